Background: an optimization exercise with open tools, aiming at small area and a short achievable clock period. Do not read the settings as production practice. Where RTL was checked, it was by simulation tests only, not by an equivalence proof against the original. The runs stand in the order in which they began. Some may have run side by side, so a run need not build on the results above it, and the first need not be the original design. Not every run is shown, and edits may drop behaviour that the tests do not exercise. Only the layout flow was run in runs 2 to 7, 9 to 18, 21 and 24 to 31; the RTL was not checked for function there.

### flow/run.sh
#!/bin/bash
# synth_recipe.tcl (not shown) runs the flow's synth.tcl, then flattens the netlist and writes it again
# the make line also repeats each setting of config.mk as NAME=value (left out here)
make -C /OpenROAD-flow-scripts/flow DESIGN_CONFIG=/design/flow/config.mk WORK_HOME=/design/flow/orfs CLKGATE_MAP_FILE= SYNTH_SCRIPT=/design/flow/synth_recipe.tcl finish
### flow/config.mk
export PLATFORM = sky130hd
export DESIGN_NAME = ex_top
export DESIGN_NICKNAME = ex_top
export VERILOG_FILES = /design/flow/design.v
export SDC_FILE = /design/flow/constraint.sdc
export NUM_CORES = 4
export LEC_CHECK = 0
export CAP_MARGIN = 20
export CORE_MARGIN = 2
export CORE_UTILIZATION = 40
export SLEW_MARGIN = 20
### flow/constraint.sdc
create_clock -name core_clock -period 14.0 [get_ports {clk}]
set_input_delay 2.8000 -clock core_clock [delete_from_list [all_inputs] [get_ports {clk}]]
set_output_delay 2.8000 -clock core_clock [all_outputs]
set_load 0.01 [all_outputs]
### flow/design.v
package ex_pkg;
    localparam int WORD_W     = 32;
    localparam int REG_ADDR_W = 5;
    localparam int SHAMT_W    = 5;
    typedef logic [WORD_W-1:0]     word_t;       
    typedef logic [2*WORD_W-1:0]   dword_t;      
    typedef logic [REG_ADDR_W-1:0] reg_addr_t;   
    typedef logic [5:0]            count_t;      
    typedef enum logic [4:0] {
        OP_NOP,
        OP_OR,
        OP_AND,
        OP_NOR,
        OP_XOR,
        OP_SLL,
        OP_SRL,
        OP_SRA,
        OP_ADD,
        OP_ADDU,
        OP_SUB,
        OP_SUBU,
        OP_SLT,
        OP_SLTU,
        OP_CLZ,
        OP_CLO,
        OP_MUL,
        OP_MULT,
        OP_MULTU,
        OP_MFHI,
        OP_MFLO,
        OP_MTHI,
        OP_MTLO
    } alu_op_t;
    typedef enum logic [2:0] {
        CAT_NONE,
        CAT_LOGIC,
        CAT_SHIFT,
        CAT_ARITH,
        CAT_MULT,
        CAT_MOVE
    } alu_cat_t;
    function automatic alu_cat_t op_category(alu_op_t op);
        alu_cat_t cat;
        case (op)
            ex_pkg::OP_OR, ex_pkg::OP_AND, ex_pkg::OP_NOR, ex_pkg::OP_XOR:               cat = ex_pkg::CAT_LOGIC;
            ex_pkg::OP_SLL, ex_pkg::OP_SRL, ex_pkg::OP_SRA:                      cat = ex_pkg::CAT_SHIFT;
            ex_pkg::OP_ADD, ex_pkg::OP_ADDU, ex_pkg::OP_SUB, ex_pkg::OP_SUBU,
            ex_pkg::OP_SLT, ex_pkg::OP_SLTU, ex_pkg::OP_CLZ, ex_pkg::OP_CLO:             cat = ex_pkg::CAT_ARITH;
            ex_pkg::OP_MUL, ex_pkg::OP_MULT, ex_pkg::OP_MULTU:                   cat = ex_pkg::CAT_MULT;
            ex_pkg::OP_MFHI, ex_pkg::OP_MFLO, ex_pkg::OP_MTHI, ex_pkg::OP_MTLO:          cat = ex_pkg::CAT_MOVE;
            default:                                     cat = ex_pkg::CAT_NONE;
        endcase
        op_category = cat;
    endfunction
endpackage
module ex_logic_shift (
    input  ex_pkg::alu_op_t op_bus_op,
    input  ex_pkg::word_t   op_bus_operand1,
    input  ex_pkg::word_t   op_bus_operand2,
    input  logic            op_bus_valid,
    output ex_pkg::word_t  logic_shift_result
);
    logic [ex_pkg::SHAMT_W-1:0] shamt;
    ex_pkg::word_t              sra_value;
    assign shamt = op_bus_operand1[ex_pkg::SHAMT_W-1:0];   
    assign sra_value = ex_pkg::word_t'($signed(op_bus_operand2) >>> shamt);
    always_comb begin
        case (op_bus_op)
            ex_pkg::OP_OR: begin
                logic_shift_result = op_bus_operand1 | op_bus_operand2;
            end
            ex_pkg::OP_AND: begin
                logic_shift_result = op_bus_operand1 & op_bus_operand2;
            end
            ex_pkg::OP_NOR: begin
                logic_shift_result = ~(op_bus_operand1 | op_bus_operand2);
            end
            ex_pkg::OP_XOR: begin
                logic_shift_result = op_bus_operand1 ^ op_bus_operand2;
            end
            ex_pkg::OP_SLL: begin
                logic_shift_result = op_bus_operand2 << shamt;
            end
            ex_pkg::OP_SRL: begin
                logic_shift_result = op_bus_operand2 >> shamt;   
            end
            ex_pkg::OP_SRA: begin
                logic_shift_result = sra_value;
            end
            default: begin
                logic_shift_result = '0;   
            end
        endcase
    end
endmodule
module ex_arith (
    input  ex_pkg::alu_op_t op_bus_op,
    input  ex_pkg::word_t   op_bus_operand1,
    input  ex_pkg::word_t   op_bus_operand2,
    input  logic            op_bus_valid,
    output ex_pkg::word_t  arith_result,
    output logic           overflow
);
    ex_pkg::word_t  operand2_mux;
    ex_pkg::word_t  sum;
    ex_pkg::count_t clz_count;
    ex_pkg::count_t clo_count;
    logic           is_sub;
    logic           slt_bit;
    logic           sltu_bit;
    function automatic ex_pkg::count_t leading_zeros(ex_pkg::word_t w);
        ex_pkg::count_t n;
        n = ex_pkg::count_t'(ex_pkg::WORD_W);
        for (int i = 0; i < ex_pkg::WORD_W; i++) begin
            if (w[i]) begin
                n = ex_pkg::count_t'(ex_pkg::WORD_W - 1 - i);   
            end
        end
        leading_zeros = n;
    endfunction
    assign is_sub = (op_bus_op == ex_pkg::OP_SUB) || (op_bus_op == ex_pkg::OP_SUBU)
        || (op_bus_op == ex_pkg::OP_SLT);
    assign operand2_mux = is_sub ? (~op_bus_operand2 + 1'b1) : op_bus_operand2;
    assign sum = op_bus_operand1 + operand2_mux;   
    assign overflow = (((op_bus_op == ex_pkg::OP_ADD)
            && (op_bus_operand1[ex_pkg::WORD_W-1] == op_bus_operand2[ex_pkg::WORD_W-1]))
        || ((op_bus_op == ex_pkg::OP_SUB)
            && (op_bus_operand1[ex_pkg::WORD_W-1] != op_bus_operand2[ex_pkg::WORD_W-1])))
        && (sum[ex_pkg::WORD_W-1] != op_bus_operand1[ex_pkg::WORD_W-1]);
    assign slt_bit = (op_bus_operand1[ex_pkg::WORD_W-1] && !op_bus_operand2[ex_pkg::WORD_W-1])
        || ((op_bus_operand1[ex_pkg::WORD_W-1] == op_bus_operand2[ex_pkg::WORD_W-1])
            && sum[ex_pkg::WORD_W-1]);   
    assign sltu_bit = op_bus_operand1 < op_bus_operand2;
    assign clz_count = leading_zeros(op_bus_operand1);
    assign clo_count = leading_zeros(~op_bus_operand1);   
    always_comb begin
        case (op_bus_op)
            ex_pkg::OP_ADD, ex_pkg::OP_ADDU, ex_pkg::OP_SUB, ex_pkg::OP_SUBU: begin
                arith_result = sum;
            end
            ex_pkg::OP_SLT: begin
                arith_result = {{(ex_pkg::WORD_W-1){1'b0}}, slt_bit};
            end
            ex_pkg::OP_SLTU: begin
                arith_result = {{(ex_pkg::WORD_W-1){1'b0}}, sltu_bit};
            end
            ex_pkg::OP_CLZ: begin
                arith_result = ex_pkg::word_t'(clz_count);
            end
            ex_pkg::OP_CLO: begin
                arith_result = ex_pkg::word_t'(clo_count);
            end
            default: begin
                arith_result = '0;
            end
        endcase
    end
endmodule
module ex_mult (
    input  ex_pkg::alu_op_t op_bus_op,
    input  ex_pkg::word_t   op_bus_operand1,
    input  ex_pkg::word_t   op_bus_operand2,
    input  logic            op_bus_valid,
    output ex_pkg::dword_t  product
);
    logic           is_signed;
    logic           negate;
    ex_pkg::word_t  mag1;
    ex_pkg::word_t  mag2;
    ex_pkg::dword_t mag_product;
    assign is_signed = (op_bus_op == ex_pkg::OP_MUL) || (op_bus_op == ex_pkg::OP_MULT);
    assign mag1 = (is_signed && op_bus_operand1[ex_pkg::WORD_W-1])
        ? (~op_bus_operand1 + 1'b1) : op_bus_operand1;
    assign mag2 = (is_signed && op_bus_operand2[ex_pkg::WORD_W-1])
        ? (~op_bus_operand2 + 1'b1) : op_bus_operand2;
    assign mag_product = ex_pkg::dword_t'(mag1) * ex_pkg::dword_t'(mag2);
    assign negate = is_signed
        && (op_bus_operand1[ex_pkg::WORD_W-1] ^ op_bus_operand2[ex_pkg::WORD_W-1]);
    always_comb begin
        case (op_bus_op)
            ex_pkg::OP_MUL, ex_pkg::OP_MULT, ex_pkg::OP_MULTU: begin
                product = negate ? (~mag_product + 1'b1) : mag_product;
            end
            default: begin
                product = '0;   
            end
        endcase
    end
endmodule
module ex_hilo (
    input  logic            clk,
    input  logic            reset,
    input  ex_pkg::alu_op_t op_bus_op,
    input  ex_pkg::word_t   op_bus_operand1,
    input  ex_pkg::word_t   op_bus_operand2,
    input  logic            op_bus_valid,
    input  ex_pkg::dword_t  product,
    output ex_pkg::word_t   move_result
);
    ex_pkg::word_t hi;
    ex_pkg::word_t lo;
    ex_pkg::word_t hi_next;
    ex_pkg::word_t lo_next;
    logic          is_move;
    always_comb begin
        hi_next = hi;
        lo_next = lo;
        if (op_bus_valid) begin
            case (op_bus_op)
                ex_pkg::OP_MTHI: begin
                    hi_next = op_bus_operand1;   
                end
                ex_pkg::OP_MTLO: begin
                    lo_next = op_bus_operand1;
                end
                ex_pkg::OP_MULT, ex_pkg::OP_MULTU: begin
                    hi_next = product[2*ex_pkg::WORD_W-1:ex_pkg::WORD_W];
                    lo_next = product[ex_pkg::WORD_W-1:0];
                end
                default: begin
                end
            endcase
        end
    end
    always_ff @(posedge clk) begin
        if (reset) begin
            hi <= '0;
            lo <= '0;
        end else begin
            hi <= hi_next;
            lo <= lo_next;
        end
    end
    assign is_move = ex_pkg::op_category(op_bus_op) == ex_pkg::CAT_MOVE;
    always_comb begin
        move_result = '0;
        if (is_move) begin
            case (op_bus_op)
                ex_pkg::OP_MFHI: begin
                    move_result = hi;
                end
                ex_pkg::OP_MFLO: begin
                    move_result = lo;
                end
                default: begin
                    move_result = '0;   
                end
            endcase
        end
    end
endmodule
module ex_result_stage (
    input  logic               clk,
    input  logic               reset,
    input  ex_pkg::alu_op_t op_bus_op,
    input  ex_pkg::word_t   op_bus_operand1,
    input  ex_pkg::word_t   op_bus_operand2,
    input  logic            op_bus_valid,
    input  ex_pkg::reg_addr_t  dest_addr,
    input  logic               dest_write,
    input  ex_pkg::word_t      logic_shift_result,
    input  ex_pkg::word_t      arith_result,
    input  logic               overflow,
    input  ex_pkg::dword_t     product,
    input  ex_pkg::word_t      move_result,
    output logic               out_valid,
    output ex_pkg::reg_addr_t  write_addr,
    output logic               write_enable,
    output ex_pkg::word_t      write_data
);
    ex_pkg::alu_cat_t category;
    ex_pkg::word_t    data_next;
    logic             enable_next;
    assign category = ex_pkg::op_category(op_bus_op);
    always_comb begin
        case (category)
            ex_pkg::CAT_LOGIC, ex_pkg::CAT_SHIFT: begin
                data_next = logic_shift_result;   
            end
            ex_pkg::CAT_ARITH: begin
                data_next = arith_result;
            end
            ex_pkg::CAT_MULT: begin
                data_next = product[ex_pkg::WORD_W-1:0];   
            end
            ex_pkg::CAT_MOVE: begin
                data_next = move_result;
            end
            default: begin
                data_next = '0;
            end
        endcase
    end
    assign enable_next = op_bus_valid && dest_write && !overflow;
    always_ff @(posedge clk) begin
        if (reset) begin
            out_valid    <= 1'b0;
            write_enable <= 1'b0;
            write_addr   <= '0;
            write_data   <= '0;
        end else begin
            out_valid    <= op_bus_valid;
            write_enable <= enable_next;
            write_addr   <= dest_addr;
            write_data   <= data_next;
        end
    end
endmodule
module ex_top (
    input  logic               clk,
    input  logic               reset,
    input  logic               in_valid,
    input  logic [4:0]         operator,
    input  logic [31:0]        operand1,
    input  logic [31:0]        operand2,
    input  logic [4:0]         dest_addr,
    input  logic               dest_write,
    output logic               out_valid,
    output logic [4:0]         write_addr,
    output logic               write_enable,
    output logic [31:0]        write_data
);
    ex_pkg::word_t  logic_shift_result;
    ex_pkg::word_t  arith_result;
    logic           overflow;
    ex_pkg::dword_t product;
    ex_pkg::word_t  move_result;
    ex_pkg::alu_op_t op_decoded;
    assign op_decoded = ex_pkg::alu_op_t'(operator);
    ex_logic_shift ex_logic_shift_inst (
        .op_bus_op       (op_decoded),
        .op_bus_operand1 (operand1),
        .op_bus_operand2 (operand2),
        .op_bus_valid    (in_valid),
        .logic_shift_result (logic_shift_result)
    );
    ex_arith ex_arith_inst (
        .op_bus_op       (op_decoded),
        .op_bus_operand1 (operand1),
        .op_bus_operand2 (operand2),
        .op_bus_valid    (in_valid),
        .arith_result (arith_result),
        .overflow     (overflow)
    );
    ex_mult ex_mult_inst (
        .op_bus_op       (op_decoded),
        .op_bus_operand1 (operand1),
        .op_bus_operand2 (operand2),
        .op_bus_valid    (in_valid),
        .product (product)
    );
    ex_hilo ex_hilo_inst (
        .clk         (clk),
        .reset       (reset),
        .op_bus_op       (op_decoded),
        .op_bus_operand1 (operand1),
        .op_bus_operand2 (operand2),
        .op_bus_valid    (in_valid),
        .product     (product),       
        .move_result (move_result)
    );
    ex_result_stage ex_result_stage_inst (
        .clk                (clk),
        .reset              (reset),
        .op_bus_op       (op_decoded),
        .op_bus_operand1 (operand1),
        .op_bus_operand2 (operand2),
        .op_bus_valid    (in_valid),
        .dest_addr          (dest_addr),
        .dest_write         (dest_write),
        .logic_shift_result (logic_shift_result),
        .arith_result       (arith_result),
        .overflow           (overflow),
        .product            (product),
        .move_result        (move_result),
        .out_valid          (out_valid),
        .write_addr         (write_addr),
        .write_enable       (write_enable),
        .write_data         (write_data)
    );
endmodule
==> qor.csv, run 1 <==
stage;metric;value;unit
run_status;run_status;finished clean;
setup_path;critical_path_class;in2reg;
layout;area_delta_synth_final;15.8;%
sta;slew_headroom;0.144;
grt;grt_max_degree;73;
layout;final_common_cell;inv_1;
sta;fin_crit_sh;0.968;
floorplan;num_rows;128;
yosys;avgSynthCellArea;7.88;µm²
yosys;yosysWarnings;5;
detailed_routing;drtIter0Drc;4852;
clock_network;path_clk_slew;0.09;ns
sta;finClkSkew;0.0237;ns
setup_path;endpoint_kind;register;
sta;finalWorstSetupSlack;0.451;ns
layout;final_cell_mix;inv_1 (994), fa_1 (897), nor2_1 (846);
sta;rsz0062_at_grt;false;
clock_network;post_cts_buffers;0;
placement;dp_slack;0.169;ns
grt;grt_pass1_vias;49200;
clock_network;cts_tree;done;
sta;worst_pin_slew;1.28;ns
sta;min_period;13.55;ns
grt;grt_pass1_wl;360000;µm
floorplan;coreArea;0.122;mm²
floorplan;start_util;0.404;
detailed_routing;antenna_left;0;
floorplan;dieArea;0.126;mm²
yosys;synth_edf_count;0;
sta;setup_viol;0;
floorplan;fp.dieW;355;µm
placement;port_buffers;116;
yosys;synthCells;6257;
clock_network;insertion_delay;0.39;ns
setup_path;worstPathArrival;13.87;ns
clock_network;ctsHoldBuffers;0;
detailed_routing;wl_per_cell;30.6;µm
setup_path;cp-start-kind;input port;
detailed_routing;drt_wl_total;252000;µm
placement;gp_congestion;1.06;
setup_path;slowest_delay;0.59;ns
grt;track_usage;0.400;
clock_network;clk_path_buf_depth;2;
yosys;ys_types;92;
yosys;syn_nets;7630;
setup_path;path_common_cell;fa_1;
clock_network;h-tree-depth;3;
floorplan;ios;117;
floorplan;fp.dieH;355;µm
placement;dpl.hpwl;211000;µm
clock_network;numCtsBuffers;9;
yosys;async_flop_share;0;
sta;hold_violations;0;
detailed_routing;drc;0;
yosys;netlist_area;0.0493;mm²
setup_path;cp_slowest_cell;fa_1;
layout;post_route_cells_drive_above_1_share;0.115;
job;maxCapViolCount;0;
sta;fmax;73.8;MHz
detailed_routing;via_per_inst;5.86;
min_path;hp-class;reg2reg;
setup_path;worstPathRequired;14.32;ns
grt;grt-ovfl-total;0;
yosys;yosys_register_bits;103;
layout;postLayoutCoreUtil;0.468;
setup_path;critPathMaxFanout;6;
detailed_routing;vias;48400;
sta;maxSlewViolCount;0;
grt;antenna_found_initial;9;
clock_network;clock-sinks;103;
sta;final.setup.tns;0;ns
layout;final_nets;7990;
detailed_routing;drt_first_pass_iters;6;
yosys;synth_ff_type;dfxtp_1;
clock_network;cts_root_buf;clkbuf_16;
clock_network;post_cts_resized;0;
yosys;synth-seq-area-share;0.0418;
## state kept, by name, summed over array words and instances (netlist names)
register                           cells
ex_hilo_inst.hi                       32
ex_result_stage_inst.write_data       32
ex_hilo_inst.lo                       32
ex_result_stage_inst.out_valid         1
ex_result_stage_inst.write_addr        5
ex_result_stage_inst.write_enable      1
## path summary, 6_finish.rpt
path	end	slack, ns	cells past startpoint	from
max	ex_hilo_inst.hi[31]$_SDFFE_PP0P_	0.45	38	operand1[11]
min	ex_hilo_inst.lo[31]$_SDFFE_PP0P_	0.47	2	ex_hilo_inst.lo[31]$_SDFFE_PP0P_
max reg2reg	ex_result_stage_inst.write_data[0]$_SDFF_PP0_	10.98	5	ex_hilo_inst.hi[0]$_SDFFE_PP0P_
min reg2reg	ex_hilo_inst.lo[31]$_SDFFE_PP0P_	0.47	2	ex_hilo_inst.lo[31]$_SDFFE_PP0P_
## cell usage after synthesis (10+ instances only)
library cell / count / area (µm²)
nand2b_1: 41 / 257
o21ai_0: 240 / 1200
ha_1: 398 / 4980
a31oi_1: 37 / 231
nand2_1: 803 / 3010
a22oi_1: 34 / 255
nor3_1: 73 / 365
a21oi_1: 260 / 1300
a311oi_1: 26 / 228
or2_2: 12 / 75.1
o21bai_1: 20 / 150
o21a_1: 24 / 180
a2111oi_0: 21 / 184
or4_1: 16 / 120
clkbuf_1: 329 / 1230
o22ai_1: 15 / 93.8
nor4_1: 23 / 144
mux2i_1: 88 / 881
nor2b_1: 19 / 119
o211ai_1: 38 / 285
o2111ai_1: 12 / 105
a211oi_1: 46 / 345
or3_1: 35 / 219
a211o_1: 10 / 87.6
and3_1: 31 / 194
buf_1: 26 / 97.6
xnor2_1: 200 / 1750
xor2_1: 51 / 447
o21ai_1: 13 / 65.1
and2_1: 33 / 206
nand3_1: 81 / 405
dfxtp_1: 103 / 2060
nor2_1: 846 / 3180
fa_1: 897 / 18000
inv_1: 994 / 3730
nand4_1: 47 / 294
a21o_1: 55 / 413
o31ai_1: 33 / 248
mux4_2: 14 / 315
a41oi_1: 10 / 87.6
a221oi_1: 31 / 272
## critical path: cells and delay by family
family	cells	cell delay, ns
AND/OR/NAND/NOR	13	3.80
adder cells (fa/ha/maj)	9	4.46
buffers and inverters	8	1.02
AO/OA/AOI/OAI	8	1.74
## metrics by stage
stage          hold WS (ns)  cells  cell area [µm²]
5_1_grt               0.499   8247            57100
3_5_place_dp          0.451   8231            56800
2_1_floorplan         0.426   6257            49300
3_3_place_gp          0.439   8229            56800
4_1_cts               0.461   8247            57100
6_report              0.466   8251            57100
## routing by layer
layer / up-vias / routed length, µm / GRT usage
met5: - / 37 / 0
met2: 2569 / 110000 / 0.615
met4: 6 / 24400 / 0.307
li1: 20800 / - / -
met3: 680 / 21800 / 0.0759
met1: 24300 / 96600 / 0.498
## area by class of cell
cell class	count	area, µm²
clock inverter	6	76.3
tap	1625	2030
clock buffer	10	239
antenna	4	10.0
multi-input combinational	4793	42800
inverter	999	3750
sequential	103	2060
fill	12400	64900
timing repair buffer	711	6180
## kinds of logic after synthesis
kind of cell    after synthesis  synth area share
compound gates             1029             0.136
xor+xnor                    251            0.0446
fa+ha+maj                  1295             0.465
buf+inv                    1361             0.104
flops                       103            0.0418
mux                         108            0.0256
simple gates               2110             0.183
Power of run 1 is not shown: default switching activity piles up to over one toggle a cycle in this logic, so the estimate is an artifact.
==> run 2: too many edits to list; what changed since run 1 <==
flow/design.v: 381 -> 2458 lines; modules unchanged: 0
  ex_top: edited, 73 -> 2458 lines, shown in part
  removed: ex_logic_shift, ex_arith, ex_mult, ex_hilo, ex_result_stage
  code outside the modules changed too, not shown
==> module ex_top as of run 2, first 51 of 2458 lines <==
module ex_top (
    input  logic               clk,
    input  logic               reset,
    input  logic               in_valid,
    input  logic [4:0]         operator,
    input  logic [31:0]        operand1,
    input  logic [31:0]        operand2,
    input  logic [4:0]         dest_addr,
    input  logic               dest_write,
    output logic               out_valid,
    output logic [4:0]         write_addr,
    output logic               write_enable,
    output logic [31:0]        write_data
);
    localparam bit SHIFT_MULT = 0;
    logic [4:0] op;
    assign op = operator;
    logic op_or, op_and, op_nor, op_xor, op_sll, op_srl, op_sra;
    logic op_add, op_addu, op_sub, op_subu, op_slt, op_sltu, op_clz, op_clo;
    logic op_mul, op_mult, op_multu, op_mfhi, op_mflo, op_mthi, op_mtlo;
    assign op_or    = op == 5'd1;
    assign op_and   = op == 5'd2;
    assign op_nor   = op == 5'd3;
    assign op_xor   = op == 5'd4;
    assign op_sll   = op == 5'd5;
    assign op_srl   = op == 5'd6;
    assign op_sra   = op == 5'd7;
    assign op_add   = op == 5'd8;
    assign op_addu  = op == 5'd9;
    assign op_sub   = op == 5'd10;
    assign op_subu  = op == 5'd11;
    assign op_slt   = op == 5'd12;
    assign op_sltu  = op == 5'd13;
    assign op_clz   = op == 5'd14;
    assign op_clo   = op == 5'd15;
    assign op_mul   = op == 5'd16;
    assign op_mult  = op == 5'd17;
    assign op_multu = op == 5'd18;
    assign op_mfhi  = op == 5'd19;
    assign op_mflo  = op == 5'd20;
    assign op_mthi  = op == 5'd21;
    assign op_mtlo  = op == 5'd22;
    logic [4:0] shamt;
    assign shamt = operand1[4:0];
    logic        msigned;
    logic [32:0] m;
    logic [33:0] r;
    logic        d16;
    logic [63:0] prod;
    generate
        if (SHIFT_MULT) begin : g_rsel
==> run 2 against run 1 <==
Net effect:
- still clean on timing, DRC and antenna
- routed wire length fell by 0.67%
- via count rose by 7.8%
- count of clock-buffer cells in the layout is 1 lower
- area after synthesis fell by 8.2%
- hold slack better by 0.097 ns
- critical path type unchanged
- critical endpoint is now hi[31]$_SDFFE_PP0P_
==> qor.csv, run 2 <==
stage;metric;value;unit
setup_path;worstPathArrival;12.82;ns
yosys;synth_ff_type;dfxtp_1;
grt;use_met3;0.137;
detailed_routing;drc;0;
yosys;synth-seq-area-share;0.0455;
layout;final_nets;6702;
clock_network;ctsHoldBuffers;0;
clock_network;numCtsBuffers;9;
grt;grt-ovfl-total;0;
grt;grt_use_met1;0.544;
min_path;hp-class;reg2reg;
setup_path;r2r_end;write_data[22]$_DFF_P_;
layout;postLayoutCoreUtil;0.420;
detailed_routing;wl_per_cell;33.8;µm
floorplan;num_rows;123;
setup_path;path_common_cell;fa_1;
placement;dp_slack;1.52;ns
yosys;async_flop_share;0;
sta;setup_viol;0;
setup_path;worstPathRequired;14.32;ns
floorplan;dieArea;0.116;mm²
placement;dpl.hpwl;177000;µm
setup_path;critical_path_class;in2reg;
layout;reg.largest.list;hi x32, lo x32, write_data x32;
yosys;yosys_register_bits;103;
grt;grt_pass1_vias;47000;
yosys;synth.largest_area_cell;fa_1;
setup_path;crit_buf_inv;5;
grt;gr-usage-met2;0.593;
sta;finalWorstSetupSlack;1.50;ns
clock_network;cts_tree;done;
clock_network;clock-sinks;103;
placement;port_buffers;116;
yosys;avgSynthCellArea;7.11;µm²
grt;busiest_layer;met2;
grt;antenna_found_initial;13;
yosys;netlist_area;0.0453;mm²
min_path;min_from;hi[5]$_SDFFE_PP0P_;
layout;final_common_cell;a21oi_1;
setup_path;slowest_delay;0.80;ns
clock_network;post_cts_resized;0;
floorplan;fp.dieH;340;µm
yosys;synth_edf_count;0;
grt;track_usage;0.419;
sta;worst_pin_slew;1.32;ns
job;maxCapViolCount;0;
detailed_routing;vias;52200;
yosys;synthCells;6367;
yosys;yosys-top-cells-area;fa_1 (23%), a21oi_1 (8.9%), ha_1 (5.7%);
setup_path;cp-start-kind;input port;
yosys;ys_types;78;
setup_path;worstReg2RegStart;hi[22]$_SDFFE_PP0P_;
sta;maxSlewViolCount;0;
sta;fmax;80.0;MHz
sta;rsz0062_at_grt;false;
detailed_routing;drt_first_pass_iters;11;
setup_path;crit_family;adder cells;
sta;slew_headroom;0.114;
setup_path;critPathMaxFanout;32;
setup_path;r2r_slack;11.61;ns
clock_network;path_clk_slew;0.09;ns
layout;post_route_cells_drive_above_1_share;0.0732;
layout;area_delta_synth_final;4.30;%
yosys;syn_nets;7168;
setup_path;cp_slowest_cell;o21ai_0;
placement;gp_congestion;1.07;
clock_network;cts_root_buf;clkbuf_16;
min_path;whs_endpoint;hi[5]$_SDFFE_PP0P_;
detailed_routing;via_per_inst;7.03;
floorplan;start_util;0.403;
grt;grt_max_degree;131;
yosys;yosysWarnings;1;
layout;final_cell_mix;a21oi_1 (801), inv_1 (595), nand2_1 (534);
floorplan;ios;117;
clock_network;clk_path_buf_depth;2;
detailed_routing;drtIter0Drc;9548;
clock_network;insertion_delay;0.40;ns
sta;finClkSkew;0.0151;ns
sta;final.setup.tns;0;ns
detailed_routing;drt_wl_total;251000;µm
clock_network;post_cts_buffers;0;
grt;grt_pass1_wl;355000;µm
run_status;run_status;finished clean;
detailed_routing;antenna_left;0;
min_path;hold_depth;2;
setup_path;reg2regPathDepth;6;
sta;hold_violations;0;
yosys;synth_top_area_frac;0.228;
setup_path;endpoint_kind;register;
sta;min_period;12.50;ns
floorplan;coreArea;0.112;mm²
yosys;yosys.cell_count.top_type;a21oi_1;
clock_network;h-tree-depth;3;
floorplan;fp.dieW;340;µm
sta;fin_crit_sh;0.893;
yosys;synthTopCellsByCount;a21oi_1 (801), clkbuf_1 (676), inv_1 (601);
run 2: changes by cell type in the layout (fill, tap and decap cells not counted), moves of 124 or more:
| cell | change |
|---|---|
| fa_1 | -382 |
| a21oi_1 | +543 |
| a22oi_1 | +215 |
| o21ai_0 | +211 |
| nand2_1 | -269 |
| inv_1 | -399 |
| a211oi_1 | +242 |
| a221oi_1 | +180 |
| nor2_1 | -338 |
| o22ai_1 | +124 |
| buf_4 | -302 |
| ha_1 | -190 |
run 2: tightest hold or removal path, stage by stage, from the launching register on:
cell and delay, ns:
dfxtp_1 0.32, mux2i_1 0.12, a211oi_1 0.08
run 2: cell families (layout without fill, tap and decap cells):
family / after synthesis / in the layout / share of synthesized area
compound gates: 2523 / 2523 / 0.360
buf+inv: 1451 / 989 / 0.121
fa+ha+maj: 731 / 731 / 0.287
other cells: 0 / 9 / 0
mux: 149 / 149 / 0.0461
xor+xnor: 116 / 116 / 0.0224
simple gates: 1294 / 1294 / 0.118
flops: 103 / 103 / 0.0455
run 2: how the worst max path moves through the flow:
| stage | end | startpoint | slack, ns | cells after the start |
|---|---|---|---|---|
| 2_1_floorplan | hi[31]$_SDFFE_PP0P_ | operand1[1] | 3.01 | 34 |
| 3_3_place_gp | hi[31]$_SDFFE_PP0P_ | operand1[2] | 1.65 | 32 |
| 3_5_place_dp | hi[31]$_SDFFE_PP0P_ | operator[2] | 1.52 | 31 |
| 4_1_cts | hi[31]$_SDFFE_PP0P_ | operator[2] | 1.94 | 31 |
| 5_1_grt | hi[31]$_SDFFE_PP0P_ | operator[2] | 1.10 | 31 |
| 6_report | hi[31]$_SDFFE_PP0P_ | operator[2] | 1.50 | 31 |
run 2: through the flow:
step | std cells | area, µm² | hold WS (ns)
global placement | 7388 | 46800 | 0.540
detailed placement | 7388 | 46800 | 0.548
finish | 7414 | 47200 | 0.562
global route | 7406 | 47200 | 0.585
floorplan | 6367 | 45300 | 0.440
CTS | 7403 | 47200 | 0.562
run 2: per-layer routing:
| metal | share of wire | wire length, µm |
|---|---|---|
| met3 | 0.15 | 37900 |
| met5 | 0.00018 | 45 |
| met4 | 0.082 | 20500 |
| met2 | 0.40 | 101000 |
| met1 | 0.37 | 91600 |
run 2: layout make-up:
class                   count  area, µm²
diodes                      9       22.5
fillers                 11700      65100
flip-flops and latches    103       2060
repair buffers            349       2700
inverters                 625       2350
clock inverters             6       93.8
well taps                1500       1880
multi-input cells        4813      37900
clock buffers               9        225
Power of run 2 is left out for the same reason.
==> run 3, diff against run 2 <==
--- a/flow/design.v
+++ b/flow/design.v
@@ -14,3 +14,3 @@
 );
-    localparam bit SHIFT_MULT = 0;
+    localparam bit SHIFT_MULT = 1;
     logic [4:0] op;
==> run 3 against run 2 <==
Net effect:
- still clean
- design area fell by 10%
- hold slack worse by 0.056 ns
- clock skew down 0.0023 ns
- sequential share of layout area up 0.49 points
- setup slack got worse by 1.1 ns
- via count is 17% lower
- area after synthesis down 13%
- critical path depth grew 4
- first-iteration DRC count decreased by 26%
==> qor.csv, run 3 <==
stage;metric;value;unit
floorplan;start_util;0.405;
sta;setup_viol;0;
yosys;yosys_register_bits;103;
yosys;synth.largest_area_cell;fa_1;
setup_path;critical_path_class;in2reg;
setup_path;critPathMaxFanout;38;
floorplan;fp.dieH;317;µm
layout;reg.largest.list;hi x32, lo x32, write_data x32;
clock_network;clk_path_buf_depth;2;
setup_path;slowest_delay;0.79;ns
detailed_routing;drc;0;
setup_path;crit_buf_inv;6;
detailed_routing;drtIter0Drc;7050;
yosys;synth_mux_area_frac;0.0165;
grt;track_usage;0.397;
detailed_routing;via_per_inst;6.76;
yosys;yosys-top-cells-area;fa_1 (26%), a221oi_1 (7.4%), a211oi_1 (7.1%);
clock_network;numCtsBuffers;9;
placement;dpl.hpwl;149000;µm
yosys;synth_comb_area_leader;adder cells;
setup_path;cp-start-kind;input port;
layout;fillers;9959;
layout;area_delta_synth_final;7.98;%
yosys;synth-seq-area-share;0.0525;
yosys;synthSimpleGateAreaFrac;0.121;
setup_path;crit_family;compound AO/OA/AOI/OAI gates;
sta;worst_pin_slew;1.20;ns
sta;fin_crit_sh;0.974;
floorplan;coreArea;0.0970;mm²
clock_network;cts_tree;done;
yosys;netlist_area;0.0393;mm²
yosys;synth_top_area_frac;0.262;
yosys;syn_nets;6133;
sta;final.setup.tns;0;ns
yosys;synth_edf_count;0;
sta;rsz0062_at_grt;false;
clock_network;path_clk_slew;0.09;ns
grt;grt_pass1_wl;291000;µm
setup_path;endpoint_kind;register;
placement;gp_congestion;1.07;
run_status;run_status;finished clean;
min_path;hp-class;reg2reg;
clock_network;clock-sinks;103;
setup_path;path_common_cell;fa_1;
detailed_routing;vias;43300;
yosys;synth_ff_type;dfxtp_1;
setup_path;worstPathArrival;13.92;ns
yosys;synth_xor_xnor_area_share;0.0256;
layout;multi_input_area;0.0325;mm²
clock_network;h-tree-depth;3;
sta;fmax;73.3;MHz
sta;finClkSkew;0.0128;ns
setup_path;cp_slowest_cell;o21ai_0;
yosys;synthTopCellsByCount;inv_1 (646), nor2_1 (532), clkbuf_1 (530);
sta;maxSlewViolCount;0;
grt;grt_pass1_vias;40200;
sta;slew_headroom;0.199;
setup_path;worstPathRequired;14.28;ns
clock_network;insertion_delay;0.38;ns
yosys;avgSynthCellArea;7.37;µm²
layout;post_route_cells_drive_above_1_share;0.0890;
layout;regArea;0.00206;mm²
detailed_routing;wl_per_cell;31.8;µm
detailed_routing;antenna_left;0;
grt;antenna_found_initial;5;
detailed_routing;drt_first_pass_iters;8;
yosys;yosysWarnings;1;
yosys;async_flop_share;0;
yosys;synthCells;5332;
floorplan;num_rows;114;
grt;grt_max_degree;66;
yosys;ys_types;76;
clock_network;cts_root_buf;clkbuf_16;
sta;hold_violations;0;
floorplan;ios;117;
layout;postLayoutCoreUtil;0.437;
job;maxCapViolCount;0;
detailed_routing;drt_wl_total;204000;µm
clock_network;post_cts_buffers;0;
layout;final_cell_mix;inv_1 (642), a21oi_1 (519), fa_1 (515);
floorplan;dieArea;0.101;mm²
yosys;yosys.cell_count.top_type;inv_1;
floorplan;fp.dieW;317;µm
yosys;synthAdderAreaFrac;0.329;
grt;grt-ovfl-total;0;
placement;port_buffers;116;
yosys;synth_compound_area_frac;0.328;
layout;final_common_cell;inv_1;
sta;min_period;13.64;ns
layout;final_nets;5929;
[run 3: cell types whose count changed in the layout (fill, tap and decap cells not counted), moves of 38 or more]
cell / before / now
a21oi_1: 801 / 519
o21ai_0: 450 / 231
o22ai_1: 139 / 15
nand2_1: 534 / 414
a221oi_1: 211 / 328
a211oi_1: 288 / 372
o221ai_1: 87 / 11
a22oi_1: 249 / 188
o311a_1: 62 / 1
buf_4: 246 / 303
inv_1: 595 / 642
mux4_2: 47 / 0
mux2i_1: 96 / 58
[run 3: final timing paths]
| path | start | to | slack, ns | depth (start not counted) |
|---|---|---|---|---|
| max | operator[3] | write_data[31]$_DFF_P_ | 0.36 | 35 |
| min | hi[24]$_SDFFE_PP0P_ | write_data[24]$_DFF_P_ | 0.51 | 2 |
| max reg2reg | lo[2]$_SDFFE_PP0P_ | write_data[2]$_DFF_P_ | 12.49 | 4 |
| min reg2reg | hi[24]$_SDFFE_PP0P_ | write_data[24]$_DFF_P_ | 0.51 | 2 |
[run 3: logic make-up after synthesis]
family | count (synthesis)
adders and majority gates | 724
DFF | 103
xor gates and xnor gates | 115
and+or+nand+nor | 1141
AOI/OAI and AO/OA | 1882
buffers and inverters | 1303
muxes | 64
[run 3: area by class of cell]
class,count,share of cell area
multi-input cells,3926,0.767
repair buffers,428,0.0808
inverters,660,0.0584
flip-flops and latches,103,0.0486
well taps,1276,0.0376
clock buffers,10,0.00540
clock inverters,6,0.00177
diodes,5,0.000295
[run 3: per-layer routing]
layer	track usage	routed length [µm]
met5	0	27
met2	0.569	82500
met3	0.111	28000
met4	0.261	17300
met1	0.522	76100
[run 3: through the flow]
step / hold WS [ns] / area, µm² / worst slack (ns) / std cells
2_1_floorplan: 0.447 / 39300 / 2.20 / 5332
3_3_place_gp: 0.478 / 42000 / 0.342 / 6389
3_5_place_dp: 0.479 / 42100 / 0.254 / 6392
4_1_cts: 0.501 / 42400 / 0.632 / 6408
5_1_grt: 0.525 / 42400 / 0.0307 / 6409
6_report: 0.507 / 42400 / 0.360 / 6414
[run 3: worst min-delay path, delay by kind of cell (launching register included)]
| kind | cells | cell delay [ns] |
|---|---|---|
| compound gates | 2 | 0.14 |
| flops | 1 | 0.33 |
[run 3: repair_timing]
item                                    in CTS  in global routing
endpoints found under the setup margin       0                  1
hold buffers                                 0                  0
resized for setup                            0                  1
Power of run 3 is left out for the same reason.
==> run 4, diff against run 3 <==
--- a/flow/config.mk
+++ b/flow/config.mk
@@ -7,2 +7,3 @@
 export LEC_CHECK = 0
+export ABC_AREA = 1
 export CAP_MARGIN = 20
==> run 4 against run 3 <==
Net effect:
- fmax grew 5.7%
- design area is 13% lower
- non-clock buffer count down 157
==> qor.csv, run 4 <==
stage;metric;value;unit
floorplan;num_rows;106;
sta;setup_viol;0;
detailed_routing;drt_wl_total;145000;µm
placement;dpl.hpwl;107000;µm
grt;grt_pass1_vias;31500;
clock_network;path_clk_slew;0.08;ns
sta;fmax;77.5;MHz
sta;maxSlewViolCount;0;
yosys;ys_types;51;
detailed_routing;drt_first_pass_iters;6;
detailed_routing;wl_per_cell;27.0;µm
setup_path;worstReg2RegStart;lo[0]$_SDFFE_PP0P_;
sta;slew_headroom;0.277;
grt;antenna_found_initial;2;
yosys;synth-seq-area-share;0.0609;
floorplan;fp.dieH;295;µm
clock_network;clk_path_buf_depth;2;
floorplan;ios;117;
min_path;whs_endpoint;hi[31]$_SDFFE_PP0P_;
setup_path;reg2regPathDepth;6;
yosys;async_flop_share;0;
sta;hold_violations;0;
clock_network;insertion_delay;0.37;ns
clock_network;cts_tree;done;
detailed_routing;vias;31900;
clock_network;clock-sinks;103;
clock_network;h-tree-depth;3;
layout;final_nets;5034;
setup_path;critPathMaxFanout;35;
floorplan;start_util;0.405;
detailed_routing;antenna_left;0;
sta;worst_pin_slew;1.08;ns
yosys;synth_top_area_frac;0.305;
layout;fillers;8386;
detailed_routing;drc;0;
placement;gp_congestion;1.03;
layout;final_common_cell;inv_1;
detailed_routing;drtIter0Drc;3972;
yosys;yosys.cell_count.top_type;inv_1;
yosys;synth.largest_area_cell;fa_1;
setup_path;r2r_slack;12.39;ns
setup_path;crit_buf_inv;9;
clock_network;ctsHoldBuffers;0;
yosys;synthTopCellsByCount;inv_1 (774), o22ai_1 (548), xor2_1 (540);
grt;track_usage;0.332;
setup_path;endpoint_kind;register;
sta;rsz0062_at_grt;false;
layout;area_delta_synth_final;8.71;%
setup_path;path_common_cell;fa_1;
detailed_routing;via_per_inst;5.93;
grt;grt-ovfl-total;0;
min_path;hp-class;reg2reg;
clock_network;post_cts_buffers;0;
setup_path;cp-start-kind;input port;
setup_path;worstPathArrival;13.12;ns
placement;port_buffers;116;
sta;min_period;12.90;ns
sta;final.setup.tns;0;ns
setup_path;crit_family;adder cells;
sta;finClkSkew;0.00946;ns
min_path;hold_depth;2;
clock_network;numCtsBuffers;9;
layout;reg.largest.list;hi x32, lo x32, write_data x32;
clock_network;cts_root_buf;clkbuf_16;
setup_path;cp_slowest_cell;clkdlybuf4s50_1;
setup_path;r2r_end;write_data[0]$_DFF_P_;
setup_path;critical_path_class;in2reg;
yosys;syn_nets;5077;
grt;grt_pass1_wl;213000;µm
yosys;synthCells;4276;
yosys;synth_ff_type;dfxtp_1;
yosys;yosysWarnings;1;
floorplan;dieArea;0.0870;mm²
yosys;yosys_register_bits;103;
grt;grt_max_degree;48;
floorplan;fp.dieW;295;µm
floorplan;coreArea;0.0837;mm²
yosys;netlist_area;0.0339;mm²
layout;post_route_cells_drive_above_1_share;0.0628;
layout;final_cell_mix;inv_1 (774), o22ai_1 (548), xor2_1 (540);
run_status;run_status;finished clean;
sta;fin_crit_sh;0.921;
yosys;yosys-top-cells-area;fa_1 (30%), xor2_1 (14%), o22ai_1 (10%);
setup_path;slowest_delay;0.66;ns
yosys;synth_edf_count;0;
setup_path;worstPathRequired;14.22;ns
job;maxCapViolCount;0;
clock_network;post_cts_resized;0;
yosys;avgSynthCellArea;7.92;µm²
min_path;min_from;hi[31]$_SDFFE_PP0P_;
run 4: cell types whose count changed after synthesis, sizes merged, moves of 161 or more:
| cell | previous run | this run |
|---|---|---|
| a221oi | 346 | 30 |
| nor2 | 536 | 205 |
| a21oi | 521 | 97 |
| a22oi | 189 | 0 |
| inv | 656 | 819 |
| o21ai | 265 | 104 |
| a211oi | 373 | 6 |
| xor2 | 19 | 541 |
| clkbuf | 530 | 214 |
| o22ai | 15 | 548 |
run 4: stage by stage:
stage               instance area [µm²]  utilization  hold WS [ns]  instances  worst slack [ns]
floorplan                         33900            -         0.439       4276              3.17
global placement                  36500        0.436         0.462       5355              1.08
detailed placement                36500        0.436         0.460       5356             0.980
CTS                               36800        0.440         0.472       5371              1.36
global route                      36800        0.440         0.502       5371             0.563
finish                            36800        0.440         0.471       5373              1.10
run 4: tightest hold or removal path, delay by kind of cell, from the launching register on:
family	cells	cell delay, ns
AO/OA/AOI/OAI	1	0.06
flip-flops	1	0.32
AND/OR/NAND/NOR	1	0.06
run 4: worst max-delay path by stage:
stage                            from  slack (ns)                      to  cells past startpoint
final                     operator[4]        1.10  write_data[30]$_DFF_P_                     40
after floorplan           operator[2]        3.17     hi[31]$_SDFFE_PP0P_                     45
after CTS                 operator[4]        1.36     hi[31]$_SDFFE_PP0P_                     43
after detailed placement  operator[4]        0.98     hi[31]$_SDFFE_PP0P_                     43
after global placement    operator[0]        1.08     hi[31]$_SDFFE_PP0P_                     45
after global routing      operator[0]        0.56     hi[31]$_SDFFE_PP0P_                     45
run 4: logic make-up (layout without fill, tap and decap cells):
logic type / after synthesis / count (layout) / synth area share
AO/OA/AOI/OAI: 938 / 938 / 0.177
XOR/XNOR: 632 / 632 / 0.164
adder cells (fa/ha/maj): 723 / 723 / 0.381
buffers and inverters: 1179 / 1140 / 0.135
flip-flops: 103 / 103 / 0.0609
other: 0 / 2 / 0
AND/OR/NAND/NOR: 701 / 701 / 0.0823
run 4: cell type report:
cell class / count / area [µm²] / share of cell area
Antenna cell: 2 / 5.00 / 0.000136
Clock buffer: 9 / 225 / 0.00612
Clock inverter: 6 / 51.3 / 0.00139
Inverter: 854 / 3210 / 0.0871
Multi-Input combinational cell: 2994 / 27400 / 0.746
Sequential cell: 103 / 2060 / 0.0560
Tap cell: 1134 / 1420 / 0.0385
Timing Repair Buffer: 271 / 2390 / 0.0651
run 4: metal layers:
layer	track usage	vias to the layer above	part of all wire
met5	0	-	0
met4	0.213	0	0.074
met3	0.0810	418	0.13
met2	0.480	2246	0.41
met1	0.443	15500	0.39
li1	-	13700	-
Power of run 4 is left out for the same reason.
==> run 5, diff against run 4 <==
--- a/flow/config.mk
+++ b/flow/config.mk
@@ -10,3 +10,3 @@
 export CORE_MARGIN = 2
-export CORE_UTILIZATION = 40
+export CORE_UTILIZATION = 60
 export SLEW_MARGIN = 20
==> run 5 against run 4 <==
Net effect:
- hold slack better by 0.011 ns
- critical endpoint is now hi[31]$_SDFFE_PP0P_
- cell count down 7.2%
- non-clock buffer count down 9
- sequential share of layout area up 0.085 points
- die area down 33%
- area after synthesis unchanged
- register-to-register slack better by 0.12 ns
- first-iteration DRC count up 11%
- count of clock-buffer cells in the layout unchanged
- flip-flop and latch count unchanged
==> qor.csv, run 5 <==
stage;metric;value;unit
yosys;yosys-top-cells-area;fa_1 (30%), xor2_1 (14%), o22ai_1 (10%);
yosys;netlist_area;0.0339;mm²
sta;fmax;76.6;MHz
yosys;synth_edf_count;0;
sta;rsz0062_at_grt;false;
detailed_routing;via_per_inst;6.44;
clock_network;numCtsBuffers;9;
yosys;avgSynthCellArea;7.92;µm²
detailed_routing;drtIter0Drc;4427;
floorplan;fp.dieW;242;µm
clock_network;insertion_delay;0.38;ns
grt;grt-ovfl-total;0;
floorplan;coreArea;0.0561;mm²
setup_path;reg2regPathDepth;6;
yosys;yosysWarnings;1;
floorplan;fp.dieH;242;µm
setup_path;r2r_slack;12.51;ns
layout;final_nets;5025;
grt;grt_max_degree;63;
yosys;yosys_register_bits;103;
yosys;synth-seq-area-share;0.0609;
placement;port_buffers;116;
detailed_routing;drc;0;
yosys;synth_top_area_frac;0.305;
clock_network;ctsHoldBuffers;0;
layout;final_cell_mix;inv_1 (774), o22ai_1 (548), xor2_1 (540);
sta;maxSlewViolCount;0;
yosys;yosys.cell_count.top_type;inv_1;
placement;dpl.hpwl;103000;µm
floorplan;dieArea;0.0583;mm²
setup_path;slowest_delay;0.57;ns
yosys;synth.largest_area_cell;fa_1;
detailed_routing;drt_first_pass_iters;6;
placement;dp_cells;4968;
sta;hold_violations;0;
layout;final_common_cell;inv_1;
setup_path;cp-start-kind;input port;
grt;grt_pass1_vias;31500;
clock_network;cts_root_buf;clkbuf_16;
setup_path;cp_slowest_cell;fa_1;
sta;final.setup.tns;0;ns
min_path;hold_depth;2;
yosys;synthTopCellsByCount;inv_1 (774), o22ai_1 (548), xor2_1 (540);
yosys;synthCells;4276;
layout;reg.largest.list;hi x32, lo x32, write_data x32;
clock_network;path_clk_slew;0.09;ns
clock_network;post_cts_resized;0;
floorplan;num_rows;87;
setup_path;r2r_end;write_data[0]$_DFF_P_;
layout;instances_no_fill;4986;
setup_path;crit_family;adder cells;
sta;min_period;13.06;ns
layout;post_route_cells_drive_above_1_share;0.0610;
floorplan;start_util;0.604;
setup_path;critical_path_class;in2reg;
sta;worst_pin_slew;1.16;ns
yosys;syn_nets;5077;
setup_path;worstPathArrival;13.31;ns
setup_path;worstReg2RegStart;lo[0]$_SDFFE_PP0P_;
placement;gp_congestion;1.08;
sta;slew_headroom;0.223;
clock_network;h-tree-depth;3;
grt;antenna_found_initial;2;
sta;finClkSkew;0.0122;ns
min_path;hp-class;reg2reg;
setup_path;path_common_cell;fa_1;
run_status;run_status;finished clean;
detailed_routing;wl_per_cell;28.0;µm
yosys;ys_types;51;
clock_network;cts_tree;done;
clock_network;clock-sinks;103;
clock_network;post_cts_buffers;0;
layout;area_delta_synth_final;7.09;%
min_path;min_from;hi[31]$_SDFFE_PP0P_;
job;maxCapViolCount;0;
sta;setup_viol;0;
detailed_routing;antenna_left;0;
grt;track_usage;0.476;
detailed_routing;vias;32100;
grt;grt_pass1_wl;207000;µm
floorplan;ios;117;
yosys;async_flop_share;0;
sta;fin_crit_sh;0.933;
detailed_routing;drt_wl_total;140000;µm
clock_network;clk_path_buf_depth;2;
min_path;whs_endpoint;hi[31]$_SDFFE_PP0P_;
setup_path;crit_buf_inv;13;
setup_path;worstPathRequired;14.25;ns
setup_path;endpoint_kind;register;
setup_path;critPathMaxFanout;43;
yosys;synth_ff_type;dfxtp_1;
==> run 5: area by class of cell <==
cell class              count  area, µm²
diodes                      1       2.50
clock inverters             7       95.1
fillers                  5098      19800
multi-input cells        2994      27400
repair buffers            262       2290
clock buffers               9        225
well taps                 756        946
flip-flops and latches    103       2060
inverters                 854       3210
==> run 5: layer usage <==
metal / global-route usage / wire [µm] / up-vias
li1: - / - / 13600
met3: 0.146 / 21200 / 517
met5: 0.000817 / 0 / -
met1: 0.635 / 51500 / 15300
met2: 0.673 / 56200 / 2627
met4: 0.294 / 10900 / 0
==> run 5: worst min-delay path, stage by stage, from the launching register on <==
cell and delay, ns:
dfxtp_1 0.32, nand2_1 0.06, a21oi_1 0.06
==> run 5: how the worst max path moves through the flow <==
stage,start,end,cells after the start
2_1_floorplan,operator[2],hi[31]$_SDFFE_PP0P_,45
6_report,operator[2],hi[31]$_SDFFE_PP0P_,45
3_3_place_gp,operator[2],hi[31]$_SDFFE_PP0P_,45
4_1_cts,operator[2],hi[31]$_SDFFE_PP0P_,45
5_1_grt,operator[4],hi[31]$_SDFFE_PP0P_,43
3_5_place_dp,operator[2],hi[31]$_SDFFE_PP0P_,45
==> run 5: per-stage QoR <==
| step | instance area (µm²) | hold slack, ns | util | setup WS [ns] |
|---|---|---|---|---|
| after global placement | 35900 | 0.457 | 0.641 | 0.941 |
| after global routing | 36300 | 0.482 | 0.647 | 0.524 |
| final | 36300 | 0.482 | 0.647 | 0.940 |
| after CTS | 36200 | 0.479 | 0.646 | 1.18 |
| after floorplan | 33900 | 0.439 | - | 3.17 |
| after detailed placement | 35900 | 0.468 | 0.641 | 0.830 |
==> run 5: cell families (layout without fill, tap and decap cells) <==
family | after synthesis | after routing | share of synthesized area
other cells | 0 | 1 | 0
buf+inv | 1179 | 1132 | 0.135
xor+xnor | 632 | 632 | 0.164
flops | 103 | 103 | 0.0609
compound gates | 938 | 938 | 0.177
simple gates | 701 | 701 | 0.0823
fa+ha+maj | 723 | 723 | 0.381
Power of run 5 is left out for the same reason.
==> run 6: too many edits to list; what changed since run 5 <==
flow/design.v: 2458 -> 2466 lines; modules unchanged: 0
  ex_top: edited, 2458 -> 2458 lines, shown in part
  ex_fa: new, 4 lines
  ex_ha: new, 4 lines
==> module ex_top as of run 6, first 51 of 2458 lines <==
module ex_top (
    input  logic               clk,
    input  logic               reset,
    input  logic               in_valid,
    input  logic [4:0]         operator,
    input  logic [31:0]        operand1,
    input  logic [31:0]        operand2,
    input  logic [4:0]         dest_addr,
    input  logic               dest_write,
    output logic               out_valid,
    output logic [4:0]         write_addr,
    output logic               write_enable,
    output logic [31:0]        write_data
);
    localparam bit SHIFT_MULT = 1;
    logic [4:0] op;
    assign op = operator;
    logic op_or, op_and, op_nor, op_xor, op_sll, op_srl, op_sra;
    logic op_add, op_addu, op_sub, op_subu, op_slt, op_sltu, op_clz, op_clo;
    logic op_mul, op_mult, op_multu, op_mfhi, op_mflo, op_mthi, op_mtlo;
    assign op_or    = op == 5'd1;
    assign op_and   = op == 5'd2;
    assign op_nor   = op == 5'd3;
    assign op_xor   = op == 5'd4;
    assign op_sll   = op == 5'd5;
    assign op_srl   = op == 5'd6;
    assign op_sra   = op == 5'd7;
    assign op_add   = op == 5'd8;
    assign op_addu  = op == 5'd9;
    assign op_sub   = op == 5'd10;
    assign op_subu  = op == 5'd11;
    assign op_slt   = op == 5'd12;
    assign op_sltu  = op == 5'd13;
    assign op_clz   = op == 5'd14;
    assign op_clo   = op == 5'd15;
    assign op_mul   = op == 5'd16;
    assign op_mult  = op == 5'd17;
    assign op_multu = op == 5'd18;
    assign op_mfhi  = op == 5'd19;
    assign op_mflo  = op == 5'd20;
    assign op_mthi  = op == 5'd21;
    assign op_mtlo  = op == 5'd22;
    logic [4:0] shamt;
    assign shamt = operand1[4:0];
    logic        msigned;
    logic [32:0] m;
    logic [33:0] r;
    logic        d16;
    logic [63:0] prod;
    generate
        if (SHIFT_MULT) begin : g_rsel
==> module ex_fa as of run 6 <==
module ex_fa (input logic a, input logic b, input logic c, output logic s, output logic co);
    assign s  = a ^ b ^ c;
    assign co = (a & b) | (a & c) | (b & c);
endmodule
==> module ex_ha as of run 6 <==
module ex_ha (input logic a, input logic b, output logic s, output logic co);
    assign s  = a ^ b;
    assign co = a & b;
endmodule
--- a/flow/config.mk
+++ b/flow/config.mk
@@ -10,3 +10,4 @@
 export CORE_MARGIN = 2
-export CORE_UTILIZATION = 60
+export CORE_UTILIZATION = 40
 export SLEW_MARGIN = 20
+export SYNTH_HIERARCHICAL = 1
==> run 6 against run 5 <==
Net effect:
- area after synthesis shrank 5.0%
- critical path depth shrank 7
- sequential share of layout area grew 0.26 points
- largest cell class unchanged
- setup slack gained 0.44 ns
- register-to-register slack gained 0.06 ns
- still clean on timing, DRC and antenna
==> qor.csv, run 6 <==
stage;metric;value;unit
clock_network;path_clk_slew;0.08;ns
layout;area_delta_synth_final;7.84;%
detailed_routing;drtIter0Drc;3716;
yosys;avgSynthCellArea;8.46;µm²
yosys;yosys_register_bits;103;
layout;final_nets;4538;
sta;finClkSkew;0.00917;ns
setup_path;endpoint_kind;register;
clock_network;clk_path_buf_depth;2;
setup_path;cp_slowest_cell;clkdlybuf4s50_1;
sta;worst_pin_slew;1.22;ns
sta;maxSlewViolCount;0;
grt;antenna_found_initial;4;
run_status;run_status;finished clean;
yosys;synthTopCellsByCount;xor2_1 (612), o22ai_1 (540), fa_1 (516);
sta;setup_viol;0;
setup_path;endpoint;write_data[31]$_DFF_P_;
setup_path;cp-start-kind;input port;
setup_path;r2r_end;write_data[1]$_DFF_P_;
setup_path;path_common_cell;fa_1;
layout;reg.largest.list;hi x32, lo x32, write_data x32;
yosys;yosysWarnings;7;
floorplan;num_rows;103;
grt;grt-ovfl-total;0;
grt;grt_max_degree;78;
placement;gp_congestion;1.05;
sta;fin_crit_sh;0.902;
detailed_routing;vias;30000;
job;maxCapViolCount;0;
yosys;synth_top_area_frac;0.321;
layout;final_cell_mix;xor2_1 (612), o22ai_1 (540), fa_1 (516);
sta;rsz0062_at_grt;false;
setup_path;critical_path_class;in2reg;
yosys;yosys-top-cells-area;fa_1 (32%), xor2_1 (17%), o22ai_1 (11%);
sta;hold_violations;0;
layout;stdcell_area;0.0347;mm²
setup_path;critPathMaxFanout;25;
sta;min_period;12.62;ns
grt;grt_pass1_wl;202000;µm
floorplan;ios;117;
setup_path;path_depth;38;
yosys;synth.largest_area_cell;fa_1;
floorplan;fp.dieH;288;µm
sta;slew_headroom;0.185;
setup_path;critPathLaunch;operator[1];
yosys;yosys.cell_count.top_type;xor2_1;
clock_network;ctsHoldBuffers;0;
clock_network;post_cts_resized;0;
yosys;synth_ff_type;dfxtp_1;
yosys;netlist_area;0.0322;mm²
detailed_routing;wl_per_cell;28.9;µm
grt;track_usage;0.331;
clock_network;numCtsBuffers;9;
detailed_routing;drc;0;
grt;grt_pass1_vias;29900;
setup_path;worstPathRequired;14.24;ns
floorplan;coreArea;0.0793;mm²
sta;final.setup.tns;0;ns
floorplan;dieArea;0.0827;mm²
detailed_routing;drt_first_pass_iters;7;
setup_path;slowest_delay;0.64;ns
placement;placed_cell_area;0.0344;mm²
setup_path;reg2regPathDepth;5;
clock_network;clock-sinks;103;
floorplan;start_util;0.406;
setup_path;crit_family;adder cells;
floorplan;fp.dieW;288;µm
detailed_routing;via_per_inst;6.27;
yosys;async_flop_share;0;
setup_path;worstPathArrival;12.86;ns
detailed_routing;drt_wl_total;138000;µm
clock_network;cts_root_buf;clkbuf_16;
layout;post_route_cells_drive_above_1_share;0.0647;
setup_path;crit_buf_inv;5;
layout;final_common_cell;xor2_1;
clock_network;h-tree-depth;3;
yosys;synth_edf_count;0;
setup_path;worstReg2RegStart;lo[1]$_SDFFE_PP0P_;
min_path;hp-class;reg2reg;
sta;fmax;79.2;MHz
yosys;synthCells;3802;
yosys;syn_nets;4604;
setup_path;r2r_slack;12.57;ns
yosys;synth-seq-area-share;0.0641;
clock_network;insertion_delay;0.37;ns
clock_network;post_cts_buffers;0;
yosys;ys_types;55;
placement;port_buffers;116;
placement;dpl.hpwl;99600;µm
clock_network;cts_tree;done;
detailed_routing;antenna_left;0;
-- run 6: logic make-up (layout without fill, tap and decap cells) --
kind of cell | after synthesis | after routing | synth area share
fa+ha+maj | 724 | 724 | 0.402
buf+inv | 700 | 639 | 0.0863
simple gates | 704 | 704 | 0.0882
other cells | 0 | 1 | 0
flops | 103 | 103 | 0.0641
xor+xnor | 643 | 643 | 0.176
compound gates | 928 | 928 | 0.184
-- run 6: metal layers --
layer,GRT usage,part of all wire
met3,0.0961,0.13
met4,0.183,0.065
met5,0,0.00022
met1,0.433,0.38
met2,0.489,0.42
-- run 6: modules after synthesis (local to each module, per instance) --
module / cells inside / flip-flops and latches / area, µm² / copies in the design
ex_top: 3292 / 103 / 22300 / 1
ex_fa: 1 / 0 / 20.0 / 469
ex_ha: 1 / 0 / 12.5 / 41
-- run 6: per-stage QoR --
stage               hold slack, ns  instances  worst slack [ns]  utilization
floorplan                    0.443       3802              3.71            -
CTS                          0.490       4791              1.62        0.438
finish                       0.500       4792              1.38        0.438
global placement             0.461       4775              1.30        0.434
global route                 0.512       4791             0.989        0.438
detailed placement           0.472       4775              1.25        0.434
-- run 6: tightest hold or removal path, stage by stage, from the launching register on --
cell and delay, ns:
dfxtp_1 0.34, a211oi_1 0.08, o31ai_1 0.05
-- run 6: layout make-up --
type	instances	area, µm²
multi-input combinational	2999	27500
antenna	1	2.50
inverter	379	1430
sequential	103	2060
clock buffer	10	229
tap	1050	1310
timing repair buffer	244	2120
fill	7910	44600
clock inverter	6	50.0
-- run 6: worst min path at each step --
stage	start	endpoint	slack, ns	cells past startpoint
6_report	lo[4]$_SDFFE_PP0P_	write_data[4]$_DFF_P_	0.50	2
3_5_place_dp	lo[4]$_SDFFE_PP0P_	write_data[4]$_DFF_P_	0.47	2
2_1_floorplan	lo[4]$_SDFFE_PP0P_	write_data[4]$_DFF_P_	0.44	2
5_1_grt	lo[4]$_SDFFE_PP0P_	write_data[4]$_DFF_P_	0.51	2
3_3_place_gp	lo[4]$_SDFFE_PP0P_	write_data[4]$_DFF_P_	0.46	2
4_1_cts	lo[4]$_SDFFE_PP0P_	write_data[4]$_DFF_P_	0.49	2
Power of run 6 is left out for the same reason.
==> run 7, diff against run 6 <==
--- a/flow/config.mk
+++ b/flow/config.mk
@@ -11,2 +11,3 @@
 export CORE_UTILIZATION = 40
+export SETUP_SLACK_MARGIN = 2.0
 export SLEW_MARGIN = 20
==> run 7 against run 6 <==
Net effect:
- utilization increased by 0.55 points
- via count increased by 0.34%
- area after synthesis did not move
- setup slack improved by 0.94 ns
- sequential share of layout area down 0.074 points
- largest cell class unchanged
==> qor.csv, run 7 <==
stage;metric;value;unit
clock_network;path_clk_slew;0.08;ns
sta;slew_headroom;0.184;
floorplan;ios;117;
yosys;netlist_area;0.0322;mm²
setup_path;slowest_delay;0.86;ns
yosys;synthSimpleGateAreaFrac;0.0882;
layout;postLayoutCoreUtil;0.443;
yosys;yosys_register_bits;103;
sta;finClkSkew;0.0108;ns
floorplan;coreArea;0.0793;mm²
detailed_routing;antenna_left;0;
sta;rsz0062_at_grt;false;
sta;fmax;85.6;MHz
setup_path;crit_family;adder cells;
placement;placed_cell_area;0.0344;mm²
grt;antenna_found_initial;3;
yosys;syn_nets;4604;
clock_network;cts_tree;done;
job;maxCapViolCount;0;
detailed_routing;drc;0;
setup_path;critPathMaxFanout;15;
grt;grt-ovfl-total;0;
yosys;yosys-top-cells-area;fa_1 (32%), xor2_1 (17%), o22ai_1 (11%);
yosys;yosysWarnings;7;
setup_path;crit_buf_inv;5;
sta;setup_viol;0;
grt;grt_pass1_wl;202000;µm
placement;port_buffers;116;
yosys;synth_mux_area_frac;0;
layout;post_route_cells_drive_above_1_share;0.0714;
sta;hold_violations;0;
detailed_routing;via_per_inst;6.27;
detailed_routing;drt_wl_total;139000;µm
detailed_routing;wl_per_cell;28.8;µm
layout;stdcell_area;0.0351;mm²
sta;maxSlewViolCount;0;
detailed_routing;drtIter0Drc;3806;
setup_path;critical_path_class;in2reg;
sta;fin_crit_sh;0.834;
setup_path;endpoint_kind;register;
sta;worst_pin_slew;1.22;ns
yosys;async_flop_share;0;
grt;track_usage;0.331;
sta;min_period;11.68;ns
clock_network;cts_root_buf;clkbuf_16;
setup_path;path_common_cell;fa_1;
setup_path;worstPathArrival;11.92;ns
clock_network;insertion_delay;0.37;ns
yosys;yosys.cell_count.top_type;xor2_1;
floorplan;num_rows;103;
placement;gp_congestion;1.05;
layout;final_nets;4552;
setup_path;cp_slowest_cell;o21ai_0;
layout;antenna_cells;0;
yosys;synth_ff_type;dfxtp_1;
yosys;synth_compound_area_frac;0.184;
layout;final_cell_mix;xor2_1 (611), o22ai_1 (540), fa_1 (516);
yosys;avgSynthCellArea;8.46;µm²
yosys;synth_comb_area_leader;adder cells;
grt;grt_pass1_vias;29900;
yosys;synthTopCellsByCount;xor2_1 (612), o22ai_1 (540), fa_1 (516);
layout;final_common_cell;xor2_1;
yosys;synth-seq-area-share;0.0641;
yosys;synth_edf_count;0;
clock_network;clock-sinks;103;
layout;reg.largest.list;hi x32, lo x32, write_data x32;
clock_network;h-tree-depth;3;
setup_path;worstPathRequired;14.24;ns
sta;final.setup.tns;0;ns
min_path;hp-class;reg2reg;
detailed_routing;drt_first_pass_iters;8;
layout;area_delta_synth_final;9.20;%
yosys;synth.largest_area_cell;fa_1;
floorplan;start_util;0.406;
yosys;synthCells;3802;
yosys;synth_top_area_frac;0.321;
yosys;synth_xor_xnor_area_share;0.176;
floorplan;fp.dieH;288;µm
placement;dpl.hpwl;99600;µm
setup_path;cp-start-kind;input port;
clock_network;clk_path_buf_depth;2;
grt;grt_max_degree;78;
floorplan;fp.dieW;288;µm
detailed_routing;vias;30100;
clock_network;numCtsBuffers;9;
floorplan;dieArea;0.0827;mm²
yosys;ys_types;55;
yosys;synthAdderAreaFrac;0.402;
run_status;run_status;finished clean;
run 7: cell types whose count changed in the layout (fill, tap and decap cells not counted), sizes merged:
cell	previous run	this run
buf	128	142
clkdlybuf4s50	116	110
diode	1	0
dlymetal6s2s	0	6
inv	346	345
clkinv	38	39
run 7: path summary, 6_finish.rpt:
path / start / endpoint / slack (ns) / cells after the start
max: operator[2] / write_data[31]$_DFF_P_ / 2.32 / 35
max reg2reg: lo[1]$_SDFFE_PP0P_ / write_data[1]$_DFF_P_ / 12.56 / 5
min reg2reg: lo[4]$_SDFFE_PP0P_ / write_data[4]$_DFF_P_ / 0.50 / 2
min: lo[4]$_SDFFE_PP0P_ / write_data[4]$_DFF_P_ / 0.50 / 2
run 7: worst reg2reg max path, stage by stage (launching register included):
cell and delay [ns]:
dfxtp_1 0.32, a221oi_1 0.27, o2111ai_1 0.15, a2111oi_0 0.32
buf_4 0.19, o21ai_0 0.08
run 7: area by class of cell:
cell class                      count  area [µm²]
Tap cell                         1050        1310
Clock buffer                       10         229
Fill cell                        7877       44100
Sequential cell                   103        2060
Clock inverter                      6        50.0
Timing Repair Buffer              258        2360
Inverter                          379        1440
Multi-Input combinational cell   2999       27700
run 7: metal layers:
layer  vias up  GRT usage  wire [µm]
met5         -          0         15
met4         2      0.177       8570
met3       468     0.0932      18100
met1     14800      0.435      52800
li1      12700          -          -
met2      2171      0.491      59100
run 7: per-stage QoR:
stage / worst slack [ns] / cells / hold slack, ns
after floorplan: 3.71 / 3802 / 0.443
after global placement: 1.30 / 4775 / 0.461
after detailed placement: 1.25 / 4775 / 0.472
after CTS: 2.06 / 4791 / 0.490
after global routing: 1.93 / 4805 / 0.512
final: 2.32 / 4805 / 0.497
run 7: timing repair:
action / CTS / global route
setup buffers: 0 / 14
hold buffers: 0 / 0
gates resized for setup: 9 / 55
pin swaps: 0 / 6
endpoints found under the setup margin: 10 / 38
run 7: Yosys stat by module, one instance, submodules excluded:
module / flops+latches / copies in the design / cells
ex_ha: 0 / 41 / 1
ex_top: 103 / 1 / 3292
ex_fa: 0 / 469 / 1
run 7: logic make-up (layout without fill, tap and decap cells):
kind of cell,after synthesis,after routing
buffers and inverters,700,653
xor gates and xnor gates,643,643
adders and majority gates,724,724
AOI/OAI and AO/OA,928,928
DFF,103,103
and+or+nand+nor,704,704
Power of run 7 is left out for the same reason.
==> run 8, diff against run 7 <==
--- a/flow/design.v
+++ b/flow/design.v
@@ -14,3 +14,3 @@
 );
-    localparam bit SHIFT_MULT = 1;
+    localparam bit SHIFT_MULT = 0;
     logic [4:0] op;
--- a/flow/config.mk
+++ b/flow/config.mk
@@ -11,3 +11,2 @@
 export CORE_UTILIZATION = 40
-export SETUP_SLACK_MARGIN = 2.0
 export SLEW_MARGIN = 20
==> run 8 against run 7 <==
Net effect:
- flip-flop and latch count unchanged
- global-route usage is 1.5 points higher
- first-iteration DRC count rose by 21%
- clock skew shrank 0.0036 ns
- critical endpoint is now hi[31]$_SDFFE_PP0P_
- area after synthesis increased by 3.1%
- synthesized cell count up 6.2%
==> qor.csv, run 8 <==
stage;metric;value;unit
setup_path;cp-start-kind;input port;
yosys;yosys.cell_count.top_type;xor2_1;
placement;dpl.hpwl;104000;µm
yosys;synthCells;4036;
sta;hold_violations;0;
yosys;synth-seq-area-share;0.0622;
setup_path;worstPathArrival;11.10;ns
floorplan;num_rows;105;
setup_path;r2r_slack;12.09;ns
grt;grt_max_degree;72;
sta;final.setup.tns;0;ns
grt;grt_pass1_wl;218000;µm
grt;antenna_found_initial;6;
yosys;async_flop_share;0;
clock_network;clk_path_buf_depth;2;
yosys;syn_nets;4838;
floorplan;ios;117;
setup_path;endpoint_kind;register;
min_path;min_from;lo[25]$_SDFFE_PP0P_;
detailed_routing;vias;32300;
run_status;run_status;finished clean;
clock_network;path_clk_slew;0.09;ns
yosys;ys_types;60;
sta;worst_pin_slew;1.14;ns
placement;gp_congestion;1.05;
detailed_routing;drc;0;
detailed_routing;antenna_left;0;
sta;maxSlewViolCount;0;
clock_network;insertion_delay;0.38;ns
yosys;netlist_area;0.0332;mm²
clock_network;post_cts_resized;0;
yosys;yosys-top-cells-area;fa_1 (31%), xor2_1 (16%), o22ai_1 (9.9%);
clock_network;post_cts_buffers;0;
setup_path;slowest_delay;0.70;ns
sta;min_period;10.76;ns
job;maxCapViolCount;0;
layout;area_delta_synth_final;7.27;%
sta;finClkSkew;0.00717;ns
layout;post_route_cells_drive_above_1_share;0.0608;
clock_network;ctsHoldBuffers;0;
min_path;hold_depth;4;
min_path;hp-class;reg2reg;
grt;track_usage;0.345;
detailed_routing;drt_first_pass_iters;6;
detailed_routing;drt_wl_total;149000;µm
placement;placed_cell_area;0.0353;mm²
yosys;avgSynthCellArea;8.22;µm²
setup_path;critPathMaxFanout;21;
clock_network;numCtsBuffers;9;
yosys;yosys_register_bits;103;
setup_path;r2r_end;write_data[11]$_DFF_P_;
floorplan;fp.dieW;292;µm
setup_path;reg2regPathDepth;4;
yosys;synth_edf_count;0;
layout;final_common_cell;xor2_1;
floorplan;dieArea;0.0852;mm²
setup_path;critical_path_class;in2reg;
sta;fmax;93.0;MHz
placement;port_buffers;116;
floorplan;fp.dieH;292;µm
yosys;yosysWarnings;7;
detailed_routing;via_per_inst;6.45;
min_path;whs_endpoint;lo[25]$_SDFFE_PP0P_;
yosys;synth_top_area_frac;0.311;
sta;hold_ws;0.547;ns
yosys;synthTopCellsByCount;xor2_1 (617), nand2_1 (589), o22ai_1 (526);
layout;final_nets;4729;
setup_path;worstPathRequired;14.34;ns
clock_network;clock-sinks;103;
detailed_routing;wl_per_cell;29.9;µm
sta;setup_viol;0;
layout;reg.largest.list;hi x32, lo x32, write_data x32;
grt;grt_pass1_vias;31500;
sta;rsz0062_at_grt;false;
sta;slew_headroom;0.238;
clock_network;cts_tree;done;
floorplan;coreArea;0.0821;mm²
detailed_routing;drtIter0Drc;4619;
setup_path;cp_slowest_cell;clkdlybuf4s50_1;
floorplan;start_util;0.404;
yosys;synth.largest_area_cell;fa_1;
yosys;synth_ff_type;dfxtp_1;
setup_path;path_common_cell;fa_1;
layout;stdcell_area;0.0356;mm²
clock_network;cts_root_buf;clkbuf_16;
sta;fin_crit_sh;0.768;
layout;final_cell_mix;xor2_1 (617), nand2_1 (588), o22ai_1 (526);
setup_path;worstReg2RegStart;lo[11]$_SDFFE_PP0P_;
clock_network;h-tree-depth;3;
grt;grt-ovfl-total;0;
[run 8: cell count changes in the layout (fill, tap and decap cells not counted), moves of 16 or more]
cell / change
nor2_1: -37
o21ai_0: +62
inv_1: -48
nand3_1: +39
nand2_1: +174
o211ai_1: +16
o21ai_1: +48
[run 8: stage by stage]
| stage | cells | utilization | setup WS (ns) |
|---|---|---|---|
| 2_1_floorplan | 4036 | - | 4.57 |
| 3_3_place_gp | 4986 | 0.429 | 3.07 |
| 3_5_place_dp | 4986 | 0.429 | 3.07 |
| 4_1_cts | 5002 | 0.433 | 3.45 |
| 5_1_grt | 5004 | 0.433 | 2.83 |
| 6_report | 5007 | 0.433 | 3.24 |
[run 8: how the worst max path moves through the flow]
stage,depth (start not counted),startpoint,end
global placement,34,operator[4],hi[31]$_SDFFE_PP0P_
finish,34,operator[4],hi[31]$_SDFFE_PP0P_
CTS,34,operator[4],hi[31]$_SDFFE_PP0P_
floorplan,30,operand1[0],hi[31]$_SDFFE_PP0P_
detailed placement,34,operator[4],hi[31]$_SDFFE_PP0P_
global route,34,operator[4],hi[31]$_SDFFE_PP0P_
[run 8: logic make-up after synthesis]
family | after synthesis | synth area share
buffers and inverters | 682 | 0.0789
adder cells (fa/ha/maj) | 724 | 0.390
multiplexers | 5 | 0.00151
AO/OA/AOI/OAI | 1023 | 0.194
flip-flops | 103 | 0.0622
XOR/XNOR | 640 | 0.169
AND/OR/NAND/NOR | 859 | 0.104
[run 8: routing by layer]
layer	part of all wire	track usage	up-vias
met5	0.00023	0	-
met4	0.077	0.224	4
met3	0.14	0.0940	525
met2	0.41	0.502	2662
met1	0.37	0.451	15700
li1	-	-	13400
[run 8: per-module statistics from Yosys, one instance, submodules excluded]
module  times used  flops+latches
ex_top           1            103
ex_fa          469              0
ex_ha           41              0
[run 8: area by class of cell]
class | count | area [µm²]
well taps | 1070 | 1340
clock inverters | 7 | 86.3
flip-flops and latches | 103 | 2060
clock buffers | 9 | 225
diodes | 5 | 12.5
repair buffers | 240 | 2030
multi-input cells | 3251 | 28600
inverters | 322 | 1210
fillers | 8183 | 46500
[run 8: critical path, delay by kind of cell]
family	cells	cell delay [ns]
AO/OA/AOI/OAI	7	1.41
XOR/XNOR	2	0.73
adder cells (fa/ha/maj)	8	3.31
buffers and inverters	7	1.60
AND/OR/NAND/NOR	10	1.20
Power of run 8 is left out for the same reason.
==> run 9, diff against run 8 <==
--- a/flow/design.v
+++ b/flow/design.v
@@ -69,3 +69,3 @@
         end else begin : g_rsel
-            assign msigned = op_mul | op_mult;
+            assign msigned = ~op[1];
             assign m = {msigned & operand2[31], operand2};
--- a/flow/config.mk
+++ b/flow/config.mk
@@ -11,2 +11,3 @@
 export CORE_UTILIZATION = 40
+export SETUP_SLACK_MARGIN = 4.5
 export SLEW_MARGIN = 20
==> run 9 against run 8 <==
Net effect:
- sequential share of layout area down 0.25 points
- design area up 4.5%
- global-route usage up 0.79 points
- critical path type unchanged
- critical endpoint is now write_data[19]$_DFF_P_
- die area up 0.15%
- via count up 1.7%
- still clean on timing, DRC and antenna
==> qor.csv, run 9 <==
stage;metric;value;unit
sta;finClkSkew;0.0106;ns
grt;track_usage;0.353;
sta;fin_crit_sh;0.675;
sta;maxSlewViolCount;0;
setup_path;critical_path_class;in2reg;
detailed_routing;antenna_left;0;
sta;min_period;9.46;ns
layout;multi_input_area;0.0290;mm²
detailed_routing;wl_per_cell;30.7;µm
layout;final_cell_mix;xor2_1 (608), nand2_1 (584), o22ai_1 (517);
floorplan;coreArea;0.0821;mm²
clock_network;cts_root_buf;clkbuf_16;
yosys;yosys-top-cells-area;fa_1 (31%), xor2_1 (16%), o22ai_1 (9.9%);
floorplan;fp.dieH;292;µm
job;maxCapViolCount;0;
placement;dp_cells;5001;
yosys;synthTopCellsByCount;xor2_1 (612), nand2_1 (592), o22ai_1 (525);
yosys;netlist_area;0.0332;mm²
floorplan;dieArea;0.0854;mm²
setup_path;critical_path.cell_chain;clkdlybuf4s50_1, inv_2, buf_4, o22ai_1, xor2_1, ha_1, fa_1, fa_1, fa_1, ha_1, nand2_1, inv_1, a221oi_1, nand2_2, a21o_2, nand3_1, nand2_1, fa_1, xor2_1, a2111oi_0, o311ai_1;
clock_network;ctsHoldBuffers;0;
clock_network;insertion_delay;0.38;ns
layout;post_route_cells_drive_above_1_share;0.103;
yosys;synth_comb_area_leader;adder cells;
detailed_routing;vias;32800;
yosys;syn_nets;4854;
grt;grt_pass1_vias;32000;
yosys;synth_xor_xnor_area_share;0.167;
yosys;synth_mux_area_frac;0.00158;
layout;regArea;0.00206;mm²
detailed_routing;drt_first_pass_iters;8;
setup_path;endpoint_kind;register;
setup_path;cp-start-kind;input port;
sta;rsz0062_at_grt;true;
floorplan;num_rows;105;
sta;final.setup.tns;0;ns
yosys;avgSynthCellArea;8.20;µm²
setup_path;slowest_delay;1.20;ns
yosys;synth_top_area_frac;0.311;
yosys;synthAdderAreaFrac;0.389;
setup_path;path_common_cell;fa_1;
yosys;yosys_register_bits;103;
sta;fmax;106;MHz
setup_path;cp_slowest_cell;a2111oi_0;
placement;port_buffers;116;
yosys;synth_compound_area_frac;0.196;
layout;final_common_cell;xor2_1;
layout;area_delta_synth_final;11.9;%
yosys;yosysWarnings;7;
layout;instances_no_fill;5068;
detailed_routing;drtIter0Drc;5019;
detailed_routing;drt_wl_total;156000;µm
clock_network;path_clk_slew;0.08;ns
sta;slew_headroom;0.129;
clock_network;cts_tree;done;
grt;grt_pass1_wl;223000;µm
yosys;synthCells;4052;
detailed_routing;via_per_inst;6.48;
layout;final_nets;4791;
yosys;synth_ff_type;dfxtp_1;
yosys;synthSimpleGateAreaFrac;0.104;
setup_path;critPathMaxFanout;37;
sta;hold_ws;0.478;ns
floorplan;ios;117;
grt;grt-ovfl-total;0;
min_path;hp-class;reg2reg;
detailed_routing;drc;0;
run_status;run_status;finished clean;
placement;dpl.hpwl;106000;µm
sta;setup_viol;0;
yosys;synth-seq-area-share;0.0621;
grt;antenna_found_initial;3;
clock_network;clock-sinks;103;
yosys;async_flop_share;0;
setup_path;worstPathRequired;14.15;ns
setup_path;crit_buf_inv;4;
floorplan;start_util;0.405;
clock_network;h-tree-depth;3;
sta;worst_pin_slew;1.27;ns
grt;grt_max_degree;74;
setup_path;crit_family;compound AO/OA/AOI/OAI gates;
sta;hold_violations;0;
layout;fillers;8103;
clock_network;numCtsBuffers;9;
yosys;ys_types;61;
yosys;yosys.cell_count.top_type;xor2_1;
placement;gp_congestion;1.05;
yosys;synth_edf_count;0;
floorplan;fp.dieW;292;µm
clock_network;clk_path_buf_depth;2;
setup_path;worstPathArrival;9.60;ns
yosys;synth.largest_area_cell;fa_1;
layout;reg.largest.list;hi x32, lo x32, write_data x32;
## run 9: cell count changes in the layout (fill, tap and decap cells not counted), sizes merged, moves of 18 or more
cell	change
o211ai	-18
a21oi	+19
clkbuf	+29
clkdlybuf4s50	-35
buf	+27
## run 9: cell type report
cell class / instances / area share
flip-flops and latches: 103 / 0.0555
clock buffers: 9 / 0.00606
well taps: 1070 / 0.0360
multi-input cells: 3256 / 0.781
repair buffers: 283 / 0.0828
repair inverters: 1 / 0.000135
inverters: 335 / 0.0371
diodes: 4 / 0.000269
clock inverters: 7 / 0.00155
## run 9: worst paths after layout
check	startpoint	end	slack [ns]	cells past startpoint
max	operand2[9]	write_data[19]$_DFF_P_	4.54	21
min	lo[10]$_SDFFE_PP0P_	write_data[10]$_DFF_P_	0.48	2
min reg2reg	lo[10]$_SDFFE_PP0P_	write_data[10]$_DFF_P_	0.48	2
max reg2reg	lo[19]$_SDFFE_PP0P_	write_data[19]$_DFF_P_	11.85	4
## run 9: per-stage QoR
stage,instance area (µm²),utilization,setup slack [ns]
final,37200,0.453,4.54
after global routing,37200,0.453,4.38
after CTS,36100,0.440,4.47
after detailed placement,35300,0.430,3.30
after global placement,35300,0.429,3.22
after floorplan,33200,-,4.60
## run 9: per-module statistics from Yosys (local to each module, per instance)
| module | cells inside | copies in the design | flip-flops and latches | cell area (µm²) |
|---|---|---|---|---|
| ex_top | 3542 | 1 | 103 | 23300 |
| ex_fa | 1 | 469 | 0 | 20.0 |
| ex_ha | 1 | 41 | 0 | 12.5 |
## run 9: routing by layer
layer / GRT usage / vias up / routed length (µm) / part of all wire
li1: - / 13600 / - / -
met2: 0.503 / 2670 / 63400 / 0.41
met5: 0 / - / 0 / 0
met4: 0.197 / 0 / 10300 / 0.066
met1: 0.475 / 16100 / 58900 / 0.38
met3: 0.108 / 518 / 22900 / 0.15
## run 9: what timing repair did
item,CTS,global route
pin swaps,2,17
cloned,4,7
setup buffers,12,24
setup endpoints to repair,47,40
resized for setup,121,234
## run 9: worst reg2reg max path, cell delays in order (launching register included)
cell and delay, ns:
dfxtp_1 0.33, nand2_1 0.06, nand4_1 0.11, a2111oi_0 1.00, o311ai_1 0.42
## run 9: cell families (layout without fill, tap and decap cells)
| kind of cell | count (synthesis) | in the layout |
|---|---|---|
| AOI/OAI and AO/OA | 1033 | 1033 |
| and+or+nand+nor | 862 | 862 |
| adders and majority gates | 724 | 724 |
| buffers and inverters | 693 | 635 |
| xor gates and xnor gates | 633 | 633 |
| DFF | 103 | 103 |
| muxes | 4 | 4 |
| other | 0 | 4 |
Power of run 9 is left out for the same reason.
==> run 10, diff against run 9 <==
--- a/flow/design.v
+++ b/flow/design.v
@@ -1920,242 +1920,386 @@
     wire faP1845 = fap1781 & fap1779;
-    wire faG1846 = faG1784 | (faP1785 & faG1782);
-    wire faP1847 = faP1785 & faP1783;
-    wire faG1848 = faG1788 | (faP1789 & faG1786);
-    wire faP1849 = faP1789 & faP1787;
-    wire faG1850 = faG1792 | (faP1793 & faG1790);
-    wire faP1851 = faP1793 & faP1791;
-    wire faG1852 = faG1796 | (faP1797 & faG1794);
-    wire faP1853 = faP1797 & faP1795;
-    wire faG1854 = faG1800 | (faP1801 & faG1798);
-    wire faP1855 = faP1801 & faP1799;
-    wire faG1856 = faG1804 | (faP1805 & faG1802);
-    wire faP1857 = faP1805 & faP1803;
-    wire faG1858 = faG1808 | (faP1809 & faG1806);
-    wire faP1859 = faP1809 & faP1807;
-    wire faG1860 = faG1812 | (faP1813 & faG1810);
-    wire faP1861 = faP1813 & faP1811;
-    wire faG1862 = faG1816 | (faP1817 & faG1814);
-    wire faP1863 = faP1817 & faP1815;
-    wire faG1864 = faG1820 | (faP1821 & faG1818);
-    wire faP1865 = faP1821 & faP1819;
-    wire faG1866 = faG1824 | (faP1825 & faG1822);
-    wire faP1867 = faP1825 & faP1823;
-    wire faG1868 = faG1828 | (faP1829 & faG1826);
-    wire faP1869 = faP1829 & faP1827;
-    wire faG1870 = faG1832 | (faP1833 & faG1830);
-    wire faP1871 = faP1833 & faP1831;
-    wire faG1872 = faG1836 | (faP1837 & faG1834);
-    wire faP1873 = faP1837 & faP1835;
-    wire faG1874 = faG1840 | (faP1841 & faG1838);
-    wire faP1875 = faP1841 & faP1839;
-    wire faG1876 = faG1844 | (faP1845 & faG1842);
-    wire faP1877 = faP1845 & faP1843;
-    wire faG1878 = faG1848 | (faP1849 & faG1846);
-    wire faP1879 = faP1849 & faP1847;
-    wire faG1880 = faG1852 | (faP1853 & faG1850);
-    wire faP1881 = faP1853 & faP1851;
-    wire faG1882 = faG1856 | (faP1857 & faG1854);
-    wire faP1883 = faP1857 & faP1855;
-    wire faG1884 = faG1860 | (faP1861 & faG1858);
-    wire faP1885 = faP1861 & faP1859;
-    wire faG1886 = faG1864 | (faP1865 & faG1862);
-    wire faP1887 = faP1865 & faP1863;
-    wire faG1888 = faG1868 | (faP1869 & faG1866);
-    wire faP1889 = faP1869 & faP1867;
-    wire faG1890 = faG1872 | (faP1873 & faG1870);
-    wire faP1891 = faP1873 & faP1871;
-    wire faG1892 = faG1876 | (faP1877 & faG1874);
-    wire faP1893 = faP1877 & faP1875;
-    wire faG1894 = faG1880 | (faP1881 & faG1878);
-    wire faP1895 = faP1881 & faP1879;
-    wire faG1896 = faG1884 | (faP1885 & faG1882);
-    wire faP1897 = faP1885 & faP1883;
-    wire faG1898 = faG1888 | (faP1889 & faG1886);
-    wire faP1899 = faP1889 & faP1887;
-    wire faG1900 = faG1892 | (faP1893 & faG1890);
-    wire faP1901 = faP1893 & faP1891;
-    wire faG1902 = faG1896 | (faP1897 & faG1894);
-    wire faP1903 = faP1897 & faP1895;
-    wire faG1904 = faG1900 | (faP1901 & faG1898);
-    wire faP1905 = faP1901 & faP1899;
-    wire faG1906 = faG1904 | (faP1905 & faG1902);
-    wire faP1907 = faP1905 & faP1903;
-    wire faG1908 = faG1898 | (faP1899 & faG1902);
-    wire faP1909 = faP1899 & faP1903;
-    wire faG1910 = faG1882 | (faP1883 & faG1894);
-    wire faP1911 = faP1883 & faP1895;
-    wire faG1912 = faG1886 | (faP1887 & faG1902);
-    wire faP1913 = faP1887 & faP1903;
-    wire faG1914 = faG1890 | (faP1891 & faG1908);
-    wire faP1915 = faP1891 & faP1909;
-    wire faG1916 = faG1850 | (faP1851 & faG1878);
-    wire faP1917 = faP1851 & faP1879;
-    wire faG1918 = faG1854 | (faP1855 & faG1894);
-    wire faP1919 = faP1855 & faP1895;
-    wire faG1920 = faG1858 | (faP1859 & faG1910);
-    wire faP1921 = faP1859 & faP1911;
-    wire faG1922 = faG1862 | (faP1863 & faG1902);
-    wire faP1923 = faP1863 & faP1903;
-    wire faG1924 = faG1866 | (faP1867 & faG1912);
-    wire faP1925 = faP1867 & faP1913;
-    wire faG1926 = faG1870 | (faP1871 & faG1908);
-    wire faP1927 = faP1871 & faP1909;
-    wire faG1928 = faG1874 | (faP1875 & faG1914);
-    wire faP1929 = faP1875 & faP1915;
-    wire faG1930 = faG1786 | (faP1787 & faG1846);
-    wire faP1931 = faP1787 & faP1847;
-    wire faG1932 = faG1790 | (faP1791 & faG1878);
-    wire faP1933 = faP1791 & faP1879;
-    wire faG1934 = faG1794 | (faP1795 & faG1916);
-    wire faP1935 = faP1795 & faP1917;
-    wire faG1936 = faG1798 | (faP1799 & faG1894);
-    wire faP1937 = faP1799 & faP1895;
-    wire faG1938 = faG1802 | (faP1803 & faG1918);
-    wire faP1939 = faP1803 & faP1919;
-    wire faG1940 = faG1806 | (faP1807 & faG1910);
-    wire faP1941 = faP1807 & faP1911;
-    wire faG1942 = faG1810 | (faP1811 & faG1920);
-    wire faP1943 = faP1811 & faP1921;
-    wire faG1944 = faG1814 | (faP1815 & faG1902);
-    wire faP1945 = faP1815 & faP1903;
-    wire faG1946 = faG1818 | (faP1819 & faG1922);
-    wire faP1947 = faP1819 & faP1923;
-    wire faG1948 = faG1822 | (faP1823 & faG1912);
-    wire faP1949 = faP1823 & faP1913;
-    wire faG1950 = faG1826 | (faP1827 & faG1924);
-    wire faP1951 = faP1827 & faP1925;
-    wire faG1952 = faG1830 | (faP1831 & faG1908);
-    wire faP1953 = faP1831 & faP1909;
-    wire faG1954 = faG1834 | (faP1835 & faG1926);
-    wire faP1955 = faP1835 & faP1927;
-    wire faG1956 = faG1838 | (faP1839 & faG1914);
-    wire faP1957 = faP1839 & faP1915;
-    wire faG1958 = faG1842 | (faP1843 & faG1928);
-    wire faP1959 = faP1843 & faP1929;
-    wire faG1960 = fag1658 | (fap1659 & faG1782);
-    wire faP1961 = fap1659 & faP1783;
-    wire faG1962 = fag1662 | (fap1663 & faG1846);
-    wire faP1963 = fap1663 & faP1847;
-    wire faG1964 = fag1666 | (fap1667 & faG1930);
-    wire faP1965 = fap1667 & faP1931;
-    wire faG1966 = fag1670 | (fap1671 & faG1878);
-    wire faP1967 = fap1671 & faP1879;
-    wire faG1968 = fag1674 | (fap1675 & faG1932);
-    wire faP1969 = fap1675 & faP1933;
-    wire faG1970 = fag1678 | (fap1679 & faG1916);
-    wire faP1971 = fap1679 & faP1917;
-    wire faG1972 = fag1682 | (fap1683 & faG1934);
-    wire faP1973 = fap1683 & faP1935;
-    wire faG1974 = fag1686 | (fap1687 & faG1894);
-    wire faP1975 = fap1687 & faP1895;
-    wire faG1976 = fag1690 | (fap1691 & faG1936);
-    wire faP1977 = fap1691 & faP1937;
-    wire faG1978 = fag1694 | (fap1695 & faG1918);
-    wire faP1979 = fap1695 & faP1919;
-    wire faG1980 = fag1698 | (fap1699 & faG1938);
-    wire faP1981 = fap1699 & faP1939;
-    wire faG1982 = fag1702 | (fap1703 & faG1910);
-    wire faP1983 = fap1703 & faP1911;
-    wire faG1984 = fag1706 | (fap1707 & faG1940);
-    wire faP1985 = fap1707 & faP1941;
-    wire faG1986 = fag1710 | (fap1711 & faG1920);
-    wire faP1987 = fap1711 & faP1921;
-    wire faG1988 = fag1714 | (fap1715 & faG1942);
-    wire faP1989 = fap1715 & faP1943;
-    wire faG1990 = fag1718 | (fap1719 & faG1902);
-    wire faP1991 = fap1719 & faP1903;
-    wire faG1992 = fag1722 | (fap1723 & faG1944);
-    wire faP1993 = fap1723 & faP1945;
-    wire faG1994 = fag1726 | (fap1727 & faG1922);
-    wire faP1995 = fap1727 & faP1923;
-    wire faG1996 = fag1730 | (fap1731 & faG1946);
-    wire faP1997 = fap1731 & faP1947;
-    wire faG1998 = fag1734 | (fap1735 & faG1912);
-    wire faP1999 = fap1735 & faP1913;
-    wire faG2000 = fag1738 | (fap1739 & faG1948);
-    wire faP2001 = fap1739 & faP1949;
-    wire faG2002 = fag1742 | (fap1743 & faG1924);
-    wire faP2003 = fap1743 & faP1925;
-    wire faG2004 = fag1746 | (fap1747 & faG1950);
-    wire faP2005 = fap1747 & faP1951;
-    wire faG2006 = fag1750 | (fap1751 & faG1908);
-    wire faP2007 = fap1751 & faP1909;
-    wire faG2008 = fag1754 | (fap1755 & faG1952);
-    wire faP2009 = fap1755 & faP1953;
-    wire faG2010 = fag1758 | (fap1759 & faG1926);
-    wire faP2011 = fap1759 & faP1927;
-    wire faG2012 = fag1762 | (fap1763 & faG1954);
-    wire faP2013 = fap1763 & faP1955;
-    wire faG2014 = fag1766 | (fap1767 & faG1914);
-    wire faP2015 = fap1767 & faP1915;
-    wire faG2016 = fag1770 | (fap1771 & faG1956);
-    wire faP2017 = fap1771 & faP1957;
-    wire faG2018 = fag1774 | (fap1775 & faG1928);
-    wire faP2019 = fap1775 & faP1929;
-    wire faG2020 = fag1778 | (fap1779 & faG1958);
-    wire faP2021 = fap1779 & faP1959;
-    wire fas2022 = pp4 ^ fag1656;
-    wire fas2023 = fap1659 ^ faG1782;
-    wire fas2024 = fap1661 ^ faG1960;
-    wire fas2025 = fap1663 ^ faG1846;
-    wire fas2026 = fap1665 ^ faG1962;
-    wire fas2027 = fap1667 ^ faG1930;
-    wire fas2028 = fap1669 ^ faG1964;
-    wire fas2029 = fap1671 ^ faG1878;
-    wire fas2030 = fap1673 ^ faG1966;
-    wire fas2031 = fap1675 ^ faG1932;
-    wire fas2032 = fap1677 ^ faG1968;
-    wire fas2033 = fap1679 ^ faG1916;
-    wire fas2034 = fap1681 ^ faG1970;
-    wire fas2035 = fap1683 ^ faG1934;
-    wire fas2036 = fap1685 ^ faG1972;
-    wire fas2037 = fap1687 ^ faG1894;
-    wire fas2038 = fap1689 ^ faG1974;
-    wire fas2039 = fap1691 ^ faG1936;
-    wire fas2040 = fap1693 ^ faG1976;
-    wire fas2041 = fap1695 ^ faG1918;
-    wire fas2042 = fap1697 ^ faG1978;
-    wire fas2043 = fap1699 ^ faG1938;
-    wire fas2044 = fap1701 ^ faG1980;
-    wire fas2045 = fap1703 ^ faG1910;
-    wire fas2046 = fap1705 ^ faG1982;
-    wire fas2047 = fap1707 ^ faG1940;
-    wire fas2048 = fap1709 ^ faG1984;
-    wire fas2049 = fap1711 ^ faG1920;
-    wire fas2050 = fap1713 ^ faG1986;
-    wire fas2051 = fap1715 ^ faG1942;
-    wire fas2052 = fap1717 ^ faG1988;
-    wire fas2053 = fap1719 ^ faG1902;
-    wire fas2054 = fap1721 ^ faG1990;
-    wire fas2055 = fap1723 ^ faG1944;
-    wire fas2056 = fap1725 ^ faG1992;
-    wire fas2057 = fap1727 ^ faG1922;
-    wire fas2058 = fap1729 ^ faG1994;
-    wire fas2059 = fap1731 ^ faG1946;
-    wire fas2060 = fap1733 ^ faG1996;
-    wire fas2061 = fap1735 ^ faG1912;
-    wire fas2062 = fap1737 ^ faG1998;
-    wire fas2063 = fap1739 ^ faG1948;
-    wire fas2064 = fap1741 ^ faG2000;
-    wire fas2065 = fap1743 ^ faG1924;
-    wire fas2066 = fap1745 ^ faG2002;
-    wire fas2067 = fap1747 ^ faG1950;
-    wire fas2068 = fap1749 ^ faG2004;
-    wire fas2069 = fap1751 ^ faG1908;
-    wire fas2070 = fap1753 ^ faG2006;
-    wire fas2071 = fap1755 ^ faG1952;
-    wire fas2072 = fap1757 ^ faG2008;
-    wire fas2073 = fap1759 ^ faG1926;
-    wire fas2074 = fap1761 ^ faG2010;
-    wire fas2075 = fap1763 ^ faG1954;
-    wire fas2076 = fap1765 ^ faG2012;
-    wire fas2077 = fap1767 ^ faG1914;
-    wire fas2078 = fap1769 ^ faG2014;
-    wire fas2079 = fap1771 ^ faG1956;
-    wire fas2080 = fap1773 ^ faG2016;
-    wire fas2081 = fap1775 ^ faG1928;
-    wire fas2082 = fap1777 ^ faG2018;
-    wire fas2083 = fap1779 ^ faG1958;
-    wire fas2084 = fap1781 ^ faG2020;
-    assign prod = {fas2084, fas2083, fas2082, fas2081, fas2080, fas2079, fas2078, fas2077, fas2076, fas2075, fas2074, fas2073, fas2072, fas2071, fas2070, fas2069, fas2068, fas2067, fas2066, fas2065, fas2064, fas2063, fas2062, fas2061, fas2060, fas2059, fas2058, fas2057, fas2056, fas2055, fas2054, fas2053, fas2052, fas2051, fas2050, fas2049, fas2048, fas2047, fas2046, fas2045, fas2044, fas2043, fas2042, fas2041, fas2040, fas2039, fas2038, fas2037, fas2036, fas2035, fas2034, fas2033, fas2032, fas2031, fas2030, fas2029, fas2028, fas2027, fas2026, fas2025, fas2024, fas2023, fas2022, fap1657};
+    wire faG1846 = fag1658 | (fap1659 & faG1782);
+    wire faP1847 = fap1659 & faP1783;
+    wire faG1848 = faG1784 | (faP1785 & faG1782);
+    wire faP1849 = faP1785 & faP1783;
+    wire faG1850 = fag1666 | (fap1667 & faG1786);
+    wire faP1851 = fap1667 & faP1787;
+    wire faG1852 = faG1788 | (faP1789 & faG1786);
+    wire faP1853 = faP1789 & faP1787;
+    wire faG1854 = fag1674 | (fap1675 & faG1790);
+    wire faP1855 = fap1675 & faP1791;
+    wire faG1856 = faG1792 | (faP1793 & faG1790);
+    wire faP1857 = faP1793 & faP1791;
+    wire faG1858 = fag1682 | (fap1683 & faG1794);
+    wire faP1859 = fap1683 & faP1795;
+    wire faG1860 = faG1796 | (faP1797 & faG1794);
+    wire faP1861 = faP1797 & faP1795;
+    wire faG1862 = fag1690 | (fap1691 & faG1798);
+    wire faP1863 = fap1691 & faP1799;
+    wire faG1864 = faG1800 | (faP1801 & faG1798);
+    wire faP1865 = faP1801 & faP1799;
+    wire faG1866 = fag1698 | (fap1699 & faG1802);
+    wire faP1867 = fap1699 & faP1803;
+    wire faG1868 = faG1804 | (faP1805 & faG1802);
+    wire faP1869 = faP1805 & faP1803;
+    wire faG1870 = fag1706 | (fap1707 & faG1806);
+    wire faP1871 = fap1707 & faP1807;
+    wire faG1872 = faG1808 | (faP1809 & faG1806);
+    wire faP1873 = faP1809 & faP1807;
+    wire faG1874 = fag1714 | (fap1715 & faG1810);
+    wire faP1875 = fap1715 & faP1811;
+    wire faG1876 = faG1812 | (faP1813 & faG1810);
+    wire faP1877 = faP1813 & faP1811;
+    wire faG1878 = fag1722 | (fap1723 & faG1814);
+    wire faP1879 = fap1723 & faP1815;
+    wire faG1880 = faG1816 | (faP1817 & faG1814);
+    wire faP1881 = faP1817 & faP1815;
+    wire faG1882 = fag1730 | (fap1731 & faG1818);
+    wire faP1883 = fap1731 & faP1819;
+    wire faG1884 = faG1820 | (faP1821 & faG1818);
+    wire faP1885 = faP1821 & faP1819;
+    wire faG1886 = fag1738 | (fap1739 & faG1822);
+    wire faP1887 = fap1739 & faP1823;
+    wire faG1888 = faG1824 | (faP1825 & faG1822);
+    wire faP1889 = faP1825 & faP1823;
+    wire faG1890 = fag1746 | (fap1747 & faG1826);
+    wire faP1891 = fap1747 & faP1827;
+    wire faG1892 = faG1828 | (faP1829 & faG1826);
+    wire faP1893 = faP1829 & faP1827;
+    wire faG1894 = fag1754 | (fap1755 & faG1830);
+    wire faP1895 = fap1755 & faP1831;
+    wire faG1896 = faG1832 | (faP1833 & faG1830);
+    wire faP1897 = faP1833 & faP1831;
+    wire faG1898 = fag1762 | (fap1763 & faG1834);
+    wire faP1899 = fap1763 & faP1835;
+    wire faG1900 = faG1836 | (faP1837 & faG1834);
+    wire faP1901 = faP1837 & faP1835;
+    wire faG1902 = fag1770 | (fap1771 & faG1838);
+    wire faP1903 = fap1771 & faP1839;
+    wire faG1904 = faG1840 | (faP1841 & faG1838);
+    wire faP1905 = faP1841 & faP1839;
+    wire faG1906 = fag1778 | (fap1779 & faG1842);
+    wire faP1907 = fap1779 & faP1843;
+    wire faG1908 = faG1844 | (faP1845 & faG1842);
+    wire faP1909 = faP1845 & faP1843;
+    wire faG1910 = fag1662 | (fap1663 & faG1848);
+    wire faP1911 = fap1663 & faP1849;
+    wire faG1912 = faG1786 | (faP1787 & faG1848);
+    wire faP1913 = faP1787 & faP1849;
+    wire faG1914 = faG1850 | (faP1851 & faG1848);
+    wire faP1915 = faP1851 & faP1849;
+    wire faG1916 = faG1852 | (faP1853 & faG1848);
+    wire faP1917 = faP1853 & faP1849;
+    wire faG1918 = fag1678 | (fap1679 & faG1856);
+    wire faP1919 = fap1679 & faP1857;
+    wire faG1920 = faG1794 | (faP1795 & faG1856);
+    wire faP1921 = faP1795 & faP1857;
+    wire faG1922 = faG1858 | (faP1859 & faG1856);
+    wire faP1923 = faP1859 & faP1857;
+    wire faG1924 = faG1860 | (faP1861 & faG1856);
+    wire faP1925 = faP1861 & faP1857;
+    wire faG1926 = fag1694 | (fap1695 & faG1864);
+    wire faP1927 = fap1695 & faP1865;
+    wire faG1928 = faG1802 | (faP1803 & faG1864);
+    wire faP1929 = faP1803 & faP1865;
+    wire faG1930 = faG1866 | (faP1867 & faG1864);
+    wire faP1931 = faP1867 & faP1865;
+    wire faG1932 = faG1868 | (faP1869 & faG1864);
+    wire faP1933 = faP1869 & faP1865;
+    wire faG1934 = fag1710 | (fap1711 & faG1872);
+    wire faP1935 = fap1711 & faP1873;
+    wire faG1936 = faG1810 | (faP1811 & faG1872);
+    wire faP1937 = faP1811 & faP1873;
+    wire faG1938 = faG1874 | (faP1875 & faG1872);
+    wire faP1939 = faP1875 & faP1873;
+    wire faG1940 = faG1876 | (faP1877 & faG1872);
+    wire faP1941 = faP1877 & faP1873;
+    wire faG1942 = fag1726 | (fap1727 & faG1880);
+    wire faP1943 = fap1727 & faP1881;
+    wire faG1944 = faG1818 | (faP1819 & faG1880);
+    wire faP1945 = faP1819 & faP1881;
+    wire faG1946 = faG1882 | (faP1883 & faG1880);
+    wire faP1947 = faP1883 & faP1881;
+    wire faG1948 = faG1884 | (faP1885 & faG1880);
+    wire faP1949 = faP1885 & faP1881;
+    wire faG1950 = fag1742 | (fap1743 & faG1888);
+    wire faP1951 = fap1743 & faP1889;
+    wire faG1952 = faG1826 | (faP1827 & faG1888);
+    wire faP1953 = faP1827 & faP1889;
+    wire faG1954 = faG1890 | (faP1891 & faG1888);
+    wire faP1955 = faP1891 & faP1889;
+    wire faG1956 = faG1892 | (faP1893 & faG1888);
+    wire faP1957 = faP1893 & faP1889;
+    wire faG1958 = fag1758 | (fap1759 & faG1896);
+    wire faP1959 = fap1759 & faP1897;
+    wire faG1960 = faG1834 | (faP1835 & faG1896);
+    wire faP1961 = faP1835 & faP1897;
+    wire faG1962 = faG1898 | (faP1899 & faG1896);
+    wire faP1963 = faP1899 & faP1897;
+    wire faG1964 = faG1900 | (faP1901 & faG1896);
+    wire faP1965 = faP1901 & faP1897;
+    wire faG1966 = fag1774 | (fap1775 & faG1904);
+    wire faP1967 = fap1775 & faP1905;
+    wire faG1968 = faG1842 | (faP1843 & faG1904);
+    wire faP1969 = faP1843 & faP1905;
+    wire faG1970 = faG1906 | (faP1907 & faG1904);
+    wire faP1971 = faP1907 & faP1905;
+    wire faG1972 = faG1908 | (faP1909 & faG1904);
+    wire faP1973 = faP1909 & faP1905;
+    wire faG1974 = fag1670 | (fap1671 & faG1916);
+    wire faP1975 = fap1671 & faP1917;
+    wire faG1976 = faG1790 | (faP1791 & faG1916);
+    wire faP1977 = faP1791 & faP1917;
+    wire faG1978 = faG1854 | (faP1855 & faG1916);
+    wire faP1979 = faP1855 & faP1917;
+    wire faG1980 = faG1856 | (faP1857 & faG1916);
+    wire faP1981 = faP1857 & faP1917;
+    wire faG1982 = faG1918 | (faP1919 & faG1916);
+    wire faP1983 = faP1919 & faP1917;
+    wire faG1984 = faG1920 | (faP1921 & faG1916);
+    wire faP1985 = faP1921 & faP1917;
+    wire faG1986 = faG1922 | (faP1923 & faG1916);
+    wire faP1987 = faP1923 & faP1917;
+    wire faG1988 = faG1924 | (faP1925 & faG1916);
+    wire faP1989 = faP1925 & faP1917;
+    wire faG1990 = fag1702 | (fap1703 & faG1932);
+    wire faP1991 = fap1703 & faP1933;
+    wire faG1992 = faG1806 | (faP1807 & faG1932);
+    wire faP1993 = faP1807 & faP1933;
+    wire faG1994 = faG1870 | (faP1871 & faG1932);
+    wire faP1995 = faP1871 & faP1933;
+    wire faG1996 = faG1872 | (faP1873 & faG1932);
+    wire faP1997 = faP1873 & faP1933;
+    wire faG1998 = faG1934 | (faP1935 & faG1932);
+    wire faP1999 = faP1935 & faP1933;
+    wire faG2000 = faG1936 | (faP1937 & faG1932);
+    wire faP2001 = faP1937 & faP1933;
+    wire faG2002 = faG1938 | (faP1939 & faG1932);
+    wire faP2003 = faP1939 & faP1933;
+    wire faG2004 = faG1940 | (faP1941 & faG1932);
+    wire faP2005 = faP1941 & faP1933;
+    wire faG2006 = fag1734 | (fap1735 & faG1948);
+    wire faP2007 = fap1735 & faP1949;
+    wire faG2008 = faG1822 | (faP1823 & faG1948);
+    wire faP2009 = faP1823 & faP1949;
+    wire faG2010 = faG1886 | (faP1887 & faG1948);
+    wire faP2011 = faP1887 & faP1949;
+    wire faG2012 = faG1888 | (faP1889 & faG1948);
+    wire faP2013 = faP1889 & faP1949;
+    wire faG2014 = faG1950 | (faP1951 & faG1948);
+    wire faP2015 = faP1951 & faP1949;
+    wire faG2016 = faG1952 | (faP1953 & faG1948);
+    wire faP2017 = faP1953 & faP1949;
+    wire faG2018 = faG1954 | (faP1955 & faG1948);
+    wire faP2019 = faP1955 & faP1949;
+    wire faG2020 = faG1956 | (faP1957 & faG1948);
+    wire faP2021 = faP1957 & faP1949;
+    wire faG2022 = fag1766 | (fap1767 & faG1964);
+    wire faP2023 = fap1767 & faP1965;
+    wire faG2024 = faG1838 | (faP1839 & faG1964);
+    wire faP2025 = faP1839 & faP1965;
+    wire faG2026 = faG1902 | (faP1903 & faG1964);
+    wire faP2027 = faP1903 & faP1965;
+    wire faG2028 = faG1904 | (faP1905 & faG1964);
+    wire faP2029 = faP1905 & faP1965;
+    wire faG2030 = faG1966 | (faP1967 & faG1964);
+    wire faP2031 = faP1967 & faP1965;
+    wire faG2032 = faG1968 | (faP1969 & faG1964);
+    wire faP2033 = faP1969 & faP1965;
+    wire faG2034 = faG1970 | (faP1971 & faG1964);
+    wire faP2035 = faP1971 & faP1965;
+    wire faG2036 = faG1972 | (faP1973 & faG1964);
+    wire faP2037 = faP1973 & faP1965;
+    wire faG2038 = fag1686 | (fap1687 & faG1988);
+    wire faP2039 = fap1687 & faP1989;
+    wire faG2040 = faG1798 | (faP1799 & faG1988);
+    wire faP2041 = faP1799 & faP1989;
+    wire faG2042 = faG1862 | (faP1863 & faG1988);
+    wire faP2043 = faP1863 & faP1989;
+    wire faG2044 = faG1864 | (faP1865 & faG1988);
+    wire faP2045 = faP1865 & faP1989;
+    wire faG2046 = faG1926 | (faP1927 & faG1988);
+    wire faP2047 = faP1927 & faP1989;
+    wire faG2048 = faG1928 | (faP1929 & faG1988);
+    wire faP2049 = faP1929 & faP1989;
+    wire faG2050 = faG1930 | (faP1931 & faG1988);
+    wire faP2051 = faP1931 & faP1989;
+    wire faG2052 = faG1932 | (faP1933 & faG1988);
+    wire faP2053 = faP1933 & faP1989;
+    wire faG2054 = faG1990 | (faP1991 & faG1988);
+    wire faP2055 = faP1991 & faP1989;
+    wire faG2056 = faG1992 | (faP1993 & faG1988);
+    wire faP2057 = faP1993 & faP1989;
+    wire faG2058 = faG1994 | (faP1995 & faG1988);
+    wire faP2059 = faP1995 & faP1989;
+    wire faG2060 = faG1996 | (faP1997 & faG1988);
+    wire faP2061 = faP1997 & faP1989;
+    wire faG2062 = faG1998 | (faP1999 & faG1988);
+    wire faP2063 = faP1999 & faP1989;
+    wire faG2064 = faG2000 | (faP2001 & faG1988);
+    wire faP2065 = faP2001 & faP1989;
+    wire faG2066 = faG2002 | (faP2003 & faG1988);
+    wire faP2067 = faP2003 & faP1989;
+    wire faG2068 = faG2004 | (faP2005 & faG1988);
+    wire faP2069 = faP2005 & faP1989;
+    wire faG2070 = fag1750 | (fap1751 & faG2020);
+    wire faP2071 = fap1751 & faP2021;
+    wire faG2072 = faG1830 | (faP1831 & faG2020);
+    wire faP2073 = faP1831 & faP2021;
+    wire faG2074 = faG1894 | (faP1895 & faG2020);
+    wire faP2075 = faP1895 & faP2021;
+    wire faG2076 = faG1896 | (faP1897 & faG2020);
+    wire faP2077 = faP1897 & faP2021;
+    wire faG2078 = faG1958 | (faP1959 & faG2020);
+    wire faP2079 = faP1959 & faP2021;
+    wire faG2080 = faG1960 | (faP1961 & faG2020);
+    wire faP2081 = faP1961 & faP2021;
+    wire faG2082 = faG1962 | (faP1963 & faG2020);
+    wire faP2083 = faP1963 & faP2021;
+    wire faG2084 = faG1964 | (faP1965 & faG2020);
+    wire faP2085 = faP1965 & faP2021;
+    wire faG2086 = faG2022 | (faP2023 & faG2020);
+    wire faP2087 = faP2023 & faP2021;
+    wire faG2088 = faG2024 | (faP2025 & faG2020);
+    wire faP2089 = faP2025 & faP2021;
+    wire faG2090 = faG2026 | (faP2027 & faG2020);
+    wire faP2091 = faP2027 & faP2021;
+    wire faG2092 = faG2028 | (faP2029 & faG2020);
+    wire faP2093 = faP2029 & faP2021;
+    wire faG2094 = faG2030 | (faP2031 & faG2020);
+    wire faP2095 = faP2031 & faP2021;
+    wire faG2096 = faG2032 | (faP2033 & faG2020);
+    wire faP2097 = faP2033 & faP2021;
+    wire faG2098 = faG2034 | (faP2035 & faG2020);
+    wire faP2099 = faP2035 & faP2021;
+    wire faG2100 = faG2036 | (faP2037 & faG2020);
+    wire faP2101 = faP2037 & faP2021;
+    wire faG2102 = fag1718 | (fap1719 & faG2068);
+    wire faP2103 = fap1719 & faP2069;
+    wire faG2104 = faG1814 | (faP1815 & faG2068);
+    wire faP2105 = faP1815 & faP2069;
+    wire faG2106 = faG1878 | (faP1879 & faG2068);
+    wire faP2107 = faP1879 & faP2069;
+    wire faG2108 = faG1880 | (faP1881 & faG2068);
+    wire faP2109 = faP1881 & faP2069;
+    wire faG2110 = faG1942 | (faP1943 & faG2068);
+    wire faP2111 = faP1943 & faP2069;
+    wire faG2112 = faG1944 | (faP1945 & faG2068);
+    wire faP2113 = faP1945 & faP2069;
+    wire faG2114 = faG1946 | (faP1947 & faG2068);
+    wire faP2115 = faP1947 & faP2069;
+    wire faG2116 = faG1948 | (faP1949 & faG2068);
+    wire faP2117 = faP1949 & faP2069;
+    wire faG2118 = faG2006 | (faP2007 & faG2068);
+    wire faP2119 = faP2007 & faP2069;
+    wire faG2120 = faG2008 | (faP2009 & faG2068);
+    wire faP2121 = faP2009 & faP2069;
+    wire faG2122 = faG2010 | (faP2011 & faG2068);
+    wire faP2123 = faP2011 & faP2069;
+    wire faG2124 = faG2012 | (faP2013 & faG2068);
+    wire faP2125 = faP2013 & faP2069;
+    wire faG2126 = faG2014 | (faP2015 & faG2068);
+    wire faP2127 = faP2015 & faP2069;
+    wire faG2128 = faG2016 | (faP2017 & faG2068);
+    wire faP2129 = faP2017 & faP2069;
+    wire faG2130 = faG2018 | (faP2019 & faG2068);
+    wire faP2131 = faP2019 & faP2069;
+    wire faG2132 = faG2020 | (faP2021 & faG2068);
+    wire faP2133 = faP2021 & faP2069;
+    wire faG2134 = faG2070 | (faP2071 & faG2068);
+    wire faP2135 = faP2071 & faP2069;
+    wire faG2136 = faG2072 | (faP2073 & faG2068);
+    wire faP2137 = faP2073 & faP2069;
+    wire faG2138 = faG2074 | (faP2075 & faG2068);
+    wire faP2139 = faP2075 & faP2069;
+    wire faG2140 = faG2076 | (faP2077 & faG2068);
+    wire faP2141 = faP2077 & faP2069;
+    wire faG2142 = faG2078 | (faP2079 & faG2068);
+    wire faP2143 = faP2079 & faP2069;
+    wire faG2144 = faG2080 | (faP2081 & faG2068);
+    wire faP2145 = faP2081 & faP2069;
+    wire faG2146 = faG2082 | (faP2083 & faG2068);
+    wire faP2147 = faP2083 & faP2069;
+    wire faG2148 = faG2084 | (faP2085 & faG2068);
+    wire faP2149 = faP2085 & faP2069;
+    wire faG2150 = faG2086 | (faP2087 & faG2068);
+    wire faP2151 = faP2087 & faP2069;
+    wire faG2152 = faG2088 | (faP2089 & faG2068);
+    wire faP2153 = faP2089 & faP2069;
+    wire faG2154 = faG2090 | (faP2091 & faG2068);
+    wire faP2155 = faP2091 & faP2069;
+    wire faG2156 = faG2092 | (faP2093 & faG2068);
+    wire faP2157 = faP2093 & faP2069;
+    wire faG2158 = faG2094 | (faP2095 & faG2068);
+    wire faP2159 = faP2095 & faP2069;
+    wire faG2160 = faG2096 | (faP2097 & faG2068);
+    wire faP2161 = faP2097 & faP2069;
+    wire faG2162 = faG2098 | (faP2099 & faG2068);
+    wire faP2163 = faP2099 & faP2069;
+    wire faG2164 = faG2100 | (faP2101 & faG2068);
+    wire faP2165 = faP2101 & faP2069;
+    wire fas2166 = pp4 ^ fag1656;
+    wire fas2167 = fap1659 ^ faG1782;
+    wire fas2168 = fap1661 ^ faG1846;
+    wire fas2169 = fap1663 ^ faG1848;
+    wire fas2170 = fap1665 ^ faG1910;
+    wire fas2171 = fap1667 ^ faG1912;
+    wire fas2172 = fap1669 ^ faG1914;
+    wire fas2173 = fap1671 ^ faG1916;
+    wire fas2174 = fap1673 ^ faG1974;
+    wire fas2175 = fap1675 ^ faG1976;
+    wire fas2176 = fap1677 ^ faG1978;
+    wire fas2177 = fap1679 ^ faG1980;
+    wire fas2178 = fap1681 ^ faG1982;
+    wire fas2179 = fap1683 ^ faG1984;
+    wire fas2180 = fap1685 ^ faG1986;
+    wire fas2181 = fap1687 ^ faG1988;
+    wire fas2182 = fap1689 ^ faG2038;
+    wire fas2183 = fap1691 ^ faG2040;
+    wire fas2184 = fap1693 ^ faG2042;
+    wire fas2185 = fap1695 ^ faG2044;
+    wire fas2186 = fap1697 ^ faG2046;
+    wire fas2187 = fap1699 ^ faG2048;
+    wire fas2188 = fap1701 ^ faG2050;
+    wire fas2189 = fap1703 ^ faG2052;
+    wire fas2190 = fap1705 ^ faG2054;
+    wire fas2191 = fap1707 ^ faG2056;
+    wire fas2192 = fap1709 ^ faG2058;
+    wire fas2193 = fap1711 ^ faG2060;
+    wire fas2194 = fap1713 ^ faG2062;
+    wire fas2195 = fap1715 ^ faG2064;
+    wire fas2196 = fap1717 ^ faG2066;
+    wire fas2197 = fap1719 ^ faG2068;
+    wire fas2198 = fap1721 ^ faG2102;
+    wire fas2199 = fap1723 ^ faG2104;
+    wire fas2200 = fap1725 ^ faG2106;
+    wire fas2201 = fap1727 ^ faG2108;
+    wire fas2202 = fap1729 ^ faG2110;
+    wire fas2203 = fap1731 ^ faG2112;
+    wire fas2204 = fap1733 ^ faG2114;
+    wire fas2205 = fap1735 ^ faG2116;
+    wire fas2206 = fap1737 ^ faG2118;
+    wire fas2207 = fap1739 ^ faG2120;
+    wire fas2208 = fap1741 ^ faG2122;
+    wire fas2209 = fap1743 ^ faG2124;
+    wire fas2210 = fap1745 ^ faG2126;
+    wire fas2211 = fap1747 ^ faG2128;
+    wire fas2212 = fap1749 ^ faG2130;
+    wire fas2213 = fap1751 ^ faG2132;
+    wire fas2214 = fap1753 ^ faG2134;
+    wire fas2215 = fap1755 ^ faG2136;
+    wire fas2216 = fap1757 ^ faG2138;
+    wire fas2217 = fap1759 ^ faG2140;
+    wire fas2218 = fap1761 ^ faG2142;
+    wire fas2219 = fap1763 ^ faG2144;
+    wire fas2220 = fap1765 ^ faG2146;
+    wire fas2221 = fap1767 ^ faG2148;
+    wire fas2222 = fap1769 ^ faG2150;
+    wire fas2223 = fap1771 ^ faG2152;
+    wire fas2224 = fap1773 ^ faG2154;
+    wire fas2225 = fap1775 ^ faG2156;
+    wire fas2226 = fap1777 ^ faG2158;
+    wire fas2227 = fap1779 ^ faG2160;
+    wire fas2228 = fap1781 ^ faG2162;
+    assign prod = {fas2228, fas2227, fas2226, fas2225, fas2224, fas2223, fas2222, fas2221, fas2220, fas2219, fas2218, fas2217, fas2216, fas2215, fas2214, fas2213, fas2212, fas2211, fas2210, fas2209, fas2208, fas2207, fas2206, fas2205, fas2204, fas2203, fas2202, fas2201, fas2200, fas2199, fas2198, fas2197, fas2196, fas2195, fas2194, fas2193, fas2192, fas2191, fas2190, fas2189, fas2188, fas2187, fas2186, fas2185, fas2184, fas2183, fas2182, fas2181, fas2180, fas2179, fas2178, fas2177, fas2176, fas2175, fas2174, fas2173, fas2172, fas2171, fas2170, fas2169, fas2168, fas2167, fas2166, fap1657};
     logic        is_sub;
@@ -2166,215 +2310,215 @@
     assign bx = operand2 ^ {32{is_sub}};
-    wire alg2085 = operand1[0] & bx[0];
-    wire alp2086 = operand1[0] ^ bx[0];
-    wire alg2087 = operand1[1] & bx[1];
-    wire alp2088 = operand1[1] ^ bx[1];
-    wire alg2089 = operand1[2] & bx[2];
-    wire alp2090 = operand1[2] ^ bx[2];
-    wire alg2091 = operand1[3] & bx[3];
-    wire alp2092 = operand1[3] ^ bx[3];
-    wire alg2093 = operand1[4] & bx[4];
-    wire alp2094 = operand1[4] ^ bx[4];
-    wire alg2095 = operand1[5] & bx[5];
-    wire alp2096 = operand1[5] ^ bx[5];
-    wire alg2097 = operand1[6] & bx[6];
-    wire alp2098 = operand1[6] ^ bx[6];
-    wire alg2099 = operand1[7] & bx[7];
-    wire alp2100 = operand1[7] ^ bx[7];
-    wire alg2101 = operand1[8] & bx[8];
-    wire alp2102 = operand1[8] ^ bx[8];
-    wire alg2103 = operand1[9] & bx[9];
-    wire alp2104 = operand1[9] ^ bx[9];
-    wire alg2105 = operand1[10] & bx[10];
-    wire alp2106 = operand1[10] ^ bx[10];
-    wire alg2107 = operand1[11] & bx[11];
-    wire alp2108 = operand1[11] ^ bx[11];
-    wire alg2109 = operand1[12] & bx[12];
-    wire alp2110 = operand1[12] ^ bx[12];
-    wire alg2111 = operand1[13] & bx[13];
-    wire alp2112 = operand1[13] ^ bx[13];
-    wire alg2113 = operand1[14] & bx[14];
-    wire alp2114 = operand1[14] ^ bx[14];
-    wire alg2115 = operand1[15] & bx[15];
-    wire alp2116 = operand1[15] ^ bx[15];
-    wire alg2117 = operand1[16] & bx[16];
-    wire alp2118 = operand1[16] ^ bx[16];
-    wire alg2119 = operand1[17] & bx[17];
-    wire alp2120 = operand1[17] ^ bx[17];
-    wire alg2121 = operand1[18] & bx[18];
-    wire alp2122 = operand1[18] ^ bx[18];
-    wire alg2123 = operand1[19] & bx[19];
-    wire alp2124 = operand1[19] ^ bx[19];
-    wire alg2125 = operand1[20] & bx[20];
-    wire alp2126 = operand1[20] ^ bx[20];
-    wire alg2127 = operand1[21] & bx[21];
-    wire alp2128 = operand1[21] ^ bx[21];
-    wire alg2129 = operand1[22] & bx[22];
-    wire alp2130 = operand1[22] ^ bx[22];
-    wire alg2131 = operand1[23] & bx[23];
-    wire alp2132 = operand1[23] ^ bx[23];
-    wire alg2133 = operand1[24] & bx[24];
-    wire alp2134 = operand1[24] ^ bx[24];
-    wire alg2135 = operand1[25] & bx[25];
-    wire alp2136 = operand1[25] ^ bx[25];
-    wire alg2137 = operand1[26] & bx[26];
-    wire alp2138 = operand1[26] ^ bx[26];
-    wire alg2139 = operand1[27] & bx[27];
-    wire alp2140 = operand1[27] ^ bx[27];
-    wire alg2141 = operand1[28] & bx[28];
-    wire alp2142 = operand1[28] ^ bx[28];
-    wire alg2143 = operand1[29] & bx[29];
-    wire alp2144 = operand1[29] ^ bx[29];
-    wire alg2145 = operand1[30] & bx[30];
-    wire alp2146 = operand1[30] ^ bx[30];
-    wire alg2147 = operand1[31] & bx[31];
-    wire alp2148 = operand1[31] ^ bx[31];
-    wire alg2149 = alg2085 | (alp2086 & is_sub);
-    wire alG2150 = alg2087 | (alp2088 & alg2149);
-    wire alP2151 = alp2088 & alp2086;
-    wire alG2152 = alg2091 | (alp2092 & alg2089);
-    wire alP2153 = alp2092 & alp2090;
-    wire alG2154 = alg2095 | (alp2096 & alg2093);
-    wire alP2155 = alp2096 & alp2094;
-    wire alG2156 = alg2099 | (alp2100 & alg2097);
-    wire alP2157 = alp2100 & alp2098;
-    wire alG2158 = alg2103 | (alp2104 & alg2101);
-    wire alP2159 = alp2104 & alp2102;
-    wire alG2160 = alg2107 | (alp2108 & alg2105);
-    wire alP2161 = alp2108 & alp2106;
-    wire alG2162 = alg2111 | (alp2112 & alg2109);
-    wire alP2163 = alp2112 & alp2110;
-    wire alG2164 = alg2115 | (alp2116 & alg2113);
-    wire alP2165 = alp2116 & alp2114;
-    wire alG2166 = alg2119 | (alp2120 & alg2117);
-    wire alP2167 = alp2120 & alp2118;
-    wire alG2168 = alg2123 | (alp2124 & alg2121);
-    wire alP2169 = alp2124 & alp2122;
-    wire alG2170 = alg2127 | (alp2128 & alg2125);
-    wire alP2171 = alp2128 & alp2126;
-    wire alG2172 = alg2131 | (alp2132 & alg2129);
-    wire alP2173 = alp2132 & alp2130;
-    wire alG2174 = alg2135 | (alp2136 & alg2133);
-    wire alP2175 = alp2136 & alp2134;
-    wire alG2176 = alg2139 | (alp2140 & alg2137);
-    wire alP2177 = alp2140 & alp2138;
-    wire alG2178 = alg2143 | (alp2144 & alg2141);
-    wire alP2179 = alp2144 & alp2142;
-    wire alG2180 = alg2147 | (alp2148 & alg2145);
-    wire alP2181 = alp2148 & alp2146;
-    wire alG2182 = alG2152 | (alP2153 & alG2150);
-    wire alP2183 = alP2153 & alP2151;
-    wire alG2184 = alG2156 | (alP2157 & alG2154);
-    wire alP2185 = alP2157 & alP2155;
-    wire alG2186 = alG2160 | (alP2161 & alG2158);
-    wire alP2187 = alP2161 & alP2159;
-    wire alG2188 = alG2164 | (alP2165 & alG2162);
-    wire alP2189 = alP2165 & alP2163;
-    wire alG2190 = alG2168 | (alP2169 & alG2166);
-    wire alP2191 = alP2169 & alP2167;
-    wire alG2192 = alG2172 | (alP2173 & alG2170);
-    wire alP2193 = alP2173 & alP2171;
-    wire alG2194 = alG2176 | (alP2177 & alG2174);
-    wire alP2195 = alP2177 & alP2175;
-    wire alG2196 = alG2180 | (alP2181 & alG2178);
-    wire alP2197 = alP2181 & alP2179;
-    wire alG2198 = alG2184 | (alP2185 & alG2182);
-    wire alP2199 = alP2185 & alP2183;
-    wire alG2200 = alG2188 | (alP2189 & alG2186);
-    wire alP2201 = alP2189 & alP2187;
-    wire alG2202 = alG2192 | (alP2193 & alG2190);
-    wire alP2203 = alP2193 & alP2191;
-    wire alG2204 = alG2196 | (alP2197 & alG2194);
-    wire alP2205 = alP2197 & alP2195;
-    wire alG2206 = alG2200 | (alP2201 & alG2198);
-    wire alP2207 = alP2201 & alP2199;
-    wire alG2208 = alG2204 | (alP2205 & alG2202);
-    wire alP2209 = alP2205 & alP2203;
-    wire alG2210 = alG2208 | (alP2209 & alG2206);
-    wire alP2211 = alP2209 & alP2207;
-    wire alG2212 = alG2202 | (alP2203 & alG2206);
-    wire alP2213 = alP2203 & alP2207;
-    wire alG2214 = alG2186 | (alP2187 & alG2198);
-    wire alP2215 = alP2187 & alP2199;
-    wire alG2216 = alG2190 | (alP2191 & alG2206);
-    wire alP2217 = alP2191 & alP2207;
-    wire alG2218 = alG2194 | (alP2195 & alG2212);
-    wire alP2219 = alP2195 & alP2213;
-    wire alG2220 = alG2154 | (alP2155 & alG2182);
-    wire alP2221 = alP2155 & alP2183;
-    wire alG2222 = alG2158 | (alP2159 & alG2198);
-    wire alP2223 = alP2159 & alP2199;
-    wire alG2224 = alG2162 | (alP2163 & alG2214);
-    wire alP2225 = alP2163 & alP2215;
-    wire alG2226 = alG2166 | (alP2167 & alG2206);
-    wire alP2227 = alP2167 & alP2207;
-    wire alG2228 = alG2170 | (alP2171 & alG2216);
-    wire alP2229 = alP2171 & alP2217;
-    wire alG2230 = alG2174 | (alP2175 & alG2212);
-    wire alP2231 = alP2175 & alP2213;
-    wire alG2232 = alG2178 | (alP2179 & alG2218);
-    wire alP2233 = alP2179 & alP2219;
-    wire alG2234 = alg2089 | (alp2090 & alG2150);
-    wire alP2235 = alp2090 & alP2151;
-    wire alG2236 = alg2093 | (alp2094 & alG2182);
-    wire alP2237 = alp2094 & alP2183;
-    wire alG2238 = alg2097 | (alp2098 & alG2220);
-    wire alP2239 = alp2098 & alP2221;
-    wire alG2240 = alg2101 | (alp2102 & alG2198);
-    wire alP2241 = alp2102 & alP2199;
-    wire alG2242 = alg2105 | (alp2106 & alG2222);
-    wire alP2243 = alp2106 & alP2223;
-    wire alG2244 = alg2109 | (alp2110 & alG2214);
-    wire alP2245 = alp2110 & alP2215;
-    wire alG2246 = alg2113 | (alp2114 & alG2224);
-    wire alP2247 = alp2114 & alP2225;
-    wire alG2248 = alg2117 | (alp2118 & alG2206);
-    wire alP2249 = alp2118 & alP2207;
-    wire alG2250 = alg2121 | (alp2122 & alG2226);
-    wire alP2251 = alp2122 & alP2227;
-    wire alG2252 = alg2125 | (alp2126 & alG2216);
-    wire alP2253 = alp2126 & alP2217;
-    wire alG2254 = alg2129 | (alp2130 & alG2228);
-    wire alP2255 = alp2130 & alP2229;
-    wire alG2256 = alg2133 | (alp2134 & alG2212);
-    wire alP2257 = alp2134 & alP2213;
-    wire alG2258 = alg2137 | (alp2138 & alG2230);
-    wire alP2259 = alp2138 & alP2231;
-    wire alG2260 = alg2141 | (alp2142 & alG2218);
-    wire alP2261 = alp2142 & alP2219;
-    wire alG2262 = alg2145 | (alp2146 & alG2232);
-    wire alP2263 = alp2146 & alP2233;
-    wire als2264 = alp2086 ^ is_sub;
-    wire als2265 = alp2088 ^ alg2149;
-    wire als2266 = alp2090 ^ alG2150;
-    wire als2267 = alp2092 ^ alG2234;
-    wire als2268 = alp2094 ^ alG2182;
-    wire als2269 = alp2096 ^ alG2236;
-    wire als2270 = alp2098 ^ alG2220;
-    wire als2271 = alp2100 ^ alG2238;
-    wire als2272 = alp2102 ^ alG2198;
-    wire als2273 = alp2104 ^ alG2240;
-    wire als2274 = alp2106 ^ alG2222;
-    wire als2275 = alp2108 ^ alG2242;
-    wire als2276 = alp2110 ^ alG2214;
-    wire als2277 = alp2112 ^ alG2244;
-    wire als2278 = alp2114 ^ alG2224;
-    wire als2279 = alp2116 ^ alG2246;
-    wire als2280 = alp2118 ^ alG2206;
-    wire als2281 = alp2120 ^ alG2248;
-    wire als2282 = alp2122 ^ alG2226;
-    wire als2283 = alp2124 ^ alG2250;
-    wire als2284 = alp2126 ^ alG2216;
-    wire als2285 = alp2128 ^ alG2252;
-    wire als2286 = alp2130 ^ alG2228;
-    wire als2287 = alp2132 ^ alG2254;
-    wire als2288 = alp2134 ^ alG2212;
-    wire als2289 = alp2136 ^ alG2256;
-    wire als2290 = alp2138 ^ alG2230;
-    wire als2291 = alp2140 ^ alG2258;
-    wire als2292 = alp2142 ^ alG2218;
-    wire als2293 = alp2144 ^ alG2260;
-    wire als2294 = alp2146 ^ alG2232;
-    wire als2295 = alp2148 ^ alG2262;
-    assign sum = {als2295, als2294, als2293, als2292, als2291, als2290, als2289, als2288, als2287, als2286, als2285, als2284, als2283, als2282, als2281, als2280, als2279, als2278, als2277, als2276, als2275, als2274, als2273, als2272, als2271, als2270, als2269, als2268, als2267, als2266, als2265, als2264};
-    assign sum_cout = alG2210;
+    wire alg2229 = operand1[0] & bx[0];
+    wire alp2230 = operand1[0] ^ bx[0];
+    wire alg2231 = operand1[1] & bx[1];
+    wire alp2232 = operand1[1] ^ bx[1];
+    wire alg2233 = operand1[2] & bx[2];
+    wire alp2234 = operand1[2] ^ bx[2];
+    wire alg2235 = operand1[3] & bx[3];
+    wire alp2236 = operand1[3] ^ bx[3];
+    wire alg2237 = operand1[4] & bx[4];
+    wire alp2238 = operand1[4] ^ bx[4];
+    wire alg2239 = operand1[5] & bx[5];
+    wire alp2240 = operand1[5] ^ bx[5];
+    wire alg2241 = operand1[6] & bx[6];
+    wire alp2242 = operand1[6] ^ bx[6];
+    wire alg2243 = operand1[7] & bx[7];
+    wire alp2244 = operand1[7] ^ bx[7];
+    wire alg2245 = operand1[8] & bx[8];
+    wire alp2246 = operand1[8] ^ bx[8];
+    wire alg2247 = operand1[9] & bx[9];
+    wire alp2248 = operand1[9] ^ bx[9];
+    wire alg2249 = operand1[10] & bx[10];
+    wire alp2250 = operand1[10] ^ bx[10];
+    wire alg2251 = operand1[11] & bx[11];
+    wire alp2252 = operand1[11] ^ bx[11];
+    wire alg2253 = operand1[12] & bx[12];
+    wire alp2254 = operand1[12] ^ bx[12];
+    wire alg2255 = operand1[13] & bx[13];
+    wire alp2256 = operand1[13] ^ bx[13];
+    wire alg2257 = operand1[14] & bx[14];
+    wire alp2258 = operand1[14] ^ bx[14];
+    wire alg2259 = operand1[15] & bx[15];
+    wire alp2260 = operand1[15] ^ bx[15];
+    wire alg2261 = operand1[16] & bx[16];
+    wire alp2262 = operand1[16] ^ bx[16];
+    wire alg2263 = operand1[17] & bx[17];
+    wire alp2264 = operand1[17] ^ bx[17];
+    wire alg2265 = operand1[18] & bx[18];
+    wire alp2266 = operand1[18] ^ bx[18];
+    wire alg2267 = operand1[19] & bx[19];
+    wire alp2268 = operand1[19] ^ bx[19];
+    wire alg2269 = operand1[20] & bx[20];
+    wire alp2270 = operand1[20] ^ bx[20];
+    wire alg2271 = operand1[21] & bx[21];
+    wire alp2272 = operand1[21] ^ bx[21];
+    wire alg2273 = operand1[22] & bx[22];
+    wire alp2274 = operand1[22] ^ bx[22];
+    wire alg2275 = operand1[23] & bx[23];
+    wire alp2276 = operand1[23] ^ bx[23];
+    wire alg2277 = operand1[24] & bx[24];
+    wire alp2278 = operand1[24] ^ bx[24];
+    wire alg2279 = operand1[25] & bx[25];
+    wire alp2280 = operand1[25] ^ bx[25];
+    wire alg2281 = operand1[26] & bx[26];
+    wire alp2282 = operand1[26] ^ bx[26];
+    wire alg2283 = operand1[27] & bx[27];
+    wire alp2284 = operand1[27] ^ bx[27];
+    wire alg2285 = operand1[28] & bx[28];
+    wire alp2286 = operand1[28] ^ bx[28];
+    wire alg2287 = operand1[29] & bx[29];
+    wire alp2288 = operand1[29] ^ bx[29];
+    wire alg2289 = operand1[30] & bx[30];
+    wire alp2290 = operand1[30] ^ bx[30];
+    wire alg2291 = operand1[31] & bx[31];
+    wire alp2292 = operand1[31] ^ bx[31];
+    wire alg2293 = alg2229 | (alp2230 & is_sub);
+    wire alG2294 = alg2231 | (alp2232 & alg2293);
+    wire alP2295 = alp2232 & alp2230;
+    wire alG2296 = alg2235 | (alp2236 & alg2233);
+    wire alP2297 = alp2236 & alp2234;
+    wire alG2298 = alg2239 | (alp2240 & alg2237);
+    wire alP2299 = alp2240 & alp2238;
+    wire alG2300 = alg2243 | (alp2244 & alg2241);
+    wire alP2301 = alp2244 & alp2242;
+    wire alG2302 = alg2247 | (alp2248 & alg2245);
+    wire alP2303 = alp2248 & alp2246;
+    wire alG2304 = alg2251 | (alp2252 & alg2249);
+    wire alP2305 = alp2252 & alp2250;
+    wire alG2306 = alg2255 | (alp2256 & alg2253);
+    wire alP2307 = alp2256 & alp2254;
+    wire alG2308 = alg2259 | (alp2260 & alg2257);
+    wire alP2309 = alp2260 & alp2258;
+    wire alG2310 = alg2263 | (alp2264 & alg2261);
+    wire alP2311 = alp2264 & alp2262;
+    wire alG2312 = alg2267 | (alp2268 & alg2265);
+    wire alP2313 = alp2268 & alp2266;
+    wire alG2314 = alg2271 | (alp2272 & alg2269);
+    wire alP2315 = alp2272 & alp2270;
+    wire alG2316 = alg2275 | (alp2276 & alg2273);
+    wire alP2317 = alp2276 & alp2274;
+    wire alG2318 = alg2279 | (alp2280 & alg2277);
+    wire alP2319 = alp2280 & alp2278;
+    wire alG2320 = alg2283 | (alp2284 & alg2281);
+    wire alP2321 = alp2284 & alp2282;
+    wire alG2322 = alg2287 | (alp2288 & alg2285);
+    wire alP2323 = alp2288 & alp2286;
+    wire alG2324 = alg2291 | (alp2292 & alg2289);
+    wire alP2325 = alp2292 & alp2290;
+    wire alG2326 = alG2296 | (alP2297 & alG2294);
+    wire alP2327 = alP2297 & alP2295;
+    wire alG2328 = alG2300 | (alP2301 & alG2298);
+    wire alP2329 = alP2301 & alP2299;
+    wire alG2330 = alG2304 | (alP2305 & alG2302);
+    wire alP2331 = alP2305 & alP2303;
+    wire alG2332 = alG2308 | (alP2309 & alG2306);
+    wire alP2333 = alP2309 & alP2307;
+    wire alG2334 = alG2312 | (alP2313 & alG2310);
+    wire alP2335 = alP2313 & alP2311;
+    wire alG2336 = alG2316 | (alP2317 & alG2314);
+    wire alP2337 = alP2317 & alP2315;
+    wire alG2338 = alG2320 | (alP2321 & alG2318);
+    wire alP2339 = alP2321 & alP2319;
+    wire alG2340 = alG2324 | (alP2325 & alG2322);
+    wire alP2341 = alP2325 & alP2323;
+    wire alG2342 = alG2328 | (alP2329 & alG2326);
+    wire alP2343 = alP2329 & alP2327;
+    wire alG2344 = alG2332 | (alP2333 & alG2330);
+    wire alP2345 = alP2333 & alP2331;
+    wire alG2346 = alG2336 | (alP2337 & alG2334);
+    wire alP2347 = alP2337 & alP2335;
+    wire alG2348 = alG2340 | (alP2341 & alG2338);
+    wire alP2349 = alP2341 & alP2339;
+    wire alG2350 = alG2344 | (alP2345 & alG2342);
+    wire alP2351 = alP2345 & alP2343;
+    wire alG2352 = alG2348 | (alP2349 & alG2346);
+    wire alP2353 = alP2349 & alP2347;
+    wire alG2354 = alG2352 | (alP2353 & alG2350);
+    wire alP2355 = alP2353 & alP2351;
+    wire alG2356 = alG2346 | (alP2347 & alG2350);
+    wire alP2357 = alP2347 & alP2351;
+    wire alG2358 = alG2330 | (alP2331 & alG2342);
+    wire alP2359 = alP2331 & alP2343;
+    wire alG2360 = alG2334 | (alP2335 & alG2350);
+    wire alP2361 = alP2335 & alP2351;
+    wire alG2362 = alG2338 | (alP2339 & alG2356);
+    wire alP2363 = alP2339 & alP2357;
+    wire alG2364 = alG2298 | (alP2299 & alG2326);
+    wire alP2365 = alP2299 & alP2327;
+    wire alG2366 = alG2302 | (alP2303 & alG2342);
+    wire alP2367 = alP2303 & alP2343;
+    wire alG2368 = alG2306 | (alP2307 & alG2358);
+    wire alP2369 = alP2307 & alP2359;
+    wire alG2370 = alG2310 | (alP2311 & alG2350);
+    wire alP2371 = alP2311 & alP2351;
+    wire alG2372 = alG2314 | (alP2315 & alG2360);
+    wire alP2373 = alP2315 & alP2361;
+    wire alG2374 = alG2318 | (alP2319 & alG2356);
+    wire alP2375 = alP2319 & alP2357;
+    wire alG2376 = alG2322 | (alP2323 & alG2362);
+    wire alP2377 = alP2323 & alP2363;
+    wire alG2378 = alg2233 | (alp2234 & alG2294);
+    wire alP2379 = alp2234 & alP2295;
+    wire alG2380 = alg2237 | (alp2238 & alG2326);
+    wire alP2381 = alp2238 & alP2327;
+    wire alG2382 = alg2241 | (alp2242 & alG2364);
+    wire alP2383 = alp2242 & alP2365;
+    wire alG2384 = alg2245 | (alp2246 & alG2342);
+    wire alP2385 = alp2246 & alP2343;
+    wire alG2386 = alg2249 | (alp2250 & alG2366);
+    wire alP2387 = alp2250 & alP2367;
+    wire alG2388 = alg2253 | (alp2254 & alG2358);
+    wire alP2389 = alp2254 & alP2359;
+    wire alG2390 = alg2257 | (alp2258 & alG2368);
+    wire alP2391 = alp2258 & alP2369;
+    wire alG2392 = alg2261 | (alp2262 & alG2350);
+    wire alP2393 = alp2262 & alP2351;
+    wire alG2394 = alg2265 | (alp2266 & alG2370);
+    wire alP2395 = alp2266 & alP2371;
+    wire alG2396 = alg2269 | (alp2270 & alG2360);
+    wire alP2397 = alp2270 & alP2361;
+    wire alG2398 = alg2273 | (alp2274 & alG2372);
+    wire alP2399 = alp2274 & alP2373;
+    wire alG2400 = alg2277 | (alp2278 & alG2356);
+    wire alP2401 = alp2278 & alP2357;
+    wire alG2402 = alg2281 | (alp2282 & alG2374);
+    wire alP2403 = alp2282 & alP2375;
+    wire alG2404 = alg2285 | (alp2286 & alG2362);
+    wire alP2405 = alp2286 & alP2363;
+    wire alG2406 = alg2289 | (alp2290 & alG2376);
+    wire alP2407 = alp2290 & alP2377;
+    wire als2408 = alp2230 ^ is_sub;
+    wire als2409 = alp2232 ^ alg2293;
+    wire als2410 = alp2234 ^ alG2294;
+    wire als2411 = alp2236 ^ alG2378;
+    wire als2412 = alp2238 ^ alG2326;
+    wire als2413 = alp2240 ^ alG2380;
+    wire als2414 = alp2242 ^ alG2364;
+    wire als2415 = alp2244 ^ alG2382;
+    wire als2416 = alp2246 ^ alG2342;
+    wire als2417 = alp2248 ^ alG2384;
+    wire als2418 = alp2250 ^ alG2366;
+    wire als2419 = alp2252 ^ alG2386;
+    wire als2420 = alp2254 ^ alG2358;
+    wire als2421 = alp2256 ^ alG2388;
+    wire als2422 = alp2258 ^ alG2368;
+    wire als2423 = alp2260 ^ alG2390;
+    wire als2424 = alp2262 ^ alG2350;
+    wire als2425 = alp2264 ^ alG2392;
+    wire als2426 = alp2266 ^ alG2370;
+    wire als2427 = alp2268 ^ alG2394;
+    wire als2428 = alp2270 ^ alG2360;
+    wire als2429 = alp2272 ^ alG2396;
+    wire als2430 = alp2274 ^ alG2372;
+    wire als2431 = alp2276 ^ alG2398;
+    wire als2432 = alp2278 ^ alG2356;
+    wire als2433 = alp2280 ^ alG2400;
+    wire als2434 = alp2282 ^ alG2374;
+    wire als2435 = alp2284 ^ alG2402;
+    wire als2436 = alp2286 ^ alG2362;
+    wire als2437 = alp2288 ^ alG2404;
+    wire als2438 = alp2290 ^ alG2376;
+    wire als2439 = alp2292 ^ alG2406;
+    assign sum = {als2439, als2438, als2437, als2436, als2435, als2434, als2433, als2432, als2431, als2430, als2429, als2428, als2427, als2426, als2425, als2424, als2423, als2422, als2421, als2420, als2419, als2418, als2417, als2416, als2415, als2414, als2413, als2412, als2411, als2410, als2409, als2408};
+    assign sum_cout = alG2354;
     logic ovf, slt_bit, sltu_bit;
==> run 10 against run 9 <==
Net effect:
- still clean on timing, DRC and antenna
- setup slack improved by 0.039 ns
- critical path depth shrank 4
- fmax is 0.42% higher
- non-clock buffer count decreased by 30
==> qor.csv, run 10 <==
stage;metric;value;unit
run_status;run_status;finished clean;
clock_network;insertion_delay;0.37;ns
grt;grt_pass1_vias;32200;
floorplan;dieArea;0.0854;mm²
floorplan;ios;117;
yosys;ys_types;57;
sta;min_period;9.42;ns
layout;instances_no_fill;5140;
yosys;syn_nets;4946;
floorplan;coreArea;0.0821;mm²
min_path;hp-class;reg2reg;
sta;fin_crit_sh;0.673;
setup_path;endpoint_kind;register;
detailed_routing;wl_per_cell;30.2;µm
grt;grt_pass1_wl;223000;µm
detailed_routing;antenna_left;0;
sta;rsz0062_at_grt;false;
floorplan;num_rows;105;
layout;post_route_cells_drive_above_1_share;0.0723;
yosys;netlist_area;0.0332;mm²
setup_path;worstPathArrival;9.59;ns
yosys;synth.largest_area_cell;fa_1;
grt;grt_max_degree;52;
sta;final.setup.tns;0;ns
yosys;synth_edf_count;0;
sta;finClkSkew;0.0136;ns
sta;fmax;106;MHz
setup_path;cp-start-kind;input port;
yosys;avgSynthCellArea;7.97;µm²
yosys;yosys_register_bits;103;
grt;antenna_found_initial;2;
setup_path;worstPathRequired;14.17;ns
job;maxCapViolCount;0;
clock_network;h-tree-depth;3;
clock_network;cts_tree;done;
yosys;yosys-top-cells-area;fa_1 (30%), xor2_1 (16%), o22ai_1 (10%);
detailed_routing;drtIter0Drc;4765;
yosys;synth_ff_type;dfxtp_1;
clock_network;path_clk_slew;0.08;ns
layout;fillers;8260;
sta;hold_violations;0;
clock_network;cts_root_buf;clkbuf_16;
floorplan;fp.dieW;292;µm
detailed_routing;drt_first_pass_iters;9;
layout;final_nets;4841;
sta;maxSlewViolCount;0;
yosys;synthTopCellsByCount;nand2_1 (644), xor2_1 (612), o22ai_1 (535);
clock_network;clock-sinks;103;
placement;dp_cells;5103;
yosys;synthCells;4169;
placement;placed_cell_area;0.0352;mm²
grt;track_usage;0.354;
layout;final_cell_mix;nand2_1 (640), xor2_1 (612), o22ai_1 (535);
yosys;yosys.cell_count.top_type;nand2_1;
detailed_routing;via_per_inst;6.45;
yosys;yosysWarnings;7;
floorplan;start_util;0.405;
placement;dpl.hpwl;106000;µm
sta;slew_headroom;0.155;
layout;final_common_cell;nand2_1;
yosys;async_flop_share;0;
clock_network;ctsHoldBuffers;0;
placement;gp_congestion;1.07;
layout;regArea;0.00206;mm²
layout;stdcell_area;0.0364;mm²
clock_network;numCtsBuffers;9;
sta;setup_viol;0;
floorplan;fp.dieH;292;µm
layout;area_delta_synth_final;9.54;%
sta;worst_pin_slew;1.24;ns
layout;reg.largest.list;hi x32, lo x32, write_data x32;
detailed_routing;vias;33100;
detailed_routing;drc;0;
grt;grt-ovfl-total;0;
yosys;synth-seq-area-share;0.0621;
clock_network;clk_path_buf_depth;2;
yosys;synth_top_area_frac;0.295;
setup_path;critical_path_class;in2reg;
layout;multi_input_area;0.0287;mm²
placement;port_buffers;116;
setup_path;critPathMaxFanout;19;
detailed_routing;drt_wl_total;155000;µm
==> run 10: changes by cell type after synthesis, sizes merged, moves of 20 or more <==
cell   previous run  this run
nand2           600       647
a21oi            96       116
a31oi            10        44
fa              516       490
nor2            157       194
==> run 10: layout make-up <==
| class | instances | share of cell area |
|---|---|---|
| multi-input combinational | 3362 | 0.789 |
| timing repair buffer | 253 | 0.0718 |
| antenna | 2 | 0.000138 |
| clock buffer | 9 | 0.00619 |
| inverter | 335 | 0.0376 |
| tap | 1070 | 0.0368 |
| clock inverter | 6 | 0.00148 |
| sequential | 103 | 0.0567 |
==> run 10: worst max-delay path, cell delays in order <==
cell             delay (ns)
clkdlybuf4s50_1        0.82
inv_4                  0.47
buf_4                  0.38
o22ai_1                0.16
xor2_1                 0.16
ha_1                   0.32
fa_1                   0.46
fa_1                   0.55
fa_1                   0.42
ha_1                   0.36
nand4_1                0.17
o21ai_4                0.31
inv_1                  0.09
fa_1                   0.71
nor2_1                 0.09
a2111oi_0              0.96
o211ai_1               0.31
==> run 10: through the flow <==
step | util | hold WS (ns) | worst slack (ns)
3_5_place_dp | 0.429 | 0.464 | 3.39
6_report | 0.443 | 0.485 | 4.58
5_1_grt | 0.443 | 0.506 | 4.49
4_1_cts | 0.435 | 0.477 | 4.49
2_1_floorplan | - | 0.445 | 4.74
3_3_place_gp | 0.429 | 0.465 | 3.46
==> run 10: kinds of logic after synthesis <==
logic type | after synthesis | synth area share
and+or+nand+nor | 968 | 0.117
DFF | 103 | 0.0621
xor gates and xnor gates | 624 | 0.165
adders and majority gates | 699 | 0.374
AOI/OAI and AO/OA | 1068 | 0.200
buffers and inverters | 704 | 0.0812
muxes | 3 | 0.000904
==> run 10: routing by layer <==
layer | global-route usage | wire length (µm) | vias up
met2 | 0.500 | 63300 | 2538
met3 | 0.0924 | 21100 | 552
li1 | - | - | 13900
met1 | 0.478 | 59900 | 16100
met5 | 0 | 13 | -
met4 | 0.221 | 10800 | 2
==> run 10: Yosys stat by module, one instance, submodules excluded <==
module | cells inside | area [µm²]
ex_ha | 1 | 12.5
ex_top | 3659 | 23300
ex_fa | 1 | 20.0
==> run 10: repair_timing <==
item                       CTS  global route
gates resized for setup     78           166
hold endpoints to repair     0             0
setup endpoints to repair   48            50
cloned                       0             6
pin swaps                    0             3
setup buffers                3            11
==> run 10: path summary, 6_finish.rpt <==
| check | end | slack [ns] | start | cells after the start |
|---|---|---|---|---|
| setup reg to reg | write_data[19]$_DFF_P_ | 11.85 | hi[19]$_SDFFE_PP0P_ | 4 |
| hold / removal | lo[31]$_SDFFE_PP0P_ | 0.48 | lo[31]$_SDFFE_PP0P_ | 2 |
| hold reg to reg | lo[31]$_SDFFE_PP0P_ | 0.48 | lo[31]$_SDFFE_PP0P_ | 2 |
| setup / recovery | write_data[16]$_DFF_P_ | 4.58 | operand2[1] | 17 |
Power of run 10 is left out for the same reason.
==> run 11, diff against run 10 <==
==> flow/design.v: back to that of run 9 <==
--- a/flow/config.mk
+++ b/flow/config.mk
@@ -11,3 +11,2 @@
 export CORE_UTILIZATION = 40
-export SETUP_SLACK_MARGIN = 4.5
 export SLEW_MARGIN = 20
==> run 11 against run 10 <==
Net effect:
- still clean on timing, DRC and antenna
- non-clock buffer count fell by 11
- hold slack improved by 0.021 ns
- setup slack got worse by 1.5 ns
- fmax fell by 13%
- global-route usage rose by 0.21 points
- sequential share of layout area rose by 0.12 points
- flip-flop and latch count did not move
- utilization fell by 0.91 points
- area after synthesis barely moved
==> qor.csv, run 11 <==
stage;metric;value;unit
run_status;run_status;finished clean;
min_path;hp-class;reg2reg;
floorplan;coreArea;0.0821;mm²
floorplan;dieArea;0.0854;mm²
floorplan;num_rows;105;
placement;dp_cells;5006;
sta;hold_violations;0;
yosys;yosysWarnings;7;
yosys;synthCells;4052;
clock_network;cts_tree;done;
yosys;yosys-top-cells-area;fa_1 (31%), xor2_1 (16%), o22ai_1 (9.9%);
layout;final_cell_mix;xor2_1 (611), nand2_1 (592), o22ai_1 (525);
yosys;syn_nets;4854;
clock_network;insertion_delay;0.38;ns
yosys;avgSynthCellArea;8.20;µm²
clock_network;post_cts_buffers;0;
yosys;ys_types;61;
floorplan;start_util;0.405;
placement;placed_cell_area;0.0353;mm²
yosys;netlist_area;0.0332;mm²
clock_network;clk_path_buf_depth;2;
detailed_routing;wl_per_cell;30.7;µm
layout;final_nets;4749;
yosys;yosys_register_bits;103;
yosys;synth_top_area_frac;0.311;
clock_network;h-tree-depth;3;
clock_network;cts_root_buf;clkbuf_16;
sta;hold_ws;0.505;ns
sta;final.setup.tns;0;ns
grt;track_usage;0.356;
detailed_routing;antenna_left;0;
grt;grt_pass1_vias;32100;
layout;post_route_cells_drive_above_1_share;0.0633;
sta;rsz0062_at_grt;false;
setup_path;worstPathRequired;14.32;ns
grt;grt_pass1_wl;224000;µm
yosys;async_flop_share;0;
yosys;synth_edf_count;0;
grt;antenna_found_initial;4;
sta;slew_headroom;0.221;
yosys;synthTopCellsByCount;xor2_1 (612), nand2_1 (592), o22ai_1 (525);
sta;worst_pin_slew;1.17;ns
layout;stdcell_area;0.0356;mm²
sta;maxSlewViolCount;0;
layout;final_common_cell;xor2_1;
setup_path;endpoint_kind;register;
job;maxCapViolCount;0;
grt;grt_max_degree;74;
detailed_routing;drtIter0Drc;4532;
detailed_routing;drt_first_pass_iters;7;
floorplan;fp.dieH;292;µm
floorplan;fp.dieW;292;µm
setup_path;path_common_cell;fa_1;
detailed_routing;via_per_inst;6.49;
layout;instances_no_fill;5022;
grt;grt-ovfl-total;0;
layout;reg.largest.list;hi x32, lo x32, write_data x32;
sta;finClkSkew;0.0109;ns
yosys;synth_ff_type;dfxtp_1;
yosys;synth.largest_area_cell;fa_1;
sta;setup_viol;0;
sta;fin_crit_sh;0.777;
setup_path;slowest_delay;0.82;ns
placement;port_buffers;116;
setup_path;critPathMaxFanout;18;
detailed_routing;drc;0;
placement;gp_congestion;1.05;
detailed_routing;drt_wl_total;154000;µm
placement;dpl.hpwl;107000;µm
setup_path;cp_slowest_cell;clkdlybuf4s50_1;
clock_network;clock-sinks;103;
layout;area_delta_synth_final;7.29;%
yosys;yosys.cell_count.top_type;xor2_1;
clock_network;post_cts_resized;0;
sta;min_period;10.88;ns
clock_network;numCtsBuffers;9;
clock_network;ctsHoldBuffers;0;
yosys;synth-seq-area-share;0.0621;
setup_path;worstPathArrival;11.20;ns
setup_path;critical_path_class;in2reg;
setup_path;cp-start-kind;input port;
sta;fmax;91.9;MHz
detailed_routing;vias;32600;
floorplan;ios;117;
clock_network;path_clk_slew;0.08;ns
## run 11: logic make-up (layout without fill, tap and decap cells)
| kind of cell | count (synthesis) | after routing | synth area share |
|---|---|---|---|
| compound gates | 1033 | 1033 | 0.196 |
| simple gates | 862 | 862 | 0.104 |
| fa+ha+maj | 724 | 724 | 0.389 |
| buf+inv | 693 | 592 | 0.0802 |
| xor+xnor | 633 | 633 | 0.167 |
| flops | 103 | 103 | 0.0621 |
| mux | 4 | 4 | 0.00158 |
| other cells | 0 | 1 | 0 |
## run 11: per-layer routing
layer  vias to the layer above  track usage  share of wire
li1                      13500            -              -
met1                     16000        0.478           0.38
met2                      2601        0.515           0.41
met3                       533       0.0935           0.14
met4                         2        0.205          0.067
met5                         -            0       0.000045
## run 11: stage by stage
step	setup WS, ns	util
final	3.12	0.434
after global routing	2.88	0.434
after CTS	3.34	0.434
after detailed placement	2.98	0.430
after global placement	3.02	0.430
after floorplan	4.49	-
## run 11: layout make-up
class	count	area (µm²)
fillers	8165	46500
multi-input cells	3256	28600
flip-flops and latches	103	2060
repair buffers	242	2050
well taps	1070	1340
inverters	335	1260
clock buffers	12	246
clock inverters	3	67.6
diodes	1	2.50
## run 11: per-module statistics from Yosys (local to each module, per instance)
module  cells inside  flip-flops and latches  area, µm²  copies in the design
ex_ha              1                       0       12.5                    41
ex_fa              1                       0       20.0                   469
ex_top          3542                     103      23300                     1
## run 11: worst paths after layout
check	start	end	slack (ns)	cells after the start
worst max-delay path	operand1[6]	hi[30]$_SDFFE_PP0P_	3.12	33
worst min-delay path	lo[31]$_SDFFE_PP0P_	write_data[31]$_DFF_P_	0.51	2
worst max register to register	lo[4]$_SDFFE_PP0P_	write_data[4]$_DFF_P_	12.02	4
worst min register to register	lo[31]$_SDFFE_PP0P_	write_data[31]$_DFF_P_	0.51	2
## run 11: critical path, delay by kind of cell
kind / cells / cell delay, ns
fa+ha+maj: 8 / 3.69
xor+xnor: 1 / 0.19
compound gates: 7 / 1.01
simple gates: 12 / 1.99
buf+inv: 5 / 1.48
Power of run 11 is left out for the same reason.
==> run 12, diff against run 11 <==
--- a/flow/design.v
+++ b/flow/design.v
@@ -2419,27 +2419,32 @@
     endgenerate
-    logic [31:0] hi, lo;
-    logic        hilo_mul;
-    assign hilo_mul = in_valid & (op_mult | op_multu);
-    always_ff @(posedge clk) begin
-        if (reset) begin
-            hi <= '0;
-            lo <= '0;
-        end else begin
-            if (hilo_mul) begin
-                hi <= prod[63:32];
-                lo <= prod[31:0];
-            end else begin
-                if (in_valid & op_mthi) hi <= operand1;
-                if (in_valid & op_mtlo) lo <= operand1;
-            end
+    logic [31:0] hi, lo, hi_d, lo_d, hi_keep, lo_keep;
+    logic        hilo_mul, hilo_mul_n;
+    assign hilo_mul   = ~reset & in_valid & (op_mult | op_multu);
+    assign hilo_mul_n = ~reset & ~(in_valid & (op_mult | op_multu));
+    assign hi_keep = {32{hilo_mul_n}} & ((in_valid & op_mthi) ? operand1 : hi);
+    assign lo_keep = {32{hilo_mul_n}} & ((in_valid & op_mtlo) ? operand1 : lo);
+    generate
+        for (genvar j = 0; j < 32; j++) begin : g_hilo
+            ex_ao21 u_hi (.a(hi_keep[j]), .b(hilo_mul), .c(prod[32+j]), .y(hi_d[j]));
+            ex_ao21 u_lo (.a(lo_keep[j]), .b(hilo_mul), .c(prod[j]),    .y(lo_d[j]));
         end
+    endgenerate
+    always_ff @(posedge clk) begin
+        hi <= hi_d;
+        lo <= lo_d;
     end
-    logic [31:0] data_next;
-    assign data_next = lres | sres
-                     | ({32{op_add | op_addu | op_sub | op_subu}} & sum)
-                     | {31'd0, (op_slt & slt_bit) | (op_sltu & sltu_bit)}
-                     | ({32{op_clz | op_clo}} & {26'd0, lz_cnt})
-                     | ({32{op_mul | op_mult | op_multu}} & prod[31:0])
-                     | ({32{op_mfhi}} & hi)
-                     | ({32{op_mflo}} & lo);
+    logic [31:0] data_other, data_next;
+    logic        sel_mul;
+    assign sel_mul = op_mul | op_mult | op_multu;
+    assign data_other = lres | sres
+                      | ({32{op_add | op_addu | op_sub | op_subu}} & sum)
+                      | {31'd0, (op_slt & slt_bit) | (op_sltu & sltu_bit)}
+                      | ({32{op_clz | op_clo}} & {26'd0, lz_cnt})
+                      | ({32{op_mfhi}} & hi)
+                      | ({32{op_mflo}} & lo);
+    generate
+        for (genvar j = 0; j < 32; j++) begin : g_wd
+            ex_ao21 u_wd (.a(data_other[j]), .b(sel_mul), .c(prod[j]), .y(data_next[j]));
+        end
+    endgenerate
     always_ff @(posedge clk) begin
@@ -2458,2 +2463,5 @@
 endmodule
+module ex_ao21 (input logic a, input logic b, input logic c, output logic y);
+    assign y = a | (b & c);
+endmodule
 module ex_fa (input logic a, input logic b, input logic c, output logic s, output logic co);
--- a/flow/config.mk
+++ b/flow/config.mk
@@ -11,2 +11,3 @@
 export CORE_UTILIZATION = 40
+export SETUP_SLACK_MARGIN = 4.5
 export SLEW_MARGIN = 20
==> run 12 against run 11 <==
Net effect:
- still clean on timing, DRC and antenna
- register-to-register slack better by 0.09 ns
- setup slack better by 1.4 ns
- non-clock buffer count increased by 82
- synthesized cell count increased by 2.5%
- global-route usage is 0.48 points higher
- sequential share of layout area is 0.32 points lower
- cell count is 3.9% higher
- via count is 2.5% higher
- hold slack improved by 0.086 ns
- count of clock-buffer cells in the layout decreased by 3
- area after synthesis is essentially flat
- die area hardly changed
==> qor.csv, run 12 <==
stage;metric;value;unit
floorplan;fp.dieH;292;µm
clock_network;cts_root_buf;clkbuf_16;
yosys;netlist_area;0.0332;mm²
detailed_routing;drtIter0Drc;4842;
yosys;yosys_register_bits;103;
setup_path;worstPathRequired;14.32;ns
layout;area_delta_synth_final;13.5;%
yosys;avgSynthCellArea;8.00;µm²
floorplan;ios;117;
sta;rsz0062_at_grt;true;
detailed_routing;wl_met2;65600;µm
setup_path;critPathMaxFanout;28;
setup_path;cp-start-kind;input port;
setup_path;cp_slowest_cell;clkdlybuf4s50_1;
clock_network;path_clk_slew;0.09;ns
sta;finClkSkew;0.0161;ns
grt;grt_pass1_wl;225000;µm
sta;setup_viol;0;
clock_network;numCtsBuffers;9;
clock_network;clk_path_buf_depth;2;
layout;final_nets;4944;
grt;grt-ovfl-total;0;
setup_path;reg2regPathDepth;6;
placement;port_buffers;116;
layout;postLayoutCoreUtil;0.459;
clock_network;cts_tree;done;
sta;hold_violations;0;
clock_network;h-tree-depth;3;
setup_path;r2r_slack;12.11;ns
floorplan;dieArea;0.0854;mm²
yosys;yosys-top-cells-area;fa_1 (31%), xor2_1 (15%), o22ai_1 (9.1%);
grt;grt_pass1_vias;32200;
layout;reg.largest.list;hi x32, lo x32, write_data x32;
sta;fin_crit_sh;0.674;
yosys;synth.largest_area_cell;fa_1;
layout;regArea;0.00206;mm²
min_path;hp-class;reg2reg;
layout;final_cell_mix;nand2_1 (771), xor2_1 (588), fa_1 (510);
grt;grt_max_degree;65;
sta;min_period;9.44;ns
setup_path;crit_family;adder cells;
yosys;yosys.cell_count.top_type;nand2_1;
setup_path;slowest_delay;0.76;ns
yosys;synthCells;4154;
layout;stdcell_area;0.0377;mm²
yosys;synth_edf_count;0;
detailed_routing;antenna_left;0;
run_status;run_status;finished clean;
detailed_routing;dr_wl_met3;21600;µm
detailed_routing;drt_first_pass_iters;8;
grt;antenna_found_initial;6;
clock_network;clock-sinks;103;
detailed_routing;drt_wl_total;160000;µm
sta;fmax;106;MHz
sta;final.setup.tns;0;ns
min_path;min_from;hi[6]$_DFF_P_;
job;maxCapViolCount;0;
placement;placed_cell_area;0.0354;mm²
setup_path;worstReg2RegStart;lo[19]$_DFF_P_;
placement;gp_congestion;1.05;
setup_path;critical_path_class;in2reg;
yosys;yosysWarnings;7;
detailed_routing;top_layer_used;met5;
floorplan;fp.dieW;292;µm
detailed_routing;wl_met1;60100;µm
layout;final_common_cell;nand2_1;
grt;track_usage;0.360;
floorplan;coreArea;0.0822;mm²
setup_path;endpoint_kind;register;
yosys;synth_top_area_frac;0.311;
yosys;syn_nets;4956;
clock_network;insertion_delay;0.42;ns
min_path;hold_depth;3;
setup_path;crit_buf_inv;3;
yosys;synth_ff_type;dfxtp_1;
detailed_routing;wl_per_cell;30.7;µm
floorplan;num_rows;105;
yosys;synth-seq-area-share;0.0620;
yosys;async_flop_share;0;
detailed_routing;vias;33400;
setup_path;r2r_end;write_data[19]$_DFF_P_;
min_path;whs_endpoint;write_data[6]$_DFF_P_;
placement;dpl.hpwl;109000;µm
detailed_routing;via_per_inst;6.41;
setup_path;path_common_cell;nand2_1;
layout;post_route_cells_drive_above_1_share;0.0984;
layout;multi_input_area;0.0289;mm²
floorplan;start_util;0.404;
layout;fillers;8209;
yosys;synthTopCellsByCount;nand2_1 (788), xor2_1 (588), fa_1 (516);
sta;worst_pin_slew;1.22;ns
setup_path;worstPathArrival;9.77;ns
detailed_routing;drc;0;
sta;slew_headroom;0.184;
yosys;ys_types;55;
sta;maxSlewViolCount;0;
-- run 12: layout make-up --
class                   instances  area share
multi-input cells            3317       0.765
repair buffers                324      0.0940
flip-flops and latches        103      0.0546
inverters                     385      0.0417
well taps                    1070      0.0355
clock buffers                   9     0.00597
clock inverters                 7     0.00242
repair inverters                2    0.000332
diodes                          2    0.000133
-- run 12: logic make-up (layout without fill, tap and decap cells) --
family / after synthesis / in the layout / synth area share
buffers and inverters: 734 / 727 / 0.0837
flip-flops: 103 / 103 / 0.0620
multiplexers: 4 / 4 / 0.00120
adder cells (fa/ha/maj): 724 / 724 / 0.389
AO/OA/AOI/OAI: 1008 / 1008 / 0.189
XOR/XNOR: 605 / 605 / 0.160
other: 0 / 2 / 0
AND/OR/NAND/NOR: 976 / 976 / 0.115
-- run 12: timing repair --
item | in CTS | in global routing
endpoints found under the setup margin | 44 | 24
setup buffers | 34 | 34
cloned | 7 | 15
hold buffers | 0 | 0
pin swaps | 4 | 16
gates resized for setup | 206 | 161
-- run 12: tightest hold or removal path, stage by stage (launching register included) --
cell     delay [ns]
dfxtp_1        0.34
a221o_1        0.15
inv_1          0.04
nand2_1        0.05
-- run 12: Yosys stat by module, one instance, submodules excluded --
module / cells / area (µm²)
ex_top: 3356 / 22300
ex_fa: 1 / 20.0
ex_ao21: 3 / 11.3
ex_ha: 1 / 12.5
-- run 12: metal layers --
layer / global-route usage / up-vias
li1: - / 13900
met1: 0.465 / 16100
met2: 0.521 / 2732
met3: 0.110 / 683
met4: 0.232 / 10
met5: 0.00964 / -
-- run 12: how the worst max path moves through the flow --
stage,start,endpoint,slack [ns],cells after the start
global route,operand2[26],hi[31]$_DFF_P_,4.27,33
CTS,operand1[12],hi[31]$_DFF_P_,4.50,34
finish,operand1[28],hi[31]$_DFF_P_,4.56,31
global placement,operand1[7],hi[31]$_DFF_P_,2.70,34
detailed placement,operand1[7],hi[31]$_DFF_P_,2.73,34
floorplan,operand1[1],hi[31]$_DFF_P_,4.50,34
-- run 12: metrics by stage --
step | hold WS (ns) | worst slack, ns | cells
after floorplan | 0.527 | 4.50 | 4154
after global placement | 0.582 | 2.70 | 5110
after detailed placement | 0.577 | 2.73 | 5111
after CTS | 0.595 | 4.50 | 5168
after global routing | 0.648 | 4.27 | 5217
final | 0.591 | 4.56 | 5219
Power of run 12 is left out for the same reason.
==> run 13, diff against run 12 <==
--- a/flow/design.v
+++ b/flow/design.v
@@ -1920,242 +1920,386 @@
     wire faP1845 = fap1781 & fap1779;
-    wire faG1846 = faG1784 | (faP1785 & faG1782);
-    wire faP1847 = faP1785 & faP1783;
-    wire faG1848 = faG1788 | (faP1789 & faG1786);
-    wire faP1849 = faP1789 & faP1787;
-    wire faG1850 = faG1792 | (faP1793 & faG1790);
-    wire faP1851 = faP1793 & faP1791;
-    wire faG1852 = faG1796 | (faP1797 & faG1794);
-    wire faP1853 = faP1797 & faP1795;
-    wire faG1854 = faG1800 | (faP1801 & faG1798);
-    wire faP1855 = faP1801 & faP1799;
-    wire faG1856 = faG1804 | (faP1805 & faG1802);
-    wire faP1857 = faP1805 & faP1803;
-    wire faG1858 = faG1808 | (faP1809 & faG1806);
-    wire faP1859 = faP1809 & faP1807;
-    wire faG1860 = faG1812 | (faP1813 & faG1810);
-    wire faP1861 = faP1813 & faP1811;
-    wire faG1862 = faG1816 | (faP1817 & faG1814);
-    wire faP1863 = faP1817 & faP1815;
-    wire faG1864 = faG1820 | (faP1821 & faG1818);
-    wire faP1865 = faP1821 & faP1819;
-    wire faG1866 = faG1824 | (faP1825 & faG1822);
-    wire faP1867 = faP1825 & faP1823;
-    wire faG1868 = faG1828 | (faP1829 & faG1826);
-    wire faP1869 = faP1829 & faP1827;
-    wire faG1870 = faG1832 | (faP1833 & faG1830);
-    wire faP1871 = faP1833 & faP1831;
-    wire faG1872 = faG1836 | (faP1837 & faG1834);
-    wire faP1873 = faP1837 & faP1835;
-    wire faG1874 = faG1840 | (faP1841 & faG1838);
-    wire faP1875 = faP1841 & faP1839;
-    wire faG1876 = faG1844 | (faP1845 & faG1842);
-    wire faP1877 = faP1845 & faP1843;
-    wire faG1878 = faG1848 | (faP1849 & faG1846);
-    wire faP1879 = faP1849 & faP1847;
-    wire faG1880 = faG1852 | (faP1853 & faG1850);
-    wire faP1881 = faP1853 & faP1851;
-    wire faG1882 = faG1856 | (faP1857 & faG1854);
-    wire faP1883 = faP1857 & faP1855;
-    wire faG1884 = faG1860 | (faP1861 & faG1858);
-    wire faP1885 = faP1861 & faP1859;
-    wire faG1886 = faG1864 | (faP1865 & faG1862);
-    wire faP1887 = faP1865 & faP1863;
-    wire faG1888 = faG1868 | (faP1869 & faG1866);
-    wire faP1889 = faP1869 & faP1867;
-    wire faG1890 = faG1872 | (faP1873 & faG1870);
-    wire faP1891 = faP1873 & faP1871;
-    wire faG1892 = faG1876 | (faP1877 & faG1874);
-    wire faP1893 = faP1877 & faP1875;
-    wire faG1894 = faG1880 | (faP1881 & faG1878);
-    wire faP1895 = faP1881 & faP1879;
-    wire faG1896 = faG1884 | (faP1885 & faG1882);
-    wire faP1897 = faP1885 & faP1883;
-    wire faG1898 = faG1888 | (faP1889 & faG1886);
-    wire faP1899 = faP1889 & faP1887;
-    wire faG1900 = faG1892 | (faP1893 & faG1890);
-    wire faP1901 = faP1893 & faP1891;
-    wire faG1902 = faG1896 | (faP1897 & faG1894);
-    wire faP1903 = faP1897 & faP1895;
-    wire faG1904 = faG1900 | (faP1901 & faG1898);
-    wire faP1905 = faP1901 & faP1899;
-    wire faG1906 = faG1904 | (faP1905 & faG1902);
-    wire faP1907 = faP1905 & faP1903;
-    wire faG1908 = faG1898 | (faP1899 & faG1902);
-    wire faP1909 = faP1899 & faP1903;
-    wire faG1910 = faG1882 | (faP1883 & faG1894);
-    wire faP1911 = faP1883 & faP1895;
-    wire faG1912 = faG1886 | (faP1887 & faG1902);
-    wire faP1913 = faP1887 & faP1903;
-    wire faG1914 = faG1890 | (faP1891 & faG1908);
-    wire faP1915 = faP1891 & faP1909;
-    wire faG1916 = faG1850 | (faP1851 & faG1878);
-    wire faP1917 = faP1851 & faP1879;
-    wire faG1918 = faG1854 | (faP1855 & faG1894);
-    wire faP1919 = faP1855 & faP1895;
-    wire faG1920 = faG1858 | (faP1859 & faG1910);
-    wire faP1921 = faP1859 & faP1911;
-    wire faG1922 = faG1862 | (faP1863 & faG1902);
-    wire faP1923 = faP1863 & faP1903;
-    wire faG1924 = faG1866 | (faP1867 & faG1912);
-    wire faP1925 = faP1867 & faP1913;
-    wire faG1926 = faG1870 | (faP1871 & faG1908);
-    wire faP1927 = faP1871 & faP1909;
-    wire faG1928 = faG1874 | (faP1875 & faG1914);
-    wire faP1929 = faP1875 & faP1915;
-    wire faG1930 = faG1786 | (faP1787 & faG1846);
-    wire faP1931 = faP1787 & faP1847;
-    wire faG1932 = faG1790 | (faP1791 & faG1878);
-    wire faP1933 = faP1791 & faP1879;
-    wire faG1934 = faG1794 | (faP1795 & faG1916);
-    wire faP1935 = faP1795 & faP1917;
-    wire faG1936 = faG1798 | (faP1799 & faG1894);
-    wire faP1937 = faP1799 & faP1895;
-    wire faG1938 = faG1802 | (faP1803 & faG1918);
-    wire faP1939 = faP1803 & faP1919;
-    wire faG1940 = faG1806 | (faP1807 & faG1910);
-    wire faP1941 = faP1807 & faP1911;
-    wire faG1942 = faG1810 | (faP1811 & faG1920);
-    wire faP1943 = faP1811 & faP1921;
-    wire faG1944 = faG1814 | (faP1815 & faG1902);
-    wire faP1945 = faP1815 & faP1903;
-    wire faG1946 = faG1818 | (faP1819 & faG1922);
-    wire faP1947 = faP1819 & faP1923;
-    wire faG1948 = faG1822 | (faP1823 & faG1912);
-    wire faP1949 = faP1823 & faP1913;
-    wire faG1950 = faG1826 | (faP1827 & faG1924);
-    wire faP1951 = faP1827 & faP1925;
-    wire faG1952 = faG1830 | (faP1831 & faG1908);
-    wire faP1953 = faP1831 & faP1909;
-    wire faG1954 = faG1834 | (faP1835 & faG1926);
-    wire faP1955 = faP1835 & faP1927;
-    wire faG1956 = faG1838 | (faP1839 & faG1914);
-    wire faP1957 = faP1839 & faP1915;
-    wire faG1958 = faG1842 | (faP1843 & faG1928);
-    wire faP1959 = faP1843 & faP1929;
-    wire faG1960 = fag1658 | (fap1659 & faG1782);
-    wire faP1961 = fap1659 & faP1783;
-    wire faG1962 = fag1662 | (fap1663 & faG1846);
-    wire faP1963 = fap1663 & faP1847;
-    wire faG1964 = fag1666 | (fap1667 & faG1930);
-    wire faP1965 = fap1667 & faP1931;
-    wire faG1966 = fag1670 | (fap1671 & faG1878);
-    wire faP1967 = fap1671 & faP1879;
-    wire faG1968 = fag1674 | (fap1675 & faG1932);
-    wire faP1969 = fap1675 & faP1933;
-    wire faG1970 = fag1678 | (fap1679 & faG1916);
-    wire faP1971 = fap1679 & faP1917;
-    wire faG1972 = fag1682 | (fap1683 & faG1934);
-    wire faP1973 = fap1683 & faP1935;
-    wire faG1974 = fag1686 | (fap1687 & faG1894);
-    wire faP1975 = fap1687 & faP1895;
-    wire faG1976 = fag1690 | (fap1691 & faG1936);
-    wire faP1977 = fap1691 & faP1937;
-    wire faG1978 = fag1694 | (fap1695 & faG1918);
-    wire faP1979 = fap1695 & faP1919;
-    wire faG1980 = fag1698 | (fap1699 & faG1938);
-    wire faP1981 = fap1699 & faP1939;
-    wire faG1982 = fag1702 | (fap1703 & faG1910);
-    wire faP1983 = fap1703 & faP1911;
-    wire faG1984 = fag1706 | (fap1707 & faG1940);
-    wire faP1985 = fap1707 & faP1941;
-    wire faG1986 = fag1710 | (fap1711 & faG1920);
-    wire faP1987 = fap1711 & faP1921;
-    wire faG1988 = fag1714 | (fap1715 & faG1942);
-    wire faP1989 = fap1715 & faP1943;
-    wire faG1990 = fag1718 | (fap1719 & faG1902);
-    wire faP1991 = fap1719 & faP1903;
-    wire faG1992 = fag1722 | (fap1723 & faG1944);
-    wire faP1993 = fap1723 & faP1945;
-    wire faG1994 = fag1726 | (fap1727 & faG1922);
-    wire faP1995 = fap1727 & faP1923;
-    wire faG1996 = fag1730 | (fap1731 & faG1946);
-    wire faP1997 = fap1731 & faP1947;
-    wire faG1998 = fag1734 | (fap1735 & faG1912);
-    wire faP1999 = fap1735 & faP1913;
-    wire faG2000 = fag1738 | (fap1739 & faG1948);
-    wire faP2001 = fap1739 & faP1949;
-    wire faG2002 = fag1742 | (fap1743 & faG1924);
-    wire faP2003 = fap1743 & faP1925;
-    wire faG2004 = fag1746 | (fap1747 & faG1950);
-    wire faP2005 = fap1747 & faP1951;
-    wire faG2006 = fag1750 | (fap1751 & faG1908);
-    wire faP2007 = fap1751 & faP1909;
-    wire faG2008 = fag1754 | (fap1755 & faG1952);
-    wire faP2009 = fap1755 & faP1953;
-    wire faG2010 = fag1758 | (fap1759 & faG1926);
-    wire faP2011 = fap1759 & faP1927;
-    wire faG2012 = fag1762 | (fap1763 & faG1954);
-    wire faP2013 = fap1763 & faP1955;
-    wire faG2014 = fag1766 | (fap1767 & faG1914);
-    wire faP2015 = fap1767 & faP1915;
-    wire faG2016 = fag1770 | (fap1771 & faG1956);
-    wire faP2017 = fap1771 & faP1957;
-    wire faG2018 = fag1774 | (fap1775 & faG1928);
-    wire faP2019 = fap1775 & faP1929;
-    wire faG2020 = fag1778 | (fap1779 & faG1958);
-    wire faP2021 = fap1779 & faP1959;
-    wire fas2022 = pp4 ^ fag1656;
-    wire fas2023 = fap1659 ^ faG1782;
-    wire fas2024 = fap1661 ^ faG1960;
-    wire fas2025 = fap1663 ^ faG1846;
-    wire fas2026 = fap1665 ^ faG1962;
-    wire fas2027 = fap1667 ^ faG1930;
-    wire fas2028 = fap1669 ^ faG1964;
-    wire fas2029 = fap1671 ^ faG1878;
-    wire fas2030 = fap1673 ^ faG1966;
-    wire fas2031 = fap1675 ^ faG1932;
-    wire fas2032 = fap1677 ^ faG1968;
-    wire fas2033 = fap1679 ^ faG1916;
-    wire fas2034 = fap1681 ^ faG1970;
-    wire fas2035 = fap1683 ^ faG1934;
-    wire fas2036 = fap1685 ^ faG1972;
-    wire fas2037 = fap1687 ^ faG1894;
-    wire fas2038 = fap1689 ^ faG1974;
-    wire fas2039 = fap1691 ^ faG1936;
-    wire fas2040 = fap1693 ^ faG1976;
-    wire fas2041 = fap1695 ^ faG1918;
-    wire fas2042 = fap1697 ^ faG1978;
-    wire fas2043 = fap1699 ^ faG1938;
-    wire fas2044 = fap1701 ^ faG1980;
-    wire fas2045 = fap1703 ^ faG1910;
-    wire fas2046 = fap1705 ^ faG1982;
-    wire fas2047 = fap1707 ^ faG1940;
-    wire fas2048 = fap1709 ^ faG1984;
-    wire fas2049 = fap1711 ^ faG1920;
-    wire fas2050 = fap1713 ^ faG1986;
-    wire fas2051 = fap1715 ^ faG1942;
-    wire fas2052 = fap1717 ^ faG1988;
-    wire fas2053 = fap1719 ^ faG1902;
-    wire fas2054 = fap1721 ^ faG1990;
-    wire fas2055 = fap1723 ^ faG1944;
-    wire fas2056 = fap1725 ^ faG1992;
-    wire fas2057 = fap1727 ^ faG1922;
-    wire fas2058 = fap1729 ^ faG1994;
-    wire fas2059 = fap1731 ^ faG1946;
-    wire fas2060 = fap1733 ^ faG1996;
-    wire fas2061 = fap1735 ^ faG1912;
-    wire fas2062 = fap1737 ^ faG1998;
-    wire fas2063 = fap1739 ^ faG1948;
-    wire fas2064 = fap1741 ^ faG2000;
-    wire fas2065 = fap1743 ^ faG1924;
-    wire fas2066 = fap1745 ^ faG2002;
-    wire fas2067 = fap1747 ^ faG1950;
-    wire fas2068 = fap1749 ^ faG2004;
-    wire fas2069 = fap1751 ^ faG1908;
-    wire fas2070 = fap1753 ^ faG2006;
-    wire fas2071 = fap1755 ^ faG1952;
-    wire fas2072 = fap1757 ^ faG2008;
-    wire fas2073 = fap1759 ^ faG1926;
-    wire fas2074 = fap1761 ^ faG2010;
-    wire fas2075 = fap1763 ^ faG1954;
-    wire fas2076 = fap1765 ^ faG2012;
-    wire fas2077 = fap1767 ^ faG1914;
-    wire fas2078 = fap1769 ^ faG2014;
-    wire fas2079 = fap1771 ^ faG1956;
-    wire fas2080 = fap1773 ^ faG2016;
-    wire fas2081 = fap1775 ^ faG1928;
-    wire fas2082 = fap1777 ^ faG2018;
-    wire fas2083 = fap1779 ^ faG1958;
-    wire fas2084 = fap1781 ^ faG2020;
-    assign prod = {fas2084, fas2083, fas2082, fas2081, fas2080, fas2079, fas2078, fas2077, fas2076, fas2075, fas2074, fas2073, fas2072, fas2071, fas2070, fas2069, fas2068, fas2067, fas2066, fas2065, fas2064, fas2063, fas2062, fas2061, fas2060, fas2059, fas2058, fas2057, fas2056, fas2055, fas2054, fas2053, fas2052, fas2051, fas2050, fas2049, fas2048, fas2047, fas2046, fas2045, fas2044, fas2043, fas2042, fas2041, fas2040, fas2039, fas2038, fas2037, fas2036, fas2035, fas2034, fas2033, fas2032, fas2031, fas2030, fas2029, fas2028, fas2027, fas2026, fas2025, fas2024, fas2023, fas2022, fap1657};
+    wire faG1846 = fag1658 | (fap1659 & faG1782);
+    wire faP1847 = fap1659 & faP1783;
+    wire faG1848 = faG1784 | (faP1785 & faG1782);
+    wire faP1849 = faP1785 & faP1783;
+    wire faG1850 = fag1666 | (fap1667 & faG1786);
+    wire faP1851 = fap1667 & faP1787;
+    wire faG1852 = faG1788 | (faP1789 & faG1786);
+    wire faP1853 = faP1789 & faP1787;
+    wire faG1854 = fag1674 | (fap1675 & faG1790);
+    wire faP1855 = fap1675 & faP1791;
+    wire faG1856 = faG1792 | (faP1793 & faG1790);
+    wire faP1857 = faP1793 & faP1791;
+    wire faG1858 = fag1682 | (fap1683 & faG1794);
+    wire faP1859 = fap1683 & faP1795;
+    wire faG1860 = faG1796 | (faP1797 & faG1794);
+    wire faP1861 = faP1797 & faP1795;
+    wire faG1862 = fag1690 | (fap1691 & faG1798);
+    wire faP1863 = fap1691 & faP1799;
+    wire faG1864 = faG1800 | (faP1801 & faG1798);
+    wire faP1865 = faP1801 & faP1799;
+    wire faG1866 = fag1698 | (fap1699 & faG1802);
+    wire faP1867 = fap1699 & faP1803;
+    wire faG1868 = faG1804 | (faP1805 & faG1802);
+    wire faP1869 = faP1805 & faP1803;
+    wire faG1870 = fag1706 | (fap1707 & faG1806);
+    wire faP1871 = fap1707 & faP1807;
+    wire faG1872 = faG1808 | (faP1809 & faG1806);
+    wire faP1873 = faP1809 & faP1807;
+    wire faG1874 = fag1714 | (fap1715 & faG1810);
+    wire faP1875 = fap1715 & faP1811;
+    wire faG1876 = faG1812 | (faP1813 & faG1810);
+    wire faP1877 = faP1813 & faP1811;
+    wire faG1878 = fag1722 | (fap1723 & faG1814);
+    wire faP1879 = fap1723 & faP1815;
+    wire faG1880 = faG1816 | (faP1817 & faG1814);
+    wire faP1881 = faP1817 & faP1815;
+    wire faG1882 = fag1730 | (fap1731 & faG1818);
+    wire faP1883 = fap1731 & faP1819;
+    wire faG1884 = faG1820 | (faP1821 & faG1818);
+    wire faP1885 = faP1821 & faP1819;
+    wire faG1886 = fag1738 | (fap1739 & faG1822);
+    wire faP1887 = fap1739 & faP1823;
+    wire faG1888 = faG1824 | (faP1825 & faG1822);
+    wire faP1889 = faP1825 & faP1823;
+    wire faG1890 = fag1746 | (fap1747 & faG1826);
+    wire faP1891 = fap1747 & faP1827;
+    wire faG1892 = faG1828 | (faP1829 & faG1826);
+    wire faP1893 = faP1829 & faP1827;
+    wire faG1894 = fag1754 | (fap1755 & faG1830);
+    wire faP1895 = fap1755 & faP1831;
+    wire faG1896 = faG1832 | (faP1833 & faG1830);
+    wire faP1897 = faP1833 & faP1831;
+    wire faG1898 = fag1762 | (fap1763 & faG1834);
+    wire faP1899 = fap1763 & faP1835;
+    wire faG1900 = faG1836 | (faP1837 & faG1834);
+    wire faP1901 = faP1837 & faP1835;
+    wire faG1902 = fag1770 | (fap1771 & faG1838);
+    wire faP1903 = fap1771 & faP1839;
+    wire faG1904 = faG1840 | (faP1841 & faG1838);
+    wire faP1905 = faP1841 & faP1839;
+    wire faG1906 = fag1778 | (fap1779 & faG1842);
+    wire faP1907 = fap1779 & faP1843;
+    wire faG1908 = faG1844 | (faP1845 & faG1842);
+    wire faP1909 = faP1845 & faP1843;
+    wire faG1910 = fag1662 | (fap1663 & faG1848);
+    wire faP1911 = fap1663 & faP1849;
+    wire faG1912 = faG1786 | (faP1787 & faG1848);
+    wire faP1913 = faP1787 & faP1849;
+    wire faG1914 = faG1850 | (faP1851 & faG1848);
+    wire faP1915 = faP1851 & faP1849;
+    wire faG1916 = faG1852 | (faP1853 & faG1848);
+    wire faP1917 = faP1853 & faP1849;
+    wire faG1918 = fag1678 | (fap1679 & faG1856);
+    wire faP1919 = fap1679 & faP1857;
+    wire faG1920 = faG1794 | (faP1795 & faG1856);
+    wire faP1921 = faP1795 & faP1857;
+    wire faG1922 = faG1858 | (faP1859 & faG1856);
+    wire faP1923 = faP1859 & faP1857;
+    wire faG1924 = faG1860 | (faP1861 & faG1856);
+    wire faP1925 = faP1861 & faP1857;
+    wire faG1926 = fag1694 | (fap1695 & faG1864);
+    wire faP1927 = fap1695 & faP1865;
+    wire faG1928 = faG1802 | (faP1803 & faG1864);
+    wire faP1929 = faP1803 & faP1865;
+    wire faG1930 = faG1866 | (faP1867 & faG1864);
+    wire faP1931 = faP1867 & faP1865;
+    wire faG1932 = faG1868 | (faP1869 & faG1864);
+    wire faP1933 = faP1869 & faP1865;
+    wire faG1934 = fag1710 | (fap1711 & faG1872);
+    wire faP1935 = fap1711 & faP1873;
+    wire faG1936 = faG1810 | (faP1811 & faG1872);
+    wire faP1937 = faP1811 & faP1873;
+    wire faG1938 = faG1874 | (faP1875 & faG1872);
+    wire faP1939 = faP1875 & faP1873;
+    wire faG1940 = faG1876 | (faP1877 & faG1872);
+    wire faP1941 = faP1877 & faP1873;
+    wire faG1942 = fag1726 | (fap1727 & faG1880);
+    wire faP1943 = fap1727 & faP1881;
+    wire faG1944 = faG1818 | (faP1819 & faG1880);
+    wire faP1945 = faP1819 & faP1881;
+    wire faG1946 = faG1882 | (faP1883 & faG1880);
+    wire faP1947 = faP1883 & faP1881;
+    wire faG1948 = faG1884 | (faP1885 & faG1880);
+    wire faP1949 = faP1885 & faP1881;
+    wire faG1950 = fag1742 | (fap1743 & faG1888);
+    wire faP1951 = fap1743 & faP1889;
+    wire faG1952 = faG1826 | (faP1827 & faG1888);
+    wire faP1953 = faP1827 & faP1889;
+    wire faG1954 = faG1890 | (faP1891 & faG1888);
+    wire faP1955 = faP1891 & faP1889;
+    wire faG1956 = faG1892 | (faP1893 & faG1888);
+    wire faP1957 = faP1893 & faP1889;
+    wire faG1958 = fag1758 | (fap1759 & faG1896);
+    wire faP1959 = fap1759 & faP1897;
+    wire faG1960 = faG1834 | (faP1835 & faG1896);
+    wire faP1961 = faP1835 & faP1897;
+    wire faG1962 = faG1898 | (faP1899 & faG1896);
+    wire faP1963 = faP1899 & faP1897;
+    wire faG1964 = faG1900 | (faP1901 & faG1896);
+    wire faP1965 = faP1901 & faP1897;
+    wire faG1966 = fag1774 | (fap1775 & faG1904);
+    wire faP1967 = fap1775 & faP1905;
+    wire faG1968 = faG1842 | (faP1843 & faG1904);
+    wire faP1969 = faP1843 & faP1905;
+    wire faG1970 = faG1906 | (faP1907 & faG1904);
+    wire faP1971 = faP1907 & faP1905;
+    wire faG1972 = faG1908 | (faP1909 & faG1904);
+    wire faP1973 = faP1909 & faP1905;
+    wire faG1974 = fag1670 | (fap1671 & faG1916);
+    wire faP1975 = fap1671 & faP1917;
+    wire faG1976 = faG1790 | (faP1791 & faG1916);
+    wire faP1977 = faP1791 & faP1917;
+    wire faG1978 = faG1854 | (faP1855 & faG1916);
+    wire faP1979 = faP1855 & faP1917;
+    wire faG1980 = faG1856 | (faP1857 & faG1916);
+    wire faP1981 = faP1857 & faP1917;
+    wire faG1982 = faG1918 | (faP1919 & faG1916);
+    wire faP1983 = faP1919 & faP1917;
+    wire faG1984 = faG1920 | (faP1921 & faG1916);
+    wire faP1985 = faP1921 & faP1917;
+    wire faG1986 = faG1922 | (faP1923 & faG1916);
+    wire faP1987 = faP1923 & faP1917;
+    wire faG1988 = faG1924 | (faP1925 & faG1916);
+    wire faP1989 = faP1925 & faP1917;
+    wire faG1990 = fag1702 | (fap1703 & faG1932);
+    wire faP1991 = fap1703 & faP1933;
+    wire faG1992 = faG1806 | (faP1807 & faG1932);
+    wire faP1993 = faP1807 & faP1933;
+    wire faG1994 = faG1870 | (faP1871 & faG1932);
+    wire faP1995 = faP1871 & faP1933;
+    wire faG1996 = faG1872 | (faP1873 & faG1932);
+    wire faP1997 = faP1873 & faP1933;
+    wire faG1998 = faG1934 | (faP1935 & faG1932);
+    wire faP1999 = faP1935 & faP1933;
+    wire faG2000 = faG1936 | (faP1937 & faG1932);
+    wire faP2001 = faP1937 & faP1933;
+    wire faG2002 = faG1938 | (faP1939 & faG1932);
+    wire faP2003 = faP1939 & faP1933;
+    wire faG2004 = faG1940 | (faP1941 & faG1932);
+    wire faP2005 = faP1941 & faP1933;
+    wire faG2006 = fag1734 | (fap1735 & faG1948);
+    wire faP2007 = fap1735 & faP1949;
+    wire faG2008 = faG1822 | (faP1823 & faG1948);
+    wire faP2009 = faP1823 & faP1949;
+    wire faG2010 = faG1886 | (faP1887 & faG1948);
+    wire faP2011 = faP1887 & faP1949;
+    wire faG2012 = faG1888 | (faP1889 & faG1948);
+    wire faP2013 = faP1889 & faP1949;
+    wire faG2014 = faG1950 | (faP1951 & faG1948);
+    wire faP2015 = faP1951 & faP1949;
+    wire faG2016 = faG1952 | (faP1953 & faG1948);
+    wire faP2017 = faP1953 & faP1949;
+    wire faG2018 = faG1954 | (faP1955 & faG1948);
+    wire faP2019 = faP1955 & faP1949;
+    wire faG2020 = faG1956 | (faP1957 & faG1948);
+    wire faP2021 = faP1957 & faP1949;
+    wire faG2022 = fag1766 | (fap1767 & faG1964);
+    wire faP2023 = fap1767 & faP1965;
+    wire faG2024 = faG1838 | (faP1839 & faG1964);
+    wire faP2025 = faP1839 & faP1965;
+    wire faG2026 = faG1902 | (faP1903 & faG1964);
+    wire faP2027 = faP1903 & faP1965;
+    wire faG2028 = faG1904 | (faP1905 & faG1964);
+    wire faP2029 = faP1905 & faP1965;
+    wire faG2030 = faG1966 | (faP1967 & faG1964);
+    wire faP2031 = faP1967 & faP1965;
+    wire faG2032 = faG1968 | (faP1969 & faG1964);
+    wire faP2033 = faP1969 & faP1965;
+    wire faG2034 = faG1970 | (faP1971 & faG1964);
+    wire faP2035 = faP1971 & faP1965;
+    wire faG2036 = faG1972 | (faP1973 & faG1964);
+    wire faP2037 = faP1973 & faP1965;
+    wire faG2038 = fag1686 | (fap1687 & faG1988);
+    wire faP2039 = fap1687 & faP1989;
+    wire faG2040 = faG1798 | (faP1799 & faG1988);
+    wire faP2041 = faP1799 & faP1989;
+    wire faG2042 = faG1862 | (faP1863 & faG1988);
+    wire faP2043 = faP1863 & faP1989;
+    wire faG2044 = faG1864 | (faP1865 & faG1988);
+    wire faP2045 = faP1865 & faP1989;
+    wire faG2046 = faG1926 | (faP1927 & faG1988);
+    wire faP2047 = faP1927 & faP1989;
+    wire faG2048 = faG1928 | (faP1929 & faG1988);
+    wire faP2049 = faP1929 & faP1989;
+    wire faG2050 = faG1930 | (faP1931 & faG1988);
+    wire faP2051 = faP1931 & faP1989;
+    wire faG2052 = faG1932 | (faP1933 & faG1988);
+    wire faP2053 = faP1933 & faP1989;
+    wire faG2054 = faG1990 | (faP1991 & faG1988);
+    wire faP2055 = faP1991 & faP1989;
+    wire faG2056 = faG1992 | (faP1993 & faG1988);
+    wire faP2057 = faP1993 & faP1989;
+    wire faG2058 = faG1994 | (faP1995 & faG1988);
+    wire faP2059 = faP1995 & faP1989;
+    wire faG2060 = faG1996 | (faP1997 & faG1988);
+    wire faP2061 = faP1997 & faP1989;
+    wire faG2062 = faG1998 | (faP1999 & faG1988);
+    wire faP2063 = faP1999 & faP1989;
+    wire faG2064 = faG2000 | (faP2001 & faG1988);
+    wire faP2065 = faP2001 & faP1989;
+    wire faG2066 = faG2002 | (faP2003 & faG1988);
+    wire faP2067 = faP2003 & faP1989;
+    wire faG2068 = faG2004 | (faP2005 & faG1988);
+    wire faP2069 = faP2005 & faP1989;
+    wire faG2070 = fag1750 | (fap1751 & faG2020);
+    wire faP2071 = fap1751 & faP2021;
+    wire faG2072 = faG1830 | (faP1831 & faG2020);
+    wire faP2073 = faP1831 & faP2021;
+    wire faG2074 = faG1894 | (faP1895 & faG2020);
+    wire faP2075 = faP1895 & faP2021;
+    wire faG2076 = faG1896 | (faP1897 & faG2020);
+    wire faP2077 = faP1897 & faP2021;
+    wire faG2078 = faG1958 | (faP1959 & faG2020);
+    wire faP2079 = faP1959 & faP2021;
+    wire faG2080 = faG1960 | (faP1961 & faG2020);
+    wire faP2081 = faP1961 & faP2021;
+    wire faG2082 = faG1962 | (faP1963 & faG2020);
+    wire faP2083 = faP1963 & faP2021;
+    wire faG2084 = faG1964 | (faP1965 & faG2020);
+    wire faP2085 = faP1965 & faP2021;
+    wire faG2086 = faG2022 | (faP2023 & faG2020);
+    wire faP2087 = faP2023 & faP2021;
+    wire faG2088 = faG2024 | (faP2025 & faG2020);
+    wire faP2089 = faP2025 & faP2021;
+    wire faG2090 = faG2026 | (faP2027 & faG2020);
+    wire faP2091 = faP2027 & faP2021;
+    wire faG2092 = faG2028 | (faP2029 & faG2020);
+    wire faP2093 = faP2029 & faP2021;
+    wire faG2094 = faG2030 | (faP2031 & faG2020);
+    wire faP2095 = faP2031 & faP2021;
+    wire faG2096 = faG2032 | (faP2033 & faG2020);
+    wire faP2097 = faP2033 & faP2021;
+    wire faG2098 = faG2034 | (faP2035 & faG2020);
+    wire faP2099 = faP2035 & faP2021;
+    wire faG2100 = faG2036 | (faP2037 & faG2020);
+    wire faP2101 = faP2037 & faP2021;
+    wire faG2102 = fag1718 | (fap1719 & faG2068);
+    wire faP2103 = fap1719 & faP2069;
+    wire faG2104 = faG1814 | (faP1815 & faG2068);
+    wire faP2105 = faP1815 & faP2069;
+    wire faG2106 = faG1878 | (faP1879 & faG2068);
+    wire faP2107 = faP1879 & faP2069;
+    wire faG2108 = faG1880 | (faP1881 & faG2068);
+    wire faP2109 = faP1881 & faP2069;
+    wire faG2110 = faG1942 | (faP1943 & faG2068);
+    wire faP2111 = faP1943 & faP2069;
+    wire faG2112 = faG1944 | (faP1945 & faG2068);
+    wire faP2113 = faP1945 & faP2069;
+    wire faG2114 = faG1946 | (faP1947 & faG2068);
+    wire faP2115 = faP1947 & faP2069;
+    wire faG2116 = faG1948 | (faP1949 & faG2068);
+    wire faP2117 = faP1949 & faP2069;
+    wire faG2118 = faG2006 | (faP2007 & faG2068);
+    wire faP2119 = faP2007 & faP2069;
+    wire faG2120 = faG2008 | (faP2009 & faG2068);
+    wire faP2121 = faP2009 & faP2069;
+    wire faG2122 = faG2010 | (faP2011 & faG2068);
+    wire faP2123 = faP2011 & faP2069;
+    wire faG2124 = faG2012 | (faP2013 & faG2068);
+    wire faP2125 = faP2013 & faP2069;
+    wire faG2126 = faG2014 | (faP2015 & faG2068);
+    wire faP2127 = faP2015 & faP2069;
+    wire faG2128 = faG2016 | (faP2017 & faG2068);
+    wire faP2129 = faP2017 & faP2069;
+    wire faG2130 = faG2018 | (faP2019 & faG2068);
+    wire faP2131 = faP2019 & faP2069;
+    wire faG2132 = faG2020 | (faP2021 & faG2068);
+    wire faP2133 = faP2021 & faP2069;
+    wire faG2134 = faG2070 | (faP2071 & faG2068);
+    wire faP2135 = faP2071 & faP2069;
+    wire faG2136 = faG2072 | (faP2073 & faG2068);
+    wire faP2137 = faP2073 & faP2069;
+    wire faG2138 = faG2074 | (faP2075 & faG2068);
+    wire faP2139 = faP2075 & faP2069;
+    wire faG2140 = faG2076 | (faP2077 & faG2068);
+    wire faP2141 = faP2077 & faP2069;
+    wire faG2142 = faG2078 | (faP2079 & faG2068);
+    wire faP2143 = faP2079 & faP2069;
+    wire faG2144 = faG2080 | (faP2081 & faG2068);
+    wire faP2145 = faP2081 & faP2069;
+    wire faG2146 = faG2082 | (faP2083 & faG2068);
+    wire faP2147 = faP2083 & faP2069;
+    wire faG2148 = faG2084 | (faP2085 & faG2068);
+    wire faP2149 = faP2085 & faP2069;
+    wire faG2150 = faG2086 | (faP2087 & faG2068);
+    wire faP2151 = faP2087 & faP2069;
+    wire faG2152 = faG2088 | (faP2089 & faG2068);
+    wire faP2153 = faP2089 & faP2069;
+    wire faG2154 = faG2090 | (faP2091 & faG2068);
+    wire faP2155 = faP2091 & faP2069;
+    wire faG2156 = faG2092 | (faP2093 & faG2068);
+    wire faP2157 = faP2093 & faP2069;
+    wire faG2158 = faG2094 | (faP2095 & faG2068);
+    wire faP2159 = faP2095 & faP2069;
+    wire faG2160 = faG2096 | (faP2097 & faG2068);
+    wire faP2161 = faP2097 & faP2069;
+    wire faG2162 = faG2098 | (faP2099 & faG2068);
+    wire faP2163 = faP2099 & faP2069;
+    wire faG2164 = faG2100 | (faP2101 & faG2068);
+    wire faP2165 = faP2101 & faP2069;
+    wire fas2166 = pp4 ^ fag1656;
+    wire fas2167 = fap1659 ^ faG1782;
+    wire fas2168 = fap1661 ^ faG1846;
+    wire fas2169 = fap1663 ^ faG1848;
+    wire fas2170 = fap1665 ^ faG1910;
+    wire fas2171 = fap1667 ^ faG1912;
+    wire fas2172 = fap1669 ^ faG1914;
+    wire fas2173 = fap1671 ^ faG1916;
+    wire fas2174 = fap1673 ^ faG1974;
+    wire fas2175 = fap1675 ^ faG1976;
+    wire fas2176 = fap1677 ^ faG1978;
+    wire fas2177 = fap1679 ^ faG1980;
+    wire fas2178 = fap1681 ^ faG1982;
+    wire fas2179 = fap1683 ^ faG1984;
+    wire fas2180 = fap1685 ^ faG1986;
+    wire fas2181 = fap1687 ^ faG1988;
+    wire fas2182 = fap1689 ^ faG2038;
+    wire fas2183 = fap1691 ^ faG2040;
+    wire fas2184 = fap1693 ^ faG2042;
+    wire fas2185 = fap1695 ^ faG2044;
+    wire fas2186 = fap1697 ^ faG2046;
+    wire fas2187 = fap1699 ^ faG2048;
+    wire fas2188 = fap1701 ^ faG2050;
+    wire fas2189 = fap1703 ^ faG2052;
+    wire fas2190 = fap1705 ^ faG2054;
+    wire fas2191 = fap1707 ^ faG2056;
+    wire fas2192 = fap1709 ^ faG2058;
+    wire fas2193 = fap1711 ^ faG2060;
+    wire fas2194 = fap1713 ^ faG2062;
+    wire fas2195 = fap1715 ^ faG2064;
+    wire fas2196 = fap1717 ^ faG2066;
+    wire fas2197 = fap1719 ^ faG2068;
+    wire fas2198 = fap1721 ^ faG2102;
+    wire fas2199 = fap1723 ^ faG2104;
+    wire fas2200 = fap1725 ^ faG2106;
+    wire fas2201 = fap1727 ^ faG2108;
+    wire fas2202 = fap1729 ^ faG2110;
+    wire fas2203 = fap1731 ^ faG2112;
+    wire fas2204 = fap1733 ^ faG2114;
+    wire fas2205 = fap1735 ^ faG2116;
+    wire fas2206 = fap1737 ^ faG2118;
+    wire fas2207 = fap1739 ^ faG2120;
+    wire fas2208 = fap1741 ^ faG2122;
+    wire fas2209 = fap1743 ^ faG2124;
+    wire fas2210 = fap1745 ^ faG2126;
+    wire fas2211 = fap1747 ^ faG2128;
+    wire fas2212 = fap1749 ^ faG2130;
+    wire fas2213 = fap1751 ^ faG2132;
+    wire fas2214 = fap1753 ^ faG2134;
+    wire fas2215 = fap1755 ^ faG2136;
+    wire fas2216 = fap1757 ^ faG2138;
+    wire fas2217 = fap1759 ^ faG2140;
+    wire fas2218 = fap1761 ^ faG2142;
+    wire fas2219 = fap1763 ^ faG2144;
+    wire fas2220 = fap1765 ^ faG2146;
+    wire fas2221 = fap1767 ^ faG2148;
+    wire fas2222 = fap1769 ^ faG2150;
+    wire fas2223 = fap1771 ^ faG2152;
+    wire fas2224 = fap1773 ^ faG2154;
+    wire fas2225 = fap1775 ^ faG2156;
+    wire fas2226 = fap1777 ^ faG2158;
+    wire fas2227 = fap1779 ^ faG2160;
+    wire fas2228 = fap1781 ^ faG2162;
+    assign prod = {fas2228, fas2227, fas2226, fas2225, fas2224, fas2223, fas2222, fas2221, fas2220, fas2219, fas2218, fas2217, fas2216, fas2215, fas2214, fas2213, fas2212, fas2211, fas2210, fas2209, fas2208, fas2207, fas2206, fas2205, fas2204, fas2203, fas2202, fas2201, fas2200, fas2199, fas2198, fas2197, fas2196, fas2195, fas2194, fas2193, fas2192, fas2191, fas2190, fas2189, fas2188, fas2187, fas2186, fas2185, fas2184, fas2183, fas2182, fas2181, fas2180, fas2179, fas2178, fas2177, fas2176, fas2175, fas2174, fas2173, fas2172, fas2171, fas2170, fas2169, fas2168, fas2167, fas2166, fap1657};
     logic        is_sub;
@@ -2166,215 +2310,215 @@
     assign bx = operand2 ^ {32{is_sub}};
-    wire alg2085 = operand1[0] & bx[0];
-    wire alp2086 = operand1[0] ^ bx[0];
-    wire alg2087 = operand1[1] & bx[1];
-    wire alp2088 = operand1[1] ^ bx[1];
-    wire alg2089 = operand1[2] & bx[2];
-    wire alp2090 = operand1[2] ^ bx[2];
-    wire alg2091 = operand1[3] & bx[3];
-    wire alp2092 = operand1[3] ^ bx[3];
-    wire alg2093 = operand1[4] & bx[4];
-    wire alp2094 = operand1[4] ^ bx[4];
-    wire alg2095 = operand1[5] & bx[5];
-    wire alp2096 = operand1[5] ^ bx[5];
-    wire alg2097 = operand1[6] & bx[6];
-    wire alp2098 = operand1[6] ^ bx[6];
-    wire alg2099 = operand1[7] & bx[7];
-    wire alp2100 = operand1[7] ^ bx[7];
-    wire alg2101 = operand1[8] & bx[8];
-    wire alp2102 = operand1[8] ^ bx[8];
-    wire alg2103 = operand1[9] & bx[9];
-    wire alp2104 = operand1[9] ^ bx[9];
-    wire alg2105 = operand1[10] & bx[10];
-    wire alp2106 = operand1[10] ^ bx[10];
-    wire alg2107 = operand1[11] & bx[11];
-    wire alp2108 = operand1[11] ^ bx[11];
-    wire alg2109 = operand1[12] & bx[12];
-    wire alp2110 = operand1[12] ^ bx[12];
-    wire alg2111 = operand1[13] & bx[13];
-    wire alp2112 = operand1[13] ^ bx[13];
-    wire alg2113 = operand1[14] & bx[14];
-    wire alp2114 = operand1[14] ^ bx[14];
-    wire alg2115 = operand1[15] & bx[15];
-    wire alp2116 = operand1[15] ^ bx[15];
-    wire alg2117 = operand1[16] & bx[16];
-    wire alp2118 = operand1[16] ^ bx[16];
-    wire alg2119 = operand1[17] & bx[17];
-    wire alp2120 = operand1[17] ^ bx[17];
-    wire alg2121 = operand1[18] & bx[18];
-    wire alp2122 = operand1[18] ^ bx[18];
-    wire alg2123 = operand1[19] & bx[19];
-    wire alp2124 = operand1[19] ^ bx[19];
-    wire alg2125 = operand1[20] & bx[20];
-    wire alp2126 = operand1[20] ^ bx[20];
-    wire alg2127 = operand1[21] & bx[21];
-    wire alp2128 = operand1[21] ^ bx[21];
-    wire alg2129 = operand1[22] & bx[22];
-    wire alp2130 = operand1[22] ^ bx[22];
-    wire alg2131 = operand1[23] & bx[23];
-    wire alp2132 = operand1[23] ^ bx[23];
-    wire alg2133 = operand1[24] & bx[24];
-    wire alp2134 = operand1[24] ^ bx[24];
-    wire alg2135 = operand1[25] & bx[25];
-    wire alp2136 = operand1[25] ^ bx[25];
-    wire alg2137 = operand1[26] & bx[26];
-    wire alp2138 = operand1[26] ^ bx[26];
-    wire alg2139 = operand1[27] & bx[27];
-    wire alp2140 = operand1[27] ^ bx[27];
-    wire alg2141 = operand1[28] & bx[28];
-    wire alp2142 = operand1[28] ^ bx[28];
-    wire alg2143 = operand1[29] & bx[29];
-    wire alp2144 = operand1[29] ^ bx[29];
-    wire alg2145 = operand1[30] & bx[30];
-    wire alp2146 = operand1[30] ^ bx[30];
-    wire alg2147 = operand1[31] & bx[31];
-    wire alp2148 = operand1[31] ^ bx[31];
-    wire alg2149 = alg2085 | (alp2086 & is_sub);
-    wire alG2150 = alg2087 | (alp2088 & alg2149);
-    wire alP2151 = alp2088 & alp2086;
-    wire alG2152 = alg2091 | (alp2092 & alg2089);
-    wire alP2153 = alp2092 & alp2090;
-    wire alG2154 = alg2095 | (alp2096 & alg2093);
-    wire alP2155 = alp2096 & alp2094;
-    wire alG2156 = alg2099 | (alp2100 & alg2097);
-    wire alP2157 = alp2100 & alp2098;
-    wire alG2158 = alg2103 | (alp2104 & alg2101);
-    wire alP2159 = alp2104 & alp2102;
-    wire alG2160 = alg2107 | (alp2108 & alg2105);
-    wire alP2161 = alp2108 & alp2106;
-    wire alG2162 = alg2111 | (alp2112 & alg2109);
-    wire alP2163 = alp2112 & alp2110;
-    wire alG2164 = alg2115 | (alp2116 & alg2113);
-    wire alP2165 = alp2116 & alp2114;
-    wire alG2166 = alg2119 | (alp2120 & alg2117);
-    wire alP2167 = alp2120 & alp2118;
-    wire alG2168 = alg2123 | (alp2124 & alg2121);
-    wire alP2169 = alp2124 & alp2122;
-    wire alG2170 = alg2127 | (alp2128 & alg2125);
-    wire alP2171 = alp2128 & alp2126;
-    wire alG2172 = alg2131 | (alp2132 & alg2129);
-    wire alP2173 = alp2132 & alp2130;
-    wire alG2174 = alg2135 | (alp2136 & alg2133);
-    wire alP2175 = alp2136 & alp2134;
-    wire alG2176 = alg2139 | (alp2140 & alg2137);
-    wire alP2177 = alp2140 & alp2138;
-    wire alG2178 = alg2143 | (alp2144 & alg2141);
-    wire alP2179 = alp2144 & alp2142;
-    wire alG2180 = alg2147 | (alp2148 & alg2145);
-    wire alP2181 = alp2148 & alp2146;
-    wire alG2182 = alG2152 | (alP2153 & alG2150);
-    wire alP2183 = alP2153 & alP2151;
-    wire alG2184 = alG2156 | (alP2157 & alG2154);
-    wire alP2185 = alP2157 & alP2155;
-    wire alG2186 = alG2160 | (alP2161 & alG2158);
-    wire alP2187 = alP2161 & alP2159;
-    wire alG2188 = alG2164 | (alP2165 & alG2162);
-    wire alP2189 = alP2165 & alP2163;
-    wire alG2190 = alG2168 | (alP2169 & alG2166);
-    wire alP2191 = alP2169 & alP2167;
-    wire alG2192 = alG2172 | (alP2173 & alG2170);
-    wire alP2193 = alP2173 & alP2171;
-    wire alG2194 = alG2176 | (alP2177 & alG2174);
-    wire alP2195 = alP2177 & alP2175;
-    wire alG2196 = alG2180 | (alP2181 & alG2178);
-    wire alP2197 = alP2181 & alP2179;
-    wire alG2198 = alG2184 | (alP2185 & alG2182);
-    wire alP2199 = alP2185 & alP2183;
-    wire alG2200 = alG2188 | (alP2189 & alG2186);
-    wire alP2201 = alP2189 & alP2187;
-    wire alG2202 = alG2192 | (alP2193 & alG2190);
-    wire alP2203 = alP2193 & alP2191;
-    wire alG2204 = alG2196 | (alP2197 & alG2194);
-    wire alP2205 = alP2197 & alP2195;
-    wire alG2206 = alG2200 | (alP2201 & alG2198);
-    wire alP2207 = alP2201 & alP2199;
-    wire alG2208 = alG2204 | (alP2205 & alG2202);
-    wire alP2209 = alP2205 & alP2203;
-    wire alG2210 = alG2208 | (alP2209 & alG2206);
-    wire alP2211 = alP2209 & alP2207;
-    wire alG2212 = alG2202 | (alP2203 & alG2206);
-    wire alP2213 = alP2203 & alP2207;
-    wire alG2214 = alG2186 | (alP2187 & alG2198);
-    wire alP2215 = alP2187 & alP2199;
-    wire alG2216 = alG2190 | (alP2191 & alG2206);
-    wire alP2217 = alP2191 & alP2207;
-    wire alG2218 = alG2194 | (alP2195 & alG2212);
-    wire alP2219 = alP2195 & alP2213;
-    wire alG2220 = alG2154 | (alP2155 & alG2182);
-    wire alP2221 = alP2155 & alP2183;
-    wire alG2222 = alG2158 | (alP2159 & alG2198);
-    wire alP2223 = alP2159 & alP2199;
-    wire alG2224 = alG2162 | (alP2163 & alG2214);
-    wire alP2225 = alP2163 & alP2215;
-    wire alG2226 = alG2166 | (alP2167 & alG2206);
-    wire alP2227 = alP2167 & alP2207;
-    wire alG2228 = alG2170 | (alP2171 & alG2216);
-    wire alP2229 = alP2171 & alP2217;
-    wire alG2230 = alG2174 | (alP2175 & alG2212);
-    wire alP2231 = alP2175 & alP2213;
-    wire alG2232 = alG2178 | (alP2179 & alG2218);
-    wire alP2233 = alP2179 & alP2219;
-    wire alG2234 = alg2089 | (alp2090 & alG2150);
-    wire alP2235 = alp2090 & alP2151;
-    wire alG2236 = alg2093 | (alp2094 & alG2182);
-    wire alP2237 = alp2094 & alP2183;
-    wire alG2238 = alg2097 | (alp2098 & alG2220);
-    wire alP2239 = alp2098 & alP2221;
-    wire alG2240 = alg2101 | (alp2102 & alG2198);
-    wire alP2241 = alp2102 & alP2199;
-    wire alG2242 = alg2105 | (alp2106 & alG2222);
-    wire alP2243 = alp2106 & alP2223;
-    wire alG2244 = alg2109 | (alp2110 & alG2214);
-    wire alP2245 = alp2110 & alP2215;
-    wire alG2246 = alg2113 | (alp2114 & alG2224);
-    wire alP2247 = alp2114 & alP2225;
-    wire alG2248 = alg2117 | (alp2118 & alG2206);
-    wire alP2249 = alp2118 & alP2207;
-    wire alG2250 = alg2121 | (alp2122 & alG2226);
-    wire alP2251 = alp2122 & alP2227;
-    wire alG2252 = alg2125 | (alp2126 & alG2216);
-    wire alP2253 = alp2126 & alP2217;
-    wire alG2254 = alg2129 | (alp2130 & alG2228);
-    wire alP2255 = alp2130 & alP2229;
-    wire alG2256 = alg2133 | (alp2134 & alG2212);
-    wire alP2257 = alp2134 & alP2213;
-    wire alG2258 = alg2137 | (alp2138 & alG2230);
-    wire alP2259 = alp2138 & alP2231;
-    wire alG2260 = alg2141 | (alp2142 & alG2218);
-    wire alP2261 = alp2142 & alP2219;
-    wire alG2262 = alg2145 | (alp2146 & alG2232);
-    wire alP2263 = alp2146 & alP2233;
-    wire als2264 = alp2086 ^ is_sub;
-    wire als2265 = alp2088 ^ alg2149;
-    wire als2266 = alp2090 ^ alG2150;
-    wire als2267 = alp2092 ^ alG2234;
-    wire als2268 = alp2094 ^ alG2182;
-    wire als2269 = alp2096 ^ alG2236;
-    wire als2270 = alp2098 ^ alG2220;
-    wire als2271 = alp2100 ^ alG2238;
-    wire als2272 = alp2102 ^ alG2198;
-    wire als2273 = alp2104 ^ alG2240;
-    wire als2274 = alp2106 ^ alG2222;
-    wire als2275 = alp2108 ^ alG2242;
-    wire als2276 = alp2110 ^ alG2214;
-    wire als2277 = alp2112 ^ alG2244;
-    wire als2278 = alp2114 ^ alG2224;
-    wire als2279 = alp2116 ^ alG2246;
-    wire als2280 = alp2118 ^ alG2206;
-    wire als2281 = alp2120 ^ alG2248;
-    wire als2282 = alp2122 ^ alG2226;
-    wire als2283 = alp2124 ^ alG2250;
-    wire als2284 = alp2126 ^ alG2216;
-    wire als2285 = alp2128 ^ alG2252;
-    wire als2286 = alp2130 ^ alG2228;
-    wire als2287 = alp2132 ^ alG2254;
-    wire als2288 = alp2134 ^ alG2212;
-    wire als2289 = alp2136 ^ alG2256;
-    wire als2290 = alp2138 ^ alG2230;
-    wire als2291 = alp2140 ^ alG2258;
-    wire als2292 = alp2142 ^ alG2218;
-    wire als2293 = alp2144 ^ alG2260;
-    wire als2294 = alp2146 ^ alG2232;
-    wire als2295 = alp2148 ^ alG2262;
-    assign sum = {als2295, als2294, als2293, als2292, als2291, als2290, als2289, als2288, als2287, als2286, als2285, als2284, als2283, als2282, als2281, als2280, als2279, als2278, als2277, als2276, als2275, als2274, als2273, als2272, als2271, als2270, als2269, als2268, als2267, als2266, als2265, als2264};
-    assign sum_cout = alG2210;
+    wire alg2229 = operand1[0] & bx[0];
+    wire alp2230 = operand1[0] ^ bx[0];
+    wire alg2231 = operand1[1] & bx[1];
+    wire alp2232 = operand1[1] ^ bx[1];
+    wire alg2233 = operand1[2] & bx[2];
+    wire alp2234 = operand1[2] ^ bx[2];
+    wire alg2235 = operand1[3] & bx[3];
+    wire alp2236 = operand1[3] ^ bx[3];
+    wire alg2237 = operand1[4] & bx[4];
+    wire alp2238 = operand1[4] ^ bx[4];
+    wire alg2239 = operand1[5] & bx[5];
+    wire alp2240 = operand1[5] ^ bx[5];
+    wire alg2241 = operand1[6] & bx[6];
+    wire alp2242 = operand1[6] ^ bx[6];
+    wire alg2243 = operand1[7] & bx[7];
+    wire alp2244 = operand1[7] ^ bx[7];
+    wire alg2245 = operand1[8] & bx[8];
+    wire alp2246 = operand1[8] ^ bx[8];
+    wire alg2247 = operand1[9] & bx[9];
+    wire alp2248 = operand1[9] ^ bx[9];
+    wire alg2249 = operand1[10] & bx[10];
+    wire alp2250 = operand1[10] ^ bx[10];
+    wire alg2251 = operand1[11] & bx[11];
+    wire alp2252 = operand1[11] ^ bx[11];
+    wire alg2253 = operand1[12] & bx[12];
+    wire alp2254 = operand1[12] ^ bx[12];
+    wire alg2255 = operand1[13] & bx[13];
+    wire alp2256 = operand1[13] ^ bx[13];
+    wire alg2257 = operand1[14] & bx[14];
+    wire alp2258 = operand1[14] ^ bx[14];
+    wire alg2259 = operand1[15] & bx[15];
+    wire alp2260 = operand1[15] ^ bx[15];
+    wire alg2261 = operand1[16] & bx[16];
+    wire alp2262 = operand1[16] ^ bx[16];
+    wire alg2263 = operand1[17] & bx[17];
+    wire alp2264 = operand1[17] ^ bx[17];
+    wire alg2265 = operand1[18] & bx[18];
+    wire alp2266 = operand1[18] ^ bx[18];
+    wire alg2267 = operand1[19] & bx[19];
+    wire alp2268 = operand1[19] ^ bx[19];
+    wire alg2269 = operand1[20] & bx[20];
+    wire alp2270 = operand1[20] ^ bx[20];
+    wire alg2271 = operand1[21] & bx[21];
+    wire alp2272 = operand1[21] ^ bx[21];
+    wire alg2273 = operand1[22] & bx[22];
+    wire alp2274 = operand1[22] ^ bx[22];
+    wire alg2275 = operand1[23] & bx[23];
+    wire alp2276 = operand1[23] ^ bx[23];
+    wire alg2277 = operand1[24] & bx[24];
+    wire alp2278 = operand1[24] ^ bx[24];
+    wire alg2279 = operand1[25] & bx[25];
+    wire alp2280 = operand1[25] ^ bx[25];
+    wire alg2281 = operand1[26] & bx[26];
+    wire alp2282 = operand1[26] ^ bx[26];
+    wire alg2283 = operand1[27] & bx[27];
+    wire alp2284 = operand1[27] ^ bx[27];
+    wire alg2285 = operand1[28] & bx[28];
+    wire alp2286 = operand1[28] ^ bx[28];
+    wire alg2287 = operand1[29] & bx[29];
+    wire alp2288 = operand1[29] ^ bx[29];
+    wire alg2289 = operand1[30] & bx[30];
+    wire alp2290 = operand1[30] ^ bx[30];
+    wire alg2291 = operand1[31] & bx[31];
+    wire alp2292 = operand1[31] ^ bx[31];
+    wire alg2293 = alg2229 | (alp2230 & is_sub);
+    wire alG2294 = alg2231 | (alp2232 & alg2293);
+    wire alP2295 = alp2232 & alp2230;
+    wire alG2296 = alg2235 | (alp2236 & alg2233);
+    wire alP2297 = alp2236 & alp2234;
+    wire alG2298 = alg2239 | (alp2240 & alg2237);
+    wire alP2299 = alp2240 & alp2238;
+    wire alG2300 = alg2243 | (alp2244 & alg2241);
+    wire alP2301 = alp2244 & alp2242;
+    wire alG2302 = alg2247 | (alp2248 & alg2245);
+    wire alP2303 = alp2248 & alp2246;
+    wire alG2304 = alg2251 | (alp2252 & alg2249);
+    wire alP2305 = alp2252 & alp2250;
+    wire alG2306 = alg2255 | (alp2256 & alg2253);
+    wire alP2307 = alp2256 & alp2254;
+    wire alG2308 = alg2259 | (alp2260 & alg2257);
+    wire alP2309 = alp2260 & alp2258;
+    wire alG2310 = alg2263 | (alp2264 & alg2261);
+    wire alP2311 = alp2264 & alp2262;
+    wire alG2312 = alg2267 | (alp2268 & alg2265);
+    wire alP2313 = alp2268 & alp2266;
+    wire alG2314 = alg2271 | (alp2272 & alg2269);
+    wire alP2315 = alp2272 & alp2270;
+    wire alG2316 = alg2275 | (alp2276 & alg2273);
+    wire alP2317 = alp2276 & alp2274;
+    wire alG2318 = alg2279 | (alp2280 & alg2277);
+    wire alP2319 = alp2280 & alp2278;
+    wire alG2320 = alg2283 | (alp2284 & alg2281);
+    wire alP2321 = alp2284 & alp2282;
+    wire alG2322 = alg2287 | (alp2288 & alg2285);
+    wire alP2323 = alp2288 & alp2286;
+    wire alG2324 = alg2291 | (alp2292 & alg2289);
+    wire alP2325 = alp2292 & alp2290;
+    wire alG2326 = alG2296 | (alP2297 & alG2294);
+    wire alP2327 = alP2297 & alP2295;
+    wire alG2328 = alG2300 | (alP2301 & alG2298);
+    wire alP2329 = alP2301 & alP2299;
+    wire alG2330 = alG2304 | (alP2305 & alG2302);
+    wire alP2331 = alP2305 & alP2303;
+    wire alG2332 = alG2308 | (alP2309 & alG2306);
+    wire alP2333 = alP2309 & alP2307;
+    wire alG2334 = alG2312 | (alP2313 & alG2310);
+    wire alP2335 = alP2313 & alP2311;
+    wire alG2336 = alG2316 | (alP2317 & alG2314);
+    wire alP2337 = alP2317 & alP2315;
+    wire alG2338 = alG2320 | (alP2321 & alG2318);
+    wire alP2339 = alP2321 & alP2319;
+    wire alG2340 = alG2324 | (alP2325 & alG2322);
+    wire alP2341 = alP2325 & alP2323;
+    wire alG2342 = alG2328 | (alP2329 & alG2326);
+    wire alP2343 = alP2329 & alP2327;
+    wire alG2344 = alG2332 | (alP2333 & alG2330);
+    wire alP2345 = alP2333 & alP2331;
+    wire alG2346 = alG2336 | (alP2337 & alG2334);
+    wire alP2347 = alP2337 & alP2335;
+    wire alG2348 = alG2340 | (alP2341 & alG2338);
+    wire alP2349 = alP2341 & alP2339;
+    wire alG2350 = alG2344 | (alP2345 & alG2342);
+    wire alP2351 = alP2345 & alP2343;
+    wire alG2352 = alG2348 | (alP2349 & alG2346);
+    wire alP2353 = alP2349 & alP2347;
+    wire alG2354 = alG2352 | (alP2353 & alG2350);
+    wire alP2355 = alP2353 & alP2351;
+    wire alG2356 = alG2346 | (alP2347 & alG2350);
+    wire alP2357 = alP2347 & alP2351;
+    wire alG2358 = alG2330 | (alP2331 & alG2342);
+    wire alP2359 = alP2331 & alP2343;
+    wire alG2360 = alG2334 | (alP2335 & alG2350);
+    wire alP2361 = alP2335 & alP2351;
+    wire alG2362 = alG2338 | (alP2339 & alG2356);
+    wire alP2363 = alP2339 & alP2357;
+    wire alG2364 = alG2298 | (alP2299 & alG2326);
+    wire alP2365 = alP2299 & alP2327;
+    wire alG2366 = alG2302 | (alP2303 & alG2342);
+    wire alP2367 = alP2303 & alP2343;
+    wire alG2368 = alG2306 | (alP2307 & alG2358);
+    wire alP2369 = alP2307 & alP2359;
+    wire alG2370 = alG2310 | (alP2311 & alG2350);
+    wire alP2371 = alP2311 & alP2351;
+    wire alG2372 = alG2314 | (alP2315 & alG2360);
+    wire alP2373 = alP2315 & alP2361;
+    wire alG2374 = alG2318 | (alP2319 & alG2356);
+    wire alP2375 = alP2319 & alP2357;
+    wire alG2376 = alG2322 | (alP2323 & alG2362);
+    wire alP2377 = alP2323 & alP2363;
+    wire alG2378 = alg2233 | (alp2234 & alG2294);
+    wire alP2379 = alp2234 & alP2295;
+    wire alG2380 = alg2237 | (alp2238 & alG2326);
+    wire alP2381 = alp2238 & alP2327;
+    wire alG2382 = alg2241 | (alp2242 & alG2364);
+    wire alP2383 = alp2242 & alP2365;
+    wire alG2384 = alg2245 | (alp2246 & alG2342);
+    wire alP2385 = alp2246 & alP2343;
+    wire alG2386 = alg2249 | (alp2250 & alG2366);
+    wire alP2387 = alp2250 & alP2367;
+    wire alG2388 = alg2253 | (alp2254 & alG2358);
+    wire alP2389 = alp2254 & alP2359;
+    wire alG2390 = alg2257 | (alp2258 & alG2368);
+    wire alP2391 = alp2258 & alP2369;
+    wire alG2392 = alg2261 | (alp2262 & alG2350);
+    wire alP2393 = alp2262 & alP2351;
+    wire alG2394 = alg2265 | (alp2266 & alG2370);
+    wire alP2395 = alp2266 & alP2371;
+    wire alG2396 = alg2269 | (alp2270 & alG2360);
+    wire alP2397 = alp2270 & alP2361;
+    wire alG2398 = alg2273 | (alp2274 & alG2372);
+    wire alP2399 = alp2274 & alP2373;
+    wire alG2400 = alg2277 | (alp2278 & alG2356);
+    wire alP2401 = alp2278 & alP2357;
+    wire alG2402 = alg2281 | (alp2282 & alG2374);
+    wire alP2403 = alp2282 & alP2375;
+    wire alG2404 = alg2285 | (alp2286 & alG2362);
+    wire alP2405 = alp2286 & alP2363;
+    wire alG2406 = alg2289 | (alp2290 & alG2376);
+    wire alP2407 = alp2290 & alP2377;
+    wire als2408 = alp2230 ^ is_sub;
+    wire als2409 = alp2232 ^ alg2293;
+    wire als2410 = alp2234 ^ alG2294;
+    wire als2411 = alp2236 ^ alG2378;
+    wire als2412 = alp2238 ^ alG2326;
+    wire als2413 = alp2240 ^ alG2380;
+    wire als2414 = alp2242 ^ alG2364;
+    wire als2415 = alp2244 ^ alG2382;
+    wire als2416 = alp2246 ^ alG2342;
+    wire als2417 = alp2248 ^ alG2384;
+    wire als2418 = alp2250 ^ alG2366;
+    wire als2419 = alp2252 ^ alG2386;
+    wire als2420 = alp2254 ^ alG2358;
+    wire als2421 = alp2256 ^ alG2388;
+    wire als2422 = alp2258 ^ alG2368;
+    wire als2423 = alp2260 ^ alG2390;
+    wire als2424 = alp2262 ^ alG2350;
+    wire als2425 = alp2264 ^ alG2392;
+    wire als2426 = alp2266 ^ alG2370;
+    wire als2427 = alp2268 ^ alG2394;
+    wire als2428 = alp2270 ^ alG2360;
+    wire als2429 = alp2272 ^ alG2396;
+    wire als2430 = alp2274 ^ alG2372;
+    wire als2431 = alp2276 ^ alG2398;
+    wire als2432 = alp2278 ^ alG2356;
+    wire als2433 = alp2280 ^ alG2400;
+    wire als2434 = alp2282 ^ alG2374;
+    wire als2435 = alp2284 ^ alG2402;
+    wire als2436 = alp2286 ^ alG2362;
+    wire als2437 = alp2288 ^ alG2404;
+    wire als2438 = alp2290 ^ alG2376;
+    wire als2439 = alp2292 ^ alG2406;
+    assign sum = {als2439, als2438, als2437, als2436, als2435, als2434, als2433, als2432, als2431, als2430, als2429, als2428, als2427, als2426, als2425, als2424, als2423, als2422, als2421, als2420, als2419, als2418, als2417, als2416, als2415, als2414, als2413, als2412, als2411, als2410, als2409, als2408};
+    assign sum_cout = alG2354;
     logic ovf, slt_bit, sltu_bit;
==> run 13 against run 12 <==
Net effect:
- still clean on timing, DRC and antenna
- fmax down 0.23%
- routed wire length down 6.4%
- cell count up 0.61%
- synthesized cell count up 2.4%
- design area down 2.8%
- register-to-register slack worse by 0.33 ns
- critical path depth down 10
- non-clock buffer count down 72
- flip-flop and latch count unchanged
- die area up 1.1%
- global-route usage down 1.8 points
- largest cell class unchanged
- highest routed layer unchanged
==> qor.csv, run 13 <==
stage;metric;value;unit
yosys;yosys.cell_count.top_type;xor2_1;
layout;final_nets;4943;
grt;antenna_found_initial;3;
detailed_routing;drt_first_pass_iters;6;
yosys;synth-seq-area-share;0.0613;
yosys;ys_types;59;
setup_path;r2r_slack;11.78;ns
yosys;synthCells;4254;
clock_network;insertion_delay;0.41;ns
layout;final_common_cell;xor2_1;
detailed_routing;vias;32800;
yosys;synth_top_area_frac;0.292;
grt;grt_pass1_vias;31700;
placement;gp_congestion;1.01;
detailed_routing;wl_per_cell;28.6;µm
yosys;synthSimpleGateAreaFrac;0.106;
clock_network;path_clk_slew;0.09;ns
sta;worst_pin_slew;1.37;ns
clock_network;cts_root_buf;clkbuf_16;
yosys;synth_comb_area_leader;adder cells;
clock_network;h-tree-depth;3;
clock_network;numCtsBuffers;9;
setup_path;cp-start-kind;input port;
yosys;yosys-top-cells-area;fa_1 (29%), xor2_1 (17%), o22ai_1 (9.8%);
clock_network;clock-sinks;103;
clock_network;ctsHoldBuffers;0;
layout;area_delta_synth_final;9.06;%
sta;finClkSkew;0.00733;ns
min_path;hold_depth;4;
floorplan;fp.dieH;294;µm
min_path;hp-class;reg2reg;
detailed_routing;drtIter0Drc;4289;
yosys;async_flop_share;0;
yosys;synth_compound_area_frac;0.198;
setup_path;critical_path_class;in2reg;
floorplan;coreArea;0.0834;mm²
run_status;run_status;finished clean;
setup_path;worstPathArrival;9.81;ns
detailed_routing;drc;0;
setup_path;reg2regPathDepth;6;
grt;grt_pass1_wl;217000;µm
sta;maxSlewViolCount;0;
yosys;synth.largest_area_cell;fa_1;
placement;dpl.hpwl;103000;µm
clock_network;cts_tree;done;
detailed_routing;drt_wl_total;150000;µm
layout;antenna_cells;0;
yosys;netlist_area;0.0336;mm²
floorplan;fp.dieW;294;µm
yosys;synth_edf_count;0;
sta;final.setup.tns;0;ns
layout;reg.largest.list;hi x32, lo x32, write_data x32;
grt;grt_max_degree;65;
yosys;avgSynthCellArea;7.90;µm²
grt;track_usage;0.342;
yosys;synth_ff_type;dfxtp_1;
yosys;synthAdderAreaFrac;0.369;
floorplan;start_util;0.403;
floorplan;dieArea;0.0864;mm²
detailed_routing;via_per_inst;6.24;
layout;fillers;8333;
grt;grt-ovfl-total;0;
sta;setup_viol;0;
sta;fin_crit_sh;0.676;
detailed_routing;antenna_left;0;
layout;final_cell_mix;xor2_1 (631), nand2_1 (624), o22ai_1 (525);
sta;min_period;9.46;ns
yosys;yosysWarnings;7;
yosys;yosys_register_bits;103;
setup_path;critPathMaxFanout;19;
layout;post_route_cells_drive_above_1_share;0.0748;
setup_path;worstPathRequired;14.35;ns
yosys;synth_xor_xnor_area_share;0.171;
layout;regArea;0.00206;mm²
sta;fmax;106;MHz
floorplan;num_rows;106;
yosys;synth_mux_area_frac;0.00119;
placement;port_buffers;116;
yosys;syn_nets;5031;
yosys;synthTopCellsByCount;xor2_1 (635), nand2_1 (631), o22ai_1 (525);
sta;hold_violations;0;
job;maxCapViolCount;0;
floorplan;ios;117;
sta;slew_headroom;0.0812;
setup_path;endpoint_kind;register;
sta;rsz0062_at_grt;true;
layout;multi_input_area;0.0287;mm²
clock_network;clk_path_buf_depth;2;
[run 13: changes by cell type after synthesis, sizes merged, moves of 19 or more]
cell	previous run	this run
nand2	791	644
inv	354	433
a21oi	84	140
nor2	109	158
xor2	589	635
o22ai	484	525
buf	54	93
clkbuf	295	258
nand3	30	61
fa	516	490
o21ai	252	272
o221ai	30	11
[run 13: critical path, cell delays in order]
cell and delay, ns:
clkdlybuf4s50_1 0.85, clkinvlp_4 0.61, buf_4 0.45, o22ai_1 0.24, xor2_1 0.17, ha_1 0.27, fa_1 0.47, fa_1 0.54
fa_1 0.42, ha_1 0.34, a211oi_1 0.36, a22oi_4 0.11, a21oi_4 0.21, inv_2 0.06, nand3_2 0.07, nand3_4 0.13
a21oi_1 0.23, o21ai_0 0.13, xor2_1 1.06, nand2_1 0.15, nand2_1 0.11
[run 13: cell type report]
class / count / area share
Sequential cell: 103 / 0.0562
Inverter: 465 / 0.0499
Tap cell: 1080 / 0.0368
Clock inverter: 7 / 0.00235
Timing Repair Buffer: 252 / 0.0651
Multi-Input combinational cell: 3335 / 0.783
Clock buffer: 9 / 0.00614
[run 13: worst paths after layout]
path,start,end
worst max-delay path,operand2[2],write_data[26]$_DFF_P_
worst min-delay path,lo[6]$_DFF_P_,write_data[6]$_DFF_P_
worst max register to register,lo[16]$_DFF_P_,write_data[16]$_DFF_P_
worst min register to register,lo[6]$_DFF_P_,write_data[6]$_DFF_P_
[run 13: per-module statistics from Yosys, one instance, submodules excluded]
module / times used / flip-flops and latches / area, µm² / cells inside
ex_ha: 41 / 0 / 12.5 / 1
ex_top: 1 / 103 / 22600 / 3456
ex_fa: 469 / 0 / 20.0 / 1
ex_ao21: 96 / 0 / 11.3 / 3
[run 13: cell families (layout without fill, tap and decap cells)]
family	count (synthesis)	in the layout
mux	4	4
xor+xnor	658	658
flops	103	103
buf+inv	816	733
fa+ha+maj	699	699
simple gates	886	886
compound gates	1088	1088
[run 13: what timing repair did]
action,4_1_cts,5_1_grt
pin swaps,2,4
cloned,0,1
setup buffers,3,11
endpoints found under the setup margin,32,33
gates resized for setup,53,121
[run 13: per-layer routing]
layer | global-route usage | share of wire
met1 | 0.468 | 0.40
met2 | 0.494 | 0.41
met3 | 0.0960 | 0.13
met4 | 0.164 | 0.059
met5 | 0.00510 | 0.00059
[run 13: metrics by stage]
| stage | hold slack (ns) | instance area [µm²] | utilization | setup WS [ns] | std cells |
|---|---|---|---|---|---|
| floorplan | 0.520 | 33600 | - | 4.73 | 4254 |
| global placement | 0.564 | 35700 | 0.428 | 3.52 | 5220 |
| detailed placement | 0.568 | 35700 | 0.428 | 3.50 | 5220 |
| CTS | 0.582 | 36200 | 0.434 | 4.50 | 5239 |
| global route | 0.634 | 36700 | 0.440 | 4.48 | 5251 |
| finish | 0.584 | 36700 | 0.440 | 4.54 | 5251 |
Power of run 13 is left out for the same reason.
==> run 14, diff against run 13 <==
--- a/flow/config.mk
+++ b/flow/config.mk
@@ -11,3 +11,3 @@
 export CORE_UTILIZATION = 40
-export SETUP_SLACK_MARGIN = 4.5
+export SETUP_SLACK_MARGIN = 5.0
 export SLEW_MARGIN = 20
==> run 14 against run 13 <==
Net effect:
- via count increased by 5.4%
- die area did not move
- clock skew increased by 0.0070 ns
- utilization up 3.5 points
- area after synthesis did not move
- cell count up 2.5%
- hold slack improved by 0.017 ns
- global-route usage grew 0.95 points
- sequential share of layout area down 0.42 points
- setup slack improved by 0.51 ns
- critical path type unchanged
==> qor.csv, run 14 <==
stage;metric;value;unit
clock_network;clock-sinks;103;
layout;regArea;0.00206;mm²
sta;setup_viol;0;
yosys;yosysWarnings;7;
sta;worst_pin_slew;1.29;ns
setup_path;critical_path_class;in2reg;
sta;rsz0062_at_grt;true;
grt;grt_max_degree;65;
grt;track_usage;0.352;
layout;postLayoutCoreUtil;0.475;
floorplan;start_util;0.403;
yosys;yosys.cell_count.top_type;xor2_1;
sta;fmax;112;MHz
layout;fillers;8106;
detailed_routing;via_per_inst;6.41;
sta;fin_crit_sh;0.640;
layout;post_route_cells_drive_above_1_share;0.132;
yosys;synth_ff_type;dfxtp_1;
grt;antenna_found_initial;4;
min_path;hp-class;reg2reg;
yosys;syn_nets;5031;
setup_path;path_common_cell;nand2_1;
yosys;synthCells;4254;
layout;multi_input_area;0.0294;mm²
run_status;run_status;finished clean;
detailed_routing;wl_per_cell;30.6;µm
sta;hold_violations;0;
layout;final_cell_mix;xor2_1 (625), nand2_1 (610), o22ai_1 (500);
floorplan;dieArea;0.0864;mm²
clock_network;h-tree-depth;3;
detailed_routing;drc;0;
clock_network;cts_tree;done;
clock_network;numCtsBuffers;9;
floorplan;ios;117;
yosys;yosys-top-cells-area;fa_1 (29%), xor2_1 (17%), o22ai_1 (9.8%);
setup_path;cp_slowest_cell;clkdlybuf4s50_1;
sta;hold_ws;0.601;ns
floorplan;fp.dieH;294;µm
job;maxCapViolCount;0;
layout;area_delta_synth_final;17.8;%
sta;final.setup.tns;0;ns
placement;dpl.hpwl;102000;µm
sta;finClkSkew;0.0143;ns
yosys;synth_edf_count;0;
placement;port_buffers;116;
yosys;yosys_register_bits;103;
grt;grt_pass1_vias;32600;
clock_network;insertion_delay;0.40;ns
yosys;netlist_area;0.0336;mm²
grt;grt-ovfl-total;0;
layout;reg.largest.list;hi x32, lo x32, write_data x32;
setup_path;slowest_delay;0.68;ns
clock_network;clk_path_buf_depth;2;
detailed_routing;drt_first_pass_iters;8;
yosys;async_flop_share;0;
layout;final_common_cell;xor2_1;
setup_path;worstPathRequired;14.34;ns
yosys;synth-seq-area-share;0.0613;
detailed_routing;drt_wl_total;165000;µm
clock_network;cts_root_buf;clkbuf_16;
setup_path;cp-start-kind;input port;
clock_network;path_clk_slew;0.09;ns
floorplan;num_rows;106;
setup_path;worstPathArrival;9.30;ns
sta;min_period;8.96;ns
setup_path;endpoint_kind;register;
yosys;synth_top_area_frac;0.292;
sta;slew_headroom;0.114;
yosys;avgSynthCellArea;7.90;µm²
detailed_routing;drtIter0Drc;5482;
yosys;synthTopCellsByCount;xor2_1 (635), nand2_1 (631), o22ai_1 (525);
detailed_routing;antenna_left;0;
placement;gp_congestion;1.03;
floorplan;coreArea;0.0834;mm²
grt;grt_pass1_wl;222000;µm
setup_path;critPathMaxFanout;34;
yosys;ys_types;59;
yosys;synth.largest_area_cell;fa_1;
floorplan;fp.dieW;294;µm
sta;maxSlewViolCount;0;
detailed_routing;vias;34500;
layout;final_nets;5072;
==> run 14: changes by cell type in the layout (fill, tap and decap cells not counted), sizes merged, moves of 10 or more <==
cell,delta
buf,+92
inv,-11
dlymetal6s2s,+15
clkdlybuf4s50,-26
clkinv,+10
clkbuf,+36
==> run 14: metal layers <==
layer / share of wire / vias up / global-route usage / routed length [µm]
met2: 0.40 / 3063 / 0.502 / 66500
met4: 0.068 / 8 / 0.190 / 11200
met1: 0.37 / 16500 / 0.462 / 60200
met5: 0.00071 / - / 0 / 117
li1: - / 14200 / - / -
met3: 0.16 / 679 / 0.124 / 26600
==> run 14: per-stage QoR <==
stage	setup WS, ns	cells	cell area, µm²
floorplan	5.01	4254	33600
global placement	3.65	5218	35700
detailed placement	3.60	5218	35700
CTS	5.00	5269	37000
global route	4.91	5380	39600
finish	5.04	5384	39600
==> run 14: path summary, 6_finish.rpt <==
check | start | end | slack [ns] | cells after the start
min reg2reg | lo[6]$_DFF_P_ | write_data[6]$_DFF_P_ | 0.60 | 4
max reg2reg | hi[25]$_DFF_P_ | write_data[25]$_DFF_P_ | 11.84 | 6
max | operand2[4] | hi[6]$_DFF_P_ | 5.04 | 27
min | lo[6]$_DFF_P_ | write_data[6]$_DFF_P_ | 0.60 | 4
==> run 14: cells by family (layout without fill, tap and decap cells) <==
kind of cell	count (synthesis)	after routing	synth area share
AOI/OAI and AO/OA	1088	1088	0.198
adders and majority gates	699	699	0.369
buffers and inverters	816	858	0.0926
xor gates and xnor gates	658	658	0.171
DFF	103	103	0.0613
muxes	4	4	0.00119
other	0	4	0
and+or+nand+nor	886	890	0.106
==> run 14: modules after synthesis, one instance, submodules excluded <==
module,copies in the design,cell area [µm²],flip-flops and latches,cells inside
ex_ha,41,12.5,0,1
ex_fa,469,20.0,0,1
ex_top,1,22600,103,3456
ex_ao21,96,11.3,0,3
==> run 14: area by class of cell <==
type,instances,share of cell area
clock inverter,7,0.00218
clock buffer,9,0.00569
antenna,4,0.000253
sequential,103,0.0521
timing repair inverter,4,0.00107
multi-input combinational,3339,0.743
tap,1080,0.0341
inverter,465,0.0480
timing repair buffer,373,0.113
==> run 14: worst max-delay path: cells and delay by family <==
kind	cells	cell delay, ns
AO/OA/AOI/OAI	5	0.91
XOR/XNOR	2	0.49
adder cells (fa/ha/maj)	6	2.74
buffers and inverters	3	1.30
AND/OR/NAND/NOR	11	1.02
==> run 14: repair_timing <==
item                                    4_1_cts  5_1_grt
hold buffers                                  0        0
resized for setup                           197      352
endpoints found under the setup margin       50       40
cloned                                        5       34
setup buffers                                30       76
pin swaps                                    11       59
Power of run 14 is left out for the same reason.
==> run 15, diff against run 14 <==
==> flow/flow/run.sh (new file) <==
#!/bin/bash
# Layout flow: the standard flow (standard.sh), with the port buffers
# inserted as sky130_fd_sc_hd__buf_2 cells instead of the default delay-buffer
# cells. Every tool's output goes to flow_run.log; ORFS keeps its per-step logs
# under orfs/logs.
set -euo pipefail
export BUFFER_PORTS_ARGS="-buffer_cell sky130_fd_sc_hd__buf_2"
bash standard.sh finish > flow_run.log 2>&1
==> flow/standard.sh (new file) <==
#!/bin/bash
# synth_recipe.tcl (not shown) runs the flow's synth.tcl, then flattens the netlist and writes it again
# the make line also repeats each setting of config.mk as NAME=value (left out here)
make -C /OpenROAD-flow-scripts/flow DESIGN_CONFIG=/design/flow/config.mk WORK_HOME=/design/flow/orfs CLKGATE_MAP_FILE= SYNTH_SCRIPT=/design/flow/synth_recipe.tcl "${@:-finish}"
--- a/flow/config.mk
+++ b/flow/config.mk
@@ -11,3 +11,3 @@
 export CORE_UTILIZATION = 40
-export SETUP_SLACK_MARGIN = 5.0
+export SETUP_SLACK_MARGIN = 4.5
 export SLEW_MARGIN = 20
removed: flow/run.sh
==> run 15 against run 14 <==
Net effect:
- fmax fell by 3.8%
- global-route usage fell by 1.1 points
- register-to-register slack improved by 0.18 ns
- flip-flop and latch count did not move
- setup slack got worse by 0.36 ns
- first-iteration DRC count fell by 19%
- non-clock buffer count fell by 122
- still clean
- clock skew fell by 0.0086 ns
- cell count fell by 2.5%
- sequential share of layout area rose by 0.51 points
==> qor.csv, run 15 <==
stage;metric;value;unit
run_status;run_status;finished clean;
floorplan;fp.dieW;294;µm
yosys;synthTopCellsByCount;xor2_1 (635), nand2_1 (631), o22ai_1 (525);
setup_path;worstPathRequired;14.31;ns
clock_network;ctsHoldBuffers;0;
yosys;synthCells;4254;
yosys;synth_top_area_frac;0.292;
min_path;hold_depth;4;
setup_path;cp-start-kind;input port;
layout;final_common_cell;xor2_1;
sta;fmax;107;MHz
sta;rsz0062_at_grt;true;
detailed_routing;via_per_inst;6.23;
job;maxCapViolCount;0;
grt;grt_use_met1;0.452;
setup_path;critPathMaxFanout;24;
setup_path;cp_slowest_cell;xor2_1;
yosys;synth_xor_xnor_area_share;0.171;
placement;dpl.hpwl;102000;µm
layout;stdcell_area;0.0361;mm²
layout;fillers;8379;
layout;post_route_cells_drive_above_1_share;0.0916;
setup_path;worstReg2RegStart;hi[9]$_DFF_P_;
sta;min_period;9.31;ns
placement;placed_cell_area;0.0352;mm²
floorplan;dieArea;0.0864;mm²
yosys;synth_edf_count;0;
yosys;netlist_area;0.0336;mm²
layout;area_delta_synth_final;7.21;%
yosys;avgSynthCellArea;7.90;µm²
sta;hold_ws;0.604;ns
layout;final_cell_mix;xor2_1 (631), nand2_1 (627), o22ai_1 (524);
clock_network;clk_path_buf_depth;2;
clock_network;insertion_delay;0.40;ns
yosys;yosys-top-cells-area;fa_1 (29%), xor2_1 (17%), o22ai_1 (9.8%);
floorplan;ios;117;
clock_network;clock-sinks;103;
layout;final_nets;4942;
sta;fin_crit_sh;0.665;
detailed_routing;antenna_left;0;
grt;grt_pass1_wl;217000;µm
yosys;synth_comb_area_leader;adder cells;
sta;setup_viol;0;
clock_network;cts_root_buf;clkbuf_16;
yosys;yosys_register_bits;103;
setup_path;critical_path_class;in2reg;
setup_path;endpoint_kind;register;
yosys;synth_mux_area_frac;0.00119;
detailed_routing;wl_per_cell;28.5;µm
placement;gp_congestion;1.02;
yosys;synth_ff_type;dfxtp_1;
grt;grt-ovfl-total;0;
clock_network;path_clk_slew;0.09;ns
setup_path;reg2regPathDepth;6;
detailed_routing;drt_first_pass_iters;6;
layout;reg.largest.list;hi x32, lo x32, write_data x32;
min_path;min_from;lo[6]$_DFF_P_;
yosys;synth-seq-area-share;0.0613;
sta;worst_pin_slew;1.26;ns
grt;use_met3;0.110;
detailed_routing;drc;0;
yosys;synth_compound_area_frac;0.198;
detailed_routing;drtIter0Drc;4459;
setup_path;worstPathArrival;9.62;ns
grt;gr-usage-met2;0.494;
floorplan;start_util;0.403;
setup_path;r2r_slack;12.02;ns
clock_network;h-tree-depth;3;
sta;slew_headroom;0.159;
min_path;hp-class;reg2reg;
floorplan;fp.dieH;294;µm
sta;hold_violations;0;
grt;grt_pass1_vias;31900;
yosys;async_flop_share;0;
yosys;ys_types;59;
grt;antenna_found_initial;6;
detailed_routing;vias;32700;
clock_network;cts_tree;done;
detailed_routing;drt_wl_total;150000;µm
grt;grt_max_degree;65;
floorplan;num_rows;106;
sta;maxSlewViolCount;0;
yosys;yosysWarnings;7;
grt;track_usage;0.341;
placement;port_buffers;116;
yosys;yosys.cell_count.top_type;xor2_1;
clock_network;numCtsBuffers;9;
yosys;syn_nets;5031;
setup_path;slowest_delay;0.99;ns
yosys;synthSimpleGateAreaFrac;0.106;
yosys;synthAdderAreaFrac;0.369;
yosys;synth.largest_area_cell;fa_1;
min_path;whs_endpoint;write_data[6]$_DFF_P_;
setup_path;critical_path.cell_chain;buf_2, clkinv_1, buf_4, o22ai_1, xor2_1, ha_1, fa_1, fa_1, fa_1, fa_1, ha_1, inv_1, nor3_1, nand2_1, inv_1, nand2_1, nand3_4, inv_1, o21ai_0, xor2_1, nand2_1, nand2_1;
floorplan;coreArea;0.0834;mm²
grt;busiest_layer;met2;
setup_path;r2r_end;write_data[9]$_DFF_P_;
sta;finClkSkew;0.00567;ns
sta;final.setup.tns;0;ns
-- run 15: critical path: cells and delay by family --
kind                       cells  cell delay, ns
adders and majority gates      6            2.45
buffers and inverters          6            1.76
xor gates and xnor gates       2            1.16
and+or+nand+nor                6            0.88
AOI/OAI and AO/OA              2            0.51
-- run 15: per-stage QoR --
stage / std cells / utilization / setup WS (ns)
6_report: 5252 / 0.432 / 4.69
5_1_grt: 5251 / 0.432 / 4.49
3_3_place_gp: 5212 / 0.421 / 3.54
4_1_cts: 5238 / 0.427 / 4.52
2_1_floorplan: 4254 / - / 4.73
3_5_place_dp: 5213 / 0.422 / 3.53
-- run 15: worst max path at each step --
stage                       startpoint                      to  slack (ns)  cells past startpoint
after global placement     operand1[5]          hi[27]$_DFF_P_        3.54                     27
after global routing       operand1[7]          hi[18]$_DFF_P_        4.49                     33
after floorplan            operand1[0]          hi[21]$_DFF_P_        4.73                     27
final                      operand2[8]  write_data[27]$_DFF_P_        4.69                     22
after detailed placement   operand1[5]          hi[27]$_DFF_P_        3.53                     27
after CTS                 operand1[31]          hi[27]$_DFF_P_        4.52                     32
-- run 15: logic make-up (layout without fill, tap and decap cells) --
logic type / after synthesis / in the layout
AO/OA/AOI/OAI: 1088 / 1088
XOR/XNOR: 658 / 658
AND/OR/NAND/NOR: 886 / 886
flip-flops: 103 / 103
buffers and inverters: 816 / 732
adder cells (fa/ha/maj): 699 / 699
other: 0 / 2
multiplexers: 4 / 4
-- run 15: timing repair --
action / in CTS / in global routing
setup endpoints to repair: 32 / 27
gates resized for setup: 20 / 85
pin swaps: 3 / 3
setup buffers: 9 / 11
gates cloned: 0 / 1
-- run 15: layout make-up --
cell class / instances / area [µm²] / share of cell area
clock buffers: 9 / 225 / 0.00625
multi-input cells: 3335 / 28700 / 0.796
flip-flops and latches: 103 / 2060 / 0.0572
inverters: 465 / 1800 / 0.0500
repair buffers: 251 / 1830 / 0.0506
diodes: 2 / 5.00 / 0.000139
well taps: 1080 / 1350 / 0.0375
clock inverters: 7 / 81.3 / 0.00226
-- run 15: modules after synthesis (local to each module, per instance) --
module	cell area, µm²	copies in the design
ex_ao21	11.3	96
ex_ha	12.5	41
ex_fa	20.0	469
ex_top	22600	1
-- run 15: routing by layer --
metal  wire length [µm]  share of wire
met5                 41        0.00027
met3              20600           0.14
met1              58200           0.39
met2              61600           0.41
met4               9360          0.062
Power of run 15 is left out for the same reason.
==> run 16, diff against run 15 <==
--- a/flow/flow/run.sh
+++ b/flow/flow/run.sh
@@ -7,2 +7,3 @@
 export BUFFER_PORTS_ARGS="-buffer_cell sky130_fd_sc_hd__buf_2"
+export SETUP_SLACK_MARGIN=4
 bash standard.sh finish > flow_run.log 2>&1
--- a/flow/config.mk
+++ b/flow/config.mk
@@ -11,3 +11,2 @@
 export CORE_UTILIZATION = 40
-export SETUP_SLACK_MARGIN = 4.5
 export SLEW_MARGIN = 20
==> run 16 against run 15 <==
Net effect:
- first-iteration DRC count is 8.2% lower
- utilization is 0.47 points lower
- critical endpoint is now hi[27]$_DFF_P_
- die area stayed put
- highest routed layer unchanged
- via count hardly changed
- cell count is 0.25% lower
==> qor.csv, run 16 <==
stage;metric;value;unit
grt;track_usage;0.340;
layout;final_common_cell;xor2_1;
sta;final.setup.tns;0;ns
sta;min_period;9.67;ns
grt;antenna_found_initial;6;
yosys;synthTopCellsByCount;xor2_1 (635), nand2_1 (631), o22ai_1 (525);
yosys;async_flop_share;0;
yosys;synth.largest_area_cell;fa_1;
detailed_routing;drt_wl_total;149000;µm
yosys;synth_compound_area_frac;0.198;
floorplan;fp.dieW;294;µm
grt;gr-usage-met2;0.493;
yosys;yosys-top-cells-area;fa_1 (29%), xor2_1 (17%), o22ai_1 (9.8%);
placement;gp_congestion;1.02;
yosys;synthAdderAreaFrac;0.369;
setup_path;critical_path_class;in2reg;
setup_path;worstPathRequired;14.35;ns
sta;fmax;103;MHz
yosys;yosys_register_bits;103;
yosys;synth_top_area_frac;0.292;
grt;grt-ovfl-total;0;
grt;use_met3;0.107;
yosys;synthCells;4254;
yosys;synth_comb_area_leader;adder cells;
detailed_routing;via_per_inst;6.25;
floorplan;fp.dieH;294;µm
yosys;synth_ff_type;dfxtp_1;
yosys;ys_types;59;
detailed_routing;drtIter0Drc;4093;
yosys;yosysWarnings;7;
setup_path;endpoint_kind;register;
grt;busiest_layer;met2;
yosys;synth_mux_area_frac;0.00119;
setup_path;critPathMaxFanout;32;
yosys;avgSynthCellArea;7.90;µm²
clock_network;clock-sinks;103;
sta;slew_headroom;0.181;
sta;rsz0062_at_grt;false;
clock_network;cts_root_buf;clkbuf_16;
floorplan;dieArea;0.0864;mm²
layout;area_delta_synth_final;6.05;%
clock_network;insertion_delay;0.40;ns
detailed_routing;wl_per_cell;28.5;µm
setup_path;critPathLaunch;operand1[13];
yosys;synthSimpleGateAreaFrac;0.106;
sta;fin_crit_sh;0.691;
yosys;synth-seq-area-share;0.0613;
floorplan;num_rows;106;
layout;reg.largest.list;hi x32, lo x32, write_data x32;
setup_path;cp-start-kind;input port;
job;maxCapViolCount;0;
detailed_routing;antenna_left;0;
grt;grt_use_met1;0.452;
detailed_routing;vias;32700;
grt;grt_pass1_wl;216000;µm
clock_network;h-tree-depth;3;
sta;hold_violations;0;
setup_path;worstPathArrival;10.02;ns
placement;dpl.hpwl;102000;µm
grt;grt_pass1_vias;31800;
sta;worst_pin_slew;1.22;ns
yosys;yosys.cell_count.top_type;xor2_1;
yosys;syn_nets;5031;
clock_network;path_clk_slew;0.09;ns
floorplan;coreArea;0.0834;mm²
detailed_routing;drc;0;
run_status;run_status;finished clean;
layout;final_nets;4929;
yosys;netlist_area;0.0336;mm²
clock_network;cts_tree;done;
layout;final_cell_mix;xor2_1 (632), nand2_1 (627), o22ai_1 (525);
grt;grt_max_degree;65;
setup_path;worstReg2RegStart;hi[9]$_DFF_P_;
yosys;synth_edf_count;0;
floorplan;start_util;0.403;
min_path;min_from;lo[6]$_DFF_P_;
placement;port_buffers;116;
clock_network;clk_path_buf_depth;2;
yosys;synth_xor_xnor_area_share;0.171;
min_path;hp-class;reg2reg;
detailed_routing;drt_first_pass_iters;6;
clock_network;numCtsBuffers;9;
sta;setup_viol;0;
floorplan;ios;117;
sta;finClkSkew;0.00896;ns
layout;post_route_cells_drive_above_1_share;0.0842;
setup_path;r2r_slack;12.01;ns
sta;maxSlewViolCount;0;
==> run 16: cell families after synthesis <==
| kind of cell | after synthesis |
|---|---|
| adder cells (fa/ha/maj) | 699 |
| flip-flops | 103 |
| buffers and inverters | 816 |
| XOR/XNOR | 658 |
| AND/OR/NAND/NOR | 886 |
| AO/OA/AOI/OAI | 1088 |
| multiplexers | 4 |
==> run 16: routing by layer <==
metal | share of wire | up-vias
met3 | 0.14 | 465
met2 | 0.41 | 2400
met4 | 0.062 | 4
li1 | - | 13900
met1 | 0.39 | 15900
met5 | 0.00018 | -
==> run 16: layout make-up <==
class                      instances  area [µm²]
timing repair buffer             238        1550
tap                             1080        1350
inverter                         465        1760
antenna                            2        5.00
fill                            8436       47800
multi-input combinational       3335       28600
clock buffer                       9         225
sequential                       103        2060
clock inverter                     7        81.3
==> run 16: Yosys stat by module (local to each module, per instance) <==
module	times used	area (µm²)	flops+latches
ex_ao21	96	11.3	0
ex_fa	469	20.0	0
ex_ha	41	12.5	0
ex_top	1	22600	103
==> run 16: final timing paths <==
kind / end / cells after the start
max reg2reg: write_data[9]$_DFF_P_ / 6
max: hi[27]$_DFF_P_ / 27
min reg2reg: write_data[6]$_DFF_P_ / 4
min: write_data[6]$_DFF_P_ / 4
==> run 16: worst max-delay path: stages <==
cell and delay [ns]:
buf_2 0.08, buf_4 0.43, inv_1 0.37, o21ai_2 0.23, buf_4 0.49, o22ai_1 0.16
xor2_1 0.20, fa_1 0.50, fa_1 0.50, fa_1 0.51, fa_1 0.41, fa_1 0.51
fa_1 0.41, ha_1 0.33, a21oi_1 0.25, o31ai_2 0.14, a21oi_1 0.15, o21ai_0 0.19
a211oi_1 0.32, o21bai_1 0.10, o21bai_4 0.28, inv_2 0.15, nor2_1 0.05, nor2_1 0.10
xor2_1 0.16, nand2_1 0.07, nand2_1 0.08
==> run 16: per-stage QoR <==
| step | hold WS, ns | setup slack [ns] | util | instance area (µm²) | instances |
|---|---|---|---|---|---|
| 2_1_floorplan | 0.520 | 4.73 | - | 33600 | 4254 |
| 3_3_place_gp | 0.594 | 3.54 | 0.421 | 35200 | 5212 |
| 3_5_place_dp | 0.579 | 3.53 | 0.422 | 35200 | 5213 |
| 4_1_cts | 0.593 | 4.15 | 0.426 | 35500 | 5229 |
| 5_1_grt | 0.631 | 4.01 | 0.427 | 35700 | 5238 |
| 6_report | 0.595 | 4.33 | 0.427 | 35700 | 5239 |
==> run 16: what timing repair did <==
action	CTS	global route
setup endpoints to repair	5	17
hold buffers	0	0
resized for setup	3	17
pin swaps	0	3
hold endpoints to repair	0	0
gates cloned	0	0
setup buffers	0	8
Power of run 16 is left out for the same reason.
==> run 17, diff against run 16 <==
--- a/flow/design.v
+++ b/flow/design.v
@@ -2308,101 +2308,102 @@
     logic        sum_cout;
+    logic [31:0] alu_p, alu_g;    
     assign is_sub = op_sub | op_subu | op_slt | op_sltu;
     assign bx = operand2 ^ {32{is_sub}};
-    wire alg2229 = operand1[0] & bx[0];
-    wire alp2230 = operand1[0] ^ bx[0];
-    wire alg2231 = operand1[1] & bx[1];
-    wire alp2232 = operand1[1] ^ bx[1];
-    wire alg2233 = operand1[2] & bx[2];
-    wire alp2234 = operand1[2] ^ bx[2];
-    wire alg2235 = operand1[3] & bx[3];
-    wire alp2236 = operand1[3] ^ bx[3];
-    wire alg2237 = operand1[4] & bx[4];
-    wire alp2238 = operand1[4] ^ bx[4];
-    wire alg2239 = operand1[5] & bx[5];
-    wire alp2240 = operand1[5] ^ bx[5];
-    wire alg2241 = operand1[6] & bx[6];
-    wire alp2242 = operand1[6] ^ bx[6];
-    wire alg2243 = operand1[7] & bx[7];
-    wire alp2244 = operand1[7] ^ bx[7];
-    wire alg2245 = operand1[8] & bx[8];
-    wire alp2246 = operand1[8] ^ bx[8];
-    wire alg2247 = operand1[9] & bx[9];
-    wire alp2248 = operand1[9] ^ bx[9];
-    wire alg2249 = operand1[10] & bx[10];
-    wire alp2250 = operand1[10] ^ bx[10];
-    wire alg2251 = operand1[11] & bx[11];
-    wire alp2252 = operand1[11] ^ bx[11];
-    wire alg2253 = operand1[12] & bx[12];
-    wire alp2254 = operand1[12] ^ bx[12];
-    wire alg2255 = operand1[13] & bx[13];
-    wire alp2256 = operand1[13] ^ bx[13];
-    wire alg2257 = operand1[14] & bx[14];
-    wire alp2258 = operand1[14] ^ bx[14];
-    wire alg2259 = operand1[15] & bx[15];
-    wire alp2260 = operand1[15] ^ bx[15];
-    wire alg2261 = operand1[16] & bx[16];
-    wire alp2262 = operand1[16] ^ bx[16];
-    wire alg2263 = operand1[17] & bx[17];
-    wire alp2264 = operand1[17] ^ bx[17];
-    wire alg2265 = operand1[18] & bx[18];
-    wire alp2266 = operand1[18] ^ bx[18];
-    wire alg2267 = operand1[19] & bx[19];
-    wire alp2268 = operand1[19] ^ bx[19];
-    wire alg2269 = operand1[20] & bx[20];
-    wire alp2270 = operand1[20] ^ bx[20];
-    wire alg2271 = operand1[21] & bx[21];
-    wire alp2272 = operand1[21] ^ bx[21];
-    wire alg2273 = operand1[22] & bx[22];
-    wire alp2274 = operand1[22] ^ bx[22];
-    wire alg2275 = operand1[23] & bx[23];
-    wire alp2276 = operand1[23] ^ bx[23];
-    wire alg2277 = operand1[24] & bx[24];
-    wire alp2278 = operand1[24] ^ bx[24];
-    wire alg2279 = operand1[25] & bx[25];
-    wire alp2280 = operand1[25] ^ bx[25];
-    wire alg2281 = operand1[26] & bx[26];
-    wire alp2282 = operand1[26] ^ bx[26];
-    wire alg2283 = operand1[27] & bx[27];
-    wire alp2284 = operand1[27] ^ bx[27];
-    wire alg2285 = operand1[28] & bx[28];
-    wire alp2286 = operand1[28] ^ bx[28];
-    wire alg2287 = operand1[29] & bx[29];
-    wire alp2288 = operand1[29] ^ bx[29];
-    wire alg2289 = operand1[30] & bx[30];
-    wire alp2290 = operand1[30] ^ bx[30];
-    wire alg2291 = operand1[31] & bx[31];
-    wire alp2292 = operand1[31] ^ bx[31];
-    wire alg2293 = alg2229 | (alp2230 & is_sub);
-    wire alG2294 = alg2231 | (alp2232 & alg2293);
-    wire alP2295 = alp2232 & alp2230;
-    wire alG2296 = alg2235 | (alp2236 & alg2233);
-    wire alP2297 = alp2236 & alp2234;
-    wire alG2298 = alg2239 | (alp2240 & alg2237);
-    wire alP2299 = alp2240 & alp2238;
-    wire alG2300 = alg2243 | (alp2244 & alg2241);
-    wire alP2301 = alp2244 & alp2242;
-    wire alG2302 = alg2247 | (alp2248 & alg2245);
-    wire alP2303 = alp2248 & alp2246;
-    wire alG2304 = alg2251 | (alp2252 & alg2249);
-    wire alP2305 = alp2252 & alp2250;
-    wire alG2306 = alg2255 | (alp2256 & alg2253);
-    wire alP2307 = alp2256 & alp2254;
-    wire alG2308 = alg2259 | (alp2260 & alg2257);
-    wire alP2309 = alp2260 & alp2258;
-    wire alG2310 = alg2263 | (alp2264 & alg2261);
-    wire alP2311 = alp2264 & alp2262;
-    wire alG2312 = alg2267 | (alp2268 & alg2265);
-    wire alP2313 = alp2268 & alp2266;
-    wire alG2314 = alg2271 | (alp2272 & alg2269);
-    wire alP2315 = alp2272 & alp2270;
-    wire alG2316 = alg2275 | (alp2276 & alg2273);
-    wire alP2317 = alp2276 & alp2274;
-    wire alG2318 = alg2279 | (alp2280 & alg2277);
-    wire alP2319 = alp2280 & alp2278;
-    wire alG2320 = alg2283 | (alp2284 & alg2281);
-    wire alP2321 = alp2284 & alp2282;
-    wire alG2322 = alg2287 | (alp2288 & alg2285);
-    wire alP2323 = alp2288 & alp2286;
-    wire alG2324 = alg2291 | (alp2292 & alg2289);
-    wire alP2325 = alp2292 & alp2290;
+    wire alp2229, alg2230;
+    ex_ha u_alp2229 (.a(operand1[0]), .b(bx[0]), .s(alp2229), .co(alg2230));
+    wire alp2231, alg2232;
+    ex_ha u_alp2231 (.a(operand1[1]), .b(bx[1]), .s(alp2231), .co(alg2232));
+    wire alp2233, alg2234;
+    ex_ha u_alp2233 (.a(operand1[2]), .b(bx[2]), .s(alp2233), .co(alg2234));
+    wire alp2235, alg2236;
+    ex_ha u_alp2235 (.a(operand1[3]), .b(bx[3]), .s(alp2235), .co(alg2236));
+    wire alp2237, alg2238;
+    ex_ha u_alp2237 (.a(operand1[4]), .b(bx[4]), .s(alp2237), .co(alg2238));
+    wire alp2239, alg2240;
+    ex_ha u_alp2239 (.a(operand1[5]), .b(bx[5]), .s(alp2239), .co(alg2240));
+    wire alp2241, alg2242;
+    ex_ha u_alp2241 (.a(operand1[6]), .b(bx[6]), .s(alp2241), .co(alg2242));
+    wire alp2243, alg2244;
+    ex_ha u_alp2243 (.a(operand1[7]), .b(bx[7]), .s(alp2243), .co(alg2244));
+    wire alp2245, alg2246;
+    ex_ha u_alp2245 (.a(operand1[8]), .b(bx[8]), .s(alp2245), .co(alg2246));
+    wire alp2247, alg2248;
+    ex_ha u_alp2247 (.a(operand1[9]), .b(bx[9]), .s(alp2247), .co(alg2248));
+    wire alp2249, alg2250;
+    ex_ha u_alp2249 (.a(operand1[10]), .b(bx[10]), .s(alp2249), .co(alg2250));
+    wire alp2251, alg2252;
+    ex_ha u_alp2251 (.a(operand1[11]), .b(bx[11]), .s(alp2251), .co(alg2252));
+    wire alp2253, alg2254;
+    ex_ha u_alp2253 (.a(operand1[12]), .b(bx[12]), .s(alp2253), .co(alg2254));
+    wire alp2255, alg2256;
+    ex_ha u_alp2255 (.a(operand1[13]), .b(bx[13]), .s(alp2255), .co(alg2256));
+    wire alp2257, alg2258;
+    ex_ha u_alp2257 (.a(operand1[14]), .b(bx[14]), .s(alp2257), .co(alg2258));
+    wire alp2259, alg2260;
+    ex_ha u_alp2259 (.a(operand1[15]), .b(bx[15]), .s(alp2259), .co(alg2260));
+    wire alp2261, alg2262;
+    ex_ha u_alp2261 (.a(operand1[16]), .b(bx[16]), .s(alp2261), .co(alg2262));
+    wire alp2263, alg2264;
+    ex_ha u_alp2263 (.a(operand1[17]), .b(bx[17]), .s(alp2263), .co(alg2264));
+    wire alp2265, alg2266;
+    ex_ha u_alp2265 (.a(operand1[18]), .b(bx[18]), .s(alp2265), .co(alg2266));
+    wire alp2267, alg2268;
+    ex_ha u_alp2267 (.a(operand1[19]), .b(bx[19]), .s(alp2267), .co(alg2268));
+    wire alp2269, alg2270;
+    ex_ha u_alp2269 (.a(operand1[20]), .b(bx[20]), .s(alp2269), .co(alg2270));
+    wire alp2271, alg2272;
+    ex_ha u_alp2271 (.a(operand1[21]), .b(bx[21]), .s(alp2271), .co(alg2272));
+    wire alp2273, alg2274;
+    ex_ha u_alp2273 (.a(operand1[22]), .b(bx[22]), .s(alp2273), .co(alg2274));
+    wire alp2275, alg2276;
+    ex_ha u_alp2275 (.a(operand1[23]), .b(bx[23]), .s(alp2275), .co(alg2276));
+    wire alp2277, alg2278;
+    ex_ha u_alp2277 (.a(operand1[24]), .b(bx[24]), .s(alp2277), .co(alg2278));
+    wire alp2279, alg2280;
+    ex_ha u_alp2279 (.a(operand1[25]), .b(bx[25]), .s(alp2279), .co(alg2280));
+    wire alp2281, alg2282;
+    ex_ha u_alp2281 (.a(operand1[26]), .b(bx[26]), .s(alp2281), .co(alg2282));
+    wire alp2283, alg2284;
+    ex_ha u_alp2283 (.a(operand1[27]), .b(bx[27]), .s(alp2283), .co(alg2284));
+    wire alp2285, alg2286;
+    ex_ha u_alp2285 (.a(operand1[28]), .b(bx[28]), .s(alp2285), .co(alg2286));
+    wire alp2287, alg2288;
+    ex_ha u_alp2287 (.a(operand1[29]), .b(bx[29]), .s(alp2287), .co(alg2288));
+    wire alp2289, alg2290;
+    ex_ha u_alp2289 (.a(operand1[30]), .b(bx[30]), .s(alp2289), .co(alg2290));
+    wire alp2291, alg2292;
+    ex_ha u_alp2291 (.a(operand1[31]), .b(bx[31]), .s(alp2291), .co(alg2292));
+    wire alg2293 = alg2230 | (alp2229 & is_sub);
+    wire alG2294 = alg2232 | (alp2231 & alg2293);
+    wire alP2295 = alp2231 & alp2229;
+    wire alG2296 = alg2236 | (alp2235 & alg2234);
+    wire alP2297 = alp2235 & alp2233;
+    wire alG2298 = alg2240 | (alp2239 & alg2238);
+    wire alP2299 = alp2239 & alp2237;
+    wire alG2300 = alg2244 | (alp2243 & alg2242);
+    wire alP2301 = alp2243 & alp2241;
+    wire alG2302 = alg2248 | (alp2247 & alg2246);
+    wire alP2303 = alp2247 & alp2245;
+    wire alG2304 = alg2252 | (alp2251 & alg2250);
+    wire alP2305 = alp2251 & alp2249;
+    wire alG2306 = alg2256 | (alp2255 & alg2254);
+    wire alP2307 = alp2255 & alp2253;
+    wire alG2308 = alg2260 | (alp2259 & alg2258);
+    wire alP2309 = alp2259 & alp2257;
+    wire alG2310 = alg2264 | (alp2263 & alg2262);
+    wire alP2311 = alp2263 & alp2261;
+    wire alG2312 = alg2268 | (alp2267 & alg2266);
+    wire alP2313 = alp2267 & alp2265;
+    wire alG2314 = alg2272 | (alp2271 & alg2270);
+    wire alP2315 = alp2271 & alp2269;
+    wire alG2316 = alg2276 | (alp2275 & alg2274);
+    wire alP2317 = alp2275 & alp2273;
+    wire alG2318 = alg2280 | (alp2279 & alg2278);
+    wire alP2319 = alp2279 & alp2277;
+    wire alG2320 = alg2284 | (alp2283 & alg2282);
+    wire alP2321 = alp2283 & alp2281;
+    wire alG2322 = alg2288 | (alp2287 & alg2286);
+    wire alP2323 = alp2287 & alp2285;
+    wire alG2324 = alg2292 | (alp2291 & alg2290);
+    wire alP2325 = alp2291 & alp2289;
     wire alG2326 = alG2296 | (alP2297 & alG2294);
@@ -2459,64 +2460,66 @@
     wire alP2377 = alP2323 & alP2363;
-    wire alG2378 = alg2233 | (alp2234 & alG2294);
-    wire alP2379 = alp2234 & alP2295;
-    wire alG2380 = alg2237 | (alp2238 & alG2326);
-    wire alP2381 = alp2238 & alP2327;
-    wire alG2382 = alg2241 | (alp2242 & alG2364);
-    wire alP2383 = alp2242 & alP2365;
-    wire alG2384 = alg2245 | (alp2246 & alG2342);
-    wire alP2385 = alp2246 & alP2343;
-    wire alG2386 = alg2249 | (alp2250 & alG2366);
-    wire alP2387 = alp2250 & alP2367;
-    wire alG2388 = alg2253 | (alp2254 & alG2358);
-    wire alP2389 = alp2254 & alP2359;
-    wire alG2390 = alg2257 | (alp2258 & alG2368);
-    wire alP2391 = alp2258 & alP2369;
-    wire alG2392 = alg2261 | (alp2262 & alG2350);
-    wire alP2393 = alp2262 & alP2351;
-    wire alG2394 = alg2265 | (alp2266 & alG2370);
-    wire alP2395 = alp2266 & alP2371;
-    wire alG2396 = alg2269 | (alp2270 & alG2360);
-    wire alP2397 = alp2270 & alP2361;
-    wire alG2398 = alg2273 | (alp2274 & alG2372);
-    wire alP2399 = alp2274 & alP2373;
-    wire alG2400 = alg2277 | (alp2278 & alG2356);
-    wire alP2401 = alp2278 & alP2357;
-    wire alG2402 = alg2281 | (alp2282 & alG2374);
-    wire alP2403 = alp2282 & alP2375;
-    wire alG2404 = alg2285 | (alp2286 & alG2362);
-    wire alP2405 = alp2286 & alP2363;
-    wire alG2406 = alg2289 | (alp2290 & alG2376);
-    wire alP2407 = alp2290 & alP2377;
-    wire als2408 = alp2230 ^ is_sub;
-    wire als2409 = alp2232 ^ alg2293;
-    wire als2410 = alp2234 ^ alG2294;
-    wire als2411 = alp2236 ^ alG2378;
-    wire als2412 = alp2238 ^ alG2326;
-    wire als2413 = alp2240 ^ alG2380;
-    wire als2414 = alp2242 ^ alG2364;
-    wire als2415 = alp2244 ^ alG2382;
-    wire als2416 = alp2246 ^ alG2342;
-    wire als2417 = alp2248 ^ alG2384;
-    wire als2418 = alp2250 ^ alG2366;
-    wire als2419 = alp2252 ^ alG2386;
-    wire als2420 = alp2254 ^ alG2358;
-    wire als2421 = alp2256 ^ alG2388;
-    wire als2422 = alp2258 ^ alG2368;
-    wire als2423 = alp2260 ^ alG2390;
-    wire als2424 = alp2262 ^ alG2350;
-    wire als2425 = alp2264 ^ alG2392;
-    wire als2426 = alp2266 ^ alG2370;
-    wire als2427 = alp2268 ^ alG2394;
-    wire als2428 = alp2270 ^ alG2360;
-    wire als2429 = alp2272 ^ alG2396;
-    wire als2430 = alp2274 ^ alG2372;
-    wire als2431 = alp2276 ^ alG2398;
-    wire als2432 = alp2278 ^ alG2356;
-    wire als2433 = alp2280 ^ alG2400;
-    wire als2434 = alp2282 ^ alG2374;
-    wire als2435 = alp2284 ^ alG2402;
-    wire als2436 = alp2286 ^ alG2362;
-    wire als2437 = alp2288 ^ alG2404;
-    wire als2438 = alp2290 ^ alG2376;
-    wire als2439 = alp2292 ^ alG2406;
+    wire alG2378 = alg2234 | (alp2233 & alG2294);
+    wire alP2379 = alp2233 & alP2295;
+    wire alG2380 = alg2238 | (alp2237 & alG2326);
+    wire alP2381 = alp2237 & alP2327;
+    wire alG2382 = alg2242 | (alp2241 & alG2364);
+    wire alP2383 = alp2241 & alP2365;
+    wire alG2384 = alg2246 | (alp2245 & alG2342);
+    wire alP2385 = alp2245 & alP2343;
+    wire alG2386 = alg2250 | (alp2249 & alG2366);
+    wire alP2387 = alp2249 & alP2367;
+    wire alG2388 = alg2254 | (alp2253 & alG2358);
+    wire alP2389 = alp2253 & alP2359;
+    wire alG2390 = alg2258 | (alp2257 & alG2368);
+    wire alP2391 = alp2257 & alP2369;
+    wire alG2392 = alg2262 | (alp2261 & alG2350);
+    wire alP2393 = alp2261 & alP2351;
+    wire alG2394 = alg2266 | (alp2265 & alG2370);
+    wire alP2395 = alp2265 & alP2371;
+    wire alG2396 = alg2270 | (alp2269 & alG2360);
+    wire alP2397 = alp2269 & alP2361;
+    wire alG2398 = alg2274 | (alp2273 & alG2372);
+    wire alP2399 = alp2273 & alP2373;
+    wire alG2400 = alg2278 | (alp2277 & alG2356);
+    wire alP2401 = alp2277 & alP2357;
+    wire alG2402 = alg2282 | (alp2281 & alG2374);
+    wire alP2403 = alp2281 & alP2375;
+    wire alG2404 = alg2286 | (alp2285 & alG2362);
+    wire alP2405 = alp2285 & alP2363;
+    wire alG2406 = alg2290 | (alp2289 & alG2376);
+    wire alP2407 = alp2289 & alP2377;
+    wire als2408 = alp2229 ^ is_sub;
+    wire als2409 = alp2231 ^ alg2293;
+    wire als2410 = alp2233 ^ alG2294;
+    wire als2411 = alp2235 ^ alG2378;
+    wire als2412 = alp2237 ^ alG2326;
+    wire als2413 = alp2239 ^ alG2380;
+    wire als2414 = alp2241 ^ alG2364;
+    wire als2415 = alp2243 ^ alG2382;
+    wire als2416 = alp2245 ^ alG2342;
+    wire als2417 = alp2247 ^ alG2384;
+    wire als2418 = alp2249 ^ alG2366;
+    wire als2419 = alp2251 ^ alG2386;
+    wire als2420 = alp2253 ^ alG2358;
+    wire als2421 = alp2255 ^ alG2388;
+    wire als2422 = alp2257 ^ alG2368;
+    wire als2423 = alp2259 ^ alG2390;
+    wire als2424 = alp2261 ^ alG2350;
+    wire als2425 = alp2263 ^ alG2392;
+    wire als2426 = alp2265 ^ alG2370;
+    wire als2427 = alp2267 ^ alG2394;
+    wire als2428 = alp2269 ^ alG2360;
+    wire als2429 = alp2271 ^ alG2396;
+    wire als2430 = alp2273 ^ alG2372;
+    wire als2431 = alp2275 ^ alG2398;
+    wire als2432 = alp2277 ^ alG2356;
+    wire als2433 = alp2279 ^ alG2400;
+    wire als2434 = alp2281 ^ alG2374;
+    wire als2435 = alp2283 ^ alG2402;
+    wire als2436 = alp2285 ^ alG2362;
+    wire als2437 = alp2287 ^ alG2404;
+    wire als2438 = alp2289 ^ alG2376;
+    wire als2439 = alp2291 ^ alG2406;
+    assign alu_p = {alp2291, alp2289, alp2287, alp2285, alp2283, alp2281, alp2279, alp2277, alp2275, alp2273, alp2271, alp2269, alp2267, alp2265, alp2263, alp2261, alp2259, alp2257, alp2255, alp2253, alp2251, alp2249, alp2247, alp2245, alp2243, alp2241, alp2239, alp2237, alp2235, alp2233, alp2231, alp2229};
+    assign alu_g = {alg2292, alg2290, alg2288, alg2286, alg2284, alg2282, alg2280, alg2278, alg2276, alg2274, alg2272, alg2270, alg2268, alg2266, alg2264, alg2262, alg2260, alg2258, alg2256, alg2254, alg2252, alg2250, alg2248, alg2246, alg2244, alg2242, alg2240, alg2238, alg2236, alg2234, alg2232, alg2230};
     assign sum = {als2439, als2438, als2437, als2436, als2435, als2434, als2433, als2432, als2431, als2430, als2429, als2428, als2427, als2426, als2425, als2424, als2423, als2422, als2421, als2420, als2419, als2418, als2417, als2416, als2415, als2414, als2413, als2412, als2411, als2410, als2409, als2408};
@@ -2539,6 +2542,7 @@
     logic [31:0] lres;
-    assign lres = ({32{op_or}}  & (operand1 | operand2))
-                | ({32{op_and}} & (operand1 & operand2))
-                | ({32{op_nor}} & ~(operand1 | operand2))
-                | ({32{op_xor}} & (operand1 ^ operand2));
+    logic        kp, kg, kn;
+    assign kp = op_xor | op_or;
+    assign kg = op_and | op_or;
+    assign kn = op_nor;
+    assign lres = ({32{kp}} & alu_p) | ({32{kg}} & alu_g) | ({32{kn}} & ~(alu_p | alu_g));
     logic [31:0] sres;
--- a/flow/flow/run.sh
+++ b/flow/flow/run.sh
@@ -7,3 +7,2 @@
 export BUFFER_PORTS_ARGS="-buffer_cell sky130_fd_sc_hd__buf_2"
-export SETUP_SLACK_MARGIN=4
 bash standard.sh finish > flow_run.log 2>&1
--- a/flow/config.mk
+++ b/flow/config.mk
@@ -11,2 +11,3 @@
 export CORE_UTILIZATION = 40
+export SETUP_SLACK_MARGIN = 4.5
 export SLEW_MARGIN = 20
==> run 17 against run 16 <==
Net effect:
- still clean
- critical path type unchanged
- cell count decreased by 1.1%
- highest routed layer unchanged
- via count down 1.8%
- count of clock-buffer cells in the layout did not move
- global-route usage decreased by 0.53 points
- largest cell class unchanged
- synthesized cell count decreased by 1.2%
==> qor.csv, run 17 <==
stage;metric;value;unit
floorplan;fp.dieW;289;µm
setup_path;worstReg2RegStart;hi[7]$_DFF_P_;
placement;dpl.hpwl;102000;µm
yosys;yosysWarnings;7;
clock_network;ctsHoldBuffers;0;
floorplan;start_util;0.405;
yosys;avgSynthCellArea;7.75;µm²
clock_network;cts_tree;done;
min_path;hold_depth;4;
setup_path;r2r_end;write_data[7]$_DFF_P_;
sta;rsz0062_at_grt;true;
setup_path;reg2regPathDepth;6;
floorplan;num_rows;104;
detailed_routing;drt_wl_total;145000;µm
detailed_routing;via_per_inst;6.20;
sta;finClkSkew;0.0181;ns
clock_network;insertion_delay;0.38;ns
setup_path;worstPathArrival;9.60;ns
detailed_routing;vias;32100;
yosys;synth_edf_count;0;
sta;setup_viol;0;
min_path;hp-class;reg2reg;
clock_network;clk_path_buf_depth;2;
layout;reg.largest.list;hi x32, lo x32, write_data x32;
sta;fmax;107;MHz
yosys;yosys_register_bits;103;
yosys;netlist_area;0.0326;mm²
grt;grt_pass1_vias;30700;
grt;grt_pass1_wl;208000;µm
sta;min_period;9.33;ns
yosys;synthCells;4204;
sta;final.setup.tns;0;ns
placement;port_buffers;116;
sta;maxSlewViolCount;0;
yosys;async_flop_share;0;
grt;grt_max_degree;68;
setup_path;critPathMaxFanout;31;
setup_path;endpoint_kind;register;
setup_path;r2r_slack;12.19;ns
yosys;synthTopCellsByCount;nand2_1 (642), xor2_1 (606), o22ai_1 (504);
grt;antenna_found_initial;5;
yosys;synth_top_area_frac;0.291;
job;maxCapViolCount;0;
min_path;min_from;lo[14]$_DFF_P_;
placement;gp_congestion;1.04;
grt;track_usage;0.335;
sta;slew_headroom;0.247;
sta;fin_crit_sh;0.666;
clock_network;numCtsBuffers;9;
setup_path;critical_path_class;in2reg;
clock_network;cts_root_buf;clkbuf_16;
setup_path;cp-start-kind;input port;
detailed_routing;drtIter0Drc;4370;
layout;post_route_cells_drive_above_1_share;0.0874;
clock_network;h-tree-depth;3;
detailed_routing;wl_per_cell;27.9;µm
sta;worst_pin_slew;1.12;ns
detailed_routing;drc;0;
yosys;syn_nets;4920;
clock_network;clock-sinks;103;
layout;final_nets;4832;
yosys;synth.largest_area_cell;fa_1;
detailed_routing;drt_first_pass_iters;7;
yosys;yosys-top-cells-area;fa_1 (29%), xor2_1 (16%), o22ai_1 (9.7%);
sta;hold_violations;0;
floorplan;coreArea;0.0805;mm²
run_status;run_status;finished clean;
floorplan;fp.dieH;289;µm
yosys;synth_ff_type;dfxtp_1;
min_path;whs_endpoint;write_data[14]$_DFF_P_;
yosys;ys_types;54;
yosys;synth-seq-area-share;0.0633;
layout;final_cell_mix;nand2_1 (636), xor2_1 (603), o22ai_1 (502);
floorplan;ios;117;
layout;final_common_cell;nand2_1;
detailed_routing;antenna_left;0;
clock_network;path_clk_slew;0.08;ns
yosys;yosys.cell_count.top_type;nand2_1;
setup_path;worstPathRequired;14.27;ns
grt;grt-ovfl-total;0;
layout;area_delta_synth_final;8.47;%
floorplan;dieArea;0.0838;mm²
## run 17: cell types whose count changed after synthesis, moves of 16 or more
| cell | delta |
|---|---|
| ha_1 | -45 |
| a21oi_1 | +39 |
| o21ai_1 | -36 |
| clkbuf_1 | +31 |
| xor2_1 | -29 |
| buf_1 | -28 |
| nor3_1 | +28 |
| inv_1 | +25 |
| o221ai_1 | +24 |
| clkinv_1 | -23 |
| o22ai_1 | -21 |
| inv_2 | -18 |
| nand3_1 | +18 |
| fa_1 | -16 |
## run 17: layout make-up
cell class	count	area (µm²)
sequential	103	2060
timing repair buffer	257	2170
clock buffer	9	225
fill	8090	45200
multi-input combinational	3296	27800
timing repair inverter	1	5.00
inverter	448	1710
antenna	1	2.50
tap	1060	1330
clock inverter	7	91.3
## run 17: cell families (layout without fill, tap and decap cells)
family,Yosys count,in the layout,synth area share
AO/OA/AOI/OAI,1079,1080,0.203
AND/OR/NAND/NOR,949,949,0.117
buffers and inverters,806,722,0.0944
adder cells (fa/ha/maj),638,638,0.354
XOR/XNOR,625,625,0.168
flip-flops,103,103,0.0633
multiplexers,4,4,0.00123
other,0,1,0
## run 17: repair_timing
action                                 CTS  global route
setup buffers                            4            24
setup endpoints to repair               34            36
endpoints found under the hold margin    0             0
gates cloned                             1             8
gates resized for setup                 48           111
pin swaps                                1             5
## run 17: worst max-delay path by stage
stage | start | endpoint | depth (start not counted)
after detailed placement | operand1[9] | hi[25]$_DFF_P_ | 26
final | operand2[20] | hi[18]$_DFF_P_ | 26
after global placement | operand1[9] | hi[25]$_DFF_P_ | 26
after floorplan | operand1[1] | hi[24]$_DFF_P_ | 27
after CTS | operand1[23] | hi[25]$_DFF_P_ | 25
after global routing | operand1[1] | hi[31]$_DFF_P_ | 28
## run 17: modules after synthesis, one instance, submodules excluded
module	times used	cells	area, µm²	flip-flops and latches
ex_top	1	3374	21200	103
ex_ao21	96	3	11.3	0
ex_fa	469	1	20.0	0
ex_ha	73	1	12.5	0
## run 17: layer usage
metal  share of wire  global-route usage  wire length, µm
met2            0.42               0.488            60300
met3            0.12              0.0843            18000
met4           0.058               0.163             8340
met5         0.00033                   0               48
met1            0.40               0.461            58000
## run 17: stage by stage
step,setup slack [ns],hold slack [ns],std cells,cell area [µm²],util
floorplan,4.52,0.519,4204,32600,-
global placement,3.05,0.569,5128,34000,0.422
detailed placement,2.91,0.574,5128,34000,0.422
CTS,4.51,0.591,5149,34500,0.429
global route,4.46,0.664,5181,35400,0.439
finish,4.67,0.581,5182,35400,0.439
## run 17: worst max-delay path, stage by stage
cell and delay, ns:
buf_2 0.26, inv_1 0.17, buf_4 0.52, o22ai_1 0.20, xor2_1 0.20, fa_1 0.49
fa_1 0.56, fa_1 0.45, fa_1 0.40, fa_1 0.51, fa_1 0.41, ha_1 0.33
a21o_1 0.22, a21oi_2 0.16, o21bai_2 0.12, a221oi_2 0.25, buf_4 0.17, o21bai_4 0.10
a311oi_4 0.40, buf_4 0.19, o21bai_2 0.14, a21oi_1 0.16, nand2_1 0.08, xor2_1 0.14
nand2_1 0.05, nand2_1 0.05
Power of run 17 is left out for the same reason.
==> run 18, diff against run 17 <==
--- a/flow/design.v
+++ b/flow/design.v
@@ -14,3 +14,3 @@
 );
-    localparam bit SHIFT_MULT = 0;
+    localparam bit SHIFT_MULT = 1;
     logic [4:0] op;
@@ -53,4 +53,5 @@
             logic [32:0] pw;
-            logic        is_shr;
-            assign is_shr = op_srl | op_sra;
+            logic        is_shift, is_shr, sgn1;
+            assign is_shift = ~op[4] & ~op[3] & op[2] & (op[1] | op[0]);
+            assign is_shr   = ~op[4] & ~op[3] & op[2] & op[1];
             for (genvar j = 0; j < 32; j++) begin : g_eq
@@ -63,6 +64,6 @@
             end
-            assign msigned = op_mul | op_mult;
-            assign m = {(msigned | op_sra) & operand2[31], operand2};
-            assign r = {msigned & operand1[31], (msigned & operand1[31]) | pw[32],
-                        (operand1 & {32{~(op_sll | is_shr)}}) | pw[31:0]};
+            assign msigned = ~op[1] | (op[0] & ~op[4]);
+            assign sgn1 = msigned & operand1[31] & ~is_shift;
+            assign m = {msigned & operand2[31], operand2};
+            assign r = {sgn1, sgn1 | pw[32], (operand1 & {32{~is_shift}}) | pw[31:0]};
             assign d16 = (r[31] | r[32]) & ~r[33];
@@ -2550,3 +2551,3 @@
         if (SHIFT_MULT) begin : g_sh
-            assign sres = ({32{op_sll}} & prod[31:0]) | ({32{op_srl | op_sra}} & prod[63:32]);
+            assign sres = '0;   
         end else begin : g_sh
@@ -2593,4 +2594,11 @@
     generate
-        for (genvar j = 0; j < 32; j++) begin : g_wd
-            ex_ao21 u_wd (.a(data_other[j]), .b(sel_mul), .c(prod[j]), .y(data_next[j]));
+        if (SHIFT_MULT) begin : g_wd
+            logic sel_lo, sel_hi;
+            assign sel_lo = sel_mul | op_sll;
+            assign sel_hi = op_srl | op_sra;
+            assign data_next = data_other | ({32{sel_lo}} & prod[31:0]) | ({32{sel_hi}} & prod[63:32]);
+        end else begin : g_wd
+            for (genvar j = 0; j < 32; j++) begin : g_b
+                ex_ao21 u_wd (.a(data_other[j]), .b(sel_mul), .c(prod[j]), .y(data_next[j]));
+            end
         end
==> run 18 against run 17 <==
Net effect:
- routed wire length down 0.59%
- hold slack worse by 0.082 ns
- area after synthesis down 3.9%
- fmax down 8.1%
- sequential share of layout area down 0.49 points
- clock skew down 0.013 ns
- flip-flop and latch count unchanged
- register-to-register slack better by 0.38 ns
==> qor.csv, run 18 <==
stage;metric;value;unit
setup_path;endpoint_kind;register;
sta;rsz0062_at_grt;true;
detailed_routing;via_per_inst;6.27;
yosys;synth_ff_type;dfxtp_1;
floorplan;dieArea;0.0805;mm²
layout;final_nets;4752;
grt;grt_pass1_vias;31100;
layout;fillers;7203;
yosys;yosys_register_bits;103;
sta;setup_viol;0;
yosys;synth_top_area_frac;0.303;
setup_path;critical_path_class;in2reg;
placement;dp_cells;4821;
clock_network;insertion_delay;0.37;ns
detailed_routing;wl_per_cell;28.3;µm
grt;grt-ovfl-total;0;
placement;placed_cell_area;0.0330;mm²
setup_path;worstPathArrival;10.47;ns
detailed_routing;drt_wl_total;144000;µm
sta;slew_headroom;0.310;
setup_path;cp_slowest_cell;fa_2;
yosys;syn_nets;4599;
setup_path;r2r_slack;12.57;ns
layout;final_cell_mix;xor2_1 (599), nand2_1 (492), o22ai_1 (477);
sta;maxSlewViolCount;0;
sta;min_period;10.15;ns
setup_path;critPathMaxFanout;10;
clock_network;cts_tree;done;
layout;antenna_cells;0;
detailed_routing;drt_first_pass_iters;8;
grt;antenna_found_initial;1;
yosys;synthTopCellsByCount;xor2_1 (631), nand2_1 (556), o22ai_1 (517);
yosys;avgSynthCellArea;8.07;µm²
floorplan;fp.dieH;284;µm
floorplan;num_rows;102;
layout;instances_no_fill;5079;
detailed_routing;vias;31800;
setup_path;path_common_cell;nor2_1;
clock_network;path_clk_slew;0.08;ns
setup_path;cp-start-kind;input port;
layout;reg.largest.list;hi x32, lo x32, write_data x32;
yosys;yosysWarnings;7;
yosys;yosys-top-cells-area;fa_1 (30%), xor2_1 (18%), o22ai_1 (10%);
sta;hold_violations;0;
clock_network;ctsHoldBuffers;0;
layout;area_delta_synth_final;23.2;%
placement;port_buffers;116;
layout;stdcell_area;0.0386;mm²
detailed_routing;drc;0;
min_path;hp-class;reg2reg;
clock_network;numCtsBuffers;9;
sta;final.setup.tns;0;ns
layout;regArea;0.00206;mm²
setup_path;slowest_delay;0.60;ns
yosys;synthCells;3883;
floorplan;ios;117;
grt;grt_pass1_wl;207000;µm
clock_network;h-tree-depth;3;
floorplan;start_util;0.404;
yosys;synth-seq-area-share;0.0658;
grt;track_usage;0.342;
placement;dpl.hpwl;92300;µm
sta;worst_pin_slew;1.04;ns
yosys;ys_types;59;
run_status;run_status;finished clean;
sta;fmax;98.5;MHz
grt;grt_max_degree;65;
job;maxCapViolCount;0;
yosys;yosys.cell_count.top_type;xor2_1;
placement;gp_congestion;0.986;
yosys;async_flop_share;0;
yosys;synth.largest_area_cell;fa_1;
clock_network;clk_path_buf_depth;2;
yosys;synth_edf_count;0;
setup_path;worstPathRequired;14.32;ns
clock_network;cts_root_buf;clkbuf_16;
sta;fin_crit_sh;0.725;
floorplan;coreArea;0.0775;mm²
sta;finClkSkew;0.00506;ns
detailed_routing;antenna_left;0;
layout;multi_input_area;0.0289;mm²
floorplan;fp.dieW;284;µm
clock_network;clock-sinks;103;
layout;final_common_cell;xor2_1;
layout;post_route_cells_drive_above_1_share;0.231;
detailed_routing;drtIter0Drc;4774;
yosys;netlist_area;0.0313;mm²
[run 18: what timing repair did]
| item | CTS | global route |
|---|---|---|
| pin swaps | 105 | 161 |
| endpoints found under the setup margin | 82 | 71 |
| gates cloned | 30 | 6 |
| gates resized for setup | 432 | 204 |
| setup buffers | 151 | 57 |
[run 18: final timing paths]
check / start / end / cells after the start
worst min register to register: lo[13]$_DFF_P_ / write_data[13]$_DFF_P_ / 2
worst max-delay path: operator[3] / hi[31]$_DFF_P_ / 44
worst min-delay path: lo[13]$_DFF_P_ / write_data[13]$_DFF_P_ / 2
worst max register to register: lo[26]$_DFF_P_ / write_data[26]$_DFF_P_ / 5
[run 18: cell families after synthesis]
kind of cell    synth area share
fa+ha+maj                  0.369
flops                     0.0658
buf+inv                   0.0880
simple gates               0.120
xor+xnor                   0.180
compound gates             0.173
mux                      0.00431
[run 18: Yosys stat by module, one instance, submodules excluded]
| module | copies in the design | flops+latches |
|---|---|---|
| ex_fa | 469 | 0 |
| ex_ao21 | 64 | 0 |
| ex_ha | 73 | 0 |
| ex_top | 1 | 103 |
[run 18: critical path, delay by kind of cell]
| family | cells | cell delay (ns) |
|---|---|---|
| adders and majority gates | 6 | 2.63 |
| buffers and inverters | 12 | 1.39 |
| xor gates and xnor gates | 2 | 0.41 |
| and+or+nand+nor | 14 | 1.72 |
| AOI/OAI and AO/OA | 10 | 1.50 |
[run 18: cell type report]
cell class / count / share of cell area
Tap cell: 1040 / 0.0337
Clock inverter: 4 / 0.00143
Sequential cell: 103 / 0.0534
Clock buffer: 10 / 0.00619
Inverter: 384 / 0.0408
Multi-Input combinational cell: 3085 / 0.749
Timing Repair inverter: 9 / 0.00207
Timing Repair Buffer: 444 / 0.113
[run 18: through the flow]
stage	util	setup slack (ns)	hold WS, ns
floorplan	-	4.50	0.446
global placement	0.426	1.97	0.467
detailed placement	0.426	1.88	0.475
CTS	0.478	4.08	0.493
global route	0.498	3.61	0.533
finish	0.498	3.85	0.500
[run 18: routing by layer]
layer	part of all wire	GRT usage
met1	0.37	0.447
met4	0.073	0.190
met2	0.42	0.503
met3	0.14	0.104
met5	0	0
Power of run 18 is left out for the same reason.
==> run 19, diff against run 18 <==
--- a/flow/design.v
+++ b/flow/design.v
@@ -14,3 +14,3 @@
 );
-    localparam bit SHIFT_MULT = 1;
+    localparam bit SHIFT_MULT = 0;
     logic [4:0] op;
@@ -2568,14 +2568,11 @@
     endgenerate
-    logic [31:0] hi, lo, hi_d, lo_d, hi_keep, lo_keep;
-    logic        hilo_mul, hilo_mul_n;
-    assign hilo_mul   = ~reset & in_valid & (op_mult | op_multu);
-    assign hilo_mul_n = ~reset & ~(in_valid & (op_mult | op_multu));
-    assign hi_keep = {32{hilo_mul_n}} & ((in_valid & op_mthi) ? operand1 : hi);
-    assign lo_keep = {32{hilo_mul_n}} & ((in_valid & op_mtlo) ? operand1 : lo);
-    generate
-        for (genvar j = 0; j < 32; j++) begin : g_hilo
-            ex_ao21 u_hi (.a(hi_keep[j]), .b(hilo_mul), .c(prod[32+j]), .y(hi_d[j]));
-            ex_ao21 u_lo (.a(lo_keep[j]), .b(hilo_mul), .c(prod[j]),    .y(lo_d[j]));
-        end
-    endgenerate
+    logic [31:0] hi, lo, hi_d, lo_d;
+    logic        hilo_mul, hi_ld, lo_ld, hi_hold, lo_hold;
+    assign hilo_mul = ~reset & in_valid & (op_mult | op_multu);
+    assign hi_ld    = ~reset & in_valid & op_mthi;
+    assign lo_ld    = ~reset & in_valid & op_mtlo;
+    assign hi_hold  = ~reset & ~hilo_mul & ~hi_ld;
+    assign lo_hold  = ~reset & ~hilo_mul & ~lo_ld;
+    assign hi_d = ({32{hilo_mul}} & prod[63:32]) | ({32{hi_ld}} & operand1) | ({32{hi_hold}} & hi);
+    assign lo_d = ({32{hilo_mul}} & prod[31:0])  | ({32{lo_ld}} & operand1) | ({32{lo_hold}} & lo);
     always_ff @(posedge clk) begin
--- a/flow/config.mk
+++ b/flow/config.mk
@@ -8,3 +8,3 @@
 export ABC_AREA = 1
-export CAP_MARGIN = 20
+export CAP_MARGIN = 5
 export CORE_MARGIN = 2
@@ -12,3 +12,3 @@
 export SETUP_SLACK_MARGIN = 4.5
-export SLEW_MARGIN = 20
+export SLEW_MARGIN = 5
 export SYNTH_HIERARCHICAL = 1
==> run 19 against run 18 <==
Net effect:
- still clean
- die area is 2.1% higher
- highest routed layer unchanged
- sequential share of layout area is 0.63 points higher
- global-route usage is 0.41 points higher
- synthesized cell count is 3.2% higher
- design area is 11% lower
==> qor.csv, run 19 <==
stage;metric;value;unit
placement;port_buffers;116;
grt;grt-ovfl-total;0;
floorplan;fp.dieW;287;µm
detailed_routing;drt_first_pass_iters;8;
yosys;avgSynthCellArea;7.98;µm²
placement;placed_cell_area;0.0334;mm²
detailed_routing;drt_wl_total;145000;µm
sta;setup_viol;0;
layout;final_common_cell;xor2_1;
layout;post_route_cells_drive_above_1_share;0.0994;
layout;final_nets;4643;
sta;final.setup.tns;0;ns
setup_path;worstPathRequired;14.33;ns
setup_path;r2r_slack;11.78;ns
yosys;synth_top_area_frac;0.297;
sta;hold_ws;0.485;ns
yosys;synthTopCellsByCount;xor2_1 (599), nand2_1 (581), o22ai_1 (523);
detailed_routing;wl_per_cell;29.0;µm
yosys;yosys-top-cells-area;fa_1 (30%), xor2_1 (16%), o22ai_1 (10%);
setup_path;critPathMaxFanout;32;
yosys;netlist_area;0.0320;mm²
placement;gp_congestion;1.02;
sta;worst_pin_slew;1.05;ns
yosys;synth_comb_area_leader;adder cells;
min_path;hp-class;reg2reg;
floorplan;ios;117;
yosys;ys_types;62;
clock_network;cts_tree;done;
setup_path;critical_path_class;in2reg;
yosys;synth_mux_area_frac;0.000939;
grt;grt_max_degree;73;
grt;track_usage;0.346;
sta;fin_crit_sh;0.659;
yosys;synthSimpleGateAreaFrac;0.116;
detailed_routing;drc;0;
yosys;synth_ff_type;dfxtp_1;
sta;min_period;9.23;ns
detailed_routing;vias;31900;
sta;maxSlewViolCount;0;
clock_network;ctsHoldBuffers;0;
sta;rsz0062_at_grt;true;
yosys;synth.largest_area_cell;fa_1;
sta;hold_violations;0;
yosys;synth_xor_xnor_area_share;0.167;
detailed_routing;via_per_inst;6.40;
clock_network;clk_path_buf_depth;2;
sta;slew_headroom;0.298;
grt;grt_pass1_vias;31500;
setup_path;endpoint_kind;register;
floorplan;fp.dieH;287;µm
clock_network;insertion_delay;0.39;ns
yosys;synth-seq-area-share;0.0645;
sta;finClkSkew;0.0125;ns
floorplan;num_rows;103;
run_status;run_status;finished clean;
yosys;synth_edf_count;0;
clock_network;numCtsBuffers;9;
job;maxCapViolCount;0;
yosys;synthCells;4006;
yosys;yosys_register_bits;103;
placement;dpl.hpwl;98400;µm
clock_network;cts_root_buf;clkbuf_16;
yosys;yosysWarnings;7;
layout;reg.largest.list;hi x32, lo x32, write_data x32;
clock_network;clock-sinks;103;
setup_path;worstPathArrival;9.56;ns
setup_path;cp-start-kind;input port;
layout;postLayoutCoreUtil;0.436;
floorplan;coreArea;0.0791;mm²
yosys;synthAdderAreaFrac;0.361;
layout;stdcell_area;0.0345;mm²
detailed_routing;drtIter0Drc;4789;
layout;area_delta_synth_final;7.92;%
yosys;async_flop_share;0;
yosys;synth_compound_area_frac;0.208;
yosys;syn_nets;4722;
floorplan;dieArea;0.0822;mm²
floorplan;start_util;0.404;
layout;final_cell_mix;xor2_1 (598), nand2_1 (576), o22ai_1 (521);
grt;grt_pass1_wl;211000;µm
sta;fmax;108;MHz
setup_path;cp_slowest_cell;fa_1;
detailed_routing;antenna_left;0;
yosys;yosys.cell_count.top_type;xor2_1;
clock_network;path_clk_slew;0.09;ns
clock_network;h-tree-depth;3;
setup_path;slowest_delay;0.53;ns
grt;antenna_found_initial;3;
-- run 19: changes by cell type in the layout (fill, tap and decap cells not counted), moves of 44 or more --
cell,delta
inv_1,-49
buf_4,-121
o21ai_1,+123
o22ai_1,+44
fa_1,+64
fa_2,-64
nand2_1,+84
-- run 19: modules after synthesis, one instance, submodules excluded --
module / cell area [µm²] / flip-flops and latches / times used
ex_top: 21300 / 103 / 1
ex_ao21: 11.3 / 0 / 32
ex_ha: 12.5 / 0 / 73
ex_fa: 20.0 / 0 / 469
-- run 19: repair_timing --
| item | 4_1_cts | 5_1_grt |
|---|---|---|
| setup buffers | 10 | 18 |
| endpoints found under the setup margin | 44 | 37 |
| pin swaps | 1 | 6 |
| resized for setup | 23 | 120 |
| cloned | 0 | 2 |
-- run 19: path summary, 6_finish.rpt --
| check | startpoint | endpoint | depth (start not counted) |
|---|---|---|---|
| worst max-delay path | operand1[21] | hi[31]$_DFF_P_ | 35 |
| worst min-delay path | lo[2]$_DFF_P_ | lo[2]$_DFF_P_ | 2 |
| worst max register to register | lo[1]$_DFF_P_ | write_data[1]$_DFF_P_ | 7 |
| worst min register to register | lo[2]$_DFF_P_ | lo[2]$_DFF_P_ | 2 |
-- run 19: layout make-up --
| type | count | area (µm²) |
|---|---|---|
| Sequential cell | 103 | 2060 |
| Clock buffer | 10 | 239 |
| Timing Repair Buffer | 255 | 2020 |
| Antenna cell | 1 | 2.50 |
| Tap cell | 1050 | 1310 |
| Clock inverter | 6 | 62.6 |
| Multi-Input combinational cell | 3211 | 27500 |
| Inverter | 347 | 1340 |
| Fill cell | 8110 | 44600 |
-- run 19: per-layer routing --
layer	part of all wire	GRT usage	vias up
li1	-	-	13500
met1	0.40	0.482	15600
met5	0	0	-
met4	0.060	0.174	0
met2	0.40	0.494	2421
met3	0.14	0.0905	446
-- run 19: cells by family (layout without fill, tap and decap cells) --
logic type	count (synthesis)	in the layout
AOI/OAI and AO/OA	1057	1057
xor gates and xnor gates	608	608
adders and majority gates	638	638
buffers and inverters	692	618
DFF	103	103
muxes	3	3
other	0	1
and+or+nand+nor	905	905
-- run 19: worst max-delay path: cells and delay by family --
family                   cells  cell delay, ns
adder cells (fa/ha/maj)      6            2.67
XOR/XNOR                     1            0.17
AO/OA/AOI/OAI                9            1.50
AND/OR/NAND/NOR             10            1.10
buffers and inverters        9            1.20
-- run 19: stage by stage --
step                      std cells  setup slack (ns)
final                          4983              4.77
after global routing           4982              4.47
after CTS                      4962              4.50
after detailed placement       4936              3.40
after global placement         4936              3.55
after floorplan                4006              4.53
Power of run 19 is left out for the same reason.
==> run 20, diff against run 19 <==
--- a/flow/config.mk
+++ b/flow/config.mk
@@ -8,3 +8,3 @@
 export ABC_AREA = 1
-export CAP_MARGIN = 5
+export CAP_MARGIN = 20
 export CORE_MARGIN = 2
@@ -12,3 +12,3 @@
 export SETUP_SLACK_MARGIN = 4.5
-export SLEW_MARGIN = 5
+export SLEW_MARGIN = 20
 export SYNTH_HIERARCHICAL = 1
==> run 20 against run 19 <==
Net effect:
- die area did not move
- area after synthesis unchanged
- fmax unchanged
- still clean
- hold slack did not move
- flip-flop and latch count unchanged
- global-route usage unchanged
- design area unchanged
- first-iteration DRC count did not move
- critical path type unchanged
- cell count unchanged
- utilization unchanged
==> qor.csv, run 20 <==
stage;metric;value;unit
yosys;synthTopCellsByCount;xor2_1 (599), nand2_1 (581), o22ai_1 (523);
layout;fillers;8110;
floorplan;num_rows;103;
clock_network;h-tree-depth;3;
setup_path;endpoint_kind;register;
sta;setup_viol;0;
grt;grt-ovfl-total;0;
yosys;synth.largest_area_cell;fa_1;
grt;grt_pass1_wl;211000;µm
job;maxCapViolCount;0;
detailed_routing;antenna_left;0;
layout;multi_input_area;0.0275;mm²
detailed_routing;drt_wl_total;145000;µm
floorplan;coreArea;0.0791;mm²
sta;slew_headroom;0.298;
clock_network;cts_tree;done;
min_path;min_from;lo[2]$_DFF_P_;
yosys;synth-seq-area-share;0.0645;
layout;final_common_cell;xor2_1;
sta;finClkSkew;0.0125;ns
grt;antenna_found_initial;3;
floorplan;start_util;0.404;
yosys;synth_edf_count;0;
floorplan;fp.dieW;287;µm
yosys;synthCells;4006;
setup_path;r2r_end;write_data[1]$_DFF_P_;
yosys;yosysWarnings;7;
min_path;whs_endpoint;lo[2]$_DFF_P_;
layout;regArea;0.00206;mm²
layout;final_nets;4643;
floorplan;dieArea;0.0822;mm²
detailed_routing;drc;0;
yosys;avgSynthCellArea;7.98;µm²
sta;maxSlewViolCount;0;
clock_network;numCtsBuffers;9;
sta;fin_crit_sh;0.659;
detailed_routing;wl_per_cell;29.0;µm
placement;port_buffers;116;
yosys;yosys_register_bits;103;
layout;final_cell_mix;xor2_1 (598), nand2_1 (576), o22ai_1 (521);
yosys;syn_nets;4722;
grt;grt_max_degree;73;
setup_path;critPathMaxFanout;32;
layout;postLayoutCoreUtil;0.436;
yosys;ys_types;62;
yosys;yosys-top-cells-area;fa_1 (30%), xor2_1 (16%), o22ai_1 (10%);
setup_path;r2r_slack;11.78;ns
min_path;hp-class;reg2reg;
clock_network;path_clk_slew;0.09;ns
sta;hold_violations;0;
floorplan;fp.dieH;287;µm
run_status;run_status;finished clean;
clock_network;insertion_delay;0.39;ns
setup_path;worstReg2RegStart;lo[1]$_DFF_P_;
yosys;synth_top_area_frac;0.297;
clock_network;clock-sinks;103;
grt;grt_pass1_vias;31500;
sta;min_period;9.23;ns
placement;dpl.hpwl;98400;µm
clock_network;clk_path_buf_depth;2;
min_path;hold_depth;2;
yosys;yosys.cell_count.top_type;xor2_1;
grt;track_usage;0.346;
clock_network;cts_root_buf;clkbuf_16;
layout;reg.largest.list;hi x32, lo x32, write_data x32;
detailed_routing;drt_first_pass_iters;8;
setup_path;reg2regPathDepth;7;
setup_path;worstPathArrival;9.56;ns
yosys;async_flop_share;0;
sta;rsz0062_at_grt;true;
detailed_routing;drtIter0Drc;4789;
setup_path;slowest_delay;0.53;ns
sta;fmax;108;MHz
placement;gp_congestion;1.02;
yosys;synth_ff_type;dfxtp_1;
floorplan;ios;117;
sta;final.setup.tns;0;ns
setup_path;worstPathRequired;14.33;ns
layout;post_route_cells_drive_above_1_share;0.0994;
sta;worst_pin_slew;1.05;ns
detailed_routing;vias;31900;
layout;area_delta_synth_final;7.92;%
yosys;netlist_area;0.0320;mm²
clock_network;ctsHoldBuffers;0;
setup_path;critical_path_class;in2reg;
setup_path;cp_slowest_cell;fa_1;
detailed_routing;via_per_inst;6.40;
setup_path;cp-start-kind;input port;
[run 20: worst max-delay path by stage]
stage                 start             end  cells after the start
2_1_floorplan   operand1[1]   hi[1]$_DFF_P_                     34
3_3_place_gp    operand1[0]   hi[1]$_DFF_P_                     33
3_5_place_dp    operand1[3]   hi[1]$_DFF_P_                     32
4_1_cts         operand1[2]   hi[1]$_DFF_P_                     32
5_1_grt         operand1[3]  hi[29]$_DFF_P_                     35
6_report       operand1[21]  hi[31]$_DFF_P_                     35
[run 20: final cells by class]
type | count | area share
Clock inverter | 6 | 0.00181
Antenna cell | 1 | 0.0000725
Tap cell | 1050 | 0.0381
Clock buffer | 10 | 0.00692
Multi-Input combinational cell | 3211 | 0.796
Sequential cell | 103 | 0.0597
Inverter | 347 | 0.0389
Timing Repair Buffer | 255 | 0.0586
[run 20: cells by family after synthesis]
logic type	Yosys count	share of synthesized area
AOI/OAI and AO/OA	1057	0.208
and+or+nand+nor	905	0.116
adders and majority gates	638	0.361
muxes	3	0.000939
xor gates and xnor gates	608	0.167
buffers and inverters	692	0.0834
DFF	103	0.0645
[run 20: routing by layer]
layer	vias to the layer above	wire length (µm)	track usage
li1	13500	-	-
met1	15600	57400	0.482
met2	2421	58200	0.494
met3	446	20200	0.0905
met4	0	8620	0.174
met5	-	0	0
[run 20: worst max-delay path: cells and delay by family]
kind | cells | cell delay (ns)
buf+inv | 9 | 1.20
fa+ha+maj | 6 | 2.67
simple gates | 10 | 1.10
compound gates | 9 | 1.50
xor+xnor | 1 | 0.17
[run 20: repair_timing]
item,CTS,global route
pin swaps,1,6
gates resized for setup,23,120
endpoints found under the setup margin,44,37
gates cloned,0,2
setup buffers,10,18
[run 20: Yosys stat by module, one instance, submodules excluded]
module,area (µm²),copies in the design,cells inside,flip-flops and latches
ex_ha,12.5,73,1,0
ex_top,21300,1,3368,103
ex_ao21,11.3,32,3,0
ex_fa,20.0,469,1,0
[run 20: through the flow]
step                setup WS [ns]  cell area, µm²  hold slack, ns  instances
finish                       4.77           34500           0.485       4983
global route                 4.47           34500           0.515       4982
CTS                          4.50           33900           0.481       4962
detailed placement           3.40           33400           0.450       4936
global placement             3.55           33400           0.458       4936
floorplan                    4.53           32000           0.436       4006
Power of run 20 is left out for the same reason.
==> run 21, diff against run 20 <==
--- a/flow/design.v
+++ b/flow/design.v
@@ -2597,5 +2597,3 @@
         end else begin : g_wd
-            for (genvar j = 0; j < 32; j++) begin : g_b
-                ex_ao21 u_wd (.a(data_other[j]), .b(sel_mul), .c(prod[j]), .y(data_next[j]));
-            end
+            assign data_next = data_other | ({32{sel_mul}} & prod[31:0]);
         end
@@ -2616,5 +2614,2 @@
 endmodule
-module ex_ao21 (input logic a, input logic b, input logic c, output logic y);
-    assign y = a | (b & c);
-endmodule
 module ex_fa (input logic a, input logic b, input logic c, output logic s, output logic co);
==> run 21 against run 20 <==
Net effect:
- count of clock-buffer cells in the layout is the same
- setup slack worse by 0.17 ns
- hold slack got worse by 0.0069 ns
- routed wire length up 6.1%
- non-clock buffer count grew 50
- critical path depth down 7
- die area shrank 0.25%
- flip-flop and latch count stayed put
- area after synthesis is 0.26% lower
- global-route usage rose by 1.5 points
- design area is 2.0% higher
- critical endpoint is now hi[30]$_DFF_P_
==> qor.csv, run 21 <==
stage;metric;value;unit
detailed_routing;drc;0;
sta;min_period;9.40;ns
grt;grt_max_degree;69;
setup_path;endpoint_kind;register;
layout;final_common_cell;xor2_1;
yosys;yosys_register_bits;103;
clock_network;cts_tree;done;
layout;fillers;7896;
yosys;synth_top_area_frac;0.297;
setup_path;critical_path_class;in2reg;
yosys;synth.largest_area_cell;fa_1;
yosys;netlist_area;0.0319;mm²
setup_path;r2r_slack;11.88;ns
grt;grt_pass1_vias;31200;
sta;fin_crit_sh;0.671;
yosys;synthTopCellsByCount;xor2_1 (600), nand2_1 (580), o22ai_1 (520);
grt;grt-ovfl-total;0;
yosys;syn_nets;4679;
layout;final_cell_mix;xor2_1 (597), nand2_1 (568), o22ai_1 (519);
setup_path;worstPathArrival;9.63;ns
layout;reg.largest.list;hi x32, lo x32, write_data x32;
layout;stdcell_area;0.0352;mm²
min_path;hp-class;reg2reg;
setup_path;worstPathRequired;14.24;ns
yosys;yosys.cell_count.top_type;xor2_1;
clock_network;numCtsBuffers;9;
floorplan;fp.dieH;286;µm
setup_path;critPathMaxFanout;22;
sta;finClkSkew;0.0149;ns
yosys;yosys-top-cells-area;fa_1 (30%), xor2_1 (16%), o22ai_1 (10%);
floorplan;fp.dieW;286;µm
yosys;ys_types;60;
detailed_routing;drtIter0Drc;4478;
sta;fmax;106;MHz
floorplan;coreArea;0.0790;mm²
sta;rsz0062_at_grt;true;
setup_path;cp-start-kind;input port;
detailed_routing;via_per_inst;6.47;
detailed_routing;antenna_left;0;
sta;setup_viol;0;
detailed_routing;wl_per_cell;30.8;µm
yosys;synth_edf_count;0;
run_status;run_status;finished clean;
clock_network;path_clk_slew;0.09;ns
sta;worst_pin_slew;1.27;ns
floorplan;dieArea;0.0820;mm²
yosys;async_flop_share;0;
placement;port_buffers;116;
clock_network;cts_root_buf;clkbuf_16;
yosys;synth-seq-area-share;0.0646;
clock_network;clock-sinks;103;
clock_network;h-tree-depth;3;
yosys;yosysWarnings;7;
grt;grt_pass1_wl;217000;µm
detailed_routing;vias;32300;
yosys;synthCells;3963;
sta;maxSlewViolCount;0;
layout;postLayoutCoreUtil;0.446;
clock_network;ctsHoldBuffers;0;
detailed_routing;drt_first_pass_iters;7;
grt;track_usage;0.361;
job;maxCapViolCount;0;
clock_network;clk_path_buf_depth;2;
floorplan;num_rows;103;
detailed_routing;drt_wl_total;153000;µm
layout;area_delta_synth_final;10.4;%
yosys;avgSynthCellArea;8.05;µm²
placement;dpl.hpwl;106000;µm
sta;final.setup.tns;0;ns
grt;antenna_found_initial;6;
sta;slew_headroom;0.151;
placement;gp_congestion;1.05;
placement;placed_cell_area;0.0334;mm²
sta;hold_violations;0;
floorplan;start_util;0.404;
layout;post_route_cells_drive_above_1_share;0.115;
layout;final_nets;4644;
clock_network;insertion_delay;0.39;ns
yosys;synth_ff_type;dfxtp_1;
floorplan;ios;117;
==> run 21: layout make-up <==
class                   count  area [µm²]  area share
multi-input cells        3225       27800       0.789
clock buffers              10         229     0.00650
flip-flops and latches    103        2060      0.0586
diodes                      3        7.51    0.000213
repair buffers            305        2590      0.0737
inverters                 284        1150      0.0326
well taps                1050        1310      0.0373
clock inverters             6        86.3     0.00245
==> run 21: worst max-delay path, cell delays in order <==
cell and delay, ns:
buf_2 0.30, nand2_1 0.19, nand2_4 0.24, buf_8 0.27
o22ai_1 0.12, xor2_1 0.20, fa_1 0.54, fa_2 0.62
fa_1 0.44, fa_1 0.39, fa_1 0.46, fa_1 0.56
ha_4 0.22, a21oi_1 0.12, inv_1 0.08, a21oi_2 0.18
nor2_1 0.07, nor2_2 0.17, o21ai_1 0.12, a21oi_2 0.21
o21ai_1 0.11, a21oi_2 0.18, buf_4 0.16, clkinvlp_4 0.16
a221oi_1 0.29, nand2_1 0.11, o21ai_0 0.18, o211ai_1 0.11
==> run 21: what timing repair did <==
action | CTS | global route
endpoints found under the setup margin | 43 | 33
gates resized for setup | 79 | 129
gates cloned | 1 | 6
setup buffers | 21 | 40
pin swaps | 5 | 19
==> run 21: final timing paths <==
path | startpoint | to | depth (start not counted)
setup / recovery | operand1[10] | hi[30]$_DFF_P_ | 28
hold / removal | lo[14]$_DFF_P_ | lo[14]$_DFF_P_ | 2
setup reg to reg | hi[12]$_DFF_P_ | write_data[12]$_DFF_P_ | 4
hold reg to reg | lo[14]$_DFF_P_ | lo[14]$_DFF_P_ | 2
==> run 21: cell families after synthesis <==
group,synth area share
mux,0.00126
simple gates,0.121
buf+inv,0.0769
compound gates,0.206
fa+ha+maj,0.362
xor+xnor,0.168
flops,0.0646
==> run 21: per-module statistics from Yosys (local to each module, per instance) <==
module / cells / area, µm² / flops+latches
ex_ha: 1 / 12.5 / 0
ex_fa: 1 / 20.0 / 0
ex_top: 3421 / 21600 / 103
==> run 21: per-layer routing <==
metal	wire, µm	track usage
met5	23	0.00291
met2	63600	0.525
met4	10600	0.206
met3	20300	0.0891
met1	58900	0.488
==> run 21: through the flow <==
stage          std cells  hold WS [ns]  setup WS [ns]
6_report            4986         0.478           4.60
5_1_grt             4983         0.501           4.40
4_1_cts             4937         0.474           4.50
3_5_place_dp        4899         0.450           3.21
3_3_place_gp        4899         0.449           3.26
2_1_floorplan       3963         0.434           4.67
Power of run 21 is left out for the same reason.
==> run 22, diff against run 21 <==
--- a/flow/design.v
+++ b/flow/design.v
@@ -2597,3 +2597,5 @@
         end else begin : g_wd
-            assign data_next = data_other | ({32{sel_mul}} & prod[31:0]);
+            for (genvar j = 0; j < 32; j++) begin : g_b
+                ex_ao21 u_wd (.a(data_other[j]), .b(sel_mul), .c(prod[j]), .y(data_next[j]));
+            end
         end
@@ -2614,2 +2616,5 @@
 endmodule
+module ex_ao21 (input logic a, input logic b, input logic c, output logic y);
+    assign y = a | (b & c);
+endmodule
 module ex_fa (input logic a, input logic b, input logic c, output logic s, output logic co);
--- a/flow/config.mk
+++ b/flow/config.mk
@@ -10,3 +10,3 @@
 export CORE_MARGIN = 2
-export CORE_UTILIZATION = 40
+export CORE_UTILIZATION = 60
 export SETUP_SLACK_MARGIN = 4.5
==> run 22 against run 21 <==
Net effect:
- critical path depth fell by 2
- still clean on timing, DRC and antenna
- highest routed layer unchanged
- critical endpoint is now hi[9]$_DFF_P_
- routed wire length fell by 3.2%
- register-to-register slack improved by 0.42 ns
- setup slack got worse by 0.031 ns
- area after synthesis rose by 0.26%
==> qor.csv, run 22 <==
stage;metric;value;unit
run_status;run_status;finished clean;
floorplan;dieArea;0.0552;mm²
yosys;synth_edf_count;0;
setup_path;worstPathArrival;9.68;ns
detailed_routing;drt_wl_total;148000;µm
clock_network;insertion_delay;0.39;ns
detailed_routing;vias;33600;
yosys;avgSynthCellArea;7.98;µm²
layout;final_common_cell;xor2_1;
yosys;ys_types;62;
clock_network;numCtsBuffers;9;
grt;grt_max_degree;50;
grt;grt_pass1_wl;216000;µm
clock_network;cts_tree;done;
setup_path;path_common_cell;fa_1;
clock_network;ctsHoldBuffers;0;
placement;gp_congestion;1.08;
setup_path;critical_path_class;in2reg;
yosys;synth_ff_type;dfxtp_1;
floorplan;num_rows;84;
yosys;yosys.cell_count.top_type;xor2_1;
grt;track_usage;0.524;
grt;antenna_found_initial;6;
placement;port_buffers;116;
job;maxCapViolCount;0;
setup_path;endpoint;hi[9]$_DFF_P_;
detailed_routing;drtIter0Drc;5364;
setup_path;cp_slowest_cell;fa_1;
detailed_routing;wl_per_cell;32.2;µm
yosys;async_flop_share;0;
floorplan;start_util;0.607;
sta;worst_pin_slew;1.09;ns
yosys;synthCells;4006;
clock_network;clock-sinks;103;
min_path;min_from;lo[4]$_DFF_P_;
sta;rsz0062_at_grt;true;
grt;grt_pass1_vias;34500;
yosys;synth-seq-area-share;0.0645;
sta;min_period;9.43;ns
setup_path;r2r_end;write_data[5]$_DFF_P_;
yosys;synthTopCellsByCount;xor2_1 (599), nand2_1 (581), o22ai_1 (523);
yosys;netlist_area;0.0320;mm²
clock_network;h-tree-depth;3;
sta;fin_crit_sh;0.674;
setup_path;worstPathRequired;14.25;ns
layout;final_cell_mix;xor2_1 (596), nand2_1 (573), o22ai_1 (519);
floorplan;fp.dieH;235;µm
yosys;yosysWarnings;7;
grt;grt-ovfl-total;0;
sta;finClkSkew;0.0165;ns
clock_network;path_clk_slew;0.10;ns
detailed_routing;antenna_left;0;
layout;stdcell_area;0.0340;mm²
yosys;yosys-top-cells-area;fa_1 (30%), xor2_1 (16%), o22ai_1 (10%);
clock_network;cts_root_buf;clkbuf_16;
layout;fillers;4614;
setup_path;reg2regPathDepth;8;
setup_path;critPathMaxFanout;24;
yosys;syn_nets;4722;
placement;placed_cell_area;0.0329;mm²
floorplan;ios;117;
setup_path;cp-start-kind;input port;
layout;post_route_cells_drive_above_1_share;0.101;
setup_path;slowest_delay;0.58;ns
sta;fmax;106;MHz
yosys;synth_top_area_frac;0.297;
detailed_routing;drt_first_pass_iters;8;
placement;dp_cells;4570;
floorplan;coreArea;0.0527;mm²
clock_network;clk_path_buf_depth;2;
setup_path;r2r_slack;12.30;ns
layout;area_delta_synth_final;6.22;%
layout;instances_no_fill;4607;
sta;slew_headroom;0.269;
layout;reg.largest.list;hi x32, lo x32, write_data x32;
detailed_routing;via_per_inst;7.28;
setup_path;endpoint_kind;register;
min_path;hp-class;reg2reg;
yosys;yosys_register_bits;103;
setup_path;critPathLaunch;operand1[4];
yosys;synth.largest_area_cell;fa_1;
detailed_routing;drc;0;
sta;hold_ws;0.487;ns
floorplan;fp.dieW;235;µm
sta;maxSlewViolCount;0;
sta;final.setup.tns;0;ns
sta;hold_violations;0;
placement;dpl.hpwl;100000;µm
setup_path;worstReg2RegStart;hi[5]$_DFF_P_;
layout;final_nets;4629;
sta;setup_viol;0;
run 22: cell types whose count changed in the layout (fill, tap and decap cells not counted), moves of 17 or more:
cell,delta
buf_4,-46
nand4_1,-17
inv_2,+25
o21ai_0,-61
inv_1,+33
o211ai_1,-29
o21ai_1,+87
a22oi_1,+23
run 22: how the worst min path moves through the flow:
stage | endpoint | slack (ns) | depth (start not counted)
final | lo[4]$_DFF_P_ | 0.49 | 2
after global routing | lo[2]$_DFF_P_ | 0.51 | 2
after CTS | hi[3]$_DFF_P_ | 0.48 | 2
after detailed placement | lo[4]$_DFF_P_ | 0.46 | 2
after global placement | lo[8]$_DFF_P_ | 0.45 | 2
after floorplan | hi[11]$_DFF_P_ | 0.44 | 2
run 22: critical path: cells and delay by family:
kind / cells / cell delay (ns)
buffers and inverters: 6 / 1.07
AO/OA/AOI/OAI: 5 / 1.38
XOR/XNOR: 1 / 0.21
adder cells (fa/ha/maj): 6 / 2.77
AND/OR/NAND/NOR: 8 / 1.39
run 22: timing repair:
item | CTS | global route
pin swaps | 1 | 5
cloned | 0 | 2
setup buffers | 4 | 14
hold endpoints to repair | 0 | 0
resized for setup | 34 | 106
setup endpoints to repair | 40 | 33
run 22: modules after synthesis, one instance, submodules excluded:
module	cell area (µm²)	cells
ex_ao21	11.3	3
ex_top	21300	3368
ex_ha	12.5	1
ex_fa	20.0	1
run 22: cell families after synthesis:
family | Yosys count | synth area share
fa+ha+maj | 638 | 0.361
flops | 103 | 0.0645
mux | 3 | 0.000939
buf+inv | 692 | 0.0834
compound gates | 1057 | 0.208
xor+xnor | 608 | 0.167
simple gates | 905 | 0.116
run 22: per-stage QoR:
stage                      util  setup slack (ns)
after floorplan               -              4.53
after global placement    0.626              3.59
after detailed placement  0.626              3.57
after CTS                 0.635              4.51
after global routing      0.645              4.48
final                     0.645              4.57
run 22: layout make-up:
type                    count  area (µm²)  area share
diodes                      1        2.50   0.0000737
clock buffers               9         225     0.00663
clock inverters             7        93.8     0.00276
inverters                 347        1350      0.0396
multi-input cells        3211       27600       0.811
flip-flops and latches    103        2060      0.0607
well taps                 688         861      0.0253
repair buffers            241        1830      0.0537
run 22: routing by layer:
layer	up-vias	share of wire	global-route usage
met5	-	0.00019	0
met4	4	0.089	0.355
met3	970	0.17	0.220
met2	3377	0.40	0.736
met1	15800	0.34	0.654
li1	13400	-	-
Power of run 22 is left out for the same reason.
==> run 23, diff against run 22 <==
--- a/flow/config.mk
+++ b/flow/config.mk
@@ -10,4 +10,4 @@
 export CORE_MARGIN = 2
-export CORE_UTILIZATION = 60
-export SETUP_SLACK_MARGIN = 4.5
+export CORE_UTILIZATION = 40
+export SETUP_SLACK_MARGIN = 4.75
 export SLEW_MARGIN = 20
==> run 23 against run 22 <==
Net effect:
- synthesized cell count did not move
- flip-flop and latch count did not move
- non-clock buffer count rose by 50
- design area rose by 5.3%
- first-iteration DRC count fell by 15%
- clock skew rose by 0.0014 ns
==> qor.csv, run 23 <==
stage;metric;value;unit
grt;grt-ovfl-total;0;
setup_path;critPathMaxFanout;22;
floorplan;num_rows;103;
yosys;avgSynthCellArea;7.98;µm²
floorplan;dieArea;0.0822;mm²
detailed_routing;wl_per_cell;30.0;µm
yosys;async_flop_share;0;
setup_path;path_common_cell;fa_1;
yosys;yosysWarnings;7;
clock_network;clock-sinks;103;
grt;use_met3;0.0994;
detailed_routing;drtIter0Drc;4574;
grt;antenna_found_initial;2;
floorplan;fp.dieW;287;µm
grt;grt_use_met1;0.460;
yosys;synth-seq-area-share;0.0645;
grt;gr-usage-met2;0.518;
placement;dpl.hpwl;99200;µm
placement;port_buffers;116;
floorplan;start_util;0.404;
layout;final_cell_mix;xor2_1 (594), nand2_1 (570), o22ai_1 (513);
setup_path;r2r_slack;11.83;ns
sta;hold_ws;0.489;ns
min_path;hold_depth;2;
run_status;run_status;finished clean;
clock_network;cts_root_buf;clkbuf_16;
min_path;hp-class;reg2reg;
detailed_routing;via_per_inst;6.48;
floorplan;coreArea;0.0791;mm²
yosys;ys_types;62;
setup_path;cp_slowest_cell;fa_1;
yosys;yosys.cell_count.top_type;xor2_1;
sta;hold_violations;0;
setup_path;slowest_delay;0.54;ns
clock_network;numCtsBuffers;9;
yosys;synth_edf_count;0;
yosys;synth_top_area_frac;0.297;
setup_path;endpoint_kind;register;
yosys;synthTopCellsByCount;xor2_1 (599), nand2_1 (581), o22ai_1 (523);
layout;final_nets;4680;
layout;reg.largest.list;hi x32, lo x32, write_data x32;
sta;worst_pin_slew;1.15;ns
sta;fin_crit_sh;0.641;
setup_path;critPathLaunch;operand1[13];
clock_network;insertion_delay;0.39;ns
yosys;synth.largest_area_cell;fa_1;
detailed_routing;drt_wl_total;151000;µm
yosys;yosys_register_bits;103;
layout;postLayoutCoreUtil;0.452;
layout;fillers;7859;
grt;grt_pass1_vias;31800;
grt;busiest_layer;met2;
setup_path;reg2regPathDepth;7;
detailed_routing;antenna_left;0;
job;maxCapViolCount;0;
yosys;synth_ff_type;dfxtp_1;
layout;area_delta_synth_final;11.8;%
detailed_routing;drc;0;
setup_path;worstPathRequired;14.27;ns
sta;fmax;111;MHz
sta;finClkSkew;0.0179;ns
sta;rsz0062_at_grt;true;
layout;final_common_cell;xor2_1;
floorplan;fp.dieH;287;µm
sta;final.setup.tns;0;ns
clock_network;path_clk_slew;0.08;ns
sta;min_period;8.98;ns
setup_path;path_depth;30;
grt;track_usage;0.347;
floorplan;ios;117;
detailed_routing;vias;32500;
min_path;min_from;hi[3]$_DFF_P_;
sta;finalWorstSetupSlack;5.02;ns
layout;post_route_cells_drive_above_1_share;0.125;
clock_network;cts_tree;done;
setup_path;worstReg2RegStart;lo[1]$_DFF_P_;
setup_path;cp-start-kind;input port;
setup_path;crit_buf_inv;8;
detailed_routing;drt_first_pass_iters;6;
setup_path;worstPathArrival;9.25;ns
yosys;synthCells;4006;
yosys;netlist_area;0.0320;mm²
sta;setup_viol;0;
clock_network;h-tree-depth;3;
placement;gp_congestion;1.02;
yosys;yosys-top-cells-area;fa_1 (30%), xor2_1 (16%), o22ai_1 (10%);
clock_network;clk_path_buf_depth;2;
sta;maxSlewViolCount;0;
sta;slew_headroom;0.228;
placement;dp_slack;3.72;ns
clock_network;ctsHoldBuffers;0;
setup_path;critical_path_class;in2reg;
grt;grt_max_degree;72;
grt;grt_pass1_wl;212000;µm
setup_path;crit_family;adder cells;
yosys;syn_nets;4722;
run 23: cell count changes in the layout (fill, tap and decap cells not counted), sizes merged:
| cell | previous run | this run |
|---|---|---|
| buf | 230 | 261 |
| clkbuf | 20 | 39 |
| clkinv | 39 | 31 |
| clkinvlp | 8 | 17 |
| diode | 1 | 3 |
| inv | 307 | 306 |
| nand2 | 591 | 592 |
run 23: cell type report:
cell class	instances	area [µm²]	area share
multi-input cells	3212	27800	0.778
repair buffers	291	2900	0.0811
flip-flops and latches	103	2060	0.0577
inverters	347	1370	0.0383
well taps	1050	1310	0.0367
clock buffers	9	225	0.00630
clock inverters	7	65.1	0.00182
diodes	3	7.51	0.000210
run 23: cells by family after synthesis:
logic type / after synthesis / share of synthesized area
multiplexers: 3 / 0.000939
XOR/XNOR: 608 / 0.167
flip-flops: 103 / 0.0645
AND/OR/NAND/NOR: 905 / 0.116
adder cells (fa/ha/maj): 638 / 0.361
AO/OA/AOI/OAI: 1057 / 0.208
buffers and inverters: 692 / 0.0834
run 23: through the flow:
| stage | std cells | area, µm² |
|---|---|---|
| after floorplan | 4006 | 32000 |
| after global placement | 4931 | 33400 |
| after detailed placement | 4931 | 33400 |
| after CTS | 4951 | 34000 |
| after global routing | 5019 | 35800 |
| final | 5022 | 35800 |
run 23: final timing paths:
| kind | endpoint |
|---|---|
| max | hi[30]$_DFF_P_ |
| min | hi[3]$_DFF_P_ |
| max reg2reg | write_data[1]$_DFF_P_ |
| min reg2reg | hi[3]$_DFF_P_ |
run 23: metal layers:
metal / part of all wire / up-vias
li1: - / 13600
met1: 0.38 / 15900
met2: 0.42 / 2551
met3: 0.14 / 490
met4: 0.061 / 0
met5: 0 / -
run 23: tightest hold or removal path, stage by stage, from the launching register on:
cell	delay, ns
dfxtp_1	0.34
nand2_1	0.06
nand3_1	0.07
run 23: repair_timing:
action                     CTS  global route
gates resized for setup     75           228
cloned                       1            18
setup buffers                3            50
pin swaps                    1            29
setup endpoints to repair   38            35
run 23: modules after synthesis, one instance, submodules excluded:
module,flops+latches,times used,cells
ex_fa,0,469,1
ex_top,103,1,3368
ex_ha,0,73,1
ex_ao21,0,32,3
Power of run 23 is left out for the same reason.
--- run 24: outline of the changes from run 23 ---
flow/design.v: 2627 -> 2643 lines; modules unchanged: 3
  ex_top: edited, 2616 -> 2617 lines, shown in part
  ex_aoi21: new, 3 lines
  ex_oai21: new, 3 lines
  ex_nand2: new, 3 lines
  ex_nor2: new, 3 lines
  ex_inv: new, 3 lines
==> module ex_top, changes in run 24, first 48 of 1585 lines <==
@@ -1731,576 +1731,577 @@
     ex_fa u_fs1654 (.a(pp608), .b(pp607), .c(pp576), .s(fs1654), .co(fc1655));
-    wire fag1656 = r[1] & pp3;
-    wire fap1657 = r[1] ^ pp3;
-    wire fag1658 = pp39 & fs1532;
-    wire fap1659 = pp39 ^ fs1532;
-    wire fag1660 = fs1534 & fc1533;
-    wire fap1661 = fs1534 ^ fc1533;
-    wire fag1662 = fs1536 & fc1535;
-    wire fap1663 = fs1536 ^ fc1535;
-    wire fag1664 = fs1538 & fc1537;
-    wire fap1665 = fs1538 ^ fc1537;
-    wire fag1666 = fs1540 & fc1539;
-    wire fap1667 = fs1540 ^ fc1539;
-    wire fag1668 = fs1542 & fc1541;
-    wire fap1669 = fs1542 ^ fc1541;
-    wire fag1670 = fs1544 & fc1543;
-    wire fap1671 = fs1544 ^ fc1543;
-    wire fag1672 = fs1546 & fc1545;
-    wire fap1673 = fs1546 ^ fc1545;
-    wire fag1674 = fs1548 & fc1547;
-    wire fap1675 = fs1548 ^ fc1547;
-    wire fag1676 = fs1550 & fc1549;
-    wire fap1677 = fs1550 ^ fc1549;
-    wire fag1678 = fs1552 & fc1551;
-    wire fap1679 = fs1552 ^ fc1551;
-    wire fag1680 = fs1554 & fc1553;
-    wire fap1681 = fs1554 ^ fc1553;
-    wire fag1682 = fs1556 & fc1555;
-    wire fap1683 = fs1556 ^ fc1555;
-    wire fag1684 = fs1558 & fc1557;
-    wire fap1685 = fs1558 ^ fc1557;
-    wire fag1686 = fs1560 & fc1559;
-    wire fap1687 = fs1560 ^ fc1559;
-    wire fag1688 = fs1562 & fc1561;
-    wire fap1689 = fs1562 ^ fc1561;
-    wire fag1690 = fs1564 & fc1563;
-    wire fap1691 = fs1564 ^ fc1563;
-    wire fag1692 = fs1566 & fc1565;
-    wire fap1693 = fs1566 ^ fc1565;
-    wire fag1694 = fs1568 & fc1567;
-    wire fap1695 = fs1568 ^ fc1567;
-    wire fag1696 = fs1570 & fc1569;
-    wire fap1697 = fs1570 ^ fc1569;
-    wire fag1698 = fs1572 & fc1571;
-    wire fap1699 = fs1572 ^ fc1571;
-    wire fag1700 = fs1574 & fc1573;
-    wire fap1701 = fs1574 ^ fc1573;
==> module ex_aoi21 as of run 24 <==
module ex_aoi21 (input logic a, input logic b, input logic c, output logic y);
    assign y = ~(a | (b & c));
endmodule
==> module ex_oai21 as of run 24 <==
module ex_oai21 (input logic a, input logic b, input logic c, output logic y);
    assign y = ~(a & (b | c));
endmodule
==> module ex_nand2 as of run 24 <==
module ex_nand2 (input logic a, input logic b, output logic y);
    assign y = ~(a & b);
endmodule
==> module ex_nor2 as of run 24 <==
module ex_nor2 (input logic a, input logic b, output logic y);
    assign y = ~(a | b);
endmodule
==> module ex_inv as of run 24 <==
module ex_inv (input logic a, output logic y);
    assign y = ~a;
endmodule
--- a/flow/config.mk
+++ b/flow/config.mk
@@ -11,3 +11,3 @@
 export CORE_UTILIZATION = 40
-export SETUP_SLACK_MARGIN = 4.75
+export SETUP_SLACK_MARGIN = 4.5
 export SLEW_MARGIN = 20
==> run 24 against run 23 <==
Net effect:
- die area fell by 0.81%
- utilization fell by 1.7 points
- cell count fell by 3.7%
- hold slack worse by 0.0019 ns
- highest routed layer is now met5
==> qor.csv, run 24 <==
stage;metric;value;unit
run_status;run_status;finished clean;
yosys;yosys.cell_count.top_type;xor2_1;
sta;maxSlewViolCount;0;
layout;final_cell_mix;xor2_1 (581), nand2_1 (534), o22ai_1 (507);
setup_path;reg2regPathDepth;6;
setup_path;worstReg2RegStart;lo[12]$_DFF_P_;
placement;port_buffers;116;
yosys;synth-seq-area-share;0.0650;
setup_path;critPathMaxFanout;31;
placement;gp_congestion;1.05;
clock_network;clk_path_buf_depth;2;
sta;finClkSkew;0.0100;ns
yosys;async_flop_share;0;
clock_network;h-tree-depth;3;
clock_network;cts_root_buf;clkbuf_16;
sta;fin_crit_sh;0.662;
floorplan;fp.dieH;286;µm
floorplan;coreArea;0.0787;mm²
sta;setup_viol;0;
placement;dpl.hpwl;100000;µm
sta;slew_headroom;0.252;
detailed_routing;antenna_left;0;
grt;track_usage;0.351;
yosys;synth_ff_type;dfxtp_1;
sta;rsz0062_at_grt;false;
yosys;synth_edf_count;0;
min_path;hp-class;reg2reg;
setup_path;cp-start-kind;input port;
grt;grt_max_degree;59;
layout;post_route_cells_drive_above_1_share;0.117;
layout;instances_no_fill;4837;
setup_path;r2r_slack;12.31;ns
clock_network;cts_tree;done;
clock_network;numCtsBuffers;9;
layout;final_nets;4490;
yosys;synth.largest_area_cell;fa_1;
placement;dp_cells;4782;
floorplan;fp.dieW;286;µm
yosys;synthCells;3871;
sta;hold_ws;0.488;ns
yosys;yosysWarnings;7;
yosys;syn_nets;4583;
grt;grt_pass1_wl;212000;µm
sta;hold_violations;0;
setup_path;worstPathRequired;14.30;ns
grt;grt-ovfl-total;0;
grt;grt_pass1_vias;31100;
setup_path;r2r_end;write_data[12]$_DFF_P_;
yosys;yosys-top-cells-area;fa_1 (30%), xor2_1 (16%), o22ai_1 (10%);
floorplan;start_util;0.403;
detailed_routing;drt_wl_total;147000;µm
sta;worst_pin_slew;1.12;ns
sta;fmax;108;MHz
yosys;netlist_area;0.0317;mm²
setup_path;endpoint;hi[11]$_DFF_P_;
sta;min_period;9.27;ns
layout;area_delta_synth_final;8.04;%
setup_path;worstPathArrival;9.58;ns
detailed_routing;via_per_inst;6.51;
yosys;synthTopCellsByCount;xor2_1 (582), nand2_1 (543), o22ai_1 (508);
detailed_routing;vias;31500;
job;maxCapViolCount;0;
detailed_routing;wl_per_cell;30.3;µm
detailed_routing;drtIter0Drc;4654;
floorplan;num_rows;103;
setup_path;critical_path_class;in2reg;
clock_network;insertion_delay;0.38;ns
clock_network;clock-sinks;103;
setup_path;critPathLaunch;operand1[0];
yosys;ys_types;53;
yosys;yosys_register_bits;103;
yosys;synth_top_area_frac;0.296;
floorplan;dieArea;0.0816;mm²
layout;final_common_cell;xor2_1;
layout;fillers;7842;
detailed_routing;drc;0;
setup_path;endpoint_kind;register;
grt;antenna_found_initial;6;
yosys;avgSynthCellArea;8.19;µm²
floorplan;ios;117;
placement;dp_slack;3.37;ns
clock_network;path_clk_slew;0.09;ns
sta;finalWorstSetupSlack;4.73;ns
sta;final.setup.tns;0;ns
detailed_routing;drt_first_pass_iters;6;
layout;reg.largest.list;hi x32, lo x32, write_data x32;
==> run 24: repair_timing <==
item | CTS | global route
pin swaps | 0 | 4
setup buffers | 2 | 27
resized for setup | 39 | 91
gates cloned | 0 | 5
hold buffers | 0 | 0
setup endpoints to repair | 40 | 39
==> run 24: worst max-delay path, cell delays in order <==
cell        delay, ns
buf_4            0.34
clkinvlp_4       0.31
nand2_2          0.27
o22ai_1          0.12
xor2_1           0.39
fa_1             0.51
fa_1             0.53
fa_1             0.44
fa_1             0.39
fa_1             0.51
fa_1             0.42
ha_1             0.38
nand2_1          0.09
nor2_1           0.18
nand2_1          0.13
nor2_1           0.23
a21oi_4          0.12
o21ai_2          0.34
inv_1            0.07
o21ai_1          0.26
a21oi_2          0.09
xnor2_1          0.35
nand2_1          0.14
o221ai_1         0.12
==> run 24: cell type report <==
cell class              count  area [µm²]  share of cell area
diodes                      4        10.0            0.000292
clock inverters             7        86.3             0.00252
multi-input cells        3094       27300               0.798
flip-flops and latches    103        2060              0.0602
clock buffers               9         225             0.00657
repair buffers            250        1980              0.0577
well taps                1050        1310              0.0383
inverters                 320        1260              0.0367
==> run 24: metrics by stage <==
stage	instance area, µm²	util
CTS	33500	0.426
detailed placement	33100	0.420
finish	34300	0.435
floorplan	31700	-
global route	34300	0.435
global placement	33100	0.420
==> run 24: logic make-up (layout without fill, tap and decap cells) <==
logic type	after synthesis	count (layout)	share of synthesized area
xor+xnor	625	625	0.173
flops	103	103	0.0650
other cells	0	4	0
buf+inv	674	586	0.0813
simple gates	746	746	0.0930
compound gates	1086	1086	0.226
fa+ha+maj	634	634	0.361
mux	3	3	0.000947
==> run 24: worst min-delay path by stage <==
stage                   startpoint              to  slack, ns  cells after the start
CTS                 lo[25]$_DFF_P_  lo[25]$_DFF_P_       0.49                      2
finish              lo[17]$_DFF_P_  lo[17]$_DFF_P_       0.49                      2
global placement     lo[1]$_DFF_P_   lo[1]$_DFF_P_       0.46                      2
detailed placement  lo[25]$_DFF_P_  lo[25]$_DFF_P_       0.46                      2
floorplan           lo[31]$_DFF_P_  lo[31]$_DFF_P_       0.44                      2
global route         lo[1]$_DFF_P_   lo[1]$_DFF_P_       0.52                      2
==> run 24: Yosys stat by module (local to each module, per instance) <==
module	cell area, µm²	flip-flops and latches
ex_top	19200	103
ex_fa	20.0	0
ex_ha	12.5	0
ex_ao21	11.3	0
ex_aoi21	8.76	0
ex_oai21	5.00	0
ex_inv	3.75	0
ex_nand2	3.75	0
ex_nor2	3.75	0
==> run 24: metal layers <==
metal  up-vias  GRT usage  routed length, µm
li1      13100          -                  -
met1     15300      0.459              55500
met2      2499      0.509              60000
met3       584      0.103              19800
met4         4      0.217              11400
met5         -          0                 29
Power of run 24 is left out for the same reason.
## Run 25: large edit since run 24, in outline
flow/design.v: 2643 -> 3427 lines; modules unchanged: 8
  ex_top: edited, 2617 -> 3401 lines, shown in part
==> module ex_top, changes in run 25, first 40 of 2065 lines <==
@@ -1859,449 +1859,1233 @@
     wire faG1783;
-    ex_aoi21 u_faG1783 (.a(fag1661), .b(fap1660), .c(fag1659), .y(faG1783));
-    wire faP1784;
-    ex_nand2 u_faP1784 (.a(fap1660), .b(fap1658), .y(faP1784));
-    wire faG1785;
-    ex_aoi21 u_faG1785 (.a(fag1665), .b(fap1664), .c(fag1663), .y(faG1785));
-    wire faP1786;
-    ex_nand2 u_faP1786 (.a(fap1664), .b(fap1662), .y(faP1786));
-    wire faG1787;
-    ex_aoi21 u_faG1787 (.a(fag1669), .b(fap1668), .c(fag1667), .y(faG1787));
-    wire faP1788;
-    ex_nand2 u_faP1788 (.a(fap1668), .b(fap1666), .y(faP1788));
-    wire faG1789;
-    ex_aoi21 u_faG1789 (.a(fag1673), .b(fap1672), .c(fag1671), .y(faG1789));
-    wire faP1790;
-    ex_nand2 u_faP1790 (.a(fap1672), .b(fap1670), .y(faP1790));
-    wire faG1791;
-    ex_aoi21 u_faG1791 (.a(fag1677), .b(fap1676), .c(fag1675), .y(faG1791));
-    wire faP1792;
-    ex_nand2 u_faP1792 (.a(fap1676), .b(fap1674), .y(faP1792));
-    wire faG1793;
-    ex_aoi21 u_faG1793 (.a(fag1681), .b(fap1680), .c(fag1679), .y(faG1793));
-    wire faP1794;
-    ex_nand2 u_faP1794 (.a(fap1680), .b(fap1678), .y(faP1794));
-    wire faG1795;
-    ex_aoi21 u_faG1795 (.a(fag1685), .b(fap1684), .c(fag1683), .y(faG1795));
-    wire faP1796;
-    ex_nand2 u_faP1796 (.a(fap1684), .b(fap1682), .y(faP1796));
-    wire faG1797;
-    ex_aoi21 u_faG1797 (.a(fag1689), .b(fap1688), .c(fag1687), .y(faG1797));
-    wire faP1798;
-    ex_nand2 u_faP1798 (.a(fap1688), .b(fap1686), .y(faP1798));
-    wire faG1799;
-    ex_aoi21 u_faG1799 (.a(fag1693), .b(fap1692), .c(fag1691), .y(faG1799));
-    wire faP1800;
-    ex_nand2 u_faP1800 (.a(fap1692), .b(fap1690), .y(faP1800));
-    wire faG1801;
-    ex_aoi21 u_faG1801 (.a(fag1697), .b(fap1696), .c(fag1695), .y(faG1801));
-    wire faP1802;
==> run 25 against run 24 <==
Net effect:
- via count is 10% higher
- flip-flop and latch count stayed put
- clock skew rose by 0.0069 ns
- setup slack worse by 0.15 ns
- global-route usage up 3.4 points
- register-to-register slack worse by 0.13 ns
- largest cell class unchanged
- highest routed layer unchanged
==> qor.csv, run 25 <==
stage;metric;value;unit
run_status;run_status;finished clean;
placement;dpl.hpwl;124000;µm
sta;hold_ws;0.482;ns
sta;hold_violations;0;
detailed_routing;drtIter0Drc;4631;
setup_path;cp_slowest_cell;fa_1;
detailed_routing;wl_met2;71300;µm
yosys;synth_edf_count;0;
placement;gp_congestion;1.06;
detailed_routing;drt_wl_total;170000;µm
clock_network;clk_path_buf_depth;2;
yosys;async_flop_share;0;
floorplan;coreArea;0.0837;mm²
detailed_routing;antenna_left;0;
layout;final_nets;4863;
yosys;yosys_register_bits;103;
job;maxCapViolCount;0;
grt;grt-ovfl-total;0;
floorplan;start_util;0.404;
setup_path;worstPathRequired;14.24;ns
sta;min_period;9.42;ns
setup_path;cp-start-kind;input port;
sta;final.setup.tns;0;ns
min_path;hp-class;reg2reg;
clock_network;ctsHoldBuffers;0;
detailed_routing;wl_per_cell;32.1;µm
sta;slew_headroom;0.314;
layout;final_cell_mix;nand2_1 (647), xor2_1 (592), o22ai_1 (508);
floorplan;fp.dieH;295;µm
grt;grt_max_degree;59;
sta;maxSlewViolCount;0;
floorplan;num_rows;106;
grt;antenna_found_initial;5;
yosys;syn_nets;4975;
setup_path;path_common_cell;fa_1;
yosys;ys_types;53;
yosys;synth-seq-area-share;0.0611;
clock_network;h-tree-depth;3;
sta;worst_pin_slew;1.03;ns
sta;fin_crit_sh;0.673;
yosys;synth_ff_type;dfxtp_1;
detailed_routing;vias;34700;
yosys;synth_top_area_frac;0.278;
clock_network;insertion_delay;0.38;ns
placement;dp_slack;3.73;ns
floorplan;ios;117;
sta;finalWorstSetupSlack;4.58;ns
layout;reg.largest.list;hi x32, lo x32, write_data x32;
yosys;avgSynthCellArea;7.92;µm²
detailed_routing;dr_wl_met3;20600;µm
layout;final_common_cell;nand2_1;
yosys;netlist_area;0.0338;mm²
sta;rsz0062_at_grt;true;
detailed_routing;wl_met1;64600;µm
grt;grt_pass1_wl;242000;µm
layout;area_delta_synth_final;6.23;%
layout;post_route_cells_drive_above_1_share;0.120;
sta;finClkSkew;0.0169;ns
clock_network;path_clk_slew;0.09;ns
sta;setup_viol;0;
setup_path;critical_path.cell_chain;buf_2, buf_4, clkinvlp_4, buf_4, nand2_1, o21ai_4, buf_4, o22ai_1, xor2_1, fa_1, fa_1, fa_1, fa_1, fa_1, ha_1, a21oi_2, o21ai_1, a21oi_2, o21ai_1, a21oi_2, o21ai_1, xor2_1, nand2_1, o221ai_1;
setup_path;critPathMaxFanout;26;
setup_path;endpoint_kind;register;
setup_path;worstPathArrival;9.66;ns
detailed_routing;drt_first_pass_iters;6;
yosys;synthTopCellsByCount;nand2_1 (651), xor2_1 (594), o22ai_1 (508);
placement;port_buffers;116;
clock_network;cts_root_buf;clkbuf_16;
setup_path;slowest_delay;0.57;ns
yosys;synth.largest_area_cell;fa_1;
clock_network;cts_tree;done;
clock_network;clock-sinks;103;
floorplan;dieArea;0.0868;mm²
setup_path;critical_path_class;in2reg;
clock_network;numCtsBuffers;9;
grt;track_usage;0.385;
yosys;yosys.cell_count.top_type;nand2_1;
yosys;yosysWarnings;7;
yosys;yosys-top-cells-area;fa_1 (28%), xor2_1 (15%), o22ai_1 (9.4%);
detailed_routing;via_per_inst;6.56;
detailed_routing;drc;0;
sta;fmax;106;MHz
grt;grt_pass1_vias;34100;
yosys;synthCells;4263;
detailed_routing;top_layer_used;met5;
floorplan;fp.dieW;295;µm
run 25: worst max-delay path, delay by kind of cell:
| family | cells | cell delay, ns |
|---|---|---|
| compound gates | 9 | 2.12 |
| xor+xnor | 2 | 0.38 |
| buf+inv | 5 | 1.18 |
| fa+ha+maj | 6 | 2.90 |
| simple gates | 2 | 0.21 |
run 25: logic make-up after synthesis:
family,synth area share
compound gates,0.251
xor+xnor,0.162
fa+ha+maj,0.339
buf+inv,0.0764
flops,0.0611
mux,0.000889
simple gates,0.109
run 25: metrics by stage:
step	instances	instance area, µm²	utilization
after floorplan	4263	33800	-
after global placement	5264	35300	0.421
after detailed placement	5264	35300	0.421
after CTS	5282	35600	0.426
after global routing	5291	35900	0.429
final	5291	35900	0.429
run 25: final timing paths:
check                 start                    end  slack (ns)  cells past startpoint
min          lo[25]$_DFF_P_         lo[25]$_DFF_P_        0.48                      2
max             operand1[9]         hi[25]$_DFF_P_        4.58                     24
min reg2reg  lo[25]$_DFF_P_         lo[25]$_DFF_P_        0.48                      2
max reg2reg   hi[1]$_DFF_P_  write_data[1]$_DFF_P_       12.18                      8
run 25: timing repair:
item / 4_1_cts / 5_1_grt
setup buffers: 3 / 7
gates cloned: 0 / 0
hold endpoints to repair: 0 / 0
pin swaps: 1 / 1
setup endpoints to repair: 47 / 55
resized for setup: 19 / 45
run 25: per-layer routing:
metal,GRT usage,vias to the layer above
met5,0,-
met4,0.254,8
met3,0.100,643
met2,0.566,2666
met1,0.498,17000
li1,-,14400
run 25: area by class of cell:
cell class,count,area (µm²)
antenna,2,5.00
clock buffer,10,229
clock inverter,5,42.5
fill,8490,47800
inverter,320,1220
multi-input combinational,3486,29300
sequential,103,2060
tap,1134,1420
timing repair buffer,231,1550
run 25: modules after synthesis (local to each module, per instance):
module    times used  cells inside  area [µm²]  flip-flops and latches
ex_top             1          2989       19200                     103
ex_inv            16             1        3.75                       0
ex_oai21         144             1        5.00                       0
ex_nor2          104             1        3.75                       0
ex_fa            469             1        20.0                       0
ex_aoi21         165             1        8.76                       0
ex_ha            136             1        12.5                       0
ex_nand2         144             1        3.75                       0
ex_ao21           32             3        11.3                       0
Power of run 25 is left out for the same reason.
## Run 26: large edit since run 25, in outline
flow/design.v: 3427 -> 2716 lines; modules unchanged: 8
  ex_top: edited, 3401 -> 2690 lines, shown in part
==> module ex_top as of run 26, first 51 of 2690 lines <==
module ex_top (
    input  logic               clk,
    input  logic               reset,
    input  logic               in_valid,
    input  logic [4:0]         operator,
    input  logic [31:0]        operand1,
    input  logic [31:0]        operand2,
    input  logic [4:0]         dest_addr,
    input  logic               dest_write,
    output logic               out_valid,
    output logic [4:0]         write_addr,
    output logic               write_enable,
    output logic [31:0]        write_data
);
    localparam bit SHIFT_MULT = 0;
    logic [4:0] op;
    assign op = operator;
    logic op_or, op_and, op_nor, op_xor, op_sll, op_srl, op_sra;
    logic op_add, op_addu, op_sub, op_subu, op_slt, op_sltu, op_clz, op_clo;
    logic op_mul, op_mult, op_multu, op_mfhi, op_mflo, op_mthi, op_mtlo;
    assign op_or    = op == 5'd1;
    assign op_and   = op == 5'd2;
    assign op_nor   = op == 5'd3;
    assign op_xor   = op == 5'd4;
    assign op_sll   = op == 5'd5;
    assign op_srl   = op == 5'd6;
    assign op_sra   = op == 5'd7;
    assign op_add   = op == 5'd8;
    assign op_addu  = op == 5'd9;
    assign op_sub   = op == 5'd10;
    assign op_subu  = op == 5'd11;
    assign op_slt   = op == 5'd12;
    assign op_sltu  = op == 5'd13;
    assign op_clz   = op == 5'd14;
    assign op_clo   = op == 5'd15;
    assign op_mul   = op == 5'd16;
    assign op_mult  = op == 5'd17;
    assign op_multu = op == 5'd18;
    assign op_mfhi  = op == 5'd19;
    assign op_mflo  = op == 5'd20;
    assign op_mthi  = op == 5'd21;
    assign op_mtlo  = op == 5'd22;
    logic [4:0] shamt;
    assign shamt = operand1[4:0];
    logic        msigned;
    logic [32:0] m;
    logic [33:0] r;
    logic        d16;
    logic [63:0] prod;
    generate
        if (SHIFT_MULT) begin : g_rsel
==> run 26 against run 25 <==
Net effect:
- critical path depth up 1
- count of clock-buffer cells in the layout up 1
- via count down 11%
- critical endpoint is now lo[31]$_DFF_P_
==> qor.csv, run 26 <==
stage;metric;value;unit
run_status;run_status;finished clean;
clock_network;insertion_delay;0.37;ns
detailed_routing;drc;0;
floorplan;ios;117;
clock_network;cts_root_buf;clkbuf_16;
yosys;synthTopCellsByCount;xor2_1 (594), nand2_1 (524), o22ai_1 (508);
min_path;whs_endpoint;lo[31]$_DFF_P_;
clock_network;numCtsBuffers;9;
grt;grt_max_degree;78;
placement;dp_cells;4757;
yosys;yosys_register_bits;103;
min_path;min_from;lo[31]$_DFF_P_;
floorplan;start_util;0.403;
yosys;syn_nets;4534;
grt;grt_pass1_wl;207000;µm
sta;hold_violations;0;
yosys;yosys.cell_count.top_type;xor2_1;
detailed_routing;vias;30900;
placement;port_buffers;116;
floorplan;dieArea;0.0814;mm²
job;maxCapViolCount;0;
grt;antenna_found_initial;4;
layout;area_delta_synth_final;6.46;%
setup_path;r2r_slack;12.07;ns
layout;final_nets;4421;
detailed_routing;drtIter0Drc;4241;
yosys;synth-seq-area-share;0.0651;
min_path;hp-class;reg2reg;
placement;gp_congestion;1.02;
yosys;netlist_area;0.0317;mm²
yosys;synth_top_area_frac;0.297;
layout;post_route_cells_drive_above_1_share;0.113;
floorplan;num_rows;103;
min_path;hold_depth;2;
yosys;synthCells;3839;
clock_network;cts_tree;done;
setup_path;cp-start-kind;input port;
grt;grt_pass1_vias;30300;
sta;fmax;106;MHz
yosys;async_flop_share;0;
grt;grt-ovfl-total;0;
layout;final_cell_mix;xor2_1 (593), nand2_1 (517), o22ai_1 (508);
setup_path;worstReg2RegStart;lo[10]$_DFF_P_;
yosys;synth_ff_type;dfxtp_1;
sta;rsz0062_at_grt;true;
yosys;yosys-top-cells-area;fa_1 (30%), xor2_1 (16%), o22ai_1 (10%);
layout;final_common_cell;xor2_1;
yosys;ys_types;48;
sta;slew_headroom;0.183;
floorplan;coreArea;0.0786;mm²
yosys;yosysWarnings;7;
setup_path;r2r_end;write_data[10]$_DFF_P_;
setup_path;worstPathRequired;14.29;ns
clock_network;h-tree-depth;3;
placement;dpl.hpwl;100000;µm
sta;fin_crit_sh;0.674;
sta;finClkSkew;0.0131;ns
floorplan;fp.dieH;285;µm
setup_path;endpoint_kind;register;
setup_path;critical_path_class;in2reg;
sta;final.setup.tns;0;ns
setup_path;reg2regPathDepth;6;
yosys;avgSynthCellArea;8.25;µm²
clock_network;clk_path_buf_depth;2;
sta;setup_viol;0;
yosys;synth.largest_area_cell;fa_1;
clock_network;path_clk_slew;0.08;ns
layout;reg.largest.list;hi x32, lo x32, write_data x32;
sta;worst_pin_slew;1.19;ns
sta;min_period;9.43;ns
layout;instances_no_fill;4785;
detailed_routing;drt_wl_total;142000;µm
detailed_routing;wl_per_cell;29.7;µm
clock_network;clock-sinks;103;
floorplan;fp.dieW;285;µm
sta;maxSlewViolCount;0;
yosys;synth_edf_count;0;
setup_path;worstPathArrival;9.72;ns
detailed_routing;drt_first_pass_iters;6;
grt;track_usage;0.342;
detailed_routing;via_per_inst;6.45;
detailed_routing;antenna_left;0;
setup_path;critPathMaxFanout;23;
run 26: routing by layer:
metal  share of wire  vias to the layer above  track usage
li1                -                    13000            -
met1            0.39                    15200        0.462
met2            0.42                     2234        0.498
met3            0.12                      459       0.0818
met4           0.067                        2        0.196
met5        0.000091                        -            0
run 26: repair_timing:
action | 4_1_cts | 5_1_grt
setup endpoints to repair | 37 | 22
resized for setup | 29 | 33
pin swaps | 3 | 0
hold buffers | 0 | 0
setup buffers | 8 | 0
run 26: worst max-delay path by stage:
stage                             from             end  slack (ns)  cells after the start
after floorplan            operand1[0]  hi[31]$_DFF_P_        4.79                     29
after global placement     operand1[3]  hi[31]$_DFF_P_        3.43                     27
after detailed placement   operand1[3]  hi[30]$_DFF_P_        3.41                     26
after CTS                  operand1[5]  hi[30]$_DFF_P_        4.50                     27
after global routing      operand2[31]  hi[31]$_DFF_P_        4.42                     27
final                     operand1[13]  lo[31]$_DFF_P_        4.57                     25
run 26: modules after synthesis (local to each module, per instance):
module,copies in the design,flip-flops and latches,cell area (µm²),cells
ex_fa,469,0,20.0,1
ex_top,1,103,18500,2863
ex_inv,26,0,3.75,1
ex_nor2,24,0,3.75,1
ex_ao21,32,0,11.3,3
ex_oai21,54,0,5.00,1
ex_aoi21,117,0,8.76,1
ex_ha,136,0,12.5,1
ex_nand2,54,0,3.75,1
run 26: cell type report:
| cell class | instances | area [µm²] |
|---|---|---|
| Fill cell | 7976 | 44900 |
| Antenna cell | 4 | 10.0 |
| Timing Repair Buffer | 224 | 1530 |
| Clock buffer | 11 | 243 |
| Inverter | 276 | 1070 |
| Clock inverter | 5 | 46.3 |
| Multi-Input combinational cell | 3112 | 27400 |
| Tap cell | 1050 | 1310 |
| Sequential cell | 103 | 2060 |
run 26: cells by family (layout without fill, tap and decap cells):
kind of cell / Yosys count / count (layout) / share of synthesized area
AOI/OAI and AO/OA: 1110 / 1110 / 0.232
and+or+nand+nor: 733 / 733 / 0.0918
xor gates and xnor gates: 649 / 649 / 0.180
buffers and inverters: 624 / 516 / 0.0750
adders and majority gates: 617 / 617 / 0.355
DFF: 103 / 103 / 0.0651
muxes: 3 / 3 / 0.000949
other: 0 / 4 / 0
run 26: worst max-delay path: stages:
cell and delay [ns]:
buf_2 0.11, buf_12 0.25, nor2_1 0.17, nor2_2 0.22, clkinvlp_4 0.21, buf_4 0.28, o22ai_1 0.27, xor2_1 0.18
ha_1 0.28, fa_1 0.49, fa_1 0.53, fa_1 0.41, ha_1 0.35, nand2_1 0.08, nor2_1 0.16, nand2_1 0.07
o21ai_1 0.59, inv_1 0.18, o21ai_1 0.43, a21oi_2 0.16, o21ai_1 0.26, a21oi_2 0.09, xnor2_1 0.82, nand2_1 0.14
o211ai_1 0.12
run 26: per-stage QoR:
step | setup slack [ns] | utilization | hold WS, ns | cell area, µm²
after floorplan | 4.79 | - | 0.468 | 31700
after global routing | 4.42 | 0.429 | 0.527 | 33700
after CTS | 4.50 | 0.427 | 0.509 | 33500
final | 4.57 | 0.429 | 0.509 | 33700
after global placement | 3.43 | 0.420 | 0.483 | 33000
after detailed placement | 3.41 | 0.420 | 0.491 | 33100
Power of run 26 is left out for the same reason.
==> run 27, diff against run 26 <==
==> flow/design.v: back to that of run 25 <==
--- a/flow/flow/run.sh
+++ b/flow/flow/run.sh
@@ -7,2 +7,3 @@
 export BUFFER_PORTS_ARGS="-buffer_cell sky130_fd_sc_hd__buf_2"
+export SETUP_SLACK_MARGIN=5.25
 bash standard.sh finish > flow_run.log 2>&1
--- a/flow/config.mk
+++ b/flow/config.mk
@@ -11,3 +11,2 @@
 export CORE_UTILIZATION = 40
-export SETUP_SLACK_MARGIN = 4.5
 export SLEW_MARGIN = 20
==> run 27 against run 26 <==
Net effect:
- critical endpoint is now hi[22]$_DFF_P_
- fmax grew 8.4%
- clock skew grew 0.0049 ns
- hold slack lost 0.024 ns
- die area grew 6.6%
==> qor.csv, run 27 <==
stage;metric;value;unit
run_status;run_status;finished clean;
yosys;synth_compound_area_frac;0.251;
detailed_routing;drt_first_pass_iters;8;
layout;final_common_cell;nand2_1;
placement;dp_slack;3.73;ns
sta;fmax;115;MHz
grt;antenna_found_initial;5;
sta;maxSlewViolCount;0;
min_path;whs_endpoint;lo[25]$_DFF_P_;
detailed_routing;antenna_left;0;
grt;grt_max_degree;59;
setup_path;cp-start-kind;input port;
yosys;async_flop_share;0;
yosys;synth_top_area_frac;0.278;
yosys;synthTopCellsByCount;nand2_1 (651), xor2_1 (594), o22ai_1 (508);
yosys;synth.largest_area_cell;fa_1;
floorplan;num_rows;106;
detailed_routing;via_per_inst;6.63;
layout;area_delta_synth_final;12.0;%
floorplan;coreArea;0.0837;mm²
yosys;netlist_area;0.0338;mm²
sta;finClkSkew;0.0180;ns
yosys;yosysWarnings;7;
clock_network;clock-sinks;103;
detailed_routing;wl_per_cell;32.4;µm
grt;busiest_layer;met2;
clock_network;path_clk_slew;0.09;ns
layout;instances_no_fill;5347;
layout;antenna_cells;0;
floorplan;start_util;0.404;
floorplan;ios;117;
min_path;min_from;lo[25]$_DFF_P_;
layout;fillers;8333;
yosys;yosys.cell_count.top_type;nand2_1;
placement;dp_cells;5264;
clock_network;cts_root_buf;clkbuf_16;
placement;gp_congestion;1.06;
clock_network;insertion_delay;0.38;ns
yosys;syn_nets;4975;
setup_path;endpoint_kind;register;
sta;setup_viol;0;
yosys;synthAdderAreaFrac;0.339;
yosys;synthCells;4263;
yosys;yosys_register_bits;103;
clock_network;h-tree-depth;3;
detailed_routing;drtIter0Drc;4960;
floorplan;dieArea;0.0868;mm²
sta;fin_crit_sh;0.621;
grt;grt_pass1_wl;245000;µm
layout;final_cell_mix;nand2_1 (631), xor2_1 (591), o22ai_1 (506);
placement;dpl.hpwl;124000;µm
setup_path;worstPathArrival;8.92;ns
min_path;hold_depth;2;
layout;post_route_cells_drive_above_1_share;0.168;
placement;port_buffers;116;
clock_network;clk_path_buf_depth;2;
yosys;synth_edf_count;0;
detailed_routing;drt_wl_total;173000;µm
sta;rsz0062_at_grt;true;
yosys;synth_comb_area_leader;adder cells;
layout;reg.largest.list;hi x32, lo x32, write_data x32;
sta;slew_headroom;0.330;
yosys;synth_xor_xnor_area_share;0.162;
setup_path;worstPathRequired;14.23;ns
floorplan;fp.dieH;295;µm
sta;hold_violations;0;
sta;final.setup.tns;0;ns
sta;finalWorstSetupSlack;5.30;ns
grt;use_met3;0.106;
yosys;synth-seq-area-share;0.0611;
detailed_routing;drc;0;
setup_path;r2r_slack;12.21;ns
clock_network;numCtsBuffers;9;
grt;gr-usage-met2;0.566;
grt;grt_use_met1;0.502;
layout;multi_input_area;0.0302;mm²
yosys;synth_ff_type;dfxtp_1;
setup_path;critPathMaxFanout;26;
yosys;synthSimpleGateAreaFrac;0.109;
yosys;avgSynthCellArea;7.92;µm²
clock_network;cts_tree;done;
floorplan;fp.dieW;295;µm
setup_path;reg2regPathDepth;8;
detailed_routing;vias;35500;
yosys;synth_mux_area_frac;0.000889;
yosys;ys_types;53;
layout;final_nets;4921;
grt;grt_pass1_vias;34300;
grt;track_usage;0.389;
sta;worst_pin_slew;1.01;ns
min_path;hp-class;reg2reg;
setup_path;r2r_end;write_data[1]$_DFF_P_;
job;maxCapViolCount;0;
setup_path;worstReg2RegStart;hi[1]$_DFF_P_;
sta;min_period;8.70;ns
layout;regArea;0.00206;mm²
grt;grt-ovfl-total;0;
setup_path;critical_path_class;in2reg;
yosys;yosys-top-cells-area;fa_1 (28%), xor2_1 (15%), o22ai_1 (9.4%);
run 27: cell types whose count changed after synthesis, moves of 18 or more:
cell | previous run | this run
o21ai_1 | 92 | 253
inv_1 | 265 | 305
nand3_1 | 36 | 18
nand2_1 | 524 | 651
nor2_1 | 123 | 213
xnor2_1 | 55 | 31
a21oi_2 | 117 | 165
o221ai_1 | 71 | 99
o21ai_0 | 123 | 88
o211ai_1 | 51 | 18
run 27: layout make-up:
cell class                      count  share of cell area
Timing Repair Buffer              289              0.0675
Clock inverter                      5             0.00112
Multi-Input combinational cell   3486               0.799
Inverter                          320              0.0340
Clock buffer                       10             0.00605
Sequential cell                   103              0.0545
Tap cell                         1134              0.0375
run 27: metrics by stage:
step	hold slack [ns]	area, µm²	utilization
2_1_floorplan	0.442	33800	-
6_report	0.485	37800	0.452
3_5_place_dp	0.462	35300	0.421
4_1_cts	0.482	36600	0.437
3_3_place_gp	0.458	35300	0.421
5_1_grt	0.508	37800	0.452
run 27: worst max-delay path by stage:
stage | from | slack [ns] | to | cells after the start
floorplan | operand1[1] | 5.45 | hi[12]$_DFF_P_ | 22
global placement | operand1[11] | 3.75 | hi[22]$_DFF_P_ | 23
detailed placement | operand1[11] | 3.73 | hi[25]$_DFF_P_ | 23
CTS | operand1[25] | 5.25 | hi[26]$_DFF_P_ | 23
global route | operator[0] | 5.13 | write_data[0]$_DFF_P_ | 42
finish | operand1[13] | 5.30 | hi[22]$_DFF_P_ | 22
run 27: modules after synthesis (local to each module, per instance):
module,cells inside,area (µm²)
ex_top,2989,19200
ex_fa,1,20.0
ex_ha,1,12.5
ex_ao21,3,11.3
ex_aoi21,1,8.76
ex_oai21,1,5.00
ex_inv,1,3.75
ex_nand2,1,3.75
ex_nor2,1,3.75
run 27: critical path, stage by stage:
cell        delay [ns]
buf_2             0.10
buf_8             0.24
clkinvlp_4        0.25
o21ai_4           0.24
buf_12            0.24
o22ai_1           0.11
xor2_1            0.20
fa_1              0.49
fa_1              0.57
fa_1              0.43
fa_1              0.40
fa_1              0.41
fa_1              0.62
ha_4              0.28
a21oi_4           0.24
o21ai_1           0.18
a21oi_2           0.23
o21ai_1           0.17
a21oi_2           0.13
o21ai_1           0.08
xnor2_1           0.29
o221ai_1          0.15
run 27: kinds of logic after synthesis:
kind of cell	after synthesis
xor+xnor	625
compound gates	1282
buf+inv	674
simple gates	942
fa+ha+maj	634
flops	103
mux	3
run 27: per-layer routing:
layer	up-vias	routed length [µm]
met5	-	63
met4	8	13800
met3	717	21900
met2	2842	72400
met1	17400	65200
li1	14600	-
run 27: repair_timing:
| item | 4_1_cts | 5_1_grt |
|---|---|---|
| setup buffers | 24 | 36 |
| gates cloned | 3 | 5 |
| pin swaps | 10 | 37 |
| resized for setup | 183 | 209 |
| endpoints found under the hold margin | 0 | 0 |
| setup endpoints to repair | 68 | 58 |
| hold buffers | 0 | 0 |
Power of run 27 is left out for the same reason.
--- run 28: outline of the changes from run 27 ---
flow/design.v: 3427 -> 3004 lines; modules unchanged: 8
  ex_top: edited, 3401 -> 2978 lines, shown in part
==> module ex_top as of run 28, first 51 of 2978 lines <==
module ex_top (
    input  logic               clk,
    input  logic               reset,
    input  logic               in_valid,
    input  logic [4:0]         operator,
    input  logic [31:0]        operand1,
    input  logic [31:0]        operand2,
    input  logic [4:0]         dest_addr,
    input  logic               dest_write,
    output logic               out_valid,
    output logic [4:0]         write_addr,
    output logic               write_enable,
    output logic [31:0]        write_data
);
    localparam bit SHIFT_MULT = 0;
    logic [4:0] op;
    assign op = operator;
    logic op_or, op_and, op_nor, op_xor, op_sll, op_srl, op_sra;
    logic op_add, op_addu, op_sub, op_subu, op_slt, op_sltu, op_clz, op_clo;
    logic op_mul, op_mult, op_multu, op_mfhi, op_mflo, op_mthi, op_mtlo;
    assign op_or    = op == 5'd1;
    assign op_and   = op == 5'd2;
    assign op_nor   = op == 5'd3;
    assign op_xor   = op == 5'd4;
    assign op_sll   = op == 5'd5;
    assign op_srl   = op == 5'd6;
    assign op_sra   = op == 5'd7;
    assign op_add   = op == 5'd8;
    assign op_addu  = op == 5'd9;
    assign op_sub   = op == 5'd10;
    assign op_subu  = op == 5'd11;
    assign op_slt   = op == 5'd12;
    assign op_sltu  = op == 5'd13;
    assign op_clz   = op == 5'd14;
    assign op_clo   = op == 5'd15;
    assign op_mul   = op == 5'd16;
    assign op_mult  = op == 5'd17;
    assign op_multu = op == 5'd18;
    assign op_mfhi  = op == 5'd19;
    assign op_mflo  = op == 5'd20;
    assign op_mthi  = op == 5'd21;
    assign op_mtlo  = op == 5'd22;
    logic [4:0] shamt;
    assign shamt = operand1[4:0];
    logic        msigned;
    logic [32:0] m;
    logic [33:0] r;
    logic        d16;
    logic [63:0] prod;
    generate
        if (SHIFT_MULT) begin : g_rsel
--- a/flow/flow/run.sh
+++ b/flow/flow/run.sh
@@ -7,3 +7,2 @@
 export BUFFER_PORTS_ARGS="-buffer_cell sky130_fd_sc_hd__buf_2"
-export SETUP_SLACK_MARGIN=5.25
 bash standard.sh finish > flow_run.log 2>&1
--- a/flow/config.mk
+++ b/flow/config.mk
@@ -11,2 +11,3 @@
 export CORE_UTILIZATION = 40
+export SETUP_SLACK_MARGIN = 4.5
 export SLEW_MARGIN = 20
==> run 28 against run 27 <==
Net effect:
- still clean
- die area fell by 4.0%
- via count fell by 7.8%
- fmax shrank 7.3%
- hold slack better by 0.026 ns
- routed wire length shrank 7.4%
- setup slack worse by 0.69 ns
- design area shrank 8.6%
- utilization is 2.2 points lower
- highest routed layer is now met4
==> qor.csv, run 28 <==
stage;metric;value;unit
min_path;whs_endpoint;lo[15]$_DFF_P_;
yosys;yosys-top-cells-area;fa_1 (29%), xor2_1 (16%), o22ai_1 (9.8%);
min_path;hold_depth;2;
detailed_routing;antenna_left;0;
setup_path;crit_buf_inv;4;
grt;grt-ovfl-total;0;
yosys;netlist_area;0.0324;mm²
placement;dpl.hpwl;114000;µm
detailed_routing;vias;32700;
layout;final_nets;4581;
setup_path;crit_family;adder cells;
sta;setup_viol;0;
setup_path;worstPathRequired;14.29;ns
clock_network;clock-sinks;103;
yosys;synth_top_area_frac;0.290;
sta;slew_headroom;0.223;
setup_path;endpoint_kind;register;
detailed_routing;wl_met1;61400;µm
setup_path;critPathMaxFanout;32;
clock_network;path_clk_slew;0.08;ns
setup_path;cp-start-kind;input port;
setup_path;path_common_cell;fa_1;
detailed_routing;drt_first_pass_iters;8;
floorplan;num_rows;104;
yosys;synth-seq-area-share;0.0636;
sta;final.setup.tns;0;ns
setup_path;worstPathArrival;9.68;ns
yosys;synthCells;3987;
yosys;yosys.cell_count.top_type;xor2_1;
setup_path;critPathLaunch;operand1[9];
grt;track_usage;0.378;
grt;grt_max_degree;78;
detailed_routing;dr_wl_met3;18900;µm
layout;final_cell_mix;xor2_1 (592), nand2_1 (560), o22ai_1 (506);
yosys;async_flop_share;0;
setup_path;reg2regPathDepth;6;
detailed_routing;drc;0;
yosys;yosys_register_bits;103;
min_path;hp-class;reg2reg;
sta;rsz0062_at_grt;true;
clock_network;clk_path_buf_depth;2;
floorplan;ios;117;
setup_path;cp_slowest_cell;fa_1;
sta;fin_crit_sh;0.671;
yosys;avgSynthCellArea;8.13;µm²
layout;final_common_cell;xor2_1;
layout;reg.largest.list;hi x32, lo x32, write_data x32;
placement;port_buffers;116;
setup_path;worstReg2RegStart;lo[19]$_DFF_P_;
yosys;syn_nets;4682;
grt;grt_pass1_wl;229000;µm
yosys;synthTopCellsByCount;xor2_1 (594), nand2_1 (567), o22ai_1 (506);
detailed_routing;via_per_inst;6.60;
placement;gp_congestion;1.04;
setup_path;critical_path_class;in2reg;
detailed_routing;top_layer_used;met4;
setup_path;r2r_end;write_data[19]$_DFF_P_;
run_status;run_status;finished clean;
sta;min_period;9.39;ns
floorplan;start_util;0.403;
floorplan;fp.dieW;289;µm
clock_network;numCtsBuffers;9;
detailed_routing;drt_wl_total;161000;µm
clock_network;insertion_delay;0.38;ns
yosys;synth_ff_type;dfxtp_1;
sta;hold_violations;0;
layout;stdcell_area;0.0346;mm²
floorplan;coreArea;0.0804;mm²
yosys;yosysWarnings;7;
detailed_routing;drtIter0Drc;4208;
detailed_routing;wl_per_cell;32.4;µm
sta;maxSlewViolCount;0;
setup_path;r2r_slack;12.09;ns
clock_network;h-tree-depth;3;
floorplan;dieArea;0.0833;mm²
layout;area_delta_synth_final;6.63;%
clock_network;cts_root_buf;clkbuf_16;
sta;fmax;107;MHz
yosys;ys_types;48;
yosys;synth.largest_area_cell;fa_1;
sta;finClkSkew;0.0101;ns
setup_path;slowest_delay;0.54;ns
setup_path;critical_path.cell_chain;buf_2, buf_12, inv_1, o21ai_2, clkbuf_8, o22ai_1, xor2_1, ha_1, fa_1, fa_1, fa_1, fa_1, fa_1, ha_1, nand2_1, nor2_1, nand2_1, o21ai_1, a21oi_2, xnor2_1, nand2_1, o221ai_1;
placement;placed_cell_area;0.0339;mm²
layout;post_route_cells_drive_above_1_share;0.121;
yosys;synth_edf_count;0;
sta;worst_pin_slew;1.15;ns
clock_network;cts_tree;done;
job;maxCapViolCount;0;
detailed_routing;wl_met2;68200;µm
grt;antenna_found_initial;2;
min_path;min_from;lo[15]$_DFF_P_;
grt;grt_pass1_vias;31900;
floorplan;fp.dieH;289;µm
==> run 28: cell types whose count changed after synthesis, moves of 11 or more <==
cell / delta
ha_1: -17
o211ai_1: +32
clkbuf_1: -11
a21oi_2: -12
nand2_1: -84
o21ai_0: +42
nand3_1: +18
xnor2_1: +22
o21ai_1: -131
buf_1: +13
o221ai_1: -28
inv_1: -41
nor2_1: -54
==> run 28: metal layers <==
layer | vias up | track usage
met3 | 590 | 0.0873
met5 | - | 0
li1 | 13500 | -
met1 | 16000 | 0.495
met2 | 2559 | 0.565
met4 | 0 | 0.232
==> run 28: worst reg2reg max path: cells and delay by family, from the launching register on <==
family                 cells  cell delay (ns)
AO/OA/AOI/OAI              3             1.22
flip-flops                 1             0.31
buffers and inverters      2             0.16
AND/OR/NAND/NOR            1             0.10
==> run 28: timing repair <==
action,CTS,global route
pin swaps,1,1
gates cloned,0,1
hold endpoints to repair,0,0
hold buffers,0,0
resized for setup,24,39
setup buffers,4,3
endpoints found under the setup margin,44,37
==> run 28: worst max-delay path by stage <==
stage,endpoint,slack [ns],cells past startpoint
2_1_floorplan,hi[9]$_DFF_P_,5.34,22
3_3_place_gp,hi[15]$_DFF_P_,3.34,23
3_5_place_dp,hi[15]$_DFF_P_,3.37,23
4_1_cts,hi[15]$_DFF_P_,4.50,25
5_1_grt,hi[9]$_DFF_P_,4.46,25
6_report,lo[30]$_DFF_P_,4.61,22
==> run 28: Yosys stat by module, one instance, submodules excluded <==
module / copies in the design / flip-flops and latches
ex_ha: 136 / 0
ex_inv: 26 / 0
ex_aoi21: 153 / 0
ex_oai21: 90 / 0
ex_nand2: 90 / 0
ex_ao21: 32 / 0
ex_nor2: 60 / 0
ex_fa: 469 / 0
ex_top: 1 / 103
==> run 28: cell type report <==
class	instances	area (µm²)
sequential	103	2060
inverter	275	1050
multi-input combinational	3260	28200
antenna	2	5.00
timing repair buffer	237	1630
clock buffer	9	225
tap	1060	1330
clock inverter	7	73.8
fill	8175	45900
==> run 28: through the flow <==
step,utilization,worst slack (ns),instances,hold slack (ns)
2_1_floorplan,-,5.34,3987,0.468
3_3_place_gp,0.422,3.34,4926,0.488
3_5_place_dp,0.422,3.37,4926,0.492
4_1_cts,0.427,4.50,4946,0.512
5_1_grt,0.430,4.46,4951,0.542
6_report,0.430,4.61,4953,0.510
==> run 28: logic make-up after synthesis <==
logic type      share of synthesized area
compound gates                      0.242
xor+xnor                            0.175
fa+ha+maj                           0.347
buf+inv                            0.0731
flops                              0.0636
mux                              0.000927
simple gates                       0.0986
Power of run 28 is left out for the same reason.
==> run 29, diff against run 28 <==
--- a/flow/flow/run.sh
+++ b/flow/flow/run.sh
@@ -7,2 +7,3 @@
 export BUFFER_PORTS_ARGS="-buffer_cell sky130_fd_sc_hd__buf_2"
+export SETUP_SLACK_MARGIN=5.25
 bash standard.sh finish > flow_run.log 2>&1
--- a/flow/config.mk
+++ b/flow/config.mk
@@ -11,3 +11,2 @@
 export CORE_UTILIZATION = 40
-export SETUP_SLACK_MARGIN = 4.5
 export SLEW_MARGIN = 20
==> run 29 against run 28 <==
Net effect:
- cell count is 1.1% higher
- flip-flop and latch count did not move
- critical endpoint is now hi[15]$_DFF_P_
- sequential share of layout area is 0.32 points lower
- setup slack gained 0.56 ns
- global-route usage up 0.73 points
==> qor.csv, run 29 <==
stage;metric;value;unit
layout;regArea;0.00206;mm²
layout;area_delta_synth_final;12.6;%
floorplan;dieArea;0.0833;mm²
placement;dpl.hpwl;114000;µm
sta;finClkSkew;0.00830;ns
detailed_routing;drtIter0Drc;4642;
yosys;synth-seq-area-share;0.0636;
sta;slew_headroom;0.247;
floorplan;start_util;0.403;
layout;final_nets;4637;
run_status;run_status;finished clean;
yosys;synth_top_area_frac;0.290;
floorplan;ios;117;
setup_path;r2r_end;write_data[20]$_DFF_P_;
setup_path;r2r_slack;12.08;ns
setup_path;worstReg2RegStart;lo[20]$_DFF_P_;
sta;maxSlewViolCount;0;
yosys;synth_edf_count;0;
clock_network;cts_tree;done;
layout;final_common_cell;xor2_1;
sta;fin_crit_sh;0.630;
yosys;synthCells;3987;
detailed_routing;drc;0;
grt;grt_max_degree;78;
setup_path;reg2regPathDepth;6;
detailed_routing;drt_wl_total;167000;µm
layout;post_route_cells_drive_above_1_share;0.164;
detailed_routing;antenna_left;0;
grt;grt_pass1_wl;232000;µm
clock_network;cts_root_buf;clkbuf_16;
grt;grt_pass1_vias;32300;
yosys;yosys.cell_count.top_type;xor2_1;
sta;hold_violations;0;
sta;worst_pin_slew;1.13;ns
clock_network;path_clk_slew;0.08;ns
sta;rsz0062_at_grt;true;
floorplan;fp.dieH;289;µm
setup_path;worstPathArrival;9.04;ns
setup_path;critPathMaxFanout;22;
detailed_routing;via_per_inst;6.69;
clock_network;h-tree-depth;3;
floorplan;coreArea;0.0804;mm²
yosys;yosysWarnings;7;
yosys;synthTopCellsByCount;xor2_1 (594), nand2_1 (567), o22ai_1 (506);
setup_path;endpoint_kind;register;
setup_path;worstPathRequired;14.22;ns
grt;track_usage;0.385;
sta;final.setup.tns;0;ns
clock_network;clock-sinks;103;
sta;min_period;8.83;ns
setup_path;critPathLaunch;operator[1];
layout;reg.largest.list;hi x32, lo x32, write_data x32;
yosys;async_flop_share;0;
yosys;avgSynthCellArea;8.13;µm²
yosys;synth.largest_area_cell;fa_1;
setup_path;endpoint;hi[15]$_DFF_P_;
grt;grt-ovfl-total;0;
placement;port_buffers;116;
job;maxCapViolCount;0;
floorplan;num_rows;104;
grt;antenna_found_initial;4;
yosys;netlist_area;0.0324;mm²
setup_path;cp-start-kind;input port;
yosys;yosys_register_bits;103;
min_path;hp-class;reg2reg;
detailed_routing;wl_per_cell;33.4;µm
yosys;syn_nets;4682;
clock_network;insertion_delay;0.37;ns
floorplan;fp.dieW;289;µm
yosys;yosys-top-cells-area;fa_1 (29%), xor2_1 (16%), o22ai_1 (9.8%);
sta;fmax;113;MHz
layout;multi_input_area;0.0289;mm²
clock_network;numCtsBuffers;9;
layout;final_cell_mix;xor2_1 (589), nand2_1 (544), o22ai_1 (504);
clock_network;clk_path_buf_depth;2;
detailed_routing;vias;33500;
yosys;synth_ff_type;dfxtp_1;
layout;fillers;7996;
setup_path;critical_path_class;in2reg;
placement;gp_congestion;1.04;
yosys;ys_types;48;
detailed_routing;drt_first_pass_iters;8;
sta;setup_viol;0;
[run 29: modules after synthesis, one instance, submodules excluded]
module | cells | cell area (µm²)
ex_top | 2867 | 18500
ex_ao21 | 3 | 11.3
ex_inv | 1 | 3.75
ex_nor2 | 1 | 3.75
ex_oai21 | 1 | 5.00
ex_nand2 | 1 | 3.75
ex_aoi21 | 1 | 8.76
ex_ha | 1 | 12.5
ex_fa | 1 | 20.0
[run 29: cells by family after synthesis]
group / Yosys count / synth area share
flip-flops: 103 / 0.0636
multiplexers: 3 / 0.000927
adder cells (fa/ha/maj): 617 / 0.347
XOR/XNOR: 647 / 0.175
buffers and inverters: 624 / 0.0731
AO/OA/AOI/OAI: 1183 / 0.242
AND/OR/NAND/NOR: 810 / 0.0986
[run 29: how the worst min path moves through the flow]
stage / from / end / slack [ns] / cells past startpoint
final: lo[15]$_DFF_P_ / lo[15]$_DFF_P_ / 0.51 / 2
after global routing: lo[15]$_DFF_P_ / lo[15]$_DFF_P_ / 0.54 / 2
after CTS: lo[15]$_DFF_P_ / lo[15]$_DFF_P_ / 0.51 / 2
after detailed placement: lo[15]$_DFF_P_ / lo[15]$_DFF_P_ / 0.49 / 2
after global placement: lo[7]$_DFF_P_ / lo[7]$_DFF_P_ / 0.49 / 2
after floorplan: hi[10]$_DFF_P_ / hi[10]$_DFF_P_ / 0.47 / 2
[run 29: layout make-up]
class / count / area share
timing repair buffer: 293 / 0.0759
antenna: 1 / 0.0000686
clock buffer: 9 / 0.00617
tap: 1060 / 0.0363
clock inverter: 7 / 0.00202
inverter: 275 / 0.0304
sequential: 103 / 0.0565
multi-input combinational: 3260 / 0.793
[run 29: stage by stage]
| stage | area [µm²] | worst slack, ns | std cells | hold slack (ns) | utilization |
|---|---|---|---|---|---|
| after floorplan | 32400 | 5.34 | 3987 | 0.468 | - |
| after global placement | 33900 | 3.34 | 4926 | 0.488 | 0.422 |
| after detailed placement | 33900 | 3.37 | 4926 | 0.492 | 0.422 |
| after CTS | 35200 | 5.14 | 4961 | 0.512 | 0.438 |
| after global routing | 36500 | 5.17 | 5007 | 0.542 | 0.454 |
| final | 36500 | 5.17 | 5008 | 0.513 | 0.454 |
[run 29: layer usage]
| metal | track usage | up-vias | share of wire | routed length [µm] |
|---|---|---|---|---|
| li1 | - | 13600 | - | - |
| met4 | 0.243 | 4 | 0.079 | 13100 |
| met3 | 0.0915 | 643 | 0.12 | 20600 |
| met2 | 0.571 | 2807 | 0.42 | 70200 |
| met5 | 0 | - | 0.00016 | 27 |
| met1 | 0.505 | 16400 | 0.38 | 63100 |
[run 29: critical path, stage by stage]
cell and delay [ns]:
clkbuf_4 0.22, nor2_4 0.23, clkinvlp_4 0.21, buf_12 0.22
a211oi_1 0.66, a21oi_1 0.19, fa_1 0.56, fa_1 0.44
fa_1 0.57, fa_1 0.44, fa_1 0.48, ha_1 0.44
nand2_1 0.16, nor2_2 0.22, nand2_1 0.14, nor2_2 0.17
nand2_1 0.11, o21ai_4 0.23, a21oi_2 0.09, xnor2_1 0.14
nand2_1 0.14, o221ai_1 0.13
[run 29: timing repair]
action,CTS,global route
setup endpoints to repair,72,50
gates resized for setup,166,172
setup buffers,12,36
hold buffers,0,0
pin swaps,5,20
cloned,7,9
Power of run 29 is left out for the same reason.
==> run 30, diff against run 29 <==
==> flow/design.v: back to that of run 26 <==
--- a/flow/flow/run.sh
+++ b/flow/flow/run.sh
@@ -7,3 +7,2 @@
 export BUFFER_PORTS_ARGS="-buffer_cell sky130_fd_sc_hd__buf_2"
-export SETUP_SLACK_MARGIN=5.25
 bash standard.sh finish > flow_run.log 2>&1
--- a/flow/config.mk
+++ b/flow/config.mk
@@ -11,2 +11,4 @@
 export CORE_UTILIZATION = 40
+export PLACE_DENSITY = 0.75
+export SETUP_SLACK_MARGIN = 4.5
 export SLEW_MARGIN = 20
==> run 30 against run 29 <==
Net effect:
- still clean
- non-clock buffer count decreased by 70
- setup slack got worse by 0.57 ns
- utilization decreased by 2.4 points
- sequential share of layout area increased by 0.45 points
- critical endpoint is now hi[31]$_DFF_P_
- largest cell class unchanged
- highest routed layer unchanged
==> qor.csv, run 30 <==
stage;metric;value;unit
clock_network;path_clk_slew;0.08;ns
setup_path;reg2regPathDepth;6;
sta;rsz0062_at_grt;true;
floorplan;coreArea;0.0786;mm²
sta;final.setup.tns;0;ns
clock_network;cts_root_buf;clkbuf_16;
setup_path;worstPathRequired;14.31;ns
yosys;syn_nets;4534;
detailed_routing;antenna_left;0;
yosys;yosys.cell_count.top_type;xor2_1;
setup_path;r2r_slack;12.08;ns
min_path;whs_endpoint;hi[24]$_DFF_P_;
yosys;synth_edf_count;0;
yosys;synth_xor_xnor_area_share;0.180;
placement;port_buffers;116;
layout;final_cell_mix;xor2_1 (594), nand2_1 (518), o22ai_1 (508);
placement;dp_slack;3.55;ns
clock_network;cts_tree;done;
sta;maxSlewViolCount;0;
yosys;avgSynthCellArea;8.25;µm²
setup_path;crit_buf_inv;4;
sta;finalWorstSetupSlack;4.60;ns
floorplan;dieArea;0.0814;mm²
grt;grt_max_degree;78;
setup_path;critical_path_class;in2reg;
setup_path;critPathMaxFanout;33;
yosys;yosys-top-cells-area;fa_1 (30%), xor2_1 (16%), o22ai_1 (10%);
yosys;async_flop_share;0;
layout;area_delta_synth_final;6.73;%
grt;grt-ovfl-total;0;
setup_path;worstReg2RegStart;lo[10]$_DFF_P_;
yosys;synth_ff_type;dfxtp_1;
floorplan;fp.dieW;285;µm
layout;final_nets;4420;
sta;hold_violations;0;
sta;min_period;9.40;ns
setup_path;cp-start-kind;input port;
sta;hold_ws;0.516;ns
detailed_routing;wl_per_cell;29.2;µm
detailed_routing;vias;31900;
placement;dpl.hpwl;96600;µm
detailed_routing;drc;0;
yosys;synth_compound_area_frac;0.232;
clock_network;clock-sinks;103;
setup_path;crit_family;adder cells;
layout;reg.largest.list;hi x32, lo x32, write_data x32;
clock_network;clk_path_buf_depth;2;
run_status;run_status;finished clean;
min_path;hold_depth;2;
sta;finClkSkew;0.00681;ns
yosys;netlist_area;0.0317;mm²
sta;fin_crit_sh;0.671;
job;maxCapViolCount;0;
yosys;synthTopCellsByCount;xor2_1 (594), nand2_1 (524), o22ai_1 (508);
sta;setup_viol;0;
min_path;min_from;hi[24]$_DFF_P_;
layout;final_common_cell;xor2_1;
floorplan;start_util;0.403;
yosys;synth_mux_area_frac;0.000949;
setup_path;path_common_cell;fa_1;
yosys;yosysWarnings;7;
clock_network;insertion_delay;0.38;ns
yosys;yosys_register_bits;103;
clock_network;h-tree-depth;3;
setup_path;endpoint_kind;register;
detailed_routing;drt_wl_total;140000;µm
sta;slew_headroom;0.211;
setup_path;worstPathArrival;9.71;ns
detailed_routing;drt_first_pass_iters;7;
yosys;synthAdderAreaFrac;0.355;
yosys;synth_top_area_frac;0.297;
grt;grt_pass1_wl;204000;µm
grt;antenna_found_initial;5;
clock_network;numCtsBuffers;9;
layout;post_route_cells_drive_above_1_share;0.113;
placement;gp_congestion;1.04;
grt;track_usage;0.333;
sta;worst_pin_slew;1.15;ns
setup_path;r2r_end;write_data[10]$_DFF_P_;
clock_network;ctsHoldBuffers;0;
detailed_routing;drtIter0Drc;4521;
floorplan;ios;117;
setup_path;cp_slowest_cell;fa_1;
floorplan;fp.dieH;285;µm
grt;grt_pass1_vias;31800;
sta;fmax;106;MHz
detailed_routing;via_per_inst;6.66;
setup_path;slowest_delay;0.58;ns
yosys;synthSimpleGateAreaFrac;0.0918;
yosys;synthCells;3839;
floorplan;num_rows;103;
yosys;synth.largest_area_cell;fa_1;
yosys;ys_types;48;
min_path;hp-class;reg2reg;
yosys;synth_comb_area_leader;adder cells;
yosys;synth-seq-area-share;0.0651;
-- run 30: changes by cell type in the layout (fill, tap and decap cells not counted), moves of 12 or more --
cell,previous run,this run
a21oi_2,147,115
buf_12,24,8
buf_4,113,85
clkinvlp_4,16,4
ha_1,131,148
inv_2,3,15
nand2_1,544,518
nand2_2,21,8
nor2_2,23,5
nor2_4,19,0
o21ai_2,25,12
-- run 30: Yosys stat by module, one instance, submodules excluded --
module / area (µm²) / flip-flops and latches
ex_aoi21: 8.76 / 0
ex_nor2: 3.75 / 0
ex_fa: 20.0 / 0
ex_nand2: 3.75 / 0
ex_inv: 3.75 / 0
ex_ha: 12.5 / 0
ex_ao21: 11.3 / 0
ex_oai21: 5.00 / 0
ex_top: 18500 / 103
-- run 30: final cells by class --
cell class              instances  area [µm²]
clock buffers                   9         225
repair buffers                223        1600
diodes                          1        2.50
clock inverters                 7        88.8
flip-flops and latches        103        2060
well taps                    1050        1310
multi-input cells            3112       27400
fillers                      7799       44800
inverters                     276        1050
-- run 30: layer usage --
metal  vias to the layer above  wire [µm]  share of wire  track usage
met1                     15300      49700           0.36        0.423
met4                         6      11100          0.080        0.225
met2                      2880      58100           0.42        0.484
met3                       723      20600           0.15        0.106
li1                      13000          -              -            -
met5                         -         38        0.00027            0
-- run 30: logic make-up (layout without fill, tap and decap cells) --
family | count (synthesis) | in the layout
mux | 3 | 3
compound gates | 1110 | 1110
flops | 103 | 103
fa+ha+maj | 617 | 617
simple gates | 733 | 733
buf+inv | 624 | 515
xor+xnor | 649 | 649
other cells | 0 | 1
-- run 30: timing repair --
action,CTS,global route
pin swaps,1,5
cloned,0,0
setup buffers,1,9
resized for setup,33,38
endpoints found under the setup margin,39,24
-- run 30: worst max path at each step --
stage	start	end	slack (ns)	cells past startpoint
floorplan	operand1[0]	hi[31]$_DFF_P_	4.79	29
global placement	operand1[3]	hi[31]$_DFF_P_	3.53	27
detailed placement	operand1[7]	hi[31]$_DFF_P_	3.55	28
CTS	operand1[4]	lo[27]$_DFF_P_	4.52	25
global route	operand1[13]	hi[31]$_DFF_P_	4.40	28
finish	operand1[23]	hi[31]$_DFF_P_	4.60	27
-- run 30: worst min-delay path, stage by stage (launching register included) --
cell and delay (ns):
dfxtp_1 0.34, nand3_1 0.07, o211ai_1 0.07
-- run 30: through the flow --
stage / std cells / util / cell area, µm²
6_report: 4781 / 0.430 / 33800
4_1_cts: 4771 / 0.426 / 33500
3_5_place_dp: 4754 / 0.420 / 33000
3_3_place_gp: 4753 / 0.420 / 33000
5_1_grt: 4780 / 0.430 / 33800
2_1_floorplan: 3839 / - / 31700
Power of run 30 is left out for the same reason.
==> run 31, diff against run 30 <==
--- a/flow/config.mk
+++ b/flow/config.mk
@@ -11,3 +11,3 @@
 export CORE_UTILIZATION = 40
-export PLACE_DENSITY = 0.75
+export GPL_ROUTABILITY_DRIVEN = 0
 export SETUP_SLACK_MARGIN = 4.5
==> run 31 against run 30 <==
Net effect:
- critical path depth up 1
- sequential share of layout area about the same
- setup slack better by 0.10 ns
- non-clock buffer count up 17
- clock skew up 0.0025 ns
- area after synthesis unchanged
- first-iteration DRC count up 1.7%
- design area up 0.80%
- register-to-register slack worse by 0.05 ns
- flip-flop and latch count unchanged
- utilization up 0.35 points
- fmax up 1.1%
==> qor.csv, run 31 <==
stage;metric;value;unit
min_path;hp-class;reg2reg;
detailed_routing;wl_met2;58000;µm
sta;finalWorstSetupSlack;4.70;ns
grt;grt_max_degree;78;
clock_network;cts_root_buf;clkbuf_16;
clock_network;numCtsBuffers;9;
placement;dpl.hpwl;98200;µm
layout;area_delta_synth_final;7.59;%
placement;dp_slack;3.57;ns
yosys;yosys_register_bits;103;
layout;regArea;0.00206;mm²
yosys;yosys.cell_count.top_type;xor2_1;
clock_network;insertion_delay;0.37;ns
placement;port_buffers;116;
yosys;synthCells;3839;
floorplan;fp.dieW;285;µm
sta;fin_crit_sh;0.664;
layout;reg.largest.list;hi x32, lo x32, write_data x32;
detailed_routing;drtIter0Drc;4597;
yosys;synth_ff_type;dfxtp_1;
detailed_routing;wl_per_cell;29.5;µm
floorplan;dieArea;0.0814;mm²
grt;grt-ovfl-total;0;
floorplan;num_rows;103;
clock_network;clk_path_buf_depth;2;
yosys;synth.largest_area_cell;fa_1;
yosys;synth-seq-area-share;0.0651;
yosys;ys_types;48;
yosys;async_flop_share;0;
clock_network;clock-sinks;103;
sta;final.setup.tns;0;ns
yosys;synth_top_area_frac;0.297;
detailed_routing;via_per_inst;6.49;
floorplan;fp.dieH;285;µm
clock_network;path_clk_slew;0.07;ns
layout;final_common_cell;xor2_1;
sta;worst_pin_slew;1.29;ns
setup_path;endpoint_kind;register;
sta;min_period;9.30;ns
sta;slew_headroom;0.133;
detailed_routing;dr_wl_met3;20600;µm
detailed_routing;antenna_left;0;
sta;hold_violations;0;
grt;antenna_found_initial;2;
yosys;syn_nets;4534;
detailed_routing;drc;0;
layout;final_cell_mix;xor2_1 (592), nand2_1 (518), o22ai_1 (507);
yosys;netlist_area;0.0317;mm²
layout;fillers;7908;
setup_path;critical_path_class;in2reg;
yosys;yosys-top-cells-area;fa_1 (30%), xor2_1 (16%), o22ai_1 (10%);
layout;final_nets;4438;
detailed_routing;vias;31200;
floorplan;start_util;0.403;
detailed_routing;wl_met1;52400;µm
yosys;yosysWarnings;7;
yosys;avgSynthCellArea;8.25;µm²
yosys;synth_edf_count;0;
setup_path;worstPathArrival;9.58;ns
setup_path;critPathMaxFanout;23;
sta;setup_viol;0;
clock_network;h-tree-depth;3;
floorplan;coreArea;0.0786;mm²
job;maxCapViolCount;0;
sta;fmax;108;MHz
grt;track_usage;0.338;
grt;grt_pass1_vias;30100;
sta;rsz0062_at_grt;false;
detailed_routing;drt_wl_total;141000;µm
detailed_routing;top_layer_used;met5;
setup_path;worstPathRequired;14.29;ns
yosys;synthTopCellsByCount;xor2_1 (594), nand2_1 (524), o22ai_1 (508);
sta;maxSlewViolCount;0;
layout;multi_input_area;0.0275;mm²
sta;finClkSkew;0.00927;ns
setup_path;cp-start-kind;input port;
run_status;run_status;finished clean;
clock_network;cts_tree;done;
grt;grt_pass1_wl;205000;µm
layout;post_route_cells_drive_above_1_share;0.119;
floorplan;ios;117;
detailed_routing;drt_first_pass_iters;8;
-- run 31: what timing repair did --
| action | 4_1_cts | 5_1_grt |
|---|---|---|
| gates resized for setup | 40 | 67 |
| setup buffers | 6 | 17 |
| cloned | 0 | 3 |
| pin swaps | 3 | 7 |
| hold buffers | 0 | 0 |
| setup endpoints to repair | 38 | 41 |
-- run 31: path summary, 6_finish.rpt --
check	from	endpoint	slack (ns)	cells past startpoint
worst max register to register	lo[10]$_DFF_P_	write_data[10]$_DFF_P_	12.03	6
worst max-delay path	operand1[9]	hi[23]$_DFF_P_	4.70	28
worst min register to register	lo[31]$_DFF_P_	lo[31]$_DFF_P_	0.51	2
worst min-delay path	lo[31]$_DFF_P_	lo[31]$_DFF_P_	0.51	2
-- run 31: cell families after synthesis --
group / Yosys count / share of synthesized area
AO/OA/AOI/OAI: 1110 / 0.232
XOR/XNOR: 649 / 0.180
adder cells (fa/ha/maj): 617 / 0.355
buffers and inverters: 624 / 0.0750
flip-flops: 103 / 0.0651
multiplexers: 3 / 0.000949
AND/OR/NAND/NOR: 733 / 0.0918
-- run 31: worst max-delay path, cell delays in order --
cell and delay, ns:
buf_2 0.09, buf_6 0.30, nor2_1 0.18, o21ai_4 0.28, buf_6 0.31, o22ai_1 0.15, xor2_1 0.18, fa_1 0.43
fa_1 0.57, fa_1 0.46, fa_1 0.40, fa_1 0.51, fa_1 0.42, ha_1 0.39, a21oi_2 0.15, o21ai_1 0.08
a21oi_2 0.10, o21ai_1 0.10, a21oi_4 0.26, inv_1 0.17, a21oi_4 0.27, inv_1 0.12, a21oi_2 0.19, o21ai_1 0.14
a21oi_2 0.16, xnor2_1 0.13, nand2_1 0.08, o211ai_1 0.13
-- run 31: per-stage QoR --
step            util  hold WS, ns  instance area [µm²]  instances
2_1_floorplan      -        0.468                31700       3839
3_3_place_gp   0.420        0.491                33000       4755
3_5_place_dp   0.421        0.495                33100       4756
4_1_cts        0.427        0.512                33600       4778
5_1_grt        0.433        0.543                34000       4798
6_report       0.433        0.506                34100       4800
-- run 31: modules after synthesis, one instance, submodules excluded, excerpt --
module    area [µm²]  flip-flops and latches  cells inside  times used
ex_ha           12.5                       0             1         136
ex_inv          3.75                       0             1          26
ex_nor2         3.75                       0             1          24
ex_aoi21        8.76                       0             1         117
ex_top         18500                     103          2863           1
ex_oai21        5.00                       0             1          54
ex_nand2        3.75                       0             1          54
ex_fa           20.0                       0             1         469
-- run 31: layout make-up --
cell class,count,share of cell area
Multi-Input combinational cell,3112,0.808
Sequential cell,103,0.0606
Timing Repair Buffer,240,0.0532
Tap cell,1050,0.0386
Inverter,276,0.0313
Clock buffer,11,0.00742
Clock inverter,5,0.00118
Timing Repair inverter,1,0.000147
Antenna cell,2,0.000147
-- run 31: per-layer routing --
| metal | vias to the layer above | GRT usage |
|---|---|---|
| li1 | 13000 | - |
| met1 | 15100 | 0.449 |
| met2 | 2534 | 0.482 |
| met3 | 543 | 0.102 |
| met4 | 2 | 0.204 |
| met5 | - | 0 |
Power of run 31 is left out for the same reason.
==> run 32, diff against run 31 <==
--- a/flow/design.v
+++ b/flow/design.v
@@ -2671,5 +2671,3 @@
         end else begin : g_wd
-            for (genvar j = 0; j < 32; j++) begin : g_b
-                ex_ao21 u_wd (.a(data_other[j]), .b(sel_mul), .c(prod[j]), .y(data_next[j]));
-            end
+            assign data_next = data_other | ({32{sel_mul}} & prod[31:0]);
         end
@@ -2690,5 +2688,2 @@
 endmodule
-module ex_ao21 (input logic a, input logic b, input logic c, output logic y);
-    assign y = a | (b & c);
-endmodule
 module ex_fa (input logic a, input logic b, input logic c, output logic s, output logic co);
==> flow/flow/run.sh (replaced) <==
#!/bin/bash
# Layout flow: the standard flow (standard.sh), with the port buffers
# inserted as sky130_fd_sc_hd__buf_4 cells instead of the default delay-buffer
# cells. Every tool's output goes to flow_run.log; ORFS keeps its per-step logs
# under orfs/logs.
set -euo pipefail
export BUFFER_PORTS_ARGS="-buffer_cell sky130_fd_sc_hd__buf_4"
bash standard.sh finish > flow_run.log 2>&1
--- a/flow/config.mk
+++ b/flow/config.mk
@@ -11,3 +11,2 @@
 export CORE_UTILIZATION = 40
-export GPL_ROUTABILITY_DRIVEN = 0
 export SETUP_SLACK_MARGIN = 4.5
==> run 32 against run 31 <==
Net effect:
- critical path depth down 8
- utilization up 0.25 points
- hold slack better by 0.0050 ns
- flip-flop and latch count unchanged
- setup slack worse by 0.12 ns
- sequential share of layout area about the same
- critical endpoint is now write_data[22]$_DFF_P_
==> qor.csv, run 32 <==
stage;metric;value;unit
sta;worst_pin_slew;1.15;ns
layout;final_common_cell;xor2_1;
floorplan;dieArea;0.0810;mm²
yosys;synth.largest_area_cell;fa_1;
yosys;synthCells;3782;
yosys;yosysWarnings;7;
layout;final_nets;4365;
setup_path;cp-start-kind;input port;
detailed_routing;wl_per_cell;29.9;µm
min_path;hold_depth;2;
clock_network;clk_path_buf_depth;2;
clock_network;h-tree-depth;3;
detailed_routing;drc;0;
yosys;synth-seq-area-share;0.0654;
detailed_routing;drtIter0Drc;3934;
yosys;avgSynthCellArea;8.33;µm²
detailed_routing;via_per_inst;6.52;
clock_network;cts_root_buf;clkbuf_16;
floorplan;fp.dieW;285;µm
setup_path;reg2regPathDepth;4;
setup_path;endpoint_kind;register;
clock_network;clock-sinks;103;
clock_network;numCtsBuffers;9;
grt;track_usage;0.340;
yosys;synth_top_area_frac;0.298;
detailed_routing;antenna_left;0;
layout;post_route_cells_drive_above_1_share;0.124;
sta;min_period;9.42;ns
yosys;async_flop_share;0;
sta;hold_violations;0;
floorplan;num_rows;102;
sta;setup_viol;0;
sta;finClkSkew;0.00923;ns
grt;grt-ovfl-total;0;
placement;port_buffers;116;
sta;rsz0062_at_grt;false;
floorplan;fp.dieH;285;µm
setup_path;critical_path_class;in2reg;
yosys;yosys.cell_count.top_type;xor2_1;
grt;antenna_found_initial;2;
yosys;yosys-top-cells-area;fa_1 (30%), xor2_1 (16%), o22ai_1 (9.8%);
clock_network;cts_tree;done;
yosys;ys_types;48;
yosys;netlist_area;0.0315;mm²
setup_path;worstPathArrival;9.58;ns
placement;dpl.hpwl;97400;µm
layout;final_cell_mix;xor2_1 (586), o22ai_1 (495), nand2_1 (488);
floorplan;ios;117;
floorplan;start_util;0.405;
grt;grt_pass1_wl;206000;µm
sta;fin_crit_sh;0.673;
detailed_routing;drt_first_pass_iters;6;
clock_network;insertion_delay;0.37;ns
yosys;syn_nets;4477;
sta;slew_headroom;0.234;
yosys;synth_ff_type;dfxtp_1;
run_status;run_status;finished clean;
yosys;yosys_register_bits;103;
sta;final.setup.tns;0;ns
clock_network;path_clk_slew;0.08;ns
grt;grt_pass1_vias;30600;
layout;area_delta_synth_final;7.47;%
sta;fmax;106;MHz
placement;gp_congestion;0.991;
layout;reg.largest.list;hi x32, lo x32, write_data x32;
yosys;synthTopCellsByCount;xor2_1 (589), o22ai_1 (495), nand2_1 (493);
job;maxCapViolCount;0;
grt;grt_max_degree;56;
detailed_routing;vias;30700;
min_path;hp-class;reg2reg;
sta;maxSlewViolCount;0;
setup_path;critPathMaxFanout;43;
floorplan;coreArea;0.0777;mm²
detailed_routing;drt_wl_total;141000;µm
setup_path;worstPathRequired;14.16;ns
yosys;synth_edf_count;0;
run 32: what timing repair did:
item	CTS	global route
setup buffers	0	13
cloned	0	0
pin swaps	0	4
endpoints found under the setup margin	31	32
gates resized for setup	25	60
hold buffers	0	0
run 32: worst max-delay path, cell delays in order:
cell and delay [ns]:
buf_6 0.34, nand2_1 0.19, nand2_2 0.25, buf_4 0.34
o22ai_1 0.13, xor2_1 0.20, fa_1 0.52, fa_1 0.43
fa_1 0.40, fa_1 0.51, fa_1 0.41, ha_1 0.36
a21oi_2 0.15, o21ai_1 0.13, a21oi_2 0.19, o21ai_1 0.15
xnor2_1 0.62, o21ai_0 0.19, a2111oi_0 0.93, o2111ai_1 0.30
run 32: area by class of cell:
type                            instances  area [µm²]
Fill cell                            7724       43900
Timing Repair Buffer                  224        1860
Inverter                              228         880
Antenna cell                            2        5.00
Sequential cell                       103        2060
Clock buffer                           11         253
Tap cell                             1040        1300
Clock inverter                          5        38.8
Multi-Input combinational cell       3104       27500
run 32: metrics by stage:
| step | std cells | hold WS (ns) | utilization | cell area [µm²] | setup slack, ns |
|---|---|---|---|---|---|
| after CTS | 4702 | 0.505 | 0.431 | 33500 | 4.44 |
| after global placement | 4686 | 0.476 | 0.426 | 33100 | 3.50 |
| after floorplan | 3782 | 0.458 | - | 31500 | 4.63 |
| after global routing | 4715 | 0.526 | 0.436 | 33900 | 4.50 |
| final | 4717 | 0.511 | 0.436 | 33900 | 4.58 |
| after detailed placement | 4686 | 0.483 | 0.426 | 33100 | 3.64 |
run 32: kinds of logic after synthesis:
| logic type | synth area share |
|---|---|
| AND/OR/NAND/NOR | 0.0917 |
| XOR/XNOR | 0.184 |
| AO/OA/AOI/OAI | 0.231 |
| buffers and inverters | 0.0695 |
| multiplexers | 0.00127 |
| adder cells (fa/ha/maj) | 0.357 |
| flip-flops | 0.0654 |
run 32: path summary, 6_finish.rpt:
path,to,from,slack (ns)
hold reg to reg,hi[24]$_DFF_P_,hi[24]$_DFF_P_,0.51
setup / recovery,write_data[22]$_DFF_P_,operand1[1],4.58
setup reg to reg,write_data[22]$_DFF_P_,hi[22]$_DFF_P_,12.10
hold / removal,hi[24]$_DFF_P_,hi[24]$_DFF_P_,0.51
run 32: Yosys stat by module (local to each module, per instance):
module    cells inside  copies in the design  flops+latches  area [µm²]
ex_aoi21             1                   117              0        8.76
ex_fa                1                   469              0        20.0
ex_ha                1                   136              0        12.5
ex_inv               1                    26              0        3.75
ex_nand2             1                    54              0        3.75
ex_nor2              1                    24              0        3.75
ex_oai21             1                    54              0        5.00
ex_top            2902                     1            103       18700
run 32: routing by layer:
layer / vias up / part of all wire / track usage
met2: 2333 / 0.42 / 0.502
li1: 12900 / - / -
met4: 2 / 0.066 / 0.187
met5: - / 0.00042 / 0.00655
met1: 15100 / 0.39 / 0.453
met3: 465 / 0.12 / 0.0872
Power of run 32 is left out for the same reason.
==> run 33, diff against run 32 <==
==> flow/flow/run.sh (replaced) <==
#!/bin/bash
# Layout flow: the standard flow (standard.sh), with the port buffers
# inserted as sky130_fd_sc_hd__buf_1 cells instead of the default delay-buffer
# cells. Every tool's output goes to flow_run.log; ORFS keeps its per-step logs
# under orfs/logs.
set -euo pipefail
export BUFFER_PORTS_ARGS="-buffer_cell sky130_fd_sc_hd__buf_1"
bash standard.sh finish > flow_run.log 2>&1
==> run 33 against run 32 <==
Net effect:
- utilization shrank 0.31 points
- synthesized cell count is the same
- setup slack lost 0.0023 ns
- count of clock-buffer cells in the layout shrank 2
- critical endpoint is now hi[23]$_DFF_P_
- critical path type unchanged
- fmax is essentially flat
- flip-flop and latch count is the same
- design area shrank 0.71%
- global-route usage grew 0.098 points
- first-iteration DRC count grew 0.43%
- sequential share of layout area is essentially flat
==> qor.csv, run 33 <==
stage;metric;value;unit
run_status;run_status;finished clean;
sta;fmax;106;MHz
detailed_routing;drc;0;
grt;grt_pass1_wl;207000;µm
placement;dpl.hpwl;97800;µm
yosys;yosysWarnings;7;
min_path;hp-class;reg2reg;
layout;instances_no_fill;4733;
yosys;synthCells;3782;
layout;reg.largest.list;hi x32, lo x32, write_data x32;
layout;fillers;7808;
grt;antenna_found_initial;4;
clock_network;clk_path_buf_depth;2;
placement;placed_cell_area;0.0328;mm²
floorplan;coreArea;0.0777;mm²
setup_path;worstPathRequired;14.24;ns
grt;grt_max_degree;80;
sta;setup_viol;0;
detailed_routing;via_per_inst;6.48;
setup_path;cp-start-kind;input port;
yosys;synth_ff_type;dfxtp_1;
sta;final.setup.tns;0;ns
yosys;yosys_register_bits;103;
min_path;hold_depth;2;
yosys;synth-seq-area-share;0.0654;
job;maxCapViolCount;0;
placement;port_buffers;116;
yosys;synth_edf_count;0;
grt;grt_pass1_vias;30300;
layout;stdcell_area;0.0336;mm²
setup_path;reg2regPathDepth;4;
detailed_routing;antenna_left;0;
setup_path;endpoint_kind;register;
sta;maxSlewViolCount;0;
detailed_routing;drtIter0Drc;3951;
clock_network;numCtsBuffers;9;
sta;worst_pin_slew;1.30;ns
floorplan;num_rows;102;
clock_network;insertion_delay;0.38;ns
layout;area_delta_synth_final;6.70;%
yosys;synth_top_area_frac;0.298;
yosys;ys_types;48;
setup_path;critical_path_class;in2reg;
floorplan;ios;117;
grt;track_usage;0.341;
yosys;syn_nets;4477;
yosys;async_flop_share;0;
sta;rsz0062_at_grt;true;
yosys;synthTopCellsByCount;xor2_1 (589), o22ai_1 (495), nand2_1 (493);
floorplan;fp.dieW;285;µm
sta;slew_headroom;0.134;
detailed_routing;dr_wl_met3;17900;µm
placement;gp_congestion;0.991;
yosys;avgSynthCellArea;8.33;µm²
sta;hold_violations;0;
clock_network;cts_tree;done;
layout;post_route_cells_drive_above_1_share;0.104;
detailed_routing;wl_met1;55000;µm
floorplan;fp.dieH;285;µm
placement;dp_cells;4698;
setup_path;worstPathArrival;9.66;ns
detailed_routing;wl_per_cell;30.0;µm
detailed_routing;drt_first_pass_iters;6;
floorplan;dieArea;0.0810;mm²
layout;final_cell_mix;xor2_1 (586), o22ai_1 (494), nand2_1 (486);
yosys;synth.largest_area_cell;fa_1;
clock_network;path_clk_slew;0.09;ns
detailed_routing;wl_met2;60000;µm
layout;final_common_cell;xor2_1;
clock_network;ctsHoldBuffers;0;
sta;fin_crit_sh;0.673;
detailed_routing;top_layer_used;met4;
detailed_routing;vias;30700;
clock_network;h-tree-depth;3;
yosys;yosys.cell_count.top_type;xor2_1;
detailed_routing;drt_wl_total;142000;µm
sta;min_period;9.42;ns
yosys;netlist_area;0.0315;mm²
sta;finClkSkew;0.0127;ns
floorplan;start_util;0.405;
yosys;yosys-top-cells-area;fa_1 (30%), xor2_1 (16%), o22ai_1 (9.8%);
clock_network;clock-sinks;103;
layout;final_nets;4380;
clock_network;cts_root_buf;clkbuf_16;
grt;grt-ovfl-total;0;
setup_path;critPathMaxFanout;32;
==> run 33: layout make-up <==
type                            count  area (µm²)  share of cell area
Tap cell                         1040        1300              0.0387
Timing Repair Buffer              239        1550              0.0461
Sequential cell                   103        2060              0.0613
Multi-Input combinational cell   3104       27500               0.819
Inverter                          228         892              0.0265
Clock inverter                      7        63.8             0.00190
Antenna cell                        3        7.51            0.000223
Clock buffer                        9         225             0.00670
==> run 33: layer usage <==
| layer | vias up | global-route usage |
|---|---|---|
| met5 | - | 0 |
| met4 | 0 | 0.183 |
| met3 | 482 | 0.0986 |
| met2 | 2292 | 0.503 |
| met1 | 15000 | 0.450 |
| li1 | 12900 | - |
==> run 33: cells by family after synthesis <==
family                     after synthesis  share of synthesized area
AOI/OAI and AO/OA                     1094                      0.231
and+or+nand+nor                        733                     0.0917
xor gates and xnor gates               656                      0.184
muxes                                    4                    0.00127
adders and majority gates              617                      0.357
DFF                                    103                     0.0654
buffers and inverters                  575                     0.0695
==> run 33: metrics by stage <==
step / hold WS (ns) / worst slack, ns / utilization
after floorplan: 0.458 / 4.63 / -
after global placement: 0.475 / 3.45 / 0.422
after detailed placement: 0.479 / 3.38 / 0.422
after CTS: 0.502 / 4.48 / 0.429
after global routing: 0.522 / 4.45 / 0.433
final: 0.502 / 4.58 / 0.433
==> run 33: final timing paths <==
kind                   from                      to  slack [ns]
min reg2reg  hi[12]$_DFF_P_          hi[12]$_DFF_P_        0.50
min          hi[12]$_DFF_P_          hi[12]$_DFF_P_        0.50
max reg2reg  lo[17]$_DFF_P_  write_data[17]$_DFF_P_       12.05
max            operand1[11]          hi[23]$_DFF_P_        4.58
==> run 33: timing repair <==
action,CTS,global route
resized for setup,46,52
setup buffers,7,8
pin swaps,2,2
setup endpoints to repair,37,29
==> run 33: worst max-delay path, cell delays in order <==
cell,delay [ns]
clkbuf_2,0.08
clkbuf_8,0.34
inv_1,0.19
o21ai_2,0.22
buf_12,0.27
o22ai_1,0.12
xor2_1,0.20
fa_1,0.53
fa_1,0.61
fa_1,0.44
fa_1,0.39
fa_1,0.50
fa_1,0.42
ha_1,0.39
a21oi_2,0.16
o21ai_1,0.08
a21oi_2,0.11
o21ai_1,0.11
a21oi_4,0.29
inv_2,0.14
a21oi_4,0.29
inv_1,0.13
a21oi_2,0.21
o21ai_1,0.14
a21oi_2,0.15
xor2_1,0.14
o221ai_1,0.12
==> run 33: modules after synthesis (local to each module, per instance) <==
module / cells / flops+latches / area [µm²] / times used
ex_top: 2902 / 103 / 18700 / 1
ex_fa: 1 / 0 / 20.0 / 469
ex_ha: 1 / 0 / 12.5 / 136
ex_aoi21: 1 / 0 / 8.76 / 117
ex_oai21: 1 / 0 / 5.00 / 54
ex_inv: 1 / 0 / 3.75 / 26
ex_nand2: 1 / 0 / 3.75 / 54
ex_nor2: 1 / 0 / 3.75 / 24
Power of run 33 is left out for the same reason.
==> run 34, diff against run 33 <==
==> flow/flow/run.sh (replaced) <==
#!/bin/bash
# Layout flow: the standard flow (standard.sh), with the port buffers
# inserted as sky130_fd_sc_hd__buf_2 cells instead of the default delay-buffer
# cells. Every tool's output goes to flow_run.log; ORFS keeps its per-step logs
# under orfs/logs.
set -euo pipefail
export BUFFER_PORTS_ARGS="-buffer_cell sky130_fd_sc_hd__buf_2"
bash standard.sh finish > flow_run.log 2>&1
==> run 34 against run 33 <==
Net effect:
- non-clock buffer count shrank 1
- routed wire length is 0.17% higher
- clock skew increased by 0.0064 ns
- setup slack improved by 0.073 ns
- global-route usage hardly changed
- first-iteration DRC count down 3.2%
- area after synthesis stayed put
- utilization up 0.34 points
- highest routed layer is now met5
==> qor.csv, run 34 <==
stage;metric;value;unit
yosys;synthAdderAreaFrac;0.357;
placement;port_buffers;116;
setup_path;reg2regPathDepth;6;
detailed_routing;antenna_left;0;
clock_network;insertion_delay;0.37;ns
sta;finClkSkew;0.0192;ns
grt;grt-ovfl-total;0;
detailed_routing;drt_wl_total;142000;µm
sta;final.setup.tns;0;ns
clock_network;numCtsBuffers;9;
layout;final_common_cell;xor2_1;
floorplan;ios;117;
layout;post_route_cells_drive_above_1_share;0.128;
yosys;yosys-top-cells-area;fa_1 (30%), xor2_1 (16%), o22ai_1 (9.8%);
sta;rsz0062_at_grt;false;
layout;final_nets;4379;
layout;final_cell_mix;xor2_1 (587), o22ai_1 (495), nand2_1 (484);
sta;fin_crit_sh;0.668;
yosys;synthSimpleGateAreaFrac;0.0917;
sta;min_period;9.35;ns
layout;reg.largest.list;hi x32, lo x32, write_data x32;
yosys;synth.largest_area_cell;fa_1;
clock_network;cts_tree;done;
sta;worst_pin_slew;1.14;ns
yosys;synth-seq-area-share;0.0654;
yosys;synth_comb_area_leader;adder cells;
clock_network;ctsHoldBuffers;0;
yosys;synth_xor_xnor_area_share;0.184;
yosys;synth_ff_type;dfxtp_1;
layout;area_delta_synth_final;7.54;%
setup_path;worstPathArrival;9.53;ns
grt;track_usage;0.341;
setup_path;critPathMaxFanout;41;
yosys;ys_types;48;
setup_path;endpoint_kind;register;
setup_path;cp-start-kind;input port;
job;maxCapViolCount;0;
yosys;netlist_area;0.0315;mm²
yosys;syn_nets;4477;
detailed_routing;drc;0;
placement;gp_congestion;1.00;
min_path;hold_depth;2;
floorplan;fp.dieH;285;µm
yosys;synth_compound_area_frac;0.231;
sta;hold_violations;0;
floorplan;start_util;0.405;
detailed_routing;via_per_inst;6.52;
yosys;synthCells;3782;
detailed_routing;vias;30800;
min_path;hp-class;reg2reg;
grt;grt_pass1_wl;207000;µm
sta;fmax;107;MHz
yosys;synthTopCellsByCount;xor2_1 (589), o22ai_1 (495), nand2_1 (493);
floorplan;num_rows;102;
yosys;async_flop_share;0;
detailed_routing;wl_per_cell;30.0;µm
sta;slew_headroom;0.222;
clock_network;h-tree-depth;3;
yosys;yosys_register_bits;103;
yosys;yosys.cell_count.top_type;xor2_1;
clock_network;clk_path_buf_depth;2;
placement;dpl.hpwl;97000;µm
grt;grt_max_degree;80;
sta;setup_viol;0;
yosys;synth_mux_area_frac;0.00127;
clock_network;clock-sinks;103;
yosys;synth_edf_count;0;
yosys;yosysWarnings;7;
clock_network;cts_root_buf;clkbuf_16;
floorplan;fp.dieW;285;µm
detailed_routing;drtIter0Drc;3823;
grt;antenna_found_initial;5;
setup_path;worstPathRequired;14.18;ns
run_status;run_status;finished clean;
floorplan;coreArea;0.0777;mm²
yosys;synth_top_area_frac;0.298;
clock_network;path_clk_slew;0.08;ns
sta;maxSlewViolCount;0;
yosys;avgSynthCellArea;8.33;µm²
detailed_routing;drt_first_pass_iters;8;
grt;grt_pass1_vias;30200;
floorplan;dieArea;0.0810;mm²
setup_path;critical_path_class;in2reg;
[run 34: metrics by stage]
stage	setup WS [ns]	cells	instance area [µm²]	hold slack, ns	util
3_3_place_gp	2.92	4694	32900	0.477	0.423
5_1_grt	4.50	4729	33900	0.519	0.436
4_1_cts	4.51	4720	33500	0.503	0.431
3_5_place_dp	2.85	4694	32900	0.480	0.423
6_report	4.65	4731	33900	0.502	0.436
2_1_floorplan	4.63	3782	31500	0.458	-
[run 34: worst max-delay path, stage by stage]
cell	delay, ns
buf_2	0.09
buf_6	0.26
inv_2	0.10
buf_12	0.19
nor2_2	0.20
buf_4	0.35
nand2_1	0.09
o221ai_1	0.15
fa_1	0.49
fa_1	0.45
fa_1	0.39
fa_1	0.51
fa_1	0.42
ha_1	0.36
a21oi_2	0.14
o21ai_1	0.11
a21oi_2	0.18
o21ai_1	0.14
xnor2_1	0.63
o21ai_0	0.19
a2111oi_0	0.98
o2111ai_1	0.27
[run 34: area by class of cell]
cell class / count / area [µm²]
multi-input combinational: 3104 / 27500
sequential: 103 / 2060
clock buffer: 9 / 225
timing repair buffer: 238 / 1820
antenna: 2 / 5.00
fill: 7782 / 43800
tap: 1040 / 1300
inverter: 228 / 890
clock inverter: 7 / 61.3
[run 34: timing repair]
action                                  CTS  global route
endpoints found under the setup margin   57            29
gates resized for setup                  48            78
gates cloned                              1             1
setup buffers                             9             8
pin swaps                                 1             2
[run 34: cells by family after synthesis]
group                    count (synthesis)
flip-flops                             103
AND/OR/NAND/NOR                        733
AO/OA/AOI/OAI                         1094
buffers and inverters                  575
multiplexers                             4
XOR/XNOR                               656
adder cells (fa/ha/maj)                617
[run 34: path summary, 6_finish.rpt]
check / from / end / slack (ns)
worst max-delay path: operand1[0] / write_data[22]$_DFF_P_ / 4.65
worst min-delay path: hi[18]$_DFF_P_ / hi[18]$_DFF_P_ / 0.50
worst max register to register: hi[0]$_DFF_P_ / write_data[0]$_DFF_P_ / 12.01
worst min register to register: hi[18]$_DFF_P_ / hi[18]$_DFF_P_ / 0.50
[run 34: routing by layer]
metal	track usage	share of wire	wire length [µm]
met1	0.462	0.39	55600
met2	0.504	0.42	59900
met3	0.0911	0.13	18600
met4	0.161	0.056	7920
met5	0	0.00015	22
[run 34: Yosys stat by module, one instance, submodules excluded]
module | times used | cells | area [µm²] | flip-flops and latches
ex_fa | 469 | 1 | 20.0 | 0
ex_top | 1 | 2902 | 18700 | 103
ex_aoi21 | 117 | 1 | 8.76 | 0
ex_nor2 | 24 | 1 | 3.75 | 0
ex_oai21 | 54 | 1 | 5.00 | 0
ex_nand2 | 54 | 1 | 3.75 | 0
ex_inv | 26 | 1 | 3.75 | 0
ex_ha | 136 | 1 | 12.5 | 0
Power of run 34 is left out for the same reason.
==> run 35, diff against run 34 <==
--- a/flow/flow/run.sh
+++ b/flow/flow/run.sh
@@ -7,2 +7,3 @@
 export BUFFER_PORTS_ARGS="-buffer_cell sky130_fd_sc_hd__buf_2"
+export SETUP_SLACK_MARGIN=4.7
 bash standard.sh finish > flow_run.log 2>&1
--- a/flow/config.mk
+++ b/flow/config.mk
@@ -11,3 +11,2 @@
 export CORE_UTILIZATION = 40
-export SETUP_SLACK_MARGIN = 4.5
 export SLEW_MARGIN = 20
==> run 35 against run 34 <==
Net effect:
- still clean on timing, DRC and antenna
- utilization is 0.60 points higher
- critical path depth is 1 lower
- fmax is 1.5% higher
- synthesized cell count stayed put
==> qor.csv, run 35 <==
stage;metric;value;unit
clock_network;insertion_delay;0.37;ns
sta;final.setup.tns;0;ns
detailed_routing;drt_first_pass_iters;6;
detailed_routing;drc;0;
grt;track_usage;0.344;
detailed_routing;drtIter0Drc;4337;
grt;grt_pass1_wl;208000;µm
clock_network;clock-sinks;103;
grt;grt-ovfl-total;0;
detailed_routing;via_per_inst;6.58;
detailed_routing;antenna_left;0;
floorplan;fp.dieH;285;µm
detailed_routing;vias;31300;
grt;grt_pass1_vias;30200;
yosys;synthCells;3782;
yosys;ys_types;48;
placement;dp_cells;4696;
sta;fin_crit_sh;0.658;
setup_path;worstPathArrival;9.37;ns
sta;rsz0062_at_grt;false;
run_status;run_status;finished clean;
clock_network;clk_path_buf_depth;2;
layout;fillers;7664;
yosys;synth_top_area_frac;0.298;
clock_network;cts_tree;done;
grt;grt_max_degree;80;
sta;worst_pin_slew;1.15;ns
sta;finClkSkew;0.0147;ns
setup_path;cp-start-kind;input port;
layout;final_nets;4400;
floorplan;dieArea;0.0810;mm²
floorplan;fp.dieW;285;µm
clock_network;cts_root_buf;clkbuf_16;
setup_path;critical_path_class;in2reg;
layout;post_route_cells_drive_above_1_share;0.135;
yosys;synth_edf_count;0;
layout;final_cell_mix;xor2_1 (586), o22ai_1 (494), nand2_1 (484);
setup_path;endpoint_kind;register;
job;maxCapViolCount;0;
floorplan;ios;117;
yosys;yosys.cell_count.top_type;xor2_1;
clock_network;numCtsBuffers;9;
yosys;synthTopCellsByCount;xor2_1 (589), o22ai_1 (495), nand2_1 (493);
clock_network;ctsHoldBuffers;0;
floorplan;num_rows;102;
layout;final_common_cell;xor2_1;
sta;hold_violations;0;
sta;maxSlewViolCount;0;
sta;fmax;109;MHz
sta;slew_headroom;0.233;
setup_path;critPathMaxFanout;19;
clock_network;h-tree-depth;3;
setup_path;r2r_slack;12.10;ns
floorplan;coreArea;0.0777;mm²
sta;setup_viol;0;
yosys;synth_ff_type;dfxtp_1;
clock_network;path_clk_slew;0.08;ns
yosys;syn_nets;4477;
yosys;netlist_area;0.0315;mm²
min_path;hp-class;reg2reg;
yosys;yosys-top-cells-area;fa_1 (30%), xor2_1 (16%), o22ai_1 (9.8%);
detailed_routing;drt_wl_total;145000;µm
yosys;synth.largest_area_cell;fa_1;
placement;gp_congestion;1.03;
detailed_routing;wl_per_cell;30.5;µm
yosys;avgSynthCellArea;8.33;µm²
yosys;yosysWarnings;7;
yosys;yosys_register_bits;103;
setup_path;worstPathRequired;14.16;ns
floorplan;start_util;0.405;
layout;area_delta_synth_final;9.02;%
grt;antenna_found_initial;2;
yosys;synth-seq-area-share;0.0654;
layout;instances_no_fill;4753;
yosys;async_flop_share;0;
sta;min_period;9.21;ns
placement;dpl.hpwl;98100;µm
layout;reg.largest.list;hi x32, lo x32, write_data x32;
placement;port_buffers;116;
[run 35: routing by layer]
| metal | routed length (µm) | global-route usage | vias to the layer above |
|---|---|---|---|
| met5 | 11 | 0 | - |
| met4 | 9190 | 0.182 | 2 |
| met3 | 19200 | 0.0886 | 494 |
| met2 | 60400 | 0.497 | 2506 |
| met1 | 56200 | 0.470 | 15300 |
| li1 | - | - | 12900 |
[run 35: final cells by class]
cell class,count,area [µm²],share of cell area
timing repair buffer,259,2160,0.0629
multi-input combinational,3104,27600,0.804
inverter,228,888,0.0259
clock inverter,7,88.8,0.00259
tap,1040,1300,0.0379
sequential,103,2060,0.0600
clock buffer,9,225,0.00656
antenna,3,7.51,0.000219
[run 35: kinds of logic (layout without fill, tap and decap cells)]
logic type,Yosys count,after routing,share of synthesized area
AO/OA/AOI/OAI,1094,1094,0.231
AND/OR/NAND/NOR,733,733,0.0917
XOR/XNOR,656,656,0.184
adder cells (fa/ha/maj),617,617,0.357
buffers and inverters,575,503,0.0695
flip-flops,103,103,0.0654
multiplexers,4,4,0.00127
other,0,3,0
[run 35: per-module statistics from Yosys (local to each module, per instance)]
module,flops+latches,cells,times used
ex_nor2,0,1,24
ex_inv,0,1,26
ex_aoi21,0,1,117
ex_ha,0,1,136
ex_fa,0,1,469
ex_top,103,2902,1
ex_oai21,0,1,54
ex_nand2,0,1,54
[run 35: repair_timing]
| action | CTS | global route |
|---|---|---|
| pin swaps | 2 | 10 |
| endpoints found under the setup margin | 49 | 31 |
| cloned | 1 | 8 |
| setup buffers | 4 | 25 |
| gates resized for setup | 65 | 94 |
[run 35: worst paths after layout]
kind                  start                endpoint  cells past startpoint
max            operand1[11]  write_data[24]$_DFF_P_                     21
min          hi[18]$_DFF_P_          hi[18]$_DFF_P_                      2
max reg2reg  lo[24]$_DFF_P_  write_data[24]$_DFF_P_                      4
min reg2reg  hi[18]$_DFF_P_          hi[18]$_DFF_P_                      2
[run 35: critical path, cell delays in order]
cell       delay, ns
buf_4           0.21
nor2_2          0.27
inv_1           0.13
nand2_4         0.28
buf_6           0.29
o22ai_1         0.12
xor2_1          0.20
fa_1            0.54
fa_1            0.43
fa_1            0.39
fa_1            0.51
fa_1            0.44
ha_1            0.37
a21oi_2         0.14
o21ai_1         0.08
a21oi_2         0.20
o21ai_4         0.14
xnor2_2         0.45
nor2_1          0.09
a2111oi_0       0.91
o2111ai_1       0.32
[run 35: metrics by stage]
stage | setup WS [ns] | area (µm²) | hold WS, ns | utilization
5_1_grt | 4.69 | 34300 | 0.524 | 0.442
6_report | 4.79 | 34400 | 0.513 | 0.442
3_3_place_gp | 3.01 | 32900 | 0.477 | 0.424
3_5_place_dp | 2.96 | 32900 | 0.486 | 0.424
4_1_cts | 4.50 | 33600 | 0.507 | 0.432
2_1_floorplan | 4.73 | 31500 | 0.458 | -
Power of run 35 is left out for the same reason.
==> run 36, diff against run 35 <==
--- a/flow/flow/run.sh
+++ b/flow/flow/run.sh
@@ -7,3 +7,2 @@
 export BUFFER_PORTS_ARGS="-buffer_cell sky130_fd_sc_hd__buf_2"
-export SETUP_SLACK_MARGIN=4.7
 bash standard.sh finish > flow_run.log 2>&1
--- a/flow/config.mk
+++ b/flow/config.mk
@@ -11,3 +11,5 @@
 export CORE_UTILIZATION = 40
+export SETUP_SLACK_MARGIN = 4.5
 export SLEW_MARGIN = 20
 export SYNTH_HIERARCHICAL = 1
+export TNS_END_PERCENT = 10
==> run 36 against run 35 <==
Net effect:
- still clean
- sequential share of layout area is 0.083 points higher
- register-to-register slack worse by 0.11 ns
- clock skew is 0.0042 ns higher
- cell count is 0.46% lower
- utilization is 0.61 points lower
- non-clock buffer count is 21 lower
- count of clock-buffer cells in the layout stayed put
- area after synthesis stayed put
- critical endpoint is now write_data[22]$_DFF_P_
==> qor.csv, run 36 <==
stage;metric;value;unit
run_status;run_status;finished clean;
floorplan;start_util;0.405;
yosys;netlist_area;0.0315;mm²
setup_path;reg2regPathDepth;6;
sta;hold_violations;0;
sta;fmax;106;MHz
job;maxCapViolCount;0;
sta;setup_viol;0;
yosys;synthTopCellsByCount;xor2_1 (589), o22ai_1 (495), nand2_1 (493);
grt;grt_pass1_vias;30200;
sta;slew_headroom;0.216;
yosys;yosys.cell_count.top_type;xor2_1;
detailed_routing;antenna_left;0;
detailed_routing;wl_met2;60100;µm
detailed_routing;drc;0;
floorplan;num_rows;102;
detailed_routing;wl_met1;55700;µm
layout;final_common_cell;xor2_1;
min_path;whs_endpoint;hi[18]$_DFF_P_;
floorplan;ios;117;
grt;track_usage;0.341;
layout;area_delta_synth_final;7.52;%
setup_path;cp-start-kind;input port;
yosys;synth-seq-area-share;0.0654;
setup_path;r2r_end;write_data[0]$_DFF_P_;
layout;final_cell_mix;xor2_1 (587), o22ai_1 (495), nand2_1 (484);
placement;gp_congestion;1.00;
layout;final_nets;4379;
setup_path;endpoint_kind;register;
sta;final.setup.tns;0;ns
sta;rsz0062_at_grt;true;
yosys;yosys_register_bits;103;
detailed_routing;dr_wl_met3;18500;µm
setup_path;r2r_slack;11.99;ns
layout;stdcell_area;0.0339;mm²
detailed_routing;top_layer_used;met5;
grt;grt-ovfl-total;0;
layout;regArea;0.00206;mm²
setup_path;worstPathRequired;14.18;ns
yosys;synth_edf_count;0;
placement;port_buffers;116;
yosys;yosys-top-cells-area;fa_1 (30%), xor2_1 (16%), o22ai_1 (9.8%);
clock_network;cts_root_buf;clkbuf_16;
detailed_routing;via_per_inst;6.52;
setup_path;worstReg2RegStart;hi[0]$_DFF_P_;
yosys;synth_ff_type;dfxtp_1;
layout;fillers;7782;
sta;maxSlewViolCount;0;
clock_network;clock-sinks;103;
detailed_routing;vias;30800;
placement;dpl.hpwl;97000;µm
sta;min_period;9.43;ns
setup_path;critPathMaxFanout;41;
yosys;synth_top_area_frac;0.298;
yosys;yosysWarnings;7;
sta;fin_crit_sh;0.674;
clock_network;clk_path_buf_depth;2;
floorplan;fp.dieW;285;µm
yosys;ys_types;48;
min_path;hold_depth;2;
detailed_routing;drtIter0Drc;3823;
yosys;synth.largest_area_cell;fa_1;
clock_network;insertion_delay;0.37;ns
sta;worst_pin_slew;1.17;ns
setup_path;worstPathArrival;9.62;ns
grt;grt_max_degree;80;
grt;grt_pass1_wl;207000;µm
placement;placed_cell_area;0.0329;mm²
yosys;avgSynthCellArea;8.33;µm²
clock_network;cts_tree;done;
clock_network;path_clk_slew;0.08;ns
grt;antenna_found_initial;5;
layout;reg.largest.list;hi x32, lo x32, write_data x32;
clock_network;h-tree-depth;3;
floorplan;dieArea;0.0810;mm²
detailed_routing;wl_per_cell;30.0;µm
layout;post_route_cells_drive_above_1_share;0.128;
floorplan;coreArea;0.0777;mm²
min_path;min_from;hi[18]$_DFF_P_;
detailed_routing;drt_first_pass_iters;9;
min_path;hp-class;reg2reg;
layout;multi_input_area;0.0275;mm²
setup_path;critical_path_class;in2reg;
detailed_routing;drt_wl_total;142000;µm
yosys;syn_nets;4477;
sta;finClkSkew;0.0189;ns
yosys;synthCells;3782;
floorplan;fp.dieH;285;µm
clock_network;numCtsBuffers;9;
yosys;async_flop_share;0;
-- run 36: cells by family after synthesis --
logic type / share of synthesized area
AND/OR/NAND/NOR: 0.0917
flip-flops: 0.0654
adder cells (fa/ha/maj): 0.357
XOR/XNOR: 0.184
multiplexers: 0.00127
AO/OA/AOI/OAI: 0.231
buffers and inverters: 0.0695
-- run 36: critical path: stages --
cell	delay, ns
buf_2	0.08
buf_4	0.34
inv_2	0.11
buf_12	0.20
nor2_2	0.20
buf_4	0.35
nand2_1	0.09
o221ai_1	0.15
fa_1	0.49
fa_1	0.45
fa_1	0.39
fa_1	0.51
fa_1	0.42
ha_1	0.36
a21oi_2	0.14
o21ai_1	0.11
a21oi_2	0.18
o21ai_1	0.14
xnor2_1	0.64
o21ai_0	0.19
a2111oi_0	0.96
o2111ai_1	0.27
-- run 36: worst max-delay path by stage --
stage	start	to	slack (ns)	cells after the start
after floorplan	operand1[0]	hi[31]$_DFF_P_	4.63	28
after global placement	operand1[3]	hi[31]$_DFF_P_	2.92	27
after detailed placement	operand1[3]	hi[31]$_DFF_P_	2.85	27
after CTS	operand2[31]	hi[31]$_DFF_P_	4.51	24
after global routing	operand1[0]	write_data[25]$_DFF_P_	4.46	24
final	operand1[0]	write_data[22]$_DFF_P_	4.57	22
-- run 36: per-stage QoR --
stage | hold WS (ns) | setup WS (ns) | utilization | instances
2_1_floorplan | 0.458 | 4.63 | - | 3782
3_3_place_gp | 0.477 | 2.92 | 0.423 | 4694
3_5_place_dp | 0.480 | 2.85 | 0.423 | 4694
4_1_cts | 0.503 | 4.51 | 0.431 | 4720
5_1_grt | 0.519 | 4.46 | 0.436 | 4729
6_report | 0.502 | 4.57 | 0.436 | 4731
-- run 36: modules after synthesis, one instance, submodules excluded --
module    copies in the design  area [µm²]
ex_nand2                    54        3.75
ex_oai21                    54        5.00
ex_aoi21                   117        8.76
ex_fa                      469        20.0
ex_top                       1       18700
ex_inv                      26        3.75
ex_ha                      136        12.5
ex_nor2                     24        3.75
-- run 36: cell type report --
cell class                 count  area share
inverter                     228      0.0263
timing repair buffer         238      0.0535
multi-input combinational   3104       0.812
sequential                   103      0.0609
clock inverter                 7     0.00181
tap                         1040      0.0384
clock buffer                   9     0.00665
antenna                        2    0.000148
-- run 36: timing repair --
action                     in CTS  in global routing
hold buffers                    0                  0
cloned                          1                  1
resized for setup              48                 77
pin swaps                       1                  2
setup buffers                   9                  8
setup endpoints to repair      57                 29
-- run 36: metal layers --
| layer | up-vias | track usage |
|---|---|---|
| li1 | 12900 | - |
| met1 | 15300 | 0.462 |
| met2 | 2296 | 0.504 |
| met3 | 380 | 0.0911 |
| met4 | 4 | 0.161 |
| met5 | - | 0 |
Power of run 36 is left out for the same reason.

afterwards: timing with drivers on the ports:
How much do the figures lean on ideal ports? The routed layouts below were timed once more, with nothing changed but the port constraints. Step 1, drivers: a clkbuf_16 drives clk and a buf_2 each remaining input, both assumed. Step 2 also shifts input and output timing later by t, the mid clock arrival at the registers, as if the neighbouring blocks saw the same clock. Three values: ideal ports, drivers, drivers and shift; two values: the first two.
run	t, ns	slack for setup (ns)	worst setup path after step 2	latest minus earliest clock arrival (ns)	cell pins on the clock port's net
run 1	0.428	0.451 / 0.472 / 0.044	input to register	0.026 / 0.026	1
run 2	0.455	1.503 / 1.539 / 1.084	input to register	0.015 / 0.016	1
run 3	0.421	0.360 / 0.362 / -0.059	input to register	0.024 / 0.024	1
run 4	0.408	1.101 / 1.065 / 0.656	input to register	0.015 / 0.015	1
run 5	0.412	0.940 / 0.950 / 0.537	input to register	0.016 / 0.017	1
run 6	0.409	1.379 / 1.393 / 0.984	input to register	0.012 / 0.012	1
run 7	0.408	2.318 / 2.332 / 1.924	input to register	0.017 / 0.016	1
run 8	0.433	3.243 / 3.183 / 2.750	input to register	0.011 / 0.011	1
run 9	0.418	4.543 / 4.554 / 4.136	input to register	0.011 / 0.010	1
run 10	0.406	4.582 / 4.594 / 4.187	input to register	0.019 / 0.019	1
run 11	0.415	3.117 / 3.136 / 2.721	input to register	0.011 / 0.011	1
run 12	0.472	4.558 / 4.587 / 4.115	input to register	0.019 / 0.020	1
run 13	0.453	4.536 / 4.554 / 4.102	input to register	0.014 / 0.013	1
run 14	0.446	5.044 / 5.069 / 4.624	input to register	0.016 / 0.017	1
run 15	0.451	4.686 / 4.718 / 4.267	input to register	0.009 / 0.009	1
run 16	0.450	4.330 / 4.357 / 3.908	input to register	0.011 / 0.011	1
run 17	0.417	4.671 / 4.695 / 4.278	input to register	0.022 / 0.022	1
run 18	0.416	3.845 / 3.840 / 3.423	input to register	0.010 / 0.009	1
run 19	0.436	4.772 / 4.803 / 4.367	input to register	0.021 / 0.021	1
run 20	0.436	4.772 / 4.803 / 4.367	input to register	0.021 / 0.021	1
run 21	0.430	4.600 / 4.540 / 4.109	input to register	0.017 / 0.017	1
run 22	0.438	4.569 / 4.592 / 4.155	input to register	0.021 / 0.021	1
run 23	0.443	5.023 / 5.054 / 4.611	input to register	0.023 / 0.023	1
run 24	0.426	4.727 / 4.724 / 4.297	input to register	0.015 / 0.015	1
run 25	0.406	4.580 / 4.592 / 4.186	input to register	0.018 / 0.018	1
run 26	0.399	4.571 / 4.580 / 4.181	input to register	0.013 / 0.013	1
run 27	0.405	5.302 / 5.320 / 4.914	input to register	0.018 / 0.019	1
run 28	0.407	4.613 / 4.624 / 4.217	input to register	0.013 / 0.013	1
run 29	0.408	5.174 / 5.189 / 4.781	input to register	0.010 / 0.010	1
run 30	0.414	4.601 / 4.609 / 4.195	input to register	0.009 / 0.008	1
run 31	0.394	4.703 / 4.705 / 4.311	input to register	0.015 / 0.016	1
run 32	0.395	4.579 / 4.568 / 4.173	input to register	0.009 / 0.009	1
run 33	0.407	4.577 / 4.574 / 4.167	input to register	0.014 / 0.014	1
run 34	0.399	4.650 / 4.663 / 4.264	input to register	0.020 / 0.020	1
run 35	0.402	4.790 / 4.802 / 4.400	input to register	0.017 / 0.016	1
run 36	0.398	4.568 / 4.581 / 4.183	input to register	0.020 / 0.020	1
With both steps, setup timing fails in run 3, where it was met with ideal ports. The setup slack of run 8, which loses most, moves by -0.060 ns with the drivers and by -0.493 ns with both steps.
